From an optimization exercise on the open Yosys and OpenROAD flow, aimed at small area, a short achievable clock period and few clock cycles per item; shortcuts taken in it are not production practice.
At most, simulation tests tie the RTL to the original design; equivalence was not proved.
The runs stand in the order in which they began. Some may have run side by side, so a run need not build on the results above it, and the first need not be the original design.
Not every run is shown, and edits may drop behaviour that the tests do not exercise.
The RTL of runs 2, 4 to 6, 11, 13 to 16, 21, 22, 24, 28, 29, 31, 32, 35 to 40, 43 and 44 was laid out without a check of its function.
Power figures rest on the tool's default switching activity, not on a simulated workload.

==> run.sh <==
#!/bin/bash
# synth_recipe.tcl (not shown) runs the flow's synth.tcl, then flattens the netlist and writes it again
# the make line also repeats each setting of config.mk as NAME=value (left out here)
make -C /OpenROAD-flow-scripts/flow DESIGN_CONFIG=/design/flow/config.mk WORK_HOME=/design/flow/orfs CLKGATE_MAP_FILE= SYNTH_SCRIPT=/design/flow/synth_recipe.tcl finish
==> config.mk <==
export PLATFORM = sky130hd
export DESIGN_NAME = vpu_sp_top
export DESIGN_NICKNAME = vpu_sp_top
export VERILOG_FILES = /design/flow/design.v
export SDC_FILE = /design/flow/constraint.sdc
export NUM_CORES = 4
export LEC_CHECK = 0
export CAP_MARGIN = 20
export CORE_MARGIN = 2
export CORE_UTILIZATION = 40
export SLEW_MARGIN = 20
==> constraint.sdc <==
create_clock -name core_clock -period 11.0 [get_ports {clk}]
set_input_delay 2.2000 -clock core_clock [delete_from_list [all_inputs] [get_ports {clk}]]
set_output_delay 2.2000 -clock core_clock [all_outputs]
set_load 0.01 [all_outputs]
==> design.v <==
package vpu_sp_pkg;
  typedef logic [6:0] sp_size_t;
  typedef struct packed {
    logic                    enable;
    logic [1:0]              tilesize;
    logic [8:0]              x;
    logic [7:0]              y;
    logic [2-1:0] tile_bank;
    logic [8-1:0]  tile_idx;
    logic                    pal_mode;
    logic [1:0]              pal_bank;
    logic [3:0]              pal_no;
  } sp_attr_t;
  typedef struct packed {
    logic       valid;
    logic       last;
    logic [8:0] x;
    logic       pal_mode;
    logic [1:0] pal_bank;
    logic [3:0] pal_no;
    logic [7:0] idx;
  } sp_pix_t;
  typedef struct packed {
    logic [7:0] a;
    logic [7:0] r;
    logic [7:0] g;
    logic [7:0] b;
  } sp_argb_t;
  function automatic sp_size_t sp_size(input logic [1:0] tilesize);
    sp_size = 8 << tilesize;
  endfunction
endpackage
package vpu_mem_pkg;
  typedef struct packed {
    logic                     en;
    logic [4-1:0] addr;
  } param_req_t;
  typedef struct packed {
    logic                    en;
    logic [16-1:0] addr;
  } tile_req_t;
  typedef struct packed {
    logic                   en;
    logic [10-1:0] addr;
  } pal_req_t;
  typedef struct packed {
    logic                  rd_en;
    logic [8-1:0] rd_addr;
    logic                  wr_en;
    logic [8-1:0] wr_addr;
    logic [31:0]           wdata;
  } lb_req_t;
endpackage
`timescale 1ns/100ps
module vpu_sp_sequencer (
  input  logic                 clk,
  input  logic                 rst_n,
  input  logic                 line_start,
  input  logic [7:0]           line_y,
  output logic                 busy,
  output logic                 line_done,
  output logic                 load_start,
  output logic [3-1:0] sp_idx,
  input  logic                 load_done,
  input  logic                 visible,
  output logic                 walk_start,
  input  logic                 pass_done,
  output logic [7:0]           cur_y
);
  typedef enum logic [1:0] {
    ST_IDLE,
    ST_LOAD,
    ST_WALK,
    ST_FINISH
  } state_t;
  state_t state;
  logic   last_sp;
  assign last_sp = (sp_idx == 3'(8 - 1));
  always_ff @(posedge clk) begin
    if (!rst_n) begin
      state      <= ST_IDLE;
      busy       <= 1'b0;
      line_done  <= 1'b0;
      load_start <= 1'b0;
      walk_start <= 1'b0;
      sp_idx     <= '0;
    end else begin
      load_start <= 1'b0;
      walk_start <= 1'b0;
      line_done  <= 1'b0;
      case (state)
        ST_IDLE: begin
          if (line_start) begin
            busy       <= 1'b1;
            sp_idx     <= '0;
            load_start <= 1'b1;
            state      <= ST_LOAD;
          end
        end
        ST_LOAD: begin
          if (load_done) begin
            if (visible) begin
              walk_start <= 1'b1;
              state      <= ST_WALK;
            end else if (last_sp) begin
              state <= ST_FINISH;
            end else begin
              sp_idx     <= sp_idx + 1'b1;
              load_start <= 1'b1;
            end
          end
        end
        ST_WALK: begin
          if (pass_done) begin
            if (last_sp) begin
              state <= ST_FINISH;
            end else begin
              sp_idx     <= sp_idx + 1'b1;
              load_start <= 1'b1;
              state      <= ST_LOAD;
            end
          end
        end
        ST_FINISH: begin
          busy      <= 1'b0;
          line_done <= 1'b1;
          state     <= ST_IDLE;
        end
        default: state <= ST_IDLE;
      endcase
    end
  end
  always_ff @(posedge clk) begin
    if (state == ST_IDLE && line_start) begin
      cur_y <= line_y;
    end
  end
endmodule
`timescale 1ns/100ps
module vpu_sp_param_load (
  input  logic                    clk,
  input  logic                    rst_n,
  input  logic                    load_start,
  input  logic [3-1:0]    sp_idx,
  input  logic [7:0]              cur_y,
  output vpu_mem_pkg::param_req_t param_req,
  input  logic [31:0]             param_rdata,
  output logic                    load_done,
  output logic                    visible,
  output vpu_sp_pkg::sp_attr_t    attr
);
  logic       word0_ret;
  logic       word1_ret;
  logic [8:0] y_end;
  assign param_req.en   = load_start | word0_ret;
  assign param_req.addr = 4'(sp_idx * 2)
                        + 4'(word0_ret);
  always_ff @(posedge clk) begin
    if (!rst_n) begin
      word0_ret <= 1'b0;
      word1_ret <= 1'b0;
      load_done <= 1'b0;
    end else begin
      word0_ret <= load_start;
      word1_ret <= word0_ret;
      load_done <= word1_ret;
    end
  end
  always_ff @(posedge clk) begin
    if (word0_ret) begin
      attr.enable   <= param_rdata[31];
      attr.tilesize <= param_rdata[25:24];
      attr.x        <= param_rdata[16:8];
      attr.y        <= param_rdata[7:0];
    end
    if (word1_ret) begin
      attr.tile_bank <= param_rdata[29:28];
      attr.tile_idx  <= param_rdata[23:16];
      attr.pal_mode  <= param_rdata[6];
      attr.pal_bank  <= param_rdata[5:4];
      attr.pal_no    <= param_rdata[3:0];
    end
  end
  assign y_end = {1'b0, attr.y} + 9'(vpu_sp_pkg::sp_size(attr.tilesize));
  assign visible = attr.enable && (attr.y <= cur_y) && ({1'b0, cur_y} < y_end);
endmodule
`timescale 1ns/100ps
module vpu_sp_tile_fetch (
  input  logic                   clk,
  input  logic                   rst_n,
  input  logic                   walk_start,
  input  vpu_sp_pkg::sp_attr_t   attr,
  input  logic [7:0]             cur_y,
  output vpu_mem_pkg::tile_req_t tile_req,
  output vpu_sp_pkg::sp_pix_t    pix
);
  localparam int LO_W = 16 - 2;
  logic                   active;
  vpu_sp_pkg::sp_size_t               objx;
  vpu_sp_pkg::sp_size_t               size;
  logic [7:0]             objy;
  logic                   last_pix;
  logic [8-1:0] tile_num;
  logic [LO_W-1:0]        addr_lo;
  logic [9:0]             scr_x;
  assign size     = vpu_sp_pkg::sp_size(attr.tilesize);
  assign objy     = cur_y - attr.y;
  assign last_pix = (objx == size - 1'b1);
  always_comb begin
    tile_num = attr.tile_idx + 8'(objx / 8)
             + 8'((objy / 8) * (size / 8));
    addr_lo  = LO_W'(tile_num * (8 * 8)
             + (objy % 8) * 8 + objx % 8);
  end
  assign tile_req.en   = active;
  assign tile_req.addr = {attr.tile_bank, addr_lo};
  assign scr_x = {1'b0, attr.x} + 10'(objx);
  always_ff @(posedge clk) begin
    if (!rst_n) begin
      active <= 1'b0;
      objx   <= '0;
      pix    <= '0;
    end else begin
      if (walk_start) begin
        active <= 1'b1;
        objx   <= '0;
      end else if (active) begin
        if (last_pix) begin
          active <= 1'b0;
        end else begin
          objx <= objx + 1'b1;
        end
      end
      pix.valid    <= active;
      pix.last     <= active && last_pix;
      pix.x        <= scr_x[9] ? '1 : scr_x[8:0];
      pix.pal_mode <= attr.pal_mode;
      pix.pal_bank <= attr.pal_bank;
      pix.pal_no   <= attr.pal_no;
      pix.idx      <= '0;
    end
  end
endmodule
`timescale 1ns/100ps
module vpu_sp_palette_lookup (
  input  logic                  clk,
  input  logic                  rst_n,
  input  vpu_sp_pkg::sp_pix_t   pix_in,
  input  logic [7:0]            tile_rdata,
  output vpu_mem_pkg::pal_req_t pal_req,
  output logic                  lb_rd_en,
  output logic [8-1:0] lb_rd_addr,
  output vpu_sp_pkg::sp_pix_t   pix_out
);
  logic on_screen;
  assign on_screen = pix_in.valid && (pix_in.x < 9'(256));
  assign pal_req.en   = on_screen;
  assign pal_req.addr = pix_in.pal_mode ? {pix_in.pal_bank, pix_in.pal_no, tile_rdata[3:0]}
                                        : {pix_in.pal_bank, tile_rdata};
  assign lb_rd_en   = on_screen;
  assign lb_rd_addr = pix_in.x[8-1:0];
  always_ff @(posedge clk) begin
    if (!rst_n) begin
      pix_out <= '0;
    end else begin
      pix_out       <= pix_in;
      pix_out.valid <= on_screen;
      pix_out.idx   <= tile_rdata;
    end
  end
endmodule
`timescale 1ns/100ps
module vpu_sp_color_merge (
  input  logic                  clk,
  input  logic                  rst_n,
  input  vpu_sp_pkg::sp_pix_t   pix,
  input  logic [31:0]           pal_rdata,
  input  vpu_sp_pkg::sp_argb_t  lb_rdata,
  output logic                  lb_wr_en,
  output logic [8-1:0] lb_wr_addr,
  output vpu_sp_pkg::sp_argb_t  lb_wr_data,
  output logic                  pass_done
);
  vpu_sp_pkg::sp_argb_t src;
  function automatic logic [7:0] mix(input logic [7:0] d, input logic [7:0] s,
                                     input logic [7:0] a);
    logic [15:0] sum;
    sum = 16'(d) * 16'(8'd255 - a) + 16'(s) * 16'(a);
    mix = sum[15:8];
  endfunction
  function automatic vpu_sp_pkg::sp_argb_t blend(input vpu_sp_pkg::sp_argb_t dst, input vpu_sp_pkg::sp_argb_t s);
    vpu_sp_pkg::sp_argb_t   res;
    logic [8:0] a_sum;
    a_sum = {1'b0, dst.a} + {1'b0, s.a};
    if (s.a == 8'd0) begin
      res = dst;
    end else if (s.a == 8'd255) begin
      res = s;
    end else begin
      res.a = a_sum[8:1];
      res.r = mix(dst.r, s.r, s.a);
      res.g = mix(dst.g, s.g, s.a);
      res.b = mix(dst.b, s.b, s.a);
    end
    blend = res;
  endfunction
  assign src = pal_rdata;
  assign lb_wr_en   = pix.valid;
  assign lb_wr_addr = pix.x[8-1:0];
  assign lb_wr_data = blend(lb_rdata, src);
  always_ff @(posedge clk) begin
    if (!rst_n) begin
      pass_done <= 1'b0;
    end else begin
      pass_done <= pix.last;
    end
  end
endmodule
`timescale 1ns/100ps
module vpu_sp (
  input  logic                   clk,
  input  logic                   rst_n,
  input  logic                   line_start,
  input  logic [7:0]             line_y,
  output logic                   busy,
  output logic                   line_done,
  output vpu_mem_pkg::param_req_t param_req,
  input  logic [31:0]            param_rdata,
  output vpu_mem_pkg::tile_req_t tile_req,
  input  logic [7:0]             tile_rdata,
  output vpu_mem_pkg::pal_req_t  pal_req,
  input  logic [31:0]            pal_rdata,
  output vpu_mem_pkg::lb_req_t   lb_req,
  input  vpu_sp_pkg::sp_argb_t   lb_rdata
);
  logic                  load_start;
  logic                  load_done;
  logic                  visible;
  logic                  walk_start;
  logic                  pass_done;
  logic [3-1:0]  sp_idx;
  logic [7:0]            cur_y;
  vpu_sp_pkg::sp_attr_t              attr;
  vpu_sp_pkg::sp_pix_t               pix_fetch;
  vpu_sp_pkg::sp_pix_t               pix_pal;
  logic                  lb_rd_en;
  logic [8-1:0] lb_rd_addr;
  logic                  lb_wr_en;
  logic [8-1:0] lb_wr_addr;
  vpu_sp_pkg::sp_argb_t              lb_wr_data;
  vpu_sp_sequencer u_sequencer (
    .clk        (clk),
    .rst_n      (rst_n),
    .line_start (line_start),
    .line_y     (line_y),
    .busy       (busy),
    .line_done  (line_done),
    .load_start (load_start),
    .sp_idx     (sp_idx),
    .load_done  (load_done),
    .visible    (visible),
    .walk_start (walk_start),
    .pass_done  (pass_done),
    .cur_y      (cur_y)
  );
  vpu_sp_param_load u_param_load (
    .clk         (clk),
    .rst_n       (rst_n),
    .load_start  (load_start),
    .sp_idx      (sp_idx),
    .cur_y       (cur_y),
    .param_req   (param_req),
    .param_rdata (param_rdata),
    .load_done   (load_done),
    .visible     (visible),
    .attr        (attr)
  );
  vpu_sp_tile_fetch u_tile_fetch (
    .clk        (clk),
    .rst_n      (rst_n),
    .walk_start (walk_start),
    .attr       (attr),
    .cur_y      (cur_y),
    .tile_req   (tile_req),
    .pix        (pix_fetch)
  );
  vpu_sp_palette_lookup u_palette_lookup (
    .clk        (clk),
    .rst_n      (rst_n),
    .pix_in     (pix_fetch),
    .tile_rdata (tile_rdata),
    .pal_req    (pal_req),
    .lb_rd_en   (lb_rd_en),
    .lb_rd_addr (lb_rd_addr),
    .pix_out    (pix_pal)
  );
  vpu_sp_color_merge u_color_merge (
    .clk        (clk),
    .rst_n      (rst_n),
    .pix        (pix_pal),
    .pal_rdata  (pal_rdata),
    .lb_rdata   (lb_rdata),
    .lb_wr_en   (lb_wr_en),
    .lb_wr_addr (lb_wr_addr),
    .lb_wr_data (lb_wr_data),
    .pass_done  (pass_done)
  );
  assign lb_req.rd_en   = lb_rd_en;
  assign lb_req.rd_addr = lb_rd_addr;
  assign lb_req.wr_en   = lb_wr_en;
  assign lb_req.wr_addr = lb_wr_addr;
  assign lb_req.wdata   = lb_wr_data;
endmodule
`timescale 1ns/100ps
module vpu_sp_top (
  input  logic        clk,
  input  logic        rst_n,
  input  logic        line_start,
  input  logic [7:0]  line_y,
  output logic        busy,
  output logic        line_done,
  output logic        param_req_en,
  output logic [3:0]  param_req_addr,
  input  logic [31:0] param_rdata,
  output logic        tile_req_en,
  output logic [15:0] tile_req_addr,
  input  logic [7:0]  tile_rdata,
  output logic        pal_req_en,
  output logic [9:0]  pal_req_addr,
  input  logic [31:0] pal_rdata,
  output logic        lb_rd_en,
  output logic [7:0]  lb_rd_addr,
  output logic        lb_wr_en,
  output logic [7:0]  lb_wr_addr,
  output logic [31:0] lb_wdata,
  input  logic [31:0] lb_rdata
);
  vpu_mem_pkg::param_req_t param_req;
  vpu_mem_pkg::tile_req_t  tile_req;
  vpu_mem_pkg::pal_req_t   pal_req;
  vpu_mem_pkg::lb_req_t    lb_req;
  vpu_sp u_sp (
    .clk         (clk),
    .rst_n       (rst_n),
    .line_start  (line_start),
    .line_y      (line_y),
    .busy        (busy),
    .line_done   (line_done),
    .param_req   (param_req),
    .param_rdata (param_rdata),
    .tile_req    (tile_req),
    .tile_rdata  (tile_rdata),
    .pal_req     (pal_req),
    .pal_rdata   (pal_rdata),
    .lb_req      (lb_req),
    .lb_rdata    (lb_rdata)
  );
  assign param_req_en   = param_req.en;
  assign param_req_addr = param_req.addr;
  assign tile_req_en    = tile_req.en;
  assign tile_req_addr  = tile_req.addr;
  assign pal_req_en     = pal_req.en;
  assign pal_req_addr   = pal_req.addr;
  assign lb_rd_en       = lb_req.rd_en;
  assign lb_rd_addr     = lb_req.rd_addr;
  assign lb_wr_en       = lb_req.wr_en;
  assign lb_wr_addr     = lb_req.wr_addr;
  assign lb_wdata       = lb_req.wdata;
endmodule
==> flow_summary.yaml, run 1 <==
timing:
  hold_viol: 0
  finalSetupTns_ps: 0
  fin_crit_ps: 10780
  rsz0062_at_grt: "false"
  relSlewSlack_pct: 45.2
  setup_ws_ps: 217
  finClkSkew_ps: 13.1
  worst_pin_slew_ps: 821
  finalSetupViolCount: 0
  fin_crit_sh_pct: 98.0
  slew_violations: 0
  fmax_ghz: 0.0927
  hold_ws_ps: 449
yosys:
  netlist-cell-type-count: 68
  syn_area_um2: 18700
  synth_seq_cells: 94
  syn-mean-instance-area_um2: 9.23
  yosysSeqAreaShare_pct: 12.4
  synthArstFlopShare_pct: 0
  synth_flop_cell: "dfxtp_1"
  synth_edf_count: 45
  synth_warnings: 5
  synth_cells: 2030
clock_network:
  cts_max_path_buffers: 2
  cts_tree: "built"
  cts_max_level: 3
  cts_hold_repair.buffers: 0
  clk_latency_ps: 340
  clk_pin_slew_worst_paths_ps: 70
  clock-sinks: 94
  postCtsSetupRepairBufs: 0
  cts_buffers: 9
  cts_resized: 0
  root_buffer: "clkbuf_16"
setup_path:
  arrival_ps: 8580
  r2r_cells: 11
  cp_top_family: "adder cells"
  critPathRequiredTime_ps: 8800
  cp_max_fo: 15
  path_cells: "clkdlybuf4s50_1 -> buf_12 -> buf_4 -> nand2b_1 -> fa_1 -> fa_1 -> inv_1 -> fa_1 -> fa_1 -> fa_1 -> inv_1 -> fa_1 -> inv_1 -> ha_1 -> and3_1 -> a221o_1 -> a211oi_1 -> a21oi_1 -> xnor2_1 -> a21oi_1 -> clkdlybuf4s50_1"
  r2r_end: "u_sp.u_sequencer.sp_idx[0]"
  cp_num_buf_inv: 7
  max_stage_delay_ps: 550
  r2r-start: "u_sp.u_param_load.attr[34]"
  crit_slowest_cell: "fa_1"
  worstSetupEndpoint: "lb_wdata[23]"
  cp.depth: 21
  worstSetupPathType: "input port to output pin"
  startpoint_type: "input port"
  startpoint: "pal_rdata[24]"
  crit_top_cell: "fa_1"
  endpoint_kind: "output pin"
  rrSetupSlack_ps: 7400
die:
  start_util_pct: 40.4
  core_um2: 46400
  fp.dieW_um: 220
  die_h_um: 220
  row_count: 79
  io_pins: 200
  die_area_um2: 48600
placed_design:
  dp_slack_ps: 186
  dp_hpwl_um: 38900
  gp_congestion: 0.884
  port-buffer-count: 188
global_route:
  grt_pass1_wl_um: 78300
  gr-total-overflow: 0
  antenna_found_initial: 5
  grt_pass1_vias: 15000
  grt_usage_pct: 20.5
  grt_start_max_net_pins: 39
power_and_ir_drop:
  p_leak_nw: 10.5
  peakVddDrop_uv: 598
  p_per_area_nw_per_um2: 296
  total_power_mw: 6.42
route:
  ant_nets: 0
  drt-initial-drc-count: 618
  vias: 14000
  route.detailed.drc: 0
  wl_per_cell_um: 16.9
  wirelength_um: 47600
  drt_first_pass_iters: 5
  viasPerCell: 4.97
cells_and_area:
  area_growth_pct: 15.7
  multi_input_area_um2: 14300
  fill_cells: 4388
  layout.nets: 2854
  drive_gt1_share_pct: 5.13
  layout.area.seq_um2: 2330
worst_hold_path:
  hp-class: "flop to flop"
run_status:
  outcome: "no timing/DRC/antenna violations"
run:
  cap_violations: 0
==> cells by family after synthesis <==
family	count (synthesis)	synth area share, %
simple gates	605	17.9
fa+ha+maj	540	48.2
compound gates	182	6.65
buf+inv	542	11.5
xor+xnor	54	2.52
mux	13	0.721
flops	94	12.4
==> layer usage <==
layer  up-vias  track usage [%]  wire, um
li1       6585                -         -
met1      7014             27.2     21100
met2       332             35.7     23100
met3        45             2.65      2540
met4         6             4.12       771
met5         -                0        48
==> registers in the layout, summed over array words and instances, names as in the netlist, 2 cells and up <==
name,cells
u_sp.u_palette_lookup.pix_out,10
u_sp.u_param_load.attr,37
u_sp.u_sequencer.cur_y,8
u_sp.u_sequencer.sp_idx,3
u_sp.u_sequencer.state,2
u_sp.u_tile_fetch.objx,7
u_sp.u_tile_fetch.pix,18
==> Yosys cell counts (all sizes together) (8+ instances only) <==
cell,n,area (um^2)
a21o,11,82.6
fa,304,6090
nand2,108,408
nor4,11,68.8
nor2,57,214
a21oi,49,245
xnor2,41,359
o22ai,16,113
xor2,13,114
o21a,17,128
o21ai,28,144
mux2i,9,90.1
nand3,12,60.1
and3,8,50.1
a211oi,8,60.1
dfxtp,49,981
and2,162,1010
buf,38,265
ha,236,2950
edfxtp,45,1350
clkbuf,53,200
nand2b,90,571
nor2b,106,663
inv,451,1690
nor3,19,95.1
o211ai,11,87.6
==> worst min path at each step <==
stage                                 startpoint                                 to  slack (ps)  cells past startpoint
6_report               u_sp.u_tile_fetch.pix[24]  u_sp.u_palette_lookup.pix_out[24]         450                      1
5_1_grt        u_sp.u_palette_lookup.pix_out[24]       u_sp.u_color_merge.pass_done         470                      1
4_1_cts        u_sp.u_palette_lookup.pix_out[24]       u_sp.u_color_merge.pass_done         450                      1
3_5_place_dp   u_sp.u_palette_lookup.pix_out[24]       u_sp.u_color_merge.pass_done         420                      1
3_3_place_gp   u_sp.u_palette_lookup.pix_out[24]       u_sp.u_color_merge.pass_done         430                      1
2_1_floorplan  u_sp.u_palette_lookup.pix_out[24]       u_sp.u_color_merge.pass_done         410                      1
==> cell type report <==
class                   count  area share [%]
multi-input cells        1394            65.7
repair buffers            249            10.8
flip-flops and latches     94            10.8
inverters                 451            7.80
well taps                 607            3.50
clock buffers               9            1.04
clock inverters             7           0.311
diodes                      1          0.0115
==> metrics by stage <==
stage	instances	utilization [%]	area [um^2]
after floorplan	2030	-	18700
after global placement	2795	46.1	21400
after detailed placement	2795	46.1	21400
after CTS	2811	46.8	21700
after global routing	2811	46.8	21700
final	2812	46.8	21700
==> cell usage in the layout (no fill, tap or decap), types with 9 or more instances in the layout <==
cell             synthesis  layout
inv_1                  450     450
fa_1                   304     304
ha_1                   236     236
clkdlybuf4s50_1          0     178
and2_1                 162     162
nand2_1                107     107
nor2b_1                106     106
nand2b_1                89      89
buf_4                   31      58
nor2_1                  57      55
a21oi_1                 49      49
dfxtp_1                 49      48
edfxtp_1                45      45
xnor2_1                 41      41
o21ai_0                 26      25
nor3_1                  19      19
o21a_1                  17      17
o22ai_1                 14      14
xor2_1                  13      13
nand3_1                 12      12
a21o_1                  11      11
nor4_1                  11      11
o211ai_1                10      10
mux2i_1                  9       9
clkbuf_16                0       9
==> power by group <==
group | total [mW] | internal, mW | switching, mW
registers | 0.411 | 0.392 | 0.0193
logic | 5.71 | 2.85 | 2.85
clock network | 0.304 | 0.159 | 0.145
==> worst reg2reg max path: stages, from the launching register on <==
cell and delay, ps:
edfxtp_1 590, nor2_1 200, ha_1 260, fa_1 440
a21o_1 180, a21oi_1 170, xnor2_1 140, ha_1 260
a21oi_1 160, a21oi_1 220, o31ai_1 650, mux2i_1 260
Testbench counts, summed over its fixed seeds: cycles 108,820, lines 512.
==> run 2: too many edits to list; what changed since run 1 <==
design.v: 469 -> 356 lines; modules unchanged: 1
  vpu_sp_color_merge: edited, 46 -> 29 lines, not shown
  vpu_sp: edited, 94 -> 216 lines, shown in part
  removed: vpu_sp_sequencer, vpu_sp_param_load, vpu_sp_tile_fetch, vpu_sp_palette_lookup
  code outside the modules changed too, not shown
==> module vpu_sp, changes in run 2, first 21 of 280 lines <==
@@ -14,81 +14,203 @@
   output vpu_mem_pkg::lb_req_t   lb_req,
   input  vpu_sp_pkg::sp_argb_t   lb_rdata
 );
-  logic                  load_start;
-  logic                  load_done;
-  logic                  visible;
-  logic                  walk_start;
-  logic                  pass_done;
-  logic [3-1:0]  sp_idx;
-  logic [7:0]            cur_y;
-  vpu_sp_pkg::sp_attr_t              attr;
-  vpu_sp_pkg::sp_pix_t               pix_fetch;
-  vpu_sp_pkg::sp_pix_t               pix_pal;
-  logic                  lb_rd_en;
-  logic [8-1:0] lb_rd_addr;
-  logic                  lb_wr_en;
-  logic [8-1:0] lb_wr_addr;
-  vpu_sp_pkg::sp_argb_t              lb_wr_data;
-  vpu_sp_sequencer u_sequencer (
-    .clk        (clk),
==> run 2 against run 1 <==
Sequential power rose to 2.8 times the previous value. First-iteration DRC count fell by 48%. Setup slack improved by 4200 ps. Utilization rose by 2.8 points. Clock power rose to 3.5 times the previous value. Critical path type is now flop to flop.
==> flow_summary.yaml, run 2 <==
setup_path:
  crit_top_cell: "fa_1"
  cp_max_fo: 27
  arrival_ps: 6990
  critPathRequiredTime_ps: 11450
  path_cells: "buf_4 -> nor4_1 -> nand2_1 -> nand2_1 -> and2_1 -> fa_1 -> inv_1 -> fa_1 -> inv_1 -> fa_1 -> ha_1 -> ha_1 -> nand4_1 -> a2111oi_0 -> o211ai_1 -> a21oi_1 -> o41a_1 -> a21oi_1 -> xnor2_1"
  crit_slowest_cell: "a2111oi_0"
  cp_num_buf_inv: 3
  cp_top_family: "adder cells"
  max_stage_delay_ps: 860
  endpoint_kind: "flop"
  startpoint_type: "flop"
  worstSetupPathType: "flop to flop"
clock_network:
  cts_hold_repair.buffers: 0
  postCtsSetupRepairBufs: 0
  cts_tree: "built"
  cts_buffers: 31
  clk_pin_slew_worst_paths_ps: 60
  cts_resized: 0
  clock-sinks: 267
  cts_max_level: 1
  clk_latency_ps: 590
  root_buffer: "clkbuf_16"
  cts_max_path_buffers: 3
global_route:
  grt_pass1_wl_um: 57300
  grt_pass1_vias: 11000
  grt_usage_pct: 17.3
  grt_start_max_net_pins: 55
  gr-total-overflow: 0
  antenna_found_initial: 4
timing:
  finalSetupTns_ps: 0
  finalSetupViolCount: 0
  worst_pin_slew_ps: 1010
  relSlewSlack_pct: 31.3
  fin_crit_ps: 6540
  rsz0062_at_grt: "false"
  fin_crit_sh_pct: 59.4
  setup_ws_ps: 4460
  slew_violations: 0
  hold_ws_ps: 324
  fmax_ghz: 0.153
  hold_viol: 0
  finClkSkew_ps: 29.1
die:
  die_h_um: 204
  start_util_pct: 40.4
  fp.dieW_um: 204
  core_um2: 39600
  die_area_um2: 41700
  io_pins: 200
  row_count: 73
power_and_ir_drop:
  p_per_area_nw_per_um2: 194
  total_power_mw: 3.81
  peakVddDrop_uv: 113
  p_leak_nw: 8.47
yosys:
  syn_area_um2: 16000
  synth_top_area_cell: "dfxtp_1"
  synth_cells: 1359
  synth_common_cells: "dfxtp_1 (176), inv_1 (175), ha_1 (130)"
  yosysSeqAreaShare_pct: 39.0
  yosys.cell_count.top_type: "dfxtp_1"
  yosys-top-cells-area: "dfxtp_1 (22%), edfxtp_1 (17%), fa_1 (16%)"
  netlist-cell-type-count: 59
  synth_seq_cells: 267
  synthArstFlopShare_pct: 0
  syn-mean-instance-area_um2: 11.8
  synth_edf_count: 91
  synth_top_area_share_pct: 22.0
  synth_warnings: 2
  synth_flop_cell: "dfxtp_1"
placed_design:
  dp_hpwl_um: 25800
  port-buffer-count: 196
  dp_slack_ps: 4480
  gp_congestion: 0.807
run:
  cap_violations: 0
cells_and_area:
  drive_gt1_share_pct: 10.9
  reg_top3: "u_sp.p4_dst x32, u_sp.p4_src x32, u_sp.p5_res x32"
  layout.nets: 1925
  utilization_pct: 49.5
  area_growth_pct: 22.6
  final_cell_mix: "clkdlybuf4s50_1 (196), dfxtp_1 (176), inv_1 (175)"
  final_common_cell: "clkdlybuf4s50_1"
route:
  viasPerCell: 4.91
  wl_per_cell_um: 16.7
  ant_nets: 0
  route.detailed.drc: 0
  vias: 10300
  drt_first_pass_iters: 5
  wirelength_um: 35100
  drt-initial-drc-count: 320
worst_hold_path:
  hp-class: "flop to flop"
run_status:
  outcome: "no timing/DRC/antenna violations"
==> run 2: worst paths after layout <==
check / end / slack (ps) / cells past startpoint / from
max reg2reg: u_sp.p5_res[22] / 4460 / 19 / u_sp.p4_src[29]
max: u_sp.p5_res[22] / 4460 / 19 / u_sp.p4_src[29]
min: u_sp.p4_x[2] / 320 / 0 / u_sp.p3_x[2]
min reg2reg: u_sp.p4_x[2] / 320 / 0 / u_sp.p3_x[2]
==> run 2: kinds of logic (layout without fill, tap and decap cells) <==
group                      count (synthesis)  in the layout  share of synthesized area [%]
muxes                                    209            209                           14.2
and+or+nand+nor                          201            201                           6.41
DFF                                      267            267                           39.0
buffers and inverters                    223            440                           5.30
adders and majority gates                259            259                           26.3
xor gates and xnor gates                  52             52                           2.84
other                                      0              2                              0
AOI/OAI and AO/OA                        148            148                           5.92
==> run 2: report_power, final <==
part	total, mW	internal, mW	switching [mW]
clock network	1.07	0.640	0.433
logic	1.58	0.773	0.803
registers	1.16	1.12	0.0477
==> run 2: layout make-up <==
cell class / instances / area [um^2]
Timing Repair Buffer: 207 / 2040
Tap cell: 525 / 657
Multi-Input combinational cell: 869 / 8940
Inverter: 175 / 657
Clock inverter: 26 / 305
Sequential cell: 267 / 6260
Clock buffer: 32 / 779
Antenna cell: 2 / 5.00
Fill cell: 3596 / 20000
==> run 2: per-stage QoR <==
step           instance area (um^2)  std cells
6_report                      19600       2103
5_1_grt                       19600       2102
4_1_cts                       19600       2101
3_5_place_dp                  18600       2043
3_3_place_gp                  18600       2043
2_1_floorplan                 16000       1359
==> run 2: routing by layer <==
layer / routed length, um / GRT usage, %
met1: 15300 / 21.7
met3: 2240 / 4.37
met2: 16700 / 29.2
met5: 23 / 0
met4: 879 / 5.18
==> run 2: worst reg2reg max path, delay by kind of cell, from the launching register on <==
kind	cells	cell delay, ps
adder cells (fa/ha/maj)	5	2040
AO/OA/AOI/OAI	5	1880
AND/OR/NAND/NOR	5	1470
buffers and inverters	3	560
flip-flops	1	310
XOR/XNOR	1	130
==> run 3: too many edits to list; what changed since run 2 <==
design.v: 356 -> 468 lines; modules unchanged: 1
  vpu_sp_mix: new, 120 lines, shown in part
  vpu_sp_color_merge: edited, 29 -> 14 lines, not shown
  vpu_sp: edited, 216 -> 223 lines, not shown
==> module vpu_sp_mix as of run 3, first 16 of 120 lines <==
module vpu_sp_mix (
  input  logic [7:0] d,
  input  logic [7:0] s,
  input  logic [7:0] a,
  input  logic       keep,
  output logic [7:0] y
);
  logic [7:0] m [8];
  logic [7:0] k;
  logic [15:0] ra;
  logic [15:0] rb;
  logic [15:0] sum;
  always_comb begin
    for (int i = 0; i < 8; i++) m[i] = a[i] ? s : d;
    k = keep ? m[0] : 8'd0;
  end
==> run 3 against run 2 <==
Power fell by 3.3%. Combinational power barely moved. Highest routed layer unchanged. Synthesized cell count fell by 1.3%. Largest cell class unchanged.
==> flow_summary.yaml, run 3 <==
placed_design:
  port-buffer-count: 196
  gp_congestion: 0.841
  dp_hpwl_um: 27100
  dp_slack_ps: 5310
  placedCellCount: 2031
  place_area_um2: 18300
cells_and_area:
  drive_gt1_share_pct: 12.7
  finish.instance_area_um2: 19300
  final_common_cell: "clkdlybuf4s50_1"
  reg_top3: "u_sp.p4_dst x32, u_sp.p4_src x32, u_sp.p5_res x32"
  final_cell_mix: "clkdlybuf4s50_1 (196), inv_1 (182), dfxtp_1 (172)"
  area_growth_pct: 22.4
  utilization_pct: 49.8
  final_cells: 2088
  layout.nets: 1900
yosys:
  netlist-cell-type-count: 65
  synth_common_cells: "inv_1 (182), dfxtp_1 (172), mux2_2 (130)"
  yosysSeqAreaShare_pct: 38.5
  synth_edf_count: 88
  synth_seq_cells: 260
  synth_top_area_share_pct: 21.8
  synth_flop_cell: "dfxtp_1"
  synth_top_area_cell: "dfxtp_1"
  synth_cells: 1342
  syn-mean-instance-area_um2: 11.8
  yosys.cell_count.top_type: "inv_1"
  synth_warnings: 3
  yosys-top-cells-area: "dfxtp_1 (22%), edfxtp_1 (17%), fa_1 (16%)"
  synthArstFlopShare_pct: 0
  syn_area_um2: 15800
timing:
  worst_pin_slew_ps: 1020
  finalSetupTns_ps: 0
  rsz0062_at_grt: "false"
  relSlewSlack_pct: 31.9
  finClkSkew_ps: 9.51
  finalSetupViolCount: 0
  hold_viol: 0
  fin_crit_ps: 5590
  hold_ws_ps: 323
  slew_violations: 0
  fmax_ghz: 0.179
  fin_crit_sh_pct: 50.9
  setup_ws_ps: 5410
global_route:
  antenna_found_initial: 7
  grt_usage_pct: 18.0
  grt_pass1_vias: 11200
  grt_pass1_wl_um: 59000
  gr-total-overflow: 0
  grt_start_max_net_pins: 27
clock_network:
  cts_resized: 0
  clk_latency_ps: 580
  cts_max_level: 1
  cts_buffers: 29
  cts_hold_repair.buffers: 0
  postCtsSetupRepairBufs: 0
  cts_tree: "built"
  root_buffer: "clkbuf_16"
  clock-sinks: 260
  cts_max_path_buffers: 3
  clk_pin_slew_worst_paths_ps: 60
route:
  wl_per_cell_um: 17.3
  viasPerCell: 4.98
  wirelength_um: 36200
  drt_first_pass_iters: 4
  vias: 10400
  route.detailed.drc: 0
  drt-initial-drc-count: 543
  ant_nets: 0
power_and_ir_drop:
  peakVddDrop_uv: 129
  p_per_area_nw_per_um2: 191
  p_leak_nw: 8.28
  total_power_mw: 3.69
setup_path:
  max_stage_delay_ps: 710
  cp_max_fo: 16
  crit_slowest_cell: "dfxtp_1"
  cp_num_buf_inv: 3
  startpoint_type: "flop"
  endpoint_kind: "flop"
  crit_top_cell: "fa_1"
  worstSetupPathType: "flop to flop"
  arrival_ps: 6110
  critPathRequiredTime_ps: 11520
  path_cells: "buf_4 -> mux2_2 -> ha_1 -> inv_1 -> fa_1 -> fa_1 -> inv_1 -> fa_1 -> ha_1 -> a41oi_1 -> o21ai_0 -> a221oi_1 -> o21ai_1 -> o211a_1 -> o21ai_0 -> o31a_1"
  cp_top_family: "adder cells"
die:
  io_pins: 200
  die_area_um2: 41100
  fp.dieW_um: 203
  core_um2: 38800
  die_h_um: 203
  start_util_pct: 40.7
  row_count: 72
run:
  cap_violations: 0
worst_hold_path:
  hp-class: "flop to flop"
run_status:
  outcome: "no timing/DRC/antenna violations"
run 3: cell types whose count changed after synthesis, moves of 6 or more:
cell	change
nor2_1	-8
mux2i_1	-30
nand2_1	+10
mux2_2	+42
ha_1	-18
buf_1	-7
o21ai_0	-10
mux4_2	-6
inv_1	+7
mux2_1	+7
run 3: cell families after synthesis:
group	share of synthesized area, %
buf+inv	5.34
flops	38.5
mux	15.2
fa+ha+maj	25.2
simple gates	6.20
compound gates	6.81
xor+xnor	2.72
run 3: path summary, 6_finish.rpt:
kind | from | endpoint | slack (ps) | cells past startpoint
max | u_sp.p4_src[28] | u_sp.p5_res[6] | 5410 | 16
min | u_sp.p4_x[6] | u_sp.p5_x[6] | 320 | 0
min reg2reg | u_sp.p4_x[6] | u_sp.p5_x[6] | 320 | 0
max reg2reg | u_sp.p4_src[28] | u_sp.p5_res[6] | 5410 | 16
run 3: metal layers:
layer	global-route usage (%)	vias to the layer above	share of wire (%)
met1	23.9	5085	46
met5	0	-	0.15
met4	4.64	8	2.1
li1	-	5046	-
met3	4.48	57	5.9
met2	29.6	199	46
run 3: where the power goes:
part	internal (mW)	switching, mW	leakage (nW)
logic	0.757	0.797	5.56
registers	1.09	0.0482	2.24
clock network	0.577	0.418	0.485
total	2.42	1.26	8.28
run 3: worst register-to-register path, stage by stage (launching register included):
cell,delay [ps]
dfxtp_1,710
buf_4,410
mux2_2,380
ha_1,260
inv_1,80
fa_1,430
fa_1,490
inv_1,50
fa_1,450
ha_1,330
a41oi_1,170
o21ai_0,110
a221oi_1,660
o21ai_1,290
o211a_1,300
o21ai_0,230
o31a_1,170
run 3: layout make-up:
cell class | instances | area (um^2)
tap | 518 | 648
fill | 3447 | 19500
clock inverter | 15 | 179
timing repair buffer | 206 | 2040
antenna | 3 | 7.51
sequential | 260 | 6090
clock buffer | 39 | 813
inverter | 183 | 689
multi-input combinational | 864 | 8860
Testbench counts for the RTL of run 3, summed over its fixed seeds: cycles 50,993, lines 512.
==> run 4, diff against run 3 <==
--- a/design.v
+++ b/design.v
@@ -53,9 +53,9 @@
 endpackage
 `timescale 1ns/100ps
 module vpu_sp_mix (
-  input  logic [7:0] d,
-  input  logic [7:0] s,
-  input  logic [7:0] a,
+  input  logic [7:0] x0,
+  input  logic [7:0] x1,
+  input  logic [7:0] sel,
   input  logic       keep,
   output logic [7:0] y
 );
@@ -65,7 +65,7 @@
   logic [15:0] rb;
   logic [15:0] sum;
   always_comb begin
-    for (int i = 0; i < 8; i++) m[i] = a[i] ? s : d;
+    for (int i = 0; i < 8; i++) m[i] = sel[i] ? x1 : x0;
     k = keep ? m[0] : 8'd0;
   end
   logic w1, w2, w3, w4, w5, w6, w7, w8, w9, w10, w11, w12, w13, w14, w15, w16, w17, w18, w19, w20, w21, w22, w23, w24, w25, w26, w27, w28, w29, w30, w31, w32, w33, w34, w35, w36, w37, w38, w39, w40, w41, w42, w43, w44, w45, w46, w47, w48, w49, w50, w51, w52, w53, w54, w55, w56, w57, w58, w59, w60, w61, w62, w63, w64, w65, w66, w67, w68, w69, w70, w71, w72, w73, w74, w75, w76, w77, w78, w79, w80, w81, w82, w83, w84, w85, w86, w87, w88, w89, w90, w91, w92, w93, w94, w95, w96, w97, w98;
@@ -175,6 +175,7 @@
 module vpu_sp_color_merge (
   input  logic [31:0] src,
   input  logic [31:0] dst,
+  input  logic [7:0]  a_n,
   input  logic        a_zero,
   input  logic        a_full,
   output logic [31:0] res
@@ -182,9 +183,9 @@
   logic [8:0] a_sum;
   assign a_sum      = {1'b0, dst[31:24]} + {1'b0, src[31:24]};
   assign res[31:24] = a_zero ? dst[31:24] : a_full ? 8'd255 : a_sum[8:1];
-  vpu_sp_mix u_r (.d(dst[23:16]), .s(src[23:16]), .a(src[31:24]), .keep(a_zero | a_full), .y(res[23:16]));
-  vpu_sp_mix u_g (.d(dst[15:8]),  .s(src[15:8]),  .a(src[31:24]), .keep(a_zero | a_full), .y(res[15:8]));
-  vpu_sp_mix u_b (.d(dst[7:0]),   .s(src[7:0]),   .a(src[31:24]), .keep(a_zero | a_full), .y(res[7:0]));
+  vpu_sp_mix u_r (.x0(dst[23:16]), .x1(src[23:16]), .sel(src[31:24]), .keep(a_zero | a_full), .y(res[23:16]));
+  vpu_sp_mix u_g (.x0(src[15:8]),   .x1(dst[15:8]),  .sel(a_n),        .keep(a_zero | a_full), .y(res[15:8]));
+  vpu_sp_mix u_b (.x0(dst[7:0]),    .x1(src[7:0]),   .sel(src[31:24]), .keep(a_zero | a_full), .y(res[7:0]));
 endmodule
 `timescale 1ns/100ps
 module vpu_sp (
@@ -243,6 +244,7 @@
   logic [7:0] p4_x;
   logic [31:0] p4_src;
   logic [31:0] p4_dst;
+  logic [7:0] p4_an;       
   logic       p4_az;
   logic       p4_af;
   logic       p5_v;
@@ -368,7 +370,7 @@
       k_oxh  <= 3'd0;
       k_s    <= d_s;
       k_x    <= d_x;
-    end else if (k_act) begin
+    end else begin
       k_oxr <= k_oxr + 3'd1;
       if (k_oxr == 3'd7) begin
         k_t   <= k_t + 8'd1;
@@ -385,6 +387,7 @@
     p4_x   <= p3_x;
     p4_src <= pal_rdata;
     p4_dst <= lb_rdata;
+    p4_an  <= ~pal_rdata[31:24];
     p4_az  <= (pal_rdata[31:24] == 8'd0);
     p4_af  <= (pal_rdata[31:24] == 8'd255);
     p5_x   <= p4_x;
@@ -394,6 +397,7 @@
   vpu_sp_color_merge u_color_merge (
     .src (p4_src),
     .dst (p4_dst),
+    .a_n    (p4_an),
     .a_zero (p4_az),
     .a_full (p4_af),
     .res (blend_res)
==> run 4 against run 3 <==
Still clean on timing, DRC and antenna. Global-route usage decreased by 1.3 points. Maximum frequency is 3.6% higher. Power grew 14%. Utilization fell by 0.22 points. Critical path depth unchanged. Sequential power grew 13%. Combinational power rose by 18%.
==> flow_summary.yaml, run 4 <==
yosys:
  synth_flop_cell: "dfxtp_1"
  synth_seq_cells: 268
  synth-compound-area-share_pct: 6.55
  synthArstFlopShare_pct: 0
  yosys.cell_count.top_type: "inv_1"
  yosys-top-cells-area: "dfxtp_1 (24%), fa_1 (16%), edfxtp_1 (15%)"
  synth_xor_area_share_pct: 2.70
  synth_top_area_share_pct: 23.7
  synth_common_cells: "inv_1 (190), dfxtp_1 (188), mux2_2 (140)"
  synth_edf_count: 80
  synth_comb_area_leader: "adder cells"
  synth_warnings: 3
  synthMuxAreaShare_pct: 14.8
  syn_area_um2: 15900
  synth-simple-area-share_pct: 6.56
  yosysSeqAreaShare_pct: 38.8
  synthAdderAreaFrac_pct: 25.1
  netlist-cell-type-count: 61
  synth_cells: 1363
  syn-mean-instance-area_um2: 11.7
  synth_top_area_cell: "dfxtp_1"
route:
  route.detailed.drc: 0
  drt-initial-drc-count: 304
  wirelength_um: 33900
  drt_first_pass_iters: 4
  wl_per_cell_um: 16.0
  viasPerCell: 4.86
  vias: 10300
  ant_nets: 0
timing:
  finalSetupTns_ps: 0
  finClkSkew_ps: 12.8
  finalSetupViolCount: 0
  fin_crit_ps: 5400
  worst_pin_slew_ps: 972
  fin_crit_sh_pct: 49.1
  fmax_ghz: 0.185
  slew_violations: 0
  relSlewSlack_pct: 35.1
  rsz0062_at_grt: "false"
  hold_viol: 0
  setup_ws_ps: 5600
placed_design:
  dp_slack_ps: 5570
  dp_hpwl_um: 25300
  place_area_um2: 18400
  port-buffer-count: 196
  gp_congestion: 0.812
die:
  fp.dieW_um: 203
  core_um2: 39500
  io_pins: 200
  die_area_um2: 41300
  die_h_um: 203
  start_util_pct: 40.3
  row_count: 73
setup_path:
  worstSetupPathType: "flop to flop"
  startpoint_type: "flop"
  endpoint_kind: "flop"
  arrival_ps: 5850
  r2r_cells: 16
  r2r_end: "u_sp.p5_res[23]"
  critPathRequiredTime_ps: 11450
  startpoint: "u_sp.p4_src[24]"
  r2r-start: "u_sp.p4_src[24]"
  cp_max_fo: 18
  rrSetupSlack_ps: 5600
worst_hold_path:
  hp-start: "u_sp.p4_x[7]"
  hp-class: "flop to flop"
  min_to: "u_sp.p5_x[7]"
  whs_path_depth: 0
clock_network:
  clk_pin_slew_worst_paths_ps: 60
  cts_tree: "built"
  clk_latency_ps: 560
  cts_max_level: 1
  cts_max_path_buffers: 3
  cts_resized: 0
  cts_hold_repair.buffers: 0
  root_buffer: "clkbuf_16"
  cts_buffers: 30
  postCtsSetupRepairBufs: 0
  clock-sinks: 268
global_route:
  gr-total-overflow: 0
  grt_pass1_wl_um: 56000
  grt_pass1_vias: 11000
  antenna_found_initial: 2
  grt_usage_pct: 16.8
  grt_start_max_net_pins: 24
power_and_ir_drop:
  internal_power_mw: 2.77
  switchingPower_mw: 1.42
  power_frac_seq_pct: 30.8
  clkPwrFrac_pct: 25.7
  switching_share_pct: 33.9
  p_leak_nw: 8.39
  peakVddDrop_uv: 119
  p_per_area_nw_per_um2: 215
  combinationalPowerShare_pct: 43.5
run_status:
  outcome: "no timing/DRC/antenna violations"
cells_and_area:
  final_common_cell: "clkdlybuf4s50_1"
  layout.nets: 1921
  final_cell_mix: "clkdlybuf4s50_1 (196), inv_1 (190), dfxtp_1 (188)"
  drive_gt1_share_pct: 13.7
  reg_top3: "u_sp.p4_dst x32, u_sp.p4_src x32, u_sp.p5_res x32"
  area_growth_pct: 23.0
  finish.instance_area_um2: 19500
run:
  cap_violations: 0
-- run 4: cell count changes in the layout (fill, tap and decap cells not counted), sizes merged, moves of 7 or more --
cell    before  now
edfxtp      88   80
clkbuf      39   47
o31ai        3   10
dfxtp      172  188
nand2       41   52
mux2i       85   76
-- run 4: kinds of logic after synthesis --
group / Yosys count
flip-flops: 268
adder cells (fa/ha/maj): 241
buffers and inverters: 227
multiplexers: 217
AND/OR/NAND/NOR: 209
AO/OA/AOI/OAI: 152
XOR/XNOR: 49
-- run 4: power groups by stage --
stage               Clock (mW)  Combinational, mW  Sequential (mW)
floorplan                    0               1.31             1.32
global placement             0               1.81             1.31
detailed placement           0               1.84             1.31
CTS                       1.12               1.86             1.29
global route              1.16               2.11             1.31
finish                    1.08               1.83             1.29
-- run 4: per-stage QoR --
| step | cells | hold slack, ps | power, mW | utilization, % |
|---|---|---|---|---|
| final | 2116 | 322 | 4.20 | 49.5 |
| after global routing | 2116 | 330 | 4.58 | 49.5 |
| after CTS | 2114 | 324 | 4.28 | 49.5 |
| after detailed placement | 2058 | 313 | 3.16 | 46.7 |
| after global placement | 2058 | 310 | 3.12 | 46.7 |
| after floorplan | 1363 | 310 | 2.63 | - |
-- run 4: critical path, cell delays in order, from the launching register on --
cell      delay (ps)
dfxtp_1          310
buf_4            280
mux2_2           410
fa_1             540
inv_1             50
fa_1             520
fa_1             430
fa_1             510
inv_1             40
ha_1             280
a21oi_1          150
o22ai_1           90
a211oi_1         500
o21ai_0          330
o21ai_0          360
o21ai_0          180
or2_2            290
-- run 4: final cells by class --
| type | count | area (um^2) |
|---|---|---|
| fill | 3571 | 19900 |
| multi-input combinational | 868 | 8860 |
| sequential | 268 | 6170 |
| timing repair buffer | 206 | 2040 |
| clock buffer | 47 | 971 |
| inverter | 191 | 719 |
| tap | 525 | 657 |
| clock inverter | 9 | 130 |
| antenna | 2 | 5.00 |
-- run 4: worst max-delay path by stage --
stage                      end  depth (start not counted)
2_1_floorplan   u_sp.d_bank[0]                          8
3_3_place_gp   u_sp.p5_res[23]                         16
3_5_place_dp   u_sp.p5_res[23]                         16
4_1_cts        u_sp.p5_res[23]                         16
5_1_grt        u_sp.p5_res[23]                         16
6_report       u_sp.p5_res[23]                         16
-- run 4: routing by layer --
layer	up-vias	GRT usage, %	routed length, um
met1	5008	20.4	14600
li1	5057	-	-
met2	176	29.6	16700
met5	-	0	0
met3	44	3.82	1810
met4	0	5.01	808
==> run 5, diff against run 4 <==
--- a/design.v
+++ b/design.v
@@ -57,13 +57,15 @@
   input  logic [7:0] x1,
   input  logic [7:0] sel,
   input  logic       keep,
-  output logic [7:0] y
+  output logic [7:0] hi_a,
+  output logic [7:0] hi_b,
+  output logic       c8
 );
   logic [7:0] m [8];
   logic [7:0] k;
   logic [15:0] ra;
   logic [15:0] rb;
-  logic [15:0] sum;
+  logic [8:0]  lo;
   always_comb begin
     for (int i = 0; i < 8; i++) m[i] = sel[i] ? x1 : x0;
     k = keep ? m[0] : 8'd0;
@@ -169,8 +171,10 @@
   assign w98 = (w72 & m[6][7]) | (w72 & m[7][6]) | (m[6][7] & m[7][6]);
   assign ra = {1'b0, w98, w96, w94, w92, w90, w88, w86, w84, w82, w80, w78, w76, w74, w73, m[0][0]};
   assign rb = {1'b0, m[7][7], w97, w95, w93, w91, w89, w87, w85, w83, w81, w79, w77, w75, k[1], k[0]};
-  assign sum = ra + rb;
-  assign y   = sum[15:8];
+  assign lo   = {1'b0, ra[7:0]} + {1'b0, rb[7:0]};
+  assign c8   = lo[8];
+  assign hi_a = ra[15:8];
+  assign hi_b = rb[15:8];
 endmodule
 module vpu_sp_color_merge (
   input  logic [31:0] src,
@@ -178,14 +182,16 @@
   input  logic [7:0]  a_n,
   input  logic        a_zero,
   input  logic        a_full,
-  output logic [31:0] res
+  output logic [7:0]  res_a,
+  output logic [47:0] hi,
+  output logic [2:0]  c8
 );
   logic [8:0] a_sum;
   assign a_sum      = {1'b0, dst[31:24]} + {1'b0, src[31:24]};
-  assign res[31:24] = a_zero ? dst[31:24] : a_full ? 8'd255 : a_sum[8:1];
-  vpu_sp_mix u_r (.x0(dst[23:16]), .x1(src[23:16]), .sel(src[31:24]), .keep(a_zero | a_full), .y(res[23:16]));
-  vpu_sp_mix u_g (.x0(src[15:8]),   .x1(dst[15:8]),  .sel(a_n),        .keep(a_zero | a_full), .y(res[15:8]));
-  vpu_sp_mix u_b (.x0(dst[7:0]),    .x1(src[7:0]),   .sel(src[31:24]), .keep(a_zero | a_full), .y(res[7:0]));
+  assign res_a = a_zero ? dst[31:24] : a_full ? 8'd255 : a_sum[8:1];
+  vpu_sp_mix u_r (.x0(dst[23:16]), .x1(src[23:16]), .sel(src[31:24]), .keep(a_zero | a_full), .hi_a(hi[47:40]), .hi_b(hi[39:32]), .c8(c8[2]));
+  vpu_sp_mix u_g (.x0(src[15:8]),   .x1(dst[15:8]),  .sel(a_n),        .keep(a_zero | a_full), .hi_a(hi[31:24]), .hi_b(hi[23:16]), .c8(c8[1]));
+  vpu_sp_mix u_b (.x0(dst[7:0]),    .x1(src[7:0]),   .sel(src[31:24]), .keep(a_zero | a_full), .hi_a(hi[15:8]), .hi_b(hi[7:0]), .c8(c8[0]));
 endmodule
 `timescale 1ns/100ps
 module vpu_sp (
@@ -249,7 +255,12 @@
   logic       p4_af;
   logic       p5_v;
   logic [7:0] p5_x;
-  logic [31:0] p5_res;
+  logic [7:0] p5_a;
+  logic [47:0] p5_hi;
+  logic [2:0] p5_c8;
+  logic       p6_v;
+  logic [7:0] p6_x;
+  logic [31:0] p6_res;
   assign accept = !busy && line_start;
   logic [8:0] oy9;
   logic       vis;
@@ -285,7 +296,8 @@
     endcase
     k_last = (k_x == 8'd255) || ((k_oxr == 3'd7) && ((k_oxh & oxh_mask) == oxh_mask));
     k_free = !k_act || k_last;
-    hazard = near(k_act, k_x, d_x) || near(p1_v, p1_x, d_x) || near(p2_v, p2_x, d_x);
+    hazard = near(k_act, k_x, d_x) || near(p1_v, p1_x, d_x) || near(p2_v, p2_x, d_x)
+          || near(p3_v, p3_x, d_x);
     take   = d_v && k_free && !hazard;
     cap    = w1_arr && (!vis || !d_v);
   end
@@ -305,6 +317,7 @@
       p3_v      <= 1'b0;
       p4_v      <= 1'b0;
       p5_v      <= 1'b0;
+      p6_v      <= 1'b0;
     end else begin
       line_done <= 1'b0;
       w0_arr    <= f_req && !f_word;
@@ -313,7 +326,7 @@
         busy   <= 1'b1;
         f_req  <= 1'b1;
         f_done <= 1'b0;
-      end else if (busy && f_done && !d_v && !k_act && !p1_v && !p2_v && !p3_v && !p4_v) begin
+      end else if (busy && f_done && !d_v && !k_act && !p1_v && !p2_v && !p3_v && !p4_v && !p5_v) begin
         busy      <= 1'b0;
         line_done <= 1'b1;
       end
@@ -333,6 +346,7 @@
       p3_v <= p2_v;
       p4_v <= p3_v;
       p5_v <= p4_v;
+      p6_v <= p5_v;
     end
   end
   always_ff @(posedge clk) begin
@@ -391,16 +405,27 @@
     p4_az  <= (pal_rdata[31:24] == 8'd0);
     p4_af  <= (pal_rdata[31:24] == 8'd255);
     p5_x   <= p4_x;
-    p5_res <= blend_res;
+    p5_a   <= blend_a;
+    p5_hi  <= blend_hi;
+    p5_c8  <= blend_c8;
+    p6_x   <= p5_x;
+    p6_res <= {p5_a,
+               p5_hi[47:40] + p5_hi[39:32] + {7'd0, p5_c8[2]},
+               p5_hi[31:24] + p5_hi[23:16] + {7'd0, p5_c8[1]},
+               p5_hi[15:8]  + p5_hi[7:0]   + {7'd0, p5_c8[0]}};
   end
-  logic [31:0] blend_res;
+  logic [7:0]  blend_a;
+  logic [47:0] blend_hi;
+  logic [2:0]  blend_c8;
   vpu_sp_color_merge u_color_merge (
     .src (p4_src),
     .dst (p4_dst),
     .a_n    (p4_an),
     .a_zero (p4_az),
     .a_full (p4_af),
-    .res (blend_res)
+    .res_a  (blend_a),
+    .hi     (blend_hi),
+    .c8     (blend_c8)
   );
   assign param_req.en   = f_req;
   assign param_req.addr = {f_idx, f_word};
@@ -410,9 +435,9 @@
   assign pal_req.addr   = p2_pal_addr;
   assign lb_req.rd_en   = p2_v;
   assign lb_req.rd_addr = p2_x;
-  assign lb_req.wr_en   = p5_v;
-  assign lb_req.wr_addr = p5_x;
-  assign lb_req.wdata   = p5_res;
+  assign lb_req.wr_en   = p6_v;
+  assign lb_req.wr_addr = p6_x;
+  assign lb_req.wdata   = p6_res;
 endmodule
 `timescale 1ns/100ps
 module vpu_sp_top (
==> run 5 against run 4 <==
Utilization shrank 0.36 points. Die area up 8.5%. Power up 2.0%. Register-to-register slack gained 1200 ps.
==> flow_summary.yaml, run 5 <==
timing:
  hold_viol: 0
  worst_pin_slew_ps: 1040
  rsz0062_at_grt: "false"
  relSlewSlack_pct: 30.7
  fmax_ghz: 0.236
  finalSetupViolCount: 0
  finalSetupTns_ps: 0
  fin_crit_ps: 4240
  setup_ws_ps: 6760
  slew_violations: 0
  hold_ws_ps: 321
  finClkSkew_ps: 20.2
  fin_crit_sh_pct: 38.5
route:
  vias: 10700
  ant_nets: 0
  drt-initial-drc-count: 416
  drt_first_pass_iters: 7
  route.detailed.drc: 0
  viasPerCell: 4.84
  wirelength_um: 36200
  wl_per_cell_um: 16.3
yosys:
  synth_cells: 1435
  yosys.cell_count.top_type: "dfxtp_1"
  synth_edf_count: 80
  syn-mean-instance-area_um2: 12.0
  synth_seq_cells: 330
  netlist-cell-type-count: 60
  syn_area_um2: 17300
  yosys-top-cells-area: "dfxtp_1 (29%), fa_1 (16%), edfxtp_1 (14%)"
  synthArstFlopShare_pct: 0
  synth_warnings: 3
  synth_top_area_share_pct: 29.0
  yosysSeqAreaShare_pct: 42.9
  synth_top_area_cell: "dfxtp_1"
  synth_flop_cell: "dfxtp_1"
  synth_common_cells: "dfxtp_1 (250), inv_1 (206), fa_1 (135)"
cells_and_area:
  antenna_cells: 0
  final_common_cell: "dfxtp_1"
  final_cell_mix: "dfxtp_1 (250), inv_1 (206), clkdlybuf4s50_1 (196)"
  area_growth_pct: 21.9
  top_register: "u_sp.p5_hi"
  drive_gt1_share_pct: 12.9
  layout.nets: 2011
  finish.instance_area_um2: 21000
  utilization_pct: 49.2
  largest_reg_flops: 42
placed_design:
  dp_slack_ps: 6650
  dp_hpwl_um: 27000
  place_area_um2: 19800
  gp_congestion: 0.783
  port-buffer-count: 196
clock_network:
  cts_hold_repair.buffers: 0
  clk_latency_ps: 550
  cts_buffers: 37
  root_buffer: "clkbuf_16"
  cts_tree: "built"
  clk_pin_slew_worst_paths_ps: 60
  clock-sinks: 330
  cts_resized: 0
  postCtsSetupRepairBufs: 0
  cts_max_path_buffers: 3
  cts_max_level: 2
power_and_ir_drop:
  peakVddDrop_uv: 110
  p_per_area_nw_per_um2: 204
  p_leak_nw: 9.16
setup_path:
  arrival_ps: 4660
  startpoint_type: "flop"
  endpoint_kind: "flop"
  startpoint: "u_sp.p4_src[26]"
  r2r_cells: 11
  r2r_end: "u_sp.p5_c8[0]"
  cp_max_fo: 17
  critPathRequiredTime_ps: 11420
  r2r-start: "u_sp.p4_src[26]"
  rrSetupSlack_ps: 6760
  worstSetupEndpoint: "u_sp.p5_c8[0]"
  worstSetupPathType: "flop to flop"
die:
  fp.dieW_um: 212
  start_util_pct: 40.3
  core_um2: 42800
  io_pins: 200
  die_area_um2: 44800
  die_h_um: 212
  row_count: 76
run:
  cap_violations: 0
worst_hold_path:
  whs_path_depth: 0
  hp-class: "flop to flop"
global_route:
  gr-total-overflow: 0
  grt_usage_pct: 16.6
  grt_pass1_wl_um: 58500
  grt_pass1_vias: 11300
  grt_start_max_net_pins: 25
  antenna_found_initial: 1
run_status:
  outcome: "no timing/DRC/antenna violations"
run 5: cell count changes in the layout (fill, tap and decap cells not counted), sizes merged, moves of 9 or more:
cell	delta
dfxtp	+62
inv	+16
mux2	-19
mux2i	+26
nor2	-9
nor2b	+9
o31ai	-9
run 5: kinds of logic after synthesis:
group | count (synthesis) | synth area share, %
and+or+nand+nor | 209 | 6.30
adders and majority gates | 251 | 24.1
muxes | 224 | 13.9
DFF | 330 | 42.9
AOI/OAI and AO/OA | 137 | 5.31
buffers and inverters | 240 | 5.33
xor gates and xnor gates | 44 | 2.23
run 5: metal layers:
metal / routed length, um / up-vias / GRT usage, % / share of wire, %
met1: 16400 / 5226 / 21.6 / 45
li1: - / 5242 / - / -
met3: 1500 / 56 / 2.74 / 4.1
met5: 0 / - / 0 / 0
met4: 973 / 0 / 6.39 / 2.7
met2: 17200 / 213 / 27.8 / 48
run 5: metrics by stage:
step / instances / power (mW)
floorplan: 1435 / 2.62
global placement: 2152 / 3.08
detailed placement: 2152 / 3.11
CTS: 2220 / 4.37
global route: 2220 / 4.63
finish: 2220 / 4.28
run 5: cell type report:
cell class / instances / area [um^2]
tap: 546 / 683
clock buffer: 52 / 1090
sequential: 330 / 7410
inverter: 206 / 773
clock inverter: 16 / 129
multi-input combinational: 865 / 8940
fill: 3875 / 21700
timing repair buffer: 205 / 2030
run 5: power by group:
part | internal (mW) | total, mW | leakage [nW] | switching (mW)
Sequential | 1.50 | 1.64 | 2.83 | 0.134
Clock | 0.718 | 1.22 | 0.598 | 0.504
Combinational | 0.721 | 1.42 | 5.73 | 0.703
Total | 2.94 | 4.28 | 9.16 | 1.34
run 5: how the worst min path moves through the flow:
stage	start	endpoint	slack, ps
after floorplan	u_sp.p4_x[0]	u_sp.p5_x[0]	310
after global placement	u_sp.p5_x[4]	u_sp.p6_x[4]	310
after detailed placement	u_sp.p5_a[0]	u_sp.p6_res[24]	310
after CTS	u_sp.p4_x[0]	u_sp.p5_x[0]	320
after global routing	u_sp.p5_a[6]	u_sp.p6_res[30]	330
final	u_sp.p4_x[0]	u_sp.p5_x[0]	320
run 5: critical path: stages, from the launching register on:
cell	delay [ps]
dfxtp_1	1000
mux2_2	430
fa_1	390
fa_1	540
inv_1	60
fa_1	470
inv_1	50
fa_1	460
ha_1	210
or3_1	360
o21ai_0	70
a21oi_1	60
==> run 6, diff against run 5 <==
--- a/design.v
+++ b/design.v
@@ -218,17 +218,9 @@
   logic       f_done;      
   logic       w0_arr;      
   logic       w1_arr;      
-  logic       w0_en;
-  logic [1:0] w0_s;
-  logic [8:0] w0_x;
-  logic [7:0] w0_y;
-  logic       d_v;
-  logic [1:0] d_s;
-  logic [7:0] d_x;
-  logic [2:0] d_oyr;
-  logic [1:0] d_bank;
-  logic [7:0] d_t;         
-  logic [6:0] d_pal;       
+  logic [1:0] w_s;
+  logic [7:0] w_x;
+  logic [5:0] w_oy;
   logic       k_act;
   logic [1:0] k_bank;
   logic [7:0] k_t;
@@ -266,21 +258,22 @@
   logic       vis;
   logic [2:0] oy_hi_mask;
   always_comb begin
-    oy9 = {1'b0, cur_y} - {1'b0, w0_y};
-    case (w0_s)
+    oy9 = {1'b0, cur_y} - {1'b0, param_rdata[7:0]};
+    case (param_rdata[25:24])
       2'd0: oy_hi_mask = 3'b111;
       2'd1: oy_hi_mask = 3'b110;
       2'd2: oy_hi_mask = 3'b100;
       default: oy_hi_mask = 3'b000;
     endcase
-    vis = w0_en && !oy9[8] && (oy9[7:6] == 2'b00) && ((oy9[5:3] & oy_hi_mask) == 3'b000)
-        && !w0_x[8];
+    vis = param_rdata[31] && !oy9[8] && (oy9[7:6] == 2'b00)
+       && ((oy9[5:3] & oy_hi_mask) == 3'b000) && !param_rdata[16];
   end
   logic       k_last;
   logic       k_free;
   logic       hazard;
   logic       take;
-  logic       cap;
+  logic       skip;        
+  logic       next_sp;     
   function automatic logic near(input logic v, input logic [7:0] x, input logic [7:0] base);
     logic [8:0] diff;
     diff = {1'b0, x} - {1'b0, base};
@@ -294,12 +287,13 @@
       2'd2: oxh_mask = 3'b011;
       default: oxh_mask = 3'b111;
     endcase
-    k_last = (k_x == 8'd255) || ((k_oxr == 3'd7) && ((k_oxh & oxh_mask) == oxh_mask));
-    k_free = !k_act || k_last;
-    hazard = near(k_act, k_x, d_x) || near(p1_v, p1_x, d_x) || near(p2_v, p2_x, d_x)
-          || near(p3_v, p3_x, d_x);
-    take   = d_v && k_free && !hazard;
-    cap    = w1_arr && (!vis || !d_v);
+    k_last  = (k_x == 8'd255) || ((k_oxr == 3'd7) && ((k_oxh & oxh_mask) == oxh_mask));
+    k_free  = !k_act || k_last;
+    hazard  = near(k_act, k_x, w_x) || near(p1_v, p1_x, w_x) || near(p2_v, p2_x, w_x)
+           || near(p3_v, p3_x, w_x);
+    take    = w1_arr && k_free && !hazard;
+    skip    = w0_arr && !vis;
+    next_sp = take || skip;
   end
   always_ff @(posedge clk) begin
     if (!rst_n) begin
@@ -309,7 +303,6 @@
       f_done    <= 1'b0;
       w0_arr    <= 1'b0;
       w1_arr    <= 1'b0;
-      d_v       <= 1'b0;
       k_act     <= 1'b0;
       k_took    <= 1'b0;
       p1_v      <= 1'b0;
@@ -321,24 +314,20 @@
     end else begin
       line_done <= 1'b0;
       w0_arr    <= f_req && !f_word;
-      w1_arr    <= f_req && f_word && !cap;
+      w1_arr    <= f_req && f_word && !next_sp;
       if (accept) begin
         busy   <= 1'b1;
         f_req  <= 1'b1;
         f_done <= 1'b0;
-      end else if (busy && f_done && !d_v && !k_act && !p1_v && !p2_v && !p3_v && !p4_v && !p5_v) begin
+      end else if (busy && f_done && !k_act && !p1_v && !p2_v && !p3_v && !p4_v && !p5_v) begin
         busy      <= 1'b0;
         line_done <= 1'b1;
       end
-      if (cap) begin
-        if (f_idx == 3'd7) begin
-          f_req  <= 1'b0;
-          f_done <= 1'b1;
-        end
+      if (next_sp && f_idx == 3'd7) begin
+        f_req  <= 1'b0;
+        f_done <= 1'b1;
       end
-      if (cap && vis) d_v <= 1'b1;
-      else if (take)  d_v <= 1'b0;
-      if (take)                k_act <= 1'b1;
+      if (take)                 k_act <= 1'b1;
       else if (k_act && k_last) k_act <= 1'b0;
       k_took <= take;
       p1_v <= k_act;
@@ -355,35 +344,26 @@
       f_idx  <= 3'd0;
       f_word <= 1'b0;
     end else if (f_req) begin
-      if (!f_word) begin
-        f_word <= 1'b1;
-      end else if (cap) begin
+      if (next_sp) begin
         f_idx  <= f_idx + 3'd1;
         f_word <= 1'b0;
+      end else begin
+        f_word <= 1'b1;
       end
     end
     if (w0_arr) begin
-      w0_en <= param_rdata[31];
-      w0_s  <= param_rdata[25:24];
-      w0_x  <= param_rdata[16:8];
-      w0_y  <= param_rdata[7:0];
-    end
-    if (cap && vis) begin
-      d_s     <= w0_s;
-      d_x     <= w0_x[7:0];
-      d_oyr   <= oy9[2:0];
-      d_bank  <= param_rdata[29:28];
-      d_t     <= param_rdata[23:16] + ({5'd0, oy9[5:3]} << w0_s);
-      d_pal   <= {param_rdata[6], param_rdata[5:4], param_rdata[3:0]};
+      w_s  <= param_rdata[25:24];
+      w_x  <= param_rdata[15:8];
+      w_oy <= oy9[5:0];
     end
     if (take) begin
-      k_bank <= d_bank;
-      k_t    <= d_t;
-      k_oyr  <= d_oyr;
+      k_bank <= param_rdata[29:28];
+      k_t    <= param_rdata[23:16] + ({5'd0, w_oy[5:3]} << w_s);
+      k_oyr  <= w_oy[2:0];
       k_oxr  <= 3'd0;
       k_oxh  <= 3'd0;
-      k_s    <= d_s;
-      k_x    <= d_x;
+      k_s    <= w_s;
+      k_x    <= w_x;
     end else begin
       k_oxr <= k_oxr + 3'd1;
       if (k_oxr == 3'd7) begin
@@ -393,7 +373,7 @@
       k_x <= k_x + 8'd1;
     end
     p1_x   <= k_x;
-    if (k_took) p1_pal <= d_pal;
+    if (k_took) p1_pal <= {param_rdata[6], param_rdata[5:4], param_rdata[3:0]};
     p2_x        <= p1_x;
     p2_pal_addr <= p1_pal[6] ? {p1_pal[5:4], p1_pal[3:0], tile_rdata[3:0]}
                              : {p1_pal[5:4], tile_rdata};
==> run 6 against run 5 <==
Cell count shrank 0.95%. Sequential cell count shrank 35. Global-route usage grew 0.38 points. Setup slack lost 430 ps. First-iteration DRC count shrank 22%. Maximum frequency shrank 9.3%. Clock power is essentially flat. Clock skew grew 1.2 ps. Sequential share of layout area shrank 3.6 points. Sequential power shrank 4%. Critical path type is now input port to flop. Largest cell class unchanged.
==> flow_summary.yaml, run 6 <==
run_status:
  outcome: "no timing/DRC/antenna violations"
die:
  die_area_um2: 42500
  fp.dieW_um: 206
  die_h_um: 206
  row_count: 74
  io_pins: 200
  start_util_pct: 40.3
  core_um2: 40600
yosys:
  syn-mean-instance-area_um2: 11.4
  synthMuxAreaShare_pct: 13.9
  netlist-cell-type-count: 65
  synth_common_cells: "dfxtp_1 (249), inv_1 (216), mux2_2 (151)"
  syn_area_um2: 16300
  synth_edf_count: 46
  synth_comb_area_leader: "adder cells"
  yosys.cell_count.top_type: "dfxtp_1"
  synth-compound-area-share_pct: 6.99
  synth_flop_cell: "dfxtp_1"
  synth_cells: 1433
  synth_top_area_cell: "dfxtp_1"
  synth_xor_area_share_pct: 2.57
  yosys-top-cells-area: "dfxtp_1 (31%), fa_1 (17%), mux2_2 (10%)"
  synthArstFlopShare_pct: 0
  synth-simple-area-share_pct: 6.26
  yosysSeqAreaShare_pct: 39.0
  synth_warnings: 3
  synth_top_area_share_pct: 30.5
  synthAdderAreaFrac_pct: 25.5
  synth_seq_cells: 295
timing:
  worst_pin_slew_ps: 1080
  hold_viol: 0
  relSlewSlack_pct: 27.6
  slew_violations: 0
  finalSetupViolCount: 0
  finalSetupTns_ps: 0
  fin_crit_ps: 4670
  rsz0062_at_grt: "false"
  fin_crit_sh_pct: 42.5
  finClkSkew_ps: 21.4
  fmax_ghz: 0.214
power_and_ir_drop:
  p_leak_nw: 8.86
  p_per_area_nw_per_um2: 218
  peakVddDrop_uv: 115
cells_and_area:
  drive_gt1_share_pct: 13.7
  fill_cells: 3660
  layout.nets: 2004
  top_register: "u_sp.p5_hi"
  area_growth_pct: 23.3
  final_common_cell: "dfxtp_1"
  final_cell_mix: "dfxtp_1 (249), inv_1 (216), clkdlybuf4s50_1 (196)"
  largest_reg_flops: 42
  multi_input_area_um2: 9010
  final_cells: 2199
  layout.area.seq_um2: 6370
global_route:
  grt_start_max_net_pins: 52
  grt_pass1_vias: 11400
  gr-total-overflow: 0
  grt_usage_pct: 17.0
  grt_pass1_wl_um: 57300
  antenna_found_initial: 1
route:
  route.detailed.drc: 0
  wirelength_um: 34700
  viasPerCell: 4.82
  drt-initial-drc-count: 326
  wl_per_cell_um: 15.8
  vias: 10600
  drt_first_pass_iters: 5
  ant_nets: 0
clock_network:
  clk_pin_slew_worst_paths_ps: 60
  clock-sinks: 295
  cts_max_level: 2
  root_buffer: "clkbuf_16"
  cts_buffers: 36
  cts_hold_repair.buffers: 0
  cts_tree: "built"
  cts_resized: 0
  clk_latency_ps: 560
  postCtsSetupRepairBufs: 0
  cts_max_path_buffers: 3
setup_path:
  critPathRequiredTime_ps: 11490
  endpoint_kind: "flop"
  arrival_ps: 5160
  worstSetupPathType: "input port to flop"
  cp_max_fo: 4
  startpoint_type: "input port"
placed_design:
  dp_hpwl_um: 25700
  gp_congestion: 0.827
  port-buffer-count: 196
  placedCellCount: 2132
worst_hold_path:
  hp-class: "flop to flop"
run:
  cap_violations: 0
==> run 6: cell types whose count changed in the layout (fill, tap and decap cells not counted), moves of 10 or more <==
cell and change:
mux2i_1 -47, edfxtp_1 -34, mux2_2 +30, a21oi_1 +21
inv_1 +10, nand2_1 +10, o21ai_0 +10
==> run 6: metal layers <==
layer	vias up	part of all wire (%)	global-route usage, %
met5	-	0	0
met3	54	4.8	3.55
met2	177	49	29.2
met4	0	2.5	6.17
li1	5214	-	-
met1	5161	44	21.1
==> run 6: stage by stage <==
| step | hold slack [ps] | setup WS, ps | power [mW] | cell area, um^2 | utilization, % |
|---|---|---|---|---|---|
| 2_1_floorplan | 310 | 6610 | 2.64 | 16300 | - |
| 3_3_place_gp | 311 | 5790 | 3.15 | 18900 | 46.5 |
| 3_5_place_dp | 312 | 5770 | 3.19 | 18900 | 46.5 |
| 4_1_cts | 320 | 6350 | 4.47 | 20100 | 49.7 |
| 5_1_grt | 329 | 6150 | 4.77 | 20100 | 49.7 |
| 6_report | 320 | 6330 | 4.39 | 20100 | 49.7 |
==> run 6: critical path: stages <==
cell and delay, ps:
clkdlybuf4s50_1 480, ha_1 160, inv_1 50, fa_1 420, a21o_1 180, a21oi_1 310
maj3_1 250, a22oi_1 60, a211o_1 240, o2bb2ai_1 210, o21ai_1 360, mux2i_1 220
==> run 6: power breakdown <==
| group | internal [mW] | switching [mW] |
|---|---|---|
| logic | 0.795 | 0.790 |
| clock network | 0.764 | 0.472 |
| registers | 1.40 | 0.163 |
| total | 2.96 | 1.43 |
==> run 6: final timing paths <==
path                                 startpoint       endpoint  slack [ps]  cells past startpoint
worst min register to register     u_sp.p4_x[5]   u_sp.p5_x[5]         320                      0
worst min-delay path               u_sp.p4_x[5]   u_sp.p5_x[5]         320                      0
worst max-delay path             param_rdata[0]  u_sp.f_idx[2]        6330                     12
worst max register to register  u_sp.p4_src[24]  u_sp.p5_c8[0]        7290                     11
==> run 6: final cells by class <==
cell class	count	share of cell area, %
tap	532	3.31
inverter	216	4.03
sequential	295	31.6
clock buffer	56	5.45
timing repair buffer	203	10.0
multi-input combinational	886	44.7
clock inverter	10	0.845
antenna	1	0.0124
==> run 6: cells by family after synthesis <==
kind of cell,after synthesis
fa+ha+maj,252
mux,207
xor+xnor,48
compound gates,182
flops,295
buf+inv,252
simple gates,197
==> run 7, diff against run 6 <==
--- a/design.v
+++ b/design.v
@@ -218,6 +218,7 @@
   logic       f_done;      
   logic       w0_arr;      
   logic       w1_arr;      
+  logic       w_vis;       
   logic [1:0] w_s;
   logic [7:0] w_x;
   logic [5:0] w_oy;
@@ -291,8 +292,8 @@
     k_free  = !k_act || k_last;
     hazard  = near(k_act, k_x, w_x) || near(p1_v, p1_x, w_x) || near(p2_v, p2_x, w_x)
            || near(p3_v, p3_x, w_x);
-    take    = w1_arr && k_free && !hazard;
-    skip    = w0_arr && !vis;
+    take    = w1_arr && w_vis && k_free && !hazard;
+    skip    = (w0_arr && (!param_rdata[31] || param_rdata[16])) || (w1_arr && !w_vis);
     next_sp = take || skip;
   end
   always_ff @(posedge clk) begin
@@ -352,6 +353,7 @@
       end
     end
     if (w0_arr) begin
+      w_vis <= vis;
       w_s  <= param_rdata[25:24];
       w_x  <= param_rdata[15:8];
       w_oy <= oy9[5:0];
==> run 7 against run 6 <==
Die area grew 0.12%. Largest power group unchanged. Sequential share of layout area grew 0.17 points. Via count shrank 0.68%. Sequential power is essentially flat. Largest cell class unchanged. Critical path type unchanged. Utilization is essentially flat. Cell area is essentially flat. Highest routed layer unchanged. Area after synthesis grew 0.12%. Sequential cell count grew 1. Register-to-register slack lost 90 ps. Clock power is essentially flat. First-iteration DRC count shrank 1.8%.
==> flow_summary.yaml, run 7 <==
run_status:
  outcome: "no timing/DRC/antenna violations"
route:
  wl_per_cell_um: 15.4
  drt_first_pass_iters: 4
  ant_nets: 0
  vias: 10500
  route.detailed.drc: 0
  viasPerCell: 4.79
  wirelength_um: 33900
  drt-initial-drc-count: 320
yosys:
  syn-mean-instance-area_um2: 11.4
  synth_top_area_cell: "dfxtp_1"
  synth_cells: 1433
  netlist-cell-type-count: 60
  synth_xor_area_share_pct: 2.57
  yosys.cell_count.top_type: "dfxtp_1"
  synth_common_cells: "dfxtp_1 (249), inv_1 (219), mux2_2 (155)"
  yosys-top-cells-area: "dfxtp_1 (30%), fa_1 (17%), mux2_2 (11%)"
  syn_area_um2: 16400
  synth_seq_cells: 296
  yosysSeqAreaShare_pct: 39.1
  synth-compound-area-share_pct: 6.73
  synth_flop_cell: "dfxtp_1"
  synthArstFlopShare_pct: 0
  synthAdderAreaFrac_pct: 25.4
  synthMuxAreaShare_pct: 14.0
  synth_top_area_share_pct: 30.5
  synth-simple-area-share_pct: 6.19
  synth_warnings: 3
  synth_comb_area_leader: "adder cells"
  synth_edf_count: 47
cells_and_area:
  layout.nets: 2005
  final_cells: 2200
  largest_reg_flops: 42
  utilization_pct: 49.6
  final_common_cell: "dfxtp_1"
  final_cell_mix: "dfxtp_1 (249), inv_1 (219), clkdlybuf4s50_1 (196)"
  area_growth_pct: 23.1
  drive_gt1_share_pct: 14.2
  top_register: "u_sp.p5_hi"
placed_design:
  dp_hpwl_um: 25600
  gp_congestion: 0.820
  placedCellCount: 2132
  dp_slack_ps: 6210
  port-buffer-count: 196
global_route:
  grt_pass1_wl_um: 55900
  grt_start_max_net_pins: 47
  grt_usage_pct: 16.5
  gr-total-overflow: 0
  grt_pass1_vias: 11200
  antenna_found_initial: 1
setup_path:
  worstSetupPathType: "input port to flop"
  rrSetupSlack_ps: 7200
  startpoint: "param_rdata[1]"
  endpoint_kind: "flop"
  r2r_end: "u_sp.p5_c8[0]"
  startpoint_type: "input port"
  worstSetupEndpoint: "u_sp.w_vis"
  r2r_cells: 10
  r2r-start: "u_sp.p4_src[28]"
  arrival_ps: 4560
  critPathRequiredTime_ps: 11320
  cp_max_fo: 3
timing:
  worst_pin_slew_ps: 1100
  fmax_ghz: 0.236
  slew_violations: 0
  fin_crit_ps: 4230
  relSlewSlack_pct: 26.3
  hold_viol: 0
  finalSetupTns_ps: 0
  rsz0062_at_grt: "false"
  fin_crit_sh_pct: 38.5
  finalSetupViolCount: 0
  finClkSkew_ps: 19.5
  setup_ws_ps: 6770
clock_network:
  cts_hold_repair.buffers: 0
  cts_tree: "built"
  clock-sinks: 296
  cts_max_level: 2
  clk_latency_ps: 540
  root_buffer: "clkbuf_16"
  clk_pin_slew_worst_paths_ps: 60
  cts_resized: 0
  postCtsSetupRepairBufs: 0
  cts_max_path_buffers: 3
  cts_buffers: 37
die:
  start_util_pct: 40.3
  die_h_um: 206
  io_pins: 200
  fp.dieW_um: 206
  die_area_um2: 42500
  row_count: 74
  core_um2: 40600
power_and_ir_drop:
  peakVddDrop_uv: 121
  p_per_area_nw_per_um2: 215
  total_power_mw: 4.32
  p_leak_nw: 8.86
worst_hold_path:
  hp-class: "flop to flop"
run:
  cap_violations: 0
==> run 7: cell count changes after synthesis, moves of 3 or more <==
cell | previous run | this run
nand2_1 | 61 | 53
mux2_2 | 151 | 155
nand2b_1 | 15 | 19
nor2b_1 | 16 | 20
nor3_1 | 3 | 7
inv_1 | 216 | 219
nand4_1 | 5 | 8
o21a_1 | 6 | 3
or3b_2 | 3 | 0
xnor2_1 | 25 | 28
xor2_1 | 23 | 20
==> run 7: worst min path at each step <==
stage	startpoint	end	slack [ps]	cells after the start
floorplan	u_sp.p4_x[0]	u_sp.p5_x[0]	310	0
global placement	u_sp.p5_a[2]	u_sp.p6_res[26]	310	0
detailed placement	u_sp.p5_a[0]	u_sp.p6_res[24]	310	0
CTS	u_sp.p4_x[2]	u_sp.p5_x[2]	320	0
global route	u_sp.p4_x[2]	u_sp.p5_x[2]	330	0
finish	u_sp.p4_x[2]	u_sp.p5_x[2]	320	0
==> run 7: cell families (layout without fill, tap and decap cells) <==
kind of cell / after synthesis / in the layout
compound gates: 173 / 173
xor+xnor: 48 / 48
fa+ha+maj: 251 / 251
buf+inv: 256 / 490
flops: 296 / 296
mux: 209 / 209
other cells: 0 / 1
simple gates: 200 / 200
==> run 7: per-layer routing <==
metal  GRT usage [%]  routed length (um)  part of all wire [%]  up-vias
li1                -                   -                     -     5202
met1            20.3               14700                    43     5060
met2            28.1               16300                    48      208
met3            3.75                1880                   5.5       64
met4            6.58                1030                   3.0        0
met5               0                   0                     0        -
==> run 7: stage by stage <==
| stage | area (um^2) | hold WS (ps) |
|---|---|---|
| floorplan | 16400 | 310 |
| global placement | 18900 | 312 |
| detailed placement | 18900 | 312 |
| CTS | 20100 | 320 |
| global route | 20100 | 327 |
| finish | 20100 | 320 |
==> run 7: cell type report <==
cell class                      count  area, um^2
Tap cell                          532         666
Clock buffer                       51        1060
Sequential cell                   296        6400
Timing Repair Buffer              203        2010
Inverter                          220         826
Fill cell                        3690       20400
Antenna cell                        1        2.50
Clock inverter                     16         185
Multi-Input combinational cell    881        8970
==> run 7: power breakdown <==
group	internal, mW	switching (mW)
logic	0.785	0.771
registers	1.39	0.153
clock network	0.754	0.469
total	2.93	1.39
==> run 7: worst max-delay path, cell delays in order <==
cell and delay (ps):
clkdlybuf4s50_1 540, inv_1 70, ha_1 270, nor2b_1 120, o21ai_0 160, nand2b_1 110
a21o_1 190, a21o_1 200, a31oi_1 250, mux2i_1 110, nor4b_1 350
Testbench counts for the RTL of run 7, summed over its fixed seeds: cycles 50,366, lines 512.
==> run 8, diff against run 7 <==
==> flow/run.sh (new file) <==
#!/bin/bash
# The standard layout, except that each port gets the smallest buffer
# (buf_1) instead of the one buffer_ports picks by default.
set -euo pipefail
export BUFFER_PORTS_ARGS="-buffer_cell sky130_fd_sc_hd__buf_1"
bash standard.sh finish > standard_flow.log 2>&1
==> standard.sh (new file) <==
#!/bin/bash
# synth_recipe.tcl (not shown) runs the flow's synth.tcl, then flattens the netlist and writes it again
# the make line also repeats each setting of config.mk as NAME=value (left out here)
make -C /OpenROAD-flow-scripts/flow DESIGN_CONFIG=/design/flow/config.mk WORK_HOME=/design/flow/orfs CLKGATE_MAP_FILE= SYNTH_SCRIPT=/design/flow/synth_recipe.tcl "${@:-finish}"
removed: run.sh
==> run 8 against run 7 <==
Routed wire length is 0.12% lower. Via count fell by 0.31%. Hold slack better by 2.0 ps. Clock-buffer cell count fell by 2. Utilization is 3.1 points lower. Maximum frequency up 12%. Cell area shrank 6.2%. Clock power barely moved.
==> flow_summary.yaml, run 8 <==
run_status:
  outcome: "no timing/DRC/antenna violations"
yosys:
  synth_common_cells: "dfxtp_1 (249), inv_1 (219), mux2_2 (155)"
  synth_edf_count: 47
  syn_area_um2: 16400
  syn-mean-instance-area_um2: 11.4
  yosysSeqAreaShare_pct: 39.1
  synth_warnings: 3
  synth_seq_cells: 296
  synth_cells: 1433
  synth_top_area_share_pct: 30.5
  synth_flop_cell: "dfxtp_1"
  yosys.cell_count.top_type: "dfxtp_1"
  synthArstFlopShare_pct: 0
  synth_top_area_cell: "dfxtp_1"
  netlist-cell-type-count: 60
  yosys-top-cells-area: "dfxtp_1 (30%), fa_1 (17%), mux2_2 (11%)"
route:
  wirelength_um: 33800
  drt-initial-drc-count: 432
  ant_nets: 0
  route.detailed.drc: 0
  vias: 10500
  wl_per_cell_um: 15.4
  viasPerCell: 4.78
  drt_first_pass_iters: 4
clock_network:
  cts_max_level: 2
  clk_pin_slew_worst_paths_ps: 60
  postCtsSetupRepairBufs: 0
  clk_latency_ps: 550
  cts_max_path_buffers: 3
  cts_tree: "built"
  cts_resized: 0
  cts_hold_repair.buffers: 0
  cts_buffers: 36
  root_buffer: "clkbuf_16"
  clock-sinks: 296
placed_design:
  dp_hpwl_um: 25400
  place_area_um2: 17600
  placedCellCount: 2132
  port-buffer-count: 196
  gp_congestion: 0.826
timing:
  rsz0062_at_grt: "false"
  fin_crit_ps: 3760
  fmax_ghz: 0.266
  worst_pin_slew_ps: 1110
  fin_crit_sh_pct: 34.2
  finalSetupViolCount: 0
  slew_violations: 0
  relSlewSlack_pct: 26.1
  finalSetupTns_ps: 0
  finClkSkew_ps: 14.4
  hold_viol: 0
global_route:
  grt_pass1_wl_um: 55400
  grt_start_max_net_pins: 47
  gr-total-overflow: 0
  grt_pass1_vias: 10900
  grt_usage_pct: 16.4
  antenna_found_initial: 0
setup_path:
  r2r_cells: 10
  startpoint_type: "flop"
  endpoint_kind: "flop"
  critPathRequiredTime_ps: 11190
  cp_top_family: "compound AO/OA/AOI/OAI gates"
  worstSetupPathType: "flop to flop"
  r2r_end: "u_sp.k_t[0]"
  path_cells: "inv_1 -> ha_1 -> o21ai_0 -> nor3_1 -> o41ai_1 -> mux2_2 -> a221oi_1 -> o221ai_4 -> buf_4 -> nand2b_1"
  arrival_ps: 3960
  startpoint: "u_sp.w_x[1]"
  cp_max_fo: 46
  rrSetupSlack_ps: 7240
  cp.depth: 10
  cp_num_buf_inv: 2
  max_stage_delay_ps: 510
  r2r-start: "u_sp.w_x[1]"
  worstSetupEndpoint: "u_sp.k_t[0]"
  crit_slowest_cell: "a221oi_1"
power_and_ir_drop:
  switching_share_pct: 33.1
  total_power_mw: 4.20
  power_frac_seq_pct: 36.8
  p_leak_nw: 8.31
  clkPwrFrac_pct: 29.5
  p_per_area_nw_per_um2: 222
  combinationalPowerShare_pct: 33.7
  switchingPower_mw: 1.39
  internal_power_mw: 2.80
  peakVddDrop_uv: 121
cells_and_area:
  multi_input_area_um2: 8970
  finish.instance_area_um2: 18900
  utilization_pct: 46.6
  final_cell_mix: "dfxtp_1 (249), inv_1 (219), buf_1 (196)"
  fill_cells: 3763
  drive_gt1_share_pct: 14.0
  final_common_cell: "dfxtp_1"
  layout.area.seq_um2: 6400
  final_cells: 2196
  antenna_cells: 0
  top_register: "u_sp.p5_hi"
  layout.nets: 2004
  largest_reg_flops: 42
  area_growth_pct: 15.5
run:
  cap_violations: 0
die:
  die_area_um2: 42500
  row_count: 74
  start_util_pct: 40.3
  die_h_um: 206
  io_pins: 200
  fp.dieW_um: 206
  core_um2: 40600
worst_hold_path:
  hp-class: "flop to flop"
[run 8: cell counts after synthesis]
No cell type changed its count.
[run 8: logic make-up after synthesis]
kind of cell             after synthesis  synth area share, %
XOR/XNOR                              48                 2.57
buffers and inverters                256                 6.02
AO/OA/AOI/OAI                        173                 6.73
AND/OR/NAND/NOR                      200                 6.19
flip-flops                           296                 39.1
adder cells (fa/ha/maj)              251                 25.4
multiplexers                         209                 14.0
[run 8: power groups by stage]
stage	logic [mW]	clock network, mW	registers (mW)
2_1_floorplan	1.06	0	1.56
3_3_place_gp	1.40	0	1.57
3_5_place_dp	1.43	0	1.57
4_1_cts	1.45	1.28	1.55
5_1_grt	1.67	1.32	1.58
6_report	1.42	1.24	1.54
[run 8: stage by stage]
stage / worst slack [ps] / hold slack (ps)
floorplan: 7070 / 310
global placement: 6650 / 310
detailed placement: 6660 / 312
CTS: 7200 / 322
global route: 6960 / 328
finish: 7240 / 322
[run 8: metal layers]
layer / wire length [um] / share of wire, % / vias to the layer above / track usage [%]
met5: 0 / 0 / - / 0
met4: 768 / 2.3 / 0 / 5.36
met3: 1780 / 5.3 / 49 / 3.58
met2: 16600 / 49 / 202 / 28.1
met1: 14700 / 43 / 5061 / 20.4
li1: - / - / 5189 / -
[run 8: area by class of cell]
class / count / share of cell area (%)
repair buffers: 203 / 4.17
flip-flops and latches: 296 / 33.9
well taps: 532 / 3.52
clock buffers: 49 / 5.41
multi-input cells: 881 / 47.5
clock inverters: 15 / 1.15
inverters: 220 / 4.37
[run 8: how the worst min path moves through the flow]
| stage | from | cells after the start | to | slack, ps |
|---|---|---|---|---|
| 6_report | u_sp.p5_x[7] | 0 | u_sp.p6_x[7] | 320 |
| 3_3_place_gp | u_sp.p5_a[6] | 0 | u_sp.p6_res[30] | 310 |
| 4_1_cts | u_sp.p5_x[7] | 0 | u_sp.p6_x[7] | 320 |
| 5_1_grt | u_sp.p5_x[7] | 0 | u_sp.p6_x[7] | 330 |
| 3_5_place_dp | u_sp.p4_x[6] | 0 | u_sp.p5_x[6] | 310 |
| 2_1_floorplan | u_sp.p4_x[0] | 0 | u_sp.p5_x[0] | 310 |
==> run 9, diff against run 8 <==
==> flow/run.sh (replaced) <==
#!/bin/bash
# The standard layout, except that
#  - each port gets the smallest buffer (buf_1) instead of the one
#    buffer_ports picks by default;
#  - Yosys's synth runs without its internal abc pass (-noabc), so that the
#    adder trees written in the RTL reach extract_fa as written; the final
#    ABC mapping of the flow is unchanged.
set -euo pipefail
export BUFFER_PORTS_ARGS="-buffer_cell sky130_fd_sc_hd__buf_1"
export SYNTH_ARGS="-noabc"
bash standard.sh finish > standard_flow.log 2>&1
==> run 9 against run 8 <==
Setup slack worse by 190 ps. Area after synthesis down 2.5%. Register-to-register slack worse by 190 ps. Global-route usage up 0.20 points. Sequential cell count unchanged. Routed wire length down 1.2%. Critical endpoint is now u_sp.p5_c8[2].
==> flow_summary.yaml, run 9 <==
clock_network:
  cts_buffers: 35
  cts_tree: "built"
  clk_pin_slew_worst_paths_ps: 60
  cts_max_path_buffers: 3
  cts_max_level: 2
  root_buffer: "clkbuf_16"
  clock-sinks: 296
  cts_resized: 0
  clk_latency_ps: 530
  cts_hold_repair.buffers: 0
  postCtsSetupRepairBufs: 0
die:
  die_h_um: 204
  io_pins: 200
  die_area_um2: 41500
  row_count: 73
  fp.dieW_um: 204
  core_um2: 39500
  start_util_pct: 40.3
setup_path:
  arrival_ps: 4370
  rrSetupSlack_ps: 7040
  startpoint_type: "flop"
  path_cells: "buf_4 -> mux2_2 -> fa_1 -> fa_1 -> fa_1 -> fa_1 -> ha_1 -> a21oi_1 -> o21ai_0"
  endpoint_kind: "flop"
  critPathRequiredTime_ps: 11410
  r2r-start: "u_sp.p4_src[25]"
  crit_slowest_cell: "dfxtp_1"
  r2r_cells: 9
  r2r_end: "u_sp.p5_c8[2]"
  max_stage_delay_ps: 630
  crit_top_cell: "fa_1"
  worstSetupPathType: "flop to flop"
  cp_max_fo: 10
power_and_ir_drop:
  switchingPower_mw: 1.33
  switching_share_pct: 32.9
  power_frac_seq_pct: 39.1
  p_leak_nw: 7.44
  internal_power_mw: 2.71
  peakVddDrop_uv: 122
  p_per_area_nw_per_um2: 220
  clkPwrFrac_pct: 27.4
  combinationalPowerShare_pct: 33.5
timing:
  finalSetupViolCount: 0
  setup_ws_ps: 7040
  worst_pin_slew_ps: 1090
  rsz0062_at_grt: "false"
  fmax_ghz: 0.253
  finalSetupTns_ps: 0
  slew_violations: 0
  relSlewSlack_pct: 27.4
  fin_crit_sh_pct: 36.0
  fin_crit_ps: 3960
  hold_viol: 0
  finClkSkew_ps: 16.0
cells_and_area:
  largest_reg_flops: 42
  drive_gt1_share_pct: 18.4
  final_common_cell: "dfxtp_1"
  layout.nets: 1856
  final_cell_mix: "dfxtp_1 (247), mux2_2 (200), buf_1 (196)"
  antenna_cells: 0
  area_growth_pct: 14.9
  fill_cells: 3594
  top_register: "u_sp.p5_hi"
worst_hold_path:
  whs_path_depth: 0
  hp-start: "u_sp.p4_x[6]"
  hp-class: "flop to flop"
  min_to: "u_sp.p5_x[6]"
yosys:
  synth_cells: 1276
  yosys.cell_count.top_type: "dfxtp_1"
  yosys-top-cells-area: "dfxtp_1 (31%), fa_1 (17%), mux2_2 (14%)"
  synth_edf_count: 47
  yosysSeqAreaShare_pct: 40.1
  synth_warnings: 3
  synthArstFlopShare_pct: 0
  synth_flop_cell: "dfxtp_1"
  synth_common_cells: "dfxtp_1 (249), mux2_2 (200), fa_1 (135)"
  syn-mean-instance-area_um2: 12.5
  synth_seq_cells: 296
  synth_top_area_cell: "dfxtp_1"
  synth_top_area_share_pct: 31.3
  netlist-cell-type-count: 64
  syn_area_um2: 15900
route:
  wirelength_um: 33400
  ant_nets: 0
  viasPerCell: 4.91
  vias: 9943
  drt_first_pass_iters: 4
  wl_per_cell_um: 16.5
  drt-initial-drc-count: 384
  route.detailed.drc: 0
global_route:
  grt_start_max_net_pins: 53
  grt_usage_pct: 16.6
  gr-total-overflow: 0
  antenna_found_initial: 0
  grt_pass1_vias: 10600
  grt_pass1_wl_um: 54300
run_status:
  outcome: "no timing/DRC/antenna violations"
placed_design:
  dp_slack_ps: 6650
  port-buffer-count: 196
  gp_congestion: 0.851
  dp_hpwl_um: 24900
run:
  cap_violations: 0
-- run 9: cells by family (layout without fill, tap and decap cells) --
family	Yosys count	in the layout	synth area share, %
multiplexers	205	205	14.4
AND/OR/NAND/NOR	205	205	6.86
flip-flops	296	296	40.1
AO/OA/AOI/OAI	158	158	6.29
adder cells (fa/ha/maj)	264	264	27.1
buffers and inverters	96	320	2.37
XOR/XNOR	52	52	2.86
-- run 9: worst max-delay path by stage --
stage | slack, ps | from | cells past startpoint | endpoint
detailed placement | 6650 | param_rdata[1] | 11 | u_sp.w_vis
CTS | 7030 | u_sp.p4_src[25] | 9 | u_sp.p5_c8[2]
global route | 6880 | u_sp.p4_src[24] | 9 | u_sp.p5_c8[2]
finish | 7040 | u_sp.p4_src[25] | 9 | u_sp.p5_c8[2]
global placement | 6680 | param_rdata[1] | 11 | u_sp.w_vis
floorplan | 7060 | u_sp.p4_src[25] | 10 | u_sp.p5_c8[0]
-- run 9: final cells by class --
| cell class | instances | area (um^2) | area share (%) |
|---|---|---|---|
| multi-input cells | 884 | 9170 | 50.0 |
| clock buffers | 45 | 983 | 5.37 |
| flip-flops and latches | 296 | 6400 | 34.9 |
| inverters | 58 | 218 | 1.19 |
| repair buffers | 202 | 781 | 4.26 |
| well taps | 525 | 657 | 3.58 |
| clock inverters | 15 | 118 | 0.642 |
-- run 9: through the flow --
stage | area, um^2 | utilization (%) | hold slack [ps] | cells | power [mW]
final | 18300 | 46.3 | 325 | 2025 | 4.03
after global routing | 18300 | 46.3 | 330 | 2025 | 4.39
after CTS | 18300 | 46.3 | 327 | 2025 | 4.11
after detailed placement | 17200 | 43.5 | 313 | 1965 | 2.97
after global placement | 17200 | 43.5 | 310 | 1965 | 2.93
after floorplan | 15900 | - | 310 | 1276 | 2.60
-- run 9: layer usage --
| metal | up-vias | track usage, % | share of wire (%) |
|---|---|---|---|
| li1 | 4868 | - | - |
| met1 | 4830 | 22.2 | 46 |
| met2 | 195 | 26.5 | 46 |
| met3 | 50 | 4.04 | 5.1 |
| met4 | 0 | 5.03 | 2.5 |
| met5 | - | 0 | 0 |
-- run 9: critical path, delay by kind of cell (launching register included) --
kind	cells	cell delay, ps
adders and majority gates	5	2320
DFF	1	630
muxes	1	370
buffers and inverters	1	310
AOI/OAI and AO/OA	2	190
-- run 9: power by group through the flow --
stage | Combinational, mW | Clock (mW) | Sequential, mW
after floorplan | 1.01 | 0 | 1.59
after global placement | 1.34 | 0 | 1.59
after detailed placement | 1.37 | 0 | 1.60
after CTS | 1.38 | 1.15 | 1.58
after global routing | 1.58 | 1.20 | 1.61
final | 1.35 | 1.10 | 1.58
==> run 10, diff against run 9 <==
==> flow/run.sh (replaced) <==
#!/bin/bash
# The standard layout, except that each port gets the smallest buffer
# (buf_1) instead of the one buffer_ports picks by default.
set -euo pipefail
export BUFFER_PORTS_ARGS="-buffer_cell sky130_fd_sc_hd__buf_1"
bash standard.sh finish > standard_flow.log 2>&1
--- a/config.mk
+++ b/config.mk
@@ -7,5 +7,5 @@
 export LEC_CHECK = 0
 export CAP_MARGIN = 20
 export CORE_MARGIN = 2
-export CORE_UTILIZATION = 40
+export CORE_UTILIZATION = 65
 export SLEW_MARGIN = 20
==> run 10 against run 9 <==
Utilization up 28 points. Synthesized cell count up 12%. Sequential cell count unchanged. Sequential share of layout area down 0.36 points. Sequential power about the same. Largest cell class unchanged. Critical path depth up 1. Non-clock buffer count unchanged. Critical endpoint unchanged. Clock power about the same. Maximum frequency down 2.8%. Critical path type unchanged. Cell area up 1.0%.
==> flow_summary.yaml, run 10 <==
clock_network:
  postCtsSetupRepairBufs: 0
  cts_hold_repair.buffers: 0
  root_buffer: "clkbuf_16"
  cts_tree: "built"
  clk_latency_ps: 570
  clk_pin_slew_worst_paths_ps: 60
  cts_resized: 0
  clock-sinks: 296
  cts_max_level: 1
  cts_max_path_buffers: 3
  cts_buffers: 31
yosys:
  yosys-top-cells-area: "dfxtp_1 (30%), fa_1 (17%), mux2_2 (11%)"
  synthAdderAreaFrac_pct: 25.4
  netlist-cell-type-count: 60
  synthArstFlopShare_pct: 0
  synth-simple-area-share_pct: 6.19
  synthMuxAreaShare_pct: 14.0
  syn_area_um2: 16400
  synth_warnings: 3
  synth_cells: 1433
  synth_flop_cell: "dfxtp_1"
  yosys.cell_count.top_type: "dfxtp_1"
  synth_edf_count: 47
  synth-compound-area-share_pct: 6.73
  synth_xor_area_share_pct: 2.57
  yosysSeqAreaShare_pct: 39.1
  synth_top_area_cell: "dfxtp_1"
  synth_common_cells: "dfxtp_1 (249), inv_1 (219), mux2_2 (155)"
  syn-mean-instance-area_um2: 11.4
  synth_seq_cells: 296
  synth_comb_area_leader: "adder cells"
  synth_top_area_share_pct: 30.5
power_and_ir_drop:
  combinationalPowerShare_pct: 35.4
  p_per_area_nw_per_um2: 220
  power_frac_seq_pct: 37.9
  switching_share_pct: 33.5
  switchingPower_mw: 1.36
  p_leak_nw: 8.27
  clkPwrFrac_pct: 26.7
  internal_power_mw: 2.71
  peakVddDrop_uv: 169
timing:
  finalSetupViolCount: 0
  worst_pin_slew_ps: 1100
  finClkSkew_ps: 15.9
  relSlewSlack_pct: 26.6
  fmax_ghz: 0.246
  fin_crit_ps: 4070
  fin_crit_sh_pct: 37.0
  rsz0062_at_grt: "false"
  finalSetupTns_ps: 0
  hold_viol: 0
  slew_violations: 0
placed_design:
  dp_hpwl_um: 24100
  gp_congestion: 0.847
  port-buffer-count: 196
  place_area_um2: 17400
cells_and_area:
  final_cell_mix: "dfxtp_1 (249), inv_1 (219), buf_1 (196)"
  fill_cells: 1850
  largest_reg_flops: 42
  area_growth_pct: 13.2
  drive_gt1_share_pct: 13.8
  finish.instance_area_um2: 18500
  final_common_cell: "dfxtp_1"
  antenna_cells: 0
  layout.nets: 1998
  top_register: "u_sp.p5_hi"
setup_path:
  max_stage_delay_ps: 940
  endpoint_kind: "flop"
  cp_max_fo: 18
  crit_slowest_cell: "dfxtp_1"
  critPathRequiredTime_ps: 11440
  crit_top_cell: "fa_1"
  r2r_cells: 10
  startpoint_type: "flop"
  worstSetupPathType: "flop to flop"
  arrival_ps: 4510
  path_cells: "mux2_2 -> fa_1 -> fa_1 -> inv_1 -> fa_1 -> inv_1 -> fa_1 -> ha_1 -> a21oi_1 -> o21ai_0"
global_route:
  gr-total-overflow: 0
  grt_usage_pct: 25.4
  grt_start_max_net_pins: 47
  antenna_found_initial: 1
  grt_pass1_vias: 11200
  grt_pass1_wl_um: 54300
die:
  row_count: 58
  die_h_um: 163
  fp.dieW_um: 163
  core_um2: 25000
  die_area_um2: 26400
  io_pins: 200
  start_util_pct: 65.5
route:
  route.detailed.drc: 0
  drt-initial-drc-count: 557
  wirelength_um: 32300
  vias: 10600
  drt_first_pass_iters: 5
  ant_nets: 0
  wl_per_cell_um: 16.2
  viasPerCell: 5.34
run:
  cap_violations: 0
worst_hold_path:
  hp-class: "flop to flop"
  whs_path_depth: 0
run_status:
  outcome: "no timing/DRC/antenna violations"
-- run 10: cell count changes after synthesis, moves of 11 or more --
| cell | delta |
|---|---|
| a21o_1 | +11 |
| and2_1 | -14 |
| ha_1 | -13 |
| inv_1 | +161 |
| mux2_2 | -45 |
| mux2i_1 | +49 |
| nand2_1 | +16 |
-- run 10: layout make-up --
cell class	instances	area (um^2)	area share [%]
clock buffers	44	937	5.06
clock inverters	13	163	0.879
inverters	220	826	4.46
multi-input cells	881	8970	48.5
flip-flops and latches	296	6400	34.6
well taps	330	413	2.23
repair buffers	202	801	4.33
-- run 10: power by group through the flow --
stage,Combinational (mW),Sequential [mW],Clock (mW)
finish,1.44,1.55,1.09
global route,1.70,1.58,1.15
CTS,1.46,1.55,1.11
detailed placement,1.44,1.57,0
global placement,1.38,1.56,0
floorplan,1.06,1.56,0
-- run 10: worst max-delay path: cells and delay by family (launching register included) --
kind,cells,cell delay [ps]
buffers and inverters,2,110
adders and majority gates,5,2230
DFF,1,940
AOI/OAI and AO/OA,2,230
muxes,1,430
-- run 10: kinds of logic after synthesis --
kind of cell,count (synthesis)
adder cells (fa/ha/maj),251
AND/OR/NAND/NOR,200
buffers and inverters,256
multiplexers,209
XOR/XNOR,48
AO/OA/AOI/OAI,173
flip-flops,296
-- run 10: stage by stage --
stage	instances	total power, mW	utilization (%)	worst slack [ps]	hold WS, ps
final	1986	4.07	74.1	6930	319
after CTS	1985	4.12	74.0	6900	321
after floorplan	1433	2.62	-	7070	310
after global placement	1928	2.94	69.6	6720	310
after detailed placement	1928	3.01	69.6	6690	312
after global routing	1986	4.43	74.1	6690	322
-- run 10: final timing paths --
kind                                         to       startpoint  slack [ps]
worst min register to register  u_sp.p6_res[28]     u_sp.p5_a[4]         320
worst min-delay path            u_sp.p6_res[28]     u_sp.p5_a[4]         320
worst max-delay path              u_sp.p5_c8[2]  u_sp.p4_src[25]        6930
worst max register to register    u_sp.p5_c8[2]  u_sp.p4_src[25]        6930
-- run 10: routing by layer --
metal	vias to the layer above	GRT usage (%)	routed length, um
li1	5195	-	-
met4	2	7.36	867
met2	237	42.6	15200
met5	-	0	15
met1	5107	33.6	14200
met3	63	5.35	1970
==> run 11, diff against run 10 <==
--- a/design.v
+++ b/design.v
@@ -57,15 +57,15 @@
   input  logic [7:0] x1,
   input  logic [7:0] sel,
   input  logic       keep,
-  output logic [7:0] hi_a,
-  output logic [7:0] hi_b,
-  output logic       c8
+  output logic [8:0] hi_a,
+  output logic [8:0] hi_b,
+  output logic       c7
 );
   logic [7:0] m [8];
   logic [7:0] k;
   logic [15:0] ra;
   logic [15:0] rb;
-  logic [8:0]  lo;
+  logic [7:0]  lo;
   always_comb begin
     for (int i = 0; i < 8; i++) m[i] = sel[i] ? x1 : x0;
     k = keep ? m[0] : 8'd0;
@@ -171,10 +171,10 @@
   assign w98 = (w72 & m[6][7]) | (w72 & m[7][6]) | (m[6][7] & m[7][6]);
   assign ra = {1'b0, w98, w96, w94, w92, w90, w88, w86, w84, w82, w80, w78, w76, w74, w73, m[0][0]};
   assign rb = {1'b0, m[7][7], w97, w95, w93, w91, w89, w87, w85, w83, w81, w79, w77, w75, k[1], k[0]};
-  assign lo   = {1'b0, ra[7:0]} + {1'b0, rb[7:0]};
-  assign c8   = lo[8];
-  assign hi_a = ra[15:8];
-  assign hi_b = rb[15:8];
+  assign lo   = {1'b0, ra[6:0]} + {1'b0, rb[6:0]};
+  assign c7   = lo[7];
+  assign hi_a = ra[15:7];
+  assign hi_b = rb[15:7];
 endmodule
 module vpu_sp_color_merge (
   input  logic [31:0] src,
@@ -183,15 +183,15 @@
   input  logic        a_zero,
   input  logic        a_full,
   output logic [7:0]  res_a,
-  output logic [47:0] hi,
-  output logic [2:0]  c8
+  output logic [53:0] hi,
+  output logic [2:0]  c7
 );
   logic [8:0] a_sum;
   assign a_sum      = {1'b0, dst[31:24]} + {1'b0, src[31:24]};
   assign res_a = a_zero ? dst[31:24] : a_full ? 8'd255 : a_sum[8:1];
-  vpu_sp_mix u_r (.x0(dst[23:16]), .x1(src[23:16]), .sel(src[31:24]), .keep(a_zero | a_full), .hi_a(hi[47:40]), .hi_b(hi[39:32]), .c8(c8[2]));
-  vpu_sp_mix u_g (.x0(src[15:8]),   .x1(dst[15:8]),  .sel(a_n),        .keep(a_zero | a_full), .hi_a(hi[31:24]), .hi_b(hi[23:16]), .c8(c8[1]));
-  vpu_sp_mix u_b (.x0(dst[7:0]),    .x1(src[7:0]),   .sel(src[31:24]), .keep(a_zero | a_full), .hi_a(hi[15:8]), .hi_b(hi[7:0]), .c8(c8[0]));
+  vpu_sp_mix u_r (.x0(dst[23:16]), .x1(src[23:16]), .sel(src[31:24]), .keep(a_zero | a_full), .hi_a(hi[53:45]), .hi_b(hi[44:36]), .c7(c7[2]));
+  vpu_sp_mix u_g (.x0(src[15:8]),   .x1(dst[15:8]),  .sel(a_n),        .keep(a_zero | a_full), .hi_a(hi[35:27]), .hi_b(hi[26:18]), .c7(c7[1]));
+  vpu_sp_mix u_b (.x0(dst[7:0]),    .x1(src[7:0]),   .sel(src[31:24]), .keep(a_zero | a_full), .hi_a(hi[17:9]), .hi_b(hi[8:0]), .c7(c7[0]));
 endmodule
 `timescale 1ns/100ps
 module vpu_sp (
@@ -218,10 +218,9 @@
   logic       f_done;      
   logic       w0_arr;      
   logic       w1_arr;      
-  logic       w_vis;       
   logic [1:0] w_s;
   logic [7:0] w_x;
-  logic [5:0] w_oy;
+  logic [7:0] w_y;
   logic       k_act;
   logic [1:0] k_bank;
   logic [7:0] k_t;
@@ -231,6 +230,9 @@
   logic [1:0] k_s;
   logic [7:0] k_x;
   logic       k_took;      
+  logic       hz1;         
+  logic       hz2;         
+  logic       hz3;         
   logic       p1_v;
   logic [7:0] p1_x;
   logic [6:0] p1_pal;
@@ -249,25 +251,24 @@
   logic       p5_v;
   logic [7:0] p5_x;
   logic [7:0] p5_a;
-  logic [47:0] p5_hi;
-  logic [2:0] p5_c8;
+  logic [53:0] p5_hi;
+  logic [2:0] p5_c7;
   logic       p6_v;
   logic [7:0] p6_x;
   logic [31:0] p6_res;
   assign accept = !busy && line_start;
   logic [8:0] oy9;
-  logic       vis;
+  logic       vis_y;
   logic [2:0] oy_hi_mask;
   always_comb begin
-    oy9 = {1'b0, cur_y} - {1'b0, param_rdata[7:0]};
-    case (param_rdata[25:24])
+    oy9 = {1'b0, cur_y} - {1'b0, w_y};
+    case (w_s)
       2'd0: oy_hi_mask = 3'b111;
       2'd1: oy_hi_mask = 3'b110;
       2'd2: oy_hi_mask = 3'b100;
       default: oy_hi_mask = 3'b000;
     endcase
-    vis = param_rdata[31] && !oy9[8] && (oy9[7:6] == 2'b00)
-       && ((oy9[5:3] & oy_hi_mask) == 3'b000) && !param_rdata[16];
+    vis_y = !oy9[8] && (oy9[7:6] == 2'b00) && ((oy9[5:3] & oy_hi_mask) == 3'b000);
   end
   logic       k_last;
   logic       k_free;
@@ -290,10 +291,9 @@
     endcase
     k_last  = (k_x == 8'd255) || ((k_oxr == 3'd7) && ((k_oxh & oxh_mask) == oxh_mask));
     k_free  = !k_act || k_last;
-    hazard  = near(k_act, k_x, w_x) || near(p1_v, p1_x, w_x) || near(p2_v, p2_x, w_x)
-           || near(p3_v, p3_x, w_x);
-    take    = w1_arr && w_vis && k_free && !hazard;
-    skip    = (w0_arr && (!param_rdata[31] || param_rdata[16])) || (w1_arr && !w_vis);
+    hazard  = near(k_act, k_x, w_x) || hz1 || hz2 || hz3;
+    take    = w1_arr && vis_y && k_free && !hazard;
+    skip    = (w0_arr && (!param_rdata[31] || param_rdata[16])) || (w1_arr && !vis_y);
     next_sp = take || skip;
   end
   always_ff @(posedge clk) begin
@@ -353,15 +353,17 @@
       end
     end
     if (w0_arr) begin
-      w_vis <= vis;
-      w_s  <= param_rdata[25:24];
-      w_x  <= param_rdata[15:8];
-      w_oy <= oy9[5:0];
+      w_s <= param_rdata[25:24];
+      w_x <= param_rdata[15:8];
+      w_y <= param_rdata[7:0];
     end
-    if (take) begin
+    hz1 <= near(k_act, k_x,  w0_arr ? param_rdata[15:8] : w_x);
+    hz2 <= near(p1_v,  p1_x, w0_arr ? param_rdata[15:8] : w_x);
+    hz3 <= near(p2_v,  p2_x, w0_arr ? param_rdata[15:8] : w_x);
+    if (k_free) begin
       k_bank <= param_rdata[29:28];
-      k_t    <= param_rdata[23:16] + ({5'd0, w_oy[5:3]} << w_s);
-      k_oyr  <= w_oy[2:0];
+      k_t    <= param_rdata[23:16] + ({5'd0, oy9[5:3]} << w_s);
+      k_oyr  <= oy9[2:0];
       k_oxr  <= 3'd0;
       k_oxh  <= 3'd0;
       k_s    <= w_s;
@@ -389,16 +391,19 @@
     p5_x   <= p4_x;
     p5_a   <= blend_a;
     p5_hi  <= blend_hi;
-    p5_c8  <= blend_c8;
+    p5_c7  <= blend_c7;
     p6_x   <= p5_x;
-    p6_res <= {p5_a,
-               p5_hi[47:40] + p5_hi[39:32] + {7'd0, p5_c8[2]},
-               p5_hi[31:24] + p5_hi[23:16] + {7'd0, p5_c8[1]},
-               p5_hi[15:8]  + p5_hi[7:0]   + {7'd0, p5_c8[0]}};
+    p6_res <= {p5_a, blend_r[8:1], blend_g[8:1], blend_b[8:1]};
   end
   logic [7:0]  blend_a;
-  logic [47:0] blend_hi;
-  logic [2:0]  blend_c8;
+  logic [53:0] blend_hi;
+  logic [2:0]  blend_c7;
+  logic [8:0]  blend_r;
+  logic [8:0]  blend_g;
+  logic [8:0]  blend_b;
+  assign blend_r = p5_hi[53:45] + p5_hi[44:36] + {8'd0, p5_c7[2]};
+  assign blend_g = p5_hi[35:27] + p5_hi[26:18] + {8'd0, p5_c7[1]};
+  assign blend_b = p5_hi[17:9]  + p5_hi[8:0]   + {8'd0, p5_c7[0]};
   vpu_sp_color_merge u_color_merge (
     .src (p4_src),
     .dst (p4_dst),
@@ -407,7 +412,7 @@
     .a_full (p4_af),
     .res_a  (blend_a),
     .hi     (blend_hi),
-    .c8     (blend_c8)
+    .c7     (blend_c7)
   );
   assign param_req.en   = f_req;
   assign param_req.addr = {f_idx, f_word};
--- a/config.mk
+++ b/config.mk
@@ -7,5 +7,5 @@
 export LEC_CHECK = 0
 export CAP_MARGIN = 20
 export CORE_MARGIN = 2
-export CORE_UTILIZATION = 65
+export CORE_UTILIZATION = 40
 export SLEW_MARGIN = 20
==> run 11 against run 10 <==
Highest routed layer unchanged. Non-clock buffer count is 5 higher. Critical path type unchanged. Register-to-register slack better by 430 ps. Power is 0.15% higher. Still clean. Combinational power is 6% lower. Area after synthesis is 1.3% higher. Critical path depth is 6 higher. Clock skew is 4.1 ps higher. Cell area is 3.3% higher. Largest power group unchanged.
==> flow_summary.yaml, run 11 <==
cells_and_area:
  multi_input_area_um2: 9080
  final_cell_mix: "dfxtp_1 (266), inv_1 (215), buf_1 (196)"
  fill_cells: 3852
  drive_gt1_share_pct: 13.2
  layout.area.seq_um2: 6530
  area_growth_pct: 15.4
  top_register: "u_sp.p5_hi"
  layout.nets: 2027
  final_common_cell: "dfxtp_1"
  utilization_pct: 46.8
  largest_reg_flops: 48
global_route:
  grt_pass1_wl_um: 58300
  antenna_found_initial: 4
  grt_pass1_vias: 11500
  grt_start_max_net_pins: 46
  gr-total-overflow: 0
  grt_usage_pct: 16.6
timing:
  fin_crit_ps: 3650
  worst_pin_slew_ps: 611
  relSlewSlack_pct: 59.2
  rsz0062_at_grt: "false"
  fmax_ghz: 0.274
  slew_violations: 0
  fin_crit_sh_pct: 33.2
  hold_viol: 0
  finalSetupTns_ps: 0
  finalSetupViolCount: 0
  finClkSkew_ps: 20.0
yosys:
  syn-mean-instance-area_um2: 11.4
  synth_common_cells: "dfxtp_1 (266), inv_1 (215), fa_1 (132)"
  synth_cells: 1456
  synth_flop_cell: "dfxtp_1"
  synth_edf_count: 40
  yosysSeqAreaShare_pct: 39.4
  synth_warnings: 3
  netlist-cell-type-count: 74
  synth_seq_cells: 306
  synth_top_area_cell: "dfxtp_1"
  synthArstFlopShare_pct: 0
  yosys.cell_count.top_type: "dfxtp_1"
  yosys-top-cells-area: "dfxtp_1 (32%), fa_1 (16%), ha_1 (9.0%)"
  syn_area_um2: 16600
  synth_top_area_share_pct: 32.1
clock_network:
  cts_max_level: 2
  cts_hold_repair.buffers: 0
  root_buffer: "clkbuf_16"
  cts_tree: "built"
  cts_resized: 0
  clk_latency_ps: 560
  clk_pin_slew_worst_paths_ps: 60
  postCtsSetupRepairBufs: 0
  cts_max_path_buffers: 3
  clock-sinks: 306
  cts_buffers: 35
setup_path:
  startpoint_type: "flop"
  worstSetupPathType: "flop to flop"
  cp_max_fo: 6
  crit_slowest_cell: "fa_1"
  max_stage_delay_ps: 450
  path_cells: "ha_1 -> fa_1 -> nand2b_1 -> a21oi_1 -> xnor2_1 -> nand2b_1 -> a21o_1 -> inv_1 -> ha_1 -> a21o_1 -> a21oi_1 -> o21bai_1 -> a31o_2 -> nand2_1 -> xor2_1 -> a21oi_1"
  endpoint_kind: "flop"
  crit_top_cell: "a21oi_1"
  cp_top_family: "compound AO/OA/AOI/OAI gates"
  r2r-start: "u_sp.w_y[0]"
  cp_num_buf_inv: 1
  critPathRequiredTime_ps: 11280
  arrival_ps: 3930
  startpoint: "u_sp.w_y[0]"
power_and_ir_drop:
  p_per_area_nw_per_um2: 213
  peakVddDrop_uv: 124
  total_power_mw: 4.08
  p_leak_nw: 8.51
route:
  wl_per_cell_um: 15.7
  vias: 10900
  drt-initial-drc-count: 411
  route.detailed.drc: 0
  wirelength_um: 34900
  ant_nets: 0
  viasPerCell: 4.91
  drt_first_pass_iters: 4
placed_design:
  dp_hpwl_um: 26300
  port-buffer-count: 196
  gp_congestion: 0.843
die:
  row_count: 74
  start_util_pct: 40.6
  die_h_um: 208
  io_pins: 200
  die_area_um2: 43100
  core_um2: 40800
  fp.dieW_um: 208
worst_hold_path:
  hp-class: "flop to flop"
  hp-start: "u_sp.p4_x[2]"
run:
  cap_violations: 0
run_status:
  outcome: "no timing/DRC/antenna violations"
-- run 11: cell count changes after synthesis, moves of 6 or more --
cell	before	now
clkbuf_1	23	32
nand2b_1	19	13
edfxtp_1	47	40
xnor2_1	28	20
nor2_1	37	54
mux2i_1	54	80
mux2_2	155	126
o21a_1	3	10
nor2b_1	20	8
dfxtp_1	249	266
nand2_1	53	45
a21oi_1	63	51
-- run 11: routing by layer --
layer  share of wire (%)  vias up  wire [um]  track usage [%]
li1                    -     5312          -                -
met1                  44     5309      15300             20.5
met2                  48      227      16900             28.7
met3                 5.1       49       1800             3.52
met4                 2.6        2        905             6.03
met5               0.034        -         12                0
-- run 11: worst reg2reg max path: stages, from the launching register on --
cell and delay (ps):
edfxtp_1 370, ha_1 240, fa_1 450, nand2b_1 180, a21oi_1 170, xnor2_1 280, nand2b_1 170, a21o_1 150
inv_1 50, ha_1 270, a21o_1 170, a21oi_1 220, o21bai_1 120, a31o_2 250, nand2_1 70, xor2_1 140
a21oi_1 80
-- run 11: worst paths after layout --
| path | slack [ps] | depth (start not counted) | end |
|---|---|---|---|
| worst max register to register | 7350 | 16 | u_sp.k_t[7] |
| worst min register to register | 320 | 0 | u_sp.p5_x[2] |
| worst min-delay path | 320 | 0 | u_sp.p5_x[2] |
| worst max-delay path | 7350 | 16 | u_sp.k_t[7] |
-- run 11: cell type report --
class	count	area share [%]
clock buffer	46	5.34
tap	532	3.48
clock inverter	16	0.975
antenna	3	0.0393
sequential	306	34.1
timing repair buffer	207	4.28
multi-input combinational	896	47.5
inverter	215	4.22
-- run 11: metrics by stage --
stage / std cells / instance area (um^2) / hold slack, ps / worst slack [ps]
3_5_place_dp: 2156 / 17900 / 312 / 6940
5_1_grt: 2220 / 19100 / 330 / 7060
2_1_floorplan: 1456 / 16600 / 310 / 7160
6_report: 2221 / 19100 / 321 / 7350
3_3_place_gp: 2156 / 17900 / 310 / 6980
4_1_cts: 2218 / 19100 / 325 / 7330
-- run 11: cell families (layout without fill, tap and decap cells) --
logic type                 Yosys count  count (layout)  synth area share, %
and+or+nand+nor                    212             212                 6.58
buffers and inverters              254             484                 5.80
DFF                                306             306                 39.4
AOI/OAI and AO/OA                  183             183                 7.60
xor gates and xnor gates            44              44                 2.33
other                                0               3                    0
adders and majority gates          251             251                 24.9
muxes                              206             206                 13.4
-- run 11: report_power, final --
group | internal (mW) | leakage [nW] | switching [mW]
Clock | 0.730 | 0.600 | 0.478
Combinational | 0.615 | 5.28 | 0.732
Sequential | 1.40 | 2.62 | 0.129
==> run 12, diff against run 11 <==
==> design.v: back to that of run 7 <==
--- a/config.mk
+++ b/config.mk
@@ -8,4 +8,5 @@
 export CAP_MARGIN = 20
 export CORE_MARGIN = 2
 export CORE_UTILIZATION = 40
+export CTS_BUF_LIST = sky130_fd_sc_hd__clkbuf_4 sky130_fd_sc_hd__clkbuf_8
 export SLEW_MARGIN = 20
==> run 12 against run 11 <==
Sequential cell count decreased by 10. Still clean on timing, DRC and antenna. Cell count barely moved. Maximum frequency down 2.8%. Clock power shrank 9.9%. Die area decreased by 1.3%. Critical path type unchanged. Clock-buffer cell count is 33 higher. Highest routed layer is now met4. Routed wire length decreased by 3.0%. Clock skew up 2.3 ps. Utilization is 0.52 points lower. Register-to-register slack lost 110 ps. Non-clock buffer count fell by 4.
==> flow_summary.yaml, run 12 <==
global_route:
  grt_start_max_net_pins: 47
  antenna_found_initial: 0
  grt_usage_pct: 16.4
  gr-total-overflow: 0
  grt_pass1_vias: 11100
  grt_pass1_wl_um: 55400
yosys:
  synth_warnings: 3
  synthMuxAreaShare_pct: 14.0
  synth_edf_count: 47
  synth_top_area_share_pct: 30.5
  synth_common_cells: "dfxtp_1 (249), inv_1 (219), mux2_2 (155)"
  synth_top_area_cell: "dfxtp_1"
  syn_area_um2: 16400
  synth_seq_cells: 296
  synthArstFlopShare_pct: 0
  netlist-cell-type-count: 60
  synth_cells: 1433
  yosysSeqAreaShare_pct: 39.1
  synthAdderAreaFrac_pct: 25.4
  synth-compound-area-share_pct: 6.73
  yosys-top-cells-area: "dfxtp_1 (30%), fa_1 (17%), mux2_2 (11%)"
  syn-mean-instance-area_um2: 11.4
  synth_flop_cell: "dfxtp_1"
  synth_comb_area_leader: "adder cells"
  synth_xor_area_share_pct: 2.57
  yosys.cell_count.top_type: "dfxtp_1"
  synth-simple-area-share_pct: 6.19
placed_design:
  dp_slack_ps: 6660
  dp_hpwl_um: 25400
  port-buffer-count: 196
  gp_congestion: 0.826
route:
  wl_per_cell_um: 15.2
  drt-initial-drc-count: 363
  vias: 10600
  wirelength_um: 33900
  route.detailed.drc: 0
  ant_nets: 0
  drt_first_pass_iters: 4
  viasPerCell: 4.77
cells_and_area:
  final_common_cell: "dfxtp_1"
  area_growth_pct: 14.8
  largest_reg_flops: 42
  layout.area.seq_um2: 6400
  antenna_cells: 0
  drive_gt1_share_pct: 15.7
  top_register: "u_sp.p5_hi"
  layout.nets: 2020
  final_cell_mix: "dfxtp_1 (249), inv_1 (219), buf_1 (196)"
  fill_cells: 3803
  multi_input_area_um2: 8970
clock_network:
  clk_pin_slew_worst_paths_ps: 60
  cts_buffers: 52
  cts_tree: "built"
  cts_max_path_buffers: 3
  cts_hold_repair.buffers: 0
  root_buffer: "clkbuf_8"
  clk_latency_ps: 630
  clock-sinks: 296
  postCtsSetupRepairBufs: 0
  cts_resized: 0
  cts_max_level: 2
power_and_ir_drop:
  p_leak_nw: 8.31
  total_power_mw: 4.05
  p_per_area_nw_per_um2: 216
  peakVddDrop_uv: 146
setup_path:
  startpoint_type: "flop"
  cp.depth: 10
  r2r_end: "u_sp.k_t[0]"
  startpoint: "u_sp.w_x[1]"
  r2r_cells: 10
  worstSetupPathType: "flop to flop"
  max_stage_delay_ps: 490
  arrival_ps: 4010
  r2r-start: "u_sp.w_x[1]"
  rrSetupSlack_ps: 7250
  worstSetupEndpoint: "u_sp.k_t[0]"
  crit_slowest_cell: "a221oi_1"
  cp_num_buf_inv: 2
  cp_top_family: "compound AO/OA/AOI/OAI gates"
  path_cells: "inv_1 -> ha_1 -> o21ai_0 -> nor3_1 -> o41ai_1 -> mux2_2 -> a221oi_1 -> o221ai_4 -> buf_4 -> nand2b_1"
  endpoint_kind: "flop"
  critPathRequiredTime_ps: 11260
  cp_max_fo: 46
worst_hold_path:
  hp-class: "flop to flop"
timing:
  rsz0062_at_grt: "false"
  hold_viol: 0
  finalSetupViolCount: 0
  setup_ws_ps: 7250
  finalSetupTns_ps: 0
  fin_crit_sh_pct: 34.1
  relSlewSlack_pct: 26.0
  slew_violations: 0
  fmax_ghz: 0.266
  finClkSkew_ps: 22.2
  fin_crit_ps: 3750
  worst_pin_slew_ps: 1110
die:
  row_count: 74
  start_util_pct: 40.3
  die_h_um: 206
  io_pins: 200
  fp.dieW_um: 206
  core_um2: 40600
  die_area_um2: 42500
run_status:
  outcome: "no timing/DRC/antenna violations"
run:
  cap_violations: 0
-- run 12: cell types whose count changed after synthesis, moves of 7 or more --
cell / delta
o21a_1: -7
xnor2_1: +8
a21oi_1: +12
dfxtp_1: -17
nor2b_1: +12
mux2_2: +29
nor2_1: -17
clkbuf_1: -9
mux2i_1: -26
edfxtp_1: +7
nand2_1: +8
-- run 12: layout make-up --
type | count | area share [%]
Clock buffer | 79 | 5.29
Clock inverter | 11 | 0.720
Inverter | 220 | 4.40
Multi-Input combinational cell | 881 | 47.8
Sequential cell | 296 | 34.1
Tap cell | 532 | 3.55
Timing Repair Buffer | 203 | 4.20
-- run 12: power breakdown --
| part | switching (mW) | internal [mW] | leakage [nW] |
|---|---|---|---|
| Combinational | 0.773 | 0.644 | 5.19 |
| Clock | 0.446 | 0.643 | 0.597 |
| Sequential | 0.152 | 1.39 | 2.53 |
| Total | 1.37 | 2.68 | 8.31 |
-- run 12: layer usage --
metal / part of all wire [%] / up-vias / global-route usage [%]
li1: - / 5230 / -
met1: 43 / 5087 / 20.2
met2: 48 / 215 / 27.8
met3: 5.7 / 61 / 3.78
met4: 2.8 / 0 / 6.56
met5: 0 / - / 0
-- run 12: through the flow --
stage               instances  utilization, %  hold WS (ps)  area [um^2]
detailed placement       2132            43.5           312        17600
global placement         2132            43.5           310        17600
global route             2222            46.3           327        18800
CTS                      2222            46.3           323        18800
floorplan                1433               -           310        16400
finish                   2222            46.3           322        18800
-- run 12: logic make-up after synthesis --
logic type	Yosys count
compound gates	173
simple gates	200
buf+inv	256
fa+ha+maj	251
mux	209
xor+xnor	48
flops	296
-- run 12: worst min-delay path by stage --
| stage | depth (start not counted) | end | startpoint | slack (ps) |
|---|---|---|---|---|
| floorplan | 0 | u_sp.p5_x[0] | u_sp.p4_x[0] | 310 |
| finish | 0 | u_sp.p5_x[5] | u_sp.p4_x[5] | 320 |
| global route | 0 | u_sp.p6_x[1] | u_sp.p5_x[1] | 330 |
| CTS | 0 | u_sp.p6_x[1] | u_sp.p5_x[1] | 320 |
| detailed placement | 0 | u_sp.p5_x[6] | u_sp.p4_x[6] | 310 |
| global placement | 0 | u_sp.p6_res[30] | u_sp.p5_a[6] | 310 |
Testbench counts for the RTL of run 12, summed over its fixed seeds: cycles 50,366, lines 512.
==> run 13, diff against run 12 <==
==> design.v: back to that of run 11 <==
--- a/config.mk
+++ b/config.mk
@@ -8,5 +8,6 @@
 export CAP_MARGIN = 20
 export CORE_MARGIN = 2
 export CORE_UTILIZATION = 40
-export CTS_BUF_LIST = sky130_fd_sc_hd__clkbuf_4 sky130_fd_sc_hd__clkbuf_8
+export CTS_CLUSTER_DIAMETER = 60
+export CTS_CLUSTER_SIZE = 40
 export SLEW_MARGIN = 20
==> run 13 against run 12 <==
Critical path type unchanged. Cell count down 0.32%. Setup slack improved by 110 ps. Clock skew down 7.1 ps. Still clean. Critical endpoint is now u_sp.k_t[7]. Largest power group unchanged. Largest cell class unchanged.
==> flow_summary.yaml, run 13 <==
setup_path:
  arrival_ps: 3970
  crit_slowest_cell: "fa_1"
  startpoint_type: "flop"
  crit_top_cell: "a21oi_1"
  rrSetupSlack_ps: 7350
  worstSetupPathType: "flop to flop"
  cp_max_fo: 6
  critPathRequiredTime_ps: 11330
  max_stage_delay_ps: 450
  endpoint_kind: "flop"
  path_cells: "ha_1 -> fa_1 -> nand2b_1 -> a21oi_1 -> xnor2_1 -> nand2b_1 -> a21o_1 -> inv_1 -> ha_1 -> a21o_1 -> a21oi_1 -> o21bai_1 -> a31o_2 -> nand2_1 -> xor2_1 -> a21oi_1"
global_route:
  gr-total-overflow: 0
  grt_pass1_wl_um: 57800
  globalRouteMet2Util_pct: 28.6
  grt_usage_pct: 16.3
  use_met1_pct: 20.4
  busiest_layer: "met2"
  grt_start_max_net_pins: 46
  grt_pass1_vias: 11500
  grt_use_met3_pct: 3.09
  antenna_found_initial: 5
yosys:
  synth_top_area_cell: "dfxtp_1"
  netlist-cell-type-count: 74
  yosysSeqAreaShare_pct: 39.4
  synth_xor_area_share_pct: 2.33
  synthAdderAreaFrac_pct: 24.9
  yosys.cell_count.top_type: "dfxtp_1"
  synth_common_cells: "dfxtp_1 (266), inv_1 (215), fa_1 (132)"
  synth_cells: 1456
  syn-mean-instance-area_um2: 11.4
  syn_area_um2: 16600
  yosys-top-cells-area: "dfxtp_1 (32%), fa_1 (16%), ha_1 (9.0%)"
  synth-compound-area-share_pct: 7.60
  synth_edf_count: 40
  synth_top_area_share_pct: 32.1
  synthMuxAreaShare_pct: 13.4
  synth_flop_cell: "dfxtp_1"
  synth_warnings: 3
  synth_comb_area_leader: "adder cells"
  synthArstFlopShare_pct: 0
  synth_seq_cells: 306
  synth-simple-area-share_pct: 6.58
route:
  ant_nets: 0
  wirelength_um: 34600
  wl_per_cell_um: 15.6
  drt_first_pass_iters: 4
  vias: 10800
  route.detailed.drc: 0
  viasPerCell: 4.89
  drt-initial-drc-count: 396
clock_network:
  root_buffer: "clkbuf_16"
  postCtsSetupRepairBufs: 0
  clk_latency_ps: 590
  cts_max_level: 1
  cts_tree: "built"
  clk_pin_slew_worst_paths_ps: 90
  cts_buffers: 30
  cts_resized: 0
  cts_hold_repair.buffers: 0
  clock-sinks: 306
  cts_max_path_buffers: 3
cells_and_area:
  utilization_pct: 46.7
  final_cell_mix: "dfxtp_1 (266), inv_1 (215), buf_1 (196)"
  largest_reg_flops: 48
  layout.nets: 2022
  fill_cells: 3873
  final_cells: 2215
  top_register: "u_sp.p5_hi"
  final_common_cell: "dfxtp_1"
  drive_gt1_share_pct: 13.1
  area_growth_pct: 15.0
placed_design:
  gp_congestion: 0.843
  placedCellCount: 2156
  dp_hpwl_um: 26300
  port-buffer-count: 196
worst_hold_path:
  hp-class: "flop to flop"
die:
  io_pins: 200
  die_area_um2: 43100
  row_count: 74
  die_h_um: 208
  start_util_pct: 40.6
  core_um2: 40800
  fp.dieW_um: 208
timing:
  worst_pin_slew_ps: 615
  hold_viol: 0
  finClkSkew_ps: 15.1
  rsz0062_at_grt: "false"
  slew_violations: 0
  fin_crit_ps: 3650
  fin_crit_sh_pct: 33.1
  finalSetupViolCount: 0
  fmax_ghz: 0.274
  relSlewSlack_pct: 59.0
  finalSetupTns_ps: 0
power_and_ir_drop:
  peakVddDrop_uv: 155
  p_per_area_nw_per_um2: 211
  p_leak_nw: 8.46
run:
  cap_violations: 0
run_status:
  outcome: "no timing/DRC/antenna violations"
[run 13: metal layers]
layer	share of wire (%)	up-vias
met5	0.090	-
met4	2.6	4
met3	4.7	48
met2	49	215
met1	44	5268
li1	-	5299
[run 13: path summary, 6_finish.rpt]
kind,startpoint,end,cells after the start
max,u_sp.w_y[0],u_sp.k_t[7],16
min reg2reg,u_sp.p3_x[5],u_sp.p4_x[5],0
max reg2reg,u_sp.w_y[0],u_sp.k_t[7],16
min,u_sp.p3_x[5],u_sp.p4_x[5],0
[run 13: per-stage QoR]
step	hold slack [ps]	setup slack (ps)	area (um^2)	power [mW]
floorplan	310	7160	16600	2.56
global placement	310	6980	17900	2.88
detailed placement	312	6940	17900	2.92
CTS	322	7330	19100	4.09
global route	325	7080	19100	4.37
finish	323	7350	19100	4.02
[run 13: power breakdown]
group / internal (mW) / switching [mW] / leakage (nW)
clock: 0.601 / 0.545 / 0.557
sequential: 1.39 / 0.130 / 2.62
combinational: 0.615 / 0.733 / 5.28
total: 2.61 / 1.41 / 8.46
[run 13: layout make-up]
type	instances	area, um^2	area share, %
Sequential cell	306	6530	34.2
Clock buffer	34	796	4.17
Multi-Input combinational cell	896	9080	47.7
Antenna cell	3	7.51	0.0394
Tap cell	532	666	3.49
Timing Repair Buffer	207	818	4.29
Inverter	215	807	4.23
Clock inverter	22	360	1.89
[run 13: critical path: cells and delay by family (launching register included)]
family / cells / cell delay [ps]
AOI/OAI and AO/OA: 7 / 1160
adders and majority gates: 3 / 960
xor gates and xnor gates: 2 / 420
and+or+nand+nor: 3 / 420
DFF: 1 / 370
buffers and inverters: 1 / 50
[run 13: cell families (layout without fill, tap and decap cells)]
group | Yosys count | in the layout
XOR/XNOR | 44 | 44
other | 0 | 3
adder cells (fa/ha/maj) | 251 | 251
flip-flops | 306 | 306
AO/OA/AOI/OAI | 183 | 183
multiplexers | 206 | 206
buffers and inverters | 254 | 478
AND/OR/NAND/NOR | 212 | 212
==> run 14, diff against run 13 <==
--- a/config.mk
+++ b/config.mk
@@ -8,6 +8,6 @@
 export CAP_MARGIN = 20
 export CORE_MARGIN = 2
 export CORE_UTILIZATION = 40
-export CTS_CLUSTER_DIAMETER = 60
-export CTS_CLUSTER_SIZE = 40
+export CTS_CLUSTER_DIAMETER = 100
+export CTS_CLUSTER_SIZE = 30
 export SLEW_MARGIN = 20
==> run 14 against run 13 <==
Hold slack better by 11 ps. Setup slack worse by 6.1 ps. Synthesized cell count is the same. Critical path type unchanged. Die area stayed put. Register-to-register slack hardly changed. Clock-buffer cell count shrank 15. Routed wire length decreased by 0.36%. Cell count fell by 1.3%. First-iteration DRC count fell by 7.1%.
==> flow_summary.yaml, run 14 <==
clock_network:
  cts_buffers: 16
  clk_pin_slew_worst_paths_ps: 110
  cts_max_path_buffers: 3
  clock-sinks: 306
  cts_hold_repair.buffers: 0
  cts_tree: "built"
  cts_max_level: 1
  clk_latency_ps: 530
  cts_resized: 0
  postCtsSetupRepairBufs: 0
  root_buffer: "clkbuf_16"
die:
  die_h_um: 208
  start_util_pct: 40.6
  die_area_um2: 43100
  core_um2: 40800
  row_count: 74
  fp.dieW_um: 208
  io_pins: 200
setup_path:
  startpoint_type: "flop"
  critPathRequiredTime_ps: 11260
  worstSetupPathType: "flop to flop"
  crit_top_cell: "a21oi_1"
  crit_slowest_cell: "fa_1"
  path_cells: "ha_1 -> fa_1 -> nand2b_1 -> a21oi_1 -> xnor2_1 -> nand2b_1 -> a21o_1 -> inv_1 -> ha_1 -> a21o_1 -> a21oi_1 -> o21bai_1 -> a31o_2 -> nand2_1 -> xor2_1 -> a21oi_1"
  cp_num_buf_inv: 1
  cp_top_family: "compound AO/OA/AOI/OAI gates"
  arrival_ps: 3910
  endpoint_kind: "flop"
  max_stage_delay_ps: 450
  cp_max_fo: 6
run:
  cap_violations: 0
worst_hold_path:
  hp-class: "flop to flop"
route:
  drt-initial-drc-count: 368
  vias: 10700
  ant_nets: 0
  drt_first_pass_iters: 4
  route.detailed.drc: 0
  viasPerCell: 4.90
  wl_per_cell_um: 15.8
  wirelength_um: 34400
placed_design:
  placedCellCount: 2156
  gp_congestion: 0.843
  dp_hpwl_um: 26300
  place_area_um2: 17900
  port-buffer-count: 196
global_route:
  grt_start_max_net_pins: 46
  grt_pass1_vias: 11300
  antenna_found_initial: 5
  gr-total-overflow: 0
  grt_usage_pct: 16.2
  grt_pass1_wl_um: 57600
power_and_ir_drop:
  clkPwrFrac_pct: 20.3
  p_per_area_nw_per_um2: 195
  switchingPower_mw: 1.26
  power_frac_seq_pct: 42.3
  p_leak_nw: 8.18
  internal_power_mw: 2.33
  switching_share_pct: 35.1
  combinationalPowerShare_pct: 37.4
  peakVddDrop_uv: 114
  total_power_mw: 3.60
timing:
  finalSetupTns_ps: 0
  finalSetupViolCount: 0
  fmax_ghz: 0.274
  fin_crit_ps: 3650
  slew_violations: 0
  relSlewSlack_pct: 58.8
  rsz0062_at_grt: "false"
  finClkSkew_ps: 18.5
  worst_pin_slew_ps: 617
  fin_crit_sh_pct: 33.2
  hold_viol: 0
yosys:
  syn_area_um2: 16600
  yosysSeqAreaShare_pct: 39.4
  syn-mean-instance-area_um2: 11.4
  netlist-cell-type-count: 74
  yosys-top-cells-area: "dfxtp_1 (32%), fa_1 (16%), ha_1 (9.0%)"
  synth_common_cells: "dfxtp_1 (266), inv_1 (215), fa_1 (132)"
  synth_flop_cell: "dfxtp_1"
  synth_top_area_cell: "dfxtp_1"
  synth_cells: 1456
  synth_edf_count: 40
  yosys.cell_count.top_type: "dfxtp_1"
  synth_top_area_share_pct: 32.1
  synthArstFlopShare_pct: 0
  synth_warnings: 3
  synth_seq_cells: 306
cells_and_area:
  final_cells: 2187
  final_cell_mix: "dfxtp_1 (266), inv_1 (216), buf_1 (196)"
  top_register: "u_sp.p5_hi"
  layout.nets: 2008
  drive_gt1_share_pct: 11.5
  utilization_pct: 45.2
  fill_cells: 3914
  largest_reg_flops: 48
  finish.instance_area_um2: 18500
  area_growth_pct: 11.4
  final_common_cell: "dfxtp_1"
run_status:
  outcome: "no timing/DRC/antenna violations"
run 14: cell counts after synthesis:
Identical to the previous run, type by type.
run 14: final timing paths:
| check | from | cells after the start | slack, ps | endpoint |
|---|---|---|---|---|
| hold / removal | u_sp.p3_x[5] | 0 | 330 | u_sp.p4_x[5] |
| setup reg to reg | u_sp.w_y[0] | 16 | 7350 | u_sp.k_t[7] |
| hold reg to reg | u_sp.p3_x[5] | 0 | 330 | u_sp.p4_x[5] |
| setup / recovery | u_sp.w_y[0] | 16 | 7350 | u_sp.k_t[7] |
run 14: logic make-up (layout without fill, tap and decap cells):
group           after synthesis  in the layout  share of synthesized area [%]
mux                         206            206                           13.4
simple gates                212            212                           6.58
other cells                   0              3                              0
buf+inv                     254            450                           5.80
xor+xnor                     44             44                           2.33
flops                       306            306                           39.4
fa+ha+maj                   251            251                           24.9
compound gates              183            183                           7.60
run 14: cell type report:
class	count	area (um^2)	share of cell area [%]
Sequential cell	306	6530	35.3
Tap cell	532	666	3.60
Antenna cell	3	7.51	0.0406
Inverter	215	807	4.37
Timing Repair Buffer	207	818	4.43
Clock inverter	9	126	0.684
Multi-Input combinational cell	896	9080	49.2
Clock buffer	19	433	2.34
run 14: metrics by stage:
step / setup WS [ps] / hold slack (ps)
after CTS: 7330 / 337
after global placement: 6980 / 310
after floorplan: 7160 / 310
final: 7350 / 334
after detailed placement: 6940 / 312
after global routing: 7070 / 333
run 14: power groups by stage:
stage | Combinational, mW | Clock, mW | Sequential, mW
final | 1.35 | 0.729 | 1.52
after global routing | 1.59 | 0.800 | 1.55
after CTS | 1.38 | 0.768 | 1.53
after detailed placement | 1.37 | 0 | 1.55
after global placement | 1.33 | 0 | 1.55
after floorplan | 1.01 | 0 | 1.55
run 14: routing by layer:
layer	track usage [%]	vias to the layer above	wire length [um]
met3	2.87	34	1490
met1	20.5	5237	15400
met2	28.8	183	16800
met5	0	-	27
li1	-	5259	-
met4	3.62	4	737
==> run 15: too many edits to list; what changed since run 14 <==
design.v: 484 -> 470 lines; modules unchanged: 2
  vpu_sp_mix: edited, 124 -> 110 lines, shown in part
  vpu_sp: edited, 232 -> 232 lines, not shown
==> module vpu_sp_mix as of run 15, first 18 of 110 lines <==
module vpu_sp_mix (
  input  logic [7:0] x0,
  input  logic [7:0] x1,
  input  logic [7:0] sel,
  input  logic       keep,
  output logic [8:0] hi_a,
  output logic [8:0] hi_b,
  output logic       c7
);
  logic [7:0] m [8];
  logic       inc;
  logic [15:0] ra;
  logic [15:0] rb;
  logic [7:0]  lo;
  always_comb begin
    for (int i = 0; i < 8; i++) m[i] = sel[i] ? x1 : x0;
    inc = keep && (m[0] != 8'd0);
  end
--- a/config.mk
+++ b/config.mk
@@ -9,5 +9,5 @@
 export CORE_MARGIN = 2
 export CORE_UTILIZATION = 40
 export CTS_CLUSTER_DIAMETER = 100
-export CTS_CLUSTER_SIZE = 30
+export CTS_CLUSTER_SIZE = 25
 export SLEW_MARGIN = 20
==> run 15 against run 14 <==
Sequential cell count is 1 higher. Critical endpoint is now u_sp.p5_c7[0]. Clock-buffer cell count increased by 1. Largest power group unchanged. Cell count fell by 4.4%. Cell area down 4.2%. Setup slack gained 34 ps. Clock skew increased by 4.2 ps. Critical path depth down 5. Area after synthesis down 4.1%. Non-clock buffer count shrank 1. Still clean. Combinational power about the same. Via count decreased by 5.0%.
==> flow_summary.yaml, run 15 <==
run_status:
  outcome: "no timing/DRC/antenna violations"
clock_network:
  cts_buffers: 17
  postCtsSetupRepairBufs: 0
  cts_max_path_buffers: 3
  cts_max_level: 1
  cts_hold_repair.buffers: 0
  cts_resized: 0
  clock-sinks: 307
  clk_latency_ps: 540
  clk_pin_slew_worst_paths_ps: 100
  root_buffer: "clkbuf_16"
  cts_tree: "built"
route:
  drt-initial-drc-count: 411
  viasPerCell: 4.87
  dr_wl_met2_um: 15700
  vias: 10200
  ant_nets: 0
  wl_met3_um: 1770
  drt_first_pass_iters: 4
  wl_per_cell_um: 15.9
  wirelength_um: 33200
  wl_met1_um: 14800
  top_layer: "met5"
  route.detailed.drc: 0
die:
  io_pins: 200
  fp.dieW_um: 203
  row_count: 73
  start_util_pct: 40.3
  die_area_um2: 41400
  die_h_um: 203
  core_um2: 39500
power_and_ir_drop:
  p_per_area_nw_per_um2: 199
  peakVddDrop_uv: 130
  p_leak_nw: 7.82
timing:
  rsz0062_at_grt: "false"
  fmax_ghz: 0.276
  hold_viol: 0
  finalSetupTns_ps: 0
  relSlewSlack_pct: 44.9
  worst_pin_slew_ps: 823
  fin_crit_ps: 3620
  slew_violations: 0
  finClkSkew_ps: 22.7
  setup_ws_ps: 7380
  finalSetupViolCount: 0
  fin_crit_sh_pct: 32.9
placed_design:
  dp_slack_ps: 6860
  dp_hpwl_um: 25400
  port-buffer-count: 196
  gp_congestion: 0.801
cells_and_area:
  layout.nets: 1900
  final_common_cell: "dfxtp_1"
  final_cell_mix: "dfxtp_1 (266), buf_1 (196), inv_1 (181)"
  fill_cells: 3719
  largest_reg_flops: 48
  drive_gt1_share_pct: 11.4
  top_register: "u_sp.p5_hi"
  area_growth_pct: 11.3
yosys:
  syn-mean-instance-area_um2: 11.6
  synth_cells: 1372
  synth_flop_cell: "dfxtp_1"
  yosys-top-cells-area: "dfxtp_1 (33%), fa_1 (14%), ha_1 (8.9%)"
  synth_top_area_share_pct: 33.5
  yosys.cell_count.top_type: "dfxtp_1"
  synth_warnings: 3
  syn_area_um2: 15900
  synth_top_area_cell: "dfxtp_1"
  synth_edf_count: 41
  synth_seq_cells: 307
  synthArstFlopShare_pct: 0
  netlist-cell-type-count: 66
  synth_common_cells: "dfxtp_1 (266), inv_1 (181), mux2_2 (119)"
  yosysSeqAreaShare_pct: 41.2
setup_path:
  cp_num_buf_inv: 3
  crit_slowest_cell: "fa_1"
  startpoint: "u_sp.p4_src[24]"
  arrival_ps: 4020
  max_stage_delay_ps: 500
  crit_top_cell: "fa_1"
  endpoint_kind: "flop"
  cp_top_family: "adder cells"
  critPathRequiredTime_ps: 11400
  cp_max_fo: 18
  worstSetupPathType: "flop to flop"
  r2r-start: "u_sp.p4_src[24]"
  startpoint_type: "flop"
  path_cells: "buf_4 -> mux2_2 -> ha_1 -> fa_1 -> fa_1 -> inv_1 -> fa_1 -> inv_1 -> ha_1 -> a21oi_1 -> o21ai_0"
global_route:
  grt_pass1_wl_um: 54300
  grt_pass1_vias: 10700
  gr-total-overflow: 0
  antenna_found_initial: 4
  grt_start_max_net_pins: 29
  grt_usage_pct: 16.4
run:
  cap_violations: 0
worst_hold_path:
  hp-class: "flop to flop"
  hp-start: "u_sp.p5_x[4]"
run 15: changes by cell type after synthesis, sizes merged, moves of 7 or more:
cell | previous run | this run
mux2 | 126 | 119
o211ai | 9 | 2
a21oi | 52 | 70
fa | 132 | 114
nand2 | 45 | 53
nor2b | 8 | 17
inv | 215 | 181
nor2 | 54 | 30
mux2i | 80 | 87
nand3 | 20 | 10
run 15: area by class of cell:
| type | instances | area, um^2 | area share [%] |
|---|---|---|---|
| clock buffers | 20 | 437 | 2.47 |
| clock inverters | 6 | 63.8 | 0.361 |
| multi-input cells | 845 | 8490 | 48.0 |
| flip-flops and latches | 307 | 6560 | 37.1 |
| diodes | 1 | 2.50 | 0.0141 |
| inverters | 181 | 679 | 3.84 |
| well taps | 525 | 657 | 3.71 |
| repair buffers | 206 | 811 | 4.58 |
run 15: kinds of logic after synthesis:
logic type,after synthesis,synth area share [%]
flip-flops,307,41.2
adder cells (fa/ha/maj),227,23.2
buffers and inverters,220,5.38
multiplexers,206,13.9
AO/OA/AOI/OAI,185,7.57
AND/OR/NAND/NOR,178,5.96
XOR/XNOR,49,2.70
run 15: stage by stage:
step	instances	power [mW]	utilization [%]	instance area [um^2]	hold slack, ps
after floorplan	1372	2.54	-	15900	310
after global placement	2064	2.86	43.6	17200	310
after detailed placement	2064	2.90	43.6	17200	312
after CTS	2090	3.60	44.8	17700	323
after global routing	2090	3.86	44.8	17700	325
final	2091	3.53	44.8	17700	326
run 15: where the power goes:
part           internal [mW]  leakage (nW)  switching (mW)
logic                  0.595          4.94           0.722
clock network          0.296         0.244           0.388
registers               1.40          2.63           0.131
total                   2.29          7.82            1.24
run 15: worst paths after layout:
path              endpoint  slack [ps]  cells past startpoint
min reg2reg   u_sp.p6_x[4]         330                      0
max          u_sp.p5_c7[0]        7380                     11
max reg2reg  u_sp.p5_c7[0]        7380                     11
min           u_sp.p6_x[4]         330                      0
run 15: worst reg2reg max path, cell delays in order (launching register included):
cell	delay, ps
dfxtp_1	320
buf_4	280
mux2_2	420
ha_1	350
fa_1	500
fa_1	490
inv_1	50
fa_1	490
inv_1	40
ha_1	300
a21oi_1	130
o21ai_0	110
run 15: layer usage:
metal  up-vias  GRT usage (%)
li1       4986              -
met1      4947           21.1
met2       194           27.7
met3        44           3.80
met4         6           4.22
met5         -              0
==> run 16, diff against run 15 <==
--- a/config.mk
+++ b/config.mk
@@ -9,5 +9,5 @@
 export CORE_MARGIN = 2
 export CORE_UTILIZATION = 40
 export CTS_CLUSTER_DIAMETER = 100
-export CTS_CLUSTER_SIZE = 25
+export CTS_CLUSTER_SIZE = 30
 export SLEW_MARGIN = 20
==> run 16 against run 15 <==
Still clean. First-iteration DRC count grew 2.4%. Via count decreased by 0.44%. Cell count hardly changed. Clock skew fell by 1.2 ps. Die area unchanged. Setup slack got worse by 8.0 ps. Sequential share of layout area barely moved. Critical path depth did not move. Clock power hardly changed. Utilization hardly changed. Combinational power barely moved. Hold slack about the same. Critical endpoint unchanged. Highest routed layer unchanged.
==> flow_summary.yaml, run 16 <==
run_status:
  outcome: "no timing/DRC/antenna violations"
yosys:
  synth_warnings: 3
  syn-mean-instance-area_um2: 11.6
  synth-simple-area-share_pct: 5.96
  yosysSeqAreaShare_pct: 41.2
  syn_area_um2: 15900
  synth_cells: 1372
  yosys.cell_count.top_type: "dfxtp_1"
  synth_seq_cells: 307
  synthArstFlopShare_pct: 0
  synth_edf_count: 41
  yosys-top-cells-area: "dfxtp_1 (33%), fa_1 (14%), ha_1 (8.9%)"
  synth_comb_area_leader: "adder cells"
  synth_top_area_share_pct: 33.5
  synthMuxAreaShare_pct: 13.9
  synth_xor_area_share_pct: 2.70
  synth_flop_cell: "dfxtp_1"
  synthAdderAreaFrac_pct: 23.2
  netlist-cell-type-count: 66
  synth_top_area_cell: "dfxtp_1"
  synth-compound-area-share_pct: 7.57
  synth_common_cells: "dfxtp_1 (266), inv_1 (181), mux2_2 (119)"
clock_network:
  clk_latency_ps: 520
  cts_tree: "built"
  cts_buffers: 15
  clk_pin_slew_worst_paths_ps: 110
  root_buffer: "clkbuf_16"
  cts_resized: 0
  clock-sinks: 307
  cts_hold_repair.buffers: 0
  cts_max_level: 1
  cts_max_path_buffers: 3
  postCtsSetupRepairBufs: 0
cells_and_area:
  final_cell_mix: "dfxtp_1 (266), buf_1 (196), inv_1 (181)"
  top_register: "u_sp.p5_hi"
  area_growth_pct: 11.4
  utilization_pct: 44.9
  final_common_cell: "dfxtp_1"
  layout.nets: 1898
  drive_gt1_share_pct: 11.4
  finish.instance_area_um2: 17700
  largest_reg_flops: 48
  final_cells: 2090
timing:
  finalSetupTns_ps: 0
  hold_ws_ps: 327
  fin_crit_ps: 3630
  finClkSkew_ps: 21.6
  rsz0062_at_grt: "false"
  fmax_ghz: 0.276
  finalSetupViolCount: 0
  relSlewSlack_pct: 44.9
  worst_pin_slew_ps: 823
  hold_viol: 0
  slew_violations: 0
  fin_crit_sh_pct: 33.0
placed_design:
  placedCellCount: 2064
  gp_congestion: 0.801
  dp_hpwl_um: 25400
  port-buffer-count: 196
  place_area_um2: 17200
global_route:
  grt_usage_pct: 16.2
  use_met1_pct: 21.1
  antenna_found_initial: 4
  gr-total-overflow: 0
  grt_start_max_net_pins: 32
  grt_pass1_vias: 10600
  busiest_layer: "met2"
  grt_pass1_wl_um: 54000
  globalRouteMet2Util_pct: 27.4
  grt_use_met3_pct: 3.80
power_and_ir_drop:
  power_frac_seq_pct: 43.3
  internal_power_mw: 2.30
  peakVddDrop_uv: 128
  switching_share_pct: 34.8
  switchingPower_mw: 1.23
  p_per_area_nw_per_um2: 199
  combinationalPowerShare_pct: 37.3
  clkPwrFrac_pct: 19.4
  p_leak_nw: 7.82
die:
  row_count: 73
  core_um2: 39500
  die_h_um: 203
  fp.dieW_um: 203
  io_pins: 200
  die_area_um2: 41400
  start_util_pct: 40.3
route:
  drt_first_pass_iters: 4
  route.detailed.drc: 0
  viasPerCell: 4.85
  ant_nets: 0
  wl_per_cell_um: 15.7
  wirelength_um: 32900
  vias: 10100
  drt-initial-drc-count: 421
setup_path:
  startpoint_type: "flop"
  worstSetupPathType: "flop to flop"
  arrival_ps: 4020
  cp_max_fo: 18
  r2r_end: "u_sp.p5_c7[0]"
  r2r-start: "u_sp.p4_src[24]"
  critPathRequiredTime_ps: 11390
  r2r_cells: 11
  rrSetupSlack_ps: 7370
  endpoint_kind: "flop"
worst_hold_path:
  min_to: "u_sp.p6_x[4]"
  hp-start: "u_sp.p5_x[4]"
  hp-class: "flop to flop"
  whs_path_depth: 0
run:
  cap_violations: 0
==> run 16: changes by cell type in the layout (fill, tap and decap cells not counted) <==
| cell | delta |
|---|---|
| clkinv_8 | +2 |
| inv_6 | -2 |
| bufinv_16 | +1 |
| clkbuf_1 | -1 |
| clkbuf_16 | -1 |
| clkbuf_8 | +1 |
| inv_12 | -1 |
==> run 16: worst max-delay path, cell delays in order, from the launching register on <==
cell,delay (ps)
dfxtp_1,320
buf_4,270
mux2_2,410
ha_1,350
fa_1,500
fa_1,490
inv_1,50
fa_1,490
inv_1,40
ha_1,300
a21oi_1,130
o21ai_0,120
==> run 16: cell type report <==
| type | instances | area (um^2) |
|---|---|---|
| Fill cell | 3722 | 21700 |
| Tap cell | 525 | 657 |
| Antenna cell | 1 | 2.50 |
| Clock inverter | 6 | 92.6 |
| Timing Repair Buffer | 206 | 811 |
| Sequential cell | 307 | 6560 |
| Multi-Input combinational cell | 845 | 8490 |
| Clock buffer | 19 | 422 |
| Inverter | 181 | 679 |
==> run 16: per-stage QoR <==
step / power [mW] / setup WS (ps)
2_1_floorplan: 2.54 / 7170
5_1_grt: 3.86 / 7190
4_1_cts: 3.60 / 7370
6_report: 3.53 / 7370
3_5_place_dp: 2.90 / 6860
3_3_place_gp: 2.86 / 6880
==> run 16: power by group through the flow <==
stage / combinational, mW / sequential [mW] / clock, mW
2_1_floorplan: 0.989 / 1.55 / 0
3_3_place_gp: 1.30 / 1.55 / 0
3_5_place_dp: 1.34 / 1.56 / 0
4_1_cts: 1.34 / 1.53 / 0.724
5_1_grt: 1.54 / 1.56 / 0.759
6_report: 1.32 / 1.53 / 0.684
==> run 16: cell families after synthesis <==
logic type | Yosys count
flip-flops | 307
XOR/XNOR | 49
adder cells (fa/ha/maj) | 227
AO/OA/AOI/OAI | 185
multiplexers | 206
AND/OR/NAND/NOR | 178
buffers and inverters | 220
==> run 16: per-layer routing <==
metal	wire [um]	vias to the layer above	share of wire, %
met2	15500	167	47
met4	739	6	2.2
met3	1860	39	5.6
met1	14700	4944	45
li1	-	4976	-
met5	40	-	0.12
==> run 16: worst max path at each step <==
stage                                from  cells past startpoint            end
after floorplan            param_rdata[0]                      9   u_sp.w_oy[8]
after global placement     param_rdata[0]                     10   u_sp.w_oy[8]
after detailed placement   param_rdata[0]                     10   u_sp.w_oy[8]
after CTS                 u_sp.p4_src[24]                     11  u_sp.p5_c7[0]
after global routing      u_sp.p4_src[24]                     11  u_sp.p5_c7[0]
final                     u_sp.p4_src[24]                     11  u_sp.p5_c7[0]
## Run 17: large edit since run 16, in outline
design.v: 470 -> 470 lines; modules unchanged: 3
  vpu_sp_mix: edited, 110 -> 110 lines, not shown
--- a/config.mk
+++ b/config.mk
@@ -9,5 +9,5 @@
 export CORE_MARGIN = 2
 export CORE_UTILIZATION = 40
 export CTS_CLUSTER_DIAMETER = 100
-export CTS_CLUSTER_SIZE = 30
+export CTS_CLUSTER_SIZE = 25
 export SLEW_MARGIN = 20
==> run 17 against run 16 <==
Global-route usage fell by 0.33 points. Still clean on timing, DRC and antenna. Area after synthesis fell by 1.2%. Register-to-register slack got worse by 250 ps. Clock skew fell by 5.5 ps. Setup slack got worse by 250 ps. Power fell by 1.3%. Cell area fell by 1.2%. First-iteration DRC count fell by 36%. Sequential power barely moved. Die area fell by 1.2%. Highest routed layer unchanged. Combinational power barely moved. Largest cell class unchanged. Non-clock buffer count fell by 3.
==> flow_summary.yaml, run 17 <==
run_status:
  outcome: "no timing/DRC/antenna violations"
timing:
  finalSetupViolCount: 0
  relSlewSlack_pct: 34.5
  fin_crit_sh_pct: 35.2
  hold_viol: 0
  slew_violations: 0
  setup_ws_ps: 7130
  fin_crit_ps: 3870
  finalSetupTns_ps: 0
  finClkSkew_ps: 16.0
  rsz0062_at_grt: "false"
  fmax_ghz: 0.258
  hold_ws_ps: 316
  worst_pin_slew_ps: 981
run:
  cap_violations: 0
clock_network:
  cts_hold_repair.buffers: 0
  cts_resized: 0
  postCtsSetupRepairBufs: 0
  clk_latency_ps: 510
  cts_tree: "built"
  cts_buffers: 17
  cts_max_level: 1
  cts_max_path_buffers: 3
  clk_pin_slew_worst_paths_ps: 90
  clock-sinks: 307
  root_buffer: "clkbuf_16"
power_and_ir_drop:
  peakVddDrop_uv: 164
  clkPwrFrac_pct: 19.2
  internal_power_mw: 2.29
  combinationalPowerShare_pct: 36.9
  switching_share_pct: 34.2
  switchingPower_mw: 1.19
  p_per_area_nw_per_um2: 199
  power_frac_seq_pct: 43.9
  total_power_mw: 3.48
  p_leak_nw: 7.75
yosys:
  yosysSeqAreaShare_pct: 41.7
  synth_cells: 1351
  synthArstFlopShare_pct: 0
  synth_flop_cell: "dfxtp_1"
  synth_warnings: 3
  yosys.cell_count.top_type: "dfxtp_1"
  synth_edf_count: 41
  synth_seq_cells: 307
  syn-mean-instance-area_um2: 11.6
  synth_top_area_share_pct: 33.9
  yosys-top-cells-area: "dfxtp_1 (34%), fa_1 (15%), ha_1 (9.0%)"
  synth_top_area_cell: "dfxtp_1"
  syn_area_um2: 15700
  netlist-cell-type-count: 55
  synth_common_cells: "dfxtp_1 (266), inv_1 (175), fa_1 (114)"
setup_path:
  max_stage_delay_ps: 890
  cp_max_fo: 18
  crit_top_cell: "fa_1"
  crit_slowest_cell: "dfxtp_1"
  startpoint_type: "flop"
  endpoint_kind: "flop"
  critPathRequiredTime_ps: 11410
  arrival_ps: 4280
  path_cells: "mux2_2 -> ha_1 -> inv_1 -> fa_1 -> inv_1 -> fa_1 -> fa_1 -> ha_1 -> a21oi_1 -> o21ai_0"
  worstSetupPathType: "flop to flop"
global_route:
  grt_pass1_wl_um: 53000
  grt_start_max_net_pins: 42
  gr-total-overflow: 0
  grt_usage_pct: 15.9
  antenna_found_initial: 2
  grt_pass1_vias: 10400
cells_and_area:
  utilization_pct: 45.2
  finish.instance_area_um2: 17500
  area_growth_pct: 11.4
  top_register: "u_sp.p5_hi"
  antenna_cells: 0
  largest_reg_flops: 48
  layout.nets: 1878
  fill_cells: 3681
  final_cell_mix: "dfxtp_1 (266), buf_1 (196), inv_1 (175)"
  final_cells: 2060
  final_common_cell: "dfxtp_1"
  drive_gt1_share_pct: 9.40
die:
  core_um2: 38700
  fp.dieW_um: 202
  io_pins: 200
  die_h_um: 202
  die_area_um2: 40900
  start_util_pct: 40.5
  row_count: 72
placed_design:
  dp_hpwl_um: 23800
  dp_slack_ps: 6900
  port-buffer-count: 196
  place_area_um2: 17000
  gp_congestion: 0.808
  placedCellCount: 2035
route:
  wirelength_um: 31500
  vias: 9763
  viasPerCell: 4.74
  drt_first_pass_iters: 4
  wl_per_cell_um: 15.3
  drt-initial-drc-count: 270
  ant_nets: 0
  route.detailed.drc: 0
worst_hold_path:
  hp-class: "flop to flop"
-- run 17: changes by cell type after synthesis, sizes merged, moves of 4 or more --
cell    previous run  this run
nand3             10        19
nor2              30        37
nand2             53        41
inv              181       175
buf               11         6
mux2i             87       106
a21oi             70        65
mux2             119       102
a211oi             6         2
-- run 17: kinds of logic after synthesis --
logic type | count (synthesis) | synth area share (%)
AO/OA/AOI/OAI | 171 | 6.91
adder cells (fa/ha/maj) | 227 | 23.5
XOR/XNOR | 52 | 2.90
AND/OR/NAND/NOR | 174 | 5.70
multiplexers | 208 | 14.1
flip-flops | 307 | 41.7
buffers and inverters | 212 | 5.14
-- run 17: final timing paths --
check                  start       endpoint  slack, ps  cells past startpoint
max          u_sp.p4_src[24]  u_sp.p5_c7[2]       7130                     10
min             u_sp.p3_x[4]   u_sp.p4_x[4]        320                      0
max reg2reg  u_sp.p4_src[24]  u_sp.p5_c7[2]       7130                     10
min reg2reg     u_sp.p3_x[4]   u_sp.p4_x[4]        320                      0
-- run 17: area by class of cell --
type,count,area [um^2],share of cell area [%]
repair buffers,203,788,4.51
well taps,518,648,3.71
flip-flops and latches,307,6560,37.5
clock buffers,21,440,2.52
inverters,175,657,3.76
clock inverters,4,51.3,0.293
multi-input cells,832,8350,47.7
-- run 17: per-layer routing --
| metal | share of wire (%) | vias up | track usage (%) |
|---|---|---|---|
| li1 | - | 4908 | - |
| met1 | 46 | 4672 | 20.5 |
| met2 | 48 | 146 | 27.7 |
| met3 | 4.6 | 33 | 2.92 |
| met4 | 1.5 | 4 | 3.62 |
| met5 | 0.073 | - | 0 |
-- run 17: power groups by stage --
stage / logic (mW) / clock network, mW / registers [mW]
floorplan: 0.966 / 0 / 1.55
global placement: 1.29 / 0 / 1.55
detailed placement: 1.31 / 0 / 1.56
CTS: 1.32 / 0.706 / 1.53
global route: 1.52 / 0.745 / 1.56
finish: 1.29 / 0.668 / 1.53
-- run 17: worst max-delay path, delay by kind of cell (launching register included) --
| kind | cells | cell delay (ps) |
|---|---|---|
| adders and majority gates | 5 | 2080 |
| muxes | 1 | 440 |
| AOI/OAI and AO/OA | 2 | 230 |
| DFF | 1 | 890 |
| buffers and inverters | 2 | 100 |
Testbench counts for the RTL of run 17, summed over its fixed seeds: cycles 50,366, lines 512.
==> run 18, diff against run 17 <==
==> flow/run.sh (replaced) <==
#!/bin/bash
# The standard layout, except that
#  - each port gets the smallest buffer (buf_1) instead of the one
#    buffer_ports picks by default;
#  - Yosys's synth runs without its internal abc pass (-noabc), so that the
#    adder trees written in the RTL reach extract_fa as written; the final
#    ABC mapping of the flow is unchanged.
set -euo pipefail
export BUFFER_PORTS_ARGS="-buffer_cell sky130_fd_sc_hd__buf_1"
export SYNTH_ARGS="-noabc"
bash standard.sh finish > standard_flow.log 2>&1
==> run 18 against run 17 <==
Critical path type unchanged. Combinational power about the same. Sequential share of layout area increased by 0.40 points. Cell area shrank 1.0%. Still clean. First-iteration DRC count increased by 40%. Power shrank 0.19%. Setup slack better by 27 ps. Clock skew increased by 13 ps. Area after synthesis fell by 1.1%. Sequential power hardly changed. Global-route usage grew 0.24 points. Largest cell class unchanged.
==> flow_summary.yaml, run 18 <==
yosys:
  synth_edf_count: 41
  netlist-cell-type-count: 52
  synth_top_area_share_pct: 34.3
  syn_area_um2: 15500
  yosys-top-cells-area: "dfxtp_1 (34%), fa_1 (15%), mux2_2 (14%)"
  synth_seq_cells: 307
  synth_top_area_cell: "dfxtp_1"
  synthArstFlopShare_pct: 0
  synth_warnings: 3
  synth_flop_cell: "dfxtp_1"
  yosysSeqAreaShare_pct: 42.2
  syn-mean-instance-area_um2: 12.4
  yosys.cell_count.top_type: "dfxtp_1"
  synth_cells: 1254
  synth_common_cells: "dfxtp_1 (266), mux2_2 (197), ha_1 (126)"
timing:
  fin_crit_sh_pct: 35.0
  setup_ws_ps: 7150
  hold_viol: 0
  relSlewSlack_pct: 36.2
  finalSetupTns_ps: 0
  slew_violations: 0
  finalSetupViolCount: 0
  finClkSkew_ps: 28.8
  fin_crit_ps: 3850
  fmax_ghz: 0.260
  worst_pin_slew_ps: 955
  rsz0062_at_grt: "false"
die:
  die_area_um2: 40400
  row_count: 72
  io_pins: 200
  core_um2: 38500
  fp.dieW_um: 201
  start_util_pct: 40.4
  die_h_um: 201
route:
  wl_per_cell_um: 16.1
  viasPerCell: 4.85
  wirelength_um: 31700
  drt-initial-drc-count: 377
  route.detailed.drc: 0
  vias: 9517
  drt_first_pass_iters: 4
  ant_nets: 0
clock_network:
  cts_resized: 0
  cts_hold_repair.buffers: 0
  clock-sinks: 307
  cts_buffers: 17
  clk_pin_slew_worst_paths_ps: 90
  postCtsSetupRepairBufs: 0
  cts_max_level: 1
  clk_latency_ps: 540
  root_buffer: "clkbuf_16"
  cts_tree: "built"
  cts_max_path_buffers: 3
global_route:
  grt_pass1_wl_um: 52800
  antenna_found_initial: 3
  grt_usage_pct: 16.1
  grt_pass1_vias: 10100
  grt_start_max_net_pins: 28
  gr-total-overflow: 0
setup_path:
  worstSetupPathType: "flop to flop"
  r2r_end: "u_sp.p5_c7[2]"
  startpoint_type: "flop"
  crit_top_cell: "fa_1"
  cp_num_buf_inv: 0
  rrSetupSlack_ps: 7150
  critPathRequiredTime_ps: 11410
  crit_slowest_cell: "dfxtp_1"
  path_cells: "mux2_2 -> ha_1 -> fa_1 -> fa_1 -> fa_1 -> ha_1 -> a21oi_1 -> o21ai_0"
  r2r-start: "u_sp.p4_src[25]"
  cp_max_fo: 18
  worstSetupEndpoint: "u_sp.p5_c7[2]"
  cp.depth: 8
  r2r_cells: 8
  max_stage_delay_ps: 960
  endpoint_kind: "flop"
  arrival_ps: 4260
  cp_top_family: "adder cells"
  startpoint: "u_sp.p4_src[25]"
cells_and_area:
  antenna_cells: 0
  drive_gt1_share_pct: 16.1
  layout.nets: 1793
  largest_reg_flops: 48
  fill_cells: 3634
  utilization_pct: 45.0
  area_growth_pct: 11.4
  final_common_cell: "dfxtp_1"
  final_cell_mix: "dfxtp_1 (266), mux2_2 (197), buf_1 (196)"
  top_register: "u_sp.p5_hi"
power_and_ir_drop:
  p_per_area_nw_per_um2: 201
  peakVddDrop_uv: 128
  total_power_mw: 3.47
  p_leak_nw: 7.07
placed_design:
  dp_hpwl_um: 23800
  dp_slack_ps: 6820
  gp_congestion: 0.825
  port-buffer-count: 196
run:
  cap_violations: 0
run_status:
  outcome: "no timing/DRC/antenna violations"
worst_hold_path:
  hp-class: "flop to flop"
run 18: worst min path at each step:
stage,end,from,cells after the start,slack (ps)
floorplan,u_sp.p4_x[0],u_sp.p3_x[0],0,310
global placement,u_sp.p5_x[6],u_sp.p4_x[6],0,310
detailed placement,u_sp.p5_x[1],u_sp.p4_x[1],0,310
CTS,u_sp.p4_x[5],u_sp.p3_x[5],0,310
global route,u_sp.p4_x[5],u_sp.p3_x[5],0,320
finish,u_sp.p4_x[5],u_sp.p3_x[5],0,320
run 18: metrics by stage:
step | hold slack (ps) | area, um^2 | instances
final | 316 | 17300 | 1963
after global routing | 322 | 17300 | 1963
after CTS | 315 | 17300 | 1963
after detailed placement | 312 | 16800 | 1937
after global placement | 309 | 16800 | 1937
after floorplan | 310 | 15500 | 1254
run 18: cells by family after synthesis:
kind of cell,share of synthesized area (%)
compound gates,6.80
xor+xnor,3.21
fa+ha+maj,24.8
buf+inv,2.51
flops,42.2
mux,14.8
simple gates,5.64
run 18: where the power goes:
group	total [mW]	internal, mW	switching, mW
Sequential	1.53	1.40	0.134
Clock	0.676	0.296	0.380
Combinational	1.27	0.610	0.659
Total	3.47	2.30	1.17
run 18: routing by layer:
layer	vias up	track usage (%)	share of wire (%)
met5	-	0	0.13
met4	6	3.78	1.6
met3	37	3.38	5.5
met2	161	28.0	48
met1	4588	20.6	45
li1	4725	-	-
run 18: area by class of cell:
class / count / area, um^2 / area share (%)
clock buffers: 21 / 440 / 2.54
clock inverters: 5 / 61.3 / 0.354
inverters: 64 / 240 / 1.39
multi-input cells: 847 / 8590 / 49.6
flip-flops and latches: 307 / 6560 / 37.9
well taps: 518 / 648 / 3.74
repair buffers: 201 / 773 / 4.47
==> run 19, diff against run 18 <==
==> flow/run.sh (replaced) <==
#!/bin/bash
# The standard layout, except that each port gets the smallest buffer
# (buf_1) instead of the one buffer_ports picks by default.
set -euo pipefail
export BUFFER_PORTS_ARGS="-buffer_cell sky130_fd_sc_hd__buf_1"
bash standard.sh finish > standard_flow.log 2>&1
--- a/config.mk
+++ b/config.mk
@@ -10,4 +10,4 @@
 export CORE_UTILIZATION = 40
 export CTS_CLUSTER_DIAMETER = 100
 export CTS_CLUSTER_SIZE = 25
-export SLEW_MARGIN = 20
+export SLEW_MARGIN = 60
==> run 19 against run 18 <==
Setup slack better by 240 ps. Combinational power about the same. Clock power fell by 0.7%. Still clean. Highest routed layer unchanged. Via count grew 2.5%. Register-to-register slack improved by 270 ps. Die area up 1.1%.
==> flow_summary.yaml, run 19 <==
clock_network:
  clock-sinks: 307
  cts_max_path_buffers: 3
  cts_hold_repair.buffers: 0
  cts_buffers: 17
  cts_tree: "built"
  cts_max_level: 1
  clk_pin_slew_worst_paths_ps: 100
  root_buffer: "clkbuf_16"
  cts_resized: 0
  postCtsSetupRepairBufs: 0
  clk_latency_ps: 510
power_and_ir_drop:
  combinationalPowerShare_pct: 36.9
  internal_power_mw: 2.30
  power_frac_seq_pct: 43.8
  p_per_area_nw_per_um2: 199
  switching_share_pct: 34.0
  p_leak_nw: 7.77
  total_power_mw: 3.48
  peakVddDrop_uv: 147
  clkPwrFrac_pct: 19.3
  switchingPower_mw: 1.19
setup_path:
  r2r_cells: 10
  rrSetupSlack_ps: 7420
  cp_max_fo: 2
  endpoint_kind: "flop"
  worstSetupPathType: "input port to flop"
  arrival_ps: 3890
  startpoint_type: "input port"
  r2r_end: "u_sp.p5_c7[2]"
  critPathRequiredTime_ps: 11280
  r2r-start: "u_sp.p4_src[24]"
placed_design:
  place_area_um2: 17000
  gp_congestion: 0.808
  port-buffer-count: 196
  dp_hpwl_um: 23800
run:
  cap_violations: 0
yosys:
  synth_common_cells: "dfxtp_1 (266), inv_1 (175), fa_1 (114)"
  synth_seq_cells: 307
  synth_flop_cell: "dfxtp_1"
  synth_top_area_cell: "dfxtp_1"
  yosysSeqAreaShare_pct: 41.7
  synth_edf_count: 41
  synth_cells: 1351
  syn-mean-instance-area_um2: 11.6
  yosys.cell_count.top_type: "dfxtp_1"
  synth_warnings: 3
  netlist-cell-type-count: 55
  synth_top_area_share_pct: 33.9
  syn_area_um2: 15700
  yosys-top-cells-area: "dfxtp_1 (34%), fa_1 (15%), ha_1 (9.0%)"
  synthArstFlopShare_pct: 0
worst_hold_path:
  hp-class: "flop to flop"
  min_to: "u_sp.p4_x[4]"
  hp-start: "u_sp.p3_x[4]"
  whs_path_depth: 0
timing:
  rsz0062_at_grt: "false"
  finalSetupViolCount: 0
  fmax_ghz: 0.277
  worst_pin_slew_ps: 531
  fin_crit_ps: 3610
  finClkSkew_ps: 18.2
  relSlewSlack_pct: 64.1
  finalSetupTns_ps: 0
  slew_violations: 0
  hold_viol: 0
  fin_crit_sh_pct: 32.8
die:
  fp.dieW_um: 202
  die_h_um: 202
  die_area_um2: 40900
  io_pins: 200
  start_util_pct: 40.5
  core_um2: 38700
  row_count: 72
route:
  drt-initial-drc-count: 353
  vias: 9756
  ant_nets: 0
  viasPerCell: 4.74
  route.detailed.drc: 0
  wl_per_cell_um: 15.2
  wirelength_um: 31400
  drt_first_pass_iters: 4
global_route:
  grt_usage_pct: 15.8
  antenna_found_initial: 2
  gr-total-overflow: 0
  grt_pass1_wl_um: 52800
  grt_pass1_vias: 10500
  grt_start_max_net_pins: 42
cells_and_area:
  final_common_cell: "dfxtp_1"
  final_cell_mix: "dfxtp_1 (260), buf_1 (195), inv_1 (175)"
  fill_cells: 3660
  area_growth_pct: 11.5
  largest_reg_flops: 48
  top_register: "u_sp.p5_hi"
  drive_gt1_share_pct: 9.94
  antenna_cells: 0
  layout.nets: 1878
  finish.instance_area_um2: 17500
run_status:
  outcome: "no timing/DRC/antenna violations"
## run 19: routing by layer
layer  track usage (%)  up-vias  share of wire [%]
met5                 0        -              0.073
met4              3.73        4                1.4
met3              3.21       25                4.9
met2              27.4      145                 48
met1              20.4     4687                 46
li1                  -     4895                  -
## run 19: power groups by stage
stage	logic, mW	clock network [mW]	registers [mW]
6_report	1.29	0.671	1.53
5_1_grt	1.52	0.748	1.56
4_1_cts	1.32	0.709	1.53
3_5_place_dp	1.31	0	1.56
3_3_place_gp	1.29	0	1.55
2_1_floorplan	0.966	0	1.55
## run 19: layout make-up
| cell class | count | area, um^2 | share of cell area (%) |
|---|---|---|---|
| Sequential cell | 307 | 6560 | 37.5 |
| Multi-Input combinational cell | 832 | 8350 | 47.7 |
| Clock inverter | 4 | 65.1 | 0.372 |
| Timing Repair Buffer | 203 | 790 | 4.51 |
| Tap cell | 518 | 648 | 3.70 |
| Inverter | 175 | 657 | 3.75 |
| Clock buffer | 19 | 433 | 2.47 |
## run 19: how the worst max path moves through the flow
stage | startpoint | endpoint | slack (ps) | depth (start not counted)
floorplan | param_rdata[0] | u_sp.w_oy[8] | 7170 | 9
global placement | param_rdata[0] | u_sp.w_oy[8] | 6920 | 10
detailed placement | param_rdata[16] | u_sp.k_t[6] | 6890 | 11
CTS | u_sp.p4_src[24] | u_sp.p5_c7[2] | 7370 | 10
global route | u_sp.p4_src[24] | u_sp.p5_c7[2] | 7280 | 10
finish | param_rdata[0] | u_sp.w_oy[8] | 7390 | 10
## run 19: metrics by stage
step / utilization [%] / hold slack (ps) / std cells / worst slack [ps]
2_1_floorplan: - / 310 / 1351 / 7170
3_3_place_gp: 43.9 / 312 / 2035 / 6920
3_5_place_dp: 43.9 / 312 / 2035 / 6890
4_1_cts: 45.2 / 318 / 2058 / 7370
5_1_grt: 45.2 / 324 / 2058 / 7280
6_report: 45.2 / 320 / 2058 / 7390
## run 19: cells by family (layout without fill, tap and decap cells)
kind of cell / count (synthesis) / after routing / share of synthesized area (%)
AO/OA/AOI/OAI: 171 / 171 / 6.91
XOR/XNOR: 52 / 52 / 2.90
adder cells (fa/ha/maj): 227 / 227 / 23.5
buffers and inverters: 212 / 401 / 5.14
flip-flops: 307 / 307 / 41.7
multiplexers: 208 / 208 / 14.1
AND/OR/NAND/NOR: 174 / 174 / 5.70
## run 19: critical path, cell delays in order
cell,delay (ps)
buf_1,90
ha_1,230
fa_1,430
nor2b_1,130
o21ai_0,110
a21boi_0,280
o21ai_0,120
nand2b_1,110
a21o_1,120
a21oi_1,60
==> run 20, diff against run 19 <==
--- a/config.mk
+++ b/config.mk
@@ -10,4 +10,4 @@
 export CORE_UTILIZATION = 40
 export CTS_CLUSTER_DIAMETER = 100
 export CTS_CLUSTER_SIZE = 25
-export SLEW_MARGIN = 60
+export SLEW_MARGIN = 75
==> run 20 against run 19 <==
Still clean. Hold slack better by 11 ps. Combinational power about the same. Critical path depth unchanged. Largest cell class unchanged. Largest power group unchanged.
==> flow_summary.yaml, run 20 <==
run_status:
  outcome: "no timing/DRC/antenna violations"
clock_network:
  cts_max_level: 1
  cts_hold_repair.buffers: 0
  root_buffer: "clkbuf_16"
  postCtsSetupRepairBufs: 0
  cts_tree: "built"
  cts_resized: 0
  clk_pin_slew_worst_paths_ps: 90
  cts_max_path_buffers: 3
  clock-sinks: 307
  clk_latency_ps: 520
  cts_buffers: 17
die:
  row_count: 72
  die_area_um2: 40900
  core_um2: 38700
  die_h_um: 202
  io_pins: 200
  fp.dieW_um: 202
  start_util_pct: 40.5
placed_design:
  port-buffer-count: 196
  place_area_um2: 17000
  dp_hpwl_um: 23900
  gp_congestion: 0.808
timing:
  rsz0062_at_grt: "false"
  worst_pin_slew_ps: 365
  finClkSkew_ps: 24.3
  finalSetupViolCount: 0
  finalSetupTns_ps: 0
  fin_crit_ps: 3550
  relSlewSlack_pct: 75.6
  fin_crit_sh_pct: 32.3
  fmax_ghz: 0.282
  slew_violations: 0
  hold_viol: 0
power_and_ir_drop:
  peakVddDrop_uv: 148
  p_leak_nw: 7.79
  total_power_mw: 3.51
  p_per_area_nw_per_um2: 199
yosys:
  synth_edf_count: 41
  synth_top_area_share_pct: 33.9
  synth_cells: 1351
  synthArstFlopShare_pct: 0
  synth_top_area_cell: "dfxtp_1"
  netlist-cell-type-count: 55
  yosys.cell_count.top_type: "dfxtp_1"
  syn_area_um2: 15700
  synth_common_cells: "dfxtp_1 (266), inv_1 (175), fa_1 (114)"
  yosysSeqAreaShare_pct: 41.7
  synth_warnings: 3
  yosys-top-cells-area: "dfxtp_1 (34%), fa_1 (15%), ha_1 (9.0%)"
  synth_flop_cell: "dfxtp_1"
  syn-mean-instance-area_um2: 11.6
  synth_seq_cells: 307
setup_path:
  cp_max_fo: 2
  startpoint_type: "input port"
  r2r-start: "u_sp.p4_src[24]"
  worstSetupPathType: "input port to flop"
  arrival_ps: 3830
  endpoint_kind: "flop"
  startpoint: "param_rdata[0]"
  critPathRequiredTime_ps: 11280
route:
  wirelength_um: 31900
  vias: 9759
  route.detailed.drc: 0
  wl_per_cell_um: 15.4
  viasPerCell: 4.73
  drt_first_pass_iters: 4
  ant_nets: 0
  drt-initial-drc-count: 349
global_route:
  grt_start_max_net_pins: 42
  grt_usage_pct: 16.1
  gr-total-overflow: 0
  grt_pass1_vias: 10500
  grt_pass1_wl_um: 53400
  antenna_found_initial: 2
run:
  cap_violations: 0
worst_hold_path:
  hp-start: "u_sp.p4_x[7]"
  hp-class: "flop to flop"
cells_and_area:
  top_register: "u_sp.p5_hi"
  area_growth_pct: 12.1
  drive_gt1_share_pct: 11.1
  final_common_cell: "dfxtp_1"
  layout.nets: 1879
  antenna_cells: 0
  largest_reg_flops: 48
  finish.instance_area_um2: 17600
  final_cell_mix: "dfxtp_1 (249), buf_1 (195), inv_1 (174)"
## run 20: cell count changes in the layout (fill, tap and decap cells not counted), sizes merged
cell and delta:
clkinv +1, inv -1, clkbuf +5, buf +2, bufinv -1
## run 20: layer usage
metal	routed length, um	global-route usage [%]	up-vias	part of all wire (%)
li1	-	-	4909	-
met1	14700	20.7	4667	46
met2	15100	27.7	141	47
met3	1450	3.13	38	4.6
met4	583	4.20	4	1.8
met5	23	0	-	0.072
## run 20: area by class of cell
cell class,count,area [um^2]
fillers,3672,21100
multi-input cells,832,8380
flip-flops and latches,307,6590
repair buffers,204,812
inverters,175,657
well taps,518,648
clock buffers,25,475
clock inverters,3,46.3
## run 20: worst max-delay path, cell delays in order
cell and delay (ps):
buf_1 90, ha_1 230, fa_1 430, nor2b_1 120, o21ai_0 90, a21boi_0 260, o21ai_0 110, nand2b_1 110
a21o_1 120, a21oi_1 60
## run 20: worst paths after layout
| check | end | slack [ps] | cells past startpoint |
|---|---|---|---|
| max | u_sp.w_oy[8] | 7450 | 10 |
| min | u_sp.p5_x[7] | 330 | 0 |
| max reg2reg | u_sp.p5_c7[2] | 7530 | 10 |
| min reg2reg | u_sp.p5_x[7] | 330 | 0 |
## run 20: kinds of logic after synthesis
| group | count (synthesis) | synth area share, % |
|---|---|---|
| AOI/OAI and AO/OA | 171 | 6.91 |
| DFF | 307 | 41.7 |
| buffers and inverters | 212 | 5.14 |
| muxes | 208 | 14.1 |
| and+or+nand+nor | 174 | 5.70 |
| xor gates and xnor gates | 52 | 2.90 |
| adders and majority gates | 227 | 23.5 |
## run 20: stage by stage
stage | utilization [%] | cells | hold slack, ps | setup WS (ps)
6_report | 45.4 | 2064 | 331 | 7450
5_1_grt | 45.4 | 2064 | 338 | 7270
4_1_cts | 45.3 | 2063 | 333 | 7480
3_5_place_dp | 44.0 | 2035 | 312 | 6910
3_3_place_gp | 43.9 | 2035 | 312 | 6920
2_1_floorplan | - | 1351 | 310 | 7170
## run 20: power by group
part | internal, mW | total (mW) | switching [mW]
combinational | 0.600 | 1.29 | 0.694
sequential | 1.40 | 1.53 | 0.132
clock | 0.311 | 0.688 | 0.377
==> run 21, diff against run 20 <==
--- a/design.v
+++ b/design.v
@@ -206,7 +206,7 @@
   logic       w1_arr;      
   logic [1:0] w_s;
   logic [7:0] w_x;
-  logic [8:0] w_oy;        
+  logic [7:0] w_y;
   logic       k_act;
   logic [1:0] k_bank;
   logic [7:0] k_t;
@@ -247,7 +247,7 @@
   logic       vis_y;
   logic [2:0] oy_hi_mask;
   always_comb begin
-    oy9 = w_oy;
+    oy9 = {1'b0, cur_y} - {1'b0, w_y};
     case (w_s)
       2'd0: oy_hi_mask = 3'b111;
       2'd1: oy_hi_mask = 3'b110;
@@ -263,9 +263,9 @@
   logic       skip;        
   logic       next_sp;     
   function automatic logic near(input logic v, input logic [7:0] x, input logic [7:0] base);
-    logic [8:0] diff;
-    diff = {1'b0, x} - {1'b0, base};
-    near = v && !diff[8] && (diff[7:2] == 6'd0);
+    logic [5:0] xm1;
+    xm1  = x[7:2] - 6'd1;
+    near = v && ((x[7:2] == base[7:2]) || (xm1 == base[7:2]));
   endfunction
   always_comb begin
     logic [2:0] oxh_mask;
@@ -341,7 +341,7 @@
     if (w0_arr) begin
       w_s <= param_rdata[25:24];
       w_x <= param_rdata[15:8];
-      w_oy <= {1'b0, cur_y} - {1'b0, param_rdata[7:0]};
+      w_y <= param_rdata[7:0];
     end
     hz1 <= near(k_act, k_x,  w0_arr ? param_rdata[15:8] : w_x);
     hz2 <= near(p1_v,  p1_x, w0_arr ? param_rdata[15:8] : w_x);
==> run 21 against run 20 <==
Non-clock buffer count rose by 2. Maximum frequency fell by 6.7%. First-iteration DRC count fell by 25%. Power fell by 0.36%.
==> flow_summary.yaml, run 21 <==
run_status:
  outcome: "no timing/DRC/antenna violations"
global_route:
  grt_pass1_vias: 10500
  grt_pass1_wl_um: 54600
  antenna_found_initial: 1
  grt_usage_pct: 16.5
  grt_start_max_net_pins: 31
  gr-total-overflow: 0
timing:
  fin_crit_ps: 3800
  hold_viol: 0
  finClkSkew_ps: 22.7
  slew_violations: 0
  finalSetupViolCount: 0
  fmax_ghz: 0.263
  relSlewSlack_pct: 74.8
  finalSetupTns_ps: 0
  rsz0062_at_grt: "false"
  worst_pin_slew_ps: 376
  setup_ws_ps: 7200
  fin_crit_sh_pct: 34.6
die:
  die_area_um2: 40900
  io_pins: 200
  fp.dieW_um: 202
  core_um2: 38700
  row_count: 72
  start_util_pct: 40.6
  die_h_um: 202
cells_and_area:
  final_common_cell: "dfxtp_1"
  final_cell_mix: "dfxtp_1 (240), buf_1 (196), inv_1 (172)"
  largest_reg_flops: 48
  top_register: "u_sp.p5_hi"
  layout.nets: 1874
  fill_cells: 3670
  drive_gt1_share_pct: 13.2
  antenna_cells: 0
  area_growth_pct: 12.5
  finish.instance_area_um2: 17700
  final_cells: 2083
yosys:
  synth_seq_cells: 306
  yosysSeqAreaShare_pct: 41.6
  synth_edf_count: 42
  syn_area_um2: 15700
  synthArstFlopShare_pct: 0
  yosys.cell_count.top_type: "dfxtp_1"
  synth_flop_cell: "dfxtp_1"
  synth_top_area_cell: "dfxtp_1"
  synth_common_cells: "dfxtp_1 (264), inv_1 (174), mux2_2 (119)"
  netlist-cell-type-count: 58
  synth_cells: 1373
  synth_top_area_share_pct: 33.6
  synth_warnings: 3
  yosys-top-cells-area: "dfxtp_1 (34%), fa_1 (15%), mux2_2 (8.5%)"
  syn-mean-instance-area_um2: 11.4
setup_path:
  critPathRequiredTime_ps: 11290
  r2r_end: "u_sp.k_t[7]"
  rrSetupSlack_ps: 7200
  r2r-start: "u_sp.w_y[0]"
  arrival_ps: 4090
  cp_max_fo: 4
  startpoint_type: "flop"
  endpoint_kind: "flop"
  r2r_cells: 17
  worstSetupPathType: "flop to flop"
run:
  cap_violations: 0
clock_network:
  cts_max_path_buffers: 3
  clk_pin_slew_worst_paths_ps: 100
  root_buffer: "clkbuf_16"
  clk_latency_ps: 530
  cts_buffers: 17
  clock-sinks: 306
  postCtsSetupRepairBufs: 0
  cts_tree: "built"
  cts_max_level: 1
  cts_hold_repair.buffers: 0
  cts_resized: 0
route:
  vias: 10100
  wl_per_cell_um: 16.2
  viasPerCell: 4.86
  wirelength_um: 33600
  ant_nets: 0
  drt-initial-drc-count: 262
  route.detailed.drc: 0
  drt_first_pass_iters: 4
placed_design:
  placedCellCount: 2054
  port-buffer-count: 196
  dp_hpwl_um: 25000
  dp_slack_ps: 7000
  gp_congestion: 0.822
  place_area_um2: 17100
worst_hold_path:
  hp-class: "flop to flop"
  min_to: "u_sp.p4_x[2]"
  hp-start: "u_sp.p3_x[2]"
  whs_path_depth: 0
power_and_ir_drop:
  p_leak_nw: 7.56
  p_per_area_nw_per_um2: 198
  peakVddDrop_uv: 126
run 21: changes by cell type after synthesis, moves of 9 or more:
cell     change
mux2i_1     -16
o21a_1      -11
a21oi_1     -13
a21o_1       -9
mux2_2      +17
ha_1        -24
xnor2_1     +19
run 21: logic make-up after synthesis:
kind of cell,share of synthesized area (%)
AOI/OAI and AO/OA,6.18
xor gates and xnor gates,4.35
adders and majority gates,21.6
buffers and inverters,5.28
DFF,41.6
muxes,14.3
and+or+nand+nor,6.70
run 21: final cells by class:
cell class / instances / area [um^2] / area share (%)
Clock buffer: 23 / 448 / 2.53
Sequential cell: 306 / 6590 / 37.3
Timing Repair Buffer: 206 / 830 / 4.69
Tap cell: 518 / 648 / 3.67
Multi-Input combinational cell: 851 / 8450 / 47.8
Clock inverter: 5 / 58.8 / 0.333
Inverter: 174 / 653 / 3.69
run 21: report_power, final:
group	total (mW)	internal [mW]	leakage, nW	switching [mW]
clock	0.676	0.299	0.246	0.377
sequential	1.55	1.39	2.63	0.163
combinational	1.27	0.593	4.68	0.680
run 21: per-stage QoR:
step	power, mW	hold slack [ps]	utilization [%]
2_1_floorplan	2.50	310	-
3_3_place_gp	2.81	312	43.8
3_5_place_dp	2.86	312	44.2
4_1_cts	3.55	316	45.5
5_1_grt	3.81	316	45.6
6_report	3.50	322	45.6
run 21: worst max path at each step:
stage / from / end / cells after the start
detailed placement: param_rdata[16] / u_sp.k_t[6] / 11
CTS: u_sp.w_y[0] / u_sp.k_t[7] / 17
global placement: param_rdata[16] / u_sp.k_t[6] / 11
global route: u_sp.w_y[0] / u_sp.k_t[7] / 17
finish: u_sp.w_y[0] / u_sp.k_t[7] / 17
floorplan: param_rdata[16] / u_sp.k_t[6] / 10
run 21: routing by layer:
| metal | vias to the layer above | global-route usage (%) | share of wire, % |
|---|---|---|---|
| met3 | 42 | 3.35 | 4.8 |
| met2 | 177 | 28.8 | 49 |
| met4 | 2 | 3.81 | 2.1 |
| met1 | 4953 | 21.0 | 44 |
| li1 | 4957 | - | - |
| met5 | - | 0 | 0.027 |
run 21: worst max-delay path: stages (launching register included):
cell      delay [ps]
edfxtp_1         380
ha_1             250
fa_1             470
nand2b_1         170
a21oi_1          280
xnor2_1          210
nor2_1            70
a21oi_1          170
or2_2            160
inv_1             40
ha_1             270
a21o_1           160
a21oi_1          240
o21bai_1         130
a31o_2           270
nand2_1           80
xor2_1           140
a21oi_1           80
==> run 22, diff against run 21 <==
--- a/design.v
+++ b/design.v
@@ -198,15 +198,19 @@
 );
   logic       accept;
   logic [7:0] cur_y;
+  localparam logic [1:0] F_W0 = 2'd0, F_W1 = 2'd1, F_SPEC = 2'd2, F_POLL = 2'd3;
+  logic [1:0] f_st;
   logic [2:0] f_idx;       
-  logic       f_word;      
+  logic [3:0] f_addr;      
   logic       f_req;       
   logic       f_done;      
   logic       w0_arr;      
   logic       w1_arr;      
   logic [1:0] w_s;
   logic [7:0] w_x;
-  logic [7:0] w_y;
+  logic [5:0] w_oy;        
+  logic       w_oyb;       
+  logic [1:0] w_yh;        
   logic       k_act;
   logic [1:0] k_bank;
   logic [7:0] k_t;
@@ -215,7 +219,7 @@
   logic [2:0] k_oxh;
   logic [1:0] k_s;
   logic [7:0] k_x;
-  logic       k_took;      
+  logic [6:0] k_pal;       
   logic       hz1;         
   logic       hz2;         
   logic       hz3;         
@@ -247,7 +251,7 @@
   logic       vis_y;
   logic [2:0] oy_hi_mask;
   always_comb begin
-    oy9 = {1'b0, cur_y} - {1'b0, w_y};
+    oy9 = {{1'b0, cur_y[7:6]} - {1'b0, w_yh} - {2'd0, w_oyb}, w_oy};
     case (w_s)
       2'd0: oy_hi_mask = 3'b111;
       2'd1: oy_hi_mask = 3'b110;
@@ -262,6 +266,7 @@
   logic       take;
   logic       skip;        
   logic       next_sp;     
+  logic       f_last;
   function automatic logic near(input logic v, input logic [7:0] x, input logic [7:0] base);
     logic [5:0] xm1;
     xm1  = x[7:2] - 6'd1;
@@ -281,6 +286,7 @@
     take    = w1_arr && vis_y && k_free && !hazard;
     skip    = (w0_arr && (!param_rdata[31] || param_rdata[16])) || (w1_arr && !vis_y);
     next_sp = take || skip;
+    f_last  = (f_idx == 3'd7);
   end
   always_ff @(posedge clk) begin
     if (!rst_n) begin
@@ -291,7 +297,6 @@
       w0_arr    <= 1'b0;
       w1_arr    <= 1'b0;
       k_act     <= 1'b0;
-      k_took    <= 1'b0;
       p1_v      <= 1'b0;
       p2_v      <= 1'b0;
       p3_v      <= 1'b0;
@@ -300,8 +305,8 @@
       p6_v      <= 1'b0;
     end else begin
       line_done <= 1'b0;
-      w0_arr    <= f_req && !f_word;
-      w1_arr    <= f_req && f_word && !next_sp;
+      w0_arr    <= f_req && ((f_st == F_W0) || (f_st == F_SPEC && next_sp));
+      w1_arr    <= f_req && (f_st == F_W1 || f_st == F_POLL) && !next_sp;
       if (accept) begin
         busy   <= 1'b1;
         f_req  <= 1'b1;
@@ -310,13 +315,12 @@
         busy      <= 1'b0;
         line_done <= 1'b1;
       end
-      if (next_sp && f_idx == 3'd7) begin
+      if (next_sp && f_last && f_st != F_SPEC) begin
         f_req  <= 1'b0;
         f_done <= 1'b1;
       end
       if (take)                 k_act <= 1'b1;
       else if (k_act && k_last) k_act <= 1'b0;
-      k_took <= take;
       p1_v <= k_act;
       p2_v <= p1_v;
       p3_v <= p2_v;
@@ -328,20 +332,52 @@
   always_ff @(posedge clk) begin
     if (accept) begin
       cur_y  <= line_y;
+      f_st   <= F_W0;
       f_idx  <= 3'd0;
-      f_word <= 1'b0;
+      f_addr <= 4'd0;
     end else if (f_req) begin
-      if (next_sp) begin
-        f_idx  <= f_idx + 3'd1;
-        f_word <= 1'b0;
-      end else begin
-        f_word <= 1'b1;
-      end
+      case (f_st)
+        F_W0: begin
+          f_st   <= F_W1;
+          f_addr <= {f_idx, 1'b1};
+        end
+        F_W1: begin
+          if (next_sp) begin
+            f_st   <= F_W0;
+            f_idx  <= f_idx + 3'd1;
+            f_addr <= {f_idx + 3'd1, 1'b0};
+          end else if (f_last) begin
+            f_st   <= F_POLL;
+            f_addr <= {f_idx, 1'b1};
+          end else begin
+            f_st   <= F_SPEC;
+            f_addr <= {f_idx + 3'd1, 1'b0};
+          end
+        end
+        F_SPEC: begin
+          if (next_sp) begin
+            f_st   <= F_W1;
+            f_idx  <= f_idx + 3'd1;
+            f_addr <= {f_idx + 3'd1, 1'b1};
+          end else begin
+            f_st   <= F_POLL;
+            f_addr <= {f_idx, 1'b1};
+          end
+        end
+        default: begin
+          if (next_sp) begin
+            f_st   <= F_W0;
+            f_idx  <= f_idx + 3'd1;
+            f_addr <= {f_idx + 3'd1, 1'b0};
+          end
+        end
+      endcase
     end
     if (w0_arr) begin
       w_s <= param_rdata[25:24];
       w_x <= param_rdata[15:8];
-      w_y <= param_rdata[7:0];
+      {w_oyb, w_oy} <= {1'b0, cur_y[5:0]} - {1'b0, param_rdata[5:0]};
+      w_yh <= param_rdata[7:6];
     end
     hz1 <= near(k_act, k_x,  w0_arr ? param_rdata[15:8] : w_x);
     hz2 <= near(p1_v,  p1_x, w0_arr ? param_rdata[15:8] : w_x);
@@ -354,6 +390,7 @@
       k_oxh  <= 3'd0;
       k_s    <= w_s;
       k_x    <= w_x;
+      k_pal  <= {param_rdata[6], param_rdata[5:4], param_rdata[3:0]};
     end else begin
       k_oxr <= k_oxr + 3'd1;
       if (k_oxr == 3'd7) begin
@@ -363,7 +400,7 @@
       k_x <= k_x + 8'd1;
     end
     p1_x   <= k_x;
-    if (k_took) p1_pal <= {param_rdata[6], param_rdata[5:4], param_rdata[3:0]};
+    p1_pal <= k_pal;
     p2_x        <= p1_x;
     p2_pal_addr <= p1_pal[6] ? {p1_pal[5:4], p1_pal[3:0], tile_rdata[3:0]}
                              : {p1_pal[5:4], tile_rdata};
@@ -401,7 +438,7 @@
     .c7     (blend_c7)
   );
   assign param_req.en   = f_req;
-  assign param_req.addr = {f_idx, f_word};
+  assign param_req.addr = f_addr;
   assign tile_req.en    = k_act;
   assign tile_req.addr  = {k_bank, k_t, k_oyr, k_oxr};
   assign pal_req.en     = p2_v;
==> run 22 against run 21 <==
Still clean on timing, DRC and antenna. Clock power grew 1%. Clock skew barely moved. First-iteration DRC count increased by 37%. Cell count grew 1.1%. Clock-buffer cell count decreased by 1. Sequential power rose by 8%. Synthesized cell count up 1.7%. Maximum frequency fell by 3.0%.
==> flow_summary.yaml, run 22 <==
route:
  wl_per_cell_um: 15.7
  drt_first_pass_iters: 6
  vias: 10100
  drt-initial-drc-count: 358
  wirelength_um: 33000
  viasPerCell: 4.78
  ant_nets: 0
  route.detailed.drc: 0
setup_path:
  r2r_cells: 14
  critPathRequiredTime_ps: 11430
  r2r_end: "u_sp.f_st[1]"
  startpoint: "param_rdata[16]"
  r2r-start: "u_sp.w_yh[0]"
  endpoint_kind: "flop"
  worstSetupEndpoint: "u_sp.f_addr[1]"
  startpoint_type: "input port"
  worstSetupPathType: "input port to flop"
  arrival_ps: 4360
  cp_max_fo: 8
  rrSetupSlack_ps: 7150
clock_network:
  cts_resized: 0
  root_buffer: "clkbuf_16"
  clk_latency_ps: 530
  cts_max_level: 1
  cts_tree: "built"
  cts_hold_repair.buffers: 0
  clk_pin_slew_worst_paths_ps: 100
  cts_buffers: 17
  clock-sinks: 317
  cts_max_path_buffers: 3
  postCtsSetupRepairBufs: 0
timing:
  fin_crit_ps: 3920
  fmax_ghz: 0.255
  setup_ws_ps: 7080
  hold_viol: 0
  rsz0062_at_grt: "false"
  slew_violations: 0
  finalSetupViolCount: 0
  finClkSkew_ps: 22.9
  worst_pin_slew_ps: 363
  fin_crit_sh_pct: 35.7
  finalSetupTns_ps: 0
  relSlewSlack_pct: 75.7
cells_and_area:
  utilization_pct: 45.5
  area_growth_pct: 12.1
  final_cell_mix: "dfxtp_1 (252), buf_1 (195), inv_1 (180)"
  top_register: "u_sp.p5_hi"
  final_common_cell: "dfxtp_1"
  layout.nets: 1897
  antenna_cells: 0
  fill_cells: 3803
  largest_reg_flops: 48
  drive_gt1_share_pct: 9.68
yosys:
  yosys.cell_count.top_type: "dfxtp_1"
  syn-mean-instance-area_um2: 11.6
  synth_seq_cells: 317
  synth_flop_cell: "dfxtp_1"
  yosys-top-cells-area: "dfxtp_1 (34%), fa_1 (14%), mux2i_1 (8.8%)"
  syn_area_um2: 16100
  netlist-cell-type-count: 68
  synth_top_area_cell: "dfxtp_1"
  synth_cells: 1396
  synth_edf_count: 43
  synth_common_cells: "dfxtp_1 (274), inv_1 (180), mux2i_1 (142)"
  synthArstFlopShare_pct: 0
  synth_top_area_share_pct: 34.0
  yosysSeqAreaShare_pct: 42.0
  synth_warnings: 3
worst_hold_path:
  hp-class: "flop to flop"
die:
  io_pins: 200
  die_area_um2: 41900
  row_count: 73
  fp.dieW_um: 205
  start_util_pct: 40.6
  die_h_um: 205
  core_um2: 39700
global_route:
  grt_pass1_wl_um: 54900
  gr-total-overflow: 0
  grt_start_max_net_pins: 53
  grt_pass1_vias: 10600
  antenna_found_initial: 0
  grt_usage_pct: 16.4
power_and_ir_drop:
  total_power_mw: 3.80
  p_leak_nw: 7.91
  p_per_area_nw_per_um2: 210
  peakVddDrop_uv: 95.5
placed_design:
  gp_congestion: 0.803
  dp_slack_ps: 6560
  port-buffer-count: 196
  dp_hpwl_um: 24900
run:
  cap_violations: 0
run_status:
  outcome: "no timing/DRC/antenna violations"
[run 22: changes by cell type after synthesis, moves of 8 or more]
cell	delta
dfxtp_1	+10
mux2_2	-56
mux2i_1	+52
nand2_1	-23
nor2_1	+9
xnor2_1	+9
xor2_1	-8
[run 22: cell families after synthesis]
group,Yosys count,share of synthesized area (%)
AOI/OAI and AO/OA,163,6.67
xor gates and xnor gates,80,4.39
adders and majority gates,208,21.5
buffers and inverters,233,5.73
DFF,317,42.0
muxes,207,13.4
and+or+nand+nor,188,6.27
[run 22: final cells by class]
type	instances	area (um^2)	area share (%)
clock buffer	22	454	2.51
clock inverter	3	36.3	0.201
inverter	181	681	3.77
multi-input combinational	846	8550	47.3
sequential	317	6810	37.7
tap	525	657	3.64
timing repair buffer	211	881	4.88
[run 22: critical path: stages]
cell	delay, ps
buf_1	100
nand2b_1	210
a221oi_4	280
o31ai_4	120
clkdlybuf4s18_2	280
clkdlybuf4s18_2	290
o31ai_4	250
clkdlybuf4s18_2	310
nor2_1	60
a221oi_1	240
[run 22: metal layers]
layer / routed length, um / track usage [%]
met1: 14400 / 20.7
met2: 16100 / 28.5
met3: 2040 / 3.64
met4: 522 / 3.80
met5: 0 / 0
[run 22: worst min-delay path by stage]
stage / from / to / slack, ps / cells after the start
6_report: u_sp.p5_a[1] / u_sp.p6_res[25] / 330 / 0
5_1_grt: u_sp.p4_x[3] / u_sp.p5_x[3] / 330 / 0
4_1_cts: u_sp.p5_a[1] / u_sp.p6_res[25] / 320 / 0
3_5_place_dp: u_sp.p3_x[2] / u_sp.p4_x[2] / 310 / 0
3_3_place_gp: u_sp.p1_x[1] / u_sp.p2_x[1] / 310 / 0
2_1_floorplan: u_sp.p1_pal[4] / u_sp.p2_pal_addr[8] / 310 / 0
[run 22: through the flow]
stage          hold WS (ps)  cell area (um^2)  instances
3_5_place_dp            312             17500       2078
2_1_floorplan           310             16100       1396
3_3_place_gp            310             17400       2074
6_report                329             18100       2105
4_1_cts                 323             18000       2103
5_1_grt                 331             18100       2105
[run 22: power by group]
part / internal (mW) / switching, mW
logic: 0.677 / 0.766
clock network: 0.300 / 0.383
registers: 1.47 / 0.204
==> run 23, diff against run 22 <==
--- a/design.v
+++ b/design.v
@@ -198,10 +198,8 @@
 );
   logic       accept;
   logic [7:0] cur_y;
-  localparam logic [1:0] F_W0 = 2'd0, F_W1 = 2'd1, F_SPEC = 2'd2, F_POLL = 2'd3;
-  logic [1:0] f_st;
   logic [2:0] f_idx;       
-  logic [3:0] f_addr;      
+  logic       f_word;      
   logic       f_req;       
   logic       f_done;      
   logic       w0_arr;      
@@ -219,7 +217,7 @@
   logic [2:0] k_oxh;
   logic [1:0] k_s;
   logic [7:0] k_x;
-  logic [6:0] k_pal;       
+  logic       k_took;      
   logic       hz1;         
   logic       hz2;         
   logic       hz3;         
@@ -266,7 +264,6 @@
   logic       take;
   logic       skip;        
   logic       next_sp;     
-  logic       f_last;
   function automatic logic near(input logic v, input logic [7:0] x, input logic [7:0] base);
     logic [5:0] xm1;
     xm1  = x[7:2] - 6'd1;
@@ -286,7 +283,6 @@
     take    = w1_arr && vis_y && k_free && !hazard;
     skip    = (w0_arr && (!param_rdata[31] || param_rdata[16])) || (w1_arr && !vis_y);
     next_sp = take || skip;
-    f_last  = (f_idx == 3'd7);
   end
   always_ff @(posedge clk) begin
     if (!rst_n) begin
@@ -297,6 +293,7 @@
       w0_arr    <= 1'b0;
       w1_arr    <= 1'b0;
       k_act     <= 1'b0;
+      k_took    <= 1'b0;
       p1_v      <= 1'b0;
       p2_v      <= 1'b0;
       p3_v      <= 1'b0;
@@ -305,8 +302,8 @@
       p6_v      <= 1'b0;
     end else begin
       line_done <= 1'b0;
-      w0_arr    <= f_req && ((f_st == F_W0) || (f_st == F_SPEC && next_sp));
-      w1_arr    <= f_req && (f_st == F_W1 || f_st == F_POLL) && !next_sp;
+      w0_arr    <= f_req && !f_word;
+      w1_arr    <= f_req && f_word && !next_sp;
       if (accept) begin
         busy   <= 1'b1;
         f_req  <= 1'b1;
@@ -315,12 +312,13 @@
         busy      <= 1'b0;
         line_done <= 1'b1;
       end
-      if (next_sp && f_last && f_st != F_SPEC) begin
+      if (next_sp && f_idx == 3'd7) begin
         f_req  <= 1'b0;
         f_done <= 1'b1;
       end
       if (take)                 k_act <= 1'b1;
       else if (k_act && k_last) k_act <= 1'b0;
+      k_took <= take;
       p1_v <= k_act;
       p2_v <= p1_v;
       p3_v <= p2_v;
@@ -332,46 +330,15 @@
   always_ff @(posedge clk) begin
     if (accept) begin
       cur_y  <= line_y;
-      f_st   <= F_W0;
       f_idx  <= 3'd0;
-      f_addr <= 4'd0;
+      f_word <= 1'b0;
     end else if (f_req) begin
-      case (f_st)
-        F_W0: begin
-          f_st   <= F_W1;
-          f_addr <= {f_idx, 1'b1};
-        end
-        F_W1: begin
-          if (next_sp) begin
-            f_st   <= F_W0;
-            f_idx  <= f_idx + 3'd1;
-            f_addr <= {f_idx + 3'd1, 1'b0};
-          end else if (f_last) begin
-            f_st   <= F_POLL;
-            f_addr <= {f_idx, 1'b1};
-          end else begin
-            f_st   <= F_SPEC;
-            f_addr <= {f_idx + 3'd1, 1'b0};
-          end
-        end
-        F_SPEC: begin
-          if (next_sp) begin
-            f_st   <= F_W1;
-            f_idx  <= f_idx + 3'd1;
-            f_addr <= {f_idx + 3'd1, 1'b1};
-          end else begin
-            f_st   <= F_POLL;
-            f_addr <= {f_idx, 1'b1};
-          end
-        end
-        default: begin
-          if (next_sp) begin
-            f_st   <= F_W0;
-            f_idx  <= f_idx + 3'd1;
-            f_addr <= {f_idx + 3'd1, 1'b0};
-          end
-        end
-      endcase
+      if (next_sp) begin
+        f_idx  <= f_idx + 3'd1;
+        f_word <= 1'b0;
+      end else begin
+        f_word <= 1'b1;
+      end
     end
     if (w0_arr) begin
       w_s <= param_rdata[25:24];
@@ -390,7 +357,6 @@
       k_oxh  <= 3'd0;
       k_s    <= w_s;
       k_x    <= w_x;
-      k_pal  <= {param_rdata[6], param_rdata[5:4], param_rdata[3:0]};
     end else begin
       k_oxr <= k_oxr + 3'd1;
       if (k_oxr == 3'd7) begin
@@ -400,7 +366,7 @@
       k_x <= k_x + 8'd1;
     end
     p1_x   <= k_x;
-    p1_pal <= k_pal;
+    if (k_took) p1_pal <= {param_rdata[6], param_rdata[5:4], param_rdata[3:0]};
     p2_x        <= p1_x;
     p2_pal_addr <= p1_pal[6] ? {p1_pal[5:4], p1_pal[3:0], tile_rdata[3:0]}
                              : {p1_pal[5:4], tile_rdata};
@@ -438,7 +404,7 @@
     .c7     (blend_c7)
   );
   assign param_req.en   = f_req;
-  assign param_req.addr = f_addr;
+  assign param_req.addr = {f_idx, f_word};
   assign tile_req.en    = k_act;
   assign tile_req.addr  = {k_bank, k_t, k_oyr, k_oxr};
   assign pal_req.en     = p2_v;
==> flow/run.sh (replaced) <==
#!/bin/bash
# The standard layout, except that
#  - each port gets the smallest buffer (buf_1) instead of the one
#    buffer_ports picks by default;
#  - Yosys's synth runs without its internal abc pass (-noabc), so that the
#    adder trees written in the RTL reach extract_fa as written; the final
#    ABC mapping of the flow is unchanged.
set -euo pipefail
export BUFFER_PORTS_ARGS="-buffer_cell sky130_fd_sc_hd__buf_1"
export SYNTH_ARGS="-noabc"
bash standard.sh finish > standard_flow.log 2>&1
==> run 23 against run 22 <==
Sequential cell count decreased by 10. Sequential power is 8% lower. Power down 9.0%. Via count down 5.6%. Highest routed layer unchanged. Critical endpoint is now u_sp.k_t[6]. Hold slack barely moved. Global-route usage down 0.70 points. Combinational power decreased by 14%. Die area decreased by 3.3%. Still clean. Synthesized cell count down 11%. Maximum frequency up 8.2%. Largest power group unchanged.
==> flow_summary.yaml, run 23 <==
run_status:
  outcome: "no timing/DRC/antenna violations"
global_route:
  grt_pass1_vias: 9986
  grt_pass1_wl_um: 51600
  grt_use_met3_pct: 3.76
  globalRouteMet2Util_pct: 27.6
  grt_usage_pct: 15.7
  grt_start_max_net_pins: 37
  use_met1_pct: 19.7
  antenna_found_initial: 0
  busiest_layer: "met2"
  gr-total-overflow: 0
yosys:
  syn_area_um2: 15600
  synth_warnings: 3
  synth_seq_cells: 307
  yosys-top-cells-area: "dfxtp_1 (34%), fa_1 (15%), mux2_2 (14%)"
  synthAdderAreaFrac_pct: 22.9
  netlist-cell-type-count: 68
  synth_cells: 1238
  synth-simple-area-share_pct: 5.70
  synth_xor_area_share_pct: 4.50
  synth_edf_count: 43
  yosysSeqAreaShare_pct: 42.2
  synth_top_area_share_pct: 33.9
  syn-mean-instance-area_um2: 12.6
  yosys.cell_count.top_type: "dfxtp_1"
  synth_common_cells: "dfxtp_1 (264), mux2_2 (187), fa_1 (116)"
  synth-compound-area-share_pct: 6.90
  synthArstFlopShare_pct: 0
  synth_flop_cell: "dfxtp_1"
  synth_top_area_cell: "dfxtp_1"
  synth_comb_area_leader: "adder cells"
  synthMuxAreaShare_pct: 15.1
route:
  drt_first_pass_iters: 4
  vias: 9499
  drt-initial-drc-count: 364
  wl_per_cell_um: 16.0
  viasPerCell: 4.86
  route.detailed.drc: 0
  wirelength_um: 31300
  ant_nets: 0
setup_path:
  endpoint_kind: "flop"
  crit_top_cell: "a21oi_1"
  crit_slowest_cell: "fa_1"
  path_cells: "buf_1 -> ha_1 -> fa_1 -> a21o_1 -> a21oi_1 -> o21bai_1 -> a21oi_1 -> xnor2_1 -> o21ai_0"
  arrival_ps: 3890
  startpoint_type: "input port"
  cp_max_fo: 2
  max_stage_delay_ps: 400
  critPathRequiredTime_ps: 11270
  worstSetupPathType: "input port to flop"
power_and_ir_drop:
  p_leak_nw: 6.92
  total_power_mw: 3.46
  switching_share_pct: 34.0
  power_frac_seq_pct: 44.6
  switchingPower_mw: 1.18
  internal_power_mw: 2.28
  p_per_area_nw_per_um2: 198
  combinationalPowerShare_pct: 35.8
  clkPwrFrac_pct: 19.6
  peakVddDrop_uv: 162
die:
  die_area_um2: 40500
  start_util_pct: 40.4
  row_count: 72
  core_um2: 38600
  io_pins: 200
  die_h_um: 201
  fp.dieW_um: 201
clock_network:
  clk_latency_ps: 510
  cts_tree: "built"
  cts_max_path_buffers: 3
  cts_max_level: 1
  cts_buffers: 17
  root_buffer: "clkbuf_16"
  postCtsSetupRepairBufs: 0
  clock-sinks: 307
  cts_resized: 0
  clk_pin_slew_worst_paths_ps: 100
  cts_hold_repair.buffers: 0
timing:
  rsz0062_at_grt: "false"
  hold_viol: 0
  relSlewSlack_pct: 76.8
  finalSetupTns_ps: 0
  finClkSkew_ps: 14.9
  fin_crit_ps: 3630
  worst_pin_slew_ps: 344
  fmax_ghz: 0.276
  fin_crit_sh_pct: 33.0
  finalSetupViolCount: 0
  slew_violations: 0
cells_and_area:
  drive_gt1_share_pct: 18.8
  final_cell_mix: "dfxtp_1 (241), buf_1 (198), mux2_2 (187)"
  fill_cells: 3572
  antenna_cells: 0
  area_growth_pct: 12.4
  finish.instance_area_um2: 17500
  layout.nets: 1757
  final_cells: 1953
  utilization_pct: 45.4
  top_register: "u_sp.p5_hi"
  largest_reg_flops: 48
  final_common_cell: "dfxtp_1"
placed_design:
  placedCellCount: 1923
  gp_congestion: 0.838
  place_area_um2: 17000
  port-buffer-count: 196
  dp_hpwl_um: 23500
worst_hold_path:
  hp-class: "flop to flop"
run:
  cap_violations: 0
## run 23: critical path, delay by kind of cell
family | cells | cell delay [ps]
AO/OA/AOI/OAI | 5 | 770
XOR/XNOR | 1 | 130
adder cells (fa/ha/maj) | 2 | 650
buffers and inverters | 1 | 120
## run 23: cell type report
cell class / count / area [um^2] / share of cell area (%)
multi-input cells: 830 / 8670 / 49.5
flip-flops and latches: 307 / 6620 / 37.8
repair buffers: 208 / 817 / 4.67
well taps: 518 / 648 / 3.70
clock buffers: 24 / 462 / 2.64
inverters: 62 / 238 / 1.36
clock inverters: 4 / 47.5 / 0.272
## run 23: stage by stage
step / worst slack [ps] / hold slack (ps)
global placement: 6840 / 310
global route: 7250 / 339
detailed placement: 6840 / 312
CTS: 7400 / 332
finish: 7370 / 329
floorplan: 7140 / 310
## run 23: per-layer routing
metal  part of all wire [%]  vias up
li1                       -     4698
met1                     44     4607
met2                     49      169
met3                    5.8       25
met4                    1.4        0
met5                      0        -
## run 23: power groups by stage
stage,Clock [mW],Combinational [mW],Sequential [mW]
finish,0.678,1.24,1.54
global route,0.755,1.44,1.57
floorplan,0,0.942,1.54
CTS,0.715,1.27,1.55
global placement,0,1.22,1.56
detailed placement,0,1.26,1.57
## run 23: worst paths after layout
| kind | start | to | slack [ps] | depth (start not counted) |
|---|---|---|---|---|
| setup / recovery | param_rdata[16] | u_sp.k_t[6] | 7370 | 9 |
| hold / removal | u_sp.p3_x[4] | u_sp.p4_x[4] | 330 | 0 |
| setup reg to reg | u_sp.p4_src[25] | u_sp.p5_c7[2] | 7500 | 9 |
| hold reg to reg | u_sp.p3_x[4] | u_sp.p4_x[4] | 330 | 0 |
## run 23: cells by family after synthesis
| kind of cell | Yosys count |
|---|---|
| simple gates | 167 |
| buf+inv | 101 |
| mux | 206 |
| fa+ha+maj | 216 |
| compound gates | 161 |
| flops | 307 |
| xor+xnor | 80 |
Testbench counts for the RTL of run 23, summed over its fixed seeds: cycles 50,423, lines 512.
==> run 24, diff against run 23 <==
--- a/design.v
+++ b/design.v
@@ -165,7 +165,6 @@
 module vpu_sp_color_merge (
   input  logic [31:0] src,
   input  logic [31:0] dst,
-  input  logic [7:0]  a_n,
   input  logic        a_zero,
   input  logic        a_full,
   output logic [7:0]  res_a,
@@ -176,7 +175,7 @@
   assign a_sum      = {1'b0, dst[31:24]} + {1'b0, src[31:24]};
   assign res_a = a_zero ? dst[31:24] : a_full ? 8'd255 : a_sum[8:1];
   vpu_sp_mix u_r (.x0(dst[23:16]), .x1(src[23:16]), .sel(src[31:24]), .keep(a_zero | a_full), .hi_a(hi[53:45]), .hi_b(hi[44:36]), .c7(c7[2]));
-  vpu_sp_mix u_g (.x0(src[15:8]),   .x1(dst[15:8]),  .sel(a_n),        .keep(a_zero | a_full), .hi_a(hi[35:27]), .hi_b(hi[26:18]), .c7(c7[1]));
+  vpu_sp_mix u_g (.x0(dst[15:8]),   .x1(src[15:8]),  .sel(src[31:24]),        .keep(a_zero | a_full), .hi_a(hi[35:27]), .hi_b(hi[26:18]), .c7(c7[1]));
   vpu_sp_mix u_b (.x0(dst[7:0]),    .x1(src[7:0]),   .sel(src[31:24]), .keep(a_zero | a_full), .hi_a(hi[17:9]), .hi_b(hi[8:0]), .c7(c7[0]));
 endmodule
 `timescale 1ns/100ps
@@ -233,7 +232,6 @@
   logic [7:0] p4_x;
   logic [31:0] p4_src;
   logic [31:0] p4_dst;
-  logic [7:0] p4_an;       
   logic       p4_az;
   logic       p4_af;
   logic       p5_v;
@@ -374,7 +372,6 @@
     p4_x   <= p3_x;
     p4_src <= pal_rdata;
     p4_dst <= lb_rdata;
-    p4_an  <= ~pal_rdata[31:24];
     p4_az  <= (pal_rdata[31:24] == 8'd0);
     p4_af  <= (pal_rdata[31:24] == 8'd255);
     p5_x   <= p4_x;
@@ -396,7 +393,6 @@
   vpu_sp_color_merge u_color_merge (
     .src (p4_src),
     .dst (p4_dst),
-    .a_n    (p4_an),
     .a_zero (p4_az),
     .a_full (p4_af),
     .res_a  (blend_a),
==> flow/run.sh (replaced) <==
#!/bin/bash
# The standard layout, except that each port gets the smallest buffer
# (buf_1) instead of the one buffer_ports picks by default.
set -euo pipefail
export BUFFER_PORTS_ARGS="-buffer_cell sky130_fd_sc_hd__buf_1"
bash standard.sh finish > standard_flow.log 2>&1
==> run 24 against run 23 <==
Register-to-register slack got worse by 220 ps. Maximum frequency is 2.6% lower. Hold slack got worse by 5.1 ps. Die area fell by 1.2%. Sequential cell count shrank 8. Cell count increased by 2.9%. Area after synthesis decreased by 1.2%. Global-route usage up 1.0 points. Critical endpoint is now u_sp.p5_c7[0]. Largest cell class unchanged. Largest power group unchanged.
==> flow_summary.yaml, run 24 <==
cells_and_area:
  utilization_pct: 45.9
  drive_gt1_share_pct: 14.1
  area_growth_pct: 12.7
  final_common_cell: "dfxtp_1"
  largest_reg_flops: 48
  top_register: "u_sp.p5_hi"
  layout.nets: 1808
  final_cell_mix: "dfxtp_1 (228), buf_1 (195), inv_1 (157)"
die:
  die_h_um: 200
  io_pins: 200
  die_area_um2: 40100
  row_count: 71
  fp.dieW_um: 200
  core_um2: 37800
  start_util_pct: 40.8
timing:
  slew_violations: 0
  hold_viol: 0
  finalSetupTns_ps: 0
  fin_crit_sh_pct: 33.8
  rsz0062_at_grt: "false"
  hold_ws_ps: 324
  relSlewSlack_pct: 76.6
  fin_crit_ps: 3720
  fmax_ghz: 0.269
  finalSetupViolCount: 0
  finClkSkew_ps: 30.5
  worst_pin_slew_ps: 351
power_and_ir_drop:
  combinationalPowerShare_pct: 36.5
  clkPwrFrac_pct: 19.0
  p_per_area_nw_per_um2: 197
  total_power_mw: 3.41
  p_leak_nw: 7.44
  internal_power_mw: 2.23
  power_frac_seq_pct: 44.4
  switching_share_pct: 34.6
  switchingPower_mw: 1.18
  peakVddDrop_uv: 104
route:
  wl_per_cell_um: 16.3
  wirelength_um: 32900
  viasPerCell: 4.82
  drt-initial-drc-count: 352
  route.detailed.drc: 0
  drt_first_pass_iters: 6
  ant_nets: 0
  vias: 9687
yosys:
  synth_edf_count: 43
  syn-mean-instance-area_um2: 11.9
  synth_top_area_cell: "dfxtp_1"
  synth_top_area_share_pct: 33.3
  synth_warnings: 3
  synth_cells: 1298
  yosys.cell_count.top_type: "dfxtp_1"
  synth_common_cells: "dfxtp_1 (256), inv_1 (157), mux2_2 (117)"
  synthArstFlopShare_pct: 0
  yosysSeqAreaShare_pct: 41.7
  synth_seq_cells: 299
  syn_area_um2: 15400
  netlist-cell-type-count: 64
  yosys-top-cells-area: "dfxtp_1 (33%), fa_1 (15%), mux2_2 (8.6%)"
  synth_flop_cell: "dfxtp_1"
setup_path:
  worstSetupPathType: "flop to flop"
  path_cells: "buf_4 -> mux2_2 -> ha_1 -> inv_1 -> fa_1 -> inv_1 -> fa_1 -> fa_1 -> ha_1 -> a21oi_1 -> o21ai_0"
  crit_top_cell: "fa_1"
  startpoint_type: "flop"
  max_stage_delay_ps: 530
  cp_max_fo: 18
  cp_top_family: "adder cells"
  cp_num_buf_inv: 3
  endpoint_kind: "flop"
  critPathRequiredTime_ps: 11420
  crit_slowest_cell: "fa_1"
  arrival_ps: 4150
global_route:
  grt_pass1_vias: 10400
  antenna_found_initial: 6
  grt_pass1_wl_um: 54200
  grt_usage_pct: 16.7
  gr-total-overflow: 0
  grt_start_max_net_pins: 38
run:
  cap_violations: 0
clock_network:
  root_buffer: "clkbuf_16"
  cts_max_path_buffers: 3
  cts_max_level: 1
  postCtsSetupRepairBufs: 0
  cts_resized: 0
  clock-sinks: 299
  cts_tree: "built"
  clk_pin_slew_worst_paths_ps: 100
  clk_latency_ps: 540
  cts_buffers: 16
  cts_hold_repair.buffers: 0
placed_design:
  gp_congestion: 0.825
  port-buffer-count: 196
  dp_hpwl_um: 24500
worst_hold_path:
  hp-class: "flop to flop"
run_status:
  outcome: "no timing/DRC/antenna violations"
run 24: changes by cell type in the layout (fill, tap and decap cells not counted), sizes merged, moves of 12 or more:
cell and change:
ha -13, inv +93, mux2 -71, mux2i +74, xor2 +12
run 24: per-stage QoR:
stage	worst slack (ps)	area [um^2]	instances
detailed placement	6950	16800	1979
global placement	6960	16700	1976
finish	7280	17300	2010
CTS	7250	17300	2005
floorplan	7280	15400	1298
global route	7110	17300	2009
run 24: power by group through the flow:
stage / registers [mW] / clock network, mW / logic, mW
detailed placement: 1.54 / 0 / 1.26
global placement: 1.53 / 0 / 1.22
global route: 1.54 / 0.725 / 1.44
finish: 1.51 / 0.649 / 1.25
CTS: 1.51 / 0.683 / 1.27
floorplan: 1.52 / 0 / 0.944
run 24: cell type report:
cell class / count / area, um^2
Fill cell: 3528 / 20400
Multi-Input combinational cell: 802 / 8250
Sequential cell: 299 / 6460
Timing Repair Buffer: 214 / 917
Tap cell: 511 / 639
Inverter: 157 / 589
Clock buffer: 21 / 429
Clock inverter: 5 / 48.8
Antenna cell: 1 / 2.50
run 24: cell families (layout without fill, tap and decap cells):
group	count (synthesis)	in the layout	synth area share [%]
muxes	209	209	14.7
DFF	299	299	41.7
and+or+nand+nor	159	159	5.59
other	0	1	0
buffers and inverters	197	397	5.07
AOI/OAI and AO/OA	147	147	6.01
adders and majority gates	203	203	22.2
xor gates and xnor gates	84	84	4.78
run 24: worst paths after layout:
check | start | endpoint | slack [ps] | cells past startpoint
worst max-delay path | u_sp.p4_src[25] | u_sp.p5_c7[0] | 7280 | 11
worst min-delay path | u_sp.p4_x[1] | u_sp.p5_x[1] | 320 | 0
worst max register to register | u_sp.p4_src[25] | u_sp.p5_c7[0] | 7280 | 11
worst min register to register | u_sp.p4_x[1] | u_sp.p5_x[1] | 320 | 0
run 24: per-layer routing:
metal	up-vias	share of wire (%)	track usage [%]
li1	4734	-	-
met1	4728	45	21.8
met2	182	47	28.0
met3	33	6.1	4.26
met4	10	1.1	3.33
met5	-	0.20	0
==> run 25, diff against run 24 <==
--- a/design.v
+++ b/design.v
@@ -165,6 +165,7 @@
 module vpu_sp_color_merge (
   input  logic [31:0] src,
   input  logic [31:0] dst,
+  input  logic [7:0]  a_n,
   input  logic        a_zero,
   input  logic        a_full,
   output logic [7:0]  res_a,
@@ -175,7 +176,7 @@
   assign a_sum      = {1'b0, dst[31:24]} + {1'b0, src[31:24]};
   assign res_a = a_zero ? dst[31:24] : a_full ? 8'd255 : a_sum[8:1];
   vpu_sp_mix u_r (.x0(dst[23:16]), .x1(src[23:16]), .sel(src[31:24]), .keep(a_zero | a_full), .hi_a(hi[53:45]), .hi_b(hi[44:36]), .c7(c7[2]));
-  vpu_sp_mix u_g (.x0(dst[15:8]),   .x1(src[15:8]),  .sel(src[31:24]),        .keep(a_zero | a_full), .hi_a(hi[35:27]), .hi_b(hi[26:18]), .c7(c7[1]));
+  vpu_sp_mix u_g (.x0(src[15:8]),   .x1(dst[15:8]),  .sel(a_n),        .keep(a_zero | a_full), .hi_a(hi[35:27]), .hi_b(hi[26:18]), .c7(c7[1]));
   vpu_sp_mix u_b (.x0(dst[7:0]),    .x1(src[7:0]),   .sel(src[31:24]), .keep(a_zero | a_full), .hi_a(hi[17:9]), .hi_b(hi[8:0]), .c7(c7[0]));
 endmodule
 `timescale 1ns/100ps
@@ -232,6 +233,7 @@
   logic [7:0] p4_x;
   logic [31:0] p4_src;
   logic [31:0] p4_dst;
+  logic [7:0] p4_an;       
   logic       p4_az;
   logic       p4_af;
   logic       p5_v;
@@ -372,6 +374,7 @@
     p4_x   <= p3_x;
     p4_src <= pal_rdata;
     p4_dst <= lb_rdata;
+    p4_an  <= ~pal_rdata[31:24];
     p4_az  <= (pal_rdata[31:24] == 8'd0);
     p4_af  <= (pal_rdata[31:24] == 8'd255);
     p5_x   <= p4_x;
@@ -393,6 +396,7 @@
   vpu_sp_color_merge u_color_merge (
     .src (p4_src),
     .dst (p4_dst),
+    .a_n    (p4_an),
     .a_zero (p4_az),
     .a_full (p4_af),
     .res_a  (blend_a),
==> run 25 against run 24 <==
Sequential power grew 3%. Hold slack gained 8.9 ps. Register-to-register slack gained 210 ps. First-iteration DRC count shrank 24%. Largest cell class unchanged. Power grew 1.1%. Utilization shrank 0.61 points. Setup slack gained 190 ps. Critical path type is now input port to flop. Maximum frequency grew 5.3%. Combinational power is essentially flat. Die area grew 0.71%. Critical endpoint is now u_sp.k_t[6].
==> flow_summary.yaml, run 25 <==
clock_network:
  cts_resized: 0
  root_buffer: "clkbuf_16"
  cts_buffers: 17
  clk_latency_ps: 520
  clk_pin_slew_worst_paths_ps: 90
  cts_max_path_buffers: 3
  cts_hold_repair.buffers: 0
  postCtsSetupRepairBufs: 0
  cts_tree: "built"
  clock-sinks: 307
  cts_max_level: 1
yosys:
  syn-mean-instance-area_um2: 11.7
  yosys.cell_count.top_type: "dfxtp_1"
  synth_top_area_share_pct: 34.1
  synth_top_area_cell: "dfxtp_1"
  synth_cells: 1322
  synthArstFlopShare_pct: 0
  synth_common_cells: "dfxtp_1 (264), inv_1 (161), mux2_2 (117)"
  synth_flop_cell: "dfxtp_1"
  syn_area_um2: 15500
  yosysSeqAreaShare_pct: 42.4
  synth_seq_cells: 307
  synth_edf_count: 43
  synth_warnings: 3
  yosys-top-cells-area: "dfxtp_1 (34%), fa_1 (15%), mux2_2 (8.5%)"
  netlist-cell-type-count: 53
die:
  start_util_pct: 40.3
  row_count: 72
  die_h_um: 201
  fp.dieW_um: 201
  io_pins: 200
  core_um2: 38500
  die_area_um2: 40300
timing:
  fin_crit_ps: 3540
  hold_viol: 0
  finClkSkew_ps: 14.6
  fmax_ghz: 0.283
  fin_crit_sh_pct: 32.1
  finalSetupTns_ps: 0
  relSlewSlack_pct: 77.2
  worst_pin_slew_ps: 342
  rsz0062_at_grt: "false"
  finalSetupViolCount: 0
  slew_violations: 0
  hold_ws_ps: 332
  setup_ws_ps: 7460
run:
  cap_violations: 0
placed_design:
  dp_slack_ps: 6900
  placedCellCount: 2002
  gp_congestion: 0.819
  dp_hpwl_um: 24100
  port-buffer-count: 196
cells_and_area:
  largest_reg_flops: 48
  drive_gt1_share_pct: 13.2
  layout.area.seq_um2: 6620
  top_register: "u_sp.p5_hi"
  fill_cells: 3656
  final_cell_mix: "dfxtp_1 (238), buf_1 (195), inv_1 (160)"
  final_cells: 2034
  layout.nets: 1822
  multi_input_area_um2: 8230
  final_common_cell: "dfxtp_1"
  area_growth_pct: 12.4
route:
  ant_nets: 0
  wirelength_um: 32000
  drt_first_pass_iters: 4
  viasPerCell: 4.74
  route.detailed.drc: 0
  vias: 9641
  drt-initial-drc-count: 268
  wl_per_cell_um: 15.7
setup_path:
  crit_slowest_cell: "fa_1"
  r2r-start: "u_sp.p4_src[25]"
  worstSetupPathType: "input port to flop"
  cp_max_fo: 2
  max_stage_delay_ps: 390
  cp.depth: 11
  endpoint_kind: "flop"
  arrival_ps: 3810
  path_cells: "buf_1 -> ha_1 -> inv_1 -> fa_1 -> inv_1 -> a21oi_1 -> o21bai_1 -> a21o_1 -> a21oi_1 -> xor2_1 -> mux2i_1"
  r2r_cells: 11
  startpoint: "param_rdata[16]"
  cp_num_buf_inv: 3
  cp_top_family: "adder cells"
  critPathRequiredTime_ps: 11270
  startpoint_type: "input port"
power_and_ir_drop:
  clkPwrFrac_pct: 19.8
  p_leak_nw: 7.51
  total_power_mw: 3.45
  combinationalPowerShare_pct: 35.3
  power_frac_seq_pct: 44.9
  internal_power_mw: 2.27
  p_per_area_nw_per_um2: 198
  switchingPower_mw: 1.18
  switching_share_pct: 34.2
  peakVddDrop_uv: 116
global_route:
  grt_usage_pct: 16.1
  grt_start_max_net_pins: 41
  antenna_found_initial: 4
  grt_pass1_wl_um: 52900
  grt_pass1_vias: 10300
  gr-total-overflow: 0
run_status:
  outcome: "no timing/DRC/antenna violations"
worst_hold_path:
  whs_path_depth: 0
  hp-start: "u_sp.p5_x[0]"
  hp-class: "flop to flop"
run 25: final timing paths:
kind | endpoint | slack, ps
min reg2reg | u_sp.p6_x[0] | 330
max reg2reg | u_sp.p5_c7[0] | 7490
max | u_sp.k_t[6] | 7460
min | u_sp.p6_x[0] | 330
run 25: cells by family after synthesis:
family	share of synthesized area [%]
muxes	14.4
and+or+nand+nor	5.77
adders and majority gates	22.0
DFF	42.4
xor gates and xnor gates	4.63
AOI/OAI and AO/OA	5.68
buffers and inverters	5.10
run 25: power groups by stage:
stage / Clock, mW / Combinational, mW / Sequential [mW]
floorplan: 0 / 0.920 / 1.54
detailed placement: 0 / 1.23 / 1.57
CTS: 0.719 / 1.24 / 1.55
global route: 0.754 / 1.42 / 1.58
finish: 0.681 / 1.22 / 1.55
global placement: 0 / 1.20 / 1.57
run 25: cell type report:
class	count	area share [%]
clock inverter	5	0.302
tap	518	3.72
sequential	307	38.0
inverter	162	3.52
multi-input combinational	812	47.2
timing repair buffer	204	4.60
clock buffer	22	2.61
antenna	4	0.0574
run 25: worst register-to-register path: stages (launching register included):
cell	delay [ps]
dfxtp_1	320
buf_4	270
mux2_2	380
ha_1	270
inv_1	50
fa_1	530
inv_1	50
fa_1	450
fa_1	480
ha_1	320
a21oi_1	160
o21ai_0	110
run 25: through the flow:
step / cell area [um^2] / util (%)
after global placement: 16700 / 43.5
after CTS: 17400 / 45.2
after detailed placement: 16900 / 43.9
after global routing: 17400 / 45.3
after floorplan: 15500 / -
final: 17400 / 45.3
run 25: metal layers:
layer / wire (um) / track usage [%]
met5: 0 / 0
met4: 640 / 4.74
met3: 1510 / 3.17
met2: 15900 / 28.7
met1: 13900 / 19.7
Testbench counts for the RTL of run 25, summed over its fixed seeds: cycles 50,423, lines 512.
==> run 26, diff against run 25 <==
--- a/config.mk
+++ b/config.mk
@@ -8,6 +8,7 @@
 export CAP_MARGIN = 20
 export CORE_MARGIN = 2
 export CORE_UTILIZATION = 40
-export CTS_CLUSTER_DIAMETER = 100
-export CTS_CLUSTER_SIZE = 25
+export CTS_BUF_LIST = sky130_fd_sc_hd__clkbuf_8
+export CTS_CLUSTER_DIAMETER = 80
+export CTS_CLUSTER_SIZE = 16
 export SLEW_MARGIN = 75
==> run 26 against run 25 <==
Via count hardly changed. Cell count is 0.49% higher. Clock skew is 4.0 ps higher. Global-route usage hardly changed. Non-clock buffer count stayed put. Critical path type is now flop to output pin.
==> flow_summary.yaml, run 26 <==
power_and_ir_drop:
  peakVddDrop_uv: 142
  total_power_mw: 3.39
  p_leak_nw: 7.51
  p_per_area_nw_per_um2: 195
yosys:
  synth_top_area_cell: "dfxtp_1"
  yosys.cell_count.top_type: "dfxtp_1"
  synth_warnings: 3
  synth_top_area_share_pct: 34.1
  synth_flop_cell: "dfxtp_1"
  yosysSeqAreaShare_pct: 42.4
  synth_edf_count: 43
  synth_seq_cells: 307
  syn-mean-instance-area_um2: 11.7
  synth_cells: 1322
  syn_area_um2: 15500
  synth_common_cells: "dfxtp_1 (264), inv_1 (161), mux2_2 (117)"
  netlist-cell-type-count: 53
  yosys-top-cells-area: "dfxtp_1 (34%), fa_1 (15%), mux2_2 (8.5%)"
  synthArstFlopShare_pct: 0
clock_network:
  cts_resized: 0
  clk_pin_slew_worst_paths_ps: 100
  cts_max_level: 1
  clk_latency_ps: 600
  cts_buffers: 25
  cts_max_path_buffers: 3
  clock-sinks: 307
  postCtsSetupRepairBufs: 0
  cts_tree: "built"
  root_buffer: "clkbuf_8"
  cts_hold_repair.buffers: 0
route:
  drt-initial-drc-count: 228
  wirelength_um: 32100
  drt_first_pass_iters: 4
  vias: 9645
  route.detailed.drc: 0
  wl_per_cell_um: 15.7
  viasPerCell: 4.72
  ant_nets: 0
cells_and_area:
  utilization_pct: 45.2
  area_growth_pct: 12.2
  multi_input_area_um2: 8230
  fill_cells: 3674
  layout.nets: 1830
  top_register: "u_sp.p5_hi"
  final_common_cell: "dfxtp_1"
  final_cell_mix: "dfxtp_1 (238), buf_1 (195), inv_1 (165)"
  layout.area.seq_um2: 6620
  largest_reg_flops: 48
  drive_gt1_share_pct: 13.7
timing:
  finalSetupViolCount: 0
  relSlewSlack_pct: 76.8
  fin_crit_ps: 3510
  setup_ws_ps: 7490
  worst_pin_slew_ps: 348
  hold_ws_ps: 315
  finClkSkew_ps: 18.6
  hold_viol: 0
  finalSetupTns_ps: 0
  slew_violations: 0
  rsz0062_at_grt: "false"
  fin_crit_sh_pct: 31.9
  fmax_ghz: 0.285
die:
  die_h_um: 201
  start_util_pct: 40.3
  row_count: 72
  core_um2: 38500
  io_pins: 200
  die_area_um2: 40300
  fp.dieW_um: 201
run_status:
  outcome: "no timing/DRC/antenna violations"
worst_hold_path:
  min_to: "u_sp.p5_x[2]"
  hp-class: "flop to flop"
  whs_path_depth: 0
  hp-start: "u_sp.p4_x[2]"
setup_path:
  endpoint_kind: "output pin"
  path_cells: "buf_1"
  critPathRequiredTime_ps: 8800
  worstSetupPathType: "flop to output pin"
  arrival_ps: 1310
  r2r_end: "u_sp.p5_c7[0]"
  startpoint_type: "flop"
  r2r_cells: 11
  r2r-start: "u_sp.p4_src[25]"
  crit_slowest_cell: "dfxtp_1"
  rrSetupSlack_ps: 7520
  cp_num_buf_inv: 1
  cp_top_family: "flip-flops"
  cp_max_fo: 8
  max_stage_delay_ps: 520
global_route:
  grt_pass1_vias: 10300
  gr-total-overflow: 0
  grt_usage_pct: 16.1
  grt_start_max_net_pins: 41
  antenna_found_initial: 4
  grt_pass1_wl_um: 52900
placed_design:
  port-buffer-count: 196
  dp_hpwl_um: 24100
  gp_congestion: 0.819
  dp_slack_ps: 6900
run:
  cap_violations: 0
run 26: cell types whose count changed in the layout (fill, tap and decap cells not counted), sizes merged:
cell,delta
clkinvlp,+1
clkbuf,+4
inv,+5
clkinv,-1
bufinv,+1
run 26: area by class of cell:
| class | count | area share [%] |
|---|---|---|
| antenna | 4 | 0.0576 |
| clock buffer | 26 | 2.06 |
| clock inverter | 11 | 0.597 |
| inverter | 162 | 3.53 |
| multi-input combinational | 812 | 47.3 |
| sequential | 307 | 38.1 |
| tap | 518 | 3.73 |
| timing repair buffer | 204 | 4.61 |
run 26: per-stage QoR:
stage,instances,cell area (um^2)
finish,2044,17400
global route,2042,17400
CTS,2039,17300
detailed placement,2002,16900
global placement,2001,16700
floorplan,1322,15500
run 26: worst max-delay path by stage:
| stage | cells after the start | to | start | slack (ps) |
|---|---|---|---|---|
| floorplan | 12 | u_sp.p5_c7[0] | u_sp.p4_src[24] | 7250 |
| global placement | 11 | u_sp.k_t[6] | param_rdata[16] | 6920 |
| detailed placement | 11 | u_sp.k_t[6] | param_rdata[16] | 6900 |
| CTS | 1 | tile_req_en | u_sp.k_act | 7390 |
| global route | 11 | u_sp.p5_c7[0] | u_sp.p4_src[25] | 7380 |
| finish | 1 | lb_rd_addr[5] | u_sp.p2_x[5] | 7490 |
run 26: cells by family after synthesis:
kind of cell,Yosys count,share of synthesized area [%]
xor gates and xnor gates,82,4.63
AOI/OAI and AO/OA,143,5.68
adders and majority gates,203,22.0
buffers and inverters,203,5.10
DFF,307,42.4
and+or+nand+nor,176,5.77
muxes,208,14.4
run 26: power by group:
group / total (mW) / switching [mW] / internal [mW]
clock: 0.628 / 0.380 / 0.248
sequential: 1.55 / 0.159 / 1.39
combinational: 1.22 / 0.640 / 0.577
run 26: per-layer routing:
metal  global-route usage, %  share of wire, %
met5                       0                 0
met4                    4.79               2.7
met3                    3.34               4.8
met2                    28.4                49
met1                    19.9                43
==> run 27, diff against run 26 <==
--- a/design.v
+++ b/design.v
@@ -218,10 +218,9 @@
   logic [1:0] k_s;
   logic [7:0] k_x;
   logic       k_took;      
-  logic       hz1;         
-  logic       hz2;         
-  logic       hz3;         
   logic       p1_v;
+  logic       p1_f;        
+  logic       p2_f;
   logic [7:0] p1_x;
   logic [6:0] p1_pal;
   logic       p2_v;
@@ -264,11 +263,7 @@
   logic       take;
   logic       skip;        
   logic       next_sp;     
-  function automatic logic near(input logic v, input logic [7:0] x, input logic [7:0] base);
-    logic [5:0] xm1;
-    xm1  = x[7:2] - 6'd1;
-    near = v && ((x[7:2] == base[7:2]) || (xm1 == base[7:2]));
-  endfunction
+  logic [8:0] k_dx;
   always_comb begin
     logic [2:0] oxh_mask;
     case (k_s)
@@ -279,7 +274,9 @@
     endcase
     k_last  = (k_x == 8'd255) || ((k_oxr == 3'd7) && ((k_oxh & oxh_mask) == oxh_mask));
     k_free  = !k_act || k_last;
-    hazard  = near(k_act, k_x, w_x) || hz1 || hz2 || hz3;
+    k_dx    = {1'b0, k_x} - {1'b0, w_x};
+    hazard  = (k_act || p1_v || p2_v || p3_v)
+           && (k_took || p1_f || p2_f || (!k_dx[8] && k_dx[7:3] == 5'd0 && k_dx[2:0] != 3'd7));
     take    = w1_arr && vis_y && k_free && !hazard;
     skip    = (w0_arr && (!param_rdata[31] || param_rdata[16])) || (w1_arr && !vis_y);
     next_sp = take || skip;
@@ -295,6 +292,8 @@
       k_act     <= 1'b0;
       k_took    <= 1'b0;
       p1_v      <= 1'b0;
+      p1_f      <= 1'b0;
+      p2_f      <= 1'b0;
       p2_v      <= 1'b0;
       p3_v      <= 1'b0;
       p4_v      <= 1'b0;
@@ -320,6 +319,8 @@
       else if (k_act && k_last) k_act <= 1'b0;
       k_took <= take;
       p1_v <= k_act;
+      p1_f <= k_took;
+      p2_f <= p1_f;
       p2_v <= p1_v;
       p3_v <= p2_v;
       p4_v <= p3_v;
@@ -346,9 +347,6 @@
       {w_oyb, w_oy} <= {1'b0, cur_y[5:0]} - {1'b0, param_rdata[5:0]};
       w_yh <= param_rdata[7:6];
     end
-    hz1 <= near(k_act, k_x,  w0_arr ? param_rdata[15:8] : w_x);
-    hz2 <= near(p1_v,  p1_x, w0_arr ? param_rdata[15:8] : w_x);
-    hz3 <= near(p2_v,  p2_x, w0_arr ? param_rdata[15:8] : w_x);
     if (k_free) begin
       k_bank <= param_rdata[29:28];
       k_t    <= param_rdata[23:16] + ({5'd0, oy9[5:3]} << w_s);
@@ -356,15 +354,15 @@
       k_oxr  <= 3'd0;
       k_oxh  <= 3'd0;
       k_s    <= w_s;
-      k_x    <= w_x;
     end else begin
       k_oxr <= k_oxr + 3'd1;
       if (k_oxr == 3'd7) begin
         k_t   <= k_t + 8'd1;
         k_oxh <= k_oxh + 3'd1;
       end
-      k_x <= k_x + 8'd1;
     end
+    if (take)        k_x <= w_x;
+    else if (!k_free) k_x <= k_x + 8'd1;
     p1_x   <= k_x;
     if (k_took) p1_pal <= {param_rdata[6], param_rdata[5:4], param_rdata[3:0]};
     p2_x        <= p1_x;
--- a/config.mk
+++ b/config.mk
@@ -8,7 +8,6 @@
 export CAP_MARGIN = 20
 export CORE_MARGIN = 2
 export CORE_UTILIZATION = 40
-export CTS_BUF_LIST = sky130_fd_sc_hd__clkbuf_8
-export CTS_CLUSTER_DIAMETER = 80
-export CTS_CLUSTER_SIZE = 16
+export CTS_CLUSTER_DIAMETER = 100
+export CTS_CLUSTER_SIZE = 25
 export SLEW_MARGIN = 75
==> run 27 against run 26 <==
Area after synthesis shrank 2.5%. Critical path depth grew 10. Sequential share of layout area grew 1.5 points. Cell count shrank 3.9%. Sequential power shrank 8%. Maximum frequency shrank 1.4%. Cell area shrank 2.3%. Critical endpoint is now u_sp.p5_c7[0]. Largest power group unchanged. Highest routed layer is now met5.
==> flow_summary.yaml, run 27 <==
run_status:
  outcome: "no timing/DRC/antenna violations"
clock_network:
  cts_hold_repair.buffers: 0
  cts_tree: "built"
  root_buffer: "clkbuf_16"
  clock-sinks: 306
  clk_latency_ps: 520
  cts_resized: 0
  cts_buffers: 16
  clk_pin_slew_worst_paths_ps: 90
  postCtsSetupRepairBufs: 0
  cts_max_level: 1
  cts_max_path_buffers: 3
yosys:
  yosysSeqAreaShare_pct: 44.3
  synth_top_area_share_pct: 33.0
  synth_edf_count: 57
  syn-mean-instance-area_um2: 12.0
  netlist-cell-type-count: 50
  yosys-top-cells-area: "dfxtp_1 (33%), fa_1 (15%), edfxtp_1 (11%)"
  synth_cells: 1257
  synthArstFlopShare_pct: 0
  synth_seq_cells: 306
  synth_common_cells: "dfxtp_1 (249), inv_1 (170), fa_1 (117)"
  synth_top_area_cell: "dfxtp_1"
  synth_warnings: 3
  yosys.cell_count.top_type: "dfxtp_1"
  syn_area_um2: 15100
  synth_flop_cell: "dfxtp_1"
setup_path:
  r2r_cells: 11
  arrival_ps: 3950
  r2r-start: "u_sp.p4_src[24]"
  startpoint_type: "flop"
  rrSetupSlack_ps: 7440
  worstSetupPathType: "flop to flop"
  r2r_end: "u_sp.p5_c7[0]"
  endpoint_kind: "flop"
  cp_max_fo: 18
  critPathRequiredTime_ps: 11380
run:
  cap_violations: 0
route:
  viasPerCell: 4.73
  drt-initial-drc-count: 318
  wl_per_cell_um: 15.2
  route.detailed.drc: 0
  ant_nets: 0
  wirelength_um: 29900
  vias: 9285
  drt_first_pass_iters: 4
cells_and_area:
  area_growth_pct: 12.4
  largest_reg_flops: 48
  layout.nets: 1767
  top_register: "u_sp.p5_hi"
  final_cells: 1965
  utilization_pct: 45.4
  drive_gt1_share_pct: 11.2
  final_cell_mix: "dfxtp_1 (229), buf_1 (196), inv_1 (169)"
  fill_cells: 3517
  finish.instance_area_um2: 17000
  final_common_cell: "dfxtp_1"
worst_hold_path:
  whs_path_depth: 0
  hp-start: "u_sp.p5_x[6]"
  min_to: "u_sp.p6_x[6]"
  hp-class: "flop to flop"
placed_design:
  dp_hpwl_um: 22600
  gp_congestion: 0.776
  placedCellCount: 1937
  port-buffer-count: 196
  place_area_um2: 16500
global_route:
  grt_usage_pct: 15.7
  gr-total-overflow: 0
  antenna_found_initial: 3
  grt_pass1_vias: 9649
  grt_start_max_net_pins: 27
  grt_pass1_wl_um: 49200
timing:
  fmax_ghz: 0.281
  finalSetupViolCount: 0
  hold_viol: 0
  finClkSkew_ps: 16.1
  fin_crit_sh_pct: 32.4
  finalSetupTns_ps: 0
  slew_violations: 0
  worst_pin_slew_ps: 346
  relSlewSlack_pct: 76.3
  rsz0062_at_grt: "false"
  fin_crit_ps: 3560
power_and_ir_drop:
  p_leak_nw: 7.42
  peakVddDrop_uv: 112
  total_power_mw: 3.10
  p_per_area_nw_per_um2: 182
die:
  die_h_um: 198
  io_pins: 200
  start_util_pct: 40.4
  fp.dieW_um: 198
  row_count: 71
  die_area_um2: 39400
  core_um2: 37400
==> run 27: layout make-up <==
type	count	area (um^2)	area share [%]
Inverter	170	638	3.76
Clock inverter	3	47.5	0.280
Multi-Input combinational cell	745	7670	45.2
Timing Repair Buffer	205	808	4.76
Tap cell	511	639	3.76
Sequential cell	306	6730	39.6
Clock buffer	23	448	2.64
Antenna cell	2	5.00	0.0295
==> run 27: power breakdown <==
| part | internal, mW | leakage (nW) | switching, mW |
|---|---|---|---|
| Combinational | 0.470 | 4.54 | 0.536 |
| Sequential | 1.33 | 2.64 | 0.0906 |
| Clock | 0.313 | 0.241 | 0.354 |
| Total | 2.11 | 7.42 | 0.980 |
==> run 27: routing by layer <==
layer  global-route usage [%]  wire length, um  vias up
met1                     19.9            13300     4520
li1                         -                -     4557
met5                        0               16        -
met2                     26.6            14000      175
met4                     3.95              521        2
met3                     4.48             2030       31
==> run 27: worst max-delay path, stage by stage, from the launching register on <==
cell and delay (ps):
dfxtp_1 340, buf_4 270, mux2_2 390, ha_1 290, inv_1 60, fa_1 530, inv_1 50, fa_1 460
fa_1 480, ha_1 320, a21oi_1 120, o21ai_0 120
==> run 27: per-stage QoR <==
stage          hold slack (ps)  worst slack, ps
2_1_floorplan              310             7250
3_3_place_gp               310             6980
3_5_place_dp               312             7010
4_1_cts                    326             7420
5_1_grt                    337             7230
6_report                   332             7440
==> run 27: worst max-delay path by stage <==
stage                                from            end  slack (ps)  cells past startpoint
after floorplan           u_sp.p4_src[24]  u_sp.p5_c7[2]        7250                     12
after global placement    param_rdata[16]    u_sp.k_t[6]        6980                     11
after detailed placement  param_rdata[16]    u_sp.k_t[6]        7010                     11
after CTS                 u_sp.p4_src[24]  u_sp.p5_c7[2]        7420                     11
after global routing      u_sp.p4_src[24]  u_sp.p5_c7[2]        7230                     11
final                     u_sp.p4_src[24]  u_sp.p5_c7[0]        7440                     11
==> run 27: cell families after synthesis <==
group | share of synthesized area, %
flip-flops | 44.3
XOR/XNOR | 2.78
adder cells (fa/ha/maj) | 23.0
AND/OR/NAND/NOR | 4.86
AO/OA/AOI/OAI | 5.55
multiplexers | 14.3
buffers and inverters | 5.21
Testbench counts for the RTL of run 27, summed over its fixed seeds: cycles 50,398, lines 512.
--- run 28: outline of the changes from run 27 ---
design.v: 471 -> 445 lines; modules unchanged: 3
  vpu_sp_fa: new, 10 lines
  vpu_sp_mix: edited, 110 -> 74 lines, not shown
==> module vpu_sp_fa as of run 28 <==
module vpu_sp_fa (
  input  logic a,
  input  logic b,
  input  logic c,
  output logic s,
  output logic co
);
  assign s  = (a ^ b) ^ c;
  assign co = (a & c) | (b & (a | c));
endmodule
--- a/config.mk
+++ b/config.mk
@@ -8,6 +8,8 @@
 export CAP_MARGIN = 20
 export CORE_MARGIN = 2
 export CORE_UTILIZATION = 40
-export CTS_CLUSTER_DIAMETER = 100
-export CTS_CLUSTER_SIZE = 25
+export CTS_BUF_LIST = sky130_fd_sc_hd__clkbuf_8
+export CTS_CLUSTER_DIAMETER = 80
+export CTS_CLUSTER_SIZE = 16
 export SLEW_MARGIN = 75
+export SYNTH_HIERARCHICAL = 1
==> run 28 against run 27 <==
Non-clock buffer count stayed put. Still clean on timing, DRC and antenna. Clock-buffer cell count grew 2. Die area rose by 4.2%. First-iteration DRC count grew 2.5%. Largest power group unchanged. Register-to-register slack worse by 150 ps.
==> flow_summary.yaml, run 28 <==
yosys:
  synth_seq_cells: 312
  syn_area_um2: 15800
  netlist-cell-type-count: 77
  synth_warnings: 10
  synth_common_cells: "dfxtp_1 (255), mux2_2 (193), fa_1 (117)"
  synthArstFlopShare_pct: 0
  yosys.cell_count.top_type: "dfxtp_1"
  yosys-top-cells-area: "dfxtp_1 (32%), fa_1 (15%), mux2_2 (14%)"
  synth_top_area_cell: "dfxtp_1"
  synth_edf_count: 57
  synth_top_area_share_pct: 32.4
  synth_flop_cell: "dfxtp_1"
  syn-mean-instance-area_um2: 12.8
  synth_cells: 1233
  yosysSeqAreaShare_pct: 43.3
global_route:
  grt_pass1_wl_um: 52200
  grt_pass1_vias: 9937
  antenna_found_initial: 2
  gr-total-overflow: 0
  grt_start_max_net_pins: 25
  grt_usage_pct: 15.9
clock_network:
  cts_buffers: 25
  cts_hold_repair.buffers: 0
  cts_max_path_buffers: 3
  postCtsSetupRepairBufs: 0
  clk_pin_slew_worst_paths_ps: 100
  cts_resized: 0
  cts_tree: "built"
  clock-sinks: 312
  cts_max_level: 1
  clk_latency_ps: 620
  root_buffer: "clkbuf_8"
setup_path:
  endpoint_kind: "flop"
  r2r_cells: 10
  startpoint_type: "flop"
  arrival_ps: 4190
  critPathRequiredTime_ps: 11480
  cp_max_fo: 24
  worstSetupPathType: "flop to flop"
route:
  drt_first_pass_iters: 4
  wl_per_cell_um: 16.9
  route.detailed.drc: 0
  ant_nets: 0
  drt-initial-drc-count: 326
  viasPerCell: 4.85
  wirelength_um: 32200
  vias: 9254
cells_and_area:
  largest_reg_flops: 54
  final_common_cell: "dfxtp_1"
  final_cells: 1910
  final_cell_mix: "dfxtp_1 (217), buf_1 (195), mux2_2 (193)"
  drive_gt1_share_pct: 22.6
  top_register: "u_sp.p5_hi"
  layout.nets: 1699
  utilization_pct: 44.3
  area_growth_pct: 9.00
timing:
  slew_violations: 0
  rsz0062_at_grt: "false"
  finClkSkew_ps: 33.4
  finalSetupTns_ps: 0
  hold_viol: 0
  fmax_ghz: 0.269
  fin_crit_sh_pct: 33.7
  finalSetupViolCount: 0
  fin_crit_ps: 3710
die:
  io_pins: 200
  core_um2: 38700
  die_area_um2: 41000
  die_h_um: 202
  start_util_pct: 40.7
  row_count: 72
  fp.dieW_um: 202
run_status:
  outcome: "no timing/DRC/antenna violations"
placed_design:
  placedCellCount: 1867
  dp_hpwl_um: 24000
  port-buffer-count: 196
  gp_congestion: 0.798
power_and_ir_drop:
  peakVddDrop_uv: 97.9
  p_leak_nw: 6.76
  p_per_area_nw_per_um2: 180
  total_power_mw: 3.10
worst_hold_path:
  hp-class: "flop to flop"
  whs_path_depth: 0
run:
  cap_violations: 0
==> run 28: per-module statistics from Yosys (local to each module, per instance), excerpt <==
module | flops+latches | area (um^2) | copies in the design | cells
vpu_sp | 312 | 9790 | 1 | 714
vpu_sp_color_merge | 0 | 444 | 1 | 63
vpu_sp_fa | 0 | 20.0 | 108 | 1
vpu_sp_mix | 0 | 1120 | 3 | 116
==> run 28: area by class of cell <==
class                   instances  area, um^2
diodes                          3        7.51
inverters                      45         171
clock buffers                  25         344
multi-input cells             787        8190
flip-flops and latches        312        6870
fillers                      3628       21600
well taps                     518         648
clock inverters                15         138
repair buffers                205         800
==> run 28: path summary, 6_finish.rpt <==
kind	endpoint	start	slack (ps)
worst max-delay path	u_sp.p5_c7[2]	u_sp.p4_src[24]	7290
worst min-delay path	u_sp.p6_x[7]	u_sp.p5_x[7]	330
worst max register to register	u_sp.p5_c7[2]	u_sp.p4_src[24]	7290
worst min register to register	u_sp.p6_x[7]	u_sp.p5_x[7]	330
==> run 28: kinds of logic after synthesis <==
group           count (synthesis)  synth area share, %
buf+inv                       137                 5.03
fa+ha+maj                     208                 22.1
compound gates                158                 6.68
xor+xnor                       50                 2.78
flops                         312                 43.3
other cells                     3               0.0715
mux                           200                 14.3
simple gates                  165                 5.82
==> run 28: worst max-delay path: stages (launching register included) <==
cell and delay, ps:
dfxtp_1 320, buf_4 310, mux2_2 380, ha_1 300, fa_1 560, fa_1 440, fa_1 510, ha_1 330
a21oi_1 160, o21a_1 140, o21ai_0 130
==> run 28: power breakdown <==
| group | switching [mW] | leakage (nW) | total, mW | internal [mW] |
|---|---|---|---|---|
| Combinational | 0.509 | 3.80 | 0.996 | 0.487 |
| Clock | 0.385 | 0.273 | 0.651 | 0.266 |
| Sequential | 0.0988 | 2.69 | 1.45 | 1.35 |
| Total | 0.993 | 6.76 | 3.10 | 2.11 |
==> run 28: routing by layer <==
layer | share of wire [%] | global-route usage [%] | vias up
li1 | - | - | 4533
met1 | 44 | 20.0 | 4490
met2 | 47 | 26.7 | 193
met3 | 6.7 | 4.56 | 38
met4 | 2.1 | 4.12 | 0
met5 | 0 | 0 | -
==> run 28: stage by stage <==
step | area, um^2 | setup slack (ps) | hold WS, ps
global placement | 16600 | 6970 | 310
detailed placement | 16700 | 6970 | 312
floorplan | 15800 | 7280 | 310
global route | 17200 | 7100 | 335
finish | 17200 | 7290 | 327
CTS | 17100 | 7270 | 322
==> run 29: too many edits to list; what changed since run 28 <==
design.v: 445 -> 471 lines; modules unchanged: 1
  vpu_sp_mix: edited, 74 -> 110 lines, shown in part
  vpu_sp_color_merge: edited, 17 -> 17 lines, not shown
  vpu_sp: edited, 233 -> 233 lines, not shown
  removed: vpu_sp_fa
==> module vpu_sp_mix, changes in run 29, first 14 of 146 lines <==
@@ -3,9 +3,9 @@
   input  logic [7:0] x1,
   input  logic [7:0] sel,
   input  logic       keep,
-  output logic [8:0] hi_a,
-  output logic [8:0] hi_b,
-  output logic       c7
+  output logic [9:0] hi_a,
+  output logic [9:0] hi_b,
+  output logic       c6
 );
   logic [7:0] m [8];
   logic       inc;
@@ -19,56 +19,92 @@
--- a/config.mk
+++ b/config.mk
@@ -12,4 +12,3 @@
 export CTS_CLUSTER_DIAMETER = 80
 export CTS_CLUSTER_SIZE = 16
 export SLEW_MARGIN = 75
-export SYNTH_HIERARCHICAL = 1
==> run 29 against run 28 <==
Synthesized cell count grew 3.3%. Hold slack is essentially flat. First-iteration DRC count grew 20%. Setup slack gained 180 ps. Utilization grew 1.3 points. Die area shrank 3.1%.
==> flow_summary.yaml, run 29 <==
timing:
  finalSetupTns_ps: 0
  hold_viol: 0
  fin_crit_sh_pct: 32.1
  fmax_ghz: 0.284
  finClkSkew_ps: 19.1
  finalSetupViolCount: 0
  worst_pin_slew_ps: 355
  slew_violations: 0
  rsz0062_at_grt: "false"
  fin_crit_ps: 3530
  relSlewSlack_pct: 76.2
yosys:
  yosys.cell_count.top_type: "dfxtp_1"
  synth_cells: 1274
  synth_flop_cell: "dfxtp_1"
  yosys-top-cells-area: "dfxtp_1 (33%), fa_1 (15%), edfxtp_1 (11%)"
  netlist-cell-type-count: 54
  synth_top_area_share_pct: 33.5
  synth_top_area_cell: "dfxtp_1"
  synthArstFlopShare_pct: 0
  syn_area_um2: 15300
  synth_seq_cells: 312
  synth_edf_count: 57
  synth_warnings: 3
  synth_common_cells: "dfxtp_1 (255), inv_1 (176), fa_1 (114)"
  yosysSeqAreaShare_pct: 44.7
  syn-mean-instance-area_um2: 12.0
placed_design:
  port-buffer-count: 196
  place_area_um2: 16600
  dp_hpwl_um: 23600
  gp_congestion: 0.797
clock_network:
  cts_buffers: 26
  cts_max_path_buffers: 3
  postCtsSetupRepairBufs: 0
  clk_latency_ps: 620
  clk_pin_slew_worst_paths_ps: 110
  cts_max_level: 1
  cts_tree: "built"
  cts_hold_repair.buffers: 0
  cts_resized: 0
  clock-sinks: 312
  root_buffer: "clkbuf_8"
setup_path:
  worstSetupPathType: "flop to output pin"
  cp_num_buf_inv: 1
  cp_top_family: "flip-flops"
  path_cells: "buf_1"
  startpoint_type: "flop"
  arrival_ps: 1330
  cp_max_fo: 9
  endpoint_kind: "output pin"
  startpoint: "u_sp.f_req"
  max_stage_delay_ps: 510
  crit_slowest_cell: "dfxtp_1"
  r2r-start: "u_sp.k_x[0]"
  critPathRequiredTime_ps: 8800
route:
  viasPerCell: 4.74
  wl_met1_um: 14000
  drt-initial-drc-count: 392
  vias: 9485
  wl_per_cell_um: 15.7
  top_layer: "met5"
  wirelength_um: 31500
  dr_wl_met2_um: 14700
  ant_nets: 0
  wl_met3_um: 1840
  drt_first_pass_iters: 4
  route.detailed.drc: 0
cells_and_area:
  antenna_cells: 0
  utilization_pct: 45.6
  final_common_cell: "dfxtp_1"
  top_register: "u_sp.p5_hi"
  largest_reg_flops: 54
  final_cell_mix: "dfxtp_1 (235), buf_1 (197), inv_1 (184)"
  area_growth_pct: 12.3
  drive_gt1_share_pct: 12.3
  layout.nets: 1791
  finish.instance_area_um2: 17100
global_route:
  grt_pass1_wl_um: 51300
  grt_usage_pct: 16.3
  grt_start_max_net_pins: 24
  grt_pass1_vias: 9918
  antenna_found_initial: 2
  gr-total-overflow: 0
power_and_ir_drop:
  peakVddDrop_uv: 107
  p_leak_nw: 7.51
  p_per_area_nw_per_um2: 179
worst_hold_path:
  hp-start: "u_sp.p5_x[6]"
  hp-class: "flop to flop"
die:
  core_um2: 37600
  die_h_um: 199
  row_count: 71
  start_util_pct: 40.6
  io_pins: 200
  die_area_um2: 39700
  fp.dieW_um: 199
run_status:
  outcome: "no timing/DRC/antenna violations"
run:
  cap_violations: 0
run 29: cell count changes after synthesis, sizes merged, moves of 6 or more:
cell    change
inv       +131
mux2      -100
mux2i      +97
buf        -61
nand2      -20
clkbuf      +7
nor2        +7
o21ai       -6
xnor2       -6
run 29: per-layer routing:
metal	vias up	global-route usage, %
met5	-	0
met4	4	5.06
met3	58	3.86
met2	196	27.3
met1	4598	20.8
li1	4629	-
run 29: stage by stage:
step | setup WS (ps) | hold WS (ps) | total power, mW | cells
after global routing | 7380 | 338 | 3.34 | 1999
after CTS | 7430 | 325 | 3.11 | 1997
after floorplan | 7270 | 310 | 2.20 | 1274
final | 7470 | 327 | 3.06 | 1999
after global placement | 6910 | 312 | 2.44 | 1949
after detailed placement | 6890 | 312 | 2.47 | 1952
run 29: cell type report:
cell class / instances / area, um^2
fillers: 3492 / 20400
multi-input cells: 747 / 7680
flip-flops and latches: 312 / 6850
repair buffers: 207 / 816
inverters: 177 / 669
well taps: 511 / 639
clock buffers: 26 / 358
clock inverters: 19 / 120
run 29: where the power goes:
group	leakage, nW	switching [mW]	internal, mW	total, mW
Clock	0.276	0.395	0.231	0.626
Combinational	4.55	0.519	0.459	0.978
Sequential	2.69	0.0960	1.36	1.46
run 29: worst paths after layout:
| path | cells after the start | slack (ps) | to |
|---|---|---|---|
| min reg2reg | 0 | 330 | u_sp.p6_x[6] |
| min | 0 | 330 | u_sp.p6_x[6] |
| max | 1 | 7470 | param_req_en |
| max reg2reg | 10 | 7680 | u_sp.k_x[1] |
run 29: cell families after synthesis:
| family | synth area share (%) |
|---|---|
| flops | 44.7 |
| buf+inv | 5.38 |
| fa+ha+maj | 22.4 |
| mux | 13.7 |
| simple gates | 5.28 |
| compound gates | 5.71 |
| xor+xnor | 2.81 |
==> run 30, diff against run 29 <==
==> design.v: back to that of run 27 <==
==> run 30 against run 29 <==
Synthesized cell count is 1.3% lower. Setup slack worse by 33 ps. Clock-buffer cell count is 1 lower. Combinational power hardly changed. Highest routed layer unchanged. Utilization is 0.31 points lower. Maximum frequency is 0.92% lower. Critical path depth is 10 higher. Cell area is 1.1% lower. Sequential cell count is 6 lower. Sequential share of layout area is 0.23 points lower. Die area is 0.93% lower. Global-route usage is 0.46 points lower.
==> flow_summary.yaml, run 30 <==
yosys:
  synth_warnings: 3
  synth_flop_cell: "dfxtp_1"
  syn-mean-instance-area_um2: 12.0
  synth_seq_cells: 306
  netlist-cell-type-count: 50
  synth_cells: 1257
  synth_top_area_share_pct: 33.0
  synth_common_cells: "dfxtp_1 (249), inv_1 (170), fa_1 (117)"
  syn_area_um2: 15100
  synth_top_area_cell: "dfxtp_1"
  yosys.cell_count.top_type: "dfxtp_1"
  yosysSeqAreaShare_pct: 44.3
  yosys-top-cells-area: "dfxtp_1 (33%), fa_1 (15%), edfxtp_1 (11%)"
  synth_edf_count: 57
  synthArstFlopShare_pct: 0
setup_path:
  cp_max_fo: 18
  crit_top_cell: "fa_1"
  cp_top_family: "adder cells"
  cp_num_buf_inv: 3
  crit_slowest_cell: "fa_1"
  path_cells: "buf_4 -> mux2_2 -> ha_1 -> inv_1 -> fa_1 -> inv_1 -> fa_1 -> fa_1 -> ha_1 -> a21oi_1 -> o21ai_0"
  rrSetupSlack_ps: 7440
  r2r-start: "u_sp.p4_src[24]"
  critPathRequiredTime_ps: 11470
  arrival_ps: 4030
  worstSetupPathType: "flop to flop"
  startpoint_type: "flop"
  endpoint_kind: "flop"
  max_stage_delay_ps: 530
  r2r_end: "u_sp.p5_c7[0]"
  r2r_cells: 11
route:
  drt_first_pass_iters: 6
  route.detailed.drc: 0
  wirelength_um: 30100
  viasPerCell: 4.73
  ant_nets: 0
  vias: 9361
  drt-initial-drc-count: 334
  wl_per_cell_um: 15.2
cells_and_area:
  final_cell_mix: "dfxtp_1 (229), buf_1 (196), inv_1 (177)"
  layout.area.seq_um2: 6730
  fill_cells: 3533
  layout.nets: 1776
  area_growth_pct: 12.1
  multi_input_area_um2: 7670
  final_common_cell: "dfxtp_1"
  top_register: "u_sp.p5_hi"
  largest_reg_flops: 48
  final_cells: 1978
  drive_gt1_share_pct: 11.9
clock_network:
  cts_buffers: 25
  root_buffer: "clkbuf_8"
  cts_max_path_buffers: 3
  clk_latency_ps: 600
  cts_hold_repair.buffers: 0
  cts_tree: "built"
  cts_resized: 0
  cts_max_level: 1
  clk_pin_slew_worst_paths_ps: 100
  postCtsSetupRepairBufs: 0
  clock-sinks: 306
run_status:
  outcome: "no timing/DRC/antenna violations"
timing:
  fin_crit_ps: 3560
  worst_pin_slew_ps: 354
  finalSetupViolCount: 0
  rsz0062_at_grt: "false"
  slew_violations: 0
  finClkSkew_ps: 22.5
  setup_ws_ps: 7440
  relSlewSlack_pct: 75.8
  hold_viol: 0
  fmax_ghz: 0.281
  fin_crit_sh_pct: 32.4
  finalSetupTns_ps: 0
power_and_ir_drop:
  combinationalPowerShare_pct: 33.2
  power_frac_seq_pct: 47.0
  peakVddDrop_uv: 94.8
  internal_power_mw: 2.02
  switchingPower_mw: 1.00
  p_per_area_nw_per_um2: 179
  p_leak_nw: 7.44
  switching_share_pct: 33.2
  clkPwrFrac_pct: 19.8
placed_design:
  port-buffer-count: 196
  dp_slack_ps: 7010
  placedCellCount: 1937
  dp_hpwl_um: 22600
  gp_congestion: 0.776
worst_hold_path:
  min_to: "u_sp.p2_pal_addr[9]"
  whs_path_depth: 0
  hp-start: "u_sp.p1_pal[5]"
  hp-class: "flop to flop"
die:
  io_pins: 200
  row_count: 71
  die_h_um: 198
  fp.dieW_um: 198
  core_um2: 37400
  die_area_um2: 39400
  start_util_pct: 40.4
global_route:
  gr-total-overflow: 0
  grt_pass1_wl_um: 49600
  grt_start_max_net_pins: 23
  antenna_found_initial: 3
  grt_usage_pct: 15.8
  grt_pass1_vias: 9794
run:
  cap_violations: 0
==> run 30: changes by cell type in the layout (fill, tap and decap cells not counted), moves of 5 or more <==
cell and change:
inv_1 -7, and2_1 -6, nand2_1 +9, a21oi_1 +5, nor3_1 -6, a21o_1 +5
dfxtp_1 -6
==> run 30: layout make-up <==
| type | count | share of cell area [%] |
|---|---|---|
| Antenna cell | 1 | 0.0148 |
| Clock buffer | 25 | 2.03 |
| Clock inverter | 15 | 0.606 |
| Inverter | 170 | 3.77 |
| Multi-Input combinational cell | 745 | 45.3 |
| Sequential cell | 306 | 39.7 |
| Tap cell | 511 | 3.77 |
| Timing Repair Buffer | 205 | 4.77 |
==> run 30: power groups by stage <==
stage	Combinational [mW]	Clock [mW]	Sequential (mW)
floorplan	0.741	0	1.45
global placement	1.01	0	1.45
detailed placement	1.02	0	1.45
CTS	1.04	0.640	1.43
global route	1.19	0.674	1.44
finish	1.01	0.600	1.42
==> run 30: worst max-delay path by stage <==
| stage | startpoint | end | depth (start not counted) |
|---|---|---|---|
| after floorplan | u_sp.p4_src[24] | u_sp.p5_c7[2] | 12 |
| after global placement | param_rdata[16] | u_sp.k_t[6] | 11 |
| after detailed placement | param_rdata[16] | u_sp.k_t[6] | 11 |
| after CTS | u_sp.k_t[3] | tile_req_addr[9] | 1 |
| after global routing | u_sp.p4_src[24] | u_sp.p5_c7[2] | 11 |
| final | u_sp.p4_src[24] | u_sp.p5_c7[0] | 11 |
==> run 30: cell families (layout without fill, tap and decap cells) <==
kind of cell,Yosys count,count (layout),synth area share (%)
AO/OA/AOI/OAI,141,141,5.55
flip-flops,306,306,44.3
adder cells (fa/ha/maj),208,208,23.0
other,0,1,0
AND/OR/NAND/NOR,145,145,4.86
multiplexers,203,203,14.3
XOR/XNOR,48,48,2.78
buffers and inverters,206,415,5.21
==> run 30: per-stage QoR <==
step           hold WS (ps)  utilization (%)  instance area, um^2  power (mW)
2_1_floorplan           310                -                15100        2.19
3_3_place_gp            310             43.8                16400        2.46
3_5_place_dp            312             44.0                16500        2.48
4_1_cts                 321             45.2                16900        3.10
5_1_grt                 325             45.3                16900        3.31
6_report                321             45.3                16900        3.03
==> run 30: per-layer routing <==
layer / GRT usage (%) / vias up / part of all wire, %
met4: 3.56 / 2 / 2.0
met3: 4.75 / 42 / 6.9
met1: 19.7 / 4553 / 44
met2: 27.0 / 184 / 47
li1: - / 4580 / -
met5: 0 / - / 0.053
Testbench counts for the RTL of run 30, summed over its fixed seeds: cycles 50,398, lines 512.
==> run 31, diff against run 30 <==
==> design.v: back to that of run 29 <==
--- a/config.mk
+++ b/config.mk
@@ -5,6 +5,7 @@
 export SDC_FILE = /design/flow/constraint.sdc
 export NUM_CORES = 4
 export LEC_CHECK = 0
+export ABC_AREA = 1
 export CAP_MARGIN = 20
 export CORE_MARGIN = 2
 export CORE_UTILIZATION = 40
==> run 31 against run 30 <==
Still clean on timing, DRC and antenna. Synthesized cell count up 29%. Sequential cell count up 6. Clock skew down 0.98 ps. Maximum frequency up 2.5%. Critical path type is now flop to output pin. Critical endpoint is now tile_req_addr[9]. Highest routed layer unchanged.
==> flow_summary.yaml, run 31 <==
setup_path:
  endpoint_kind: "output pin"
  worstSetupPathType: "flop to output pin"
  cp_max_fo: 4
  startpoint_type: "flop"
  crit_slowest_cell: "edfxtp_1"
  critPathRequiredTime_ps: 8800
  max_stage_delay_ps: 430
  arrival_ps: 1270
  cp_top_family: "flip-flops"
  cp_num_buf_inv: 1
  path_cells: "buf_1"
power_and_ir_drop:
  p_per_area_nw_per_um2: 182
  peakVddDrop_uv: 113
  p_leak_nw: 7.89
  total_power_mw: 3.11
yosys:
  synth_cells: 1618
  synth_seq_cells: 312
  synth_warnings: 3
  yosys.cell_count.top_type: "nand2_1"
  netlist-cell-type-count: 37
  yosysSeqAreaShare_pct: 44.8
  syn_area_um2: 15200
  yosys-top-cells-area: "dfxtp_1 (34%), fa_1 (15%), edfxtp_1 (11%)"
  synth_common_cells: "nand2_1 (304), inv_1 (289), dfxtp_1 (255)"
  synth_flop_cell: "dfxtp_1"
  synth_edf_count: 57
  synth_top_area_cell: "dfxtp_1"
  synthArstFlopShare_pct: 0
  syn-mean-instance-area_um2: 9.40
  synth_top_area_share_pct: 33.6
clock_network:
  cts_max_path_buffers: 3
  cts_tree: "built"
  clk_pin_slew_worst_paths_ps: 100
  cts_max_level: 1
  root_buffer: "clkbuf_8"
  clock-sinks: 312
  clk_latency_ps: 620
  postCtsSetupRepairBufs: 0
  cts_hold_repair.buffers: 0
  cts_buffers: 27
  cts_resized: 0
timing:
  worst_pin_slew_ps: 367
  finClkSkew_ps: 21.5
  slew_violations: 0
  hold_viol: 0
  fmax_ghz: 0.288
  fin_crit_sh_pct: 31.6
  finalSetupTns_ps: 0
  relSlewSlack_pct: 75.5
  finalSetupViolCount: 0
  fin_crit_ps: 3470
  rsz0062_at_grt: "false"
cells_and_area:
  fill_cells: 3707
  area_growth_pct: 12.6
  drive_gt1_share_pct: 4.49
  layout.nets: 2133
  final_common_cell: "nand2_1"
  top_register: "u_sp.p5_hi"
  largest_reg_flops: 54
  final_cell_mix: "nand2_1 (302), inv_1 (295), dfxtp_1 (243)"
global_route:
  antenna_found_initial: 4
  grt_usage_pct: 16.8
  grt_pass1_wl_um: 52800
  grt_pass1_vias: 10800
  gr-total-overflow: 0
  grt_start_max_net_pins: 35
route:
  drt-initial-drc-count: 575
  vias: 10800
  wirelength_um: 32300
  wl_per_cell_um: 13.8
  drt_first_pass_iters: 5
  ant_nets: 0
  viasPerCell: 4.62
  route.detailed.drc: 0
die:
  core_um2: 37600
  die_h_um: 199
  io_pins: 200
  die_area_um2: 39600
  fp.dieW_um: 199
  start_util_pct: 40.5
  row_count: 71
run_status:
  outcome: "no timing/DRC/antenna violations"
placed_design:
  port-buffer-count: 196
  dp_hpwl_um: 25000
  gp_congestion: 0.829
worst_hold_path:
  hp-class: "flop to flop"
run:
  cap_violations: 0
## run 31: per-stage QoR
step / setup slack [ps] / instance area, um^2 / instances / hold slack (ps) / utilization (%)
floorplan: 7200 / 15200 / 1618 / 310 / -
global placement: 6960 / 16500 / 2293 / 310 / 43.9
detailed placement: 6950 / 16500 / 2293 / 312 / 44.0
global route: 7400 / 17100 / 2340 / 338 / 45.6
CTS: 7350 / 17100 / 2337 / 333 / 45.4
finish: 7530 / 17100 / 2341 / 330 / 45.6
## run 31: worst paths after layout
check | depth (start not counted) | slack, ps | end | start
setup / recovery | 1 | 7530 | tile_req_addr[9] | u_sp.k_t[3]
hold / removal | 0 | 330 | u_sp.p6_x[7] | u_sp.p5_x[7]
setup reg to reg | 10 | 7760 | u_sp.p5_c6[1] | u_sp.p4_dst[13]
hold reg to reg | 0 | 330 | u_sp.p6_x[7] | u_sp.p5_x[7]
## run 31: cell type report
type / count / area, um^2 / area share (%)
inverter: 291 / 1090 / 6.38
sequential: 312 / 6840 / 39.9
clock buffer: 27 / 372 / 2.17
tap: 511 / 639 / 3.73
timing repair buffer: 206 / 840 / 4.90
clock inverter: 17 / 151 / 0.884
antenna: 2 / 5.00 / 0.0292
multi-input combinational: 975 / 7190 / 42.0
## run 31: logic make-up after synthesis
logic type / synth area share [%]
AOI/OAI and AO/OA: 10.6
xor gates and xnor gates: 2.25
adders and majority gates: 22.5
buffers and inverters: 8.29
DFF: 44.8
muxes: 0.296
and+or+nand+nor: 11.3
## run 31: power by group
group	leakage, nW	switching (mW)	internal, mW	total (mW)
combinational	4.92	0.570	0.421	0.992
clock	0.291	0.410	0.267	0.678
sequential	2.69	0.0790	1.36	1.44
## run 31: per-layer routing
| metal | GRT usage [%] | part of all wire, % | wire [um] |
|---|---|---|---|
| met5 | 0 | 0.084 | 27 |
| met4 | 5.00 | 2.6 | 854 |
| met3 | 4.56 | 6.8 | 2190 |
| met2 | 28.6 | 47 | 15200 |
| met1 | 20.8 | 43 | 14000 |
==> run 32, diff against run 31 <==
--- a/config.mk
+++ b/config.mk
@@ -5,7 +5,7 @@
 export SDC_FILE = /design/flow/constraint.sdc
 export NUM_CORES = 4
 export LEC_CHECK = 0
-export ABC_AREA = 1
+export ABC_CLOCK_PERIOD_IN_PS = 3500
 export CAP_MARGIN = 20
 export CORE_MARGIN = 2
 export CORE_UTILIZATION = 40
==> run 32 against run 31 <==
Synthesized cell count is 21% lower. Combinational power is 1% lower. Die area is 0.29% higher. Setup slack worse by 54 ps. Clock power is 7.7% lower. Power is 1.5% lower.
==> flow_summary.yaml, run 32 <==
placed_design:
  gp_congestion: 0.797
  dp_hpwl_um: 23600
  port-buffer-count: 196
route:
  ant_nets: 0
  drt_first_pass_iters: 4
  route.detailed.drc: 0
  dr_wl_met2_um: 14700
  drt-initial-drc-count: 392
  viasPerCell: 4.74
  wl_met1_um: 14000
  wl_met3_um: 1840
  wirelength_um: 31500
  top_layer: "met5"
  vias: 9485
  wl_per_cell_um: 15.7
yosys:
  syn_area_um2: 15300
  synthArstFlopShare_pct: 0
  synth_top_area_share_pct: 33.5
  yosysSeqAreaShare_pct: 44.7
  synth_xor_area_share_pct: 2.81
  synthMuxAreaShare_pct: 13.7
  synth_seq_cells: 312
  synth_flop_cell: "dfxtp_1"
  synth_cells: 1274
  synth_warnings: 3
  synth-simple-area-share_pct: 5.28
  synth_edf_count: 57
  yosys.cell_count.top_type: "dfxtp_1"
  syn-mean-instance-area_um2: 12.0
  synth_common_cells: "dfxtp_1 (255), inv_1 (176), fa_1 (114)"
  synth_comb_area_leader: "adder cells"
  synth_top_area_cell: "dfxtp_1"
  synth-compound-area-share_pct: 5.71
  synthAdderAreaFrac_pct: 22.4
  netlist-cell-type-count: 54
  yosys-top-cells-area: "dfxtp_1 (33%), fa_1 (15%), edfxtp_1 (11%)"
timing:
  finalSetupViolCount: 0
  slew_violations: 0
  relSlewSlack_pct: 76.2
  finalSetupTns_ps: 0
  hold_viol: 0
  rsz0062_at_grt: "false"
  fmax_ghz: 0.284
  worst_pin_slew_ps: 355
  fin_crit_ps: 3530
  finClkSkew_ps: 19.1
  fin_crit_sh_pct: 32.1
clock_network:
  clk_pin_slew_worst_paths_ps: 110
  postCtsSetupRepairBufs: 0
  cts_resized: 0
  cts_tree: "built"
  cts_hold_repair.buffers: 0
  cts_max_path_buffers: 3
  cts_buffers: 26
  clock-sinks: 312
  clk_latency_ps: 620
  cts_max_level: 1
  root_buffer: "clkbuf_8"
die:
  io_pins: 200
  fp.dieW_um: 199
  die_area_um2: 39700
  core_um2: 37600
  start_util_pct: 40.6
  die_h_um: 199
  row_count: 71
global_route:
  grt_usage_pct: 16.3
  grt_pass1_wl_um: 51300
  antenna_found_initial: 2
  grt_start_max_net_pins: 24
  gr-total-overflow: 0
  grt_pass1_vias: 9918
run_status:
  outcome: "no timing/DRC/antenna violations"
cells_and_area:
  layout.nets: 1791
  largest_reg_flops: 54
  drive_gt1_share_pct: 12.3
  antenna_cells: 0
  fill_cells: 3492
  top_register: "u_sp.p5_hi"
  final_common_cell: "dfxtp_1"
  area_growth_pct: 12.3
  utilization_pct: 45.6
  final_cell_mix: "dfxtp_1 (235), buf_1 (197), inv_1 (184)"
power_and_ir_drop:
  p_per_area_nw_per_um2: 179
  peakVddDrop_uv: 107
  p_leak_nw: 7.51
setup_path:
  cp_num_buf_inv: 1
  arrival_ps: 1330
  path_cells: "buf_1"
  max_stage_delay_ps: 510
  worstSetupPathType: "flop to output pin"
  cp_top_family: "flip-flops"
  startpoint_type: "flop"
  crit_slowest_cell: "dfxtp_1"
  endpoint_kind: "output pin"
  cp_max_fo: 9
  critPathRequiredTime_ps: 8800
run:
  cap_violations: 0
worst_hold_path:
  hp-class: "flop to flop"
[run 32: metrics by stage]
stage / std cells / instance area (um^2) / worst slack (ps) / hold slack, ps / total power [mW]
2_1_floorplan: 1274 / 15300 / 7270 / 310 / 2.20
3_3_place_gp: 1949 / 16500 / 6910 / 312 / 2.44
3_5_place_dp: 1952 / 16600 / 6890 / 312 / 2.47
6_report: 1999 / 17100 / 7470 / 327 / 3.06
4_1_cts: 1997 / 17100 / 7430 / 325 / 3.11
5_1_grt: 1999 / 17100 / 7380 / 338 / 3.34
[run 32: layer usage]
| metal | up-vias | global-route usage (%) |
|---|---|---|
| li1 | 4629 | - |
| met1 | 4598 | 20.8 |
| met2 | 196 | 27.3 |
| met3 | 58 | 3.86 |
| met4 | 4 | 5.06 |
| met5 | - | 0 |
[run 32: kinds of logic (layout without fill, tap and decap cells)]
| family | count (synthesis) | count (layout) |
|---|---|---|
| xor+xnor | 49 | 49 |
| flops | 312 | 312 |
| simple gates | 154 | 154 |
| fa+ha+maj | 205 | 205 |
| mux | 197 | 197 |
| compound gates | 142 | 142 |
| buf+inv | 215 | 429 |
[run 32: final cells by class]
| class | instances | area [um^2] | share of cell area (%) |
|---|---|---|---|
| timing repair buffer | 207 | 816 | 4.76 |
| tap | 511 | 639 | 3.73 |
| clock buffer | 26 | 358 | 2.09 |
| multi-input combinational | 747 | 7680 | 44.8 |
| clock inverter | 19 | 120 | 0.701 |
| inverter | 177 | 669 | 3.91 |
| sequential | 312 | 6850 | 40.0 |
[run 32: worst reg2reg max path, delay by kind of cell, from the launching register on]
kind                     cells  cell delay (ps)
AO/OA/AOI/OAI                1              290
buffers and inverters        2              310
multiplexers                 1              310
flip-flops                   1              440
adder cells (fa/ha/maj)      2              700
AND/OR/NAND/NOR              4             1040
[run 32: worst paths after layout]
check               startpoint            to  slack, ps  cells after the start
setup / recovery    u_sp.f_req  param_req_en       7470                      1
hold / removal    u_sp.p5_x[6]  u_sp.p6_x[6]        330                      0
setup reg to reg   u_sp.k_x[0]   u_sp.k_x[1]       7680                     10
hold reg to reg   u_sp.p5_x[6]  u_sp.p6_x[6]        330                      0
[run 32: report_power, final]
group          internal, mW  leakage [nW]  switching (mW)  total, mW
Sequential             1.36          2.69          0.0960       1.46
Clock                 0.231         0.276           0.395      0.626
Combinational         0.459          4.55           0.519      0.978
Total                  2.06          7.51            1.01       3.06
==> run 33, diff against run 32 <==
--- a/design.v
+++ b/design.v
@@ -201,6 +201,7 @@
   logic [2:0] f_idx;       
   logic       f_word;      
   logic       f_req;       
+  logic       f_on;        
   logic       f_done;      
   logic       w0_arr;      
   logic       w1_arr;      
@@ -244,6 +245,7 @@
   logic [7:0] p6_x;
   logic [31:0] p6_res;
   assign accept = !busy && line_start;
+  assign f_on   = busy && !f_done;
   logic [8:0] oy9;
   logic       vis_y;
   logic [2:0] oy_hi_mask;
@@ -301,8 +303,8 @@
       p6_v      <= 1'b0;
     end else begin
       line_done <= 1'b0;
-      w0_arr    <= f_req && !f_word;
-      w1_arr    <= f_req && f_word && !next_sp;
+      w0_arr    <= f_on && !f_word;
+      w1_arr    <= f_on && f_word && !next_sp;
       if (accept) begin
         busy   <= 1'b1;
         f_req  <= 1'b1;
@@ -333,7 +335,7 @@
       cur_y  <= line_y;
       f_idx  <= 3'd0;
       f_word <= 1'b0;
-    end else if (f_req) begin
+    end else if (f_on) begin
       if (next_sp) begin
         f_idx  <= f_idx + 3'd1;
         f_word <= 1'b0;
==> config.mk (replaced) <==
export PLATFORM = sky130hd
export DESIGN_NAME = vpu_sp_top
export DESIGN_NICKNAME = vpu_sp_top
export VERILOG_FILES = /design/flow/design.v
export SDC_FILE = /design/flow/constraint.sdc
export NUM_CORES = 4
export LEC_CHECK = 0
export ABC_AREA = 1
export CAP_MARGIN = 20
export CORE_MARGIN = 2
export CORE_UTILIZATION = 40
export CTS_CLUSTER_DIAMETER = 100
export CTS_CLUSTER_SIZE = 25
export SLEW_MARGIN = 75
==> run 33 against run 32 <==
Still clean. Routed wire length is essentially flat. Area after synthesis shrank 0.38%. First-iteration DRC count grew 12%. Utilization is essentially flat. Non-clock buffer count grew 1. Sequential power is essentially flat. Sequential cell count is the same. Power grew 1.8%. Combinational power shrank 0.6%. Via count grew 12%. Critical endpoint is now u_sp.k_t[6]. Largest power group unchanged. Highest routed layer is now met4.
==> flow_summary.yaml, run 33 <==
yosys:
  syn-mean-instance-area_um2: 9.49
  yosys.cell_count.top_type: "nand2_1"
  synth_cells: 1601
  netlist-cell-type-count: 44
  synth-compound-area-share_pct: 10.7
  synth-simple-area-share_pct: 10.8
  synth_top_area_share_pct: 33.6
  synthMuxAreaShare_pct: 0.296
  synth_edf_count: 57
  synth_warnings: 3
  yosys-top-cells-area: "dfxtp_1 (34%), fa_1 (15%), edfxtp_1 (11%)"
  synth_xor_area_share_pct: 2.54
  synth_common_cells: "nand2_1 (304), inv_1 (285), dfxtp_1 (255)"
  synth_comb_area_leader: "adder cells"
  synth_seq_cells: 312
  syn_area_um2: 15200
  yosysSeqAreaShare_pct: 44.8
  synth_top_area_cell: "dfxtp_1"
  synth_flop_cell: "dfxtp_1"
  synthAdderAreaFrac_pct: 22.5
  synthArstFlopShare_pct: 0
run_status:
  outcome: "no timing/DRC/antenna violations"
clock_network:
  clock-sinks: 312
  clk_pin_slew_worst_paths_ps: 100
  cts_resized: 0
  cts_max_level: 1
  clk_latency_ps: 520
  cts_max_path_buffers: 3
  cts_tree: "built"
  cts_buffers: 17
  root_buffer: "clkbuf_16"
  postCtsSetupRepairBufs: 0
  cts_hold_repair.buffers: 0
placed_design:
  dp_slack_ps: 6990
  dp_hpwl_um: 24500
  placedCellCount: 2280
  port-buffer-count: 196
  gp_congestion: 0.856
route:
  route.detailed.drc: 0
  ant_nets: 0
  drt_first_pass_iters: 5
  wl_per_cell_um: 13.6
  drt-initial-drc-count: 438
  vias: 10600
  wirelength_um: 31500
  viasPerCell: 4.60
worst_hold_path:
  hp-class: "flop to flop"
  whs_path_depth: 0
cells_and_area:
  top_register: "u_sp.p5_hi"
  utilization_pct: 45.6
  final_common_cell: "nand2_1"
  fill_cells: 3579
  largest_reg_flops: 54
  area_growth_pct: 12.8
  layout.nets: 2109
  final_cell_mix: "nand2_1 (302), inv_1 (285), dfxtp_1 (245)"
  final_cells: 2312
  drive_gt1_share_pct: 4.23
timing:
  setup_ws_ps: 7580
  finClkSkew_ps: 20.2
  slew_violations: 0
  worst_pin_slew_ps: 374
  relSlewSlack_pct: 74.8
  fmax_ghz: 0.292
  fin_crit_sh_pct: 31.1
  finalSetupTns_ps: 0
  rsz0062_at_grt: "false"
  hold_viol: 0
  fin_crit_ps: 3420
  finalSetupViolCount: 0
die:
  io_pins: 200
  die_h_um: 199
  core_um2: 37600
  row_count: 71
  start_util_pct: 40.4
  die_area_um2: 39600
  fp.dieW_um: 199
global_route:
  grt_usage_pct: 16.3
  grt_pass1_wl_um: 51600
  antenna_found_initial: 2
  grt_start_max_net_pins: 35
  grt_pass1_vias: 10700
  gr-total-overflow: 0
setup_path:
  max_stage_delay_ps: 390
  critPathRequiredTime_ps: 11280
  r2r_cells: 11
  cp_max_fo: 2
  rrSetupSlack_ps: 7790
  path_cells: "buf_1 -> ha_1 -> inv_1 -> fa_1 -> nor2_1 -> o21ai_0 -> nand2_1 -> a21oi_1 -> o21bai_1 -> nand2_1 -> nand2_1 -> o21ai_0"
  worstSetupPathType: "input port to flop"
  arrival_ps: 3710
  crit_slowest_cell: "fa_1"
  crit_top_cell: "nand2_1"
  endpoint_kind: "flop"
  startpoint_type: "input port"
power_and_ir_drop:
  internal_power_mw: 2.11
  combinationalPowerShare_pct: 31.1
  clkPwrFrac_pct: 22.9
  p_per_area_nw_per_um2: 182
  total_power_mw: 3.12
  p_leak_nw: 7.83
  switchingPower_mw: 1.01
  switching_share_pct: 32.5
  power_frac_seq_pct: 46.0
  peakVddDrop_uv: 123
run:
  cap_violations: 0
-- run 33: changes by cell type after synthesis, sizes merged, moves of 9 or more --
cell,before,now
o21ai,26,225
xor2,20,31
nand2,20,307
mux2i,103,0
mux2,94,4
xnor2,29,13
nor2b,14,0
nand2b,11,0
inv,176,286
and2,15,1
nand4,5,14
-- run 33: metrics by stage --
stage	instance area [um^2]	hold slack [ps]
finish	17200	328
global route	17100	341
CTS	17100	329
detailed placement	16500	312
global placement	16500	310
floorplan	15200	310
-- run 33: path summary, 6_finish.rpt --
path / from / end
min: u_sp.p5_a[5] / u_sp.p6_res[29]
max: param_rdata[16] / u_sp.k_t[6]
max reg2reg: u_sp.p4_src[24] / u_sp.p5_c6[0]
min reg2reg: u_sp.p5_a[5] / u_sp.p6_res[29]
-- run 33: logic make-up after synthesis --
family / after synthesis
xor gates and xnor gates: 44
and+or+nand+nor: 403
adders and majority gates: 205
AOI/OAI and AO/OA: 307
DFF: 312
buffers and inverters: 326
muxes: 4
-- run 33: area by class of cell --
type	instances	area [um^2]	area share (%)
clock inverter	5	81.3	0.474
clock buffer	23	468	2.73
multi-input combinational	963	7190	41.9
inverter	287	1080	6.28
tap	511	639	3.73
timing repair buffer	208	853	4.98
sequential	312	6830	39.8
antenna	3	7.51	0.0438
-- run 33: power groups by stage --
stage / Sequential (mW) / Clock (mW) / Combinational, mW
after global routing: 1.46 / 0.791 / 1.15
after global placement: 1.46 / 0 / 0.960
after floorplan: 1.48 / 0 / 0.700
final: 1.44 / 0.713 / 0.972
after CTS: 1.44 / 0.747 / 0.992
after detailed placement: 1.46 / 0 / 0.984
-- run 33: metal layers --
| layer | vias up | routed length [um] | share of wire (%) | GRT usage, % |
|---|---|---|---|---|
| met5 | - | 0 | 0 | 0 |
| met3 | 38 | 2350 | 7.5 | 4.53 |
| met2 | 206 | 14900 | 47 | 28.4 |
| li1 | 5446 | - | - | - |
| met1 | 4945 | 13500 | 43 | 19.8 |
| met4 | 0 | 712 | 2.3 | 4.45 |
-- run 33: critical path, delay by kind of cell --
family	cells	cell delay [ps]
compound gates	4	380
buf+inv	2	200
simple gates	4	350
fa+ha+maj	2	580
Testbench counts for the RTL of run 33, summed over its fixed seeds: cycles 50,398, lines 512.
==> run 34, diff against run 33 <==
--- a/config.mk
+++ b/config.mk
@@ -9,6 +9,7 @@
 export CAP_MARGIN = 20
 export CORE_MARGIN = 2
 export CORE_UTILIZATION = 40
-export CTS_CLUSTER_DIAMETER = 100
-export CTS_CLUSTER_SIZE = 25
+export CTS_BUF_LIST = sky130_fd_sc_hd__clkbuf_8
+export CTS_CLUSTER_DIAMETER = 80
+export CTS_CLUSTER_SIZE = 16
 export SLEW_MARGIN = 75
==> run 34 against run 33 <==
Sequential share of layout area increased by 0.090 points. Largest cell class unchanged. Maximum frequency decreased by 0.71%. Critical path type is now flop to output pin. Sequential power about the same.
==> flow_summary.yaml, run 34 <==
yosys:
  synth_top_area_share_pct: 33.6
  synth_flop_cell: "dfxtp_1"
  syn_area_um2: 15200
  synth_cells: 1601
  synth_warnings: 3
  yosys.cell_count.top_type: "nand2_1"
  yosys-top-cells-area: "dfxtp_1 (34%), fa_1 (15%), edfxtp_1 (11%)"
  synth_top_area_cell: "dfxtp_1"
  synth_common_cells: "nand2_1 (304), inv_1 (285), dfxtp_1 (255)"
  syn-mean-instance-area_um2: 9.49
  yosysSeqAreaShare_pct: 44.8
  synth_seq_cells: 312
  synthArstFlopShare_pct: 0
  synth_edf_count: 57
  netlist-cell-type-count: 44
timing:
  slew_violations: 0
  hold_viol: 0
  fmax_ghz: 0.290
  fin_crit_sh_pct: 31.4
  finClkSkew_ps: 21.5
  finalSetupViolCount: 0
  relSlewSlack_pct: 74.6
  setup_ws_ps: 7550
  worst_pin_slew_ps: 377
  fin_crit_ps: 3450
  hold_ws_ps: 330
  rsz0062_at_grt: "false"
  finalSetupTns_ps: 0
cells_and_area:
  final_cell_mix: "nand2_1 (302), inv_1 (290), dfxtp_1 (245)"
  area_growth_pct: 12.6
  multi_input_area_um2: 7190
  top_register: "u_sp.p5_hi"
  drive_gt1_share_pct: 4.81
  final_common_cell: "nand2_1"
  fill_cells: 3603
  layout.nets: 2118
  finish.instance_area_um2: 17100
  largest_reg_flops: 54
  final_cells: 2324
  utilization_pct: 45.5
  layout.area.seq_um2: 6830
setup_path:
  worstSetupPathType: "flop to output pin"
  max_stage_delay_ps: 410
  cp_num_buf_inv: 1
  cp_max_fo: 4
  startpoint_type: "flop"
  critPathRequiredTime_ps: 8800
  endpoint_kind: "output pin"
  cp_top_family: "flip-flops"
  rrSetupSlack_ps: 7800
  arrival_ps: 1250
  crit_slowest_cell: "edfxtp_1"
  path_cells: "buf_1"
clock_network:
  cts_max_level: 1
  clock-sinks: 312
  cts_tree: "built"
  clk_pin_slew_worst_paths_ps: 100
  postCtsSetupRepairBufs: 0
  root_buffer: "clkbuf_8"
  clk_latency_ps: 600
  cts_max_path_buffers: 3
  cts_hold_repair.buffers: 0
  cts_buffers: 26
  cts_resized: 0
global_route:
  gr-total-overflow: 0
  grt_start_max_net_pins: 35
  grt_usage_pct: 16.3
  grt_pass1_wl_um: 51700
  grt_pass1_vias: 10700
  antenna_found_initial: 2
route:
  wl_met1_um: 13500
  drt_first_pass_iters: 5
  viasPerCell: 4.58
  wl_met3_um: 2380
  top_layer: "met4"
  dr_wl_met2_um: 14800
  ant_nets: 0
  drt-initial-drc-count: 446
  wl_per_cell_um: 13.6
  wirelength_um: 31500
  route.detailed.drc: 0
  vias: 10600
power_and_ir_drop:
  power_frac_seq_pct: 46.7
  peakVddDrop_uv: 116
  switching_share_pct: 33.3
  combinationalPowerShare_pct: 31.6
  p_leak_nw: 7.84
  total_power_mw: 3.08
  clkPwrFrac_pct: 21.7
  switchingPower_mw: 1.02
  p_per_area_nw_per_um2: 180
  internal_power_mw: 2.05
die:
  io_pins: 200
  die_area_um2: 39600
  fp.dieW_um: 199
  die_h_um: 199
  start_util_pct: 40.4
  row_count: 71
  core_um2: 37600
placed_design:
  gp_congestion: 0.856
  dp_hpwl_um: 24500
  place_area_um2: 16500
  placedCellCount: 2280
  dp_slack_ps: 6990
  port-buffer-count: 196
run_status:
  outcome: "no timing/DRC/antenna violations"
run:
  cap_violations: 0
worst_hold_path:
  hp-class: "flop to flop"
==> run 34: cell counts after synthesis <==
No cell type changed its count.
==> run 34: path summary, 6_finish.rpt <==
| kind | cells after the start | start | end |
|---|---|---|---|
| max reg2reg | 11 | u_sp.p4_src[24] | u_sp.p5_c6[0] |
| min | 0 | u_sp.p5_a[5] | u_sp.p6_res[29] |
| min reg2reg | 0 | u_sp.p5_a[5] | u_sp.p6_res[29] |
| max | 1 | u_sp.k_t[3] | tile_req_addr[9] |
==> run 34: layout make-up <==
| class | instances | share of cell area (%) |
|---|---|---|
| Clock buffer | 26 | 2.09 |
| Tap cell | 511 | 3.74 |
| Antenna cell | 3 | 0.0439 |
| Timing Repair Buffer | 208 | 4.99 |
| Sequential cell | 312 | 39.9 |
| Multi-Input combinational cell | 963 | 42.0 |
| Inverter | 287 | 6.30 |
| Clock inverter | 14 | 0.892 |
==> run 34: cells by family (layout without fill, tap and decap cells) <==
group                    after synthesis  count (layout)  synth area share, %
AND/OR/NAND/NOR                      403             403                 10.8
buffers and inverters                326             535                 8.26
flip-flops                           312             312                 44.8
AO/OA/AOI/OAI                        307             307                 10.7
adder cells (fa/ha/maj)              205             205                 22.5
XOR/XNOR                              44              44                 2.54
multiplexers                           4               4                0.296
other                                  0               3                    0
==> run 34: metal layers <==
metal	GRT usage, %	vias to the layer above
met2	28.2	225
met3	4.95	47
met4	4.70	0
met5	0	-
li1	-	5463
met1	19.6	4898
==> run 34: power groups by stage <==
stage | logic (mW) | registers [mW] | clock network (mW)
6_report | 0.973 | 1.44 | 0.667
5_1_grt | 1.15 | 1.46 | 0.740
4_1_cts | 0.993 | 1.44 | 0.697
3_5_place_dp | 0.984 | 1.46 | 0
3_3_place_gp | 0.960 | 1.46 | 0
2_1_floorplan | 0.700 | 1.48 | 0
==> run 35, diff against run 34 <==
--- a/design.v
+++ b/design.v
@@ -165,7 +165,6 @@
 module vpu_sp_color_merge (
   input  logic [31:0] src,
   input  logic [31:0] dst,
-  input  logic [7:0]  a_n,
   input  logic        a_zero,
   input  logic        a_full,
   output logic [7:0]  res_a,
@@ -176,7 +175,7 @@
   assign a_sum      = {1'b0, dst[31:24]} + {1'b0, src[31:24]};
   assign res_a = a_zero ? dst[31:24] : a_full ? 8'd255 : a_sum[8:1];
   vpu_sp_mix u_r (.x0(dst[23:16]), .x1(src[23:16]), .sel(src[31:24]), .keep(a_zero | a_full), .hi_a(hi[59:50]), .hi_b(hi[49:40]), .c6(c6[2]));
-  vpu_sp_mix u_g (.x0(src[15:8]),   .x1(dst[15:8]),  .sel(a_n),        .keep(a_zero | a_full), .hi_a(hi[39:30]), .hi_b(hi[29:20]), .c6(c6[1]));
+  vpu_sp_mix u_g (.x0(dst[15:8]),   .x1(src[15:8]),  .sel(src[31:24]),        .keep(a_zero | a_full), .hi_a(hi[39:30]), .hi_b(hi[29:20]), .c6(c6[1]));
   vpu_sp_mix u_b (.x0(dst[7:0]),    .x1(src[7:0]),   .sel(src[31:24]), .keep(a_zero | a_full), .hi_a(hi[19:10]), .hi_b(hi[9:0]), .c6(c6[0]));
 endmodule
 `timescale 1ns/100ps
@@ -233,7 +232,6 @@
   logic [7:0] p4_x;
   logic [31:0] p4_src;
   logic [31:0] p4_dst;
-  logic [7:0] p4_an;       
   logic       p4_az;
   logic       p4_af;
   logic       p5_v;
@@ -374,7 +372,6 @@
     p4_x   <= p3_x;
     p4_src <= pal_rdata;
     p4_dst <= lb_rdata;
-    p4_an  <= ~pal_rdata[31:24];
     p4_az  <= (pal_rdata[31:24] == 8'd0);
     p4_af  <= (pal_rdata[31:24] == 8'd255);
     p5_x   <= p4_x;
@@ -396,7 +393,6 @@
   vpu_sp_color_merge u_color_merge (
     .src (p4_src),
     .dst (p4_dst),
-    .a_n    (p4_an),
     .a_zero (p4_az),
     .a_full (p4_af),
     .res_a  (blend_a),
==> run 35 against run 34 <==
Largest power group unchanged. Setup slack improved by 1.2 ps. Sequential cell count decreased by 8. Non-clock buffer count decreased by 2. Routed wire length decreased by 2.4%. Maximum frequency about the same. Via count decreased by 0.48%. Clock-buffer cell count increased by 1. Area after synthesis decreased by 1.2%. First-iteration DRC count increased by 7.8%.
==> flow_summary.yaml, run 35 <==
timing:
  fmax_ghz: 0.290
  finalSetupTns_ps: 0
  finalSetupViolCount: 0
  finClkSkew_ps: 26.9
  fin_crit_ps: 3450
  setup_ws_ps: 7550
  worst_pin_slew_ps: 351
  hold_viol: 0
  slew_violations: 0
  hold_ws_ps: 328
  fin_crit_sh_pct: 31.3
  rsz0062_at_grt: "false"
  relSlewSlack_pct: 76.3
die:
  row_count: 70
  io_pins: 200
  core_um2: 36800
  fp.dieW_um: 198
  die_h_um: 198
  die_area_um2: 39100
  start_util_pct: 40.8
route:
  wl_per_cell_um: 13.6
  wirelength_um: 30700
  viasPerCell: 4.67
  route.detailed.drc: 0
  ant_nets: 0
  dr_wl_met2_um: 14700
  drt_first_pass_iters: 5
  wl_met1_um: 13300
  top_layer: "met5"
  wl_met3_um: 2170
  drt-initial-drc-count: 481
  vias: 10600
placed_design:
  dp_slack_ps: 7010
  gp_congestion: 0.838
  port-buffer-count: 196
  dp_hpwl_um: 23300
global_route:
  grt_pass1_wl_um: 50700
  gr-total-overflow: 0
  grt_pass1_vias: 10600
  grt_usage_pct: 16.2
  antenna_found_initial: 2
  grt_start_max_net_pins: 51
yosys:
  yosys-top-cells-area: "dfxtp_1 (33%), fa_1 (15%), edfxtp_1 (11%)"
  synth_warnings: 3
  synth_cells: 1596
  synth_edf_count: 57
  synth_common_cells: "nand2_1 (305), inv_1 (278), dfxtp_1 (247)"
  syn-mean-instance-area_um2: 9.41
  syn_area_um2: 15000
  synth_flop_cell: "dfxtp_1"
  synth_top_area_share_pct: 32.9
  yosys.cell_count.top_type: "nand2_1"
  synthArstFlopShare_pct: 0
  synth_top_area_cell: "dfxtp_1"
  yosysSeqAreaShare_pct: 44.3
  netlist-cell-type-count: 38
  synth_seq_cells: 304
run_status:
  outcome: "no timing/DRC/antenna violations"
setup_path:
  max_stage_delay_ps: 470
  arrival_ps: 1250
  endpoint_kind: "output pin"
  path_cells: "buf_1"
  startpoint_type: "flop"
  crit_slowest_cell: "edfxtp_1"
  cp_top_family: "flip-flops"
  cp_max_fo: 4
  r2r_end: "u_sp.p5_c6[2]"
  rrSetupSlack_ps: 7710
  r2r-start: "u_sp.p4_src[24]"
  r2r_cells: 9
  worstSetupPathType: "flop to output pin"
  startpoint: "u_sp.k_t[0]"
  cp.depth: 1
  critPathRequiredTime_ps: 8800
  cp_num_buf_inv: 1
cells_and_area:
  drive_gt1_share_pct: 4.01
  top_register: "u_sp.p5_hi"
  final_cell_mix: "nand2_1 (303), inv_1 (282), dfxtp_1 (245)"
  layout.nets: 2103
  final_common_cell: "nand2_1"
  largest_reg_flops: 54
  area_growth_pct: 11.9
power_and_ir_drop:
  peakVddDrop_uv: 94.1
  internal_power_mw: 1.98
  p_per_area_nw_per_um2: 179
  switchingPower_mw: 1.03
  switching_share_pct: 34.1
  total_power_mw: 3.01
  clkPwrFrac_pct: 20.7
  power_frac_seq_pct: 46.5
  combinationalPowerShare_pct: 32.8
  p_leak_nw: 7.71
clock_network:
  cts_max_level: 1
  cts_buffers: 26
  root_buffer: "clkbuf_8"
  cts_max_path_buffers: 3
  clk_latency_ps: 600
  cts_tree: "built"
  postCtsSetupRepairBufs: 0
  cts_hold_repair.buffers: 0
  cts_resized: 0
  clk_pin_slew_worst_paths_ps: 100
  clock-sinks: 304
worst_hold_path:
  whs_path_depth: 0
  hp-class: "flop to flop"
  hp-start: "u_sp.p5_x[2]"
  min_to: "u_sp.p6_x[2]"
run:
  cap_violations: 0
## run 35: cell count changes after synthesis, moves of 2 or more
cell      change
o21ai_2       -5
clkbuf_1      +9
buf_6         -2
inv_1         -7
nor2_1        +6
dfxtp_1       -8
a21oi_1       -2
o21ai_1       +2
o21ai_0       +2
## run 35: power by group through the flow
stage	Sequential (mW)	Clock, mW	Combinational [mW]
after floorplan	1.44	0	0.707
final	1.40	0.625	0.988
after global routing	1.42	0.704	1.17
after CTS	1.40	0.661	1.01
after detailed placement	1.43	0	0.998
after global placement	1.42	0	0.977
## run 35: logic make-up (layout without fill, tap and decap cells)
kind of cell	count (synthesis)	after routing	share of synthesized area (%)
other	0	1	0
flip-flops	304	304	44.3
AO/OA/AOI/OAI	302	302	10.5
multiplexers	4	4	0.300
buffers and inverters	326	526	8.27
adder cells (fa/ha/maj)	205	205	22.8
AND/OR/NAND/NOR	409	409	11.1
XOR/XNOR	46	46	2.68
## run 35: worst max path at each step
stage | to | slack (ps)
floorplan | u_sp.k_t[6] | 7350
finish | tile_req_addr[6] | 7550
CTS | tile_req_addr[6] | 7500
global route | tile_req_addr[6] | 7460
detailed placement | u_sp.k_t[6] | 7010
global placement | u_sp.k_t[6] | 7030
## run 35: layer usage
layer / global-route usage, % / vias up
li1: - / 5425
met1: 20.1 / 4858
met2: 28.1 / 255
met3: 4.07 / 42
met4: 4.12 / 2
met5: 0 / -
## run 35: through the flow
step,cell area [um^2],util (%),cells
2_1_floorplan,15000,-,1596
3_3_place_gp,16200,44.1,2222
3_5_place_dp,16300,44.3,2223
4_1_cts,16800,45.6,2264
5_1_grt,16800,45.7,2264
6_report,16800,45.7,2265
## run 35: layout make-up
| cell class | instances | area [um^2] |
|---|---|---|
| fill | 3565 | 20000 |
| multi-input combinational | 966 | 7170 |
| sequential | 304 | 6660 |
| inverter | 279 | 1050 |
| timing repair buffer | 206 | 853 |
| tap | 468 | 586 |
| clock buffer | 27 | 372 |
| clock inverter | 14 | 111 |
| antenna | 1 | 2.50 |
==> run 36, diff against run 35 <==
--- a/config.mk
+++ b/config.mk
@@ -12,4 +12,4 @@
 export CTS_BUF_LIST = sky130_fd_sc_hd__clkbuf_8
 export CTS_CLUSTER_DIAMETER = 80
 export CTS_CLUSTER_SIZE = 16
-export SLEW_MARGIN = 75
+export SLEW_MARGIN = 60
==> run 36 against run 35 <==
Sequential cell count unchanged. Non-clock buffer count down 1. Maximum frequency down 0.32%. Clock skew down 2.4 ps. Register-to-register slack worse by 170 ps. Area after synthesis unchanged. Highest routed layer unchanged.
==> flow_summary.yaml, run 36 <==
route:
  route.detailed.drc: 0
  vias: 10600
  ant_nets: 0
  wirelength_um: 30900
  drt_first_pass_iters: 7
  viasPerCell: 4.68
  wl_per_cell_um: 13.7
  drt-initial-drc-count: 493
yosys:
  synth_flop_cell: "dfxtp_1"
  yosysSeqAreaShare_pct: 44.3
  synth_common_cells: "nand2_1 (305), inv_1 (278), dfxtp_1 (247)"
  yosys-top-cells-area: "dfxtp_1 (33%), fa_1 (15%), edfxtp_1 (11%)"
  synth_seq_cells: 304
  synthArstFlopShare_pct: 0
  yosys.cell_count.top_type: "nand2_1"
  netlist-cell-type-count: 38
  syn_area_um2: 15000
  synth_top_area_share_pct: 32.9
  syn-mean-instance-area_um2: 9.41
  synth_cells: 1596
  synth_edf_count: 57
  synth_top_area_cell: "dfxtp_1"
  synth_warnings: 3
worst_hold_path:
  hp-class: "flop to flop"
timing:
  rsz0062_at_grt: "false"
  slew_violations: 0
  fmax_ghz: 0.289
  finalSetupTns_ps: 0
  fin_crit_sh_pct: 31.5
  worst_pin_slew_ps: 511
  relSlewSlack_pct: 66.0
  finClkSkew_ps: 24.5
  fin_crit_ps: 3460
  setup_ws_ps: 7540
  hold_viol: 0
  finalSetupViolCount: 0
  hold_ws_ps: 331
cells_and_area:
  fill_cells: 3537
  layout.area.seq_um2: 6660
  final_cell_mix: "nand2_1 (305), inv_1 (283), dfxtp_1 (246)"
  antenna_cells: 0
  finish.instance_area_um2: 16700
  utilization_pct: 45.4
  final_common_cell: "nand2_1"
  multi_input_area_um2: 7120
  drive_gt1_share_pct: 3.40
  area_growth_pct: 11.3
  largest_reg_flops: 54
  top_register: "u_sp.p5_hi"
  layout.nets: 2102
  final_cells: 2263
power_and_ir_drop:
  peakVddDrop_uv: 107
  p_per_area_nw_per_um2: 182
  switchingPower_mw: 1.04
  total_power_mw: 3.04
  internal_power_mw: 2.00
  switching_share_pct: 34.2
  clkPwrFrac_pct: 21.4
  combinationalPowerShare_pct: 32.5
  p_leak_nw: 7.69
  power_frac_seq_pct: 46.1
die:
  core_um2: 36800
  die_area_um2: 39100
  start_util_pct: 40.8
  row_count: 70
  io_pins: 200
  fp.dieW_um: 198
  die_h_um: 198
setup_path:
  crit_slowest_cell: "fa_1"
  cp_top_family: "adder cells"
  cp_max_fo: 49
  path_cells: "buf_4 -> o21ai_0 -> fa_1 -> inv_1 -> fa_1 -> fa_1 -> ha_1 -> a21oi_1 -> o221ai_1"
  critPathRequiredTime_ps: 11460
  rrSetupSlack_ps: 7540
  crit_top_cell: "fa_1"
  worstSetupPathType: "flop to flop"
  arrival_ps: 3920
  startpoint_type: "flop"
  endpoint_kind: "flop"
  max_stage_delay_ps: 590
  cp_num_buf_inv: 2
clock_network:
  cts_tree: "built"
  cts_buffers: 26
  clk_latency_ps: 630
  postCtsSetupRepairBufs: 0
  clk_pin_slew_worst_paths_ps: 90
  cts_hold_repair.buffers: 0
  cts_max_level: 1
  cts_resized: 0
  clock-sinks: 304
  root_buffer: "clkbuf_8"
  cts_max_path_buffers: 3
placed_design:
  dp_slack_ps: 7000
  place_area_um2: 16200
  gp_congestion: 0.838
  dp_hpwl_um: 23200
  placedCellCount: 2222
  port-buffer-count: 196
run_status:
  outcome: "no timing/DRC/antenna violations"
global_route:
  grt_start_max_net_pins: 51
  grt_pass1_vias: 10600
  antenna_found_initial: 1
  grt_pass1_wl_um: 50500
  gr-total-overflow: 0
  grt_usage_pct: 16.1
run:
  cap_violations: 0
-- run 36: cells by family (layout without fill, tap and decap cells) --
kind of cell	Yosys count	after routing	synth area share, %
DFF	304	304	44.3
and+or+nand+nor	409	409	11.1
adders and majority gates	205	205	22.8
AOI/OAI and AO/OA	302	302	10.5
xor gates and xnor gates	46	46	2.68
muxes	4	4	0.300
buffers and inverters	326	525	8.27
-- run 36: worst reg2reg max path, cell delays in order, from the launching register on --
cell and delay [ps]:
dfxtp_1 320, buf_4 390, o21ai_0 330, fa_1 590
inv_1 60, fa_1 530, fa_1 450, ha_1 340
a21oi_1 150, o221ai_1 160
-- run 36: area by class of cell --
cell class                 instances  share of cell area, %
clock buffer                      26                   2.14
clock inverter                    15                  0.838
inverter                         279                   6.27
multi-input combinational        966                   42.6
sequential                       304                   39.8
tap                              468                   3.50
timing repair buffer             205                   4.81
-- run 36: path summary, 6_finish.rpt --
| path | startpoint | to | cells past startpoint |
|---|---|---|---|
| max | u_sp.p4_src[24] | u_sp.p5_c6[2] | 9 |
| max reg2reg | u_sp.p4_src[24] | u_sp.p5_c6[2] | 9 |
| min | u_sp.p5_x[4] | u_sp.p6_x[4] | 0 |
| min reg2reg | u_sp.p5_x[4] | u_sp.p6_x[4] | 0 |
-- run 36: per-layer routing --
| layer | GRT usage [%] | vias to the layer above | part of all wire [%] |
|---|---|---|---|
| met3 | 3.99 | 44 | 6.1 |
| met4 | 4.15 | 2 | 2.3 |
| met2 | 27.9 | 236 | 48 |
| li1 | - | 5418 | - |
| met1 | 20.0 | 4897 | 44 |
| met5 | 0 | - | 0.036 |
-- run 36: power groups by stage --
| stage | logic [mW] | clock network, mW | registers, mW |
|---|---|---|---|
| floorplan | 0.707 | 0 | 1.44 |
| global placement | 0.977 | 0 | 1.42 |
| detailed placement | 0.995 | 0 | 1.42 |
| CTS | 1.01 | 0.681 | 1.40 |
| global route | 1.17 | 0.721 | 1.42 |
| finish | 0.987 | 0.649 | 1.40 |
==> run 37, diff against run 36 <==
==> flow/run.sh (replaced) <==
#!/bin/bash
# The standard layout, except that each port gets a plain buf_2 buffer
# instead of the one buffer_ports picks by default.
set -euo pipefail
export BUFFER_PORTS_ARGS="-buffer_cell sky130_fd_sc_hd__buf_2"
bash standard.sh finish > standard_flow.log 2>&1
--- a/config.mk
+++ b/config.mk
@@ -12,4 +12,4 @@
 export CTS_BUF_LIST = sky130_fd_sc_hd__clkbuf_8
 export CTS_CLUSTER_DIAMETER = 80
 export CTS_CLUSTER_SIZE = 16
-export SLEW_MARGIN = 60
+export SLEW_MARGIN = 75
==> run 37 against run 36 <==
Largest power group unchanged. Still clean. Utilization increased by 0.95 points. Maximum frequency is 0.63% higher. Cell count unchanged. Global-route usage rose by 0.26 points. Sequential share of layout area shrank 0.80 points. Non-clock buffer count grew 1.
==> flow_summary.yaml, run 37 <==
clock_network:
  clk_pin_slew_worst_paths_ps: 100
  cts_max_path_buffers: 3
  cts_buffers: 25
  cts_max_level: 1
  root_buffer: "clkbuf_8"
  postCtsSetupRepairBufs: 0
  cts_hold_repair.buffers: 0
  cts_tree: "built"
  cts_resized: 0
  clk_latency_ps: 620
  clock-sinks: 304
timing:
  setup_ws_ps: 7560
  worst_pin_slew_ps: 332
  fin_crit_sh_pct: 31.3
  finClkSkew_ps: 34.3
  rsz0062_at_grt: "false"
  hold_viol: 0
  relSlewSlack_pct: 77.6
  hold_ws_ps: 312
  fmax_ghz: 0.291
  fin_crit_ps: 3440
  slew_violations: 0
  finalSetupViolCount: 0
  finalSetupTns_ps: 0
yosys:
  synthArstFlopShare_pct: 0
  syn-mean-instance-area_um2: 9.41
  synth_edf_count: 57
  synth-compound-area-share_pct: 10.5
  synth_cells: 1596
  synth_warnings: 3
  netlist-cell-type-count: 38
  synth_seq_cells: 304
  synth_top_area_share_pct: 32.9
  yosysSeqAreaShare_pct: 44.3
  synthAdderAreaFrac_pct: 22.8
  synth-simple-area-share_pct: 11.1
  yosys.cell_count.top_type: "nand2_1"
  synth_top_area_cell: "dfxtp_1"
  syn_area_um2: 15000
  synth_xor_area_share_pct: 2.68
  synth_common_cells: "nand2_1 (305), inv_1 (278), dfxtp_1 (247)"
  synthMuxAreaShare_pct: 0.300
  synth_comb_area_leader: "adder cells"
  synth_flop_cell: "dfxtp_1"
  yosys-top-cells-area: "dfxtp_1 (33%), fa_1 (15%), edfxtp_1 (11%)"
power_and_ir_drop:
  switchingPower_mw: 1.02
  p_per_area_nw_per_um2: 179
  combinationalPowerShare_pct: 33.1
  switching_share_pct: 33.3
  internal_power_mw: 2.04
  power_frac_seq_pct: 45.7
  peakVddDrop_uv: 124
  p_leak_nw: 8.28
  clkPwrFrac_pct: 21.3
cells_and_area:
  drive_gt1_share_pct: 14.9
  layout.nets: 2102
  final_cell_mix: "nand2_1 (303), inv_1 (280), dfxtp_1 (245)"
  top_register: "u_sp.p5_hi"
  largest_reg_flops: 54
  utilization_pct: 46.4
  fill_cells: 3513
  final_common_cell: "nand2_1"
  area_growth_pct: 13.6
global_route:
  grt_pass1_vias: 10700
  grt_pass1_wl_um: 51300
  gr-total-overflow: 0
  grt_usage_pct: 16.3
  antenna_found_initial: 2
  grt_start_max_net_pins: 51
worst_hold_path:
  hp-class: "flop to flop"
setup_path:
  startpoint_type: "flop"
  rrSetupSlack_ps: 7720
  cp_num_buf_inv: 1
  worstSetupPathType: "flop to output pin"
  endpoint_kind: "output pin"
  crit_slowest_cell: "edfxtp_1"
  arrival_ps: 1240
  cp_top_family: "flip-flops"
  max_stage_delay_ps: 460
  cp_max_fo: 4
  critPathRequiredTime_ps: 8800
  path_cells: "buf_2"
route:
  route.detailed.drc: 0
  drt-initial-drc-count: 503
  ant_nets: 0
  viasPerCell: 4.72
  wl_per_cell_um: 13.8
  drt_first_pass_iters: 5
  vias: 10700
  wirelength_um: 31300
run:
  cap_violations: 0
die:
  io_pins: 200
  fp.dieW_um: 198
  die_area_um2: 39100
  start_util_pct: 40.8
  core_um2: 36800
  row_count: 70
  die_h_um: 198
placed_design:
  dp_hpwl_um: 23600
  dp_slack_ps: 7070
  gp_congestion: 0.837
  port-buffer-count: 196
run_status:
  outcome: "no timing/DRC/antenna violations"
-- run 37: cell count changes in the layout (fill, tap and decap cells not counted), moves of 3 or more --
cell      previous run  this run
clkbuf_8            26        34
o21ai_1              6        29
nor4_1               6         3
nor4_2               0         3
buf_4                9         1
buf_1              196         1
buf_2                0       196
inv_1              283       280
o21ai_0            218       195
-- run 37: final cells by class --
class | instances | area [um^2] | area share, %
clock buffers | 26 | 358 | 2.10
multi-input cells | 966 | 7170 | 42.0
well taps | 468 | 586 | 3.43
flip-flops and latches | 304 | 6660 | 39.0
inverters | 279 | 1050 | 6.14
diodes | 1 | 2.50 | 0.0147
clock inverters | 13 | 135 | 0.792
repair buffers | 206 | 1100 | 6.46
-- run 37: routing by layer --
metal | part of all wire [%] | routed length, um | GRT usage, %
met3 | 6.8 | 2110 | 4.36
met2 | 48 | 15000 | 28.6
met5 | 0.026 | 8 | 0
met4 | 2.3 | 712 | 3.98
met1 | 43 | 13500 | 20.0
-- run 37: cells by family (layout without fill, tap and decap cells) --
family	count (synthesis)	in the layout
AO/OA/AOI/OAI	302	302
XOR/XNOR	46	46
adder cells (fa/ha/maj)	205	205
buffers and inverters	326	524
flip-flops	304	304
multiplexers	4	4
other	0	1
AND/OR/NAND/NOR	409	409
-- run 37: metrics by stage --
stage | total power [mW] | instances | cell area (um^2)
after floorplan | 2.15 | 1596 | 15000
after global placement | 2.42 | 2222 | 16500
after detailed placement | 2.44 | 2223 | 16500
after CTS | 3.12 | 2262 | 17000
after global routing | 3.34 | 2262 | 17100
final | 3.06 | 2263 | 17100
-- run 37: worst paths after layout --
kind | startpoint | to | cells after the start
min | u_sp.p5_a[5] | u_sp.p6_res[29] | 0
max reg2reg | u_sp.p4_src[24] | u_sp.p5_c6[2] | 9
max | u_sp.k_t[4] | tile_req_addr[10] | 1
min reg2reg | u_sp.p5_a[5] | u_sp.p6_res[29] | 0
-- run 37: power groups by stage --
stage,registers [mW],logic [mW],clock network (mW)
after detailed placement,1.42,1.02,0
final,1.40,1.01,0.650
after global routing,1.42,1.20,0.726
after CTS,1.40,1.03,0.689
after floorplan,1.44,0.707,0
after global placement,1.42,0.999,0
==> run 38, diff against run 37 <==
--- a/design.v
+++ b/design.v
@@ -171,9 +171,16 @@
   output logic [59:0] hi,
   output logic [2:0]  c6
 );
-  logic [8:0] a_sum;
-  assign a_sum      = {1'b0, dst[31:24]} + {1'b0, src[31:24]};
-  assign res_a = a_zero ? dst[31:24] : a_full ? 8'd255 : a_sum[8:1];
+  logic [8:0] a_c;
+  logic [7:0] a_sum;
+  always_comb begin
+    a_c[0] = 1'b0;
+    for (int i = 0; i < 8; i++) begin
+      a_sum[i]  = (dst[24 + i] ^ src[24 + i]) ^ a_c[i];
+      a_c[i + 1] = (dst[24 + i] & a_c[i]) | (src[24 + i] & (dst[24 + i] | a_c[i]));
+    end
+  end
+  assign res_a = a_zero ? dst[31:24] : a_full ? 8'd255 : {a_c[8], a_sum[7:1]};
   vpu_sp_mix u_r (.x0(dst[23:16]), .x1(src[23:16]), .sel(src[31:24]), .keep(a_zero | a_full), .hi_a(hi[59:50]), .hi_b(hi[49:40]), .c6(c6[2]));
   vpu_sp_mix u_g (.x0(dst[15:8]),   .x1(src[15:8]),  .sel(src[31:24]),        .keep(a_zero | a_full), .hi_a(hi[39:30]), .hi_b(hi[29:20]), .c6(c6[1]));
   vpu_sp_mix u_b (.x0(dst[7:0]),    .x1(src[7:0]),   .sel(src[31:24]), .keep(a_zero | a_full), .hi_a(hi[19:10]), .hi_b(hi[9:0]), .c6(c6[0]));
@@ -379,17 +386,45 @@
     p5_hi  <= blend_hi;
     p5_c6  <= blend_c6;
     p6_x   <= p5_x;
-    p6_res <= {p5_a, blend_r[9:2], blend_g[9:2], blend_b[9:2]};
+    p6_res <= {p5_a, blend_r, blend_g, blend_b};
   end
   logic [7:0]  blend_a;
   logic [59:0] blend_hi;
   logic [2:0]  blend_c6;
-  logic [9:0]  blend_r;
-  logic [9:0]  blend_g;
-  logic [9:0]  blend_b;
-  assign blend_r = p5_hi[59:50] + p5_hi[49:40] + {9'd0, p5_c6[2]};
-  assign blend_g = p5_hi[39:30] + p5_hi[29:20] + {9'd0, p5_c6[1]};
-  assign blend_b = p5_hi[19:10] + p5_hi[9:0]   + {9'd0, p5_c6[0]};
+  logic [7:0]  blend_r;
+  logic [7:0]  blend_g;
+  logic [7:0]  blend_b;
+  function automatic logic [7:0] add_hi(input logic [9:0] a, input logic [9:0] b,
+                                        input logic c);
+    logic       c1;
+    logic       c2;
+    logic [7:0] g0;
+    logic [7:0] p0;
+    logic [7:0] g;
+    logic [7:0] p;
+    c1 = (a[0] & c)  | (b[0] & (a[0] | c));
+    c2 = (a[1] & c1) | (b[1] & (a[1] | c1));
+    g0 = a[9:2] & b[9:2];
+    p0 = a[9:2] ^ b[9:2];
+    g  = g0;
+    p  = p0;
+    g[0] = g0[0] | (p0[0] & c2);
+    g[1] = g[1] | (p[1] & g[0]);  p[1] = p[1] & p[0];
+    g[3] = g[3] | (p[3] & g[2]);  p[3] = p[3] & p[2];
+    g[5] = g[5] | (p[5] & g[4]);  p[5] = p[5] & p[4];
+    g[7] = g[7] | (p[7] & g[6]);  p[7] = p[7] & p[6];
+    g[3] = g[3] | (p[3] & g[1]);  p[3] = p[3] & p[1];
+    g[7] = g[7] | (p[7] & g[5]);  p[7] = p[7] & p[5];
+    g[7] = g[7] | (p[7] & g[3]);  p[7] = p[7] & p[3];
+    g[5] = g[5] | (p[5] & g[3]);  p[5] = p[5] & p[3];
+    g[2] = g[2] | (p[2] & g[1]);  p[2] = p[2] & p[1];
+    g[4] = g[4] | (p[4] & g[3]);  p[4] = p[4] & p[3];
+    g[6] = g[6] | (p[6] & g[5]);  p[6] = p[6] & p[5];
+    add_hi = p0 ^ {g[6:0], c2};
+  endfunction
+  assign blend_r = add_hi(p5_hi[59:50], p5_hi[49:40], p5_c6[2]);
+  assign blend_g = add_hi(p5_hi[39:30], p5_hi[29:20], p5_c6[1]);
+  assign blend_b = add_hi(p5_hi[19:10], p5_hi[9:0],   p5_c6[0]);
   vpu_sp_color_merge u_color_merge (
     .src (p4_src),
     .dst (p4_dst),
==> flow/run.sh (replaced) <==
#!/bin/bash
# The standard layout, except that each port gets the smallest buffer
# (buf_1) instead of the one buffer_ports picks by default.
set -euo pipefail
export BUFFER_PORTS_ARGS="-buffer_cell sky130_fd_sc_hd__buf_1"
bash standard.sh finish > standard_flow.log 2>&1
==> run 38 against run 37 <==
Critical path depth increased by 11. Utilization decreased by 1.1 points. Maximum frequency decreased by 16%. Synthesized cell count is 4.8% lower. First-iteration DRC count decreased by 17%. Clock power fell by 6.5%. Hold slack improved by 11 ps.
==> flow_summary.yaml, run 38 <==
clock_network:
  root_buffer: "clkbuf_8"
  cts_hold_repair.buffers: 0
  postCtsSetupRepairBufs: 0
  clk_pin_slew_worst_paths_ps: 100
  cts_tree: "built"
  cts_buffers: 24
  clock-sinks: 304
  clk_latency_ps: 610
  cts_resized: 0
  cts_max_path_buffers: 3
  cts_max_level: 1
yosys:
  synth_top_area_cell: "dfxtp_1"
  syn-mean-instance-area_um2: 9.70
  synthArstFlopShare_pct: 0
  synth_warnings: 4
  synth_flop_cell: "dfxtp_1"
  synth_common_cells: "nand2_1 (294), inv_1 (257), dfxtp_1 (247)"
  syn_area_um2: 14700
  synth_top_area_share_pct: 33.5
  yosys-top-cells-area: "dfxtp_1 (34%), fa_1 (18%), edfxtp_1 (12%)"
  yosysSeqAreaShare_pct: 45.1
  synth_edf_count: 57
  netlist-cell-type-count: 38
  synth_cells: 1520
  yosys.cell_count.top_type: "nand2_1"
  synth_seq_cells: 304
worst_hold_path:
  hp-class: "flop to flop"
global_route:
  grt_usage_pct: 16.3
  grt_start_max_net_pins: 49
  grt_pass1_wl_um: 50700
  grt_pass1_vias: 10500
  gr-total-overflow: 0
  antenna_found_initial: 1
placed_design:
  port-buffer-count: 196
  dp_hpwl_um: 22800
  gp_congestion: 0.816
  place_area_um2: 16000
cells_and_area:
  final_cell_mix: "nand2_1 (293), inv_1 (263), dfxtp_1 (244)"
  area_growth_pct: 11.8
  layout.area.seq_um2: 6660
  largest_reg_flops: 54
  final_common_cell: "nand2_1"
  drive_gt1_share_pct: 3.90
  fill_cells: 3528
  multi_input_area_um2: 6940
  finish.instance_area_um2: 16500
  antenna_cells: 0
  layout.nets: 2024
  top_register: "u_sp.p5_hi"
timing:
  finalSetupViolCount: 0
  fmax_ghz: 0.243
  fin_crit_sh_pct: 37.3
  worst_pin_slew_ps: 352
  rsz0062_at_grt: "false"
  fin_crit_ps: 4110
  finClkSkew_ps: 23.9
  hold_viol: 0
  relSlewSlack_pct: 76.3
  finalSetupTns_ps: 0
  slew_violations: 0
route:
  drt_first_pass_iters: 5
  viasPerCell: 4.66
  wirelength_um: 30100
  vias: 10200
  route.detailed.drc: 0
  drt-initial-drc-count: 418
  ant_nets: 0
  wl_per_cell_um: 13.8
power_and_ir_drop:
  peakVddDrop_uv: 107
  p_leak_nw: 7.45
  p_per_area_nw_per_um2: 176
die:
  start_util_pct: 40.5
  row_count: 70
  core_um2: 36400
  die_area_um2: 38400
  die_h_um: 196
  io_pins: 200
  fp.dieW_um: 196
setup_path:
  worstSetupPathType: "flop to flop"
  endpoint_kind: "flop"
  critPathRequiredTime_ps: 11520
  cp_max_fo: 45
  arrival_ps: 4620
  startpoint_type: "flop"
run:
  cap_violations: 0
run_status:
  outcome: "no timing/DRC/antenna violations"
-- run 38: cell types whose count changed in the layout (fill, tap and decap cells not counted), moves of 12 or more --
cell and delta:
buf_2 -195, nor2_1 -12, inv_1 -17, ha_1 -22, xor2_1 -14, fa_1 +21, buf_1 +195
-- run 38: final cells by class --
cell class              count  share of cell area, %
clock inverters            14                  0.653
repair buffers            207                   5.26
clock buffers              25                   2.09
flip-flops and latches    304                   40.4
inverters                 260                   5.92
multi-input cells         908                   42.1
well taps                 468                   3.55
-- run 38: worst paths after layout --
| kind | startpoint | cells after the start | slack [ps] | endpoint |
|---|---|---|---|---|
| worst max register to register | u_sp.p4_src[24] | 12 | 6890 | u_sp.p5_a[6] |
| worst min-delay path | u_sp.p1_x[4] | 0 | 320 | u_sp.p2_x[4] |
| worst max-delay path | u_sp.p4_src[24] | 12 | 6890 | u_sp.p5_a[6] |
| worst min register to register | u_sp.p1_x[4] | 0 | 320 | u_sp.p2_x[4] |
-- run 38: where the power goes --
part	internal (mW)	total [mW]	switching, mW	leakage [nW]
clock	0.240	0.608	0.369	0.260
combinational	0.369	0.867	0.498	4.57
sequential	1.33	1.42	0.0876	2.62
total	1.94	2.90	0.954	7.45
-- run 38: cells by family (layout without fill, tap and decap cells) --
| family | Yosys count | count (layout) | synth area share (%) |
|---|---|---|---|
| muxes | 4 | 4 | 0.306 |
| xor gates and xnor gates | 26 | 26 | 1.54 |
| buffers and inverters | 308 | 506 | 7.97 |
| and+or+nand+nor | 390 | 390 | 10.9 |
| adders and majority gates | 204 | 204 | 24.2 |
| AOI/OAI and AO/OA | 284 | 284 | 9.94 |
| DFF | 304 | 304 | 45.1 |
-- run 38: layer usage --
| layer | part of all wire [%] | GRT usage, % |
|---|---|---|
| met3 | 6.3 | 3.97 |
| met1 | 42 | 19.5 |
| met5 | 0.047 | 0 |
| met4 | 2.4 | 4.52 |
| met2 | 49 | 29.3 |
-- run 38: stage by stage --
step	cells	worst slack (ps)	utilization (%)	power [mW]	hold slack, ps
finish	2186	6890	45.2	2.90	323
global route	2186	6700	45.2	3.19	332
CTS	2185	6890	45.2	2.97	325
detailed placement	2146	6850	43.9	2.33	312
global placement	2144	6790	43.7	2.32	310
floorplan	1520	6910	-	2.06	310
-- run 38: critical path, stage by stage, from the launching register on --
cell and delay [ps]:
dfxtp_1 320, buf_6 190, nand2_1 100, inv_1 50
fa_1 440, fa_1 460, fa_1 460, fa_1 460
fa_1 460, fa_1 430, inv_1 90, fa_1 390
a22oi_1 190
==> run 39, diff against run 38 <==
--- a/design.v
+++ b/design.v
@@ -62,59 +62,63 @@
   output logic       c6
 );
   logic [7:0] m [8];
+  logic [7:0] mn [8];
   logic       inc;
+  logic       inc_n;
   logic [15:0] ra;
   logic [15:0] rb;
   logic [7:0]  lo;
   always_comb begin
     for (int i = 0; i < 8; i++) m[i] = sel[i] ? x1 : x0;
     inc = keep && (m[0] != 8'd0);
+    for (int i = 0; i < 8; i++) mn[i] = ~m[i];
+    inc_n = !inc;
   end
   logic w1, w2, w3, w4, w5, w6, w7, w8, w9, w10, w11, w12, w13, w14, w15, w16, w17, w18, w19, w20, w21, w22, w23, w24, w25, w26, w27, w28, w29, w30, w31, w32, w33, w34, w35, w36, w37, w38, w39, w40, w41, w42, w43, w44, w45, w46, w47, w48, w49, w50, w51, w52, w53, w54, w55, w56, w57, w58, w59, w60, w61, w62, w63, w64, w65, w66, w67, w68, w69, w70, w71, w72, w73, w74, w75, w76, w77, w78, w79, w80, w81, w82, w83, w84;
-  assign w1 = m[0][6] ^ m[1][5];
-  assign w2 = m[0][6] & m[1][5];
-  assign w3 = (m[0][7] ^ m[1][6]) ^ m[2][5];
-  assign w4 = (m[0][7] & m[2][5]) | (m[1][6] & (m[0][7] | m[2][5]));
-  assign w5 = m[3][4] ^ m[4][3];
-  assign w6 = m[3][4] & m[4][3];
-  assign w7 = (m[1][7] ^ m[2][6]) ^ m[3][5];
-  assign w8 = (m[1][7] & m[3][5]) | (m[2][6] & (m[1][7] | m[3][5]));
-  assign w9 = (m[4][4] ^ m[5][3]) ^ m[6][2];
-  assign w10 = (m[4][4] & m[6][2]) | (m[5][3] & (m[4][4] | m[6][2]));
-  assign w11 = (m[2][7] ^ m[3][6]) ^ m[4][5];
-  assign w12 = (m[2][7] & m[4][5]) | (m[3][6] & (m[2][7] | m[4][5]));
-  assign w13 = m[0][4] ^ m[1][3];
-  assign w14 = m[0][4] & m[1][3];
-  assign w15 = (m[0][5] ^ m[1][4]) ^ m[2][3];
-  assign w16 = (m[0][5] & m[2][3]) | (m[1][4] & (m[0][5] | m[2][3]));
-  assign w17 = m[3][2] ^ m[4][1];
-  assign w18 = m[3][2] & m[4][1];
-  assign w19 = (w1 ^ m[2][4]) ^ m[3][3];
-  assign w20 = (w1 & m[3][3]) | (m[2][4] & (w1 | m[3][3]));
-  assign w21 = (m[4][2] ^ m[5][1]) ^ m[6][0];
-  assign w22 = (m[4][2] & m[6][0]) | (m[5][1] & (m[4][2] | m[6][0]));
+  assign w1 = ~(mn[0][6] ^ mn[1][5]);
+  assign w2 = mn[0][6] | mn[1][5];
+  assign w3 = (mn[0][7] ^ mn[1][6]) ^ mn[2][5];
+  assign w4 = (mn[0][7] & mn[2][5]) | (mn[1][6] & (mn[0][7] | mn[2][5]));
+  assign w5 = ~(mn[3][4] ^ mn[4][3]);
+  assign w6 = mn[3][4] | mn[4][3];
+  assign w7 = (mn[1][7] ^ mn[2][6]) ^ mn[3][5];
+  assign w8 = (mn[1][7] & mn[3][5]) | (mn[2][6] & (mn[1][7] | mn[3][5]));
+  assign w9 = (mn[4][4] ^ mn[5][3]) ^ mn[6][2];
+  assign w10 = (mn[4][4] & mn[6][2]) | (mn[5][3] & (mn[4][4] | mn[6][2]));
+  assign w11 = (mn[2][7] ^ mn[3][6]) ^ mn[4][5];
+  assign w12 = (mn[2][7] & mn[4][5]) | (mn[3][6] & (mn[2][7] | mn[4][5]));
+  assign w13 = ~(mn[0][4] ^ mn[1][3]);
+  assign w14 = mn[0][4] | mn[1][3];
+  assign w15 = (mn[0][5] ^ mn[1][4]) ^ mn[2][3];
+  assign w16 = (mn[0][5] & mn[2][3]) | (mn[1][4] & (mn[0][5] | mn[2][3]));
+  assign w17 = ~(mn[3][2] ^ mn[4][1]);
+  assign w18 = mn[3][2] | mn[4][1];
+  assign w19 = (w1 ^ mn[2][4]) ^ mn[3][3];
+  assign w20 = (w1 & mn[3][3]) | (mn[2][4] & (w1 | mn[3][3]));
+  assign w21 = (mn[4][2] ^ mn[5][1]) ^ mn[6][0];
+  assign w22 = (mn[4][2] & mn[6][0]) | (mn[5][1] & (mn[4][2] | mn[6][0]));
   assign w23 = (w2 ^ w3) ^ w5;
   assign w24 = (w2 & w5) | (w3 & (w2 | w5));
-  assign w25 = (m[5][2] ^ m[6][1]) ^ m[7][0];
-  assign w26 = (m[5][2] & m[7][0]) | (m[6][1] & (m[5][2] | m[7][0]));
+  assign w25 = (mn[5][2] ^ mn[6][1]) ^ mn[7][0];
+  assign w26 = (mn[5][2] & mn[7][0]) | (mn[6][1] & (mn[5][2] | mn[7][0]));
   assign w27 = (w4 ^ w6) ^ w7;
   assign w28 = (w4 & w7) | (w6 & (w4 | w7));
-  assign w29 = (w9 ^ m[7][1]) ^ inc;
-  assign w30 = (w9 & inc) | (m[7][1] & (w9 | inc));
+  assign w29 = (w9 ^ mn[7][1]) ^ inc_n;
+  assign w30 = (w9 & inc_n) | (mn[7][1] & (w9 | inc_n));
   assign w31 = (w8 ^ w10) ^ w11;
   assign w32 = (w8 & w11) | (w10 & (w8 | w11));
-  assign w33 = (m[5][4] ^ m[6][3]) ^ m[7][2];
-  assign w34 = (m[5][4] & m[7][2]) | (m[6][3] & (m[5][4] | m[7][2]));
-  assign w35 = (w12 ^ m[3][7]) ^ m[4][6];
-  assign w36 = (w12 & m[4][6]) | (m[3][7] & (w12 | m[4][6]));
-  assign w37 = (m[5][5] ^ m[6][4]) ^ m[7][3];
-  assign w38 = (m[5][5] & m[7][3]) | (m[6][4] & (m[5][5] | m[7][3]));
-  assign w39 = (m[4][7] ^ m[5][6]) ^ m[6][5];
-  assign w40 = (m[4][7] & m[6][5]) | (m[5][6] & (m[4][7] | m[6][5]));
-  assign w41 = m[0][3] ^ m[1][2];
-  assign w42 = m[0][3] & m[1][2];
-  assign w43 = (w13 ^ m[2][2]) ^ m[3][1];
-  assign w44 = (w13 & m[3][1]) | (m[2][2] & (w13 | m[3][1]));
+  assign w33 = (mn[5][4] ^ mn[6][3]) ^ mn[7][2];
+  assign w34 = (mn[5][4] & mn[7][2]) | (mn[6][3] & (mn[5][4] | mn[7][2]));
+  assign w35 = (w12 ^ mn[3][7]) ^ mn[4][6];
+  assign w36 = (w12 & mn[4][6]) | (mn[3][7] & (w12 | mn[4][6]));
+  assign w37 = (mn[5][5] ^ mn[6][4]) ^ mn[7][3];
+  assign w38 = (mn[5][5] & mn[7][3]) | (mn[6][4] & (mn[5][5] | mn[7][3]));
+  assign w39 = (mn[4][7] ^ mn[5][6]) ^ mn[6][5];
+  assign w40 = (mn[4][7] & mn[6][5]) | (mn[5][6] & (mn[4][7] | mn[6][5]));
+  assign w41 = ~(mn[0][3] ^ mn[1][2]);
+  assign w42 = mn[0][3] | mn[1][2];
+  assign w43 = (w13 ^ mn[2][2]) ^ mn[3][1];
+  assign w44 = (w13 & mn[3][1]) | (mn[2][2] & (w13 | mn[3][1]));
   assign w45 = (w14 ^ w15) ^ w17;
   assign w46 = (w14 & w17) | (w15 & (w14 | w17));
   assign w47 = (w16 ^ w18) ^ w19;
@@ -129,16 +133,16 @@
   assign w56 = (w32 & w35) | (w34 & (w32 | w35));
   assign w57 = (w36 ^ w38) ^ w39;
   assign w58 = (w36 & w39) | (w38 & (w36 | w39));
-  assign w59 = (w40 ^ m[5][7]) ^ m[6][6];
-  assign w60 = (w40 & m[6][6]) | (m[5][7] & (w40 | m[6][6]));
-  assign w61 = m[0][2] ^ m[1][1];
-  assign w62 = m[0][2] & m[1][1];
-  assign w63 = (w41 ^ m[2][1]) ^ m[3][0];
-  assign w64 = (w41 & m[3][0]) | (m[2][1] & (w41 | m[3][0]));
-  assign w65 = (w42 ^ w43) ^ m[4][0];
-  assign w66 = (w42 & m[4][0]) | (w43 & (w42 | m[4][0]));
-  assign w67 = (w44 ^ w45) ^ m[5][0];
-  assign w68 = (w44 & m[5][0]) | (w45 & (w44 | m[5][0]));
+  assign w59 = (w40 ^ mn[5][7]) ^ mn[6][6];
+  assign w60 = (w40 & mn[6][6]) | (mn[5][7] & (w40 | mn[6][6]));
+  assign w61 = ~(mn[0][2] ^ mn[1][1]);
+  assign w62 = mn[0][2] | mn[1][1];
+  assign w63 = (w41 ^ mn[2][1]) ^ mn[3][0];
+  assign w64 = (w41 & mn[3][0]) | (mn[2][1] & (w41 | mn[3][0]));
+  assign w65 = (w42 ^ w43) ^ mn[4][0];
+  assign w66 = (w42 & mn[4][0]) | (w43 & (w42 | mn[4][0]));
+  assign w67 = (w44 ^ w45) ^ mn[5][0];
+  assign w68 = (w44 & mn[5][0]) | (w45 & (w44 | mn[5][0]));
   assign w69 = (w46 ^ w47) ^ w21;
   assign w70 = (w46 & w21) | (w47 & (w46 | w21));
   assign w71 = (w48 ^ w49) ^ w25;
@@ -149,14 +153,14 @@
   assign w76 = (w52 & w33) | (w53 & (w52 | w33));
   assign w77 = (w54 ^ w55) ^ w37;
   assign w78 = (w54 & w37) | (w55 & (w54 | w37));
-  assign w79 = (w56 ^ w57) ^ m[7][4];
-  assign w80 = (w56 & m[7][4]) | (w57 & (w56 | m[7][4]));
-  assign w81 = (w58 ^ w59) ^ m[7][5];
-  assign w82 = (w58 & m[7][5]) | (w59 & (w58 | m[7][5]));
-  assign w83 = (w60 ^ m[6][7]) ^ m[7][6];
-  assign w84 = (w60 & m[7][6]) | (m[6][7] & (w60 | m[7][6]));
-  assign ra = {1'b0, w84, w82, w80, w78, w76, w74, w72, w70, w68, w66, w64, w62, w61, m[0][1], m[0][0]};
-  assign rb = {1'b0, m[7][7], w83, w81, w79, w77, w75, w73, w71, w69, w67, w65, w63, m[2][0], m[1][0], 1'b0};
+  assign w79 = (w56 ^ w57) ^ mn[7][4];
+  assign w80 = (w56 & mn[7][4]) | (w57 & (w56 | mn[7][4]));
+  assign w81 = (w58 ^ w59) ^ mn[7][5];
+  assign w82 = (w58 & mn[7][5]) | (w59 & (w58 | mn[7][5]));
+  assign w83 = (w60 ^ mn[6][7]) ^ mn[7][6];
+  assign w84 = (w60 & mn[7][6]) | (mn[6][7] & (w60 | mn[7][6]));
+  assign ra = ~{1'b1, w84, w82, w80, w78, w76, w74, w72, w70, w68, w66, w64, w62, w61, mn[0][1], mn[0][0]};
+  assign rb = ~{1'b1, mn[7][7], w83, w81, w79, w77, w75, w73, w71, w69, w67, w65, w63, mn[2][0], mn[1][0], 1'b1};
   assign lo   = {2'b0, ra[5:0]} + {2'b0, rb[5:0]};
   assign c6   = lo[6];
   assign hi_a = ra[15:6];
==> run 39 against run 38 <==
Non-clock buffer count is 3 lower. Via count rose by 0.98%. Critical path type unchanged. Clock power grew 4.8%. Area after synthesis increased by 0.15%. Die area rose by 0.15%. Critical endpoint unchanged. Sequential cell count unchanged. Still clean. Power down 0.24%. Sequential share of layout area shrank 0.11 points. Register-to-register slack better by 30 ps.
==> flow_summary.yaml, run 39 <==
run:
  cap_violations: 0
placed_design:
  dp_slack_ps: 6900
  placedCellCount: 2129
  dp_hpwl_um: 23300
  place_area_um2: 16000
  port-buffer-count: 196
  gp_congestion: 0.808
global_route:
  gr-total-overflow: 0
  grt_pass1_wl_um: 51500
  grt_start_max_net_pins: 50
  grt_pass1_vias: 10300
  antenna_found_initial: 9
  grt_usage_pct: 16.7
yosys:
  synthArstFlopShare_pct: 0
  synth_top_area_cell: "dfxtp_1"
  synth-compound-area-share_pct: 10.4
  syn-mean-instance-area_um2: 9.75
  yosys.cell_count.top_type: "nand2_1"
  synth_xor_area_share_pct: 1.19
  yosysSeqAreaShare_pct: 45.1
  synthMuxAreaShare_pct: 0.305
  netlist-cell-type-count: 44
  synth_seq_cells: 304
  yosys-top-cells-area: "dfxtp_1 (33%), fa_1 (18%), edfxtp_1 (12%)"
  synth_flop_cell: "dfxtp_1"
  synth_common_cells: "nand2_1 (296), dfxtp_1 (247), inv_1 (238)"
  synth_edf_count: 57
  synth_top_area_share_pct: 33.5
  synth_warnings: 5
  synth-simple-area-share_pct: 11.1
  synthAdderAreaFrac_pct: 24.2
  synth_cells: 1515
  syn_area_um2: 14800
  synth_comb_area_leader: "adder cells"
cells_and_area:
  drive_gt1_share_pct: 4.87
  top_register: "u_sp.p5_hi"
  final_common_cell: "nand2_1"
  finish.instance_area_um2: 16500
  final_cells: 2175
  largest_reg_flops: 54
  layout.nets: 2008
  area_growth_pct: 12.0
  final_cell_mix: "nand2_1 (294), inv_1 (243), dfxtp_1 (243)"
  utilization_pct: 45.3
  fill_cells: 3499
timing:
  fmax_ghz: 0.245
  finalSetupTns_ps: 0
  relSlewSlack_pct: 75.7
  worst_pin_slew_ps: 359
  hold_ws_ps: 322
  fin_crit_ps: 4070
  hold_viol: 0
  fin_crit_sh_pct: 37.0
  setup_ws_ps: 6930
  finalSetupViolCount: 0
  finClkSkew_ps: 25.8
  rsz0062_at_grt: "false"
  slew_violations: 0
clock_network:
  cts_max_path_buffers: 3
  postCtsSetupRepairBufs: 0
  clk_pin_slew_worst_paths_ps: 100
  root_buffer: "clkbuf_8"
  clock-sinks: 304
  cts_buffers: 26
  clk_latency_ps: 620
  cts_max_level: 1
  cts_resized: 0
  cts_tree: "built"
  cts_hold_repair.buffers: 0
worst_hold_path:
  whs_path_depth: 0
  hp-class: "flop to flop"
route:
  drt_first_pass_iters: 6
  drt-initial-drc-count: 482
  vias: 10300
  wl_per_cell_um: 14.4
  ant_nets: 0
  wirelength_um: 31400
  route.detailed.drc: 0
  viasPerCell: 4.73
setup_path:
  crit_top_cell: "fa_1"
  startpoint_type: "flop"
  r2r_end: "u_sp.p5_a[6]"
  cp_max_fo: 38
  startpoint: "u_sp.p4_src[24]"
  worstSetupPathType: "flop to flop"
  path_cells: "buf_6 -> nand2_1 -> inv_1 -> fa_1 -> fa_1 -> fa_1 -> fa_1 -> fa_1 -> fa_1 -> inv_1 -> fa_1 -> a22oi_1"
  endpoint_kind: "flop"
  critPathRequiredTime_ps: 11550
  r2r_cells: 12
  crit_slowest_cell: "fa_1"
  arrival_ps: 4630
  rrSetupSlack_ps: 6930
  r2r-start: "u_sp.p4_src[24]"
  worstSetupEndpoint: "u_sp.p5_a[6]"
  max_stage_delay_ps: 460
die:
  die_h_um: 196
  row_count: 70
  die_area_um2: 38500
  io_pins: 200
  fp.dieW_um: 196
  core_um2: 36500
  start_util_pct: 40.4
power_and_ir_drop:
  p_leak_nw: 7.40
  total_power_mw: 2.89
  peakVddDrop_uv: 83.8
  p_per_area_nw_per_um2: 175
run_status:
  outcome: "no timing/DRC/antenna violations"
-- run 39: changes by cell type after synthesis, sizes merged, moves of 4 or more --
cell    previous run  this run
a21oi             42        37
clkbuf            42        49
inv              259       239
nand2            296       300
nor2              36        41
nor4               6         2
o21a               0         4
or2                4         8
xnor2              8         4
-- run 39: power by group --
part | leakage (nW) | total [mW] | switching (mW) | internal, mW
logic | 4.50 | 0.832 | 0.473 | 0.360
clock network | 0.279 | 0.637 | 0.396 | 0.240
registers | 2.62 | 1.42 | 0.0878 | 1.33
total | 7.40 | 2.89 | 0.957 | 1.93
-- run 39: how the worst min path moves through the flow --
stage                      start              end  slack, ps
global placement    u_sp.p3_x[1]     u_sp.p4_x[1]        310
CTS                 u_sp.p5_a[4]  u_sp.p6_res[28]        330
detailed placement  u_sp.p4_x[2]     u_sp.p5_x[2]        310
global route        u_sp.p5_a[4]  u_sp.p6_res[28]        330
finish              u_sp.p5_a[4]  u_sp.p6_res[28]        320
floorplan           u_sp.p1_x[0]     u_sp.p2_x[0]        310
-- run 39: final cells by class --
type	instances	area, um^2	share of cell area (%)
Timing Repair Buffer	204	850	5.14
Inverter	239	897	5.43
Sequential cell	304	6660	40.3
Clock buffer	27	372	2.25
Clock inverter	16	119	0.719
Tap cell	468	586	3.54
Multi-Input combinational cell	914	7040	42.6
Antenna cell	3	7.51	0.0454
-- run 39: layer usage --
layer  GRT usage, %  part of all wire [%]  vias to the layer above
met2           29.2                    48                      233
met4           3.98                   2.2                       12
met5              0                  0.26                        -
met3           4.56                   6.8                       48
li1               -                     -                     5131
met1           20.5                    42                     4873
-- run 39: logic make-up (layout without fill, tap and decap cells) --
group | after synthesis | count (layout)
XOR/XNOR | 20 | 20
adder cells (fa/ha/maj) | 204 | 204
buffers and inverters | 297 | 486
multiplexers | 4 | 4
other | 0 | 3
AO/OA/AOI/OAI | 289 | 289
AND/OR/NAND/NOR | 397 | 397
flip-flops | 304 | 304
-- run 39: critical path: cells and delay by family (launching register included) --
kind	cells	cell delay, ps
DFF	1	320
and+or+nand+nor	1	90
buffers and inverters	3	340
adders and majority gates	7	3120
AOI/OAI and AO/OA	1	160
==> run 40, diff against run 39 <==
--- a/design.v
+++ b/design.v
@@ -175,16 +175,9 @@
   output logic [59:0] hi,
   output logic [2:0]  c6
 );
-  logic [8:0] a_c;
-  logic [7:0] a_sum;
-  always_comb begin
-    a_c[0] = 1'b0;
-    for (int i = 0; i < 8; i++) begin
-      a_sum[i]  = (dst[24 + i] ^ src[24 + i]) ^ a_c[i];
-      a_c[i + 1] = (dst[24 + i] & a_c[i]) | (src[24 + i] & (dst[24 + i] | a_c[i]));
-    end
-  end
-  assign res_a = a_zero ? dst[31:24] : a_full ? 8'd255 : {a_c[8], a_sum[7:1]};
+  logic [8:0] a_sum;
+  assign a_sum      = {1'b0, dst[31:24]} + {1'b0, src[31:24]};
+  assign res_a = a_zero ? dst[31:24] : a_full ? 8'd255 : a_sum[8:1];
   vpu_sp_mix u_r (.x0(dst[23:16]), .x1(src[23:16]), .sel(src[31:24]), .keep(a_zero | a_full), .hi_a(hi[59:50]), .hi_b(hi[49:40]), .c6(c6[2]));
   vpu_sp_mix u_g (.x0(dst[15:8]),   .x1(src[15:8]),  .sel(src[31:24]),        .keep(a_zero | a_full), .hi_a(hi[39:30]), .hi_b(hi[29:20]), .c6(c6[1]));
   vpu_sp_mix u_b (.x0(dst[7:0]),    .x1(src[7:0]),   .sel(src[31:24]), .keep(a_zero | a_full), .hi_a(hi[19:10]), .hi_b(hi[9:0]), .c6(c6[0]));
==> run 40 against run 39 <==
Sequential cell count did not move. Largest power group unchanged. Setup slack improved by 600 ps. Die area rose by 0.21%. Combinational power barely moved. Power fell by 1.0%. Largest cell class unchanged. Critical endpoint is now tile_req_addr[10]. Still clean on timing, DRC and antenna. Routed wire length rose by 1.2%.
==> flow_summary.yaml, run 40 <==
setup_path:
  worstSetupPathType: "flop to output pin"
  cp_num_buf_inv: 1
  r2r-start: "u_sp.p4_src[25]"
  critPathRequiredTime_ps: 8800
  rrSetupSlack_ps: 7560
  endpoint_kind: "output pin"
  cp_max_fo: 5
  path_cells: "buf_1"
  crit_slowest_cell: "edfxtp_1"
  r2r_cells: 11
  max_stage_delay_ps: 490
  arrival_ps: 1270
  r2r_end: "u_sp.p5_c6[1]"
  cp_top_family: "flip-flops"
  startpoint_type: "flop"
power_and_ir_drop:
  internal_power_mw: 1.93
  switchingPower_uw: 924
  peakVddDrop_uv: 94.8
  clkPwrFrac_pct: 21.1
  p_leak_nw: 7.46
  p_per_area_nw_per_um2: 173
  total_power_mw: 2.86
  power_frac_seq_pct: 49.7
  combinationalPowerShare_pct: 29.2
  switching_share_pct: 32.3
yosys:
  synth_edf_count: 57
  netlist-cell-type-count: 43
  synth_seq_cells: 304
  synth_flop_cell: "dfxtp_1"
  synthArstFlopShare_pct: 0
  synth_top_area_cell: "dfxtp_1"
  syn_area_um2: 14800
  synth_common_cells: "nand2_1 (294), inv_1 (251), dfxtp_1 (247)"
  syn-mean-instance-area_um2: 9.63
  synth_warnings: 4
  yosysSeqAreaShare_pct: 45.0
  synth_cells: 1536
  yosys-top-cells-area: "dfxtp_1 (33%), fa_1 (17%), edfxtp_1 (12%)"
  yosys.cell_count.top_type: "nand2_1"
  synth_top_area_share_pct: 33.4
worst_hold_path:
  hp-start: "u_sp.p5_x[3]"
  hp-class: "flop to flop"
  whs_path_depth: 0
  min_to: "u_sp.p6_x[3]"
run_status:
  outcome: "no timing/DRC/antenna violations"
timing:
  finalSetupViolCount: 0
  fmax_ghz: 0.288
  hold_viol: 0
  worst_pin_slew_ps: 350
  relSlewSlack_pct: 76.4
  finClkSkew_ps: 22.5
  hold_ws_ps: 327
  rsz0062_at_grt: "false"
  fin_crit_sh_pct: 31.6
  fin_crit_ps: 3470
  slew_violations: 0
  finalSetupTns_ps: 0
clock_network:
  clk_pin_slew_worst_paths_ps: 110
  root_buffer: "clkbuf_8"
  cts_max_path_buffers: 3
  clock-sinks: 304
  cts_hold_repair.buffers: 0
  cts_max_level: 1
  postCtsSetupRepairBufs: 0
  clk_latency_ps: 610
  cts_tree: "built"
  cts_buffers: 23
  cts_resized: 0
die:
  start_util_pct: 40.5
  die_h_um: 196
  die_area_um2: 38500
  row_count: 70
  io_pins: 200
  core_um2: 36500
  fp.dieW_um: 196
global_route:
  grt_usage_pct: 16.8
  grt_start_max_net_pins: 50
  antenna_found_initial: 8
  grt_pass1_wl_um: 52100
  gr-total-overflow: 0
  busiest_layer: "met2"
  use_met1_pct: 20.0
  globalRouteMet2Util_pct: 29.9
  grt_use_met3_pct: 4.60
  grt_pass1_vias: 10700
placed_design:
  place_area_um2: 16100
  port-buffer-count: 196
  dp_hpwl_um: 24000
  gp_congestion: 0.835
cells_and_area:
  layout.area.seq_um2: 6660
  multi_input_area_um2: 7050
  fill_cells: 3587
  largest_reg_flops: 54
  area_growth_pct: 11.9
  final_common_cell: "nand2_1"
  final_cell_mix: "nand2_1 (292), inv_1 (256), dfxtp_1 (244)"
  top_register: "u_sp.p5_hi"
  drive_gt1_share_pct: 4.05
  layout.nets: 2038
  finish.instance_area_um2: 16600
route:
  wirelength_um: 31700
  drt-initial-drc-count: 428
  vias: 10400
  route.detailed.drc: 0
  viasPerCell: 4.75
  wl_per_cell_um: 14.4
  ant_nets: 0
  drt_first_pass_iters: 5
run:
  cap_violations: 0
run 40: cell types whose count changed in the layout (fill, tap and decap cells not counted), sizes merged, moves of 4 or more:
cell / change
fa: -6
nand3: +6
or2: -4
o22ai: +6
clkbuf: -4
inv: +9
xnor2: +4
ha: +7
o21ai: -7
xor2: +6
a21oi: +10
run 40: worst max path at each step:
stage	slack (ps)	endpoint	cells after the start	from
floorplan	7240	u_sp.k_t[6]	8	param_rdata[16]
global placement	6910	u_sp.k_t[6]	9	param_rdata[16]
detailed placement	6890	u_sp.k_t[6]	9	param_rdata[16]
CTS	7470	tile_req_addr[10]	1	u_sp.k_t[4]
global route	7420	u_sp.p5_c6[2]	10	u_sp.p4_src[25]
finish	7530	tile_req_addr[10]	1	u_sp.k_t[4]
run 40: final cells by class:
cell class,count,area share [%]
Clock buffer,23,1.91
Inverter,254,5.76
Antenna cell,2,0.0302
Multi-Input combinational cell,928,42.6
Sequential cell,304,40.2
Clock inverter,11,0.642
Timing Repair Buffer,207,5.34
Tap cell,468,3.53
run 40: power by group through the flow:
stage	combinational, mW	sequential (mW)	clock (mW)
floorplan	0.586	1.46	0
global placement	0.829	1.45	0
detailed placement	0.862	1.45	0
CTS	0.865	1.43	0.638
global route	1.00	1.45	0.679
finish	0.834	1.42	0.603
run 40: per-stage QoR:
step	setup slack [ps]	cells	utilization [%]
2_1_floorplan	7240	1536	-
3_3_place_gp	6910	2159	43.8
3_5_place_dp	6890	2160	44.0
4_1_cts	7470	2194	45.2
5_1_grt	7420	2195	45.3
6_report	7530	2197	45.4
run 40: routing by layer:
layer / vias to the layer above / share of wire (%) / wire length (um)
li1: 5220 / - / -
met1: 4904 / 41 / 13200
met2: 259 / 49 / 15500
met3: 53 / 7.1 / 2260
met4: 10 / 2.5 / 782
met5: - / 0.20 / 62
run 40: cell families (layout without fill, tap and decap cells):
| group | after synthesis | in the layout | synth area share (%) |
|---|---|---|---|
| AND/OR/NAND/NOR | 394 | 394 | 10.8 |
| flip-flops | 304 | 304 | 45.0 |
| buffers and inverters | 304 | 495 | 7.84 |
| AO/OA/AOI/OAI | 295 | 295 | 10.5 |
| adder cells (fa/ha/maj) | 205 | 205 | 23.9 |
| XOR/XNOR | 30 | 30 | 1.78 |
| multiplexers | 4 | 4 | 0.304 |
| other | 0 | 2 | 0 |
==> run 41, diff against run 40 <==
--- a/design.v
+++ b/design.v
@@ -62,63 +62,59 @@
   output logic       c6
 );
   logic [7:0] m [8];
-  logic [7:0] mn [8];
   logic       inc;
-  logic       inc_n;
   logic [15:0] ra;
   logic [15:0] rb;
   logic [7:0]  lo;
   always_comb begin
     for (int i = 0; i < 8; i++) m[i] = sel[i] ? x1 : x0;
     inc = keep && (m[0] != 8'd0);
-    for (int i = 0; i < 8; i++) mn[i] = ~m[i];
-    inc_n = !inc;
   end
   logic w1, w2, w3, w4, w5, w6, w7, w8, w9, w10, w11, w12, w13, w14, w15, w16, w17, w18, w19, w20, w21, w22, w23, w24, w25, w26, w27, w28, w29, w30, w31, w32, w33, w34, w35, w36, w37, w38, w39, w40, w41, w42, w43, w44, w45, w46, w47, w48, w49, w50, w51, w52, w53, w54, w55, w56, w57, w58, w59, w60, w61, w62, w63, w64, w65, w66, w67, w68, w69, w70, w71, w72, w73, w74, w75, w76, w77, w78, w79, w80, w81, w82, w83, w84;
-  assign w1 = ~(mn[0][6] ^ mn[1][5]);
-  assign w2 = mn[0][6] | mn[1][5];
-  assign w3 = (mn[0][7] ^ mn[1][6]) ^ mn[2][5];
-  assign w4 = (mn[0][7] & mn[2][5]) | (mn[1][6] & (mn[0][7] | mn[2][5]));
-  assign w5 = ~(mn[3][4] ^ mn[4][3]);
-  assign w6 = mn[3][4] | mn[4][3];
-  assign w7 = (mn[1][7] ^ mn[2][6]) ^ mn[3][5];
-  assign w8 = (mn[1][7] & mn[3][5]) | (mn[2][6] & (mn[1][7] | mn[3][5]));
-  assign w9 = (mn[4][4] ^ mn[5][3]) ^ mn[6][2];
-  assign w10 = (mn[4][4] & mn[6][2]) | (mn[5][3] & (mn[4][4] | mn[6][2]));
-  assign w11 = (mn[2][7] ^ mn[3][6]) ^ mn[4][5];
-  assign w12 = (mn[2][7] & mn[4][5]) | (mn[3][6] & (mn[2][7] | mn[4][5]));
-  assign w13 = ~(mn[0][4] ^ mn[1][3]);
-  assign w14 = mn[0][4] | mn[1][3];
-  assign w15 = (mn[0][5] ^ mn[1][4]) ^ mn[2][3];
-  assign w16 = (mn[0][5] & mn[2][3]) | (mn[1][4] & (mn[0][5] | mn[2][3]));
-  assign w17 = ~(mn[3][2] ^ mn[4][1]);
-  assign w18 = mn[3][2] | mn[4][1];
-  assign w19 = (w1 ^ mn[2][4]) ^ mn[3][3];
-  assign w20 = (w1 & mn[3][3]) | (mn[2][4] & (w1 | mn[3][3]));
-  assign w21 = (mn[4][2] ^ mn[5][1]) ^ mn[6][0];
-  assign w22 = (mn[4][2] & mn[6][0]) | (mn[5][1] & (mn[4][2] | mn[6][0]));
+  assign w1 = m[0][6] ^ m[1][5];
+  assign w2 = m[0][6] & m[1][5];
+  assign w3 = (m[0][7] ^ m[1][6]) ^ m[2][5];
+  assign w4 = (m[0][7] & m[2][5]) | (m[1][6] & (m[0][7] | m[2][5]));
+  assign w5 = m[3][4] ^ m[4][3];
+  assign w6 = m[3][4] & m[4][3];
+  assign w7 = (m[1][7] ^ m[2][6]) ^ m[3][5];
+  assign w8 = (m[1][7] & m[3][5]) | (m[2][6] & (m[1][7] | m[3][5]));
+  assign w9 = (m[4][4] ^ m[5][3]) ^ m[6][2];
+  assign w10 = (m[4][4] & m[6][2]) | (m[5][3] & (m[4][4] | m[6][2]));
+  assign w11 = (m[2][7] ^ m[3][6]) ^ m[4][5];
+  assign w12 = (m[2][7] & m[4][5]) | (m[3][6] & (m[2][7] | m[4][5]));
+  assign w13 = m[0][4] ^ m[1][3];
+  assign w14 = m[0][4] & m[1][3];
+  assign w15 = (m[0][5] ^ m[1][4]) ^ m[2][3];
+  assign w16 = (m[0][5] & m[2][3]) | (m[1][4] & (m[0][5] | m[2][3]));
+  assign w17 = m[3][2] ^ m[4][1];
+  assign w18 = m[3][2] & m[4][1];
+  assign w19 = (w1 ^ m[2][4]) ^ m[3][3];
+  assign w20 = (w1 & m[3][3]) | (m[2][4] & (w1 | m[3][3]));
+  assign w21 = (m[4][2] ^ m[5][1]) ^ m[6][0];
+  assign w22 = (m[4][2] & m[6][0]) | (m[5][1] & (m[4][2] | m[6][0]));
   assign w23 = (w2 ^ w3) ^ w5;
   assign w24 = (w2 & w5) | (w3 & (w2 | w5));
-  assign w25 = (mn[5][2] ^ mn[6][1]) ^ mn[7][0];
-  assign w26 = (mn[5][2] & mn[7][0]) | (mn[6][1] & (mn[5][2] | mn[7][0]));
+  assign w25 = (m[5][2] ^ m[6][1]) ^ m[7][0];
+  assign w26 = (m[5][2] & m[7][0]) | (m[6][1] & (m[5][2] | m[7][0]));
   assign w27 = (w4 ^ w6) ^ w7;
   assign w28 = (w4 & w7) | (w6 & (w4 | w7));
-  assign w29 = (w9 ^ mn[7][1]) ^ inc_n;
-  assign w30 = (w9 & inc_n) | (mn[7][1] & (w9 | inc_n));
+  assign w29 = (w9 ^ m[7][1]) ^ inc;
+  assign w30 = (w9 & inc) | (m[7][1] & (w9 | inc));
   assign w31 = (w8 ^ w10) ^ w11;
   assign w32 = (w8 & w11) | (w10 & (w8 | w11));
-  assign w33 = (mn[5][4] ^ mn[6][3]) ^ mn[7][2];
-  assign w34 = (mn[5][4] & mn[7][2]) | (mn[6][3] & (mn[5][4] | mn[7][2]));
-  assign w35 = (w12 ^ mn[3][7]) ^ mn[4][6];
-  assign w36 = (w12 & mn[4][6]) | (mn[3][7] & (w12 | mn[4][6]));
-  assign w37 = (mn[5][5] ^ mn[6][4]) ^ mn[7][3];
-  assign w38 = (mn[5][5] & mn[7][3]) | (mn[6][4] & (mn[5][5] | mn[7][3]));
-  assign w39 = (mn[4][7] ^ mn[5][6]) ^ mn[6][5];
-  assign w40 = (mn[4][7] & mn[6][5]) | (mn[5][6] & (mn[4][7] | mn[6][5]));
-  assign w41 = ~(mn[0][3] ^ mn[1][2]);
-  assign w42 = mn[0][3] | mn[1][2];
-  assign w43 = (w13 ^ mn[2][2]) ^ mn[3][1];
-  assign w44 = (w13 & mn[3][1]) | (mn[2][2] & (w13 | mn[3][1]));
+  assign w33 = (m[5][4] ^ m[6][3]) ^ m[7][2];
+  assign w34 = (m[5][4] & m[7][2]) | (m[6][3] & (m[5][4] | m[7][2]));
+  assign w35 = (w12 ^ m[3][7]) ^ m[4][6];
+  assign w36 = (w12 & m[4][6]) | (m[3][7] & (w12 | m[4][6]));
+  assign w37 = (m[5][5] ^ m[6][4]) ^ m[7][3];
+  assign w38 = (m[5][5] & m[7][3]) | (m[6][4] & (m[5][5] | m[7][3]));
+  assign w39 = (m[4][7] ^ m[5][6]) ^ m[6][5];
+  assign w40 = (m[4][7] & m[6][5]) | (m[5][6] & (m[4][7] | m[6][5]));
+  assign w41 = m[0][3] ^ m[1][2];
+  assign w42 = m[0][3] & m[1][2];
+  assign w43 = (w13 ^ m[2][2]) ^ m[3][1];
+  assign w44 = (w13 & m[3][1]) | (m[2][2] & (w13 | m[3][1]));
   assign w45 = (w14 ^ w15) ^ w17;
   assign w46 = (w14 & w17) | (w15 & (w14 | w17));
   assign w47 = (w16 ^ w18) ^ w19;
@@ -133,16 +129,16 @@
   assign w56 = (w32 & w35) | (w34 & (w32 | w35));
   assign w57 = (w36 ^ w38) ^ w39;
   assign w58 = (w36 & w39) | (w38 & (w36 | w39));
-  assign w59 = (w40 ^ mn[5][7]) ^ mn[6][6];
-  assign w60 = (w40 & mn[6][6]) | (mn[5][7] & (w40 | mn[6][6]));
-  assign w61 = ~(mn[0][2] ^ mn[1][1]);
-  assign w62 = mn[0][2] | mn[1][1];
-  assign w63 = (w41 ^ mn[2][1]) ^ mn[3][0];
-  assign w64 = (w41 & mn[3][0]) | (mn[2][1] & (w41 | mn[3][0]));
-  assign w65 = (w42 ^ w43) ^ mn[4][0];
-  assign w66 = (w42 & mn[4][0]) | (w43 & (w42 | mn[4][0]));
-  assign w67 = (w44 ^ w45) ^ mn[5][0];
-  assign w68 = (w44 & mn[5][0]) | (w45 & (w44 | mn[5][0]));
+  assign w59 = (w40 ^ m[5][7]) ^ m[6][6];
+  assign w60 = (w40 & m[6][6]) | (m[5][7] & (w40 | m[6][6]));
+  assign w61 = m[0][2] ^ m[1][1];
+  assign w62 = m[0][2] & m[1][1];
+  assign w63 = (w41 ^ m[2][1]) ^ m[3][0];
+  assign w64 = (w41 & m[3][0]) | (m[2][1] & (w41 | m[3][0]));
+  assign w65 = (w42 ^ w43) ^ m[4][0];
+  assign w66 = (w42 & m[4][0]) | (w43 & (w42 | m[4][0]));
+  assign w67 = (w44 ^ w45) ^ m[5][0];
+  assign w68 = (w44 & m[5][0]) | (w45 & (w44 | m[5][0]));
   assign w69 = (w46 ^ w47) ^ w21;
   assign w70 = (w46 & w21) | (w47 & (w46 | w21));
   assign w71 = (w48 ^ w49) ^ w25;
@@ -153,14 +149,14 @@
   assign w76 = (w52 & w33) | (w53 & (w52 | w33));
   assign w77 = (w54 ^ w55) ^ w37;
   assign w78 = (w54 & w37) | (w55 & (w54 | w37));
-  assign w79 = (w56 ^ w57) ^ mn[7][4];
-  assign w80 = (w56 & mn[7][4]) | (w57 & (w56 | mn[7][4]));
-  assign w81 = (w58 ^ w59) ^ mn[7][5];
-  assign w82 = (w58 & mn[7][5]) | (w59 & (w58 | mn[7][5]));
-  assign w83 = (w60 ^ mn[6][7]) ^ mn[7][6];
-  assign w84 = (w60 & mn[7][6]) | (mn[6][7] & (w60 | mn[7][6]));
-  assign ra = ~{1'b1, w84, w82, w80, w78, w76, w74, w72, w70, w68, w66, w64, w62, w61, mn[0][1], mn[0][0]};
-  assign rb = ~{1'b1, mn[7][7], w83, w81, w79, w77, w75, w73, w71, w69, w67, w65, w63, mn[2][0], mn[1][0], 1'b1};
+  assign w79 = (w56 ^ w57) ^ m[7][4];
+  assign w80 = (w56 & m[7][4]) | (w57 & (w56 | m[7][4]));
+  assign w81 = (w58 ^ w59) ^ m[7][5];
+  assign w82 = (w58 & m[7][5]) | (w59 & (w58 | m[7][5]));
+  assign w83 = (w60 ^ m[6][7]) ^ m[7][6];
+  assign w84 = (w60 & m[7][6]) | (m[6][7] & (w60 | m[7][6]));
+  assign ra = {1'b0, w84, w82, w80, w78, w76, w74, w72, w70, w68, w66, w64, w62, w61, m[0][1], m[0][0]};
+  assign rb = {1'b0, m[7][7], w83, w81, w79, w77, w75, w73, w71, w69, w67, w65, w63, m[2][0], m[1][0], 1'b0};
   assign lo   = {2'b0, ra[5:0]} + {2'b0, rb[5:0]};
   assign c6   = lo[6];
   assign hi_a = ra[15:6];
==> run 41 against run 40 <==
Clock-buffer cell count unchanged. Largest power group unchanged. Area after synthesis increased by 0.70%. Synthesized cell count increased by 2.1%. Sequential share of layout area decreased by 0.14 points. Non-clock buffer count decreased by 1. Clock power decreased by 8.5%. Clock skew increased by 12 ps. Critical path type unchanged. Maximum frequency increased by 0.38%.
==> flow_summary.yaml, run 41 <==
cells_and_area:
  top_register: "u_sp.p5_hi"
  final_cell_mix: "nand2_1 (301), inv_1 (283), dfxtp_1 (245)"
  area_growth_pct: 11.5
  fill_cells: 3579
  finish.instance_area_um2: 16600
  final_common_cell: "nand2_1"
  drive_gt1_share_pct: 3.92
  layout.nets: 2073
  largest_reg_flops: 54
die:
  core_um2: 36600
  row_count: 70
  die_h_um: 197
  die_area_um2: 38800
  start_util_pct: 40.7
  fp.dieW_um: 197
  io_pins: 200
clock_network:
  cts_max_path_buffers: 3
  postCtsSetupRepairBufs: 0
  cts_tree: "built"
  clock-sinks: 304
  cts_hold_repair.buffers: 0
  cts_resized: 0
  clk_latency_ps: 610
  clk_pin_slew_worst_paths_ps: 110
  cts_buffers: 23
  root_buffer: "clkbuf_8"
  cts_max_level: 1
worst_hold_path:
  hp-start: "u_sp.p1_x[3]"
  hp-class: "flop to flop"
timing:
  fin_crit_sh_pct: 31.4
  fmax_ghz: 0.289
  slew_violations: 0
  hold_viol: 0
  worst_pin_slew_ps: 354
  finClkSkew_ps: 35.0
  fin_crit_ps: 3460
  relSlewSlack_pct: 76.2
  rsz0062_at_grt: "false"
  setup_ws_ps: 7540
  finalSetupViolCount: 0
  finalSetupTns_ps: 0
setup_path:
  path_cells: "buf_1"
  r2r-start: "u_sp.p4_src[27]"
  cp_max_fo: 4
  worstSetupPathType: "flop to output pin"
  critPathRequiredTime_ps: 8800
  startpoint: "u_sp.k_t[5]"
  max_stage_delay_ps: 480
  cp_top_family: "flip-flops"
  endpoint_kind: "output pin"
  crit_slowest_cell: "edfxtp_1"
  cp_num_buf_inv: 1
  startpoint_type: "flop"
  arrival_ps: 1260
power_and_ir_drop:
  p_leak_nw: 7.59
  p_per_area_nw_per_um2: 171
  peakVddDrop_uv: 102
yosys:
  yosys.cell_count.top_type: "nand2_1"
  yosysSeqAreaShare_pct: 44.7
  syn_area_um2: 14900
  synth_top_area_share_pct: 33.2
  yosys-top-cells-area: "dfxtp_1 (33%), fa_1 (17%), edfxtp_1 (11%)"
  synth_flop_cell: "dfxtp_1"
  synth_top_area_cell: "dfxtp_1"
  synth_edf_count: 57
  syn-mean-instance-area_um2: 9.50
  synth_seq_cells: 304
  netlist-cell-type-count: 35
  synthArstFlopShare_pct: 0
  synth_cells: 1569
  synth_common_cells: "nand2_1 (303), inv_1 (277), dfxtp_1 (247)"
  synth_warnings: 3
placed_design:
  place_area_um2: 16200
  dp_hpwl_um: 23600
  dp_slack_ps: 6910
  port-buffer-count: 196
  gp_congestion: 0.817
route:
  wl_per_cell_um: 13.8
  wirelength_um: 30700
  drt-initial-drc-count: 559
  route.detailed.drc: 0
  vias: 10500
  drt_first_pass_iters: 5
  ant_nets: 0
  viasPerCell: 4.69
global_route:
  antenna_found_initial: 2
  grt_start_max_net_pins: 51
  grt_pass1_vias: 10700
  gr-total-overflow: 0
  grt_usage_pct: 16.3
  grt_pass1_wl_um: 51200
run:
  cap_violations: 0
run_status:
  outcome: "no timing/DRC/antenna violations"
## run 41: per-stage QoR
step / util (%) / hold slack (ps) / std cells / power, mW
floorplan: - / 310 / 1569 / 2.06
global placement: 44.0 / 310 / 2195 / 2.30
detailed placement: 44.2 / 312 / 2195 / 2.33
CTS: 45.2 / 321 / 2229 / 2.90
global route: 45.4 / 326 / 2230 / 3.10
finish: 45.4 / 320 / 2231 / 2.83
## run 41: cell type report
type	count	area (um^2)	area share, %
repair buffers	206	856	5.15
multi-input cells	939	7090	42.7
inverters	279	1050	6.30
diodes	1	2.50	0.0151
clock inverters	11	58.8	0.354
flip-flops and latches	304	6660	40.1
well taps	468	586	3.52
clock buffers	23	317	1.91
## run 41: metal layers
metal	global-route usage, %	vias to the layer above	share of wire, %
li1	-	5304	-
met2	27.9	247	47
met5	0	-	0.042
met1	20.2	4869	43
met4	4.62	2	2.4
met3	4.68	49	7.8
## run 41: logic make-up after synthesis
group | count (synthesis) | synth area share (%)
DFF | 304 | 44.7
adders and majority gates | 205 | 23.7
buffers and inverters | 326 | 8.33
xor gates and xnor gates | 25 | 1.47
AOI/OAI and AO/OA | 295 | 10.2
muxes | 4 | 0.302
and+or+nand+nor | 410 | 11.3
## run 41: worst paths after layout
path                       endpoint  slack, ps  depth (start not counted)
setup / recovery  tile_req_addr[11]       7540                          1
setup reg to reg     u_sp.p5_hi[23]       7600                         10
hold reg to reg        u_sp.p2_x[3]        320                          0
hold / removal         u_sp.p2_x[3]        320                          0
## run 41: power by group
group / leakage (nW) / switching [mW] / total (mW) / internal [mW]
Combinational: 4.75 / 0.496 / 0.865 / 0.369
Clock: 0.217 / 0.355 / 0.552 / 0.197
Sequential: 2.62 / 0.0836 / 1.42 / 1.33
Total: 7.59 / 0.934 / 2.83 / 1.90
Testbench counts for the RTL of run 41, summed over its fixed seeds: cycles 50,398, lines 512.
==> run 42, diff against run 41 <==
==> flow/run.sh (replaced) <==
#!/bin/bash
# The standard layout, except that
#  - each port gets the smallest buffer (buf_1) instead of the one
#    buffer_ports picks by default;
#  - Yosys's synth runs without its internal abc pass (-noabc), so that the
#    adder trees written in the RTL reach extract_fa as written; the final
#    ABC mapping of the flow is unchanged.
set -euo pipefail
export BUFFER_PORTS_ARGS="-buffer_cell sky130_fd_sc_hd__buf_1"
export SYNTH_ARGS="-noabc"
bash standard.sh finish > standard_flow.log 2>&1
==> run 42 against run 41 <==
Setup slack lost 8.8 ps. Sequential share of layout area up 1.2 points. Still clean on timing, DRC and antenna. Register-to-register slack barely moved. Cell count is 6.9% lower. Utilization decreased by 0.10 points. Sequential cell count is the same. Sequential power is essentially flat. Area after synthesis fell by 2.0%. Hold slack improved by 12 ps. Largest cell class unchanged. Maximum frequency decreased by 0.25%. Largest power group unchanged. Die area down 2.0%.
==> flow_summary.yaml, run 42 <==
setup_path:
  endpoint_kind: "output pin"
  cp_num_buf_inv: 1
  cp_top_family: "flip-flops"
  path_cells: "buf_1"
  cp_max_fo: 4
  worstSetupPathType: "flop to output pin"
  max_stage_delay_ps: 480
  startpoint_type: "flop"
  crit_slowest_cell: "edfxtp_1"
  arrival_ps: 1270
  critPathRequiredTime_ps: 8800
yosys:
  synth-simple-area-share_pct: 11.8
  syn-mean-instance-area_um2: 10.1
  synthMuxAreaShare_pct: 0.309
  synthArstFlopShare_pct: 0
  netlist-cell-type-count: 43
  yosys.cell_count.top_type: "nand2_1"
  synth_warnings: 3
  yosysSeqAreaShare_pct: 45.6
  synth_flop_cell: "dfxtp_1"
  synth_common_cells: "nand2_1 (306), dfxtp_1 (247), o21ai_0 (216)"
  synth_top_area_share_pct: 33.9
  synth_xor_area_share_pct: 1.80
  yosys-top-cells-area: "dfxtp_1 (34%), fa_1 (18%), edfxtp_1 (12%)"
  synth_comb_area_leader: "adder cells"
  synth_edf_count: 57
  synth_cells: 1443
  synth-compound-area-share_pct: 10.3
  syn_area_um2: 14600
  synthAdderAreaFrac_pct: 25.2
  synth_seq_cells: 304
  synth_top_area_cell: "dfxtp_1"
placed_design:
  place_area_um2: 15700
  dp_slack_ps: 7110
  port-buffer-count: 196
  dp_hpwl_um: 23000
  gp_congestion: 0.833
  placedCellCount: 2036
route:
  viasPerCell: 4.84
  route.detailed.drc: 0
  drt-initial-drc-count: 506
  ant_nets: 0
  vias: 10100
  wl_per_cell_um: 14.9
  wirelength_um: 30900
  drt_first_pass_iters: 5
cells_and_area:
  largest_reg_flops: 54
  final_cell_mix: "nand2_1 (304), dfxtp_1 (237), o21ai_0 (197)"
  utilization_pct: 45.3
  final_common_cell: "nand2_1"
  layout.nets: 1933
  drive_gt1_share_pct: 5.02
  top_register: "u_sp.p5_hi"
  fill_cells: 3432
  finish.instance_area_um2: 16200
  area_growth_pct: 10.9
  final_cells: 2077
power_and_ir_drop:
  p_per_area_nw_per_um2: 173
  switching_share_pct: 32.3
  peakVddDrop_uv: 85.9
  power_frac_seq_pct: 50.6
  internal_power_mw: 1.90
  total_power_mw: 2.81
  clkPwrFrac_pct: 21.2
  p_leak_nw: 6.91
  switchingPower_uw: 906
  combinationalPowerShare_pct: 28.1
clock_network:
  clock-sinks: 304
  root_buffer: "clkbuf_8"
  cts_max_path_buffers: 3
  cts_tree: "built"
  cts_max_level: 1
  clk_latency_ps: 620
  cts_resized: 0
  postCtsSetupRepairBufs: 0
  clk_pin_slew_worst_paths_ps: 110
  cts_buffers: 24
  cts_hold_repair.buffers: 0
global_route:
  grt_pass1_wl_um: 50900
  antenna_found_initial: 9
  gr-total-overflow: 0
  grt_start_max_net_pins: 51
  grt_pass1_vias: 10200
  grt_usage_pct: 16.6
die:
  fp.dieW_um: 195
  start_util_pct: 40.8
  die_h_um: 195
  row_count: 69
  io_pins: 200
  core_um2: 35700
  die_area_um2: 38000
timing:
  finClkSkew_ps: 31.7
  rsz0062_at_grt: "false"
  slew_violations: 0
  worst_pin_slew_ps: 362
  hold_viol: 0
  fin_crit_sh_pct: 31.5
  hold_ws_ps: 332
  fin_crit_ps: 3470
  setup_ws_ps: 7530
  finalSetupViolCount: 0
  fmax_ghz: 0.288
  relSlewSlack_pct: 75.6
  finalSetupTns_ps: 0
run_status:
  outcome: "no timing/DRC/antenna violations"
run:
  cap_violations: 0
worst_hold_path:
  hp-class: "flop to flop"
==> run 42: changes by cell type after synthesis, sizes merged, moves of 5 or more <==
cell	delta
ha	+12
clkbuf	+22
xor2	+5
nor2	+9
inv	-171
a21oi	-9
==> run 42: worst paths after layout <==
| check | startpoint | to | slack (ps) | depth (start not counted) |
|---|---|---|---|---|
| min | u_sp.p5_a[5] | u_sp.p6_res[29] | 330 | 0 |
| min reg2reg | u_sp.p5_a[5] | u_sp.p6_res[29] | 330 | 0 |
| max | u_sp.k_t[3] | tile_req_addr[9] | 7530 | 1 |
| max reg2reg | u_sp.p4_src[26] | u_sp.p5_c6[0] | 7610 | 8 |
==> run 42: layout make-up <==
cell class	instances	area [um^2]	share of cell area (%)
tap	461	577	3.56
antenna	3	7.51	0.0464
sequential	304	6680	41.3
inverter	108	410	2.54
timing repair buffer	204	815	5.03
multi-input combinational	959	7260	44.8
clock inverter	12	77.6	0.479
clock buffer	26	358	2.21
==> run 42: power by group through the flow <==
stage,sequential [mW],clock (mW),combinational [mW]
detailed placement,1.45,0,0.811
CTS,1.42,0.630,0.814
finish,1.42,0.596,0.789
floorplan,1.45,0,0.564
global route,1.44,0.665,0.940
global placement,1.45,0,0.782
==> run 42: logic make-up (layout without fill, tap and decap cells) <==
family | count (synthesis) | count (layout)
AO/OA/AOI/OAI | 286 | 286
XOR/XNOR | 30 | 30
buffers and inverters | 180 | 350
adder cells (fa/ha/maj) | 217 | 217
flip-flops | 304 | 304
AND/OR/NAND/NOR | 422 | 422
multiplexers | 4 | 4
other | 0 | 3
==> run 42: layer usage <==
metal	GRT usage [%]	vias up	part of all wire [%]	wire, um
met5	0	-	0.24	75
met4	4.01	12	2.2	674
met3	5.13	53	7.2	2220
met2	28.6	235	47	14600
met1	20.3	4722	43	13300
li1	-	5035	-	-
## Run 43: large edit since run 42, in outline
design.v: 497 -> 497 lines; modules unchanged: 2
  vpu_sp_mix: edited, 110 -> 114 lines, shown in part
  vpu_sp: edited, 260 -> 256 lines, not shown
==> module vpu_sp_mix, changes in run 43, first 16 of 152 lines <==
@@ -8,59 +8,63 @@
   output logic       c6
 );
   logic [7:0] m [8];
+  logic [7:0] mn [8];
   logic       inc;
+  logic       inc_n;
   logic [15:0] ra;
   logic [15:0] rb;
   logic [7:0]  lo;
   always_comb begin
     for (int i = 0; i < 8; i++) m[i] = sel[i] ? x1 : x0;
     inc = keep && (m[0] != 8'd0);
+    for (int i = 0; i < 8; i++) mn[i] = ~m[i];
+    inc_n = !inc;
   end
==> run 43 against run 42 <==
Sequential share of layout area fell by 1.3 points. Utilization decreased by 0.067 points. Die area rose by 2.7%. Synthesized cell count increased by 7.5%. Register-to-register slack lost 90 ps. Non-clock buffer count up 5. Maximum frequency shrank 0.84%. Sequential power barely moved.
==> flow_summary.yaml, run 43 <==
clock_network:
  cts_resized: 0
  clock-sinks: 302
  clk_pin_slew_worst_paths_ps: 100
  cts_tree: "built"
  root_buffer: "clkbuf_8"
  cts_max_level: 1
  postCtsSetupRepairBufs: 0
  cts_hold_repair.buffers: 0
  cts_buffers: 24
  cts_max_path_buffers: 3
  clk_latency_ps: 600
route:
  wl_per_cell_um: 14.4
  ant_nets: 0
  drt_first_pass_iters: 5
  drt-initial-drc-count: 558
  viasPerCell: 4.73
  route.detailed.drc: 0
  vias: 10400
  wirelength_um: 31600
placed_design:
  port-buffer-count: 196
  dp_hpwl_um: 23800
  gp_congestion: 0.851
cells_and_area:
  largest_reg_flops: 54
  final_common_cell: "nand2_1"
  area_growth_pct: 10.9
  fill_cells: 3589
  final_cell_mix: "nand2_1 (302), inv_1 (242), dfxtp_1 (236)"
  drive_gt1_share_pct: 4.51
  top_register: "u_sp.p5_hi"
  layout.nets: 2045
yosys:
  yosys.cell_count.top_type: "nand2_1"
  synth_top_area_cell: "dfxtp_1"
  synth_edf_count: 58
  synth_top_area_share_pct: 32.6
  syn_area_um2: 15000
  synth_warnings: 4
  yosys-top-cells-area: "dfxtp_1 (33%), fa_1 (17%), edfxtp_1 (12%)"
  synth_seq_cells: 302
  synthArstFlopShare_pct: 0
  synth_flop_cell: "dfxtp_1"
  synth_cells: 1551
  yosysSeqAreaShare_pct: 44.2
  syn-mean-instance-area_um2: 9.67
  netlist-cell-type-count: 45
  synth_common_cells: "nand2_1 (303), dfxtp_1 (244), inv_1 (235)"
timing:
  rsz0062_at_grt: "false"
  finClkSkew_ps: 23.1
  worst_pin_slew_ps: 350
  finalSetupTns_ps: 0
  finalSetupViolCount: 0
  relSlewSlack_pct: 76.6
  slew_violations: 0
  hold_viol: 0
  fmax_ghz: 0.286
  fin_crit_sh_pct: 31.8
  fin_crit_ps: 3500
power_and_ir_drop:
  total_power_mw: 2.87
  peakVddDrop_uv: 113
  p_leak_nw: 7.46
  p_per_area_nw_per_um2: 173
worst_hold_path:
  min_to: "u_sp.p2_x[0]"
  hp-start: "u_sp.p1_x[0]"
  hp-class: "flop to flop"
  whs_path_depth: 0
setup_path:
  path_cells: "buf_1"
  worstSetupPathType: "flop to output pin"
  crit_slowest_cell: "dfxtp_1"
  cp_num_buf_inv: 1
  cp_top_family: "flip-flops"
  cp_max_fo: 6
  cp.depth: 1
  arrival_ps: 1300
  max_stage_delay_ps: 470
  rrSetupSlack_ps: 7520
  critPathRequiredTime_ps: 8800
  endpoint_kind: "output pin"
  r2r_cells: 8
  r2r-start: "u_sp.p4_src[28]"
  startpoint_type: "flop"
  r2r_end: "u_sp.p5_hi[43]"
run_status:
  outcome: "no timing/DRC/antenna violations"
die:
  fp.dieW_um: 198
  row_count: 70
  core_um2: 36800
  die_area_um2: 39100
  io_pins: 200
  die_h_um: 198
  start_util_pct: 40.8
run:
  cap_violations: 0
global_route:
  gr-total-overflow: 0
  grt_pass1_vias: 10700
  grt_usage_pct: 16.7
  grt_start_max_net_pins: 51
  grt_pass1_wl_um: 52500
  antenna_found_initial: 7
run 43: worst max-delay path by stage:
| stage | startpoint | end | slack, ps |
|---|---|---|---|
| 4_1_cts | u_sp.k_act | tile_req_en | 7450 |
| 3_3_place_gp | param_rdata[16] | u_sp.k_t[6] | 7050 |
| 2_1_floorplan | param_rdata[16] | u_sp.k_t[6] | 7330 |
| 6_report | u_sp.k_act | tile_req_en | 7500 |
| 3_5_place_dp | param_rdata[16] | u_sp.k_t[6] | 7070 |
| 5_1_grt | u_sp.p4_src[28] | u_sp.p5_hi[43] | 7370 |
run 43: layout make-up:
type	count	area, um^2	area share [%]
sequential	302	6640	39.9
antenna	4	10.0	0.0602
clock inverter	15	106	0.639
inverter	237	892	5.36
timing repair buffer	209	861	5.18
multi-input combinational	941	7200	43.3
clock buffer	24	330	1.99
tap	468	586	3.52
run 43: metrics by stage:
step,utilization [%],cell area [um^2],cells,hold slack [ps],worst slack (ps)
after floorplan,-,15000,1551,310,7330
after global placement,43.6,16000,2152,310,7050
after detailed placement,43.8,16100,2156,312,7070
after CTS,45.0,16600,2195,331,7450
after global routing,45.2,16600,2197,341,7370
final,45.2,16600,2200,330,7500
run 43: logic make-up after synthesis:
group | Yosys count | share of synthesized area [%]
flops | 302 | 44.2
fa+ha+maj | 215 | 24.4
buf+inv | 308 | 8.16
mux | 5 | 0.367
simple gates | 408 | 11.2
compound gates | 282 | 9.89
xor+xnor | 31 | 1.81
run 43: routing by layer:
metal	wire, um	vias up	GRT usage [%]	share of wire [%]
met2	14700	250	28.2	46
met5	56	-	0	0.18
met4	743	8	4.62	2.4
met1	13600	4855	20.6	43
li1	-	5235	-	-
met3	2560	56	5.04	8.1
run 43: report_power, final:
part	internal [mW]	switching, mW
combinational	0.362	0.493
sequential	1.32	0.0917
clock	0.232	0.368
--- run 44: outline of the changes from run 43 ---
design.v: 497 -> 496 lines; modules unchanged: 3
  vpu_sp_mix: edited, 114 -> 113 lines, shown in part
==> module vpu_sp_mix as of run 44, first 18 of 113 lines <==
module vpu_sp_mix (
  input  logic [7:0] x0,
  input  logic [7:0] x1,
  input  logic [7:0] sel,
  input  logic       keep,
  output logic [9:0] hi_a,
  output logic [9:0] hi_b,
  output logic       c6
);
  logic [7:0] m [8];
  logic       inc;
  logic [15:0] ra;
  logic [15:0] rb;
  logic [7:0]  lo;
  always_comb begin
    for (int i = 0; i < 8; i++) m[i] = sel[i] ? x1 : x0;
    inc = keep && (m[0] != 8'd0);
  end
==> run 44 against run 43 <==
Still clean on timing, DRC and antenna. Clock-buffer cell count grew 1. Register-to-register slack improved by 200 ps. Via count fell by 3.6%. Die area is 3.8% lower. Clock power increased by 3.7%.
==> flow_summary.yaml, run 44 <==
cells_and_area:
  final_common_cell: "nand2_1"
  drive_gt1_share_pct: 4.60
  final_cell_mix: "nand2_1 (304), dfxtp_1 (237), o21ai_0 (200)"
  largest_reg_flops: 54
  fill_cells: 3447
  finish.instance_area_um2: 16100
  antenna_cells: 0
  layout.nets: 1915
  top_register: "u_sp.p5_hi"
  utilization_pct: 45.1
  area_growth_pct: 11.3
yosys:
  yosysSeqAreaShare_pct: 45.9
  synth_cells: 1433
  syn_area_um2: 14400
  synth_flop_cell: "dfxtp_1"
  synth_seq_cells: 302
  synth_top_area_cell: "dfxtp_1"
  yosys-top-cells-area: "dfxtp_1 (34%), fa_1 (18%), edfxtp_1 (12%)"
  synth_common_cells: "nand2_1 (306), dfxtp_1 (244), o21ai_0 (214)"
  netlist-cell-type-count: 44
  synth_warnings: 3
  syn-mean-instance-area_um2: 10.1
  synth_edf_count: 58
  synthArstFlopShare_pct: 0
  synth_top_area_share_pct: 33.9
  yosys.cell_count.top_type: "nand2_1"
global_route:
  use_met1_pct: 20.3
  globalRouteMet2Util_pct: 28.2
  grt_usage_pct: 16.6
  antenna_found_initial: 4
  grt_pass1_wl_um: 50800
  busiest_layer: "met2"
  gr-total-overflow: 0
  grt_use_met3_pct: 5.08
  grt_pass1_vias: 10200
  grt_start_max_net_pins: 51
die:
  die_h_um: 194
  die_area_um2: 37600
  io_pins: 200
  fp.dieW_um: 194
  core_um2: 35600
  row_count: 69
  start_util_pct: 40.6
clock_network:
  clock-sinks: 302
  root_buffer: "clkbuf_8"
  cts_max_level: 1
  cts_tree: "built"
  postCtsSetupRepairBufs: 0
  clk_latency_ps: 620
  cts_buffers: 25
  cts_hold_repair.buffers: 0
  cts_resized: 0
  cts_max_path_buffers: 3
  clk_pin_slew_worst_paths_ps: 110
timing:
  finalSetupViolCount: 0
  fmax_ghz: 0.285
  hold_viol: 0
  fin_crit_sh_pct: 31.9
  fin_crit_ps: 3510
  relSlewSlack_pct: 75.2
  rsz0062_at_grt: "false"
  finalSetupTns_ps: 0
  finClkSkew_ps: 50.5
  hold_ws_ps: 327
  worst_pin_slew_ps: 368
  slew_violations: 0
power_and_ir_drop:
  power_frac_seq_pct: 50.1
  peakVddDrop_uv: 135
  p_leak_nw: 6.85
  clkPwrFrac_pct: 22.1
  p_per_area_nw_per_um2: 176
  combinationalPowerShare_pct: 27.8
  switching_share_pct: 32.4
  switchingPower_uw: 915
  internal_power_mw: 1.91
setup_path:
  crit_slowest_cell: "edfxtp_1"
  r2r-start: "u_sp.w_yh[0]"
  arrival_ps: 1310
  rrSetupSlack_ps: 7720
  critPathRequiredTime_ps: 8800
  path_cells: "buf_1"
  endpoint_kind: "output pin"
  cp_top_family: "flip-flops"
  cp_max_fo: 4
  cp_num_buf_inv: 1
  max_stage_delay_ps: 430
  startpoint_type: "flop"
  r2r_cells: 13
  worstSetupPathType: "flop to output pin"
  r2r_end: "u_sp.f_word"
route:
  drt-initial-drc-count: 545
  wirelength_um: 30800
  drt_first_pass_iters: 5
  route.detailed.drc: 0
  ant_nets: 0
  viasPerCell: 4.85
  vias: 10000
  wl_per_cell_um: 14.9
placed_design:
  place_area_um2: 15500
  dp_hpwl_um: 22900
  gp_congestion: 0.817
  port-buffer-count: 196
worst_hold_path:
  min_to: "u_sp.p4_x[3]"
  hp-class: "flop to flop"
  whs_path_depth: 0
  hp-start: "u_sp.p3_x[3]"
run:
  cap_violations: 0
run_status:
  outcome: "no timing/DRC/antenna violations"
==> run 44: cell count changes after synthesis, sizes merged, moves of 2 or more <==
cell / before / now
o211ai: 1 / 4
clkbuf: 63 / 55
ha: 86 / 74
a21oi: 41 / 43
or2: 0 / 3
buf: 8 / 17
a31oi: 1 / 3
inv: 237 / 112
nor2: 35 / 53
nand4: 12 / 8
==> run 44: cell type report <==
type / count / area [um^2] / share of cell area (%)
multi-input cells: 947 / 7080 / 44.1
repair buffers: 209 / 866 / 5.39
inverters: 112 / 423 / 2.63
well taps: 461 / 577 / 3.59
flip-flops and latches: 302 / 6640 / 41.4
clock buffers: 25 / 344 / 2.14
clock inverters: 13 / 120 / 0.748
==> run 44: worst max-delay path by stage <==
stage | slack, ps | startpoint | end | depth (start not counted)
2_1_floorplan | 7250 | param_rdata[16] | u_sp.k_t[6] | 9
3_3_place_gp | 7010 | param_rdata[16] | u_sp.k_t[6] | 10
3_5_place_dp | 6960 | param_rdata[16] | u_sp.k_t[6] | 10
4_1_cts | 7440 | u_sp.k_t[2] | tile_req_addr[8] | 1
5_1_grt | 7380 | u_sp.k_act | tile_req_en | 1
6_report | 7490 | u_sp.k_t[3] | tile_req_addr[9] | 1
==> run 44: cells by family (layout without fill, tap and decap cells) <==
family | count (synthesis) | in the layout | share of synthesized area, %
DFF | 302 | 302 | 45.9
AOI/OAI and AO/OA | 285 | 285 | 10.4
buffers and inverters | 184 | 359 | 5.19
xor gates and xnor gates | 30 | 30 | 1.82
muxes | 4 | 4 | 0.312
and+or+nand+nor | 425 | 425 | 12.0
adders and majority gates | 203 | 203 | 24.3
==> run 44: power groups by stage <==
| stage | Clock [mW] | Sequential (mW) | Combinational [mW] |
|---|---|---|---|
| after floorplan | 0 | 1.44 | 0.549 |
| final | 0.623 | 1.41 | 0.783 |
| after global placement | 0 | 1.44 | 0.782 |
| after CTS | 0.659 | 1.42 | 0.807 |
| after global routing | 0.694 | 1.44 | 0.929 |
| after detailed placement | 0 | 1.44 | 0.803 |
==> run 44: per-stage QoR <==
step,worst slack (ps),power [mW],instances
5_1_grt,7380,3.06,2069
6_report,7490,2.82,2069
3_5_place_dp,6960,2.25,2030
2_1_floorplan,7250,1.99,1433
3_3_place_gp,7010,2.22,2026
4_1_cts,7440,2.88,2068
==> run 44: routing by layer <==
| metal | wire length [um] | vias to the layer above |
|---|---|---|
| met5 | 44 | - |
| met3 | 2340 | 52 |
| li1 | - | 4992 |
| met4 | 742 | 6 |
| met2 | 14700 | 251 |
| met1 | 13000 | 4728 |
==> run 45, diff against run 44 <==
--- a/design.v
+++ b/design.v
@@ -157,10 +157,7 @@
   assign w84 = (w60 & m[7][6]) | (m[6][7] & (w60 | m[7][6]));
   assign ra = {1'b0, w84, w82, w80, w78, w76, w74, w72, w70, w68, w66, w64, w62, w61, m[0][1], m[0][0]};
   assign rb = {1'b0, m[7][7], w83, w81, w79, w77, w75, w73, w71, w69, w67, w65, w63, m[2][0], m[1][0], 1'b0};
-  always_comb begin
-    lo[0] = 1'b0;
-    for (int i = 0; i < 6; i++) lo[i + 1] = (ra[i] & lo[i]) | (rb[i] & (ra[i] | lo[i]));
-  end
+  assign lo   = {2'b0, ra[5:0]} + {2'b0, rb[5:0]};
   assign c6   = lo[6];
   assign hi_a = ra[15:6];
   assign hi_b = rb[15:6];
==> run 45 against run 44 <==
Synthesized cell count grew 0.28%. Cell area is 0.71% higher. Sequential share of layout area shrank 0.25 points. Sequential power about the same. Area after synthesis rose by 0.69%. Combinational power increased by 2%. Setup slack better by 41 ps. Clock-buffer cell count is 1 higher. Register-to-register slack lost 100 ps. Cell count increased by 0.34%. Hold slack hardly changed. Critical path type unchanged. Critical endpoint is now tile_req_addr[8]. Largest power group unchanged.
==> flow_summary.yaml, run 45 <==
cells_and_area:
  final_cell_mix: "nand2_1 (302), dfxtp_1 (233), o21ai_0 (202)"
  fill_cells: 3461
  largest_reg_flops: 54
  final_cells: 2076
  area_growth_pct: 11.3
  top_register: "u_sp.p5_hi"
  drive_gt1_share_pct: 4.71
  layout.area.seq_um2: 6650
  multi_input_area_um2: 7190
  final_common_cell: "nand2_1"
  layout.nets: 1931
yosys:
  synth_cells: 1437
  yosysSeqAreaShare_pct: 45.6
  yosys.cell_count.top_type: "nand2_1"
  synth_top_area_cell: "dfxtp_1"
  synth_top_area_share_pct: 33.6
  yosys-top-cells-area: "dfxtp_1 (34%), fa_1 (18%), edfxtp_1 (12%)"
  synth_edf_count: 58
  syn_area_um2: 14500
  synth_warnings: 3
  synth_flop_cell: "dfxtp_1"
  synthArstFlopShare_pct: 0
  synth_seq_cells: 302
  netlist-cell-type-count: 42
  synth_common_cells: "nand2_1 (303), dfxtp_1 (244), o21ai_0 (218)"
  syn-mean-instance-area_um2: 10.1
timing:
  rsz0062_at_grt: "false"
  fin_crit_ps: 3460
  finalSetupViolCount: 0
  fin_crit_sh_pct: 31.5
  slew_violations: 0
  worst_pin_slew_ps: 370
  relSlewSlack_pct: 75.1
  finClkSkew_ps: 22.4
  setup_ws_ps: 7540
  fmax_ghz: 0.289
  finalSetupTns_ps: 0
  hold_viol: 0
clock_network:
  cts_resized: 0
  clk_pin_slew_worst_paths_ps: 100
  cts_max_path_buffers: 3
  cts_buffers: 24
  root_buffer: "clkbuf_8"
  cts_hold_repair.buffers: 0
  cts_max_level: 1
  clk_latency_ps: 600
  cts_tree: "built"
  clock-sinks: 302
  postCtsSetupRepairBufs: 0
setup_path:
  r2r_cells: 9
  r2r_end: "u_sp.p5_c6[0]"
  cp_max_fo: 4
  endpoint_kind: "output pin"
  crit_slowest_cell: "edfxtp_1"
  critPathRequiredTime_ps: 8800
  startpoint_type: "flop"
  arrival_ps: 1260
  cp_num_buf_inv: 1
  r2r-start: "u_sp.p4_src[24]"
  path_cells: "buf_1"
  max_stage_delay_ps: 430
  worstSetupPathType: "flop to output pin"
  rrSetupSlack_ps: 7620
  cp_top_family: "flip-flops"
route:
  ant_nets: 0
  drt-initial-drc-count: 493
  route.detailed.drc: 0
  drt_first_pass_iters: 5
  wl_per_cell_um: 14.5
  wirelength_um: 30100
  viasPerCell: 4.82
  vias: 9997
placed_design:
  port-buffer-count: 196
  placedCellCount: 2035
  dp_hpwl_um: 23000
  gp_congestion: 0.837
  dp_slack_ps: 7080
global_route:
  grt_pass1_wl_um: 49200
  grt_pass1_vias: 10000
  grt_usage_pct: 16.1
  gr-total-overflow: 0
  grt_start_max_net_pins: 51
  antenna_found_initial: 4
die:
  die_area_um2: 37900
  die_h_um: 195
  fp.dieW_um: 195
  io_pins: 200
  start_util_pct: 40.7
  core_um2: 35700
  row_count: 69
run_status:
  outcome: "no timing/DRC/antenna violations"
worst_hold_path:
  min_to: "u_sp.p4_x[5]"
  hp-start: "u_sp.p3_x[5]"
  hp-class: "flop to flop"
  whs_path_depth: 0
power_and_ir_drop:
  peakVddDrop_uv: 89.2
  p_leak_nw: 6.90
  total_power_mw: 2.84
  p_per_area_nw_per_um2: 176
run:
  cap_violations: 0
[run 45: logic make-up after synthesis]
group | synth area share [%]
AND/OR/NAND/NOR | 11.6
adder cells (fa/ha/maj) | 25.2
XOR/XNOR | 1.69
buffers and inverters | 5.03
AO/OA/AOI/OAI | 10.5
multiplexers | 0.310
flip-flops | 45.6
[run 45: worst register-to-register path: stages, from the launching register on]
cell and delay [ps]:
dfxtp_2 520, buf_4 350, nand2_1 80, o21ai_0 140
fa_1 500, fa_1 550, fa_1 450, ha_1 340
a21oi_1 140, o221ai_1 170
[run 45: report_power, final]
group	internal [mW]	total [mW]	switching (mW)
logic	0.349	0.798	0.449
clock network	0.269	0.631	0.362
registers	1.32	1.41	0.0899
[run 45: cell type report]
type | instances | share of cell area (%)
timing repair buffer | 210 | 5.30
antenna | 1 | 0.0155
tap | 461 | 3.57
multi-input combinational | 953 | 44.5
clock inverter | 13 | 0.743
clock buffer | 26 | 2.21
inverter | 110 | 2.55
sequential | 302 | 41.1
[run 45: per-stage QoR]
step | utilization [%] | hold WS (ps) | instance area, um^2
5_1_grt | 45.3 | 339 | 16200
3_5_place_dp | 43.9 | 312 | 15600
6_report | 45.3 | 328 | 16200
3_3_place_gp | 43.7 | 311 | 15600
4_1_cts | 45.2 | 325 | 16100
2_1_floorplan | - | 310 | 14500
[run 45: per-layer routing]
| metal | share of wire, % | routed length [um] | vias to the layer above | global-route usage, % |
|---|---|---|---|---|
| met5 | 0.15 | 46 | - | 0 |
| met4 | 2.0 | 610 | 6 | 4.44 |
| met3 | 8.1 | 2440 | 42 | 5.05 |
| met2 | 47 | 14200 | 240 | 27.5 |
| met1 | 43 | 12800 | 4690 | 19.6 |
| li1 | - | - | 5019 | - |
[run 45: worst max-delay path by stage]
stage | startpoint | end | slack, ps | cells past startpoint
global placement | param_rdata[16] | u_sp.k_t[6] | 7120 | 10
global route | u_sp.p4_src[24] | u_sp.p5_c6[1] | 7420 | 9
finish | u_sp.k_t[2] | tile_req_addr[8] | 7540 | 1
CTS | u_sp.k_act | tile_req_en | 7480 | 1
detailed placement | param_rdata[16] | u_sp.k_t[6] | 7080 | 10
floorplan | param_rdata[18] | u_sp.k_t[7] | 7350 | 11
Testbench counts for the RTL of run 45, summed over its fixed seeds: cycles 50,398, lines 512.
==> run 46, diff against run 45 <==
--- a/config.mk
+++ b/config.mk
@@ -8,7 +8,7 @@
 export ABC_AREA = 1
 export CAP_MARGIN = 20
 export CORE_MARGIN = 2
-export CORE_UTILIZATION = 40
+export CORE_UTILIZATION = 50
 export CTS_BUF_LIST = sky130_fd_sc_hd__clkbuf_8
 export CTS_CLUSTER_DIAMETER = 80
 export CTS_CLUSTER_SIZE = 16
==> run 46 against run 45 <==
First-iteration DRC count fell by 6.1%. Utilization rose by 10 points. Critical endpoint is now tile_req_en. Via count fell by 2.0%. Clock-buffer cell count fell by 4. Non-clock buffer count rose by 1. Routed wire length fell by 1.8%. Setup slack got worse by 19 ps. Highest routed layer unchanged. Die area fell by 20%.
==> flow_summary.yaml, run 46 <==
cells_and_area:
  drive_gt1_share_pct: 3.92
  final_common_cell: "nand2_1"
  area_growth_pct: 9.76
  final_cell_mix: "nand2_1 (302), dfxtp_1 (238), buf_1 (201)"
  largest_reg_flops: 54
  fill_cells: 2585
  layout.nets: 1930
  top_register: "u_sp.p5_hi"
global_route:
  grt_start_max_net_pins: 51
  grt_pass1_vias: 10100
  antenna_found_initial: 2
  grt_pass1_wl_um: 49900
  grt_usage_pct: 20.2
  gr-total-overflow: 0
yosys:
  synth_top_area_cell: "dfxtp_1"
  synth_common_cells: "nand2_1 (303), dfxtp_1 (244), o21ai_0 (218)"
  synthArstFlopShare_pct: 0
  synth_edf_count: 58
  netlist-cell-type-count: 42
  synth_flop_cell: "dfxtp_1"
  yosys.cell_count.top_type: "nand2_1"
  syn-mean-instance-area_um2: 10.1
  synth_top_area_share_pct: 33.6
  syn_area_um2: 14500
  synth_warnings: 3
  yosysSeqAreaShare_pct: 45.6
  yosys-top-cells-area: "dfxtp_1 (34%), fa_1 (18%), edfxtp_1 (12%)"
  synth_cells: 1437
  synth_seq_cells: 302
route:
  viasPerCell: 4.91
  ant_nets: 0
  wirelength_um: 29600
  drt-initial-drc-count: 463
  route.detailed.drc: 0
  drt_first_pass_iters: 5
  vias: 9793
  wl_per_cell_um: 14.8
setup_path:
  startpoint: "u_sp.k_act"
  crit_slowest_cell: "dfxtp_1"
  cp.depth: 1
  critPathRequiredTime_ps: 8800
  cp_num_buf_inv: 1
  r2r_cells: 9
  worstSetupEndpoint: "tile_req_en"
  cp_top_family: "flip-flops"
  max_stage_delay_ps: 490
  worstSetupPathType: "flop to output pin"
  endpoint_kind: "output pin"
  rrSetupSlack_ps: 7590
  arrival_ps: 1280
  startpoint_type: "flop"
  r2r-start: "u_sp.p4_src[24]"
  r2r_end: "u_sp.p5_c6[0]"
  path_cells: "buf_1"
  cp_max_fo: 6
die:
  die_area_um2: 30400
  start_util_pct: 50.7
  fp.dieW_um: 174
  row_count: 62
  die_h_um: 174
  io_pins: 200
  core_um2: 28600
power_and_ir_drop:
  peakVddDrop_uv: 78.1
  p_leak_nw: 6.85
  p_per_area_nw_per_um2: 171
  total_power_mw: 2.73
timing:
  fin_crit_ps: 3480
  fmax_ghz: 0.287
  finClkSkew_ps: 18.3
  finalSetupViolCount: 0
  fin_crit_sh_pct: 31.7
  hold_ws_ps: 325
  hold_viol: 0
  rsz0062_at_grt: "false"
  finalSetupTns_ps: 0
  worst_pin_slew_ps: 363
  relSlewSlack_pct: 75.5
  slew_violations: 0
clock_network:
  clock-sinks: 302
  cts_max_path_buffers: 3
  cts_resized: 0
  cts_max_level: 1
  root_buffer: "clkbuf_8"
  clk_latency_ps: 580
  postCtsSetupRepairBufs: 0
  clk_pin_slew_worst_paths_ps: 110
  cts_tree: "built"
  cts_buffers: 22
  cts_hold_repair.buffers: 0
placed_design:
  gp_congestion: 0.815
  port-buffer-count: 196
  dp_hpwl_um: 22100
run_status:
  outcome: "no timing/DRC/antenna violations"
run:
  cap_violations: 0
worst_hold_path:
  whs_path_depth: 0
  hp-class: "flop to flop"
  hp-start: "u_sp.p5_x[5]"
run 46: changes by cell type in the layout (fill, tap and decap cells not counted), moves of 2 or more:
cell / change
buf_4: -2
bufinv_16: -2
clkbuf_8: -2
dfxtp_1: +5
dfxtp_2: -5
inv_1: +3
o21ai_0: -4
o21ai_1: +4
run 46: cell families (layout without fill, tap and decap cells):
| group | Yosys count | in the layout | synth area share [%] |
|---|---|---|---|
| other | 0 | 1 | 0 |
| AOI/OAI and AO/OA | 290 | 290 | 10.5 |
| adders and majority gates | 215 | 215 | 25.2 |
| and+or+nand+nor | 416 | 416 | 11.6 |
| buffers and inverters | 182 | 354 | 5.03 |
| xor gates and xnor gates | 28 | 28 | 1.69 |
| muxes | 4 | 4 | 0.310 |
| DFF | 302 | 302 | 45.6 |
run 46: metal layers:
layer	vias to the layer above	routed length [um]	share of wire, %	global-route usage [%]
met2	211	14400	49	35.7
met5	-	13	0.044	0
met4	2	326	1.1	3.64
li1	5006	-	-	-
met3	27	2050	6.9	5.10
met1	4547	12700	43	25.1
run 46: worst min path at each step:
stage | slack [ps] | endpoint
2_1_floorplan | 310 | u_sp.p2_x[0]
3_3_place_gp | 310 | u_sp.p4_x[5]
3_5_place_dp | 310 | u_sp.p2_x[5]
4_1_cts | 330 | u_sp.p6_x[6]
5_1_grt | 330 | u_sp.p5_x[2]
6_report | 330 | u_sp.p6_x[5]
run 46: layout make-up:
class | count | area [um^2] | area share, %
repair buffers | 211 | 861 | 5.40
multi-input cells | 953 | 7200 | 45.1
well taps | 384 | 480 | 3.01
clock inverters | 11 | 46.3 | 0.290
diodes | 1 | 2.50 | 0.0157
inverters | 110 | 413 | 2.59
clock buffers | 22 | 303 | 1.90
flip-flops and latches | 302 | 6640 | 41.7
run 46: through the flow:
step | setup slack [ps] | instances | util, % | cell area (um^2)
floorplan | 7350 | 1437 | - | 14500
global placement | 7120 | 1953 | 54.1 | 15500
detailed placement | 7110 | 1959 | 54.3 | 15600
CTS | 7440 | 1992 | 55.6 | 15900
global route | 7390 | 1993 | 55.7 | 15900
finish | 7520 | 1994 | 55.7 | 15900
run 46: report_power, final:
part	total (mW)	internal, mW	switching (mW)	leakage (nW)
Combinational	0.793	0.347	0.445	4.03
Sequential	1.41	1.32	0.0884	2.61
Clock	0.526	0.186	0.340	0.216
Total	2.73	1.86	0.874	6.85
==> run 47, diff against run 46 <==
--- a/config.mk
+++ b/config.mk
@@ -8,8 +8,8 @@
 export ABC_AREA = 1
 export CAP_MARGIN = 20
 export CORE_MARGIN = 2
-export CORE_UTILIZATION = 50
+export CORE_UTILIZATION = 40
 export CTS_BUF_LIST = sky130_fd_sc_hd__clkbuf_8
 export CTS_CLUSTER_DIAMETER = 80
 export CTS_CLUSTER_SIZE = 16
-export SLEW_MARGIN = 75
+export SLEW_MARGIN = 20
==> run 47 against run 46 <==
Setup slack got worse by 240 ps. Clock skew decreased by 1.1 ps. Sequential share of layout area decreased by 0.36 points.
==> flow_summary.yaml, run 47 <==
yosys:
  synth_warnings: 3
  synth_common_cells: "nand2_1 (303), dfxtp_1 (244), o21ai_0 (218)"
  synth_top_area_cell: "dfxtp_1"
  synth_top_area_share_pct: 33.6
  yosys-top-cells-area: "dfxtp_1 (34%), fa_1 (18%), edfxtp_1 (12%)"
  syn-mean-instance-area_um2: 10.1
  synthArstFlopShare_pct: 0
  synth_cells: 1437
  netlist-cell-type-count: 42
  synth_edf_count: 58
  synth_seq_cells: 302
  yosys.cell_count.top_type: "nand2_1"
  syn_area_um2: 14500
  synth_flop_cell: "dfxtp_1"
  yosysSeqAreaShare_pct: 45.6
setup_path:
  cp_max_fo: 32
  worstSetupPathType: "flop to flop"
  cp_num_buf_inv: 1
  r2r_cells: 8
  cp.depth: 8
  critPathRequiredTime_ps: 11440
  endpoint_kind: "flop"
  crit_top_cell: "fa_1"
  arrival_ps: 4160
  max_stage_delay_ps: 760
  startpoint: "u_sp.p4_src[26]"
  r2r-start: "u_sp.p4_src[26]"
  crit_slowest_cell: "dfxtp_1"
  cp_top_family: "adder cells"
  startpoint_type: "flop"
  path_cells: "buf_4 -> o21ai_0 -> fa_1 -> fa_1 -> fa_1 -> ha_1 -> a21oi_1 -> o221ai_1"
  r2r_end: "u_sp.p5_c6[0]"
  rrSetupSlack_ps: 7270
die:
  io_pins: 200
  fp.dieW_um: 195
  core_um2: 35700
  start_util_pct: 40.7
  die_h_um: 195
  die_area_um2: 37900
  row_count: 69
timing:
  finalSetupViolCount: 0
  slew_violations: 0
  finalSetupTns_ps: 0
  relSlewSlack_pct: 44.2
  rsz0062_at_grt: "false"
  hold_viol: 0
  finClkSkew_ps: 17.2
  worst_pin_slew_ps: 835
  fmax_ghz: 0.268
  fin_crit_sh_pct: 33.9
  fin_crit_ps: 3730
cells_and_area:
  final_common_cell: "nand2_1"
  final_cells: 2071
  layout.nets: 1926
  largest_reg_flops: 54
  final_cell_mix: "nand2_1 (303), dfxtp_1 (244), o21ai_0 (218)"
  utilization_pct: 45.0
  top_register: "u_sp.p5_hi"
  drive_gt1_share_pct: 3.67
  finish.instance_area_um2: 16000
  area_growth_pct: 10.5
power_and_ir_drop:
  total_power_mw: 2.81
  p_per_area_nw_per_um2: 175
  peakVddDrop_uv: 107
  p_leak_nw: 6.86
clock_network:
  cts_resized: 0
  cts_buffers: 24
  cts_max_path_buffers: 3
  clk_latency_ps: 590
  cts_tree: "built"
  cts_hold_repair.buffers: 0
  root_buffer: "clkbuf_8"
  clk_pin_slew_worst_paths_ps: 100
  cts_max_level: 1
  postCtsSetupRepairBufs: 0
  clock-sinks: 302
placed_design:
  placedCellCount: 2030
  place_area_um2: 15600
  gp_congestion: 0.837
  dp_hpwl_um: 23100
  port-buffer-count: 196
route:
  wl_per_cell_um: 14.7
  viasPerCell: 4.84
  drt_first_pass_iters: 5
  route.detailed.drc: 0
  wirelength_um: 30400
  ant_nets: 0
  drt-initial-drc-count: 534
  vias: 10000
global_route:
  grt_usage_pct: 16.3
  grt_pass1_wl_um: 50000
  gr-total-overflow: 0
  grt_pass1_vias: 10200
  grt_start_max_net_pins: 51
  antenna_found_initial: 4
run:
  cap_violations: 0
worst_hold_path:
  whs_path_depth: 0
  hp-class: "flop to flop"
  min_to: "u_sp.p6_x[6]"
  hp-start: "u_sp.p5_x[6]"
run_status:
  outcome: "no timing/DRC/antenna violations"
[run 47: through the flow]
step,setup WS [ps],hold slack (ps)
final,7270,323
after global routing,7080,341
after CTS,7300,308
after detailed placement,7100,312
after global placement,7120,311
after floorplan,7350,310
[run 47: cell families (layout without fill, tap and decap cells)]
logic type / Yosys count / in the layout / share of synthesized area (%)
DFF: 302 / 302 / 45.6
xor gates and xnor gates: 28 / 28 / 1.69
AOI/OAI and AO/OA: 290 / 290 / 10.5
muxes: 4 / 4 / 0.310
adders and majority gates: 215 / 215 / 25.2
and+or+nand+nor: 416 / 416 / 11.6
other: 0 / 2 / 0
buffers and inverters: 182 / 353 / 5.03
[run 47: how the worst max path moves through the flow]
stage                               end
after global placement      u_sp.k_t[6]
after global routing      u_sp.p5_c6[0]
after CTS                 u_sp.p5_c6[0]
after floorplan             u_sp.k_t[7]
after detailed placement    u_sp.k_t[6]
final                     u_sp.p5_c6[0]
[run 47: worst reg2reg max path, cell delays in order (launching register included)]
cell      delay (ps)
dfxtp_1          760
buf_4            420
o21ai_0          200
fa_1             590
fa_1             460
fa_1             500
ha_1             340
a21oi_1          140
o221ai_1         170
[run 47: area by class of cell]
cell class                      count  area (um^2)
Fill cell                        3431        19600
Inverter                          110          413
Multi-Input combinational cell    953         7170
Tap cell                          461          577
Clock inverter                     12         93.8
Timing Repair Buffer              205          803
Sequential cell                   302         6630
Antenna cell                        2         5.00
Clock buffer                       26          358
[run 47: metal layers]
layer  wire (um)  up-vias  track usage [%]
met5          33        -                0
met4         687        4             4.67
met3        2210       43             4.51
met2       14500      245             28.1
met1       13000     4726             19.9
li1            -     5013                -
[run 47: power breakdown]
part           internal [mW]  switching, mW  leakage (nW)
Sequential              1.32         0.0895          2.60
Clock                  0.245          0.357         0.259
Combinational          0.347          0.449          4.00
Total                   1.92          0.896          6.86
==> run 48, diff against run 47 <==
--- a/config.mk
+++ b/config.mk
@@ -12,4 +12,4 @@
 export CTS_BUF_LIST = sky130_fd_sc_hd__clkbuf_8
 export CTS_CLUSTER_DIAMETER = 80
 export CTS_CLUSTER_SIZE = 16
-export SLEW_MARGIN = 20
+export SLEW_MARGIN = 85
==> run 48 against run 47 <==
Non-clock buffer count grew 49. Maximum frequency shrank 53%. Cell count grew 2.5%. First-iteration DRC count shrank 13%. Critical path depth grew 10. Hold slack gained 3.8 ps. Sequential power is essentially flat. Global-route usage grew 0.24 points. Routed wire length grew 2.2%. Die area is the same. Largest cell class unchanged. Largest power group unchanged. Highest routed layer unchanged.
==> flow_summary.yaml, run 48 <==
global_route:
  grt_start_max_net_pins: 33
  grt_pass1_wl_um: 50900
  grt_pass1_vias: 10300
  use_met1_pct: 20.2
  globalRouteMet2Util_pct: 28.3
  gr-total-overflow: 0
  grt_usage_pct: 16.5
  grt_use_met3_pct: 4.86
  busiest_layer: "met2"
  antenna_found_initial: 4
cells_and_area:
  final_cell_mix: "nand2_1 (302), dfxtp_1 (212), buf_1 (184)"
  largest_reg_flops: 54
  fill_cells: 3329
  final_common_cell: "nand2_1"
  layout.area.seq_um2: 6680
  final_cells: 2122
  area_growth_pct: 18.1
  drive_gt1_share_pct: 14.5
  multi_input_area_um2: 7670
  layout.nets: 1975
  finish.instance_area_um2: 17200
  top_register: "u_sp.p5_hi"
clock_network:
  cts_tree: "built"
  cts_resized: 0
  cts_max_path_buffers: 3
  cts_hold_repair.buffers: 0
  clk_pin_slew_worst_paths_ps: 110
  postCtsSetupRepairBufs: 0
  root_buffer: "clkbuf_8"
  cts_max_level: 1
  clk_latency_ps: 590
  cts_buffers: 24
  clock-sinks: 302
route:
  viasPerCell: 4.81
  ant_nets: 0
  drt_first_pass_iters: 5
  route.detailed.drc: 0
  drt-initial-drc-count: 465
  wirelength_um: 31100
  wl_per_cell_um: 14.6
  vias: 10200
die:
  io_pins: 200
  fp.dieW_um: 195
  die_h_um: 195
  start_util_pct: 40.7
  row_count: 69
  die_area_um2: 37900
  core_um2: 35700
worst_hold_path:
  whs_path_depth: 0
  hp-class: "flop to flop"
timing:
  worst_pin_slew_ps: 228
  fin_crit_ps: 7980
  hold_viol: 0
  finalSetupTns_ps: 0
  relSlewSlack_pct: 84.7
  rsz0062_at_grt: "false"
  fmax_ghz: 0.125
  fin_crit_sh_pct: 72.5
  slew_violations: 0
  finClkSkew_ps: 16.3
  finalSetupViolCount: 0
setup_path:
  crit_top_cell: "clkdlybuf4s50_1"
  critPathRequiredTime_ps: 11330
  max_stage_delay_ps: 540
  path_cells: "clkbuf_2 -> ha_1 -> nand4_2 -> o211ai_1 -> clkdlybuf4s50_1 -> clkdlybuf4s50_1 -> buf_1 -> clkdlybuf4s50_1 -> clkdlybuf4s50_1 -> clkdlybuf4s50_1 -> clkdlybuf4s50_1 -> clkdlybuf4s50_1 -> clkdlybuf4s50_1 -> clkdlybuf4s50_1 -> clkdlybuf4s50_1 -> clkdlybuf4s50_1 -> clkdlybuf4s50_1 -> clkdlybuf4s50_1"
  startpoint_type: "flop"
  cp.depth: 18
  r2r_cells: 18
  crit_slowest_cell: "clkdlybuf4s50_1"
  cp_top_family: "buffers and inverters"
  endpoint_kind: "flop"
  cp_num_buf_inv: 15
  cp_max_fo: 4
  arrival_ps: 8300
  worstSetupPathType: "flop to flop"
power_and_ir_drop:
  switching_share_pct: 32.4
  internal_power_mw: 1.94
  p_per_area_nw_per_um2: 167
  peakVddDrop_uv: 102
  combinationalPowerShare_pct: 29.9
  switchingPower_uw: 928
  p_leak_nw: 7.27
  total_power_mw: 2.87
  clkPwrFrac_pct: 20.9
  power_frac_seq_pct: 49.2
yosys:
  synth_flop_cell: "dfxtp_1"
  netlist-cell-type-count: 42
  yosysSeqAreaShare_pct: 45.6
  synthMuxAreaShare_pct: 0.310
  synth_xor_area_share_pct: 1.69
  yosys-top-cells-area: "dfxtp_1 (34%), fa_1 (18%), edfxtp_1 (12%)"
  synth-compound-area-share_pct: 10.5
  synth_edf_count: 58
  synth-simple-area-share_pct: 11.6
  syn_area_um2: 14500
  synth_top_area_share_pct: 33.6
  synth_cells: 1437
  synth_warnings: 3
  synthAdderAreaFrac_pct: 25.2
  synth_top_area_cell: "dfxtp_1"
  syn-mean-instance-area_um2: 10.1
  synthArstFlopShare_pct: 0
  synth_common_cells: "nand2_1 (303), dfxtp_1 (244), o21ai_0 (218)"
  synth_seq_cells: 302
  synth_comb_area_leader: "adder cells"
  yosys.cell_count.top_type: "nand2_1"
placed_design:
  port-buffer-count: 196
  gp_congestion: 0.837
  place_area_um2: 16300
  dp_hpwl_um: 23900
  placedCellCount: 2066
run_status:
  outcome: "no timing/DRC/antenna violations"
run:
  cap_violations: 0
-- run 48: cell counts after synthesis --
Identical to the previous run, type by type.
-- run 48: path summary, 6_finish.rpt --
kind / slack, ps / end / start
max: 3020 / u_sp.k_t[7] / u_sp.k_x[1]
min: 330 / u_sp.p2_x[6] / u_sp.p1_x[6]
min reg2reg: 330 / u_sp.p2_x[6] / u_sp.p1_x[6]
max reg2reg: 3020 / u_sp.k_t[7] / u_sp.k_x[1]
-- run 48: metrics by stage --
step | setup slack (ps) | utilization, % | hold slack [ps]
floorplan | 7350 | - | 310
global placement | 7120 | 43.7 | 311
detailed placement | 3040 | 45.6 | 312
CTS | 2980 | 46.9 | 331
global route | 2730 | 48.1 | 333
finish | 3020 | 48.1 | 326
-- run 48: layout make-up --
type	count	area share, %
antenna	2	0.0292
clock inverter	15	0.591
multi-input combinational	953	44.7
clock buffer	25	2.01
timing repair buffer	254	7.91
inverter	110	2.43
tap	461	3.36
sequential	302	39.0
-- run 48: power by group through the flow --
stage | combinational [mW] | sequential, mW | clock (mW)
6_report | 0.857 | 1.41 | 0.599
5_1_grt | 1.01 | 1.43 | 0.670
4_1_cts | 0.858 | 1.42 | 0.637
3_5_place_dp | 0.855 | 1.44 | 0
3_3_place_gp | 0.785 | 1.44 | 0
2_1_floorplan | 0.565 | 1.44 | 0
-- run 48: cells by family (layout without fill, tap and decap cells) --
group | Yosys count | count (layout)
compound gates | 290 | 290
xor+xnor | 28 | 28
fa+ha+maj | 215 | 215
buf+inv | 182 | 404
flops | 302 | 302
mux | 4 | 4
other cells | 0 | 2
simple gates | 416 | 416
-- run 48: routing by layer --
| layer | vias up | part of all wire, % |
|---|---|---|
| met5 | - | 0.11 |
| met4 | 4 | 2.3 |
| met1 | 4806 | 42 |
| met2 | 221 | 48 |
| li1 | 5135 | - |
| met3 | 43 | 7.3 |

afterwards: timing with drivers on the ports:
The results above use ideal ports. As a check the final layouts listed here were re-extracted and re-timed, cells and wires unchanged. Step 1 (the two cells are an assumption about what drives the block):
set clk [get_ports {clk}]
set_driving_cell -lib_cell sky130_fd_sc_hd__clkbuf_16 $clk
set_driving_cell -lib_cell sky130_fd_sc_hd__buf_2 [delete_from_list [all_inputs] $clk]
Step 2 moves the port delays by t, midway between the first and last clock arrival at a register: inputs arrive t later, outputs are due t later. That takes back most of the time a late clock gives input paths. Three values: no drivers, after step 1, after step 2; two values: the first two.
run | t, ns | setup WS [ns] | latest minus earliest clock arrival (ns) | worst register clock-pin slew, ns | cell pins on the clock port's net
run 1 | 0.374 | 0.217 / 0.188 / 0.188 | 0.014 / 0.014 | 0.08 / 0.08 | 1
run 2 | 0.633 | 4.463 / 4.463 / 4.463 | 0.030 / 0.029 | 0.07 / 0.07 | 1
run 3 | 0.629 | 5.406 / 5.406 / 5.406 | 0.013 / 0.012 | 0.07 / 0.07 | 1
run 4 | 0.609 | 5.602 / 5.602 / 5.602 | 0.013 / 0.013 | 0.06 / 0.06 | 1
run 5 | 0.593 | 6.761 / 6.761 / 6.686 | 0.024 / 0.025 | 0.06 / 0.06 | 1
run 6 | 0.599 | 6.328 / 6.346 / 5.746 | 0.024 / 0.023 | 0.06 / 0.06 | 1
run 7 | 0.585 | 6.768 / 6.798 / 6.213 | 0.023 / 0.022 | 0.06 / 0.06 | 1
run 8 | 0.591 | 7.235 / 7.235 / 6.679 | 0.016 / 0.016 | 0.06 / 0.06 | 1
run 9 | 0.579 | 7.041 / 7.041 / 6.677 | 0.017 / 0.017 | 0.06 / 0.06 | 1
run 10 | 0.610 | 6.927 / 6.927 / 6.668 | 0.017 / 0.016 | 0.06 / 0.06 | 1
run 11 | 0.599 | 7.352 / 7.352 / 6.916 | 0.021 / 0.020 | 0.07 / 0.07 | 1
run 12 | 0.664 | 7.246 / 7.246 / 6.665 | 0.026 / 0.026 | 0.07 / 0.07 | 1
run 13 | 0.633 | 7.355 / 7.355 / 6.915 | 0.017 / 0.018 | 0.09 / 0.09 | 1
run 14 | 0.569 | 7.349 / 7.349 / 6.932 | 0.022 / 0.022 | 0.12 / 0.12 | 1
run 15 | 0.587 | 7.383 / 7.383 / 6.901 | 0.026 / 0.027 | 0.11 / 0.11 | 1
run 16 | 0.568 | 7.375 / 7.375 / 6.900 | 0.021 / 0.021 | 0.12 / 0.12 | 1
run 17 | 0.565 | 7.126 / 7.126 / 6.865 | 0.028 / 0.028 | 0.10 / 0.10 | 1
run 18 | 0.578 | 7.153 / 7.153 / 6.838 | 0.030 / 0.030 | 0.10 / 0.10 | 1
run 19 | 0.560 | 7.388 / 7.416 / 6.856 | 0.029 / 0.030 | 0.10 / 0.10 | 1
run 20 | 0.570 | 7.450 / 7.473 / 6.903 | 0.032 / 0.032 | 0.10 / 0.10 | 1
run 21 | 0.570 | 7.195 / 7.195 / 6.991 | 0.027 / 0.027 | 0.10 / 0.10 | 1
run 22 | 0.575 | 7.078 / 7.112 / 6.537 | 0.025 / 0.025 | 0.10 / 0.10 | 1
run 23 | 0.558 | 7.374 / 7.404 / 6.846 | 0.018 / 0.018 | 0.10 / 0.10 | 1
run 24 | 0.573 | 7.278 / 7.278 / 6.982 | 0.033 / 0.033 | 0.10 / 0.10 | 1
run 25 | 0.563 | 7.464 / 7.487 / 6.929 | 0.018 / 0.018 | 0.10 / 0.10 | 1
run 26 | 0.639 | 7.486 / 7.434 / 6.931 | 0.032 / 0.031 | 0.10 / 0.10 | 1
run 27 | 0.562 | 7.437 / 7.437 / 7.023 | 0.016 / 0.017 | 0.10 / 0.10 | 1
run 28 | 0.651 | 7.289 / 7.289 / 6.989 | 0.036 / 0.035 | 0.10 / 0.10 | 1
run 29 | 0.659 | 7.473 / 7.422 / 6.906 | 0.021 / 0.020 | 0.11 / 0.11 | 1
run 30 | 0.643 | 7.441 / 7.441 / 7.035 | 0.028 / 0.029 | 0.11 / 0.11 | 1
run 31 | 0.653 | 7.527 / 7.479 / 6.963 | 0.023 / 0.023 | 0.10 / 0.10 | 1
run 32 | 0.659 | 7.473 / 7.422 / 6.906 | 0.021 / 0.020 | 0.11 / 0.11 | 1
run 33 | 0.568 | 7.575 / 7.577 / 7.038 | 0.021 / 0.021 | 0.10 / 0.10 | 1
run 34 | 0.648 | 7.550 / 7.501 / 7.035 | 0.032 / 0.032 | 0.10 / 0.10 | 1
run 35 | 0.637 | 7.552 / 7.505 / 7.060 | 0.033 / 0.033 | 0.11 / 0.11 | 1
run 36 | 0.667 | 7.540 / 7.493 / 7.034 | 0.033 / 0.033 | 0.11 / 0.11 | 1
run 37 | 0.647 | 7.562 / 7.515 / 7.051 | 0.039 / 0.039 | 0.10 / 0.10 | 1
run 38 | 0.645 | 6.892 / 6.892 / 6.846 | 0.027 / 0.027 | 0.11 / 0.11 | 1
run 39 | 0.657 | 6.926 / 6.926 / 6.926 | 0.036 / 0.036 | 0.11 / 0.11 | 1
run 40 | 0.640 | 7.529 / 7.486 / 6.944 | 0.023 / 0.024 | 0.11 / 0.11 | 1
run 41 | 0.637 | 7.542 / 7.500 / 6.977 | 0.037 / 0.037 | 0.11 / 0.11 | 1
run 42 | 0.651 | 7.533 / 7.487 / 7.135 | 0.039 / 0.039 | 0.11 / 0.11 | 1
run 43 | 0.636 | 7.504 / 7.457 / 7.087 | 0.024 / 0.024 | 0.11 / 0.11 | 1
run 44 | 0.645 | 7.494 / 7.449 / 6.969 | 0.051 / 0.051 | 0.11 / 0.11 | 1
run 45 | 0.631 | 7.535 / 7.489 / 7.098 | 0.022 / 0.022 | 0.10 / 0.10 | 1
run 46 | 0.618 | 7.517 / 7.468 / 7.141 | 0.020 / 0.020 | 0.11 / 0.11 | 1
run 47 | 0.632 | 7.275 / 7.275 / 7.107 | 0.018 / 0.018 | 0.10 / 0.10 | 1
run 48 | 0.629 | 3.023 / 3.023 / 3.023 | 0.017 / 0.017 | 0.11 / 0.11 | 1
After both steps every run listed still meets setup and hold. The setup slack of run 40, which loses most, moves by -0.043 ns with the drivers and by -0.585 ns with both steps.
